Source: an optimization exercise on an open RTL-to-GDS flow (aim: small area and a short achievable clock period). Production flows keep margins and buffers that such runs may drop. RTL that was checked went through simulation tests only; none was proved equivalent to the original. Runs are listed by start time; runs that overlapped did not see each other's results, and the first one shown may already differ from the original design. The series may have gaps, and a smaller design here may also do less where the tests do not look. Function not checked in runs 2 to 4, 6, 8, 13, 30, 32 and 33: the RTL went through the layout flow alone. No activity file was given, so power comes from the tool's default toggle rates.

`design/flow/run.sh`:
```
#!/bin/bash
# synth_recipe.tcl (not shown) runs the flow's synth.tcl, then flattens the netlist and writes it again
# the make line also repeats each setting of config.mk as NAME=value (left out here)
make -C /OpenROAD-flow-scripts/flow DESIGN_CONFIG=/design/flow/config.mk WORK_HOME=/design/flow/orfs CLKGATE_MAP_FILE= SYNTH_SCRIPT=/design/flow/synth_recipe.tcl finish
```
`design/flow/constraint.sdc`:
```
create_clock -name core_clock -period 5.0 [get_ports {clock}]
set_input_delay 1.0000 -clock core_clock [delete_from_list [all_inputs] [get_ports {clock}]]
set_output_delay 1.0000 -clock core_clock [all_outputs]
set_load 0.01 [all_outputs]
```
`design/flow/config.mk`:
```
export PLATFORM = sky130hd
export DESIGN_NAME = simple_fixed
export DESIGN_NICKNAME = simple_fixed
export VERILOG_FILES = /design/flow/design.v
export SDC_FILE = /design/flow/constraint.sdc
export NUM_CORES = 4
export LEC_CHECK = 0
export CAP_MARGIN = 20
export CORE_MARGIN = 2
export CORE_UTILIZATION = 40
export SLEW_MARGIN = 20
```
`design/flow/design.v`:
```
package fx_data_pkg;
  typedef logic [127:0] quad_t;
  typedef logic [31:0] word_t;
  typedef logic [15:0] half_t;
  typedef logic [6:0] reg_addr_t;
  typedef logic [17:0] imm_t;
  typedef logic [10:0] opcode_t;
  typedef logic [2:0] format_t;
  localparam word_t word_max = 32'h7fff_ffff;
  localparam word_t word_min = 32'h8000_0000;
  localparam half_t half_max = 16'h7fff;
  localparam half_t half_min = 16'h8000;
endpackage
package fx_isa_pkg;
  localparam logic [2:0]  fmt_rr   = 3'd0;
  localparam logic [2:0]  fmt_ri10 = 3'd4;
  localparam logic [10:0] op_ah  = 11'b00011001000;
  localparam logic [10:0] op_a   = 11'b00011000000;
  localparam logic [10:0] op_sfh = 11'b00001001000;
  localparam logic [10:0] op_sf  = 11'b00001000000;
  localparam logic [10:0] op_and  = 11'b00011000001;
  localparam logic [10:0] op_or   = 11'b00001000001;
  localparam logic [10:0] op_xor  = 11'b01001000001;
  localparam logic [10:0] op_nand = 11'b00011001001;
  localparam logic [10:0] op_ceqh = 11'b01111001000;
  localparam logic [10:0] op_ceq  = 11'b01111000000;
  localparam logic [10:0] op_cgth = 11'b01001001000;
  localparam logic [10:0] op_cgt  = 11'b01001000000;
  localparam logic [10:0] op_ahi   = 11'b000_00011101;
  localparam logic [10:0] op_ai    = 11'b000_00011100;
  localparam logic [10:0] op_sfhi  = 11'b000_00001101;
  localparam logic [10:0] op_sfi   = 11'b000_00001100;
  localparam logic [10:0] op_ceqhi = 11'b000_01111101;
  localparam logic [10:0] op_ceqi  = 11'b000_01111100;
  localparam logic [10:0] op_cgthi = 11'b000_01001101;
  localparam logic [10:0] op_cgti  = 11'b000_01001100;
  typedef enum logic [3:0] {
    op_none,
    op_add_h,
    op_add_w,
    op_sub_h,
    op_sub_w,
    op_and_q,
    op_or_q,
    op_xor_q,
    op_nand_q,
    op_ceq_h,
    op_ceq_w,
    op_cgt_h,
    op_cgt_w
  } fx_op_e;
endpackage
`timescale 1ns/1ns
import fx_data_pkg::*;
import fx_isa_pkg::*;
module fx_decode (
  input  fx_data_pkg::format_t   instr_format,
  input  fx_data_pkg::opcode_t   op_code,
  input  fx_data_pkg::reg_addr_t dest_reg_addr,
  input  fx_data_pkg::quad_t     src_reg_a,
  input  fx_data_pkg::quad_t     src_reg_b,
  input  fx_data_pkg::imm_t      imm_value,
  input  logic                   enable_reg_write,
  input  logic                   branch_is_taken,
  output fx_isa_pkg::fx_op_e     dec_op,
  output fx_data_pkg::quad_t     dec_opnd_a,
  output fx_data_pkg::quad_t     dec_opnd_b,
  output fx_data_pkg::reg_addr_t dec_dest,
  output logic                   dec_write
);
  fx_isa_pkg::fx_op_e op_sel;
  logic   half_op;
  fx_data_pkg::half_t imm_half;
  fx_data_pkg::word_t imm_word;
  always_comb begin
    op_sel = op_none;
    if (instr_format == fmt_rr) begin
      case (op_code)
        op_ah:   op_sel = op_add_h;
        op_a:    op_sel = op_add_w;
        op_sfh:  op_sel = op_sub_h;
        op_sf:   op_sel = op_sub_w;
        op_and:  op_sel = op_and_q;
        op_or:   op_sel = op_or_q;
        op_xor:  op_sel = op_xor_q;
        op_nand: op_sel = op_nand_q;
        op_ceqh: op_sel = op_ceq_h;
        op_ceq:  op_sel = op_ceq_w;
        op_cgth: op_sel = op_cgt_h;
        op_cgt:  op_sel = op_cgt_w;
        default: op_sel = op_none;
      endcase
    end else if (instr_format == fmt_ri10) begin
      case (op_code)
        op_ahi:   op_sel = op_add_h;
        op_ai:    op_sel = op_add_w;
        op_sfhi:  op_sel = op_sub_h;
        op_sfi:   op_sel = op_sub_w;
        op_ceqhi: op_sel = op_ceq_h;
        op_ceqi:  op_sel = op_ceq_w;
        op_cgthi: op_sel = op_cgt_h;
        op_cgti:  op_sel = op_cgt_w;
        default:  op_sel = op_none;
      endcase
    end
    if (branch_is_taken) begin
      op_sel = op_none;
    end
  end
  assign half_op = (op_sel == op_add_h) || (op_sel == op_sub_h) ||
                   (op_sel == op_ceq_h) || (op_sel == op_cgt_h);
  assign imm_half = {{6{imm_value[9]}}, imm_value[9:0]};
  assign imm_word = {{22{imm_value[9]}}, imm_value[9:0]};
  assign dec_op     = op_sel;
  assign dec_opnd_a = src_reg_a;
  always_comb begin
    if (instr_format == fmt_ri10) begin
      dec_opnd_b = half_op ? {8{imm_half}} : {4{imm_word}};
    end else begin
      dec_opnd_b = src_reg_b;
    end
  end
  assign dec_dest  = (op_sel == op_none) ? '0 : dest_reg_addr;
  assign dec_write = (op_sel == op_none) ? 1'b0 : enable_reg_write;
endmodule
`timescale 1ns/1ns
module fx_issue_reg (
  input  logic                   clock,
  input  logic                   reset,
  input  fx_isa_pkg::fx_op_e     in_op,
  input  fx_data_pkg::quad_t     in_opnd_a,
  input  fx_data_pkg::quad_t     in_opnd_b,
  input  fx_data_pkg::reg_addr_t in_dest,
  input  logic                   in_write,
  output fx_isa_pkg::fx_op_e     out_op,
  output fx_data_pkg::quad_t     out_opnd_a,
  output fx_data_pkg::quad_t     out_opnd_b,
  output fx_data_pkg::reg_addr_t out_dest,
  output logic                   out_write
);
  always_ff @(posedge clock) begin
    if (reset) begin
      out_op    <= fx_isa_pkg::op_none;
      out_dest  <= '0;
      out_write <= 1'b0;
    end else begin
      out_op    <= in_op;
      out_dest  <= in_dest;
      out_write <= in_write;
    end
  end
  always_ff @(posedge clock) begin
    out_opnd_a <= in_opnd_a;
    out_opnd_b <= in_opnd_b;
  end
endmodule
`timescale 1ns/1ns
import fx_data_pkg::*;
import fx_isa_pkg::*;
module fx_execute (
  input  logic                   clock,
  input  logic                   reset,
  input  fx_isa_pkg::fx_op_e     in_op,
  input  fx_data_pkg::quad_t     in_opnd_a,
  input  fx_data_pkg::quad_t     in_opnd_b,
  input  fx_data_pkg::reg_addr_t in_dest,
  input  logic                   in_write,
  output fx_data_pkg::quad_t     wb_data,
  output fx_data_pkg::reg_addr_t wb_reg_addr,
  output logic                   wb_enable_reg_write
);
  typedef logic signed [32:0] wide_t;
  fx_data_pkg::quad_t half_res;
  fx_data_pkg::quad_t word_res;
  fx_data_pkg::quad_t result;
  function automatic wide_t clamp(input wide_t value, input wide_t hi, input wide_t lo);
    if (value > hi) clamp = hi;
    else if (value < lo) clamp = lo;
    else clamp = value;
  endfunction
  for (genvar i = 0; i < 8; i++) begin : g_half
    fx_data_pkg::half_t a_h;
    fx_data_pkg::half_t b_h;
    wide_t sum_h;
    wide_t dif_h;
    assign a_h   = in_opnd_a[16*i +: 16];
    assign b_h   = in_opnd_b[16*i +: 16];
    assign sum_h = wide_t'(signed'(a_h)) + wide_t'(signed'(b_h));
    assign dif_h = wide_t'(signed'(b_h)) - wide_t'(signed'(a_h));
    assign half_res[16*i +: 16] =
      (in_op == op_add_h) ?
        16'(clamp(sum_h, wide_t'(signed'(half_max)), wide_t'(signed'(half_min)))) :
      (in_op == op_sub_h) ?
        16'(clamp(dif_h, wide_t'(signed'(half_max)), wide_t'(signed'(half_min)))) :
      (in_op == op_ceq_h) ? {16{a_h == b_h}} :
      {16{signed'(a_h) > signed'(b_h)}};
  end
  for (genvar i = 0; i < 4; i++) begin : g_word
    fx_data_pkg::word_t a_w;
    fx_data_pkg::word_t b_w;
    wide_t sum_w;
    wide_t dif_w;
    assign a_w   = in_opnd_a[32*i +: 32];
    assign b_w   = in_opnd_b[32*i +: 32];
    assign sum_w = wide_t'(signed'(a_w)) + wide_t'(signed'(b_w));
    assign dif_w = wide_t'(signed'(b_w)) - wide_t'(signed'(a_w));
    assign word_res[32*i +: 32] =
      (in_op == op_add_w) ?
        32'(clamp(sum_w, wide_t'(signed'(word_max)), wide_t'(signed'(word_min)))) :
      (in_op == op_sub_w) ?
        32'(clamp(dif_w, wide_t'(signed'(word_max)), wide_t'(signed'(word_min)))) :
      (in_op == op_ceq_w) ? {32{a_w == b_w}} :
      {32{signed'(a_w) > signed'(b_w)}};
  end
  always_comb begin
    case (in_op)
      op_add_h, op_sub_h, op_ceq_h, op_cgt_h: result = half_res;
      op_add_w, op_sub_w, op_ceq_w, op_cgt_w: result = word_res;
      op_and_q:  result = in_opnd_a & in_opnd_b;
      op_or_q:   result = in_opnd_a | in_opnd_b;
      op_xor_q:  result = in_opnd_a ^ in_opnd_b;
      op_nand_q: result = ~(in_opnd_a & in_opnd_b);
      default:   result = '0;
    endcase
  end
  always_ff @(posedge clock) begin
    if (reset) begin
      wb_data             <= '0;
      wb_reg_addr         <= '0;
      wb_enable_reg_write <= 1'b0;
    end else begin
      wb_data             <= result;
      wb_reg_addr         <= in_dest;
      wb_enable_reg_write <= in_write;
    end
  end
endmodule
`timescale 1ns/1ns
module simple_fixed (
  input  logic                   clock,
  input  logic                   reset,
  input  logic [2:0]             instr_format,
  input  logic [10:0]            op_code,
  input  logic [6:0]             dest_reg_addr,
  input  logic [127:0]           src_reg_a,
  input  logic [127:0]           src_reg_b,
  input  logic [17:0]            imm_value,
  input  logic                   enable_reg_write,
  input  logic                   branch_is_taken,
  output logic [127:0]           wb_data,
  output logic [6:0]             wb_reg_addr,
  output logic                   wb_enable_reg_write
);
  fx_isa_pkg::fx_op_e     dec_op,     iss_op;
  fx_data_pkg::quad_t     dec_opnd_a, iss_opnd_a;
  fx_data_pkg::quad_t     dec_opnd_b, iss_opnd_b;
  fx_data_pkg::reg_addr_t dec_dest,   iss_dest;
  logic                   dec_write,  iss_write;
  fx_decode i_decode (
    .instr_format     (instr_format),
    .op_code          (op_code),
    .dest_reg_addr    (dest_reg_addr),
    .src_reg_a        (src_reg_a),
    .src_reg_b        (src_reg_b),
    .imm_value        (imm_value),
    .enable_reg_write (enable_reg_write),
    .branch_is_taken  (branch_is_taken),
    .dec_op           (dec_op),
    .dec_opnd_a       (dec_opnd_a),
    .dec_opnd_b       (dec_opnd_b),
    .dec_dest         (dec_dest),
    .dec_write        (dec_write)
  );
  fx_issue_reg i_issue_reg (
    .clock      (clock),
    .reset      (reset),
    .in_op      (dec_op),
    .in_opnd_a  (dec_opnd_a),
    .in_opnd_b  (dec_opnd_b),
    .in_dest    (dec_dest),
    .in_write   (dec_write),
    .out_op     (iss_op),
    .out_opnd_a (iss_opnd_a),
    .out_opnd_b (iss_opnd_b),
    .out_dest   (iss_dest),
    .out_write  (iss_write)
  );
  fx_execute i_execute (
    .clock               (clock),
    .reset               (reset),
    .in_op               (iss_op),
    .in_opnd_a           (iss_opnd_a),
    .in_opnd_b           (iss_opnd_b),
    .in_dest             (iss_dest),
    .in_write            (iss_write),
    .wb_data             (wb_data),
    .wb_reg_addr         (wb_reg_addr),
    .wb_enable_reg_write (wb_enable_reg_write)
  );
endmodule
```
==> results of run 1 <==
-- final timing paths --
check / start / endpoint / slack (ns)
setup / recovery: i_issue_reg.out_opnd_a[96] / i_execute.wb_data[115] / 0.39
hold / removal: i_issue_reg.out_dest[0] / i_execute.wb_reg_addr[0] / 0.44
setup reg to reg: i_issue_reg.out_opnd_a[96] / i_execute.wb_data[115] / 0.39
hold reg to reg: i_issue_reg.out_dest[0] / i_execute.wb_reg_addr[0] / 0.44
-- sequential cells by signal, indices dropped and copies added, names as in the netlist --
name,flops
i_issue_reg.out_opnd_b,128
i_execute.wb_enable_reg_write,1
i_execute.wb_data,128
i_issue_reg.out_opnd_a,128
i_issue_reg.out_write,1
i_execute.wb_reg_addr,7
i_issue_reg.out_dest,7
i_issue_reg.out_op,4
-- cells by family after synthesis --
family,after synthesis
AO/OA/AOI/OAI,2000
AND/OR/NAND/NOR,1420
buffers and inverters,747
adder cells (fa/ha/maj),413
flip-flops,404
XOR/XNOR,323
multiplexers,9
-- worst register-to-register path, cell delays in order, from the launching register on --
cell       delay (ns)
dfxtp_1          0.33
ha_1             0.25
fa_1             0.49
a211oi_1         0.36
o21ai_1          0.23
a2111oi_2        0.67
nor4_1           0.16
or2_1            0.35
nand4_1          0.21
a21oi_1          0.14
a211oi_4         0.27
buf_4            0.27
buf_4            0.23
a32oi_1          0.08
a22oi_1          0.26
o221ai_1         0.16
-- placed cells by master (no fill, tap or decap), drive strengths merged, types with 35 or more instances in the layout --
master,count
o21a,35
o21ai,478
nand2b,37
o22ai,48
a21o,152
ha,396
xor2,45
inv,410
xnor2,278
nand3,69
nor2,478
nand4,36
nor4,55
dfxtp,404
a21oi,648
o211ai,76
nor3,90
o31ai,68
buf,187
clkdlybuf4s50,426
nand2,461
a211oi,71
a31oi,47
o21bai,74
and2,41
clkbuf,62
nor2b,50
-- synth_stat cells (69+ instances only) --
library cell  count
nor2_1          477
clkbuf_1        222
nand3_1          69
dfxtp_1         404
a21oi_1         635
ha_1            396
o211ai_1         75
o21bai_1         73
xnor2_1         278
o21ai_0         446
inv_1           403
nand2_1         459
nor3_1           88
a21o_1          152
-- cell type report --
| type | count | area, sq um |
|---|---|---|
| timing repair buffer | 613 | 5710 |
| clock buffer | 62 | 1400 |
| inverter | 419 | 1570 |
| tap | 1265 | 1580 |
| fill | 9671 | 48900 |
| clock inverter | 31 | 443 |
| sequential | 404 | 8090 |
| antenna | 7 | 17.5 |
| multi-input combinational | 4165 | 27600 |
-- stage by stage --
stage	instance area (sq um)	util, %
2_1_floorplan	38500	-
3_3_place_gp	44500	46.7
3_5_place_dp	44500	46.7
4_1_cts	46400	48.7
5_1_grt	46400	48.7
6_report	46400	48.7
-- power by group --
group / total (mW) / switching (mW) / leakage [nW] / internal [mW]
Combinational: 4.64 / 2.91 / 15.2 / 1.73
Clock: 4.13 / 1.62 / 0.896 / 2.51
Sequential: 3.49 / 0.133 / 3.35 / 3.36
Total: 12.3 / 4.66 / 19.4 / 7.60
-- routing by layer --
metal	up-vias	GRT usage, %	routed length, um
met4	26	13.8	7560
met1	19837	45.1	73000
li1	19479	-	-
met3	407	9.25	19500
met2	2311	51.9	74800
met5	-	0	171
==> out/metrics.cfg, run 1 <==
[yosys]
yosys.area.top_type_share_pct = 21.0
ys_types = 115
synth_edf_count = 0
synth-async-reset-ratio_pct = 0
ys_ff_latch = 404
synthCells = 5316
synth_simple_gate_area_share_pct = 16.8
synth_fp_nets = 6027
seq_area_frac_synth_pct = 21.0
synth_compound_area_share_pct = 33.1
yosysTopAreaCell = dfxtp_1
synthTopCellsByArea = dfxtp_1 21%, ha_1 13%, a21oi_1 8.2%
synthXorXnorAreaFrac_pct = 7.34
synth_comb_area_leader = compound AO/OA/AOI/OAI gates
syn_area_sq_um = 38500
synth_area_per_cell_sq_um = 7.25
yosysWarningCount = 3
synthAdderAreaFrac_pct = 13.7
synth_flop_cell = dfxtp_1
synth_mux_area_share_pct = 0.257

[min_path]
hp-class = reg2reg
holdPathStages = 1

[drt]
drc = 0
totalWireLength_mm = 175
vias = 42060
wire_per_inst_um = 25.1
viasPerCell = 6.04
drtPass1Iterations = 8
drtIter0Drc = 4581
ant_nets = 0

[setup_path]
cp_common_cell = buf_4
critPathKind = reg2reg
reg2regPathDepth = 15
cp_top_family = compound AO/OA/AOI/OAI gates
crit_required_ns = 5.49
cp.depth = 15
cp-start-kind = flip-flop
slowest_stage = a2111oi_2
path_max_fanout = 15
crit_chain = ha_1 -> fa_1 -> a211oi_1 -> o21ai_1 -> a2111oi_2 -> nor4_1 -> or2_1 -> nand4_1 -> a21oi_1 -> a211oi_4 -> buf_4 -> buf_4 -> a32oi_1 -> a22oi_1 -> o221ai_1
endpoint_kind = flip-flop
path_buf_inv = 2
max_stage_delay_ns = 0.66
arrival_ns = 5.10

[sta]
tightest_slew_ns = 1.21
timing.hold.ws_ns = 0.435
fin_crit_sh_pct = 92.1
drv_slew = 0
fin_tns_setup_ns = 0
setup_viol = 0
timing.slew.headroom_pct = 19.5
min_period_ns = 4.61
finClkSkew_ns = 0.0196
rsz0062_at_grt = no
fin_ws_ns = 0.395
fmax_ghz = 0.217
finalHoldViolations = 0

[cts]
clock_sinks = 404
clk_pin_slew_ns = 0.06
clock_latency_ns = 0.66
clockRootBuffer = clkbuf_16
htreeDepth = 2
hold_buffers = 0
postCtsSetupRepairBufs = 0
cts_max_path_buffers = 3
cts_resized = 0
cts_buffers = 50
cts_tree = built

[floorplan]
dieWidth_um = 314
dieArea_sq_um = 98800
ios = 435
core_sq_um = 95300
rows = 113
start_util_pct = 40.4
die_h_um = 314

[placed_design]
portBuffers = 426
place_ws_ns = 0.443
dpl.hpwl_mm = 131
dp_cells = 6866
globalplace.congestion = 1.02

[cells_and_area]
drive_gt1_share_pct = 6.95
stdcell_count = 6966
nets = 6364
synthToLayoutAreaGrowth_pct = 20.4

[global_routing]
antenna_found_initial = 18
grt_pass1_wl_mm = 255
globalRouteOverflowTotal = 0
grt_pass1_vias = 39747
grtUsageTotal_pct = 34.0
grt_max_degree = 74

[power]
vdd.ir_drop.worst_uv = 243
cellPowerDensity_nw_per_um2 = 264
p_leak_nw = 19.4
total_power_mw = 12.3

[run_status]
status = no timing/DRC/antenna violations

[flow_run]
max_cap_viol_count = 0

==> run 2: changes to the inputs <==
==> design/flow/design.v (replaced) <==
package fx_data_pkg;
  typedef logic [127:0] quad_t;
  typedef logic [31:0] word_t;
  typedef logic [15:0] half_t;
  typedef logic [6:0] reg_addr_t;
  typedef logic [17:0] imm_t;
  typedef logic [10:0] opcode_t;
  typedef logic [2:0] format_t;
  localparam word_t word_max = 32'h7fff_ffff;
  localparam word_t word_min = 32'h8000_0000;
  localparam half_t half_max = 16'h7fff;
  localparam half_t half_min = 16'h8000;
endpackage
package fx_isa_pkg;
  localparam logic [2:0]  fmt_rr   = 3'd0;
  localparam logic [2:0]  fmt_ri10 = 3'd4;
  localparam logic [10:0] op_ah  = 11'b00011001000;
  localparam logic [10:0] op_a   = 11'b00011000000;
  localparam logic [10:0] op_sfh = 11'b00001001000;
  localparam logic [10:0] op_sf  = 11'b00001000000;
  localparam logic [10:0] op_and  = 11'b00011000001;
  localparam logic [10:0] op_or   = 11'b00001000001;
  localparam logic [10:0] op_xor  = 11'b01001000001;
  localparam logic [10:0] op_nand = 11'b00011001001;
  localparam logic [10:0] op_ceqh = 11'b01111001000;
  localparam logic [10:0] op_ceq  = 11'b01111000000;
  localparam logic [10:0] op_cgth = 11'b01001001000;
  localparam logic [10:0] op_cgt  = 11'b01001000000;
  localparam logic [10:0] op_ahi   = 11'b000_00011101;
  localparam logic [10:0] op_ai    = 11'b000_00011100;
  localparam logic [10:0] op_sfhi  = 11'b000_00001101;
  localparam logic [10:0] op_sfi   = 11'b000_00001100;
  localparam logic [10:0] op_ceqhi = 11'b000_01111101;
  localparam logic [10:0] op_ceqi  = 11'b000_01111100;
  localparam logic [10:0] op_cgthi = 11'b000_01001101;
  localparam logic [10:0] op_cgti  = 11'b000_01001100;
  typedef enum logic [3:0] {
    op_none,
    op_add_h,
    op_add_w,
    op_sub_h,
    op_sub_w,
    op_and_q,
    op_or_q,
    op_xor_q,
    op_nand_q,
    op_ceq_h,
    op_ceq_w,
    op_cgt_h,
    op_cgt_w
  } fx_op_e;
endpackage
`timescale 1ns/1ns
import fx_isa_pkg::*;
module fx_decode (
  input  logic [2:0]   instr_format,
  input  logic [10:0]  op_code,
  input  logic         branch_is_taken,
  input  logic         reset,
  output logic         k_add,     
  output logic         k_sub,     
  output logic         k_ceq,     
  output logic         k_cgt,     
  output logic         k_and,
  output logic         k_or,
  output logic         k_xor,
  output logic         k_nand,
  output logic         is_half,   
  output logic         is_imm,    
  output logic         valid
);
  logic rr, ri;
  logic [7:0] hit;
  assign rr = (instr_format == fmt_rr);
  assign ri = (instr_format == fmt_ri10);
  always_comb begin
    hit = '0;
    is_half = 1'b0;
    if (rr) begin
      case (op_code)
        op_ah:   begin hit[0] = 1'b1; is_half = 1'b1; end
        op_a:    hit[0] = 1'b1;
        op_sfh:  begin hit[1] = 1'b1; is_half = 1'b1; end
        op_sf:   hit[1] = 1'b1;
        op_ceqh: begin hit[2] = 1'b1; is_half = 1'b1; end
        op_ceq:  hit[2] = 1'b1;
        op_cgth: begin hit[3] = 1'b1; is_half = 1'b1; end
        op_cgt:  hit[3] = 1'b1;
        op_and:  hit[4] = 1'b1;
        op_or:   hit[5] = 1'b1;
        op_xor:  hit[6] = 1'b1;
        op_nand: hit[7] = 1'b1;
        default: ;
      endcase
    end else if (ri) begin
      case (op_code)
        op_ahi:   begin hit[0] = 1'b1; is_half = 1'b1; end
        op_ai:    hit[0] = 1'b1;
        op_sfhi:  begin hit[1] = 1'b1; is_half = 1'b1; end
        op_sfi:   hit[1] = 1'b1;
        op_ceqhi: begin hit[2] = 1'b1; is_half = 1'b1; end
        op_ceqi:  hit[2] = 1'b1;
        op_cgthi: begin hit[3] = 1'b1; is_half = 1'b1; end
        op_cgti:  hit[3] = 1'b1;
        default: ;
      endcase
    end
  end
  logic live;
  assign live   = ~branch_is_taken & ~reset;
  assign k_add  = hit[0] & live;
  assign k_sub  = hit[1] & live;
  assign k_ceq  = hit[2] & live;
  assign k_cgt  = hit[3] & live;
  assign k_and  = hit[4] & live;
  assign k_or   = hit[5] & live;
  assign k_xor  = hit[6] & live;
  assign k_nand = hit[7] & live;
  assign is_imm = ri;
  assign valid  = (|hit) & live;
endmodule
`timescale 1ns/1ns
module fx_issue_reg (
  input  logic         clock,
  input  logic         k_add, k_sub, k_ceq, k_cgt, k_and, k_or, k_xor, k_nand,
  input  logic         is_half,
  input  logic         is_imm,
  input  logic [127:0] src_a,
  input  logic [127:0] src_b,
  input  logic [9:0]   imm,
  input  logic [6:0]   in_dest,
  input  logic         in_write,
  output logic         q_arith, q_ceq, q_cgt, q_and, q_or, q_xor, q_nand,
  output logic         q_half,
  output logic         q_cin,
  output logic         q_gp,
  output logic         q_gg,
  output logic [127:0] q_p,
  output logic [127:0] q_g,
  output logic [6:0]   q_dest,
  output logic         q_write
);
  logic         negate;
  logic [15:0]  imm_lo, imm_hi;
  logic [127:0] b, x;
  assign negate = k_sub | k_cgt;
  assign imm_lo = {{6{imm[9]}}, imm};
  assign imm_hi = is_half ? imm_lo : {16{imm[9]}};
  assign b = is_imm ? {4{imm_hi, imm_lo}} : src_b;
  assign x = src_a ^ {128{negate}};
  always_ff @(posedge clock) begin
    q_arith <= k_add | k_sub;
    q_ceq   <= k_ceq;
    q_cgt   <= k_cgt;
    q_and   <= k_and;
    q_or    <= k_or;
    q_xor   <= k_xor;
    q_nand  <= k_nand;
    q_half  <= is_half;
    q_cin   <= negate;
    q_gp    <= ~is_half;
    q_gg    <= is_half & negate;
    q_p     <= x ^ b;
    q_g     <= x & b;
    q_dest  <= in_dest;
    q_write <= in_write;
  end
endmodule
`timescale 1ns/1ns
module fx_execute (
  input  logic         k_arith,   
  input  logic         k_ceq,
  input  logic         k_cgt,
  input  logic         k_and,
  input  logic         k_or,
  input  logic         k_xor,
  input  logic         k_nand,
  input  logic         is_half,
  input  logic         cin,       
  input  logic         gp,        
  input  logic         gg,        
  input  logic [127:0] p,         
  input  logic [127:0] g,         
  output logic [127:0] result
);
  for (genvar w = 0; w < 4; w++) begin : g_word
    logic [31:0] pw, gw;
    logic [32:0] s;
    logic [15:0] s_lo, s_hi;
    logic        ovf_l, ovf_h, sgn_l, sgn_h, eq_l, eq_h, eq_w;
    logic        ovf_lo, sg_lo, e_lo, e_hi;
    logic [15:0] ar_lo, ar_hi, lg_lo, lg_hi;
    assign pw = p[32*w +: 32];
    assign gw = g[32*w +: 32];
    assign s = {pw[31:16], gp, pw[15:0]} + {gw[30:16], gg, gw[15:0], 1'b0} +
               {32'd0, cin};
    assign s_lo = s[15:0];
    assign s_hi = s[32:17];
    assign ovf_l = ~pw[15] & (s_lo[15] ^ gw[15]);
    assign sgn_l = ovf_l ? gw[15] : s_lo[15];
    assign ovf_h = ~pw[31] & (s_hi[15] ^ gw[31]);
    assign sgn_h = ovf_h ? gw[31] : s_hi[15];
    assign eq_l  = ~|pw[15:0];
    assign eq_h  = ~|pw[31:16];
    assign eq_w  = eq_l & eq_h;
    assign ovf_lo = is_half ? ovf_l : ovf_h;
    assign sg_lo  = is_half ? sgn_l : sgn_h;
    assign e_lo   = is_half ? eq_l  : eq_w;
    assign e_hi   = is_half ? eq_h  : eq_w;
    assign ar_lo = ovf_lo ? (is_half ? {sg_lo, {15{~sg_lo}}} : {16{~sg_lo}}) : s_lo;
    assign ar_hi = ovf_h ? {sgn_h, {15{~sgn_h}}} : s_hi;
    assign lg_lo = ({16{k_and}} & gw[15:0]) | ({16{k_or}} & (pw[15:0] | gw[15:0])) |
                   ({16{k_xor}} & pw[15:0]) | ({16{k_nand}} & ~gw[15:0]);
    assign lg_hi = ({16{k_and}} & gw[31:16]) | ({16{k_or}} & (pw[31:16] | gw[31:16])) |
                   ({16{k_xor}} & pw[31:16]) | ({16{k_nand}} & ~gw[31:16]);
    assign result[32*w +: 16]    = ({16{k_arith}} & ar_lo) | {16{k_ceq & e_lo}} |
                                   {16{k_cgt & sg_lo}} | lg_lo;
    assign result[32*w+16 +: 16] = ({16{k_arith}} & ar_hi) | {16{k_ceq & e_hi}} |
                                   {16{k_cgt & sgn_h}} | lg_hi;
  end
endmodule
`timescale 1ns/1ns
module simple_fixed (
  input  logic                   clock,
  input  logic                   reset,
  input  logic [2:0]             instr_format,
  input  logic [10:0]            op_code,
  input  logic [6:0]             dest_reg_addr,
  input  logic [127:0]           src_reg_a,
  input  logic [127:0]           src_reg_b,
  input  logic [17:0]            imm_value,
  input  logic                   enable_reg_write,
  input  logic                   branch_is_taken,
  output logic [127:0]           wb_data,
  output logic [6:0]             wb_reg_addr,
  output logic                   wb_enable_reg_write
);
  logic k_add, k_sub, k_ceq, k_cgt, k_and, k_or, k_xor, k_nand, is_half, is_imm, valid;
  fx_decode i_decode (
    .instr_format    (instr_format),
    .op_code         (op_code),
    .branch_is_taken (branch_is_taken),
    .reset           (reset),
    .k_add (k_add), .k_sub (k_sub), .k_ceq (k_ceq), .k_cgt (k_cgt),
    .k_and (k_and), .k_or (k_or), .k_xor (k_xor), .k_nand (k_nand),
    .is_half (is_half), .is_imm (is_imm), .valid (valid)
  );
  logic q_arith, q_ceq, q_cgt, q_and, q_or, q_xor, q_nand, q_half, q_cin, q_gp, q_gg;
  logic [127:0] q_p, q_g, result;
  logic [6:0]   q_dest;
  logic         q_write;
  fx_issue_reg i_issue_reg (
    .clock (clock),
    .k_add (k_add), .k_sub (k_sub), .k_ceq (k_ceq), .k_cgt (k_cgt),
    .k_and (k_and), .k_or (k_or), .k_xor (k_xor), .k_nand (k_nand),
    .is_half (is_half), .is_imm (is_imm),
    .src_a (src_reg_a), .src_b (src_reg_b), .imm (imm_value[9:0]),
    .in_dest  (valid ? dest_reg_addr : 7'd0),
    .in_write (valid & enable_reg_write),
    .q_arith (q_arith), .q_ceq (q_ceq), .q_cgt (q_cgt), .q_and (q_and), .q_or (q_or),
    .q_xor (q_xor), .q_nand (q_nand), .q_half (q_half), .q_cin (q_cin),
    .q_gp (q_gp), .q_gg (q_gg), .q_p (q_p), .q_g (q_g),
    .q_dest (q_dest), .q_write (q_write)
  );
  fx_execute i_execute (
    .k_arith (q_arith), .k_ceq (q_ceq), .k_cgt (q_cgt), .k_and (q_and), .k_or (q_or),
    .k_xor (q_xor), .k_nand (q_nand), .is_half (q_half), .cin (q_cin),
    .gp (q_gp), .gg (q_gg), .p (q_p), .g (q_g),
    .result (result)
  );
  always_ff @(posedge clock) begin
    if (reset) begin
      wb_data             <= '0;
      wb_reg_addr         <= '0;
      wb_enable_reg_write <= 1'b0;
    end else begin
      wb_data             <= result;
      wb_reg_addr         <= q_dest;
      wb_enable_reg_write <= q_write;
    end
  end
endmodule
--- a/design/flow/config.mk
+++ b/design/flow/config.mk
@@ -5,6 +5,7 @@
 export SDC_FILE = /design/flow/constraint.sdc
 export NUM_CORES = 4
 export LEC_CHECK = 0
+export ABC_AREA = 1
 export CAP_MARGIN = 20
 export CORE_MARGIN = 2
 export CORE_UTILIZATION = 40
==> run 2 against run 1 <==
Register-to-register slack improved by 1.1 ns. Global-route usage fell by 5.6 points. Via count fell by 38%. Largest power group is now the clock network. Power fell by 18%. Sequential share of layout area rose by 7.2 points. Utilization rose by 1.9 points. Worst setup slack improved by 1.1 ns. Critical endpoint is now wb_data[80]. Clock-buffer cell count rose by 1. Highest routed layer unchanged. Worst hold slack got worse by 0.038 ns. Maximum frequency rose by 31%. First-iteration DRC count fell by 58%. Clock power fell by 9.0%. Critical path type unchanged.
==> out/metrics.cfg, run 2 <==
[drt]
viasPerCell = 5.30  ; was 6.04
wire_per_inst_um = 20.6  ; was 25.1 um
drtIter0Drc = 1938  ; was 4,581
vias = 25917  ; was 42,060
drc = 0  ; unchanged
totalWireLength_mm = 101  ; was 175 mm
ant_nets = 0  ; unchanged
drtPass1Iterations = 5  ; was 8

[power]
comb_power_share_pct = 26.2  ; was 37.8%
p_leak_nw = 15.2  ; was 19.4 nW
p_clk_share_pct = 37.4  ; was 33.7%
swShare_pct = 32.8  ; was 38.0%
seq_power_share_pct = 36.4  ; was 28.5%
cellPowerDensity_nw_per_um2 = 302  ; was 264 nW/um^2
vdd.ir_drop.worst_uv = 245  ; was 243 uV
intPower_mw = 6.76  ; was 7.60 mW
power_switching_mw = 3.30  ; was 4.66 mW

[yosys]
synth-async-reset-ratio_pct = 0  ; unchanged
synthAdderAreaFrac_pct = 12.3  ; was 13.7%
synth_fp_nets = 4174  ; was 6,027
synth_edf_count = 0  ; unchanged
synthTopCellsByArea = dfxtp_1 31%, ha_1 12%, nand2_1 8.5%  ; was dfxtp_1 21%, ha_1 13%, a21oi_1 8.2%
syn_area_sq_um = 26800  ; was 38,500 sq um
synth_mux_area_share_pct = 0  ; was 0.257%
ys_types = 59  ; was 115
synth_simple_gate_area_share_pct = 24.2  ; was 16.8%
synthMostInstantiatedCell = nand2_1  ; was a21oi_1
synth_compound_area_share_pct = 16.3  ; was 33.1%
yosys.area.top_type_share_pct = 30.7  ; was 21.0%
synthCells = 3615  ; was 5,316
synth_comb_area_leader = simple AND/OR/NAND/NOR gates  ; was compound AO/OA/AOI/OAI gates
netlist_top_cells_count = 603 x nand2_1, 460 x inv_1, 411 x dfxtp_1  ; was 635 x a21oi_1, 477 x nor2_1, 459 x nand2_1
yosysWarningCount = 3  ; unchanged
seq_area_frac_synth_pct = 30.7  ; was 21.0%
synth_flop_cell = dfxtp_1  ; unchanged
ys_ff_latch = 411  ; was 404
synthXorXnorAreaFrac_pct = 7.26  ; was 7.34%
synth_area_per_cell_sq_um = 7.41  ; was 7.25 sq um
yosysTopAreaCell = dfxtp_1  ; unchanged

[cts]
clockRootBuffer = clkbuf_16  ; unchanged
postCtsSetupRepairBufs = 0  ; unchanged
clock_latency_ns = 0.60  ; was 0.66 ns
htreeDepth = 2  ; unchanged
hold_buffers = 0  ; unchanged
cts_resized = 0  ; unchanged
cts_buffers = 48  ; was 50
cts_max_path_buffers = 3  ; unchanged
clk_pin_slew_ns = 0.06  ; about the same
cts_tree = built  ; unchanged
clock_sinks = 411  ; was 404

[cells_and_area]
final_cell_mix = 602 x nand2_1, 459 x inv_1, 425 x clkdlybuf4s50_1  ; was 635 x a21oi_1, 474 x nor2_1, 456 x nand2_1
reg.largest.list = i_issue_reg.q_g (128), i_issue_reg.q_p (128), wb_data (128)  ; was i_execute.wb_data (128), i_issue_reg.out_opnd_a (128), i_issue_reg.out_opnd_b (128)
regArea_sq_um = 8230  ; was 8090 sq um
final_cell_area_sq_um = 33400  ; was 46,400 sq um
synthToLayoutAreaGrowth_pct = 24.7  ; was 20.4%
drive_gt1_share_pct = 7.49  ; was 6.95%
fillerInstances = 6630  ; was 9,671
layout_commonest_cell = nand2_1  ; was a21oi_1
nets = 4540  ; was 6,364
multiInputGateArea_sq_um = 16100  ; was 27,600 sq um

[min_path]
hp-class = reg2reg  ; unchanged

[global_routing]
grt_pass1_vias = 24523  ; was 39,747
globalRouteOverflowTotal = 0  ; unchanged
grt_max_degree = 80  ; was 74
grtUsageTotal_pct = 28.3  ; was 34.0%
antenna_found_initial = 12  ; was 18
grt_pass1_wl_mm = 150  ; was 255 mm

[sta]
min_period_ns = 3.50  ; was 4.61 ns
rsz0062_at_grt = no  ; unchanged
fmax_ghz = 0.285  ; was 0.217 GHz
fin_tns_setup_ns = 0  ; unchanged
timing.slew.headroom_pct = 36.5  ; was 19.5%
finalHoldViolations = 0  ; unchanged
setup_viol = 0  ; unchanged
finClkSkew_ns = 0.0171  ; was 0.0196 ns
fin_crit_sh_pct = 70.1  ; was 92.1%
tightest_slew_ns = 0.945  ; was 1.21 ns
drv_slew = 0  ; unchanged

[flow_run]
max_cap_viol_count = 0  ; unchanged

[placed_design]
placed_cell_area_sq_um = 31700  ; was 44,500 sq um
globalplace.congestion = 0.980  ; was 1.02
dpl.hpwl_mm = 76.7  ; was 131 mm
portBuffers = 426  ; unchanged

[floorplan]
start_util_pct = 40.6  ; was 40.4%
rows = 94  ; was 113
dieArea_sq_um = 69000  ; was 98,800 sq um
ios = 435  ; unchanged
core_sq_um = 66000  ; was 95,300 sq um
die_h_um = 263  ; was 314 um
dieWidth_um = 263  ; was 314 um

[setup_path]
crit_required_ns = 5.46  ; was 5.49 ns
path_max_fanout = 9  ; was 15
arrival_ns = 3.96  ; was 5.10 ns
endpoint_kind = flip-flop  ; unchanged
cp-start-kind = flip-flop  ; unchanged
critPathKind = reg2reg  ; unchanged

[run_status]
status = no timing/DRC/antenna violations  ; unchanged

run 2: kinds of logic (layout without fill, tap and decap cells):
logic type / after synthesis / after routing
xor+xnor: 222 / 222
buf+inv: 606 / 1010
fa+ha+maj: 260 / 260
simple gates: 1418 / 1418
compound gates: 698 / 698
other cells: 0 / 8
flops: 411 / 411
run 2: final timing paths:
path	cells past startpoint	endpoint	from	slack, ns
max	17	wb_data[80]	i_issue_reg.q_cin	1.50
min	2	wb_reg_addr[0]	i_issue_reg.q_dest[0]	0.40
max reg2reg	17	wb_data[80]	i_issue_reg.q_cin	1.50
min reg2reg	2	wb_reg_addr[0]	i_issue_reg.q_dest[0]	0.40
run 2: power groups by stage:
stage	combinational, mW	sequential [mW]	clock [mW]
2_1_floorplan	1.85	3.66	0
3_3_place_gp	2.58	3.73	0
3_5_place_dp	2.60	3.73	0
4_1_cts	2.62	3.66	3.83
5_1_grt	2.95	3.68	3.97
6_report	2.64	3.66	3.76
run 2: worst max-delay path, stage by stage, from the launching register on:
cell and delay (ns):
dfxtp_1 0.57, ha_1 0.36, fa_1 0.42, nand2_1 0.09, nand3_1 0.10, nand3_1 0.09
nand2_1 0.11, nand2_1 0.10, nand2_2 0.09, nand2_2 0.09, nand2_1 0.06, nand2_2 0.08
nand3_2 0.07, nand2_1 0.14, nand2_1 0.07, nand2_1 0.29, inv_2 0.20, a31oi_1 0.42
run 2: cell type report:
type,count,share of cell area (%)
timing repair buffer,449,13.4
tap,864,3.24
sequential,411,24.7
clock inverter,25,0.975
antenna,8,0.0600
multi-input combinational,2598,48.2
clock buffer,63,4.08
inverter,473,5.34
run 2: metrics by stage:
stage          total power [mW]  util (%)  worst slack, ns  instances  hold WS (ns)
2_1_floorplan              5.51         -             2.28       3615         0.388
3_3_place_gp               6.31      48.0            0.928       4794         0.390
3_5_place_dp               6.32      48.0            0.887       4794         0.395
4_1_cts                    10.1      50.5             1.50       4882         0.388
5_1_grt                    10.6      50.6             1.26       4884         0.412
6_report                   10.1      50.6             1.50       4891         0.398
run 2: routing by layer:
layer	track usage (%)	part of all wire, %
met5	0	0.074
met1	38.6	45
met4	8.82	3.0
met3	4.79	7.1
met2	45.6	45
==> run 3: changes to the inputs <==
==> design/flow/design.v (replaced) <==
package fx_data_pkg;
  typedef logic [127:0] quad_t;
  typedef logic [31:0] word_t;
  typedef logic [15:0] half_t;
  typedef logic [6:0] reg_addr_t;
  typedef logic [17:0] imm_t;
  typedef logic [10:0] opcode_t;
  typedef logic [2:0] format_t;
  localparam word_t word_max = 32'h7fff_ffff;
  localparam word_t word_min = 32'h8000_0000;
  localparam half_t half_max = 16'h7fff;
  localparam half_t half_min = 16'h8000;
endpackage
package fx_isa_pkg;
  localparam logic [2:0]  fmt_rr   = 3'd0;
  localparam logic [2:0]  fmt_ri10 = 3'd4;
  localparam logic [10:0] op_ah  = 11'b00011001000;
  localparam logic [10:0] op_a   = 11'b00011000000;
  localparam logic [10:0] op_sfh = 11'b00001001000;
  localparam logic [10:0] op_sf  = 11'b00001000000;
  localparam logic [10:0] op_and  = 11'b00011000001;
  localparam logic [10:0] op_or   = 11'b00001000001;
  localparam logic [10:0] op_xor  = 11'b01001000001;
  localparam logic [10:0] op_nand = 11'b00011001001;
  localparam logic [10:0] op_ceqh = 11'b01111001000;
  localparam logic [10:0] op_ceq  = 11'b01111000000;
  localparam logic [10:0] op_cgth = 11'b01001001000;
  localparam logic [10:0] op_cgt  = 11'b01001000000;
  localparam logic [10:0] op_ahi   = 11'b000_00011101;
  localparam logic [10:0] op_ai    = 11'b000_00011100;
  localparam logic [10:0] op_sfhi  = 11'b000_00001101;
  localparam logic [10:0] op_sfi   = 11'b000_00001100;
  localparam logic [10:0] op_ceqhi = 11'b000_01111101;
  localparam logic [10:0] op_ceqi  = 11'b000_01111100;
  localparam logic [10:0] op_cgthi = 11'b000_01001101;
  localparam logic [10:0] op_cgti  = 11'b000_01001100;
  typedef enum logic [3:0] {
    op_none,
    op_add_h,
    op_add_w,
    op_sub_h,
    op_sub_w,
    op_and_q,
    op_or_q,
    op_xor_q,
    op_nand_q,
    op_ceq_h,
    op_ceq_w,
    op_cgt_h,
    op_cgt_w
  } fx_op_e;
endpackage
`timescale 1ns/1ns
import fx_isa_pkg::*;
module fx_decode (
  input  logic         reset,
  input  logic [2:0]   instr_format,
  input  logic [10:0]  op_code,
  input  logic         branch_is_taken,
  output logic         k_add,     
  output logic         k_sub,     
  output logic         k_ceq,     
  output logic         k_cgt,     
  output logic         k_and,
  output logic         k_or,
  output logic         k_xor,
  output logic         k_nand,
  output logic         negate,    
  output logic         is_half,   
  output logic         is_imm,    
  output logic         valid
);
  logic rr, ri;
  logic [7:0] hit;
  assign rr = (instr_format == fmt_rr);
  assign ri = (instr_format == fmt_ri10);
  always_comb begin
    hit = '0;
    if (rr) begin
      case (op_code)
        op_ah, op_a:     hit[0] = 1'b1;
        op_sfh, op_sf:   hit[1] = 1'b1;
        op_ceqh, op_ceq: hit[2] = 1'b1;
        op_cgth, op_cgt: hit[3] = 1'b1;
        op_and:          hit[4] = 1'b1;
        op_or:           hit[5] = 1'b1;
        op_xor:          hit[6] = 1'b1;
        op_nand:         hit[7] = 1'b1;
        default: ;
      endcase
    end else if (ri) begin
      case (op_code)
        op_ahi, op_ai:     hit[0] = 1'b1;
        op_sfhi, op_sfi:   hit[1] = 1'b1;
        op_ceqhi, op_ceqi: hit[2] = 1'b1;
        op_cgthi, op_cgti: hit[3] = 1'b1;
        default: ;
      endcase
    end
  end
  logic live;
  assign live   = ~branch_is_taken & ~reset;
  assign k_add  = hit[0] & live;
  assign k_sub  = hit[1] & live;
  assign k_ceq  = hit[2] & live;
  assign k_cgt  = hit[3] & live;
  assign k_and  = hit[4] & live;
  assign k_or   = hit[5] & live;
  assign k_xor  = hit[6] & live;
  assign k_nand = hit[7] & live;
  assign valid  = (|hit) & live;
  assign is_imm  = instr_format[2];
  assign negate  = instr_format[2] ? ~op_code[4] : ~(op_code[7] | op_code[0]);
  assign is_half = instr_format[2] ? op_code[0] : op_code[3];
endmodule
`timescale 1ns/1ns
module fx_issue_reg #(
  parameter int BW = 8
) (
  input  logic                clock,
  input  logic                reset,
  input  logic                q_ar,       
  input  logic                q_gt,       
  input  logic                q_half,
  input  logic [127:0]        q_s,
  input  logic [128/BW-1:0]   q_c,
  input  logic [7:0]          q_xm,
  input  logic [7:0]          q_ym,
  input  logic [6:0]          q_dest,
  input  logic                q_write,
  output logic [127:0]        wb_data,
  output logic [6:0]          wb_reg_addr,
  output logic                wb_enable_reg_write
);
  localparam int NB = 128 / BW;
  localparam int NH = 16 / BW;      
  logic [127:0] sum, result;
  logic [NB-1:0] cin;               
  logic [NB-1:0] allone;
  localparam int NW = 32 / BW;      
  for (genvar k = 0; k < NB; k++) begin : g_blk
    assign allone[k] = &q_s[k*BW +: BW];
  end
  for (genvar k = 0; k < NB; k++) begin : g_cin
    localparam int M = k % NW;      
    logic [NW-1:0] term;
    for (genvar j = 0; j < NW; j++) begin : g_t
      if (j < M) begin : g_on
        logic [NW-1:0] run_p;
        for (genvar i = 0; i < NW; i++) begin : g_p
          assign run_p[i] = (i > j && i < M) ? allone[k - M + i] : 1'b1;
        end
        if (j < NH && M >= NH) begin : g_cross
          assign term[j] = ~q_half & q_c[k - M + j] & (&run_p);
        end else begin : g_in
          assign term[j] = q_c[k - M + j] & (&run_p);
        end
      end else begin : g_off
        assign term[j] = 1'b0;
      end
    end
    assign cin[k] = |term;
  end
  for (genvar k = 0; k < NB; k++) begin : g_inc
    logic [BW-1:0] run;
    assign run[0] = cin[k];
    for (genvar i = 1; i < BW; i++) begin : g_run
      assign run[i] = run[i-1] & q_s[k*BW + i - 1];
    end
    assign sum[k*BW +: BW] = q_s[k*BW +: BW] ^ run;
  end
  for (genvar j = 0; j < 8; j++) begin : g_half
    logic ovf, sgn, sm;
    assign sm  = sum[16*j + 15];
    assign ovf = (q_xm[j] ~^ q_ym[j]) & (sm ^ q_xm[j]);
    assign sgn = ovf ? q_xm[j] : sm;
  end
  for (genvar j = 0; j < 8; j++) begin : g_res
    logic ovf_l, sgn_l, fill, top, rest;
    if (j % 2 == 1) begin : g_up
      assign ovf_l = g_half[j].ovf;
      assign sgn_l = g_half[j].sgn;
    end else begin : g_lo
      assign ovf_l = q_half ? g_half[j].ovf : g_half[j+1].ovf;
      assign sgn_l = q_half ? g_half[j].sgn : g_half[j+1].sgn;
    end
    assign fill = reset | q_gt | (q_ar & ovf_l);
    assign top  = ~reset & (q_gt ? sgn_l : ((j % 2 == 1) | q_half) ? sgn_l : ~sgn_l);
    assign rest = ~reset & (q_gt ? sgn_l : ~sgn_l);
    assign result[16*j +: 16] = fill ? {top, {15{rest}}} : sum[16*j +: 16];
  end
  always_ff @(posedge clock) begin
    wb_data <= result;
    if (reset) begin
      wb_reg_addr         <= '0;
      wb_enable_reg_write <= 1'b0;
    end else begin
      wb_reg_addr         <= q_dest;
      wb_enable_reg_write <= q_write;
    end
  end
endmodule
`timescale 1ns/1ns
module fx_execute #(
  parameter int BW = 8                
) (
  input  logic                k_add,
  input  logic                k_sub,
  input  logic                k_ceq,
  input  logic                k_cgt,
  input  logic                k_and,
  input  logic                k_or,
  input  logic                k_xor,
  input  logic                k_nand,
  input  logic                negate,
  input  logic                is_half,
  input  logic                is_imm,
  input  logic [127:0]        src_a,
  input  logic [127:0]        src_b,
  input  logic [9:0]          imm,
  output logic [127:0]        s_field,    
  output logic [128/BW-1:0]   s_cout,     
  output logic [7:0]          s_xm,       
  output logic [7:0]          s_ym        
);
  localparam int NB = 128 / BW;
  localparam int LV = $clog2(BW);
  logic [15:0]  imm_lo, imm_hi;
  logic [127:0] b, x, p, g, c, lg, eqf;
  logic [7:0]   eq_h;
  logic         arith;
  assign imm_lo = {{6{imm[9]}}, imm};
  assign imm_hi = is_half ? imm_lo : {16{imm[9]}};
  assign b = is_imm ? {4{imm_hi, imm_lo}} : src_b;
  assign x = src_a ^ {128{negate}};
  assign p = x ^ b;
  assign g = x & b;
  assign arith = k_add | k_sub | k_cgt;
  for (genvar k = 0; k < NB; k++) begin : g_blk
    logic cin;
    logic [BW-1:0] gg [0:LV];
    logic [BW-1:0] pp [0:LV];
    if ((k * BW) % 32 == 0) begin : g_w
      assign cin = negate;
    end else if ((k * BW) % 16 == 0) begin : g_h
      assign cin = negate & is_half;
    end else begin : g_n
      assign cin = 1'b0;
    end
    assign gg[0] = g[k*BW +: BW];
    assign pp[0] = p[k*BW +: BW];
    for (genvar l = 1; l <= LV; l++) begin : g_lv
      for (genvar i = 0; i < BW; i++) begin : g_bit
        if ((i >> (l - 1)) % 2 == 1) begin : g_op
          localparam int J = ((i >> (l - 1)) << (l - 1)) - 1;
          assign gg[l][i] = gg[l-1][i] | (pp[l-1][i] & gg[l-1][J]);
          assign pp[l][i] = pp[l-1][i] & pp[l-1][J];
        end else begin : g_cp
          assign gg[l][i] = gg[l-1][i];
          assign pp[l][i] = pp[l-1][i];
        end
      end
    end
    logic [BW:0] cc;
    assign cc = {gg[LV] | (pp[LV] & {BW{cin}}), cin};
    assign c[k*BW +: BW] = cc[BW-1:0];
    assign s_cout[k] = arith & cc[BW];
  end
  for (genvar j = 0; j < 8; j++) begin : g_half
    assign eq_h[j] = ~|p[16*j +: 16];
    assign s_xm[j] = x[16*j + 15];
    assign s_ym[j] = b[16*j + 15];
  end
  for (genvar w = 0; w < 4; w++) begin : g_word
    logic e_lo, e_hi;
    assign e_lo = is_half ? eq_h[2*w]   : (eq_h[2*w] & eq_h[2*w+1]);
    assign e_hi = is_half ? eq_h[2*w+1] : (eq_h[2*w] & eq_h[2*w+1]);
    assign eqf[32*w +: 32] = {{16{k_ceq & e_hi}}, {16{k_ceq & e_lo}}};
  end
  assign lg = ({128{k_and | k_or}} & g) | ({128{k_or | k_xor}} & p) | ({128{k_nand}} & ~g);
  assign s_field = arith ? (p ^ c) : (lg | eqf);
endmodule
`timescale 1ns/1ns
module simple_fixed (
  input  logic                   clock,
  input  logic                   reset,
  input  logic [2:0]             instr_format,
  input  logic [10:0]            op_code,
  input  logic [6:0]             dest_reg_addr,
  input  logic [127:0]           src_reg_a,
  input  logic [127:0]           src_reg_b,
  input  logic [17:0]            imm_value,
  input  logic                   enable_reg_write,
  input  logic                   branch_is_taken,
  output logic [127:0]           wb_data,
  output logic [6:0]             wb_reg_addr,
  output logic                   wb_enable_reg_write
);
  localparam int BW = 8;
  localparam int NB = 128 / BW;
  logic k_add, k_sub, k_ceq, k_cgt, k_and, k_or, k_xor, k_nand;
  logic negate, is_half, is_imm, valid;
  fx_decode i_decode (
    .reset           (reset),
    .instr_format    (instr_format),
    .op_code         (op_code),
    .branch_is_taken (branch_is_taken),
    .k_add (k_add), .k_sub (k_sub), .k_ceq (k_ceq), .k_cgt (k_cgt),
    .k_and (k_and), .k_or (k_or), .k_xor (k_xor), .k_nand (k_nand),
    .negate (negate), .is_half (is_half), .is_imm (is_imm), .valid (valid)
  );
  logic [127:0]  s_field;
  logic [NB-1:0] s_cout;
  logic [7:0]    s_xm, s_ym;
  fx_execute #(.BW (BW)) i_execute (
    .k_add (k_add), .k_sub (k_sub), .k_ceq (k_ceq), .k_cgt (k_cgt),
    .k_and (k_and), .k_or (k_or), .k_xor (k_xor), .k_nand (k_nand),
    .negate (negate), .is_half (is_half), .is_imm (is_imm),
    .src_a (src_reg_a), .src_b (src_reg_b), .imm (imm_value[9:0]),
    .s_field (s_field), .s_cout (s_cout), .s_xm (s_xm), .s_ym (s_ym)
  );
  logic          q_ar, q_gt, q_half, q_write;
  logic [127:0]  q_s;
  logic [NB-1:0] q_c;
  logic [7:0]    q_xm, q_ym;
  logic [6:0]    q_dest;
  always_ff @(posedge clock) begin
    q_ar    <= k_add | k_sub;
    q_gt    <= k_cgt;
    q_half  <= is_half;
    q_s     <= s_field;
    q_c     <= s_cout;
    q_xm    <= s_xm;
    q_ym    <= s_ym;
    q_dest  <= valid ? dest_reg_addr : 7'd0;
    q_write <= valid & enable_reg_write;
  end
  fx_issue_reg #(.BW (BW)) i_wb (
    .clock (clock), .reset (reset),
    .q_ar (q_ar), .q_gt (q_gt), .q_half (q_half),
    .q_s (q_s), .q_c (q_c), .q_xm (q_xm), .q_ym (q_ym),
    .q_dest (q_dest), .q_write (q_write),
    .wb_data (wb_data), .wb_reg_addr (wb_reg_addr), .wb_enable_reg_write (wb_enable_reg_write)
  );
endmodule
==> run 3 against run 2 <==
Sequential power down 25%. Clock power is 23% lower. Critical path type unchanged. Routed wire length fell by 11%. Worst hold slack improved by 0.0014 ns. Sequential share of layout area decreased by 4.0 points. Clock skew up 0.0040 ns. Die area decreased by 14%. Combinational power up 5%. First-iteration DRC count decreased by 0.31%. Area after synthesis is 14% lower. Largest cell class unchanged.
==> out/metrics.cfg, run 3 <==
[run_status]
status = no timing/DRC/antenna violations  ; unchanged

[min_path]
hold_start = q_dest[6]  ; was i_issue_reg.q_dest[0]
hp-class = reg2reg  ; unchanged
holdPathStages = 2  ; unchanged
hold_end = i_wb.wb_reg_addr[6]  ; was wb_reg_addr[0]

[yosys]
synthCells = 3607  ; was 3,615
yosysWarningCount = 36  ; was 3
synth_fp_nets = 4146  ; was 4,174
ys_ff_latch = 303  ; was 411
syn_area_sq_um = 22900  ; was 26,800 sq um
synth_flop_cell = dfxtp_1  ; unchanged
netlist_top_cells_count = 990 x nand2_1, 484 x nor2_1, 451 x inv_1  ; was 603 x nand2_1, 460 x inv_1, 411 x dfxtp_1
ys_types = 34  ; was 59
synth_edf_count = 0  ; unchanged
yosys.area.top_type_share_pct = 26.5  ; was 30.7%
synthMostInstantiatedCell = nand2_1  ; unchanged
synth-async-reset-ratio_pct = 0  ; unchanged
synthTopCellsByArea = dfxtp_1 26%, nand2_1 16%, ha_1 12%  ; was dfxtp_1 31%, ha_1 12%, nand2_1 8.5%
synth_area_per_cell_sq_um = 6.35  ; was 7.41 sq um
seq_area_frac_synth_pct = 26.5  ; was 30.7%
yosysTopAreaCell = dfxtp_1  ; unchanged

[cts]
cts_tree = built  ; unchanged
clockRootBuffer = clkbuf_16  ; unchanged
cts_max_path_buffers = 3  ; unchanged
clk_pin_slew_ns = 0.06  ; about the same
cts_resized = 0  ; unchanged
hold_buffers = 0  ; unchanged
cts_buffers = 37  ; was 48
clock_latency_ns = 0.57  ; was 0.60 ns
postCtsSetupRepairBufs = 0  ; unchanged
htreeDepth = 2  ; unchanged
clock_sinks = 303  ; was 411

[global_routing]
grt_max_degree = 109  ; was 80
antenna_found_initial = 19  ; was 12
grt_pass1_wl_mm = 134  ; was 150 mm
grtUsageTotal_pct = 29.4  ; was 28.3%
globalRouteOverflowTotal = 0  ; unchanged
grt_pass1_vias = 22632  ; was 24,523

[cells_and_area]
drive_gt1_share_pct = 3.94  ; was 7.49%
fillerInstances = 5720  ; was 6,630
synthToLayoutAreaGrowth_pct = 28.5  ; was 24.7%
reg.largest.list = i_wb.wb_data (128), q_s (128), q_c (12)  ; was i_issue_reg.q_g (128), i_issue_reg.q_p (128), wb_data (128)
final_cell_mix = 987 x nand2_1, 481 x nor2_1, 451 x inv_1  ; was 602 x nand2_1, 459 x inv_1, 425 x clkdlybuf4s50_1
layout_commonest_cell = nand2_1  ; unchanged
nets = 4527  ; was 4,540
final_cell_area_sq_um = 29400  ; was 33,400 sq um

[power]
vdd.ir_drop.worst_uv = 202  ; was 245 uV
cellPowerDensity_nw_per_um2 = 286  ; was 302 nW/um^2
p_leak_nw = 15.9  ; was 15.2 nW
seq_power_share_pct = 32.5  ; was 36.4%
swShare_pct = 34.0  ; was 32.8%
power_switching_mw = 2.86  ; was 3.30 mW
comb_power_share_pct = 33.0  ; was 26.2%
p_clk_share_pct = 34.4  ; was 37.4%
intPower_mw = 5.55  ; was 6.76 mW

[sta]
timing.slew.headroom_pct = 31.5  ; was 36.5%
finalHoldViolations = 0  ; unchanged
setup_viol = 0  ; unchanged
fin_tns_setup_ns = 0  ; unchanged
tightest_slew_ns = 1.03  ; was 0.945 ns
finClkSkew_ns = 0.0211  ; was 0.0171 ns
fmax_ghz = 0.221  ; was 0.285 GHz
rsz0062_at_grt = no  ; unchanged
fin_crit_sh_pct = 90.5  ; was 70.1%
min_period_ns = 4.53  ; was 3.50 ns
drv_slew = 0  ; unchanged
timing.hold.ws_ns = 0.399  ; was 0.398 ns

[drt]
totalWireLength_mm = 89.3  ; was 101 mm
ant_nets = 0  ; unchanged
drc = 0  ; unchanged
drtPass1Iterations = 5  ; unchanged
drtIter0Drc = 1932  ; was 1,938
viasPerCell = 5.08  ; was 5.30
vias = 24285  ; was 25,917
wire_per_inst_um = 18.7  ; was 20.6 um

[setup_path]
max_stage_delay_ns = 0.43  ; was 0.57 ns
rr_startpoint = q_s[40]  ; was i_issue_reg.q_cin
critPathKind = reg2reg  ; unchanged
r2r_end = i_wb.wb_data[43]  ; was wb_data[80]
reg2regPathDepth = 22  ; was 17
r2r_setup_slack_ns = 0.47  ; was 1.50 ns
endpoint_kind = flip-flop  ; unchanged
slowest_stage = nand2_1  ; was dfxtp_1
path_max_fanout = 15  ; was 9
arrival_ns = 4.93  ; was 3.96 ns
cp-start-kind = flip-flop  ; unchanged
crit_chain = nand4_1 -> nor3_1 -> nor2_1 -> nor2_1 -> a21o_1 -> ha_1 -> ha_1 -> ha_1 -> ha_1 -> ha_1 -> ha_1 -> ha_1 -> xnor2_1 -> o21ai_0 -> nand2_1 -> nand2_1 -> nand2_1 -> nand2_1 -> nand2_1 -> nor2_1 -> nand2_1 -> nand2_1  ; was ha_1 -> fa_1 -> nand2_1 -> nand3_1 -> nand3_1 -> nand2_1 -> nand2_1 -> nand2_2 -> nand2_2 -> nand2_1 -> nand2_2 -> nand3_2 -> nand2_1 -> nand2_1 -> nand2_1 -> inv_2 -> a31oi_1
crit_required_ns = 5.40  ; was 5.46 ns

[placed_design]
portBuffers = 426  ; unchanged
dpl.hpwl_mm = 66.4  ; was 76.7 mm
globalplace.congestion = 0.926  ; was 0.980
placed_cell_area_sq_um = 28100  ; was 31,700 sq um

[floorplan]
dieArea_sq_um = 59200  ; was 69,000 sq um
rows = 87  ; was 94
dieWidth_um = 243  ; was 263 um
ios = 435  ; unchanged
core_sq_um = 56500  ; was 66,000 sq um
start_util_pct = 40.5  ; was 40.6%
die_h_um = 243  ; was 263 um

[flow_run]
max_cap_viol_count = 0  ; unchanged

==> run 3: cell types whose count changed after synthesis, moves of 35 or more <==
cell	before	now
a21oi_1	228	170
nand2_1	603	990
buf_2	24	59
a21oi_2	45	1
o221ai_1	116	0
xor2_1	185	148
o21ai_0	186	117
nand3_2	48	1
ha_1	256	212
dfxtp_1	411	303
nor2_1	401	484
nand3_1	185	429
==> run 3: per-stage QoR <==
stage	util [%]	power (mW)	instances	setup slack (ns)
6_report	52.1	8.41	4782	0.473
5_1_grt	52.1	8.91	4782	0.208
4_1_cts	52.0	8.45	4770	0.592
3_5_place_dp	49.8	5.53	4705	0.310
3_3_place_gp	49.8	5.52	4705	0.352
2_1_floorplan	-	4.51	3607	1.16
==> run 3: critical path: cells and delay by family, from the launching register on <==
family	cells	cell delay [ns]
flops	1	0.33
simple gates	12	1.92
fa+ha+maj	7	1.42
xor+xnor	1	0.26
compound gates	2	0.41
==> run 3: logic make-up after synthesis <==
group / synth area share (%)
xor gates and xnor gates: 6.50
adders and majority gates: 14.0
DFF: 26.5
muxes: 0.197
and+or+nand+nor: 35.7
buffers and inverters: 10.3
AOI/OAI and AO/OA: 6.77
==> run 3: final cells by class <==
type / count / area, sq um / area share (%)
Timing Repair Buffer: 490 / 4850 / 16.5
Multi-Input combinational cell: 2702 / 14500 / 49.4
Sequential cell: 303 / 6070 / 20.6
Antenna cell: 12 / 30.0 / 0.102
Clock inverter: 17 / 235 / 0.799
Clock buffer: 48 / 1040 / 3.53
Tap cell: 756 / 946 / 3.21
Inverter: 454 / 1710 / 5.80
==> run 3: per-layer routing <==
| layer | track usage [%] | part of all wire (%) | wire length [um] | up-vias |
|---|---|---|---|---|
| li1 | - | - | - | 12137 |
| met1 | 38.9 | 43 | 38800 | 11033 |
| met2 | 47.5 | 45 | 40400 | 949 |
| met3 | 5.78 | 8.0 | 7180 | 154 |
| met4 | 10.6 | 3.2 | 2840 | 12 |
| met5 | 0 | 0.095 | 85 | - |
==> run 3: worst max path at each step <==
stage                            end  slack, ns       startpoint
floorplan                    q_s[76]       1.16  instr_format[2]
global placement             q_s[50]       0.35       op_code[0]
detailed placement          q_s[116]       0.31       op_code[0]
CTS                 i_wb.wb_data[43]       0.59          q_s[40]
global route        i_wb.wb_data[43]       0.21          q_s[40]
finish              i_wb.wb_data[43]       0.47          q_s[40]
==> run 3: power groups by stage <==
stage | clock network, mW | registers, mW | logic, mW
floorplan | 0 | 2.82 | 1.69
detailed placement | 0 | 2.79 | 2.74
global route | 3.03 | 2.75 | 3.13
finish | 2.89 | 2.74 | 2.78
CTS | 2.95 | 2.74 | 2.76
global placement | 0 | 2.79 | 2.73
==> run 4: changes to the inputs <==
==> design/flow/design.v: back to that of run 2 <==
==> design/flow/flow/run.sh (new file) <==
#!/bin/bash
# The standard layout (standard.sh, unchanged synthesis and steps), except that the port
# buffers are the smallest buffer cell instead of the one buffer_ports picks by default.
# ORFS writes each step's log under orfs/logs/; make's own output goes to make_finish.log.
set -euo pipefail
cd "$(dirname "$0")/.."
bash standard.sh "BUFFER_PORTS_ARGS=-buffer_cell sky130_fd_sc_hd__buf_1" finish > make_finish.log 2>&1
==> design/flow/standard.sh (new file) <==
#!/bin/bash
# synth_recipe.tcl (not shown) runs the flow's synth.tcl, then flattens the netlist and writes it again
# the make line also repeats each setting of config.mk as NAME=value (left out here)
make -C /OpenROAD-flow-scripts/flow DESIGN_CONFIG=/design/flow/config.mk WORK_HOME=/design/flow/orfs CLKGATE_MAP_FILE= SYNTH_SCRIPT=/design/flow/synth_recipe.tcl "${@:-finish}"
removed: design/flow/run.sh
==> run 4 against run 3 <==
Still clean. Maximum frequency grew 27%. Critical path type unchanged. Largest power group is now registers. Combinational power shrank about 10%. Routed wire length grew 11%. Worst setup slack gained 0.96 ns. Cell count grew 2.1%. Cell area grew 3.8%. Highest routed layer unchanged. Flip-flop and latch count grew 108. Critical endpoint is now wb_data[83]. Area after synthesis grew 17%. Clock-buffer cell count grew 13. Utilization shrank 5.8 points. Critical path depth shrank 5.
==> out/metrics.cfg, run 4 <==
[yosys]
synth_fp_nets = 4174  ; was 4,146
synth_simple_gate_area_share_pct = 24.2  ; was 35.7%
synthTopCellsByArea = dfxtp_1 31%, ha_1 12%, nand2_1 8.5%  ; was dfxtp_1 26%, nand2_1 16%, ha_1 12%
yosysTopAreaCell = dfxtp_1  ; unchanged
syn_area_sq_um = 26800  ; was 22,900 sq um
synthCells = 3615  ; was 3,607
synth_flop_cell = dfxtp_1  ; unchanged
synthAdderAreaFrac_pct = 12.3  ; was 14.0%
synth_area_per_cell_sq_um = 7.41  ; was 6.35 sq um
ys_types = 59  ; was 34
yosys.area.top_type_share_pct = 30.7  ; was 26.5%
netlist_top_cells_count = 603 x nand2_1, 460 x inv_1, 411 x dfxtp_1  ; was 990 x nand2_1, 484 x nor2_1, 451 x inv_1
synth_edf_count = 0  ; unchanged
synth_mux_area_share_pct = 0  ; was 0.197%
synthXorXnorAreaFrac_pct = 7.26  ; was 6.50%
synth_comb_area_leader = simple AND/OR/NAND/NOR gates  ; unchanged
synthMostInstantiatedCell = nand2_1  ; unchanged
yosysWarningCount = 3  ; was 36
synth-async-reset-ratio_pct = 0  ; unchanged
seq_area_frac_synth_pct = 30.7  ; was 26.5%
synth_compound_area_share_pct = 16.3  ; was 6.77%
ys_ff_latch = 411  ; was 303

[drt]
drc = 0  ; unchanged
ant_nets = 0  ; unchanged
viasPerCell = 5.32  ; was 5.08
vias = 25982  ; was 24,285
drtPass1Iterations = 6  ; was 5
drtIter0Drc = 2102  ; was 1,932
wire_per_inst_um = 20.3  ; was 18.7 um
totalWireLength_mm = 99.0  ; was 89.3 mm

[floorplan]
rows = 94  ; was 87
core_sq_um = 66000  ; was 56,500 sq um
die_h_um = 263  ; was 243 um
ios = 435  ; unchanged
dieArea_sq_um = 69000  ; was 59,200 sq um
start_util_pct = 40.6  ; was 40.5%
dieWidth_um = 263  ; was 243 um

[run_status]
status = no timing/DRC/antenna violations  ; unchanged

[power]
p_leak_nw = 14.0  ; was 15.9 nW
seq_power_share_pct = 37.9  ; was 32.5%
swShare_pct = 34.2  ; was 34.0%
intPower_mw = 6.36  ; was 5.55 mW
total_power_mw = 9.66  ; was 8.41 mW
cellPowerDensity_nw_per_um2 = 316  ; was 286 nW/um^2
vdd.ir_drop.worst_uv = 238  ; was 202 uV
p_clk_share_pct = 36.3  ; was 34.4%
comb_power_share_pct = 25.8  ; was 33.0%
power_switching_mw = 3.30  ; was 2.86 mW

[global_routing]
globalRouteOverflowTotal = 0  ; unchanged
grtUsageTotal_pct = 27.7  ; was 29.4%
grt_pass1_vias = 24616  ; was 22,632
grt_max_degree = 79  ; was 109
antenna_found_initial = 16  ; was 19
grt_pass1_wl_mm = 148  ; was 134 mm

[sta]
fin_crit_sh_pct = 71.4  ; was 90.5%
fmax_ghz = 0.280  ; was 0.221 GHz
finClkSkew_ns = 0.0324  ; was 0.0211 ns
timing.slew.headroom_pct = 36.6  ; was 31.5%
timing.hold.ws_ns = 0.402  ; was 0.399 ns
setup_viol = 0  ; unchanged
fin_tns_setup_ns = 0  ; unchanged
min_period_ns = 3.57  ; was 4.53 ns
rsz0062_at_grt = no  ; unchanged
tightest_slew_ns = 0.951  ; was 1.03 ns
finalHoldViolations = 0  ; unchanged
drv_slew = 0  ; unchanged

[setup_path]
crit_required_ns = 5.45  ; was 5.40 ns
endpoint_kind = flip-flop  ; unchanged
arrival_ns = 4.02  ; was 4.93 ns
path_max_fanout = 9  ; was 15
cp-start-kind = flip-flop  ; unchanged
critPathKind = reg2reg  ; unchanged

[cts]
htreeDepth = 2  ; unchanged
cts_buffers = 46  ; was 37
hold_buffers = 0  ; unchanged
clockRootBuffer = clkbuf_16  ; unchanged
cts_resized = 0  ; unchanged
clock_latency_ns = 0.60  ; was 0.57 ns
cts_max_path_buffers = 3  ; unchanged
clock_sinks = 411  ; was 303
postCtsSetupRepairBufs = 0  ; unchanged
clk_pin_slew_ns = 0.06  ; about the same
cts_tree = built  ; unchanged

[cells_and_area]
final_cell_mix = 602 x nand2_1, 459 x inv_1, 425 x buf_1  ; was 987 x nand2_1, 481 x nor2_1, 451 x inv_1
synthToLayoutAreaGrowth_pct = 14.1  ; was 28.5%
drive_gt1_share_pct = 7.35  ; was 3.94%
stdcell_count = 4881  ; was 4,782
nets = 4536  ; was 4,527
fillerInstances = 6805  ; was 5,720
reg.largest.list = i_issue_reg.q_g (128), i_issue_reg.q_p (128), wb_data (128)  ; was i_wb.wb_data (128), q_s (128), q_c (12)
layout_commonest_cell = nand2_1  ; unchanged

[min_path]
hp-class = reg2reg  ; unchanged

[placed_design]
dp_cells = 4792  ; was 4,705
globalplace.congestion = 0.975  ; was 0.926
portBuffers = 426  ; unchanged
dpl.hpwl_mm = 75.1  ; was 66.4 mm

[flow_run]
max_cap_viol_count = 0  ; unchanged

## run 4: final cells by class
type	count	area (sq um)	share of cell area, %
inverters	473	1780	5.84
diodes	6	15.0	0.0492
repair buffers	447	1790	5.87
multi-input cells	2598	16100	52.7
flip-flops and latches	411	8230	27.0
well taps	864	1080	3.54
clock buffers	61	1320	4.32
clock inverters	21	221	0.725
## run 4: cell families (layout without fill, tap and decap cells)
family	after synthesis	count (layout)
xor+xnor	222	222
flops	411	411
buf+inv	606	1002
compound gates	698	698
other cells	0	6
fa+ha+maj	260	260
simple gates	1418	1418
## run 4: per-layer routing
layer | vias up | part of all wire, % | global-route usage (%)
met1 | 12041 | 45 | 37.8
met5 | - | 0.054 | 0
met4 | 8 | 3.4 | 9.40
met3 | 158 | 7.3 | 4.09
li1 | 12778 | - | -
met2 | 997 | 44 | 44.5
## run 4: critical path: stages (launching register included)
cell	delay, ns
dfxtp_1	0.57
ha_1	0.36
fa_1	0.41
nand2_1	0.09
nand3_1	0.08
nand3_1	0.08
nand2_1	0.11
nand2_1	0.10
nand2_2	0.08
nand2_2	0.10
nand2_1	0.07
nand2_2	0.09
nand3_2	0.07
nand2_1	0.16
nand2_1	0.07
nand2_1	0.36
inv_2	0.20
a31oi_1	0.40
## run 4: final timing paths
path / from / endpoint / slack [ns] / cells past startpoint
worst min register to register: i_issue_reg.q_dest[6] / wb_reg_addr[6] / 0.40 / 2
worst max-delay path: i_issue_reg.q_cin / wb_data[83] / 1.43 / 17
worst min-delay path: i_issue_reg.q_dest[6] / wb_reg_addr[6] / 0.40 / 2
worst max register to register: i_issue_reg.q_cin / wb_data[83] / 1.43 / 17
## run 4: power groups by stage
stage,clock network [mW],logic (mW),registers [mW]
floorplan,0,1.85,3.66
global placement,0,2.44,3.73
detailed placement,0,2.45,3.73
CTS,3.58,2.46,3.66
global route,3.70,2.79,3.69
finish,3.51,2.49,3.67
## run 4: stage by stage
step	util [%]	setup slack (ns)	area, sq um
after global routing	46.3	1.25	30500
after CTS	46.2	1.45	30500
final	46.3	1.43	30500
after detailed placement	43.9	1.20	29000
after floorplan	-	2.28	26800
after global placement	43.9	1.21	29000
==> run 5: changes to the inputs <==
==> design/flow/design.v (replaced) <==
package fx_data_pkg;
  typedef logic [127:0] quad_t;
  typedef logic [31:0] word_t;
  typedef logic [15:0] half_t;
  typedef logic [6:0] reg_addr_t;
  typedef logic [17:0] imm_t;
  typedef logic [10:0] opcode_t;
  typedef logic [2:0] format_t;
  localparam word_t word_max = 32'h7fff_ffff;
  localparam word_t word_min = 32'h8000_0000;
  localparam half_t half_max = 16'h7fff;
  localparam half_t half_min = 16'h8000;
endpackage
package fx_isa_pkg;
  localparam logic [2:0]  fmt_rr   = 3'd0;
  localparam logic [2:0]  fmt_ri10 = 3'd4;
  localparam logic [10:0] op_ah  = 11'b00011001000;
  localparam logic [10:0] op_a   = 11'b00011000000;
  localparam logic [10:0] op_sfh = 11'b00001001000;
  localparam logic [10:0] op_sf  = 11'b00001000000;
  localparam logic [10:0] op_and  = 11'b00011000001;
  localparam logic [10:0] op_or   = 11'b00001000001;
  localparam logic [10:0] op_xor  = 11'b01001000001;
  localparam logic [10:0] op_nand = 11'b00011001001;
  localparam logic [10:0] op_ceqh = 11'b01111001000;
  localparam logic [10:0] op_ceq  = 11'b01111000000;
  localparam logic [10:0] op_cgth = 11'b01001001000;
  localparam logic [10:0] op_cgt  = 11'b01001000000;
  localparam logic [10:0] op_ahi   = 11'b000_00011101;
  localparam logic [10:0] op_ai    = 11'b000_00011100;
  localparam logic [10:0] op_sfhi  = 11'b000_00001101;
  localparam logic [10:0] op_sfi   = 11'b000_00001100;
  localparam logic [10:0] op_ceqhi = 11'b000_01111101;
  localparam logic [10:0] op_ceqi  = 11'b000_01111100;
  localparam logic [10:0] op_cgthi = 11'b000_01001101;
  localparam logic [10:0] op_cgti  = 11'b000_01001100;
  typedef enum logic [3:0] {
    op_none,
    op_add_h,
    op_add_w,
    op_sub_h,
    op_sub_w,
    op_and_q,
    op_or_q,
    op_xor_q,
    op_nand_q,
    op_ceq_h,
    op_ceq_w,
    op_cgt_h,
    op_cgt_w
  } fx_op_e;
endpackage
`timescale 1ns/1ns
import fx_isa_pkg::*;
module fx_decode (
  input  logic         reset,
  input  logic [2:0]   instr_format,
  input  logic [10:0]  op_code,
  input  logic         branch_is_taken,
  output logic         k_add,     
  output logic         k_sub,     
  output logic         k_ceq,     
  output logic         k_cgt,     
  output logic         k_and,
  output logic         k_or,
  output logic         k_xor,
  output logic         k_nand,
  output logic         negate,    
  output logic         is_half,   
  output logic         is_imm,    
  output logic         valid
);
  logic rr, ri;
  logic [7:0] hit;
  assign rr = (instr_format == fmt_rr);
  assign ri = (instr_format == fmt_ri10);
  always_comb begin
    hit = '0;
    if (rr) begin
      case (op_code)
        op_ah, op_a:     hit[0] = 1'b1;
        op_sfh, op_sf:   hit[1] = 1'b1;
        op_ceqh, op_ceq: hit[2] = 1'b1;
        op_cgth, op_cgt: hit[3] = 1'b1;
        op_and:          hit[4] = 1'b1;
        op_or:           hit[5] = 1'b1;
        op_xor:          hit[6] = 1'b1;
        op_nand:         hit[7] = 1'b1;
        default: ;
      endcase
    end else if (ri) begin
      case (op_code)
        op_ahi, op_ai:     hit[0] = 1'b1;
        op_sfhi, op_sfi:   hit[1] = 1'b1;
        op_ceqhi, op_ceqi: hit[2] = 1'b1;
        op_cgthi, op_cgti: hit[3] = 1'b1;
        default: ;
      endcase
    end
  end
  logic live;
  assign live   = ~branch_is_taken & ~reset;
  assign k_add  = hit[0] & live;
  assign k_sub  = hit[1] & live;
  assign k_ceq  = hit[2] & live;
  assign k_cgt  = hit[3] & live;
  assign k_and  = hit[4] & live;
  assign k_or   = hit[5] & live;
  assign k_xor  = hit[6] & live;
  assign k_nand = hit[7] & live;
  assign valid  = (|hit) & live;
  assign is_imm  = instr_format[2];
  assign negate  = instr_format[2] ? ~op_code[4] : ~(op_code[7] | op_code[0]);
  assign is_half = instr_format[2] ? op_code[0] : op_code[3];
endmodule
`timescale 1ns/1ns
module fx_issue_reg (
  input  logic         clock,
  input  logic         k_add, k_sub, k_ceq, k_cgt, k_and, k_or, k_xor, k_nand,
  input  logic         negate,
  input  logic         is_half,
  input  logic         is_imm,
  input  logic [127:0] src_a,
  input  logic [127:0] src_b,
  input  logic [9:0]   imm,
  input  logic [6:0]   in_dest,
  input  logic         in_write,
  output logic         q_ar, q_ceq, q_cgt, q_and, q_or, q_xor, q_nand,
  output logic         q_half,
  output logic [127:0] q_p,         
  output logic [127:0] q_g,         
  output logic [3:0]   q_ps16,      
  output logic [6:0]   q_dest,
  output logic         q_write
);
  logic [15:0]  imm_lo, imm_hi;
  logic [127:0] b, x, p, g, pk, gk;
  logic [3:0]   ps16;
  assign imm_lo = {{6{imm[9]}}, imm};
  assign imm_hi = is_half ? imm_lo : {16{imm[9]}};
  assign b = is_imm ? {4{imm_hi, imm_lo}} : src_b;
  assign x = src_a ^ {128{negate}};
  assign p = x ^ b;
  assign g = x & b;
  for (genvar w = 0; w < 4; w++) begin : g_word
    logic hcin;
    assign hcin = is_half & negate;
    assign pk[32*w]          = p[32*w] ^ negate;
    assign gk[32*w]          = g[32*w] | (p[32*w] & negate);
    assign pk[32*w+1 +: 15]  = p[32*w+1 +: 15];
    assign gk[32*w+1 +: 15]  = g[32*w+1 +: 15];
    assign pk[32*w+16]       = ~is_half & p[32*w+16];
    assign gk[32*w+16]       = g[32*w+16] | (p[32*w+16] & hcin);
    assign ps16[w]           = p[32*w+16] ^ hcin;
    assign pk[32*w+17 +: 15] = p[32*w+17 +: 15];
    assign gk[32*w+17 +: 15] = g[32*w+17 +: 15];
  end
  always_ff @(posedge clock) begin
    q_ar    <= k_add | k_sub;
    q_ceq   <= k_ceq;
    q_cgt   <= k_cgt;
    q_and   <= k_and;
    q_or    <= k_or;
    q_xor   <= k_xor;
    q_nand  <= k_nand;
    q_half  <= is_half;
    q_p     <= pk;
    q_g     <= gk;
    q_ps16  <= ps16;
    q_dest  <= in_dest;
    q_write <= in_write;
  end
endmodule
`timescale 1ns/1ns
module fx_execute (
  input  logic         k_ar,      
  input  logic         k_ceq,
  input  logic         k_cgt,
  input  logic         k_and,
  input  logic         k_or,
  input  logic         k_xor,
  input  logic         k_nand,
  input  logic         is_half,
  input  logic [127:0] p,
  input  logic [127:0] g,
  input  logic [3:0]   ps16,
  output logic [127:0] result
);
  for (genvar w = 0; w < 4; w++) begin : g_word
    logic [31:0] gg [0:5];
    logic [31:0] pp [0:5];
    logic [31:0] c, ps, sum;
    assign gg[0] = g[32*w +: 32];
    assign pp[0] = p[32*w +: 32];
    for (genvar l = 1; l <= 5; l++) begin : g_lv
      for (genvar i = 0; i < 32; i++) begin : g_bit
        if ((i >> (l - 1)) % 2 == 1) begin : g_op
          localparam int J = ((i >> (l - 1)) << (l - 1)) - 1;
          assign gg[l][i] = gg[l-1][i] | (pp[l-1][i] & gg[l-1][J]);
          assign pp[l][i] = pp[l-1][i] & pp[l-1][J];
        end else begin : g_cp
          assign gg[l][i] = gg[l-1][i];
          assign pp[l][i] = pp[l-1][i];
        end
      end
    end
    assign c  = {gg[5][30:0], 1'b0};
    assign ps = {p[32*w+17 +: 15], ps16[w], p[32*w +: 16]};
    assign sum = ps ^ {c[31:17], c[16] & ~is_half, c[15:0]};
    logic ovf_l, ovf_h, sgn_l, sgn_h, eq_l, eq_h;
    assign ovf_l = ~p[32*w+15] & (sum[15] ^ g[32*w+15]);
    assign sgn_l = ovf_l ? g[32*w+15] : sum[15];
    assign ovf_h = ~p[32*w+31] & (sum[31] ^ g[32*w+31]);
    assign sgn_h = ovf_h ? g[32*w+31] : sum[31];
    assign eq_l  = ~|ps[15:0];
    assign eq_h  = ~|ps[31:16];
    logic ovf_lo, sgn_lo, e_lo, e_hi;
    assign ovf_lo = is_half ? ovf_l : ovf_h;
    assign sgn_lo = is_half ? sgn_l : sgn_h;
    assign e_lo   = is_half ? eq_l : (eq_l & eq_h);
    assign e_hi   = is_half ? eq_h : (eq_l & eq_h);
    logic pass_lo, pass_hi, top_lo, rest_lo, top_hi, rest_hi;
    assign pass_lo = k_ar & ~ovf_lo;
    assign pass_hi = k_ar & ~ovf_h;
    assign rest_lo = (k_ar & ovf_lo & ~sgn_lo) | (k_cgt & sgn_lo) | (k_ceq & e_lo);
    assign top_lo  = (k_ar & ovf_lo & (is_half ? sgn_lo : ~sgn_lo)) | (k_cgt & sgn_lo) |
                     (k_ceq & e_lo);
    assign rest_hi = (k_ar & ovf_h & ~sgn_h) | (k_cgt & sgn_h) | (k_ceq & e_hi);
    assign top_hi  = (k_ar & ovf_h & sgn_h) | (k_cgt & sgn_h) | (k_ceq & e_hi);
    logic [31:0] lg, fill, pass;
    assign lg   = ({32{k_and | k_or}} & g[32*w +: 32]) | ({32{k_or | k_xor}} & ps) |
                  ({32{k_nand}} & ~g[32*w +: 32]);
    assign fill = {top_hi, {15{rest_hi}}, top_lo, {15{rest_lo}}};
    assign pass = {{16{pass_hi}}, {16{pass_lo}}};
    assign result[32*w +: 32] = (pass & sum) | fill | lg;
  end
endmodule
`timescale 1ns/1ns
module simple_fixed (
  input  logic                   clock,
  input  logic                   reset,
  input  logic [2:0]             instr_format,
  input  logic [10:0]            op_code,
  input  logic [6:0]             dest_reg_addr,
  input  logic [127:0]           src_reg_a,
  input  logic [127:0]           src_reg_b,
  input  logic [17:0]            imm_value,
  input  logic                   enable_reg_write,
  input  logic                   branch_is_taken,
  output logic [127:0]           wb_data,
  output logic [6:0]             wb_reg_addr,
  output logic                   wb_enable_reg_write
);
  logic k_add, k_sub, k_ceq, k_cgt, k_and, k_or, k_xor, k_nand;
  logic negate, is_half, is_imm, valid;
  fx_decode i_decode (
    .reset           (reset),
    .instr_format    (instr_format),
    .op_code         (op_code),
    .branch_is_taken (branch_is_taken),
    .k_add (k_add), .k_sub (k_sub), .k_ceq (k_ceq), .k_cgt (k_cgt),
    .k_and (k_and), .k_or (k_or), .k_xor (k_xor), .k_nand (k_nand),
    .negate (negate), .is_half (is_half), .is_imm (is_imm), .valid (valid)
  );
  logic         q_ar, q_ceq, q_cgt, q_and, q_or, q_xor, q_nand, q_half, q_write;
  logic [127:0] q_p, q_g, result;
  logic [3:0]   q_ps16;
  logic [6:0]   q_dest;
  fx_issue_reg i_issue_reg (
    .clock (clock),
    .k_add (k_add), .k_sub (k_sub), .k_ceq (k_ceq), .k_cgt (k_cgt),
    .k_and (k_and), .k_or (k_or), .k_xor (k_xor), .k_nand (k_nand),
    .negate (negate), .is_half (is_half), .is_imm (is_imm),
    .src_a (src_reg_a), .src_b (src_reg_b), .imm (imm_value[9:0]),
    .in_dest  (valid ? dest_reg_addr : 7'd0),
    .in_write (valid & enable_reg_write),
    .q_ar (q_ar), .q_ceq (q_ceq), .q_cgt (q_cgt), .q_and (q_and), .q_or (q_or),
    .q_xor (q_xor), .q_nand (q_nand), .q_half (q_half),
    .q_p (q_p), .q_g (q_g), .q_ps16 (q_ps16),
    .q_dest (q_dest), .q_write (q_write)
  );
  fx_execute i_execute (
    .k_ar (q_ar), .k_ceq (q_ceq), .k_cgt (q_cgt), .k_and (q_and), .k_or (q_or),
    .k_xor (q_xor), .k_nand (q_nand), .is_half (q_half),
    .p (q_p), .g (q_g), .ps16 (q_ps16),
    .result (result)
  );
  always_ff @(posedge clock) begin
    if (reset) begin
      wb_data             <= '0;
      wb_reg_addr         <= '0;
      wb_enable_reg_write <= 1'b0;
    end else begin
      wb_data             <= result;
      wb_reg_addr         <= q_dest;
      wb_enable_reg_write <= q_write;
    end
  end
endmodule
--- a/design/flow/config.mk
+++ b/design/flow/config.mk
@@ -9,4 +9,5 @@
 export CAP_MARGIN = 20
 export CORE_MARGIN = 2
 export CORE_UTILIZATION = 40
+export CTS_BUF_LIST = sky130_fd_sc_hd__clkbuf_4 sky130_fd_sc_hd__clkbuf_8
 export SLEW_MARGIN = 20
==> run 5 against run 4 <==
Still clean. Clock-buffer cell count rose by 49. Via count decreased by 19%. Cell area is 16% lower. Routed wire length shrank 25%. Clock skew down 0.00067 ns. Non-clock buffer count is 3 higher. Critical path type is now in2reg.
==> out/metrics.cfg, run 5 <==
[setup_path]
arrival_ns = 3.51  ; was 4.02 ns
path_max_fanout = 78  ; was 9
r2r_setup_slack_ns = 2.35  ; was 1.43 ns
reg2regPathDepth = 16  ; was 17
crit_path_end = i_issue_reg.q_g[32]  ; was wb_data[83]
cp-startpoint = instr_format[2]  ; was i_issue_reg.q_cin
endpoint_kind = flip-flop  ; unchanged
cp-start-kind = input pin  ; was flip-flop
rr_startpoint = i_issue_reg.q_p[1]  ; was i_issue_reg.q_cin
critPathKind = in2reg  ; was reg2reg
crit_required_ns = 5.57  ; was 5.45 ns
r2r_end = wb_data[17]  ; was wb_data[83]

[yosys]
yosysTopAreaCell = dfxtp_1  ; unchanged
yosys.area.top_type_share_pct = 37.6  ; was 30.7%
ys_ff_latch = 412  ; was 411
synth_edf_count = 0  ; unchanged
syn_area_sq_um = 22000  ; was 26,800 sq um
yosysWarningCount = 12  ; was 3
netlist_top_cells_count = 529 x nor2_1, 456 x nand2_1, 412 x dfxtp_1  ; was 603 x nand2_1, 460 x inv_1, 411 x dfxtp_1
synthMostInstantiatedCell = nor2_1  ; was nand2_1
synthCells = 2931  ; was 3,615
ys_types = 46  ; was 59
seq_area_frac_synth_pct = 37.6  ; was 30.7%
synth-async-reset-ratio_pct = 0  ; unchanged
synth_flop_cell = dfxtp_1  ; unchanged
synth_area_per_cell_sq_um = 7.49  ; was 7.41 sq um
synthTopCellsByArea = dfxtp_1 38%, nor2_1 9.0%, ha_1 8.0%  ; was dfxtp_1 31%, ha_1 12%, nand2_1 8.5%
synth_fp_nets = 3374  ; was 4,174

[floorplan]
rows = 85  ; was 94
ios = 435  ; unchanged
start_util_pct = 40.6  ; about the same
dieArea_sq_um = 56800  ; was 69,000 sq um
core_sq_um = 54000  ; was 66,000 sq um
die_h_um = 238  ; was 263 um
dieWidth_um = 238  ; was 263 um

[global_routing]
grtUsageTotal_pct = 25.7  ; was 27.7%
antenna_found_initial = 4  ; was 16
globalRouteOverflowTotal = 0  ; unchanged
grt_pass1_wl_mm = 111  ; was 148 mm
grt_pass1_vias = 19913  ; was 24,616
grt_max_degree = 80  ; was 79

[placed_design]
place_ws_ns = 1.35  ; was 1.20 ns
dpl.hpwl_mm = 52.9  ; was 75.1 mm
portBuffers = 426  ; unchanged
globalplace.congestion = 0.913  ; was 0.975

[sta]
tightest_slew_ns = 1.09  ; was 0.951 ns
fmax_ghz = 0.340  ; was 0.280 GHz
timing.slew.headroom_pct = 27.5  ; was 36.6%
finClkSkew_ns = 0.0317  ; was 0.0324 ns
min_period_ns = 2.94  ; was 3.57 ns
fin_ws_ns = 2.06  ; was 1.43 ns
finalHoldViolations = 0  ; unchanged
drv_slew = 0  ; unchanged
setup_viol = 0  ; unchanged
rsz0062_at_grt = no  ; unchanged
fin_crit_sh_pct = 58.7  ; was 71.4%
fin_tns_setup_ns = 0  ; unchanged

[cts]
clk_pin_slew_ns = 0.06  ; about the same
clock_latency_ns = 0.67  ; was 0.60 ns
cts_max_path_buffers = 3  ; unchanged
cts_tree = built  ; unchanged
clock_sinks = 412  ; was 411
cts_resized = 0  ; unchanged
cts_buffers = 74  ; was 46
htreeDepth = 3  ; was 2
clockRootBuffer = clkbuf_8  ; was clkbuf_16
postCtsSetupRepairBufs = 0  ; unchanged
hold_buffers = 0  ; unchanged

[drt]
viasPerCell = 5.15  ; was 5.32
vias = 21120  ; was 25,982
totalWireLength_mm = 74.6  ; was 99.0 mm
drtIter0Drc = 1447  ; was 2,102
drtPass1Iterations = 6  ; unchanged
ant_nets = 0  ; unchanged
drc = 0  ; unchanged
wire_per_inst_um = 18.2  ; was 20.3 um

[cells_and_area]
layout_commonest_cell = nor2_1  ; was nand2_1
regArea_sq_um = 8250  ; was 8230 sq um
drive_gt1_share_pct = 8.88  ; was 7.35%
fillerInstances = 5616  ; was 6,805
multiInputGateArea_sq_um = 12000  ; was 16,100 sq um
reg.largest.list = i_issue_reg.q_g (128), i_issue_reg.q_p (128), wb_data (128)  ; unchanged
nets = 3791  ; was 4,536
synthToLayoutAreaGrowth_pct = 17.2  ; was 14.1%
final_cell_mix = 526 x nor2_1, 455 x nand2_1, 424 x buf_1  ; was 602 x nand2_1, 459 x inv_1, 425 x buf_1

[flow_run]
max_cap_viol_count = 0  ; unchanged

[power]
cellPowerDensity_nw_per_um2 = 366  ; was 316 nW/um^2
vdd.ir_drop.worst_uv = 232  ; was 238 uV
p_leak_nw = 11.8  ; was 14.0 nW

[min_path]
hp-class = reg2reg  ; unchanged

[run_status]
status = no timing/DRC/antenna violations  ; unchanged

run 5: changes by cell type in the layout (fill, tap and decap cells not counted), sizes merged, moves of 51 or more:
| cell | delta |
|---|---|
| inv | -155 |
| nor2 | +148 |
| nand2 | -146 |
| o21ai | -127 |
| ha | -116 |
| o221ai | -94 |
| a21oi | -91 |
| o22ai | +61 |
| nand3 | -51 |
run 5: power by group:
part	total [mW]	switching [mW]	leakage, nW	internal, mW
sequential	4.00	0.354	3.41	3.64
clock	3.44	1.47	0.848	1.96
combinational	1.97	1.28	7.54	0.691
run 5: logic make-up after synthesis:
kind of cell,synth area share [%]
flip-flops,37.6
XOR/XNOR,7.14
adder cells (fa/ha/maj),8.34
buffers and inverters,7.92
AND/OR/NAND/NOR,26.7
AO/OA/AOI/OAI,12.3
run 5: per-layer routing:
layer | track usage [%] | up-vias | share of wire [%]
li1 | - | 10463 | -
met1 | 33.8 | 9710 | 44
met2 | 40.6 | 800 | 45
met3 | 5.91 | 147 | 7.7
met4 | 10.0 | 0 | 3.3
met5 | 0 | - | 0
run 5: final cells by class:
class,instances,share of cell area [%]
clock buffer,110,5.47
multi-input combinational,2090,46.6
antenna,5,0.0486
clock inverter,18,0.734
sequential,412,32.1
timing repair buffer,450,6.99
inverter,320,4.68
tap,696,3.38
run 5: worst max-delay path, cell delays in order:
cell and delay [ns]:
clkbuf_4 0.10, buf_4 0.47, nand2_1 0.19, nand2_4 0.55, buf_12 0.57, inv_1 0.34
o21ai_0 0.23
run 5: how the worst min path moves through the flow:
| stage | from | cells past startpoint | slack [ns] | endpoint |
|---|---|---|---|---|
| final | i_issue_reg.q_dest[4] | 2 | 0.40 | wb_reg_addr[4] |
| after global routing | i_issue_reg.q_write | 2 | 0.41 | wb_enable_reg_write |
| after CTS | i_issue_reg.q_dest[4] | 2 | 0.40 | wb_reg_addr[4] |
| after detailed placement | i_issue_reg.q_write | 2 | 0.39 | wb_enable_reg_write |
| after global placement | i_issue_reg.q_dest[4] | 2 | 0.39 | wb_reg_addr[4] |
| after floorplan | i_issue_reg.q_write | 2 | 0.39 | wb_enable_reg_write |
run 5: stage by stage:
| step | std cells | instance area (sq um) | hold slack, ns | power [mW] | utilization, % |
|---|---|---|---|---|---|
| finish | 4101 | 25700 | 0.397 | 9.41 | 47.6 |
| detailed placement | 3968 | 24100 | 0.392 | 6.01 | 44.7 |
| CTS | 4096 | 25700 | 0.397 | 9.48 | 47.6 |
| global route | 4099 | 25700 | 0.411 | 9.95 | 47.6 |
| floorplan | 2931 | 22000 | 0.388 | 5.41 | - |
| global placement | 3968 | 24100 | 0.389 | 6.00 | 44.7 |
==> run 6: changes to the inputs <==
==> design/flow/design.v (replaced) <==
package fx_data_pkg;
  typedef logic [127:0] quad_t;
  typedef logic [31:0] word_t;
  typedef logic [15:0] half_t;
  typedef logic [6:0] reg_addr_t;
  typedef logic [17:0] imm_t;
  typedef logic [10:0] opcode_t;
  typedef logic [2:0] format_t;
  localparam word_t word_max = 32'h7fff_ffff;
  localparam word_t word_min = 32'h8000_0000;
  localparam half_t half_max = 16'h7fff;
  localparam half_t half_min = 16'h8000;
endpackage
package fx_isa_pkg;
  localparam logic [2:0]  fmt_rr   = 3'd0;
  localparam logic [2:0]  fmt_ri10 = 3'd4;
  localparam logic [10:0] op_ah  = 11'b00011001000;
  localparam logic [10:0] op_a   = 11'b00011000000;
  localparam logic [10:0] op_sfh = 11'b00001001000;
  localparam logic [10:0] op_sf  = 11'b00001000000;
  localparam logic [10:0] op_and  = 11'b00011000001;
  localparam logic [10:0] op_or   = 11'b00001000001;
  localparam logic [10:0] op_xor  = 11'b01001000001;
  localparam logic [10:0] op_nand = 11'b00011001001;
  localparam logic [10:0] op_ceqh = 11'b01111001000;
  localparam logic [10:0] op_ceq  = 11'b01111000000;
  localparam logic [10:0] op_cgth = 11'b01001001000;
  localparam logic [10:0] op_cgt  = 11'b01001000000;
  localparam logic [10:0] op_ahi   = 11'b000_00011101;
  localparam logic [10:0] op_ai    = 11'b000_00011100;
  localparam logic [10:0] op_sfhi  = 11'b000_00001101;
  localparam logic [10:0] op_sfi   = 11'b000_00001100;
  localparam logic [10:0] op_ceqhi = 11'b000_01111101;
  localparam logic [10:0] op_ceqi  = 11'b000_01111100;
  localparam logic [10:0] op_cgthi = 11'b000_01001101;
  localparam logic [10:0] op_cgti  = 11'b000_01001100;
  typedef enum logic [3:0] {
    op_none,
    op_add_h,
    op_add_w,
    op_sub_h,
    op_sub_w,
    op_and_q,
    op_or_q,
    op_xor_q,
    op_nand_q,
    op_ceq_h,
    op_ceq_w,
    op_cgt_h,
    op_cgt_w
  } fx_op_e;
endpackage
`timescale 1ns/1ns
import fx_isa_pkg::*;
module fx_decode (
  input  logic         reset,
  input  logic [2:0]   instr_format,
  input  logic [10:0]  op_code,
  input  logic         branch_is_taken,
  output logic         k_add,     
  output logic         k_sub,     
  output logic         k_ceq,     
  output logic         k_cgt,     
  output logic         k_and,
  output logic         k_or,
  output logic         k_xor,
  output logic         k_nand,
  output logic         negate,    
  output logic         is_half,   
  output logic         is_imm,    
  output logic         valid
);
  logic rr, ri;
  logic [7:0] hit;
  assign rr = (instr_format == fmt_rr);
  assign ri = (instr_format == fmt_ri10);
  always_comb begin
    hit = '0;
    if (rr) begin
      case (op_code)
        op_ah, op_a:     hit[0] = 1'b1;
        op_sfh, op_sf:   hit[1] = 1'b1;
        op_ceqh, op_ceq: hit[2] = 1'b1;
        op_cgth, op_cgt: hit[3] = 1'b1;
        op_and:          hit[4] = 1'b1;
        op_or:           hit[5] = 1'b1;
        op_xor:          hit[6] = 1'b1;
        op_nand:         hit[7] = 1'b1;
        default: ;
      endcase
    end else if (ri) begin
      case (op_code)
        op_ahi, op_ai:     hit[0] = 1'b1;
        op_sfhi, op_sfi:   hit[1] = 1'b1;
        op_ceqhi, op_ceqi: hit[2] = 1'b1;
        op_cgthi, op_cgti: hit[3] = 1'b1;
        default: ;
      endcase
    end
  end
  logic live;
  assign live   = ~branch_is_taken & ~reset;
  assign k_add  = hit[0] & live;
  assign k_sub  = hit[1] & live;
  assign k_ceq  = hit[2] & live;
  assign k_cgt  = hit[3] & live;
  assign k_and  = hit[4] & live;
  assign k_or   = hit[5] & live;
  assign k_xor  = hit[6] & live;
  assign k_nand = hit[7] & live;
  assign valid  = (|hit) & live;
  assign is_imm  = instr_format[2];
  assign negate  = instr_format[2] ? (~op_code[4] | op_code[5]) :
                                     (~op_code[0] & (~op_code[7] | op_code[8]));
  assign is_half = instr_format[2] ? op_code[0] : op_code[3];
endmodule
`timescale 1ns/1ns
module fx_issue_reg #(
  parameter int BW = 8
) (
  input  logic                clock,
  input  logic                reset,
  input  logic                q_ar,       
  input  logic                q_gt,       
  input  logic                q_eq,       
  input  logic                q_half,
  input  logic [127:0]        q_s,
  input  logic [128/BW-1:0]   q_c,
  input  logic [7:0]          q_xm,
  input  logic [7:0]          q_ym,
  input  logic [6:0]          q_dest,
  input  logic                q_write,
  output logic [127:0]        r_sum,      
  output logic [7:0]          r_pass,     
  output logic [7:0]          r_top,      
  output logic [7:0]          r_rest,     
  output logic [6:0]          wb_reg_addr,
  output logic                wb_enable_reg_write
);
  localparam int NB = 128 / BW;
  localparam int NH = 16 / BW;      
  logic [127:0] sum;
  logic [NB-1:0] cin;               
  logic [NB-1:0] allone;
  localparam int NW = 32 / BW;      
  for (genvar k = 0; k < NB; k++) begin : g_blk
    assign allone[k] = &q_s[k*BW +: BW];
  end
  for (genvar k = 0; k < NB; k++) begin : g_cin
    localparam int M = k % NW;      
    logic [NW-1:0] term;
    for (genvar j = 0; j < NW; j++) begin : g_t
      if (j < M) begin : g_on
        logic [NW-1:0] run_p;
        for (genvar i = 0; i < NW; i++) begin : g_p
          assign run_p[i] = (i > j && i < M) ? allone[k - M + i] : 1'b1;
        end
        if (j < NH && M >= NH) begin : g_cross
          assign term[j] = ~q_half & q_c[k - M + j] & (&run_p);
        end else begin : g_in
          assign term[j] = q_c[k - M + j] & (&run_p);
        end
      end else begin : g_off
        assign term[j] = 1'b0;
      end
    end
    assign cin[k] = |term;
  end
  for (genvar k = 0; k < NB; k++) begin : g_inc
    logic [BW-1:0] flip;
    assign flip[0] = cin[k];
    for (genvar i = 1; i < BW; i++) begin : g_run
      assign flip[i] = cin[k] & (&q_s[k*BW +: i]);
    end
    assign sum[k*BW +: BW] = q_s[k*BW +: BW] ^ flip;
  end
  for (genvar j = 0; j < 8; j++) begin : g_half
    logic ovf, sgn, sm, zero;
    assign sm  = sum[16*j + 15];
    assign ovf = (q_xm[j] ~^ q_ym[j]) & (sm ^ q_xm[j]);
    assign sgn = ovf ? q_xm[j] : sm;
    assign zero = ~|sum[16*j +: 16];
  end
  logic [7:0] pass, top, rest;
  for (genvar j = 0; j < 8; j++) begin : g_res
    logic ovf_l, sgn_l, eq_l, fill;
    if (j % 2 == 1) begin : g_up
      assign ovf_l = g_half[j].ovf;
      assign sgn_l = g_half[j].sgn;
      assign eq_l  = g_half[j].zero & (q_half | g_half[j-1].zero);
    end else begin : g_lo
      assign ovf_l = q_half ? g_half[j].ovf : g_half[j+1].ovf;
      assign sgn_l = q_half ? g_half[j].sgn : g_half[j+1].sgn;
      assign eq_l  = g_half[j].zero & (q_half | g_half[j+1].zero);
    end
    assign fill    = q_gt | q_eq | (q_ar & ovf_l);
    assign pass[j] = ~fill;
    assign top[j]  = q_gt ? sgn_l : q_eq ? eq_l :
                     q_ar & ovf_l & (((j % 2 == 1) | q_half) ? sgn_l : ~sgn_l);
    assign rest[j] = q_gt ? sgn_l : q_eq ? eq_l : q_ar & ovf_l & ~sgn_l;
  end
  always_ff @(posedge clock) begin
    r_sum <= sum;
    if (reset) begin
      r_pass              <= '0;
      r_top               <= '0;
      r_rest              <= '0;
      wb_reg_addr         <= '0;
      wb_enable_reg_write <= 1'b0;
    end else begin
      r_pass              <= pass;
      r_top               <= top;
      r_rest              <= rest;
      wb_reg_addr         <= q_dest;
      wb_enable_reg_write <= q_write;
    end
  end
endmodule
`timescale 1ns/1ns
module fx_execute #(
  parameter int BW = 8                
) (
  input  logic                k_add,
  input  logic                k_sub,
  input  logic                k_ceq,
  input  logic                k_cgt,
  input  logic                k_and,
  input  logic                k_or,
  input  logic                k_xor,
  input  logic                k_nand,
  input  logic                negate,
  input  logic                is_half,
  input  logic                is_imm,
  input  logic [127:0]        src_a,
  input  logic [127:0]        src_b,
  input  logic [9:0]          imm,
  output logic [127:0]        s_field,    
  output logic [128/BW-1:0]   s_cout,     
  output logic [7:0]          s_xm,       
  output logic [7:0]          s_ym        
);
  localparam int NB = 128 / BW;
  localparam int LV = $clog2(BW);
  logic [15:0]  imm_lo, imm_hi;
  logic [127:0] b, x, p, g, c, lg;
  logic         arith;
  assign imm_lo = {{6{imm[9]}}, imm};
  assign imm_hi = is_half ? imm_lo : {16{imm[9]}};
  assign b = is_imm ? {4{imm_hi, imm_lo}} : src_b;
  assign x = src_a ^ {128{negate}};
  assign p = x ^ b;
  assign g = x & b;
  assign arith = k_add | k_sub | k_cgt | k_ceq;
  for (genvar k = 0; k < NB; k++) begin : g_blk
    logic cin;
    logic [BW-1:0] gg [0:LV];
    logic [BW-1:0] pp [0:LV];
    if ((k * BW) % 32 == 0) begin : g_w
      assign cin = negate;
    end else if ((k * BW) % 16 == 0) begin : g_h
      assign cin = negate & is_half;
    end else begin : g_n
      assign cin = 1'b0;
    end
    assign gg[0] = g[k*BW +: BW];
    assign pp[0] = p[k*BW +: BW];
    for (genvar l = 1; l <= LV; l++) begin : g_lv
      for (genvar i = 0; i < BW; i++) begin : g_bit
        if ((i >> (l - 1)) % 2 == 1) begin : g_op
          localparam int J = ((i >> (l - 1)) << (l - 1)) - 1;
          assign gg[l][i] = gg[l-1][i] | (pp[l-1][i] & gg[l-1][J]);
          assign pp[l][i] = pp[l-1][i] & pp[l-1][J];
        end else begin : g_cp
          assign gg[l][i] = gg[l-1][i];
          assign pp[l][i] = pp[l-1][i];
        end
      end
    end
    logic [BW:0] cc;
    assign cc = {gg[LV] | (pp[LV] & {BW{cin}}), cin};
    assign c[k*BW +: BW] = cc[BW-1:0];
    assign s_cout[k] = arith & cc[BW];
  end
  for (genvar j = 0; j < 8; j++) begin : g_half
    assign s_xm[j] = x[16*j + 15];
    assign s_ym[j] = b[16*j + 15];
  end
  assign lg = ({128{k_and | k_or}} & g) | ({128{k_or | k_xor}} & p) | ({128{k_nand}} & ~g);
  assign s_field = arith ? (p ^ c) : lg;
endmodule
`timescale 1ns/1ns
module simple_fixed (
  input  logic                   clock,
  input  logic                   reset,
  input  logic [2:0]             instr_format,
  input  logic [10:0]            op_code,
  input  logic [6:0]             dest_reg_addr,
  input  logic [127:0]           src_reg_a,
  input  logic [127:0]           src_reg_b,
  input  logic [17:0]            imm_value,
  input  logic                   enable_reg_write,
  input  logic                   branch_is_taken,
  output logic [127:0]           wb_data,
  output logic [6:0]             wb_reg_addr,
  output logic                   wb_enable_reg_write
);
  localparam int BW = 8;
  localparam int NB = 128 / BW;
  logic k_add, k_sub, k_ceq, k_cgt, k_and, k_or, k_xor, k_nand;
  logic negate, is_half, is_imm, valid;
  fx_decode i_decode (
    .reset           (reset),
    .instr_format    (instr_format),
    .op_code         (op_code),
    .branch_is_taken (branch_is_taken),
    .k_add (k_add), .k_sub (k_sub), .k_ceq (k_ceq), .k_cgt (k_cgt),
    .k_and (k_and), .k_or (k_or), .k_xor (k_xor), .k_nand (k_nand),
    .negate (negate), .is_half (is_half), .is_imm (is_imm), .valid (valid)
  );
  logic [127:0]  s_field;
  logic [NB-1:0] s_cout;
  logic [7:0]    s_xm, s_ym;
  fx_execute #(.BW (BW)) i_execute (
    .k_add (k_add), .k_sub (k_sub), .k_ceq (k_ceq), .k_cgt (k_cgt),
    .k_and (k_and), .k_or (k_or), .k_xor (k_xor), .k_nand (k_nand),
    .negate (negate), .is_half (is_half), .is_imm (is_imm),
    .src_a (src_reg_a), .src_b (src_reg_b), .imm (imm_value[9:0]),
    .s_field (s_field), .s_cout (s_cout), .s_xm (s_xm), .s_ym (s_ym)
  );
  logic          q_ar, q_gt, q_eq, q_half, q_write;
  logic [127:0]  q_s;
  logic [NB-1:0] q_c;
  logic [7:0]    q_xm, q_ym;
  logic [6:0]    q_dest;
  always_ff @(posedge clock) begin
    q_ar    <= k_add | k_sub;
    q_gt    <= k_cgt;
    q_eq    <= k_ceq;
    q_half  <= is_half;
    q_s     <= s_field;
    q_c     <= s_cout;
    q_xm    <= s_xm;
    q_ym    <= s_ym;
    q_dest  <= valid ? dest_reg_addr : 7'd0;
    q_write <= valid & enable_reg_write;
  end
  logic [127:0] r_sum;
  logic [7:0]   r_pass, r_top, r_rest;
  fx_issue_reg #(.BW (BW)) i_wb (
    .clock (clock), .reset (reset),
    .q_ar (q_ar), .q_gt (q_gt), .q_eq (q_eq), .q_half (q_half),
    .q_s (q_s), .q_c (q_c), .q_xm (q_xm), .q_ym (q_ym),
    .q_dest (q_dest), .q_write (q_write),
    .r_sum (r_sum), .r_pass (r_pass), .r_top (r_top), .r_rest (r_rest),
    .wb_reg_addr (wb_reg_addr), .wb_enable_reg_write (wb_enable_reg_write)
  );
  for (genvar j = 0; j < 8; j++) begin : g_out
    assign wb_data[16*j +: 16] = ({16{r_pass[j]}} & r_sum[16*j +: 16]) |
                                 {r_top[j], {15{r_rest[j]}}};
  end
endmodule
==> run 6 against run 5 <==
Still clean on timing, DRC and antenna. Sequential share of layout area down 6.4 points. Area after synthesis about the same. Worst setup slack worse by 0.76 ns. Flip-flop and latch count down 84. Power down 24%. Via count up 3.1%. Largest power group is now the clock network.
==> out/metrics.cfg, run 6 <==
[run_status]
status = no timing/DRC/antenna violations  ; unchanged

[setup_path]
endpoint_kind = flip-flop  ; unchanged
reg2regPathDepth = 20  ; was 16
r2r_end = i_wb.r_top[0]  ; was wb_data[17]
cp-startpoint = op_code[4]  ; was instr_format[2]
arrival_ns = 4.23  ; was 3.51 ns
cp_common_cell = a21oi_1
crit_path_end = q_s[127]  ; was i_issue_reg.q_g[32]
path_max_fanout = 24  ; was 78
crit_required_ns = 5.53  ; was 5.57 ns
rr_startpoint = q_half  ; was i_issue_reg.q_p[1]
slowest_stage = fa_1  ; was buf_12
max_stage_delay_ns = 0.42  ; was 0.57 ns
r2r_setup_slack_ns = 1.57  ; was 2.35 ns
critPathKind = in2reg  ; unchanged
crit_chain = buf_1 -> inv_1 -> o21ai_1 -> nand2_8 -> buf_12 -> xor2_1 -> ha_1 -> fa_1 -> a21oi_1 -> o21ai_0 -> a21oi_1 -> o21ai_0 -> a21oi_1 -> xor2_1 -> nand2_1 -> o31ai_1 -> inv_2  ; was clkbuf_4 -> buf_4 -> nand2_1 -> nand2_4 -> buf_12 -> inv_1 -> o21ai_0
cp-start-kind = input pin  ; unchanged

[cts]
cts_max_path_buffers = 3  ; unchanged
clock_sinks = 328  ; was 412
clk_pin_slew_ns = 0.06  ; about the same
cts_resized = 0  ; unchanged
cts_buffers = 57  ; was 74
cts_tree = built  ; unchanged
postCtsSetupRepairBufs = 0  ; unchanged
hold_buffers = 0  ; unchanged
clock_latency_ns = 0.67  ; about the same
clockRootBuffer = clkbuf_8  ; unchanged
htreeDepth = 2  ; was 3

[sta]
timing.slew.headroom_pct = 29.5  ; was 27.5%
fin_crit_sh_pct = 74.0  ; was 58.7%
finClkSkew_ns = 0.0453  ; was 0.0317 ns
fin_tns_setup_ns = 0  ; unchanged
min_period_ns = 3.70  ; was 2.94 ns
fmax_ghz = 0.270  ; was 0.340 GHz
setup_viol = 0  ; unchanged
finalHoldViolations = 0  ; unchanged
rsz0062_at_grt = no  ; unchanged
tightest_slew_ns = 1.05  ; was 1.09 ns
drv_slew = 0  ; unchanged

[cells_and_area]
reg.largest.list = i_wb.r_sum (128), q_s (128), q_c (12)  ; was i_issue_reg.q_g (128), i_issue_reg.q_p (128), wb_data (128)
nets = 4140  ; was 3,791
layout_commonest_cell = nand2_1  ; was nor2_1
utilization_pct = 47.3  ; was 47.6%
fillerInstances = 5692  ; was 5,616
final_cell_mix = 953 x nand2_1, 424 x buf_1, 402 x inv_1  ; was 526 x nor2_1, 455 x nand2_1, 424 x buf_1
multiInputGateArea_sq_um = 13100  ; was 12,000 sq um
drive_gt1_share_pct = 7.72  ; was 8.88%
final_cell_area_sq_um = 25600  ; was 25,700 sq um
synthToLayoutAreaGrowth_pct = 16.4  ; was 17.2%
regArea_sq_um = 6570  ; was 8250 sq um

[drt]
drc = 0  ; unchanged
drtIter0Drc = 1362  ; was 1,447
viasPerCell = 4.93  ; was 5.15
ant_nets = 0  ; unchanged
totalWireLength_mm = 77.7  ; was 74.6 mm
drtPass1Iterations = 6  ; unchanged
vias = 21772  ; was 21,120
wire_per_inst_um = 17.6  ; was 18.2 um

[floorplan]
dieWidth_um = 238  ; about the same
start_util_pct = 40.7  ; was 40.6%
dieArea_sq_um = 56800  ; about the same
ios = 435  ; unchanged
rows = 85  ; unchanged
core_sq_um = 54000  ; unchanged
die_h_um = 238  ; about the same

[yosys]
ys_types = 44  ; was 46
netlist_top_cells_count = 957 x nand2_1, 403 x inv_1, 375 x nor2_1  ; was 529 x nor2_1, 456 x nand2_1, 412 x dfxtp_1
syn_area_sq_um = 22000  ; about the same
synth_area_per_cell_sq_um = 6.70  ; was 7.49 sq um
yosysWarningCount = 36  ; was 12
yosysTopAreaCell = dfxtp_1  ; unchanged
seq_area_frac_synth_pct = 29.9  ; was 37.6%
synthCells = 3282  ; was 2,931
synth-async-reset-ratio_pct = 0  ; unchanged
synthMostInstantiatedCell = nand2_1  ; was nor2_1
synthTopCellsByArea = dfxtp_1 30%, nand2_1 16%, ha_1 8.0%  ; was dfxtp_1 38%, nor2_1 9.0%, ha_1 8.0%
synth_edf_count = 0  ; unchanged
synth_flop_cell = dfxtp_1  ; unchanged
ys_ff_latch = 328  ; was 412
synth_fp_nets = 3749  ; was 3,374
yosys.area.top_type_share_pct = 29.9  ; was 37.6%

[global_routing]
grt_pass1_vias = 20422  ; was 19,913
antenna_found_initial = 7  ; was 4
globalRouteOverflowTotal = 0  ; unchanged
grt_pass1_wl_mm = 117  ; was 111 mm
grtUsageTotal_pct = 27.1  ; was 25.7%
grt_max_degree = 92  ; was 80

[power]
vdd.ir_drop.worst_uv = 153  ; was 232 uV
p_leak_nw = 13.6  ; was 11.8 nW
cellPowerDensity_nw_per_um2 = 280  ; was 366 nW/um^2

[min_path]
hp-class = reg2reg  ; unchanged

[placed_design]
dpl.hpwl_mm = 59.4  ; was 52.9 mm
placed_cell_area_sq_um = 24300  ; was 24,100 sq um
portBuffers = 426  ; unchanged
globalplace.congestion = 0.914  ; was 0.913

[flow_run]
max_cap_viol_count = 0  ; unchanged

==> run 6: cell count changes in the layout (fill, tap and decap cells not counted), sizes merged, moves of 54 or more <==
| cell | before | now |
|---|---|---|
| o31ai | 0 | 83 |
| inv | 320 | 471 |
| nor2 | 553 | 382 |
| a21oi | 183 | 77 |
| nand2 | 506 | 983 |
| nand3 | 184 | 130 |
| dfxtp | 412 | 328 |
==> run 6: worst min-delay path by stage <==
stage / endpoint / start / cells after the start / slack (ns)
after floorplan: i_wb.r_sum[100] / q_s[100] / 0 / 0.32
after global routing: i_wb.r_sum[67] / q_s[67] / 0 / 0.32
after global placement: i_wb.r_sum[100] / q_s[100] / 0 / 0.33
after CTS: i_wb.r_sum[67] / q_s[67] / 0 / 0.34
final: i_wb.r_sum[67] / q_s[67] / 0 / 0.33
after detailed placement: i_wb.r_sum[100] / q_s[100] / 0 / 0.33
==> run 6: metrics by stage <==
stage                     setup slack (ns)  hold slack [ns]  instances  total power [mW]
after detailed placement             0.677            0.330       4310              4.47
final                                 1.30            0.332       4417              7.17
after CTS                             1.35            0.335       4413              7.22
after global routing                  1.09            0.324       4414              7.59
after global placement               0.746            0.330       4310              4.46
after floorplan                       1.13            0.323       3282              3.96
==> run 6: per-layer routing <==
metal	up-vias	GRT usage, %	part of all wire (%)
li1	11153	-	-
met1	9760	37.5	46
met2	738	43.8	44
met3	117	4.21	7.0
met4	4	7.37	2.5
met5	-	0	0.032
==> run 6: cell type report <==
class	count	share of cell area, %
multi-input combinational	2345	51.0
sequential	328	25.7
timing repair buffer	472	7.96
inverter	469	6.88
clock buffer	82	4.17
tap	696	3.40
clock inverter	21	0.851
antenna	4	0.0391
==> run 6: power breakdown <==
| part | internal (mW) | switching, mW | total [mW] |
|---|---|---|---|
| Sequential | 2.66 | 0.0330 | 2.69 |
| Combinational | 0.652 | 1.09 | 1.74 |
| Clock | 1.58 | 1.15 | 2.73 |
==> run 6: cell families (layout without fill, tap and decap cells) <==
kind of cell / count (synthesis) / in the layout / share of synthesized area, %
flip-flops: 328 / 328 / 29.9
XOR/XNOR: 198 / 198 / 7.89
buffers and inverters: 609 / 1044 / 10.9
other: 0 / 4 / 0
AND/OR/NAND/NOR: 1576 / 1576 / 29.2
adder cells (fa/ha/maj): 168 / 168 / 10.5
AO/OA/AOI/OAI: 403 / 403 / 11.6
==> run 6: critical path: cells and delay by family <==
kind	cells	cell delay [ns]
and+or+nand+nor	2	0.31
xor gates and xnor gates	2	0.35
adders and majority gates	2	0.66
AOI/OAI and AO/OA	7	1.34
buffers and inverters	4	0.55
==> run 7: changes to the inputs <==
==> design/flow/design.v: back to that of run 5 <==
--- a/design/flow/config.mk
+++ b/design/flow/config.mk
@@ -10,4 +10,5 @@
 export CORE_MARGIN = 2
 export CORE_UTILIZATION = 40
 export CTS_BUF_LIST = sky130_fd_sc_hd__clkbuf_4 sky130_fd_sc_hd__clkbuf_8
+export SETUP_SLACK_MARGIN = 2.4
 export SLEW_MARGIN = 20
==> run 7 against run 6 <==
Synthesized cell count fell by 11%. Flip-flop and latch count rose by 84. Die area barely moved. Worst setup slack improved by 1.3 ns. Critical path depth fell by 10. Sequential power rose by 48%. Non-clock buffer count fell by 17. Critical endpoint is now i_issue_reg.q_p[111]. Largest power group is now registers.
==> out/metrics.cfg, run 7 <==
[cts]
hold_buffers = 0  ; unchanged
cts_max_path_buffers = 3  ; unchanged
clockRootBuffer = clkbuf_8  ; unchanged
clk_pin_slew_ns = 0.06  ; about the same
cts_buffers = 74  ; was 57
cts_tree = built  ; unchanged
clock_latency_ns = 0.66  ; was 0.67 ns
htreeDepth = 3  ; was 2
clock_sinks = 412  ; was 328

[cells_and_area]
fillerInstances = 5532  ; was 5,692
multiInputGateArea_sq_um = 12200  ; was 13,100 sq um
reg.largest.list = i_issue_reg.q_g (128), i_issue_reg.q_p (128), wb_data (128)  ; was i_wb.r_sum (128), q_s (128), q_c (12)
drive_gt1_share_pct = 9.43  ; was 7.72%
synthToLayoutAreaGrowth_pct = 18.0  ; was 16.4%
utilization_pct = 48.0  ; was 47.3%
final_cell_mix = 523 x nor2_1, 451 x nand2_1, 423 x buf_1  ; was 953 x nand2_1, 424 x buf_1, 402 x inv_1
final_cell_area_sq_um = 25900  ; was 25,600 sq um
layout_commonest_cell = nor2_1  ; was nand2_1
stdcell_count = 4104  ; was 4,417
nets = 3797  ; was 4,140
regArea_sq_um = 8250  ; was 6570 sq um

[drt]
drtIter0Drc = 1518  ; was 1,362
viasPerCell = 5.13  ; was 4.93
drtPass1Iterations = 5  ; was 6
vias = 21071  ; was 21,772
ant_nets = 0  ; unchanged
wire_per_inst_um = 18.3  ; was 17.6 um
totalWireLength_mm = 74.9  ; was 77.7 mm
drc = 0  ; unchanged

[yosys]
synth-async-reset-ratio_pct = 0  ; unchanged
netlist_top_cells_count = 529 x nor2_1, 456 x nand2_1, 412 x dfxtp_1  ; was 957 x nand2_1, 403 x inv_1, 375 x nor2_1
yosysTopAreaCell = dfxtp_1  ; unchanged
synthTopCellsByArea = dfxtp_1 38%, nor2_1 9.0%, ha_1 8.0%  ; was dfxtp_1 30%, nand2_1 16%, ha_1 8.0%
ys_types = 46  ; was 44
ys_ff_latch = 412  ; was 328
synth_edf_count = 0  ; unchanged
synth_flop_cell = dfxtp_1  ; unchanged
synthCells = 2931  ; was 3,282
synthMostInstantiatedCell = nor2_1  ; was nand2_1
seq_area_frac_synth_pct = 37.6  ; was 29.9%
syn_area_sq_um = 22000  ; about the same
synth_area_per_cell_sq_um = 7.49  ; was 6.70 sq um
synth_fp_nets = 3374  ; was 3,749
yosysWarningCount = 12  ; was 36
yosys.area.top_type_share_pct = 37.6  ; was 29.9%

[setup_path]
rr_startpoint = i_issue_reg.q_p[1]  ; was q_half
cp-startpoint = instr_format[2]  ; was op_code[4]
max_stage_delay_ns = 0.70  ; was 0.42 ns
endpoint_kind = flip-flop  ; unchanged
path_buf_inv = 4  ; unchanged
path_max_fanout = 56  ; was 24
cp-start-kind = input pin  ; unchanged
slowest_stage = buf_4  ; was fa_1
crit_required_ns = 5.53  ; about the same
arrival_ns = 2.94  ; was 4.23 ns
cp_common_cell = buf_4  ; was a21oi_1
crit_chain = clkbuf_8 -> clkinvlp_4 -> buf_4 -> nor2_4 -> buf_4 -> nor2_1 -> ha_1  ; was buf_1 -> inv_1 -> o21ai_1 -> nand2_8 -> buf_12 -> xor2_1 -> ha_1 -> fa_1 -> a21oi_1 -> o21ai_0 -> a21oi_1 -> o21ai_0 -> a21oi_1 -> xor2_1 -> nand2_1 -> o31ai_1 -> inv_2
cp_top_family = buffers and inverters  ; was compound AO/OA/AOI/OAI gates
critPathKind = in2reg  ; unchanged

[power]
total_power_mw = 9.30  ; was 7.17 mW
p_leak_nw = 11.8  ; was 13.6 nW
vdd.ir_drop.worst_uv = 261  ; was 153 uV
cellPowerDensity_nw_per_um2 = 359  ; was 280 nW/um^2

[placed_design]
dp_cells = 3969  ; was 4,310
globalplace.congestion = 0.921  ; was 0.914
placed_cell_area_sq_um = 24100  ; was 24,300 sq um
portBuffers = 426  ; unchanged
dpl.hpwl_mm = 53.3  ; was 59.4 mm
place_ws_ns = 1.52  ; was 0.677 ns

[floorplan]
rows = 85  ; unchanged
dieWidth_um = 238  ; about the same
core_sq_um = 54000  ; unchanged
start_util_pct = 40.6  ; was 40.7%
dieArea_sq_um = 56800  ; about the same
die_h_um = 238  ; about the same
ios = 435  ; unchanged

[global_routing]
antenna_found_initial = 3  ; was 7
globalRouteOverflowTotal = 0  ; unchanged
grt_pass1_wl_mm = 114  ; was 117 mm
grt_max_degree = 65  ; was 92
grtUsageTotal_pct = 26.1  ; was 27.1%
grt_pass1_vias = 20586  ; was 20,422

[sta]
tightest_slew_ns = 1.07  ; was 1.05 ns
fin_crit_sh_pct = 48.2  ; was 74.0%
rsz0062_at_grt = no  ; unchanged
setup_viol = 0  ; unchanged
fin_tns_setup_ns = 0  ; unchanged
min_period_ns = 2.41  ; was 3.70 ns
timing.slew.headroom_pct = 28.5  ; was 29.5%
drv_slew = 0  ; unchanged
timing.hold.ws_ns = 0.399  ; was 0.332 ns
fmax_ghz = 0.415  ; was 0.270 GHz
fin_ws_ns = 2.59  ; was 1.30 ns
finalHoldViolations = 0  ; unchanged
finClkSkew_ns = 0.0241  ; was 0.0453 ns

[min_path]
hold_start = i_issue_reg.q_dest[1]  ; was q_s[67]
hp-class = reg2reg  ; unchanged

[flow_run]
max_cap_viol_count = 0  ; unchanged

[run_status]
status = no timing/DRC/antenna violations  ; unchanged

==> run 7: worst min-delay path: stages, from the launching register on <==
cell and delay [ns]:
dfxtp_1 0.29, inv_1 0.04, nor2_1 0.03
==> run 7: cells by family (layout without fill, tap and decap cells) <==
group                      count (synthesis)  in the layout  synth area share [%]
DFF                                      412            412                  37.6
buffers and inverters                    429            901                  7.92
xor gates and xnor gates                 179            179                  7.14
AOI/OAI and AO/OA                        437            437                  12.3
adders and majority gates                144            144                  8.34
other                                      0              4                     0
and+or+nand+nor                         1330           1331                  26.7
==> run 7: layout make-up <==
type / count / area share, %
sequential: 412 / 31.8
tap: 696 / 3.36
timing repair buffer: 455 / 7.21
multi-input combinational: 2091 / 46.9
inverter: 320 / 4.79
clock inverter: 17 / 0.550
antenna: 4 / 0.0386
clock buffer: 109 / 5.33
==> run 7: report_power, final <==
group          leakage, nW  internal, mW  switching, mW
logic                 7.61         0.703           1.30
registers             3.41          3.64          0.353
clock network        0.810          1.87           1.44
==> run 7: repair_timing <==
action / in CTS / in global routing
setup buffers: 3 / 1
setup endpoints to repair: 184 / 103
endpoints found under the hold margin: 0 / 0
cloned: 0 / 1
pin swaps: 0 / 2
resized for setup: 5 / 42
==> run 7: per-layer routing <==
layer,GRT usage [%],part of all wire (%),vias to the layer above
li1,-,-,10469
met3,5.33,7.2,160
met4,9.70,3.5,0
met2,42.1,45,792
met5,0,0,-
met1,34.4,45,9650
==> run 7: worst paths after layout <==
path	end	slack (ns)	cells after the start
hold / removal	wb_reg_addr[1]	0.40	2
setup reg to reg	wb_data[18]	2.59	16
setup / recovery	i_issue_reg.q_p[111]	2.59	7
hold reg to reg	wb_reg_addr[1]	0.40	2
==> run 8: changes to the inputs <==
--- a/design/flow/design.v
+++ b/design/flow/design.v
@@ -184,7 +184,10 @@
   input  logic [127:0] p,
   input  logic [127:0] g,
   input  logic [3:0]   ps16,
-  output logic [127:0] result
+  output logic [127:0] data,
+  output logic [7:0]   pass,
+  output logic [7:0]   top,
+  output logic [7:0]   rest
 );
   for (genvar w = 0; w < 4; w++) begin : g_word
     logic [31:0] gg [0:5];
@@ -219,20 +222,16 @@
     assign sgn_lo = is_half ? sgn_l : sgn_h;
     assign e_lo   = is_half ? eq_l : (eq_l & eq_h);
     assign e_hi   = is_half ? eq_h : (eq_l & eq_h);
-    logic pass_lo, pass_hi, top_lo, rest_lo, top_hi, rest_hi;
-    assign pass_lo = k_ar & ~ovf_lo;
-    assign pass_hi = k_ar & ~ovf_h;
-    assign rest_lo = (k_ar & ovf_lo & ~sgn_lo) | (k_cgt & sgn_lo) | (k_ceq & e_lo);
-    assign top_lo  = (k_ar & ovf_lo & (is_half ? sgn_lo : ~sgn_lo)) | (k_cgt & sgn_lo) |
-                     (k_ceq & e_lo);
-    assign rest_hi = (k_ar & ovf_h & ~sgn_h) | (k_cgt & sgn_h) | (k_ceq & e_hi);
-    assign top_hi  = (k_ar & ovf_h & sgn_h) | (k_cgt & sgn_h) | (k_ceq & e_hi);
-    logic [31:0] lg, fill, pass;
-    assign lg   = ({32{k_and | k_or}} & g[32*w +: 32]) | ({32{k_or | k_xor}} & ps) |
-                  ({32{k_nand}} & ~g[32*w +: 32]);
-    assign fill = {top_hi, {15{rest_hi}}, top_lo, {15{rest_lo}}};
-    assign pass = {{16{pass_hi}}, {16{pass_lo}}};
-    assign result[32*w +: 32] = (pass & sum) | fill | lg;
+    assign pass[2*w]   = ~((k_ar & ovf_lo) | k_cgt | k_ceq);
+    assign pass[2*w+1] = ~((k_ar & ovf_h) | k_cgt | k_ceq);
+    assign rest[2*w]   = (k_ar & ovf_lo & ~sgn_lo) | (k_cgt & sgn_lo) | (k_ceq & e_lo);
+    assign top[2*w]    = (k_ar & ovf_lo & (is_half ? sgn_lo : ~sgn_lo)) | (k_cgt & sgn_lo) |
+                         (k_ceq & e_lo);
+    assign rest[2*w+1] = (k_ar & ovf_h & ~sgn_h) | (k_cgt & sgn_h) | (k_ceq & e_hi);
+    assign top[2*w+1]  = (k_ar & ovf_h & sgn_h) | (k_cgt & sgn_h) | (k_ceq & e_hi);
+    assign data[32*w +: 32] = ({32{k_ar}} & sum) |
+                              ({32{k_and | k_or}} & g[32*w +: 32]) | ({32{k_or | k_xor}} & ps) |
+                              ({32{k_nand}} & ~g[32*w +: 32]);
   end
 endmodule
 `timescale 1ns/1ns
@@ -263,7 +262,8 @@
     .negate (negate), .is_half (is_half), .is_imm (is_imm), .valid (valid)
   );
   logic         q_ar, q_ceq, q_cgt, q_and, q_or, q_xor, q_nand, q_half, q_write;
-  logic [127:0] q_p, q_g, result;
+  logic [127:0] q_p, q_g, data, r_data;
+  logic [7:0]   pass, top, rest, r_pass, r_top, r_rest;
   logic [3:0]   q_ps16;
   logic [6:0]   q_dest;
   fx_issue_reg i_issue_reg (
@@ -283,17 +283,26 @@
     .k_ar (q_ar), .k_ceq (q_ceq), .k_cgt (q_cgt), .k_and (q_and), .k_or (q_or),
     .k_xor (q_xor), .k_nand (q_nand), .is_half (q_half),
     .p (q_p), .g (q_g), .ps16 (q_ps16),
-    .result (result)
+    .data (data), .pass (pass), .top (top), .rest (rest)
   );
   always_ff @(posedge clock) begin
+    r_data <= data;
     if (reset) begin
-      wb_data             <= '0;
+      r_pass              <= '0;
+      r_top               <= '0;
+      r_rest              <= '0;
       wb_reg_addr         <= '0;
       wb_enable_reg_write <= 1'b0;
     end else begin
-      wb_data             <= result;
+      r_pass              <= pass;
+      r_top               <= top;
+      r_rest              <= rest;
       wb_reg_addr         <= q_dest;
       wb_enable_reg_write <= q_write;
     end
   end
+  for (genvar j = 0; j < 8; j++) begin : g_out
+    assign wb_data[16*j +: 16] = ({16{r_pass[j]}} & r_data[16*j +: 16]) |
+                                 {r_top[j], {15{r_rest[j]}}};
+  end
 endmodule
==> run 8 against run 7 <==
Cell count increased by 5.5%. Maximum frequency decreased by 5.2%. Clock skew increased by 0.0013 ns.
==> out/metrics.cfg, run 8 <==
[sta]
drv_slew = 0  ; unchanged
min_period_ns = 2.55  ; was 2.41 ns
timing.hold.ws_ns = 0.386  ; was 0.399 ns
tightest_slew_ns = 0.969  ; was 1.07 ns
rsz0062_at_grt = yes  ; was no
fin_crit_sh_pct = 50.9  ; was 48.2%
timing.slew.headroom_pct = 35.4  ; was 28.5%
finClkSkew_ns = 0.0254  ; was 0.0241 ns
fin_ws_ns = 2.45  ; was 2.59 ns
fin_tns_setup_ns = 0  ; unchanged
setup_viol = 0  ; unchanged
fmax_ghz = 0.393  ; was 0.415 GHz
finalHoldViolations = 0  ; unchanged

[drt]
vias = 21633  ; was 21,071
ant_nets = 0  ; unchanged
drc = 0  ; unchanged
totalWireLength_mm = 75.6  ; was 74.9 mm
drtIter0Drc = 1191  ; was 1,518
viasPerCell = 5.00  ; was 5.13
drtPass1Iterations = 5  ; unchanged
wire_per_inst_um = 17.5  ; was 18.3 um

[power]
comb_power_share_pct = 17.9  ; was 21.5%
cellPowerDensity_nw_per_um2 = 359  ; about the same
swShare_pct = 31.1  ; was 33.2%
seq_power_share_pct = 44.0  ; was 43.0%
total_power_mw = 9.58  ; was 9.30 mW
p_leak_nw = 12.9  ; was 11.8 nW
p_clk_share_pct = 38.2  ; was 35.5%
vdd.ir_drop.worst_uv = 186  ; was 261 uV
intPower_mw = 6.60  ; was 6.21 mW
power_switching_mw = 2.98  ; was 3.09 mW

[global_routing]
grt_max_degree = 64  ; was 65
grt_pass1_wl_mm = 114  ; about the same
grt_pass1_vias = 20356  ; was 20,586
grtUsageTotal_pct = 25.9  ; was 26.1%
globalRouteOverflowTotal = 0  ; unchanged
antenna_found_initial = 7  ; was 3

[yosys]
synth-async-reset-ratio_pct = 0  ; unchanged
synth_area_per_cell_sq_um = 7.20  ; was 7.49 sq um
syn_area_sq_um = 22300  ; was 22,000 sq um
synth_fp_nets = 3541  ; was 3,374
synth_comb_area_leader = simple AND/OR/NAND/NOR gates  ; unchanged
synthAdderAreaFrac_pct = 8.21  ; was 8.34%
ys_ff_latch = 436  ; was 412
ys_types = 49  ; was 46
netlist_top_cells_count = 822 x nand2_1, 436 x dfxtp_1, 419 x nor2_1  ; was 529 x nor2_1, 456 x nand2_1, 412 x dfxtp_1
synth_simple_gate_area_share_pct = 28.4  ; was 26.7%
seq_area_frac_synth_pct = 39.1  ; was 37.6%
synth_flop_cell = dfxtp_1  ; unchanged
synthTopCellsByArea = dfxtp_1 39%, nand2_1 14%, ha_1 7.9%  ; was dfxtp_1 38%, nor2_1 9.0%, ha_1 8.0%
synth_mux_area_share_pct = 0  ; unchanged
synth_compound_area_share_pct = 11.6  ; was 12.3%
synthMostInstantiatedCell = nand2_1  ; was nor2_1
yosys.area.top_type_share_pct = 39.1  ; was 37.6%
synth_edf_count = 0  ; unchanged
synthXorXnorAreaFrac_pct = 5.30  ; was 7.14%
yosysWarningCount = 12  ; unchanged
synthCells = 3098  ; was 2,931
yosysTopAreaCell = dfxtp_1  ; unchanged

[floorplan]
dieArea_sq_um = 57700  ; was 56,800 sq um
ios = 435  ; unchanged
dieWidth_um = 240  ; was 238 um
core_sq_um = 55100  ; was 54,000 sq um
die_h_um = 240  ; was 238 um
start_util_pct = 40.5  ; was 40.6%
rows = 86  ; was 85

[placed_design]
dpl.hpwl_mm = 53.2  ; was 53.3 mm
portBuffers = 426  ; unchanged
globalplace.congestion = 0.897  ; was 0.921
place_ws_ns = 1.05  ; was 1.52 ns

[setup_path]
arrival_ns = 1.55  ; was 2.94 ns
endpoint_kind = output port  ; was flip-flop
cp-start-kind = flip-flop  ; was input pin
path_max_fanout = 8  ; was 56
critPathKind = reg2out  ; was in2reg
crit_required_ns = 4.00  ; was 5.53 ns

[cells_and_area]
final_cell_mix = 817 x nand2_1, 420 x dfxtp_1, 411 x nor2_1  ; was 523 x nor2_1, 451 x nand2_1, 423 x buf_1
reg.largest.list = i_issue_reg.q_g (128), i_issue_reg.q_p (128), r_data (128)  ; was i_issue_reg.q_g (128), i_issue_reg.q_p (128), wb_data (128)
synthToLayoutAreaGrowth_pct = 19.6  ; was 18.0%
utilization_pct = 48.5  ; was 48.0%
drive_gt1_share_pct = 9.12  ; was 9.43%
nets = 3969  ; was 3,797
layout_commonest_cell = nand2_1  ; was nor2_1

[run_status]
status = no timing/DRC/antenna violations  ; unchanged

[cts]
clk_pin_slew_ns = 0.06  ; about the same
htreeDepth = 3  ; unchanged
hold_buffers = 0  ; unchanged
cts_tree = built  ; unchanged
clockRootBuffer = clkbuf_8  ; unchanged
cts_buffers = 77  ; was 74
cts_max_path_buffers = 3  ; unchanged
clock_latency_ns = 0.66  ; about the same
clock_sinks = 436  ; was 412

[min_path]
hp-class = reg2reg  ; unchanged

[flow_run]
max_cap_viol_count = 0  ; unchanged

run 8: final cells by class:
type | count | area (sq um)
clock buffers | 114 | 1500
fillers | 5716 | 28400
flip-flops and latches | 436 | 8770
multi-input cells | 2239 | 12000
repair buffers | 467 | 2040
repair inverters | 3 | 22.5
inverters | 302 | 1170
diodes | 6 | 15.0
clock inverters | 13 | 203
well taps | 748 | 936
run 8: per-stage QoR:
| stage | instance area [sq um] | instances |
|---|---|---|
| final | 26700 | 4328 |
| after detailed placement | 24600 | 4174 |
| after CTS | 26600 | 4321 |
| after global placement | 24600 | 4174 |
| after global routing | 26700 | 4328 |
| after floorplan | 22300 | 3098 |
run 8: metal layers:
layer	wire, um	global-route usage, %
met1	32500	32.1
met2	36100	44.6
met3	4130	4.26
met4	2830	10.5
met5	0	0
run 8: power groups by stage:
stage          clock network [mW]  logic, mW  registers (mW)
2_1_floorplan                   0       1.25            4.16
3_3_place_gp                    0       1.66            4.28
3_5_place_dp                    0       1.69            4.28
4_1_cts                      3.73       1.71            4.20
5_1_grt                      3.90       1.98            4.27
6_report                     3.66       1.71            4.21
run 8: what timing repair did:
action / CTS / global route
gates cloned: 3 / 1
endpoints found under the setup margin: 388 / 104
pin swaps: 1 / 0
setup buffers: 17 / 0
gates resized for setup: 52 / 33
run 8: cells by family after synthesis:
logic type / Yosys count
AO/OA/AOI/OAI: 428
XOR/XNOR: 135
adder cells (fa/ha/maj): 144
buffers and inverters: 424
flip-flops: 436
AND/OR/NAND/NOR: 1531
run 8: final timing paths:
| kind | startpoint | endpoint | slack, ns | cells after the start |
|---|---|---|---|---|
| min reg2reg | i_issue_reg.q_dest[6] | wb_reg_addr[6] | 0.39 | 2 |
| max | r_rest[1] | wb_data[25] | 2.45 | 3 |
| max reg2reg | i_issue_reg.q_ar | r_rest[2] | 2.57 | 7 |
| min | i_issue_reg.q_dest[6] | wb_reg_addr[6] | 0.39 | 2 |
run 8: worst max-delay path: stages, from the launching register on:
cell and delay [ns]:
dfxtp_2 0.41, clkinvlp_4 0.21, nand2_1 0.12, buf_1 0.15
==> run 9: changes to the inputs <==
==> design/flow/design.v: back to that of run 5 <==
--- a/design/flow/config.mk
+++ b/design/flow/config.mk
@@ -10,5 +10,5 @@
 export CORE_MARGIN = 2
 export CORE_UTILIZATION = 40
 export CTS_BUF_LIST = sky130_fd_sc_hd__clkbuf_4 sky130_fd_sc_hd__clkbuf_8
-export SETUP_SLACK_MARGIN = 2.4
+export SETUP_SLACK_MARGIN = 3.1
 export SLEW_MARGIN = 20
==> run 9 against run 8 <==
Routed wire length is 11% higher. Clock skew increased by 0.0061 ns. Clock power is 5% lower. Via count up 3.7%. Global-route usage grew 2.4 points. Largest power group unchanged.
==> out/metrics.cfg, run 9 <==
[sta]
fmax_ghz = 0.451  ; was 0.393 GHz
fin_tns_setup_ns = 0  ; unchanged
timing.hold.ws_ns = 0.392  ; was 0.386 ns
fin_crit_sh_pct = 44.4  ; was 50.9%
tightest_slew_ns = 0.886  ; was 0.969 ns
min_period_ns = 2.22  ; was 2.55 ns
finClkSkew_ns = 0.0315  ; was 0.0254 ns
drv_slew = 0  ; unchanged
setup_viol = 0  ; unchanged
rsz0062_at_grt = yes  ; unchanged
timing.slew.headroom_pct = 41.0  ; was 35.4%
finalHoldViolations = 0  ; unchanged

[yosys]
ys_ff_latch = 412  ; was 436
synthCells = 2931  ; was 3,098
synthAdderAreaFrac_pct = 8.34  ; was 8.21%
synth_edf_count = 0  ; unchanged
synthTopCellsByArea = dfxtp_1 38%, nor2_1 9.0%, ha_1 8.0%  ; was dfxtp_1 39%, nand2_1 14%, ha_1 7.9%
syn_area_sq_um = 22000  ; was 22,300 sq um
synth_compound_area_share_pct = 12.3  ; was 11.6%
synth-async-reset-ratio_pct = 0  ; unchanged
synth_comb_area_leader = simple AND/OR/NAND/NOR gates  ; unchanged
ys_types = 46  ; was 49
seq_area_frac_synth_pct = 37.6  ; was 39.1%
synth_flop_cell = dfxtp_1  ; unchanged
synth_simple_gate_area_share_pct = 26.7  ; was 28.4%
netlist_top_cells_count = 529 x nor2_1, 456 x nand2_1, 412 x dfxtp_1  ; was 822 x nand2_1, 436 x dfxtp_1, 419 x nor2_1
yosysTopAreaCell = dfxtp_1  ; unchanged
yosys.area.top_type_share_pct = 37.6  ; was 39.1%
synthXorXnorAreaFrac_pct = 7.14  ; was 5.30%
synth_fp_nets = 3374  ; was 3,541
synthMostInstantiatedCell = nor2_1  ; was nand2_1
synth_mux_area_share_pct = 0  ; unchanged
synth_area_per_cell_sq_um = 7.49  ; was 7.20 sq um
yosysWarningCount = 12  ; unchanged

[setup_path]
max_stage_delay_ns = 0.35  ; was 0.41 ns
crit_chain = nand2_2 -> inv_1 -> nand2_4 -> nand2_4 -> nand2_4 -> nand2_4 -> a21oi_4 -> buf_6 -> nand3_4 -> nand3_1 -> nand3_1 -> nand2_2 -> clkinv_4 -> nand2_8 -> nor2_4 -> nor2_2  ; was clkinvlp_4 -> nand2_1 -> buf_1
slowest_stage = dfxtp_2  ; unchanged
crit_required_ns = 5.58  ; was 4.00 ns
cp.depth = 16  ; was 3
cp-start-kind = flip-flop  ; unchanged
cp_common_cell = nand2_4
cp_top_family = simple AND/OR/NAND/NOR gates  ; was flip-flops
critPathKind = reg2reg  ; was reg2out
path_max_fanout = 7  ; was 8
arrival_ns = 2.80  ; was 1.55 ns
path_buf_inv = 3  ; was 2
reg2regPathDepth = 16  ; was 7
endpoint_kind = flip-flop  ; was output port

[drt]
vias = 22428  ; was 21,633
viasPerCell = 5.30  ; was 5.00
totalWireLength_mm = 84.2  ; was 75.6 mm
ant_nets = 0  ; unchanged
wire_per_inst_um = 19.9  ; was 17.5 um
drc = 0  ; unchanged
drtPass1Iterations = 6  ; was 5
drtIter0Drc = 1588  ; was 1,191

[cts]
hold_buffers = 0  ; unchanged
htreeDepth = 3  ; unchanged
cts_buffers = 74  ; was 77
clk_pin_slew_ns = 0.06  ; about the same
clock_sinks = 412  ; was 436
clock_latency_ns = 0.66  ; about the same
clockRootBuffer = clkbuf_8  ; unchanged
cts_max_path_buffers = 3  ; unchanged
cts_tree = built  ; unchanged

[global_routing]
grt_pass1_vias = 21205  ; was 20,356
grt_max_degree = 66  ; was 64
globalRouteOverflowTotal = 0  ; unchanged
grtUsageTotal_pct = 28.3  ; was 25.9%
antenna_found_initial = 11  ; was 7
grt_pass1_wl_mm = 122  ; was 114 mm

[floorplan]
rows = 85  ; was 86
dieArea_sq_um = 56800  ; was 57,700 sq um
start_util_pct = 40.6  ; was 40.5%
die_h_um = 238  ; was 240 um
dieWidth_um = 238  ; was 240 um
core_sq_um = 54000  ; was 55,100 sq um
ios = 435  ; unchanged

[cells_and_area]
utilization_pct = 56.0  ; was 48.5%
final_cell_mix = 453 x nor2_1, 366 x nand2_1, 287 x buf_1  ; was 817 x nand2_1, 420 x dfxtp_1, 411 x nor2_1
nets = 3917  ; was 3,969
stdcell_count = 4229  ; was 4,328
drive_gt1_share_pct = 28.9  ; was 9.12%
layout_commonest_cell = nor2_1  ; was nand2_1
synthToLayoutAreaGrowth_pct = 37.8  ; was 19.6%
reg.largest.list = i_issue_reg.q_g (128), i_issue_reg.q_p (128), wb_data (128)  ; was i_issue_reg.q_g (128), i_issue_reg.q_p (128), r_data (128)

[run_status]
status = no timing/DRC/antenna violations  ; unchanged

[placed_design]
dp_cells = 3969  ; was 4,174
globalplace.congestion = 0.883  ; was 0.897
portBuffers = 426  ; unchanged
dpl.hpwl_mm = 54.4  ; was 53.2 mm

[power]
total_power_mw = 10.1  ; was 9.58 mW
p_leak_nw = 13.8  ; was 12.9 nW
cellPowerDensity_nw_per_um2 = 333  ; was 359 nW/um^2
vdd.ir_drop.worst_uv = 215  ; was 186 uV

[min_path]
hp-class = reg2reg  ; unchanged
holdPathStages = 2  ; unchanged

[flow_run]
max_cap_viol_count = 0  ; unchanged

[run 9: cell count changes after synthesis, moves of 19 or more]
cell       change
o2111ai_1     -23
o21ai_1       +27
a221oi_1      +31
xor2_1        +44
nand3_1       +27
a31oi_1       +34
or2_2         -19
nor2_2        +20
nand2_1      -366
nor2_1       +110
o21ai_0       -62
dfxtp_1       -24
o22ai_1       +41
[run 9: path summary, 6_finish.rpt]
| kind | startpoint | end | slack (ns) |
|---|---|---|---|
| hold / removal | i_issue_reg.q_dest[0] | wb_reg_addr[0] | 0.39 |
| setup / recovery | i_issue_reg.q_p[50] | wb_data[42] | 2.78 |
| hold reg to reg | i_issue_reg.q_dest[0] | wb_reg_addr[0] | 0.39 |
| setup reg to reg | i_issue_reg.q_p[50] | wb_data[42] | 2.78 |
[run 9: cell type report]
cell class	count	area, sq um
Antenna cell	8	20.0
Timing Repair inverter	3	21.3
Fill cell	5029	23800
Sequential cell	412	8420
Clock inverter	7	115
Clock buffer	120	1510
Multi-Input combinational cell	2101	14200
Inverter	320	1320
Tap cell	696	871
Timing Repair Buffer	562	3750
[run 9: layer usage]
layer | vias to the layer above | track usage, % | wire [um]
met3 | 205 | 6.52 | 6230
met5 | - | 0 | 63
met4 | 8 | 12.3 | 3730
met1 | 10587 | 35.8 | 35100
li1 | 10751 | - | -
met2 | 877 | 46.0 | 39000
[run 9: worst reg2reg max path, delay by kind of cell (launching register included)]
| kind | cells | cell delay [ns] |
|---|---|---|
| compound gates | 1 | 0.23 |
| buf+inv | 3 | 0.34 |
| flops | 1 | 0.35 |
| simple gates | 12 | 1.24 |
[run 9: power breakdown]
part           switching, mW  total (mW)  leakage, nW  internal, mW
Clock                   1.43        3.48        0.856          2.06
Sequential             0.378        4.04         3.45          3.66
Combinational           1.58        2.57         9.51         0.986
[run 9: cells by family after synthesis]
group	count (synthesis)
xor gates and xnor gates	179
and+or+nand+nor	1330
DFF	412
AOI/OAI and AO/OA	437
buffers and inverters	429
adders and majority gates	144
[run 9: metrics by stage]
step / worst slack (ns) / instance area, sq um
after floorplan: 2.72 / 22100
after global placement: 1.75 / 24200
after detailed placement: 1.75 / 24200
after CTS: 2.81 / 28400
after global routing: 2.69 / 30200
final: 2.78 / 30300
[run 9: repair_timing]
item                                    CTS  global route
pin swaps                                88           110
setup buffers                            65            41
endpoints found under the setup margin  534           439
gates resized for setup                 575           366
gates cloned                             15             4
==> run 10: changes to the inputs <==
--- a/design/flow/config.mk
+++ b/design/flow/config.mk
@@ -10,5 +10,5 @@
 export CORE_MARGIN = 2
 export CORE_UTILIZATION = 40
 export CTS_BUF_LIST = sky130_fd_sc_hd__clkbuf_4 sky130_fd_sc_hd__clkbuf_8
-export SETUP_SLACK_MARGIN = 3.1
+export SETUP_SLACK_MARGIN = 2.7
 export SLEW_MARGIN = 20
==> run 10 against run 9 <==
Sequential power about the same. Largest power group unchanged. Utilization down 5.2 points. Synthesized cell count unchanged. Critical endpoint is now wb_data[33]. Worst setup slack worse by 0.11 ns. Sequential share of layout area up 2.4 points.
==> out/metrics.cfg, run 10 <==
[run_status]
status = no timing/DRC/antenna violations  ; unchanged

[placed_design]
globalplace.congestion = 0.916  ; was 0.883
dpl.hpwl_mm = 53.1  ; was 54.4 mm
placed_cell_area_sq_um = 24100  ; was 24,200 sq um
portBuffers = 426  ; unchanged

[cells_and_area]
nets = 3844  ; was 3,917
final_cell_mix = 482 x nor2_1, 428 x nand2_1, 418 x buf_1  ; was 453 x nor2_1, 366 x nand2_1, 287 x buf_1
synthToLayoutAreaGrowth_pct = 24.9  ; was 37.8%
reg.largest.list = i_issue_reg.q_g (128), i_issue_reg.q_p (128), wb_data (128)  ; unchanged
drive_gt1_share_pct = 15.2  ; was 28.9%
final_cell_area_sq_um = 27400  ; was 30,300 sq um
layout_commonest_cell = nor2_1  ; unchanged

[drt]
totalWireLength_mm = 78.0  ; was 84.2 mm
drc = 0  ; unchanged
viasPerCell = 5.18  ; was 5.30
vias = 21518  ; was 22,428
wire_per_inst_um = 18.8  ; was 19.9 um
drtPass1Iterations = 6  ; unchanged
drtIter0Drc = 1345  ; was 1,588
ant_nets = 0  ; unchanged

[floorplan]
die_h_um = 238  ; unchanged
dieWidth_um = 238  ; unchanged
dieArea_sq_um = 56800  ; unchanged
ios = 435  ; unchanged
start_util_pct = 40.6  ; unchanged
core_sq_um = 54000  ; unchanged
rows = 85  ; unchanged

[cts]
clockRootBuffer = clkbuf_8  ; unchanged
cts_max_path_buffers = 3  ; unchanged
htreeDepth = 3  ; unchanged
cts_buffers = 75  ; was 74
clk_pin_slew_ns = 0.06  ; about the same
clock_sinks = 412  ; unchanged
clock_latency_ns = 0.68  ; was 0.66 ns
cts_tree = built  ; unchanged

[yosys]
seq_area_frac_synth_pct = 37.6  ; unchanged
synth_edf_count = 0  ; unchanged
yosysTopAreaCell = dfxtp_1  ; unchanged
synthTopCellsByArea = dfxtp_1 38%, nor2_1 9.0%, ha_1 8.0%  ; unchanged
synth_simple_gate_area_share_pct = 26.7  ; unchanged
synth_compound_area_share_pct = 12.3  ; unchanged
synthMostInstantiatedCell = nor2_1  ; unchanged
synth_area_per_cell_sq_um = 7.49  ; unchanged
synthXorXnorAreaFrac_pct = 7.14  ; unchanged
ys_ff_latch = 412  ; unchanged
synth_comb_area_leader = simple AND/OR/NAND/NOR gates  ; unchanged
syn_area_sq_um = 22000  ; unchanged
synth_mux_area_share_pct = 0  ; unchanged
synth-async-reset-ratio_pct = 0  ; unchanged
netlist_top_cells_count = 529 x nor2_1, 456 x nand2_1, 412 x dfxtp_1  ; unchanged
synthAdderAreaFrac_pct = 8.34  ; unchanged
yosys.area.top_type_share_pct = 37.6  ; unchanged
ys_types = 46  ; unchanged
synth_flop_cell = dfxtp_1  ; unchanged
synth_fp_nets = 3374  ; unchanged
yosysWarningCount = 12  ; unchanged
synthCells = 2931  ; unchanged

[global_routing]
globalRouteOverflowTotal = 0  ; unchanged
grt_max_degree = 73  ; was 66
grt_pass1_wl_mm = 114  ; was 122 mm
grtUsageTotal_pct = 26.3  ; was 28.3%
grt_pass1_vias = 20233  ; was 21,205
antenna_found_initial = 1  ; was 11

[sta]
fmax_ghz = 0.430  ; was 0.451 GHz
fin_tns_setup_ns = 0  ; unchanged
rsz0062_at_grt = yes  ; unchanged
finClkSkew_ns = 0.0266  ; was 0.0315 ns
tightest_slew_ns = 1.24  ; was 0.886 ns
min_period_ns = 2.33  ; was 2.22 ns
setup_viol = 0  ; unchanged
drv_slew = 0  ; unchanged
timing.hold.ws_ns = 0.404  ; was 0.392 ns
finalHoldViolations = 0  ; unchanged
timing.slew.headroom_pct = 17.3  ; was 41.0%
fin_crit_sh_pct = 46.6  ; was 44.4%

[min_path]
hold_end = wb_reg_addr[6]  ; was wb_reg_addr[0]
hp-class = reg2reg  ; unchanged
hold_start = i_issue_reg.q_dest[6]  ; was i_issue_reg.q_dest[0]
holdPathStages = 2  ; unchanged

[setup_path]
path_max_fanout = 7  ; unchanged
endpoint_kind = flip-flop  ; unchanged
reg2regPathDepth = 18  ; was 16
cp_common_cell = nand2_4  ; unchanged
r2r_setup_slack_ns = 2.67  ; was 2.78 ns
rr_startpoint = i_issue_reg.q_p[33]  ; was i_issue_reg.q_p[50]
arrival_ns = 2.91  ; was 2.80 ns
cp-start-kind = flip-flop  ; unchanged
crit_chain = ha_2 -> inv_2 -> nand2_2 -> nand2_2 -> nand2_4 -> nand2_4 -> nand2_8 -> nand2_4 -> nand2_8 -> nand2_8 -> nand2_4 -> nand2_4 -> nand4_4 -> nand2_4 -> nand3_4 -> nand2_8 -> nor2_1 -> nor2_1  ; was nand2_2 -> inv_1 -> nand2_4 -> nand2_4 -> nand2_4 -> nand2_4 -> a21oi_4 -> buf_6 -> nand3_4 -> nand3_1 -> nand3_1 -> nand2_2 -> clkinv_4 -> nand2_8 -> nor2_4 -> nor2_2
slowest_stage = dfxtp_2  ; unchanged
crit_required_ns = 5.58  ; about the same
path_buf_inv = 1  ; was 3
max_stage_delay_ns = 0.33  ; was 0.35 ns
critPathKind = reg2reg  ; unchanged
r2r_end = wb_data[33]  ; was wb_data[42]
cp_top_family = simple AND/OR/NAND/NOR gates  ; unchanged

[power]
vdd.ir_drop.worst_uv = 232  ; was 215 uV
p_leak_nw = 12.4  ; was 13.8 nW
cellPowerDensity_nw_per_um2 = 360  ; was 333 nW/um^2

[flow_run]
max_cap_viol_count = 0  ; unchanged

-- run 10: worst max path at each step --
| stage | from | to | slack [ns] | depth (start not counted) |
|---|---|---|---|---|
| floorplan | op_code[0] | i_issue_reg.q_ps16[0] | 2.70 | 8 |
| global placement | instr_format[2] | i_issue_reg.q_ps16[0] | 1.51 | 8 |
| detailed placement | instr_format[2] | i_issue_reg.q_ps16[2] | 1.46 | 8 |
| CTS | i_issue_reg.q_p[33] | wb_data[33] | 2.61 | 18 |
| global route | i_issue_reg.q_p[33] | wb_data[33] | 2.60 | 18 |
| finish | i_issue_reg.q_p[33] | wb_data[33] | 2.67 | 18 |
-- run 10: per-layer routing --
metal	up-vias	GRT usage, %	routed length, um
li1	10584	-	-
met1	9970	34.7	34800
met2	790	41.7	35200
met3	174	5.12	4940
met4	0	11.6	3140
met5	-	0	0
-- run 10: area by class of cell --
cell class              count  area, sq um
diodes                      2         5.00
repair inverters            1         7.51
well taps                 696          871
clock inverters            17          224
fillers                  5448        26600
repair buffers            492         2230
multi-input cells        2099        13100
clock buffers             116         1500
flip-flops and latches    412         8280
inverters                 320         1240
-- run 10: timing repair --
item	in CTS	in global routing
resized for setup	73	219
setup endpoints to repair	341	140
endpoints found under the hold margin	0	0
cloned	6	4
pin swaps	10	71
setup buffers	14	35
hold buffers	0	0
-- run 10: power by group --
group / switching [mW] / internal, mW / total [mW] / leakage [nW]
Clock: 1.49 / 2.17 / 3.66 / 0.908
Combinational: 1.42 / 0.792 / 2.21 / 8.08
Sequential: 0.358 / 3.65 / 4.01 / 3.41
-- run 10: per-stage QoR --
step | cells | util (%) | setup slack [ns] | power, mW
after floorplan | 2931 | - | 2.70 | 5.41
after global placement | 3961 | 44.6 | 1.51 | 5.98
after detailed placement | 3961 | 44.6 | 1.46 | 5.99
after CTS | 4114 | 48.7 | 2.61 | 9.73
after global routing | 4154 | 50.7 | 2.60 | 10.4
final | 4155 | 50.8 | 2.67 | 9.87
-- run 10: cell families (layout without fill, tap and decap cells) --
kind of cell	Yosys count	count (layout)
AOI/OAI and AO/OA	437	437
xor gates and xnor gates	179	179
adders and majority gates	144	144
buffers and inverters	429	946
DFF	412	412
other	0	2
and+or+nand+nor	1330	1339
-- run 10: tightest hold or removal path: stages (launching register included) --
cell and delay (ns):
dfxtp_1 0.29, inv_1 0.04, nor2_1 0.03
==> run 11: changes to the inputs <==
==> design/flow/flow/run.sh (replaced) <==
#!/bin/bash
# The standard layout (standard.sh: unchanged synthesis and steps) with two changes to how
# cells are chosen: the port buffers are the smallest buffer cell instead of the one
# buffer_ports picks by default, and clock tree synthesis uses clkbuf_4/clkbuf_8 in clusters
# of up to 16 sinks, without dummy loads. ORFS writes each step's log under orfs/logs/;
# make's own output goes to make_finish.log.
set -euo pipefail
cd "$(dirname "$0")/.."
bash standard.sh \
  "BUFFER_PORTS_ARGS=-buffer_cell sky130_fd_sc_hd__buf_1" \
  "CTS_ARGS=-sink_clustering_enable -repair_clock_nets -dont_use_dummy_load -buf_list {sky130_fd_sc_hd__clkbuf_4 sky130_fd_sc_hd__clkbuf_8} -sink_clustering_size 16 -sink_clustering_max_diameter 60" \
  finish > make_finish.log 2>&1
--- a/design/flow/config.mk
+++ b/design/flow/config.mk
@@ -9,6 +9,5 @@
 export CAP_MARGIN = 20
 export CORE_MARGIN = 2
 export CORE_UTILIZATION = 40
-export CTS_BUF_LIST = sky130_fd_sc_hd__clkbuf_4 sky130_fd_sc_hd__clkbuf_8
-export SETUP_SLACK_MARGIN = 2.7
+export SETUP_SLACK_MARGIN = 2.4
 export SLEW_MARGIN = 20
==> run 11 against run 10 <==
Clock power fell by about 50%. Worst setup slack got worse by 0.21 ns. Flip-flop and latch count did not move. Non-clock buffer count shrank 37. Still clean.
==> out/metrics.cfg, run 11 <==
[sta]
drv_slew = 0  ; unchanged
fin_crit_sh_pct = 50.8  ; was 46.6%
fin_tns_setup_ns = 0  ; unchanged
setup_viol = 0  ; unchanged
finClkSkew_ns = 0.0609  ; was 0.0266 ns
min_period_ns = 2.54  ; was 2.33 ns
tightest_slew_ns = 1.12  ; was 1.24 ns
fmax_ghz = 0.394  ; was 0.430 GHz
timing.slew.headroom_pct = 25.3  ; was 17.3%
timing.hold.ws_ns = 0.394  ; was 0.404 ns
rsz0062_at_grt = yes  ; unchanged
finalHoldViolations = 0  ; unchanged
fin_ws_ns = 2.46  ; was 2.67 ns

[setup_path]
cp-start-kind = input pin  ; was flip-flop
crit_required_ns = 5.51  ; was 5.58 ns
critPathKind = in2reg  ; was reg2reg
endpoint_kind = flip-flop  ; unchanged
arrival_ns = 3.05  ; was 2.91 ns
reg2regPathDepth = 18  ; unchanged
path_max_fanout = 35  ; was 7

[drt]
wire_per_inst_um = 18.4  ; was 18.8 um
vias = 20743  ; was 21,518
viasPerCell = 5.16  ; was 5.18
drtPass1Iterations = 6  ; unchanged
ant_nets = 0  ; unchanged
drc = 0  ; unchanged
drtIter0Drc = 1620  ; was 1,345
totalWireLength_mm = 74.0  ; was 78.0 mm

[cts]
htreeDepth = 2  ; was 3
clk_pin_slew_ns = 0.09  ; was 0.06 ns
clockRootBuffer = clkbuf_8  ; unchanged
cts_buffers = 39  ; was 75
hold_buffers = 0  ; unchanged
clock_sinks = 412  ; unchanged
clock_latency_ns = 0.64  ; was 0.68 ns
cts_max_path_buffers = 3  ; unchanged
cts_tree = built  ; unchanged

[floorplan]
core_sq_um = 54000  ; unchanged
dieArea_sq_um = 56800  ; unchanged
rows = 85  ; unchanged
dieWidth_um = 238  ; unchanged
die_h_um = 238  ; unchanged
start_util_pct = 40.6  ; unchanged
ios = 435  ; unchanged

[yosys]
yosys.area.top_type_share_pct = 37.6  ; unchanged
ys_ff_latch = 412  ; unchanged
synthCells = 2931  ; unchanged
netlist_top_cells_count = 529 x nor2_1, 456 x nand2_1, 412 x dfxtp_1  ; unchanged
synthTopCellsByArea = dfxtp_1 38%, nor2_1 9.0%, ha_1 8.0%  ; unchanged
synth_fp_nets = 3374  ; unchanged
yosysTopAreaCell = dfxtp_1  ; unchanged
synthMostInstantiatedCell = nor2_1  ; unchanged
synth_area_per_cell_sq_um = 7.49  ; unchanged
synth_flop_cell = dfxtp_1  ; unchanged
syn_area_sq_um = 22000  ; unchanged
seq_area_frac_synth_pct = 37.6  ; unchanged
synth_edf_count = 0  ; unchanged
yosysWarningCount = 12  ; unchanged
ys_types = 46  ; unchanged
synth-async-reset-ratio_pct = 0  ; unchanged

[power]
vdd.ir_drop.worst_uv = 221  ; was 232 uV
cellPowerDensity_nw_per_um2 = 313  ; was 360 nW/um^2
p_leak_nw = 11.3  ; was 12.4 nW

[global_routing]
grt_pass1_vias = 20074  ; was 20,233
globalRouteOverflowTotal = 0  ; unchanged
grtUsageTotal_pct = 25.7  ; was 26.3%
grt_max_degree = 65  ; was 73
antenna_found_initial = 5  ; was 1
grt_pass1_wl_mm = 112  ; was 114 mm

[cells_and_area]
final_cell_mix = 524 x nor2_1, 450 x nand2_1, 423 x buf_1  ; was 482 x nor2_1, 428 x nand2_1, 418 x buf_1
drive_gt1_share_pct = 7.05  ; was 15.2%
layout_commonest_cell = nor2_1  ; unchanged
synthToLayoutAreaGrowth_pct = 13.6  ; was 24.9%
utilization_pct = 46.2  ; was 50.8%
reg.largest.list = i_issue_reg.q_g (128), i_issue_reg.q_p (128), wb_data (128)  ; unchanged
nets = 3763  ; was 3,844

[placed_design]
dpl.hpwl_mm = 53.3  ; was 53.1 mm
globalplace.congestion = 0.921  ; was 0.916
portBuffers = 426  ; unchanged
place_ws_ns = 1.52  ; was 1.46 ns

[min_path]
holdPathStages = 2  ; unchanged
hp-class = reg2reg  ; unchanged

[run_status]
status = no timing/DRC/antenna violations  ; unchanged

[flow_run]
max_cap_viol_count = 0  ; unchanged

## run 11: kinds of logic after synthesis
| kind of cell | Yosys count | synth area share (%) |
|---|---|---|
| AND/OR/NAND/NOR | 1330 | 26.7 |
| flip-flops | 412 | 37.6 |
| AO/OA/AOI/OAI | 437 | 12.3 |
| XOR/XNOR | 179 | 7.14 |
| adder cells (fa/ha/maj) | 144 | 8.34 |
| buffers and inverters | 429 | 7.92 |
## run 11: final timing paths
| path | from | to | slack, ns |
|---|---|---|---|
| setup / recovery | instr_format[2] | i_issue_reg.q_p[120] | 2.46 |
| hold / removal | i_issue_reg.q_dest[1] | wb_reg_addr[1] | 0.39 |
| setup reg to reg | i_issue_reg.q_p[97] | wb_data[99] | 2.60 |
| hold reg to reg | i_issue_reg.q_dest[1] | wb_reg_addr[1] | 0.39 |
## run 11: critical path: stages
cell and delay, ns:
clkbuf_8 0.29, clkinvlp_4 0.25, buf_12 0.19, nor2_1 0.08, buf_4 0.21, nand2_1 0.07, nand2_1 0.53, nor2_1 0.12
ha_1 0.30
## run 11: metal layers
| layer | GRT usage (%) | share of wire [%] |
|---|---|---|
| met1 | 34.1 | 45 |
| met2 | 42.1 | 45 |
| met3 | 4.59 | 7.2 |
| met4 | 8.33 | 3.2 |
| met5 | 0 | 0.011 |
## run 11: report_power, final
group / internal (mW) / switching, mW / total [mW]
combinational: 0.705 / 1.30 / 2.00
sequential: 3.63 / 0.352 / 3.99
clock: 0.697 / 1.12 / 1.82
## run 11: layout make-up
class | instances | area [sq um]
well taps | 696 | 871
flip-flops and latches | 412 | 8250
clock buffers | 39 | 537
repair inverters | 1 | 5.00
inverters | 320 | 1240
diodes | 5 | 12.5
multi-input cells | 2091 | 12100
fillers | 5639 | 29100
repair buffers | 455 | 1880
## run 11: metrics by stage
step / cell area [sq um] / power, mW / cells
6_report: 24900 / 7.81 / 4019
5_1_grt: 24900 / 8.36 / 4018
4_1_cts: 24700 / 7.84 / 4008
3_5_place_dp: 24100 / 6.01 / 3969
3_3_place_gp: 24100 / 6.00 / 3969
2_1_floorplan: 22000 / 5.41 / 2931
## run 11: what timing repair did
item	in CTS	in global routing
setup buffers	0	4
endpoints found under the setup margin	230	134
pin swaps	0	2
gates cloned	0	2
gates resized for setup	5	44
endpoints found under the hold margin	0	0
==> run 12: changes to the inputs <==
--- a/design/flow/config.mk
+++ b/design/flow/config.mk
@@ -9,5 +9,5 @@
 export CAP_MARGIN = 20
 export CORE_MARGIN = 2
 export CORE_UTILIZATION = 40
-export SETUP_SLACK_MARGIN = 2.4
+export SETUP_SLACK_MARGIN = 2.55
 export SLEW_MARGIN = 20
==> run 12 against run 11 <==
Combinational power rose by 6%. Largest cell class unchanged. Sequential share of layout area fell by 0.88 points. Clock power rose by 4%. Maximum frequency rose by 6.1%. Via count rose by 1.5%. Clock skew rose by 0.017 ns. Routed wire length rose by 4.1%. First-iteration DRC count fell by 8.1%. Sequential power barely moved. Global-route usage rose by 0.31 points. Cell count rose by 1.1%. Largest power group unchanged.
==> out/metrics.cfg, run 12 <==
[run_status]
status = no timing/DRC/antenna violations  ; unchanged

[global_routing]
use_met1_pct = 35.2  ; was 34.1%
antenna_found_initial = 7  ; was 5
gr-usage-met2_pct = 41.6  ; was 42.1%
busiest_layer = met2  ; unchanged
grt_pass1_wl_mm = 112  ; about the same
grt_pass1_vias = 19577  ; was 20,074
grt_max_degree = 75  ; was 65
grtUsageTotal_pct = 26.0  ; was 25.7%
globalRouteOverflowTotal = 0  ; unchanged
grtUsageMet3_pct = 4.29  ; was 4.59%

[floorplan]
die_h_um = 238  ; unchanged
dieArea_sq_um = 56800  ; unchanged
ios = 435  ; unchanged
core_sq_um = 54000  ; unchanged
dieWidth_um = 238  ; unchanged
rows = 85  ; unchanged
start_util_pct = 40.6  ; unchanged

[cts]
htreeDepth = 2  ; unchanged
clock_latency_ns = 0.65  ; was 0.64 ns
clk_pin_slew_ns = 0.10  ; was 0.09 ns
clock_sinks = 412  ; unchanged
cts_tree = built  ; unchanged
cts_max_path_buffers = 3  ; unchanged
cts_buffers = 43  ; was 39
hold_buffers = 0  ; unchanged
clockRootBuffer = clkbuf_8  ; unchanged

[placed_design]
portBuffers = 426  ; unchanged
placed_cell_area_sq_um = 24100  ; about the same
dp_cells = 3968  ; was 3,969
globalplace.congestion = 0.926  ; was 0.921
dpl.hpwl_mm = 53.3  ; about the same

[cells_and_area]
stdcell_count = 4063  ; was 4,019
synthToLayoutAreaGrowth_pct = 16.9  ; was 13.6%
final_cell_mix = 516 x nor2_1, 435 x nand2_1, 423 x buf_1  ; was 524 x nor2_1, 450 x nand2_1, 423 x buf_1
nets = 3807  ; was 3,763
drive_gt1_share_pct = 9.64  ; was 7.05%
final_cell_area_sq_um = 25700  ; was 24,900 sq um
reg.largest.list = i_issue_reg.q_g (128), i_issue_reg.q_p (128), wb_data (128)  ; unchanged
layout_commonest_cell = nor2_1  ; unchanged
fillerInstances = 5517  ; was 5,639

[power]
p_leak_nw = 11.6  ; was 11.3 nW
power_switching_mw = 2.85  ; was 2.77 mW
vdd.ir_drop.worst_uv = 165  ; was 221 uV
seq_power_share_pct = 49.8  ; was 51.0%
intPower_mw = 5.16  ; was 5.04 mW
cellPowerDensity_nw_per_um2 = 312  ; was 313 nW/um^2
swShare_pct = 35.6  ; was 35.5%
total_power_mw = 8.01  ; was 7.81 mW
comb_power_share_pct = 26.5  ; was 25.6%
p_clk_share_pct = 23.7  ; was 23.3%

[yosys]
netlist_top_cells_count = 529 x nor2_1, 456 x nand2_1, 412 x dfxtp_1  ; unchanged
synth_flop_cell = dfxtp_1  ; unchanged
synthMostInstantiatedCell = nor2_1  ; unchanged
ys_ff_latch = 412  ; unchanged
ys_types = 46  ; unchanged
synthCells = 2931  ; unchanged
syn_area_sq_um = 22000  ; unchanged
yosysTopAreaCell = dfxtp_1  ; unchanged
synth_edf_count = 0  ; unchanged
synth_area_per_cell_sq_um = 7.49  ; unchanged
yosys.area.top_type_share_pct = 37.6  ; unchanged
synth-async-reset-ratio_pct = 0  ; unchanged
yosysWarningCount = 12  ; unchanged
seq_area_frac_synth_pct = 37.6  ; unchanged
synth_fp_nets = 3374  ; unchanged
synthTopCellsByArea = dfxtp_1 38%, nor2_1 9.0%, ha_1 8.0%  ; unchanged

[sta]
finalHoldViolations = 0  ; unchanged
tightest_slew_ns = 1.04  ; was 1.12 ns
timing.slew.headroom_pct = 30.4  ; was 25.3%
min_period_ns = 2.39  ; was 2.54 ns
finClkSkew_ns = 0.0784  ; was 0.0609 ns
rsz0062_at_grt = yes  ; unchanged
setup_viol = 0  ; unchanged
fmax_ghz = 0.418  ; was 0.394 GHz
drv_slew = 0  ; unchanged
fin_tns_setup_ns = 0  ; unchanged
fin_crit_sh_pct = 47.9  ; was 50.8%

[drt]
drc = 0  ; unchanged
drtPass1Iterations = 9  ; was 6
drtIter0Drc = 1488  ; was 1,620
viasPerCell = 5.18  ; was 5.16
totalWireLength_mm = 77.0  ; was 74.0 mm
vias = 21058  ; was 20,743
ant_nets = 0  ; unchanged
wire_per_inst_um = 19.0  ; was 18.4 um

[setup_path]
arrival_ns = 2.88  ; was 3.05 ns
max_stage_delay_ns = 0.32  ; was 0.53 ns
slowest_stage = ha_1  ; was nand2_1
endpoint_kind = flip-flop  ; unchanged
critPathKind = in2reg  ; unchanged
crit_required_ns = 5.48  ; was 5.51 ns
crit_chain = clkbuf_4 -> clkinvlp_4 -> nand3b_1 -> buf_4 -> nand2_8 -> buf_12 -> xor2_1 -> ha_1  ; was clkbuf_8 -> clkinvlp_4 -> buf_12 -> nor2_1 -> buf_4 -> nand2_1 -> nand2_1 -> nor2_1 -> ha_1
path_max_fanout = 42  ; was 35
cp-start-kind = input pin  ; unchanged

[flow_run]
max_cap_viol_count = 0  ; unchanged

[min_path]
hp-class = reg2reg  ; unchanged

-- run 12: cell types whose count changed in the layout (fill, tap and decap cells not counted), moves of 5 or more --
cell / previous run / this run
dfxtp_1: 410 / 402
nand2_4: 17 / 23
nor2_2: 26 / 31
dfxtp_2: 2 / 10
nand2_2: 37 / 43
nor2_1: 524 / 516
buf_4: 24 / 56
nand2_1: 450 / 435
nand2_8: 3 / 11
-- run 12: cell type report --
cell class / count / area (sq um) / area share [%]
multi-input cells: 2097 / 12500 / 48.7
well taps: 696 / 871 / 3.39
inverters: 320 / 1250 / 4.88
clock buffers: 43 / 592 / 2.31
diodes: 5 / 12.5 / 0.0488
flip-flops and latches: 412 / 8260 / 32.2
repair buffers: 490 / 2170 / 8.46
-- run 12: worst paths after layout --
check | from | endpoint | slack, ns | cells after the start
worst max register to register | i_issue_reg.q_g[0] | wb_data[1] | 2.63 | 17
worst max-delay path | instr_format[2] | i_issue_reg.q_p[33] | 2.61 | 8
worst min register to register | i_issue_reg.q_dest[6] | wb_reg_addr[6] | 0.37 | 2
worst min-delay path | i_issue_reg.q_dest[6] | wb_reg_addr[6] | 0.37 | 2
-- run 12: per-stage QoR --
| stage | worst slack, ns | hold WS [ns] | util [%] |
|---|---|---|---|
| after detailed placement | 1.60 | 0.393 | 44.7 |
| final | 2.61 | 0.374 | 47.5 |
| after global placement | 1.60 | 0.391 | 44.7 |
| after floorplan | 2.57 | 0.388 | - |
| after global routing | 2.51 | 0.384 | 47.5 |
| after CTS | 2.30 | 0.382 | 45.9 |
-- run 12: power groups by stage --
| stage | sequential (mW) | combinational (mW) | clock, mW |
|---|---|---|---|
| detailed placement | 4.05 | 1.97 | 0 |
| global route | 4.04 | 2.42 | 2.08 |
| global placement | 4.05 | 1.94 | 0 |
| finish | 3.99 | 2.12 | 1.90 |
| floorplan | 3.95 | 1.46 | 0 |
| CTS | 3.97 | 1.99 | 1.97 |
-- run 12: critical path, delay by kind of cell --
kind                       cells  cell delay, ns
xor gates and xnor gates       1            0.19
buffers and inverters          4            0.94
and+or+nand+nor                2            0.37
adders and majority gates      1            0.32
-- run 12: cells by family (layout without fill, tap and decap cells) --
kind of cell,Yosys count,count (layout),synth area share (%)
adders and majority gates,144,144,8.34
other,0,5,0
buffers and inverters,429,853,7.92
xor gates and xnor gates,179,179,7.14
AOI/OAI and AO/OA,437,437,12.3
DFF,412,412,37.6
and+or+nand+nor,1330,1337,26.7
-- run 12: timing repair --
action                     4_1_cts  5_1_grt
pin swaps                        2       26
gates cloned                     2        5
setup endpoints to repair      221      155
setup buffers                    2       37
resized for setup               17      106
-- run 12: layer usage --
layer	vias to the layer above	part of all wire, %
li1	10472	-
met4	4	3.3
met2	703	45
met5	-	0.034
met3	142	6.4
met1	9737	45
==> run 13: changes to the inputs <==
--- a/design/flow/design.v
+++ b/design/flow/design.v
@@ -65,9 +65,9 @@
   output logic         k_or,
   output logic         k_xor,
   output logic         k_nand,
-  output logic         negate,    
+  output logic [1:0]   negate,    
   output logic         is_half,   
-  output logic         is_imm,    
+  output logic [1:0]   is_imm,    
   output logic         valid
 );
   logic rr, ri;
@@ -109,17 +109,19 @@
   assign k_xor  = hit[6] & live;
   assign k_nand = hit[7] & live;
   assign valid  = (|hit) & live;
-  assign is_imm  = instr_format[2];
-  assign negate  = instr_format[2] ? ~op_code[4] : ~(op_code[7] | op_code[0]);
+  assign is_imm[0] = instr_format[2];
+  assign is_imm[1] = op_code[2];
+  assign negate[0] = instr_format[2] ? ~op_code[4] : ~(op_code[7] | op_code[0]);
+  assign negate[1] = op_code[2] ? ~op_code[4] : ~(op_code[7] | op_code[0]);
   assign is_half = instr_format[2] ? op_code[0] : op_code[3];
 endmodule
 `timescale 1ns/1ns
 module fx_issue_reg (
   input  logic         clock,
   input  logic         k_add, k_sub, k_ceq, k_cgt, k_and, k_or, k_xor, k_nand,
-  input  logic         negate,
+  input  logic [1:0]   negate,    
   input  logic         is_half,
-  input  logic         is_imm,
+  input  logic [1:0]   is_imm,
   input  logic [127:0] src_a,
   input  logic [127:0] src_b,
   input  logic [9:0]   imm,
@@ -138,15 +140,17 @@
   logic [3:0]   ps16;
   assign imm_lo = {{6{imm[9]}}, imm};
   assign imm_hi = is_half ? imm_lo : {16{imm[9]}};
-  assign b = is_imm ? {4{imm_hi, imm_lo}} : src_b;
-  assign x = src_a ^ {128{negate}};
+  assign b[63:0]   = is_imm[0] ? {2{imm_hi, imm_lo}} : src_b[63:0];
+  assign b[127:64] = is_imm[1] ? {2{imm_hi, imm_lo}} : src_b[127:64];
+  assign x = src_a ^ {{64{negate[1]}}, {64{negate[0]}}};
   assign p = x ^ b;
   assign g = x & b;
   for (genvar w = 0; w < 4; w++) begin : g_word
-    logic hcin;
-    assign hcin = is_half & negate;
-    assign pk[32*w]          = p[32*w] ^ negate;
-    assign gk[32*w]          = g[32*w] | (p[32*w] & negate);
+    logic hcin, cin;
+    assign cin  = negate[w / 2];
+    assign hcin = is_half & cin;
+    assign pk[32*w]          = p[32*w] ^ cin;
+    assign gk[32*w]          = g[32*w] | (p[32*w] & cin);
     assign pk[32*w+1 +: 15]  = p[32*w+1 +: 15];
     assign gk[32*w+1 +: 15]  = g[32*w+1 +: 15];
     assign pk[32*w+16]       = ~is_half & p[32*w+16];
@@ -252,7 +256,8 @@
   output logic                   wb_enable_reg_write
 );
   logic k_add, k_sub, k_ceq, k_cgt, k_and, k_or, k_xor, k_nand;
-  logic negate, is_half, is_imm, valid;
+  logic [1:0] negate, is_imm;
+  logic       is_half, valid;
   fx_decode i_decode (
     .reset           (reset),
     .instr_format    (instr_format),
--- a/design/flow/config.mk
+++ b/design/flow/config.mk
@@ -9,5 +9,5 @@
 export CAP_MARGIN = 20
 export CORE_MARGIN = 2
 export CORE_UTILIZATION = 40
-export SETUP_SLACK_MARGIN = 2.55
+export SETUP_SLACK_MARGIN = 2.4
 export SLEW_MARGIN = 20
==> run 13 against run 12 <==
Still clean on timing, DRC and antenna. Global-route usage increased by 0.24 points. Flip-flop and latch count unchanged. Cell area shrank 2.3%. Worst hold slack better by 0.029 ns. Register-to-register slack worse by 0.11 ns. Clock power is essentially flat. Combinational power shrank 2%. Die area grew 0.11%. Synthesized cell count grew 0.89%. Sequential power about the same. Critical path depth grew 3. Largest cell class unchanged.
==> out/metrics.cfg, run 13 <==
[power]
p_leak_nw = 11.2  ; was 11.6 nW
vdd.ir_drop.worst_uv = 190  ; was 165 uV
cellPowerDensity_nw_per_um2 = 317  ; was 312 nW/um^2
total_power_mw = 7.94  ; was 8.01 mW

[min_path]
hp-class = reg2reg  ; unchanged

[yosys]
synth_area_per_cell_sq_um = 7.43  ; was 7.49 sq um
synth_flop_cell = dfxtp_1  ; unchanged
ys_ff_latch = 412  ; unchanged
netlist_top_cells_count = 561 x nor2_1, 445 x nand2_1, 412 x dfxtp_1  ; was 529 x nor2_1, 456 x nand2_1, 412 x dfxtp_1
seq_area_frac_synth_pct = 37.5  ; was 37.6%
synth_compound_area_share_pct = 12.3  ; about the same
synth_mux_area_share_pct = 0  ; unchanged
yosys.area.top_type_share_pct = 37.5  ; was 37.6%
synth_simple_gate_area_share_pct = 26.9  ; was 26.7%
syn_area_sq_um = 22000  ; about the same
ys_types = 44  ; was 46
yosysWarningCount = 12  ; unchanged
synthCells = 2957  ; was 2,931
synth_fp_nets = 3400  ; was 3,374
synthAdderAreaFrac_pct = 8.33  ; was 8.34%
synth_edf_count = 0  ; unchanged
synth_comb_area_leader = simple AND/OR/NAND/NOR gates  ; unchanged
synth-async-reset-ratio_pct = 0  ; unchanged
synthTopCellsByArea = dfxtp_1 38%, nor2_1 9.6%, ha_1 8.0%  ; was dfxtp_1 38%, nor2_1 9.0%, ha_1 8.0%
yosysTopAreaCell = dfxtp_1  ; unchanged
synthMostInstantiatedCell = nor2_1  ; unchanged
synthXorXnorAreaFrac_pct = 7.13  ; was 7.14%

[cts]
hold_buffers = 0  ; unchanged
htreeDepth = 2  ; unchanged
cts_tree = built  ; unchanged
clk_pin_slew_ns = 0.10  ; about the same
clock_sinks = 412  ; unchanged
cts_max_path_buffers = 3  ; unchanged
cts_buffers = 41  ; was 43
clock_latency_ns = 0.65  ; about the same
clockRootBuffer = clkbuf_8  ; unchanged

[cells_and_area]
reg.largest.list = i_issue_reg.q_g (128), i_issue_reg.q_p (128), wb_data (128)  ; unchanged
drive_gt1_share_pct = 7.29  ; was 9.64%
nets = 3791  ; was 3,807
final_cell_mix = 554 x nor2_1, 439 x nand2_1, 423 x buf_1  ; was 516 x nor2_1, 435 x nand2_1, 423 x buf_1
layout_commonest_cell = nor2_1  ; unchanged
synthToLayoutAreaGrowth_pct = 14.0  ; was 16.9%

[setup_path]
path_max_fanout = 17  ; was 42
cp-start-kind = input pin  ; unchanged
critPathKind = in2reg  ; unchanged
arrival_ns = 3.07  ; was 2.88 ns
endpoint_kind = flip-flop  ; unchanged
crit_required_ns = 5.54  ; was 5.48 ns

[placed_design]
globalplace.congestion = 0.916  ; was 0.926
place_ws_ns = 1.04  ; was 1.60 ns
portBuffers = 426  ; unchanged
dpl.hpwl_mm = 55.9  ; was 53.3 mm

[drt]
drtPass1Iterations = 8  ; was 9
totalWireLength_mm = 76.3  ; was 77.0 mm
wire_per_inst_um = 18.8  ; was 19.0 um
drtIter0Drc = 1562  ; was 1,488
vias = 21021  ; was 21,058
drc = 0  ; unchanged
viasPerCell = 5.19  ; was 5.18
ant_nets = 0  ; unchanged

[sta]
timing.hold.ws_ns = 0.403  ; was 0.374 ns
fin_crit_sh_pct = 50.5  ; was 47.9%
fin_tns_setup_ns = 0  ; unchanged
timing.slew.headroom_pct = 33.9  ; was 30.4%
drv_slew = 0  ; unchanged
rsz0062_at_grt = yes  ; unchanged
min_period_ns = 2.52  ; was 2.39 ns
setup_viol = 0  ; unchanged
finClkSkew_ns = 0.0683  ; was 0.0784 ns
tightest_slew_ns = 0.991  ; was 1.04 ns
fmax_ghz = 0.396  ; was 0.418 GHz
fin_ws_ns = 2.48  ; was 2.61 ns
finalHoldViolations = 0  ; unchanged

[run_status]
status = no timing/DRC/antenna violations  ; unchanged

[global_routing]
antenna_found_initial = 8  ; was 7
globalRouteOverflowTotal = 0  ; unchanged
grt_pass1_wl_mm = 114  ; was 112 mm
grtUsageTotal_pct = 26.2  ; was 26.0%
grt_pass1_vias = 19924  ; was 19,577
grt_max_degree = 66  ; was 75

[floorplan]
die_h_um = 238  ; about the same
start_util_pct = 40.7  ; was 40.6%
ios = 435  ; unchanged
dieWidth_um = 238  ; about the same
dieArea_sq_um = 56800  ; about the same
core_sq_um = 54000  ; unchanged
rows = 85  ; unchanged

[flow_run]
max_cap_viol_count = 0  ; unchanged

## run 13: changes by cell type after synthesis, sizes merged, moves of 3 or more
| cell | delta |
|---|---|
| a21oi | -4 |
| nand3 | +7 |
| nor2 | +35 |
| o21ai | +5 |
| xor2 | -59 |
| buf | +3 |
| xnor2 | +59 |
| nand4 | -3 |
| nand2 | -13 |
| nand3b | -3 |
## run 13: worst paths after layout
| kind | from | endpoint | slack (ns) | cells past startpoint |
|---|---|---|---|---|
| worst max-delay path | instr_format[2] | i_issue_reg.q_p[55] | 2.48 | 11 |
| worst min-delay path | i_issue_reg.q_dest[1] | wb_reg_addr[1] | 0.40 | 2 |
| worst max register to register | i_issue_reg.q_half | wb_data[99] | 2.52 | 7 |
| worst min register to register | i_issue_reg.q_dest[1] | wb_reg_addr[1] | 0.40 | 2 |
## run 13: repair_timing
item	4_1_cts	5_1_grt
pin swaps	0	5
gates cloned	1	2
endpoints found under the setup margin	120	117
resized for setup	12	33
setup buffers	1	7
endpoints found under the hold margin	0	0
## run 13: critical path: stages
cell	delay [ns]
clkbuf_4	0.21
buf_12	0.19
nand2_1	0.10
nand2_4	0.12
clkinvlp_4	0.10
or2_2	0.35
o21ai_0	0.10
inv_1	0.07
nor2_1	0.40
nor2_1	0.12
ha_1	0.29
## run 13: area by class of cell
class                           count  area [sq um]
Fill cell                        5630         29000
Sequential cell                   412          8250
Inverter                          319          1230
Antenna cell                        6          15.0
Tap cell                          696           871
Timing Repair Buffer              458          1920
Clock buffer                       41           564
Multi-Input combinational cell   2116         12200
## run 13: cells by family after synthesis
logic type                 count (synthesis)
adders and majority gates                144
buffers and inverters                    430
DFF                                      412
xor gates and xnor gates                 179
AOI/OAI and AO/OA                        438
and+or+nand+nor                         1354
## run 13: power by group
part | switching, mW | leakage (nW) | internal (mW)
Clock | 1.14 | 0.295 | 0.731
Sequential | 0.356 | 3.41 | 3.64
Combinational | 1.34 | 7.47 | 0.735
Total | 2.83 | 11.2 | 5.11
## run 13: metal layers
layer  track usage, %  share of wire [%]
met3             4.19                6.1
met4             7.84                2.7
met5                0              0.055
met1             34.5                 44
met2             44.0                 47
## run 13: per-stage QoR
stage | cell area (sq um) | util [%] | instances
6_report | 25100 | 46.4 | 4048
5_1_grt | 25100 | 46.4 | 4047
4_1_cts | 24800 | 45.9 | 4033
3_5_place_dp | 24200 | 44.7 | 3990
3_3_place_gp | 24200 | 44.7 | 3990
2_1_floorplan | 22000 | - | 2957
==> run 14: changes to the inputs <==
==> design/flow/design.v: back to that of run 5 <==
--- a/design/flow/config.mk
+++ b/design/flow/config.mk
@@ -9,5 +9,5 @@
 export CAP_MARGIN = 20
 export CORE_MARGIN = 2
 export CORE_UTILIZATION = 40
-export SETUP_SLACK_MARGIN = 2.4
+export SETUP_SLACK_MARGIN = 2.65
 export SLEW_MARGIN = 20
==> run 14 against run 13 <==
Still clean on timing, DRC and antenna. Synthesized cell count decreased by 0.88%. Via count grew 1.4%. Worst hold slack worse by 0.028 ns. Combinational power grew 8%. Utilization rose by 2.0 points. Clock power barely moved. Cell area rose by 4.4%. Critical path depth up 8. Clock skew is 0.0053 ns higher. Non-clock buffer count grew 46. Maximum frequency is 7.6% higher. Area after synthesis fell by 0.11%.
==> out/metrics.cfg, run 14 <==
[yosys]
synth-async-reset-ratio_pct = 0  ; unchanged
synth_mux_area_share_pct = 0  ; unchanged
synthCells = 2931  ; was 2,957
yosys.area.top_type_share_pct = 37.6  ; was 37.5%
synth_simple_gate_area_share_pct = 26.7  ; was 26.9%
syn_area_sq_um = 22000  ; about the same
yosysTopAreaCell = dfxtp_1  ; unchanged
yosysWarningCount = 12  ; unchanged
synth_area_per_cell_sq_um = 7.49  ; was 7.43 sq um
ys_types = 46  ; was 44
synth_fp_nets = 3374  ; was 3,400
synthTopCellsByArea = dfxtp_1 38%, nor2_1 9.0%, ha_1 8.0%  ; was dfxtp_1 38%, nor2_1 9.6%, ha_1 8.0%
seq_area_frac_synth_pct = 37.6  ; was 37.5%
synthAdderAreaFrac_pct = 8.34  ; was 8.33%
ys_ff_latch = 412  ; unchanged
netlist_top_cells_count = 529 x nor2_1, 456 x nand2_1, 412 x dfxtp_1  ; was 561 x nor2_1, 445 x nand2_1, 412 x dfxtp_1
synth_flop_cell = dfxtp_1  ; unchanged
synthXorXnorAreaFrac_pct = 7.14  ; was 7.13%
synth_edf_count = 0  ; unchanged
synthMostInstantiatedCell = nor2_1  ; unchanged
synth_comb_area_leader = simple AND/OR/NAND/NOR gates  ; unchanged
synth_compound_area_share_pct = 12.3  ; about the same

[drt]
drc = 0  ; unchanged
vias = 21306  ; was 21,021
drtPass1Iterations = 6  ; was 8
drtIter0Drc = 1650  ; was 1,562
viasPerCell = 5.23  ; was 5.19
wire_per_inst_um = 19.0  ; was 18.8 um
totalWireLength_mm = 77.5  ; was 76.3 mm
ant_nets = 0  ; unchanged

[min_path]
holdPathStages = 2  ; unchanged
hold_start = i_issue_reg.q_dest[4]  ; was i_issue_reg.q_dest[1]
hp-class = reg2reg  ; unchanged

[cells_and_area]
synthToLayoutAreaGrowth_pct = 19.1  ; was 14.0%
layout_commonest_cell = nor2_1  ; unchanged
drive_gt1_share_pct = 12.1  ; was 7.29%
reg.largest.list = i_issue_reg.q_g (128), i_issue_reg.q_p (128), wb_data (128)  ; unchanged
final_cell_mix = 502 x nor2_1, 424 x nand2_1, 423 x buf_1  ; was 554 x nor2_1, 439 x nand2_1, 423 x buf_1
nets = 3822  ; was 3,791

[global_routing]
grtUsageTotal_pct = 26.2  ; about the same
grt_max_degree = 66  ; unchanged
antenna_found_initial = 4  ; was 8
grt_pass1_wl_mm = 114  ; about the same
grt_pass1_vias = 19878  ; was 19,924
globalRouteOverflowTotal = 0  ; unchanged

[setup_path]
reg2regPathDepth = 19  ; was 7
rr_startpoint = i_issue_reg.q_g[64]  ; was i_issue_reg.q_half
path_max_fanout = 6  ; was 17
endpoint_kind = flip-flop  ; unchanged
max_stage_delay_ns = 0.35  ; was 0.40 ns
critPathKind = reg2reg  ; was in2reg
cp-start-kind = flip-flop  ; was input pin
crit_chain = ha_4 -> inv_2 -> nand2_2 -> nand2_2 -> nand2_2 -> nand2_2 -> nand2_4 -> nand2_4 -> nand2_8 -> nand2_8 -> nand2_4 -> nand2_4 -> nand4_4 -> nand2_4 -> nand3_4 -> nand2_8 -> buf_12 -> nor2_2 -> nor2_1  ; was clkbuf_4 -> buf_12 -> nand2_1 -> nand2_4 -> clkinvlp_4 -> or2_2 -> o21ai_0 -> inv_1 -> nor2_1 -> nor2_1 -> ha_1
arrival_ns = 2.90  ; was 3.07 ns
cp-startpoint = i_issue_reg.q_g[64]  ; was instr_format[2]
cp_top_family = simple AND/OR/NAND/NOR gates  ; unchanged
cp_common_cell = nand2_4  ; was nor2_1
slowest_stage = dfxtp_2  ; was nor2_1
crit_required_ns = 5.55  ; was 5.54 ns
path_buf_inv = 2  ; was 4
cp.depth = 19  ; was 11

[cts]
clk_pin_slew_ns = 0.10  ; about the same
cts_max_path_buffers = 3  ; unchanged
clock_sinks = 412  ; unchanged
hold_buffers = 0  ; unchanged
cts_buffers = 41  ; unchanged
clockRootBuffer = clkbuf_8  ; unchanged
clock_latency_ns = 0.65  ; about the same
htreeDepth = 2  ; unchanged
cts_tree = built  ; unchanged

[floorplan]
rows = 85  ; unchanged
ios = 435  ; unchanged
die_h_um = 238  ; about the same
start_util_pct = 40.6  ; was 40.7%
dieWidth_um = 238  ; about the same
dieArea_sq_um = 56800  ; about the same
core_sq_um = 54000  ; unchanged

[sta]
fin_crit_sh_pct = 46.9  ; was 50.5%
drv_slew = 0  ; unchanged
fmax_ghz = 0.426  ; was 0.396 GHz
fin_tns_setup_ns = 0  ; unchanged
setup_viol = 0  ; unchanged
min_period_ns = 2.35  ; was 2.52 ns
finalHoldViolations = 0  ; unchanged
tightest_slew_ns = 1.17  ; was 0.991 ns
rsz0062_at_grt = yes  ; unchanged
timing.slew.headroom_pct = 21.9  ; was 33.9%
finClkSkew_ns = 0.0737  ; was 0.0683 ns

[placed_design]
globalplace.congestion = 0.908  ; was 0.916
dpl.hpwl_mm = 53.7  ; was 55.9 mm
portBuffers = 426  ; unchanged

[power]
vdd.ir_drop.worst_uv = 180  ; was 190 uV
p_leak_nw = 11.8  ; was 11.2 nW
total_power_mw = 8.12  ; was 7.94 mW
cellPowerDensity_nw_per_um2 = 310  ; was 317 nW/um^2

[run_status]
status = no timing/DRC/antenna violations  ; unchanged

[flow_run]
max_cap_viol_count = 0  ; unchanged

==> run 14: cell types whose count changed in the layout (fill, tap and decap cells not counted), moves of 22 or more <==
cell and change:
xnor2_1 -59, dfxtp_1 -23, xor2_1 +59, buf_4 +35, nor2_1 -52, dfxtp_2 +22
==> run 14: worst min-delay path: stages, from the launching register on <==
cell	delay, ns
dfxtp_1	0.30
inv_1	0.04
nor2_1	0.03
==> run 14: what timing repair did <==
action                                  4_1_cts  5_1_grt
cloned                                        7        3
setup buffers                                16       40
resized for setup                            65      180
endpoints found under the setup margin      342      180
pin swaps                                    13       54
==> run 14: kinds of logic (layout without fill, tap and decap cells) <==
group	after synthesis	count (layout)
compound gates	437	437
fa+ha+maj	144	144
other cells	0	3
buf+inv	429	866
simple gates	1330	1339
xor+xnor	179	179
flops	412	412
==> run 14: through the flow <==
step / worst slack, ns / hold slack (ns) / utilization [%] / area (sq um) / cells
global placement: 1.43 / 0.390 / 44.6 / 24100 / 3966
detailed placement: 1.40 / 0.395 / 44.6 / 24100 / 3966
global route: 2.52 / 0.380 / 48.4 / 26200 / 4076
CTS: 2.64 / 0.376 / 46.6 / 25200 / 4030
floorplan: 2.66 / 0.388 / - / 22000 / 2931
finish: 2.65 / 0.375 / 48.4 / 26200 / 4076
==> run 14: power breakdown <==
| group | internal, mW | switching, mW |
|---|---|---|
| clock | 0.731 | 1.15 |
| combinational | 0.808 | 1.43 |
| sequential | 3.64 | 0.355 |
==> run 14: cell type report <==
class / instances / area [sq um]
timing repair buffer: 504 / 2320
tap: 696 / 871
sequential: 412 / 8280
timing repair inverter: 1 / 7.51
multi-input combinational: 2099 / 12800
fill: 5636 / 27900
inverter: 320 / 1250
antenna: 3 / 7.51
clock buffer: 41 / 564
==> run 14: path summary, 6_finish.rpt <==
check / endpoint / slack, ns
max: wb_data[71] / 2.65
min: wb_reg_addr[4] / 0.37
max reg2reg: wb_data[71] / 2.65
min reg2reg: wb_reg_addr[4] / 0.37
==> run 14: metal layers <==
metal / routed length [um] / global-route usage (%) / vias up
met4: 2350 / 8.64 / 2
met5: 13 / 0 / -
met2: 35300 / 42.4 / 763
met3: 5380 / 4.77 / 124
met1: 34400 / 35.2 / 9935
li1: - / - / 10482
==> run 15: changes to the inputs <==
--- a/design/flow/config.mk
+++ b/design/flow/config.mk
@@ -8,6 +8,6 @@
 export ABC_AREA = 1
 export CAP_MARGIN = 20
 export CORE_MARGIN = 2
-export CORE_UTILIZATION = 40
-export SETUP_SLACK_MARGIN = 2.65
+export CORE_UTILIZATION = 60
+export SETUP_SLACK_MARGIN = 2.55
 export SLEW_MARGIN = 20
==> run 15 against run 14 <==
Synthesized cell count stayed put. Register-to-register slack about the same. Critical path depth decreased by 10. Power is 3.7% lower. Worst setup slack worse by 0.081 ns. Sequential power hardly changed. Maximum frequency fell by 3.3%. Largest cell class unchanged. Largest power group unchanged.
==> out/metrics.cfg, run 15 <==
[run_status]
status = no timing/DRC/antenna violations  ; unchanged

[cells_and_area]
fillerInstances = 3165  ; was 5,636
reg.largest.list = i_issue_reg.q_g (128), i_issue_reg.q_p (128), wb_data (128)  ; unchanged
final_cell_mix = 509 x nor2_1, 446 x nand2_1, 424 x buf_1  ; was 502 x nor2_1, 424 x nand2_1, 423 x buf_1
final_cell_area_sq_um = 24900  ; was 26,200 sq um
nets = 3770  ; was 3,822
drive_gt1_share_pct = 8.21  ; was 12.1%
stdcell_count = 3796  ; was 4,076
multiInputGateArea_sq_um = 12400  ; was 12,800 sq um
synthToLayoutAreaGrowth_pct = 13.6  ; was 19.1%
regArea_sq_um = 8260  ; was 8280 sq um
layout_commonest_cell = nor2_1  ; unchanged

[placed_design]
dp_cells = 3731  ; was 3,966
globalplace.congestion = 0.946  ; was 0.908
portBuffers = 426  ; unchanged
placed_cell_area_sq_um = 23800  ; was 24,100 sq um
dpl.hpwl_mm = 49.5  ; was 53.7 mm

[yosys]
synth_fp_nets = 3374  ; unchanged
seq_area_frac_synth_pct = 37.6  ; unchanged
synth_edf_count = 0  ; unchanged
netlist_top_cells_count = 529 x nor2_1, 456 x nand2_1, 412 x dfxtp_1  ; unchanged
synth-async-reset-ratio_pct = 0  ; unchanged
synthXorXnorAreaFrac_pct = 7.14  ; unchanged
syn_area_sq_um = 22000  ; unchanged
synthAdderAreaFrac_pct = 8.34  ; unchanged
synth_compound_area_share_pct = 12.3  ; unchanged
ys_ff_latch = 412  ; unchanged
yosysWarningCount = 12  ; unchanged
synth_mux_area_share_pct = 0  ; unchanged
synth_simple_gate_area_share_pct = 26.7  ; unchanged
synth_comb_area_leader = simple AND/OR/NAND/NOR gates  ; unchanged
synth_flop_cell = dfxtp_1  ; unchanged
yosys.area.top_type_share_pct = 37.6  ; unchanged
ys_types = 46  ; unchanged
synth_area_per_cell_sq_um = 7.49  ; unchanged
synthCells = 2931  ; unchanged
synthTopCellsByArea = dfxtp_1 38%, nor2_1 9.0%, ha_1 8.0%  ; unchanged
synthMostInstantiatedCell = nor2_1  ; unchanged
yosysTopAreaCell = dfxtp_1  ; unchanged

[drt]
totalWireLength_mm = 71.7  ; was 77.5 mm
ant_nets = 0  ; unchanged
viasPerCell = 5.70  ; was 5.23
drtIter0Drc = 1704  ; was 1,650
vias = 21635  ; was 21,306
drc = 0  ; unchanged
drtPass1Iterations = 6  ; unchanged
wire_per_inst_um = 18.9  ; was 19.0 um

[cts]
clockRootBuffer = clkbuf_8  ; unchanged
clock_sinks = 412  ; unchanged
htreeDepth = 2  ; unchanged
clk_pin_slew_ns = 0.09  ; was 0.10 ns
hold_buffers = 0  ; unchanged
clock_latency_ns = 0.63  ; was 0.65 ns
cts_max_path_buffers = 3  ; unchanged
cts_tree = built  ; unchanged
cts_buffers = 37  ; was 41

[sta]
min_period_ns = 2.43  ; was 2.35 ns
fin_crit_sh_pct = 48.5  ; was 46.9%
setup_viol = 0  ; unchanged
finalHoldViolations = 0  ; unchanged
rsz0062_at_grt = yes  ; unchanged
timing.slew.headroom_pct = 26.4  ; was 21.9%
finClkSkew_ns = 0.0609  ; was 0.0737 ns
fin_tns_setup_ns = 0  ; unchanged
drv_slew = 0  ; unchanged
tightest_slew_ns = 1.10  ; was 1.17 ns
fmax_ghz = 0.412  ; was 0.426 GHz

[min_path]
hp-class = reg2reg  ; unchanged

[floorplan]
die_h_um = 195  ; was 238 um
core_sq_um = 36300  ; was 54,000 sq um
dieArea_sq_um = 38100  ; was 56,800 sq um
rows = 70  ; was 85
ios = 435  ; unchanged
start_util_pct = 60.4  ; was 40.6%
dieWidth_um = 195  ; was 238 um

[setup_path]
cp-startpoint = instr_format[2]  ; was i_issue_reg.q_g[64]
reg2regPathDepth = 18  ; was 19
arrival_ns = 2.92  ; was 2.90 ns
critPathKind = in2reg  ; was reg2reg
rr_startpoint = i_issue_reg.q_g[0]  ; was i_issue_reg.q_g[64]
r2r_end = wb_data[9]  ; was wb_data[71]
cp-start-kind = input pin  ; was flip-flop
crit_required_ns = 5.49  ; was 5.55 ns
crit_path_end = i_issue_reg.q_p[21]  ; was wb_data[71]
r2r_setup_slack_ns = 2.66  ; was 2.65 ns
path_max_fanout = 7  ; was 6
endpoint_kind = flip-flop  ; unchanged

[global_routing]
grtUsageTotal_pct = 36.2  ; was 26.2%
grt_pass1_vias = 20401  ; was 19,878
antenna_found_initial = 7  ; was 4
globalRouteOverflowTotal = 0  ; unchanged
grt_pass1_wl_mm = 108  ; was 114 mm
grt_max_degree = 89  ; was 66

[flow_run]
max_cap_viol_count = 0  ; unchanged

[power]
cellPowerDensity_nw_per_um2 = 313  ; was 310 nW/um^2
vdd.ir_drop.worst_uv = 260  ; was 180 uV
p_leak_nw = 11.4  ; was 11.8 nW

==> run 15: cell count changes in the layout (fill, tap and decap cells not counted), sizes merged, moves of 2 or more <==
cell / previous run / this run
buf: 502 / 458
clkbuf: 43 / 39
inv: 316 / 313
nand3: 187 / 185
==> run 15: logic make-up after synthesis <==
group | Yosys count
AO/OA/AOI/OAI | 437
XOR/XNOR | 179
buffers and inverters | 429
adder cells (fa/ha/maj) | 144
flip-flops | 412
AND/OR/NAND/NOR | 1330
==> run 15: worst min path at each step <==
stage	from	end	slack, ns	depth (start not counted)
floorplan	i_issue_reg.q_write	wb_enable_reg_write	0.39	2
global placement	i_issue_reg.q_dest[1]	wb_reg_addr[1]	0.39	2
detailed placement	i_issue_reg.q_dest[2]	wb_reg_addr[2]	0.39	2
CTS	i_issue_reg.q_dest[2]	wb_reg_addr[2]	0.41	2
global route	i_issue_reg.q_dest[1]	wb_reg_addr[1]	0.43	2
finish	i_issue_reg.q_dest[2]	wb_reg_addr[2]	0.40	2
==> run 15: timing repair <==
item,CTS,global route
gates cloned,3,4
pin swaps,2,8
setup buffers,8,10
resized for setup,21,82
endpoints found under the setup margin,280,175
==> run 15: area by class of cell <==
class	count	area share, %
clock buffer	37	2.04
timing repair buffer	460	7.74
tap	468	2.35
antenna	3	0.0301
sequential	412	33.1
multi-input combinational	2096	49.8
inverter	320	4.99
==> run 15: per-stage QoR <==
stage | power, mW | setup slack, ns | util [%] | hold WS (ns)
2_1_floorplan | 5.41 | 2.57 | - | 0.388
3_3_place_gp | 5.90 | 1.46 | 65.4 | 0.389
3_5_place_dp | 6.00 | 1.33 | 65.4 | 0.392
4_1_cts | 7.74 | 2.50 | 67.4 | 0.405
5_1_grt | 8.24 | 2.49 | 68.6 | 0.426
6_report | 7.82 | 2.57 | 68.6 | 0.404
==> run 15: worst max-delay path: stages <==
cell	delay, ns
clkbuf_4	0.22
clkinvlp_4	0.20
buf_4	0.20
buf_4	0.15
nor2_4	0.33
nand2_1	0.12
nand2_2	0.26
nor2_1	0.14
ha_1	0.29
==> run 15: routing by layer <==
layer / up-vias / share of wire, % / global-route usage, %
li1: 10379 / - / -
met1: 9964 / 40 / 45.5
met3: 205 / 9.6 / 7.18
met2: 1079 / 45 / 59.3
met5: - / 0.074 / 0
met4: 8 / 4.7 / 18.0
==> run 15: where the power goes <==
group          total [mW]  switching (mW)  internal [mW]
Combinational        2.07            1.35          0.722
Sequential           3.99           0.352           3.64
Clock                1.75            1.09          0.664
==> run 16: changes to the inputs <==
--- a/design/flow/config.mk
+++ b/design/flow/config.mk
@@ -8,6 +8,6 @@
 export ABC_AREA = 1
 export CAP_MARGIN = 20
 export CORE_MARGIN = 2
-export CORE_UTILIZATION = 60
-export SETUP_SLACK_MARGIN = 2.55
+export CORE_UTILIZATION = 40
+export SETUP_SLACK_MARGIN = 2.8
 export SLEW_MARGIN = 20
==> run 16 against run 15 <==
First-iteration DRC count is 19% lower. Still clean. Sequential power about the same. Critical path type is now reg2reg. Global-route usage is 9.6 points lower. Routed wire length increased by 10%. Cell count rose by 7.7%. Worst setup slack improved by 0.18 ns. Maximum frequency increased by 8.2%. Worst hold slack worse by 0.048 ns. Critical endpoint is now wb_data[59]. Highest routed layer is now met4. Largest cell class unchanged. Sequential share of layout area is 2.2 points lower.
==> out/metrics.cfg, run 16 <==
[run_status]
status = no timing/DRC/antenna violations  ; unchanged

[global_routing]
grt_pass1_vias = 20173  ; was 20,401
grt_pass1_wl_mm = 115  ; was 108 mm
grtUsageTotal_pct = 26.5  ; was 36.2%
grt_max_degree = 63  ; was 89
globalRouteOverflowTotal = 0  ; unchanged
antenna_found_initial = 2  ; was 7

[placed_design]
globalplace.congestion = 0.897  ; was 0.946
portBuffers = 426  ; unchanged
dpl.hpwl_mm = 53.4  ; was 49.5 mm
dp_cells = 3963  ; was 3,731
place_ws_ns = 1.18  ; was 1.33 ns

[drt]
drtIter0Drc = 1380  ; was 1,704
vias = 21419  ; was 21,635
drtPass1Iterations = 7  ; was 6
wl_met2_mm = 36.3  ; was 32.5 mm
totalWireLength_mm = 79.0  ; was 71.7 mm
highest_layer = met4  ; was met5
met3_length_mm = 5.15  ; was 6.85 mm
wire_per_inst_um = 19.3  ; was 18.9 um
viasPerCell = 5.24  ; was 5.70
ant_nets = 0  ; unchanged
drc = 0  ; unchanged
wl_met1_mm = 34.7  ; was 28.9 mm

[yosys]
synthTopCellsByArea = dfxtp_1 38%, nor2_1 9.0%, ha_1 8.0%  ; unchanged
synth_mux_area_share_pct = 0  ; unchanged
netlist_top_cells_count = 529 x nor2_1, 456 x nand2_1, 412 x dfxtp_1  ; unchanged
seq_area_frac_synth_pct = 37.6  ; unchanged
yosysWarningCount = 12  ; unchanged
synth_edf_count = 0  ; unchanged
synth_area_per_cell_sq_um = 7.49  ; unchanged
synth_simple_gate_area_share_pct = 26.7  ; unchanged
syn_area_sq_um = 22000  ; unchanged
yosysTopAreaCell = dfxtp_1  ; unchanged
synthAdderAreaFrac_pct = 8.34  ; unchanged
synthCells = 2931  ; unchanged
yosys.area.top_type_share_pct = 37.6  ; unchanged
synth_comb_area_leader = simple AND/OR/NAND/NOR gates  ; unchanged
synth_compound_area_share_pct = 12.3  ; unchanged
synth-async-reset-ratio_pct = 0  ; unchanged
ys_types = 46  ; unchanged
synthXorXnorAreaFrac_pct = 7.14  ; unchanged
ys_ff_latch = 412  ; unchanged
synth_flop_cell = dfxtp_1  ; unchanged
synthMostInstantiatedCell = nor2_1  ; unchanged
synth_fp_nets = 3374  ; unchanged

[sta]
setup_viol = 0  ; unchanged
tightest_slew_ns = 0.871  ; was 1.10 ns
drv_slew = 0  ; unchanged
timing.hold.ws_ns = 0.357  ; was 0.404 ns
finClkSkew_ns = 0.0786  ; was 0.0609 ns
fin_tns_setup_ns = 0  ; unchanged
fin_crit_sh_pct = 44.8  ; was 48.5%
fmax_ghz = 0.446  ; was 0.412 GHz
fin_ws_ns = 2.76  ; was 2.57 ns
min_period_ns = 2.24  ; was 2.43 ns
rsz0062_at_grt = yes  ; unchanged
timing.slew.headroom_pct = 41.9  ; was 26.4%
finalHoldViolations = 0  ; unchanged

[cts]
clk_pin_slew_ns = 0.09  ; about the same
cts_tree = built  ; unchanged
hold_buffers = 0  ; unchanged
clock_sinks = 412  ; unchanged
clock_latency_ns = 0.65  ; was 0.63 ns
htreeDepth = 2  ; unchanged
clockRootBuffer = clkbuf_8  ; unchanged
cts_buffers = 43  ; was 37
cts_max_path_buffers = 3  ; unchanged

[setup_path]
cp_common_cell = nand2_4  ; was buf_4
cp-start-kind = flip-flop  ; was input pin
critPathKind = reg2reg  ; was in2reg
max_stage_delay_ns = 0.35  ; was 0.33 ns
arrival_ns = 2.75  ; was 2.92 ns
endpoint_kind = flip-flop  ; unchanged
crit_required_ns = 5.50  ; was 5.49 ns
slowest_stage = dfxtp_2  ; was nor2_4
path_max_fanout = 6  ; was 7
crit_chain = ha_4 -> inv_2 -> nand2_2 -> nand2_2 -> nand2_4 -> nand2_4 -> nand2_8 -> nand2_4 -> nand2_4 -> nand2_4 -> nand2_4 -> nand2_4 -> buf_4 -> nand3_2 -> nand2_4 -> clkinvlp_4 -> a21oi_1 -> a21oi_1  ; was clkbuf_4 -> clkinvlp_4 -> buf_4 -> buf_4 -> nor2_4 -> nand2_1 -> nand2_2 -> nor2_1 -> ha_1

[cells_and_area]
utilization_pct = 49.7  ; was 68.6%
regArea_sq_um = 8300  ; was 8260 sq um
stdcell_count = 4087  ; was 3,796
multiInputGateArea_sq_um = 13300  ; was 12,400 sq um
reg.largest.list = i_issue_reg.q_g (128), i_issue_reg.q_p (128), wb_data (128)  ; unchanged
nets = 3833  ; was 3,770
fillerInstances = 5426  ; was 3,165
synthToLayoutAreaGrowth_pct = 22.3  ; was 13.6%
final_cell_mix = 473 x nor2_1, 403 x nand2_1, 387 x buf_1  ; was 509 x nor2_1, 446 x nand2_1, 424 x buf_1
drive_gt1_share_pct = 16.5  ; was 8.21%
layout_commonest_cell = nor2_1  ; unchanged

[floorplan]
core_sq_um = 54000  ; was 36,300 sq um
dieWidth_um = 238  ; was 195 um
ios = 435  ; unchanged
dieArea_sq_um = 56800  ; was 38,100 sq um
start_util_pct = 40.6  ; was 60.4%
die_h_um = 238  ; was 195 um
rows = 85  ; was 70

[power]
vdd.ir_drop.worst_uv = 208  ; was 260 uV
p_leak_nw = 12.2  ; was 11.4 nW
cellPowerDensity_nw_per_um2 = 307  ; was 313 nW/um^2

[flow_run]
max_cap_viol_count = 0  ; unchanged

[min_path]
hp-class = reg2reg  ; unchanged

## run 16: metal layers
| layer | GRT usage [%] | vias to the layer above |
|---|---|---|
| li1 | - | 10504 |
| met1 | 35.2 | 9972 |
| met2 | 43.1 | 801 |
| met3 | 4.01 | 142 |
| met4 | 10.8 | 0 |
| met5 | 0 | - |
## run 16: per-stage QoR
| stage | area, sq um | power [mW] |
|---|---|---|
| final | 26900 | 8.25 |
| after global routing | 26900 | 8.77 |
| after CTS | 25600 | 8.05 |
| after detailed placement | 24100 | 5.99 |
| after global placement | 24100 | 5.98 |
| after floorplan | 22000 | 5.41 |
## run 16: report_power, final
group	switching (mW)	leakage (nW)	total, mW	internal (mW)
Sequential	0.361	3.42	4.01	3.64
Clock	1.17	0.309	1.93	0.766
Combinational	1.46	8.46	2.31	0.852
Total	2.99	12.2	8.25	5.26
## run 16: worst paths after layout
check | startpoint | end | slack, ns | cells past startpoint
setup / recovery | i_issue_reg.q_p[33] | wb_data[59] | 2.76 | 18
hold / removal | i_issue_reg.q_dest[3] | wb_reg_addr[3] | 0.36 | 2
setup reg to reg | i_issue_reg.q_p[33] | wb_data[59] | 2.76 | 18
hold reg to reg | i_issue_reg.q_dest[3] | wb_reg_addr[3] | 0.36 | 2
## run 16: cells by family (layout without fill, tap and decap cells)
group | Yosys count | after routing
AO/OA/AOI/OAI | 437 | 437
XOR/XNOR | 179 | 179
buffers and inverters | 429 | 875
flip-flops | 412 | 412
adder cells (fa/ha/maj) | 144 | 144
other | 0 | 3
AND/OR/NAND/NOR | 1330 | 1341
## run 16: what timing repair did
action,4_1_cts,5_1_grt
setup endpoints to repair,426,196
gates cloned,7,6
pin swaps,30,75
resized for setup,178,250
setup buffers,33,32
## run 16: worst max-delay path: cells and delay by family, from the launching register on
kind	cells	cell delay [ns]
compound gates	2	0.26
fa+ha+maj	1	0.16
simple gates	12	0.98
flops	1	0.35
buf+inv	3	0.34
## run 16: area by class of cell
cell class	instances	area share, %
Tap cell	696	3.24
Sequential cell	412	30.9
Clock buffer	43	2.20
Inverter	320	4.68
Timing Repair inverter	2	0.0559
Antenna cell	3	0.0280
Multi-Input combinational cell	2101	49.7
Timing Repair Buffer	510	9.17
==> run 17: changes to the inputs <==
--- a/design/flow/design.v
+++ b/design/flow/design.v
@@ -125,7 +125,10 @@
   input  logic [9:0]   imm,
   input  logic [6:0]   in_dest,
   input  logic         in_write,
-  output logic         q_ar, q_ceq, q_cgt, q_and, q_or, q_xor, q_nand,
+  output logic         q_ar, q_ceq, q_cgt,
+  output logic         q_lg_g,      
+  output logic         q_lg_p,      
+  output logic         q_lg_n,      
   output logic         q_half,
   output logic [127:0] q_p,         
   output logic [127:0] q_g,         
@@ -159,10 +162,9 @@
     q_ar    <= k_add | k_sub;
     q_ceq   <= k_ceq;
     q_cgt   <= k_cgt;
-    q_and   <= k_and;
-    q_or    <= k_or;
-    q_xor   <= k_xor;
-    q_nand  <= k_nand;
+    q_lg_g  <= k_and | k_or;
+    q_lg_p  <= k_or | k_xor;
+    q_lg_n  <= k_nand;
     q_half  <= is_half;
     q_p     <= pk;
     q_g     <= gk;
@@ -176,10 +178,9 @@
   input  logic         k_ar,      
   input  logic         k_ceq,
   input  logic         k_cgt,
-  input  logic         k_and,
-  input  logic         k_or,
-  input  logic         k_xor,
-  input  logic         k_nand,
+  input  logic         lg_g,      
+  input  logic         lg_p,
+  input  logic         lg_n,
   input  logic         is_half,
   input  logic [127:0] p,
   input  logic [127:0] g,
@@ -228,8 +229,7 @@
     assign rest_hi = (k_ar & ovf_h & ~sgn_h) | (k_cgt & sgn_h) | (k_ceq & e_hi);
     assign top_hi  = (k_ar & ovf_h & sgn_h) | (k_cgt & sgn_h) | (k_ceq & e_hi);
     logic [31:0] lg, fill, pass;
-    assign lg   = ({32{k_and | k_or}} & g[32*w +: 32]) | ({32{k_or | k_xor}} & ps) |
-                  ({32{k_nand}} & ~g[32*w +: 32]);
+    assign lg   = ({32{lg_g}} & g[32*w +: 32]) | ({32{lg_p}} & ps) | ({32{lg_n}} & ~g[32*w +: 32]);
     assign fill = {top_hi, {15{rest_hi}}, top_lo, {15{rest_lo}}};
     assign pass = {{16{pass_hi}}, {16{pass_lo}}};
     assign result[32*w +: 32] = (pass & sum) | fill | lg;
@@ -262,7 +262,7 @@
     .k_and (k_and), .k_or (k_or), .k_xor (k_xor), .k_nand (k_nand),
     .negate (negate), .is_half (is_half), .is_imm (is_imm), .valid (valid)
   );
-  logic         q_ar, q_ceq, q_cgt, q_and, q_or, q_xor, q_nand, q_half, q_write;
+  logic         q_ar, q_ceq, q_cgt, q_lg_g, q_lg_p, q_lg_n, q_half, q_write;
   logic [127:0] q_p, q_g, result;
   logic [3:0]   q_ps16;
   logic [6:0]   q_dest;
@@ -274,14 +274,14 @@
     .src_a (src_reg_a), .src_b (src_reg_b), .imm (imm_value[9:0]),
     .in_dest  (valid ? dest_reg_addr : 7'd0),
     .in_write (valid & enable_reg_write),
-    .q_ar (q_ar), .q_ceq (q_ceq), .q_cgt (q_cgt), .q_and (q_and), .q_or (q_or),
-    .q_xor (q_xor), .q_nand (q_nand), .q_half (q_half),
+    .q_ar (q_ar), .q_ceq (q_ceq), .q_cgt (q_cgt),
+    .q_lg_g (q_lg_g), .q_lg_p (q_lg_p), .q_lg_n (q_lg_n), .q_half (q_half),
     .q_p (q_p), .q_g (q_g), .q_ps16 (q_ps16),
     .q_dest (q_dest), .q_write (q_write)
   );
   fx_execute i_execute (
-    .k_ar (q_ar), .k_ceq (q_ceq), .k_cgt (q_cgt), .k_and (q_and), .k_or (q_or),
-    .k_xor (q_xor), .k_nand (q_nand), .is_half (q_half),
+    .k_ar (q_ar), .k_ceq (q_ceq), .k_cgt (q_cgt),
+    .lg_g (q_lg_g), .lg_p (q_lg_p), .lg_n (q_lg_n), .is_half (q_half),
     .p (q_p), .g (q_g), .ps16 (q_ps16),
     .result (result)
   );
--- a/design/flow/config.mk
+++ b/design/flow/config.mk
@@ -9,5 +9,5 @@
 export CAP_MARGIN = 20
 export CORE_MARGIN = 2
 export CORE_UTILIZATION = 40
-export SETUP_SLACK_MARGIN = 2.8
+export SETUP_SLACK_MARGIN = 2.65
 export SLEW_MARGIN = 20
==> run 17 against run 16 <==
Maximum frequency down 4.4%. Non-clock buffer count down 14. Critical path type is now in2reg. Worst setup slack worse by 0.10 ns. Critical path depth down 10. Largest power group unchanged.
==> out/metrics.cfg, run 17 <==
[cts]
cts_buffers = 40  ; was 43
hold_buffers = 0  ; unchanged
clock_sinks = 411  ; was 412
clock_latency_ns = 0.65  ; about the same
htreeDepth = 2  ; unchanged
cts_max_path_buffers = 3  ; unchanged
clk_pin_slew_ns = 0.06  ; was 0.09 ns
cts_tree = built  ; unchanged
clockRootBuffer = clkbuf_8  ; unchanged

[setup_path]
arrival_ns = 2.83  ; was 2.75 ns
cp-start-kind = input pin  ; was flip-flop
cp_common_cell = nand2_1  ; was nand2_4
r2r_end = wb_data[73]  ; was wb_data[59]
reg2regPathDepth = 15  ; was 18
endpoint_kind = flip-flop  ; unchanged
path_max_fanout = 13  ; was 6
rr_startpoint = i_issue_reg.q_p[65]  ; was i_issue_reg.q_p[33]
crit_chain = clkbuf_4 -> clkinvlp_4 -> buf_12 -> nor2_2 -> nand2_1 -> nand2_1 -> nor2_1 -> ha_1  ; was ha_4 -> inv_2 -> nand2_2 -> nand2_2 -> nand2_4 -> nand2_4 -> nand2_8 -> nand2_4 -> nand2_4 -> nand2_4 -> nand2_4 -> nand2_4 -> buf_4 -> nand3_2 -> nand2_4 -> clkinvlp_4 -> a21oi_1 -> a21oi_1
r2r_setup_slack_ns = 2.69  ; was 2.76 ns
max_stage_delay_ns = 0.45  ; was 0.35 ns
slowest_stage = nor2_2  ; was dfxtp_2
cp_top_family = simple AND/OR/NAND/NOR gates  ; unchanged
critPathKind = in2reg  ; was reg2reg
crit_required_ns = 5.49  ; was 5.50 ns
path_buf_inv = 3  ; unchanged

[yosys]
synth_edf_count = 0  ; unchanged
yosys.area.top_type_share_pct = 37.5  ; was 37.6%
yosysTopAreaCell = dfxtp_1  ; unchanged
synth_flop_cell = dfxtp_1  ; unchanged
synthCells = 2906  ; was 2,931
synthMostInstantiatedCell = nor2_1  ; unchanged
synth_area_per_cell_sq_um = 7.55  ; was 7.49 sq um
synthTopCellsByArea = dfxtp_1 38%, nor2_1 9.0%, ha_1 8.0%  ; unchanged
seq_area_frac_synth_pct = 37.5  ; was 37.6%
syn_area_sq_um = 21900  ; was 22,000 sq um
netlist_top_cells_count = 525 x nor2_1, 451 x nand2_1, 411 x dfxtp_1  ; was 529 x nor2_1, 456 x nand2_1, 412 x dfxtp_1
synth_fp_nets = 3349  ; was 3,374
yosysWarningCount = 12  ; unchanged
ys_types = 48  ; was 46
synth-async-reset-ratio_pct = 0  ; unchanged
ys_ff_latch = 411  ; was 412

[drt]
wire_per_inst_um = 19.1  ; was 19.3 um
viasPerCell = 5.24  ; about the same
drc = 0  ; unchanged
drtPass1Iterations = 7  ; unchanged
totalWireLength_mm = 77.2  ; was 79.0 mm
vias = 21183  ; was 21,419
drtIter0Drc = 1286  ; was 1,380
ant_nets = 0  ; unchanged

[global_routing]
grt_pass1_wl_mm = 113  ; was 115 mm
grt_max_degree = 76  ; was 63
globalRouteOverflowTotal = 0  ; unchanged
antenna_found_initial = 7  ; was 2
grt_pass1_vias = 19681  ; was 20,173
grtUsageTotal_pct = 26.0  ; was 26.5%

[sta]
rsz0062_at_grt = yes  ; unchanged
finalHoldViolations = 0  ; unchanged
fin_tns_setup_ns = 0  ; unchanged
fmax_ghz = 0.426  ; was 0.446 GHz
timing.slew.headroom_pct = 27.6  ; was 41.9%
setup_viol = 0  ; unchanged
drv_slew = 0  ; unchanged
fin_crit_sh_pct = 46.9  ; was 44.8%
fin_ws_ns = 2.66  ; was 2.76 ns
timing.hold.ws_ns = 0.402  ; was 0.357 ns
finClkSkew_ns = 0.0665  ; was 0.0786 ns
min_period_ns = 2.34  ; was 2.24 ns
tightest_slew_ns = 1.09  ; was 0.871 ns

[min_path]
hp-class = reg2reg  ; unchanged
hold_end = wb_reg_addr[0]  ; was wb_reg_addr[3]
hold_start = i_issue_reg.q_dest[0]  ; was i_issue_reg.q_dest[3]
holdPathStages = 2  ; unchanged

[cells_and_area]
reg.largest.list = i_issue_reg.q_g (128), i_issue_reg.q_p (128), wb_data (128)  ; unchanged
fillerInstances = 5527  ; was 5,426
final_cell_mix = 508 x nor2_1, 432 x nand2_1, 424 x buf_1  ; was 473 x nor2_1, 403 x nand2_1, 387 x buf_1
drive_gt1_share_pct = 11.5  ; was 16.5%
layout_commonest_cell = nor2_1  ; unchanged
synthToLayoutAreaGrowth_pct = 18.2  ; was 22.3%
stdcell_count = 4043  ; was 4,087
nets = 3787  ; was 3,833

[placed_design]
portBuffers = 426  ; unchanged
globalplace.congestion = 0.902  ; was 0.897
dpl.hpwl_mm = 51.8  ; was 53.4 mm
place_ws_ns = 1.38  ; was 1.18 ns
dp_cells = 3941  ; was 3,963

[floorplan]
die_h_um = 238  ; about the same
dieArea_sq_um = 56700  ; was 56,800 sq um
core_sq_um = 54000  ; unchanged
start_util_pct = 40.6  ; about the same
rows = 85  ; unchanged
dieWidth_um = 238  ; about the same
ios = 435  ; unchanged

[run_status]
status = no timing/DRC/antenna violations  ; unchanged

[power]
p_leak_nw = 11.7  ; was 12.2 nW
cellPowerDensity_nw_per_um2 = 308  ; was 307 nW/um^2
total_power_mw = 7.98  ; was 8.25 mW
vdd.ir_drop.worst_uv = 197  ; was 208 uV

[flow_run]
max_cap_viol_count = 0  ; unchanged

-- run 17: how the worst max path moves through the flow --
stage	start	to	slack, ns	cells after the start
floorplan	op_code[0]	i_issue_reg.q_ps16[0]	2.63	9
global placement	instr_format[2]	i_issue_reg.q_p[33]	1.43	7
detailed placement	instr_format[2]	i_issue_reg.q_p[33]	1.38	7
CTS	i_issue_reg.q_g[0]	wb_data[10]	2.53	17
global route	i_issue_reg.q_p[65]	wb_data[71]	2.57	16
finish	instr_format[2]	i_issue_reg.q_p[115]	2.66	8
-- run 17: what timing repair did --
item / in CTS / in global routing
pin swaps: 1 / 41
setup endpoints to repair: 374 / 163
cloned: 6 / 8
setup buffers: 8 / 35
gates resized for setup: 32 / 145
-- run 17: power by group --
part           internal [mW]  total, mW  switching (mW)
Combinational          0.782       2.13            1.35
Sequential              3.63       4.01           0.377
Clock                  0.715       1.85            1.13
Total                   5.13       7.98            2.86
-- run 17: final cells by class --
class	count	area, sq um	share of cell area [%]
timing repair buffer	496	2280	8.77
antenna	5	12.5	0.0482
timing repair inverter	3	17.5	0.0675
sequential	411	8260	31.8
tap	696	871	3.36
clock buffer	40	551	2.12
multi-input combinational	2090	12700	49.1
inverter	302	1200	4.64
-- run 17: worst min-delay path, cell delays in order (launching register included) --
cell and delay, ns:
dfxtp_1 0.30, inv_1 0.04, nor2_1 0.03
-- run 17: cells by family after synthesis --
family | count (synthesis) | synth area share (%)
DFF | 411 | 37.5
xor gates and xnor gates | 178 | 7.11
and+or+nand+nor | 1339 | 27.3
buffers and inverters | 414 | 7.67
AOI/OAI and AO/OA | 420 | 12.0
adders and majority gates | 144 | 8.35
-- run 17: metal layers --
layer	up-vias	global-route usage (%)	part of all wire (%)
met1	9851	34.2	43
met3	147	4.33	7.0
met5	-	0	0.032
li1	10422	-	-
met2	759	42.6	46
met4	4	10.2	3.7
-- run 17: stage by stage --
step                      area (sq um)  util [%]
final                            25900      48.0
after global routing             25900      48.0
after CTS                        25000      46.3
after detailed placement         24200      44.7
after global placement           24200      44.7
after floorplan                  22000         -
==> run 18: changes to the inputs <==
--- a/design/flow/config.mk
+++ b/design/flow/config.mk
@@ -9,5 +9,5 @@
 export CAP_MARGIN = 20
 export CORE_MARGIN = 2
 export CORE_UTILIZATION = 40
-export SETUP_SLACK_MARGIN = 2.65
+export SETUP_SLACK_MARGIN = 3.0
 export SLEW_MARGIN = 20
==> run 18 against run 17 <==
Still clean. First-iteration DRC count increased by 19%. Die area did not move. Global-route usage up 1.5 points.
==> out/metrics.cfg, run 18 <==
[drt]
viasPerCell = 5.31  ; was 5.24
drtPass1Iterations = 8  ; was 7
drtIter0Drc = 1533  ; was 1,286
wire_per_inst_um = 19.9  ; was 19.1 um
drc = 0  ; unchanged
vias = 21987  ; was 21,183
totalWireLength_mm = 82.3  ; was 77.2 mm
ant_nets = 0  ; unchanged

[cts]
cts_buffers = 43  ; was 40
hold_buffers = 0  ; unchanged
htreeDepth = 2  ; unchanged
clockRootBuffer = clkbuf_8  ; unchanged
cts_max_path_buffers = 3  ; unchanged
cts_tree = built  ; unchanged
clk_pin_slew_ns = 0.10  ; was 0.06 ns
clock_sinks = 411  ; unchanged
clock_latency_ns = 0.66  ; was 0.65 ns

[yosys]
synth_edf_count = 0  ; unchanged
ys_types = 48  ; unchanged
yosys.area.top_type_share_pct = 37.5  ; unchanged
ys_ff_latch = 411  ; unchanged
synth_area_per_cell_sq_um = 7.55  ; unchanged
synth_fp_nets = 3349  ; unchanged
synth_flop_cell = dfxtp_1  ; unchanged
seq_area_frac_synth_pct = 37.5  ; unchanged
yosysWarningCount = 12  ; unchanged
yosysTopAreaCell = dfxtp_1  ; unchanged
synth-async-reset-ratio_pct = 0  ; unchanged
synthMostInstantiatedCell = nor2_1  ; unchanged
synthCells = 2906  ; unchanged
synthTopCellsByArea = dfxtp_1 38%, nor2_1 9.0%, ha_1 8.0%  ; unchanged
syn_area_sq_um = 21900  ; unchanged
netlist_top_cells_count = 525 x nor2_1, 451 x nand2_1, 411 x dfxtp_1  ; unchanged

[floorplan]
dieArea_sq_um = 56700  ; unchanged
core_sq_um = 54000  ; unchanged
dieWidth_um = 238  ; unchanged
rows = 85  ; unchanged
die_h_um = 238  ; unchanged
ios = 435  ; unchanged
start_util_pct = 40.6  ; unchanged

[power]
total_power_mw = 8.57  ; was 7.98 mW
swShare_pct = 36.8  ; was 35.8%
p_leak_nw = 13.4  ; was 11.7 nW
power_switching_mw = 3.16  ; was 2.86 mW
seq_power_share_pct = 47.2  ; was 50.2%
p_clk_share_pct = 22.5  ; was 23.1%
comb_power_share_pct = 30.3  ; was 26.7%
vdd.ir_drop.worst_uv = 171  ; was 197 uV
cellPowerDensity_nw_per_um2 = 289  ; was 308 nW/um^2
intPower_mw = 5.41  ; was 5.13 mW

[setup_path]
path_max_fanout = 8  ; was 13
cp-start-kind = flip-flop  ; was input pin
critPathKind = reg2reg  ; was in2reg
crit_required_ns = 5.50  ; was 5.49 ns
arrival_ns = 2.75  ; was 2.83 ns
endpoint_kind = flip-flop  ; unchanged

[global_routing]
grt_pass1_wl_mm = 119  ; was 113 mm
globalRouteOverflowTotal = 0  ; unchanged
grt_max_degree = 69  ; was 76
antenna_found_initial = 14  ; was 7
grt_pass1_vias = 20919  ; was 19,681
grtUsageTotal_pct = 27.5  ; was 26.0%

[sta]
finalHoldViolations = 0  ; unchanged
min_period_ns = 2.26  ; was 2.34 ns
timing.hold.ws_ns = 0.392  ; was 0.402 ns
fin_crit_sh_pct = 45.2  ; was 46.9%
setup_viol = 0  ; unchanged
drv_slew = 0  ; unchanged
fin_tns_setup_ns = 0  ; unchanged
finClkSkew_ns = 0.0822  ; was 0.0665 ns
timing.slew.headroom_pct = 27.5  ; was 27.6%
rsz0062_at_grt = yes  ; unchanged
fmax_ghz = 0.443  ; was 0.426 GHz
tightest_slew_ns = 1.09  ; about the same

[cells_and_area]
reg.largest.list = i_issue_reg.q_g (128), i_issue_reg.q_p (128), wb_data (128)  ; unchanged
final_cell_mix = 456 x nor2_1, 349 x nand2_1, 287 x buf_1  ; was 508 x nor2_1, 432 x nand2_1, 424 x buf_1
layout_commonest_cell = nor2_1  ; unchanged
stdcell_count = 4144  ; was 4,043
drive_gt1_share_pct = 29.3  ; was 11.5%
nets = 3885  ; was 3,787
synthToLayoutAreaGrowth_pct = 35.1  ; was 18.2%
fillerInstances = 5131  ; was 5,527

[flow_run]
max_cap_viol_count = 0  ; unchanged

[placed_design]
dpl.hpwl_mm = 52.8  ; was 51.8 mm
dp_cells = 3935  ; was 3,941
portBuffers = 426  ; unchanged
globalplace.congestion = 0.880  ; was 0.902

[min_path]
hp-class = reg2reg  ; unchanged

[run_status]
status = no timing/DRC/antenna violations  ; unchanged

run 18: cell counts after synthesis:
No cell type changed its count.
run 18: worst paths after layout:
check                              from             end  slack, ns  cells past startpoint
setup / recovery    i_issue_reg.q_g[64]     wb_data[90]       2.74                     17
hold / removal    i_issue_reg.q_dest[2]  wb_reg_addr[2]       0.39                      2
setup reg to reg    i_issue_reg.q_g[64]     wb_data[90]       2.74                     17
hold reg to reg   i_issue_reg.q_dest[2]  wb_reg_addr[2]       0.39                      2
run 18: final cells by class:
cell class	instances	area (sq um)	share of cell area [%]
inverters	302	1240	4.19
multi-input cells	2090	14500	49.0
clock buffers	43	592	2.00
repair buffers	588	3920	13.2
repair inverters	6	58.8	0.198
well taps	696	871	2.94
flip-flops and latches	411	8410	28.4
diodes	8	20.0	0.0675
run 18: metrics by stage:
stage                     setup WS (ns)  area [sq um]  util, %
after floorplan                    2.63         22100        -
after global placement             1.56         24100     44.7
after detailed placement           1.52         24100     44.7
after CTS                          2.82         27900     51.6
after global routing               2.69         29600     54.9
final                              2.74         29600     54.9
run 18: cells by family (layout without fill, tap and decap cells):
logic type | Yosys count | in the layout | synth area share [%]
xor+xnor | 178 | 178 | 7.11
flops | 411 | 411 | 37.5
other cells | 0 | 8 | 0
simple gates | 1339 | 1348 | 27.3
buf+inv | 414 | 939 | 7.67
fa+ha+maj | 144 | 144 | 8.35
compound gates | 420 | 420 | 12.0
run 18: per-layer routing:
layer	routed length, um	up-vias	global-route usage (%)
li1	-	10633	-
met1	35200	10364	35.7
met5	52	-	0
met2	38400	787	45.3
met3	5270	195	4.71
met4	3430	8	11.1
run 18: timing repair:
item / CTS / global route
cloned: 16 / 4
pin swaps: 96 / 137
gates resized for setup: 652 / 335
setup endpoints to repair: 529 / 327
setup buffers: 91 / 47
run 18: critical path: stages, from the launching register on:
cell	delay, ns
dfxtp_2	0.33
ha_2	0.18
inv_2	0.05
nand2_2	0.05
nand2_2	0.06
nand2_2	0.06
nand2_2	0.08
nand2_4	0.07
nand2_4	0.08
nand2_8	0.07
nand2_8	0.09
nand2_4	0.06
buf_4	0.14
nand4_1	0.11
nand3_4	0.24
buf_4	0.24
nor2_2	0.11
a21oi_2	0.07
run 18: power by group through the flow:
stage	registers [mW]	clock network (mW)	logic, mW
floorplan	3.96	0	1.46
global placement	4.06	0	1.90
detailed placement	4.06	0	1.92
CTS	4.00	1.98	2.33
global route	4.09	2.10	2.88
finish	4.04	1.93	2.60
==> run 19: changes to the inputs <==
--- a/design/flow/config.mk
+++ b/design/flow/config.mk
@@ -9,5 +9,5 @@
 export CAP_MARGIN = 20
 export CORE_MARGIN = 2
 export CORE_UTILIZATION = 40
-export SETUP_SLACK_MARGIN = 3.0
+export SETUP_SLACK_MARGIN = 2.85
 export SLEW_MARGIN = 20
==> run 19 against run 18 <==
Cell count decreased by 1.4%. Combinational power decreased by 11%. Critical path depth increased by 3. Clock skew decreased by 0.0037 ns. Largest cell class unchanged. Sequential power about the same. Global-route usage decreased by 1.0 points. Power decreased by 3.8%.
==> out/metrics.cfg, run 19 <==
[yosys]
synth_edf_count = 0  ; unchanged
seq_area_frac_synth_pct = 37.5  ; unchanged
yosys.area.top_type_share_pct = 37.5  ; unchanged
synthTopCellsByArea = dfxtp_1 38%, nor2_1 9.0%, ha_1 8.0%  ; unchanged
syn_area_sq_um = 21900  ; unchanged
ys_types = 48  ; unchanged
yosysWarningCount = 12  ; unchanged
synthCells = 2906  ; unchanged
netlist_top_cells_count = 525 x nor2_1, 451 x nand2_1, 411 x dfxtp_1  ; unchanged
synth_flop_cell = dfxtp_1  ; unchanged
ys_ff_latch = 411  ; unchanged
synthMostInstantiatedCell = nor2_1  ; unchanged
synth_area_per_cell_sq_um = 7.55  ; unchanged
synth_fp_nets = 3349  ; unchanged
yosysTopAreaCell = dfxtp_1  ; unchanged
synth-async-reset-ratio_pct = 0  ; unchanged

[drt]
drc = 0  ; unchanged
viasPerCell = 5.28  ; was 5.31
totalWireLength_mm = 78.9  ; was 82.3 mm
wire_per_inst_um = 19.3  ; was 19.9 um
ant_nets = 0  ; unchanged
drtPass1Iterations = 6  ; was 8
vias = 21567  ; was 21,987
drtIter0Drc = 1320  ; was 1,533

[setup_path]
cp-startpoint = i_issue_reg.q_p[33]  ; was i_issue_reg.q_g[64]
crit_chain = ha_2 -> inv_1 -> nand2_1 -> nand2_1 -> nand2_2 -> nand2_2 -> nand2_4 -> nand2_4 -> nand2_4 -> nand2_4 -> nand3_2 -> nand3_1 -> nand3_1 -> nand2_2 -> inv_2 -> nand2_4 -> buf_12 -> buf_12 -> nor2_4 -> nor2_1  ; was ha_2 -> inv_2 -> nand2_2 -> nand2_2 -> nand2_2 -> nand2_2 -> nand2_4 -> nand2_4 -> nand2_8 -> nand2_8 -> nand2_4 -> buf_4 -> nand4_1 -> nand3_4 -> buf_4 -> nor2_2 -> a21oi_2
crit_required_ns = 5.54  ; was 5.50 ns
rr_startpoint = i_issue_reg.q_p[33]  ; was i_issue_reg.q_g[64]
path_max_fanout = 5  ; was 8
max_stage_delay_ns = 0.35  ; was 0.33 ns
cp-start-kind = flip-flop  ; unchanged
critPathKind = reg2reg  ; unchanged
cp_common_cell = nand2_4  ; was nand2_2
arrival_ns = 2.75  ; about the same
endpoint_kind = flip-flop  ; unchanged
slowest_stage = dfxtp_2  ; unchanged

[cts]
clk_pin_slew_ns = 0.10  ; about the same
clockRootBuffer = clkbuf_8  ; unchanged
hold_buffers = 0  ; unchanged
cts_buffers = 42  ; was 43
htreeDepth = 2  ; unchanged
cts_max_path_buffers = 3  ; unchanged
cts_tree = built  ; unchanged
clock_sinks = 411  ; unchanged
clock_latency_ns = 0.66  ; about the same

[cells_and_area]
drive_gt1_share_pct = 21.8  ; was 29.3%
synthToLayoutAreaGrowth_pct = 26.0  ; was 35.1%
final_cell_area_sq_um = 27600  ; was 29,600 sq um
reg.largest.list = i_issue_reg.q_g (128), i_issue_reg.q_p (128), wb_data (128)  ; unchanged
layout_commonest_cell = nor2_1  ; unchanged
nets = 3824  ; was 3,885
final_cell_mix = 477 x nor2_1, 384 x nand2_1, 341 x dfxtp_1  ; was 456 x nor2_1, 349 x nand2_1, 287 x buf_1

[sta]
rsz0062_at_grt = yes  ; unchanged
fin_crit_sh_pct = 44.1  ; was 45.2%
fin_ws_ns = 2.79  ; was 2.74 ns
tightest_slew_ns = 1.08  ; was 1.09 ns
timing.hold.ws_ns = 0.389  ; was 0.392 ns
min_period_ns = 2.21  ; was 2.26 ns
fin_tns_setup_ns = 0  ; unchanged
finClkSkew_ns = 0.0785  ; was 0.0822 ns
setup_viol = 0  ; unchanged
fmax_ghz = 0.453  ; was 0.443 GHz
timing.slew.headroom_pct = 28.3  ; was 27.5%
finalHoldViolations = 0  ; unchanged
drv_slew = 0  ; unchanged

[global_routing]
grtUsageTotal_pct = 26.4  ; was 27.5%
globalRouteOverflowTotal = 0  ; unchanged
grt_max_degree = 66  ; was 69
grt_pass1_vias = 20123  ; was 20,919
antenna_found_initial = 12  ; was 14
grt_pass1_wl_mm = 114  ; was 119 mm

[floorplan]
start_util_pct = 40.6  ; unchanged
die_h_um = 238  ; unchanged
core_sq_um = 54000  ; unchanged
dieWidth_um = 238  ; unchanged
rows = 85  ; unchanged
dieArea_sq_um = 56700  ; unchanged
ios = 435  ; unchanged

[power]
cellPowerDensity_nw_per_um2 = 298  ; was 289 nW/um^2
vdd.ir_drop.worst_uv = 256  ; was 171 uV
p_leak_nw = 12.6  ; was 13.4 nW

[placed_design]
portBuffers = 426  ; unchanged
placed_cell_area_sq_um = 24100  ; about the same
place_ws_ns = 1.51  ; was 1.52 ns
dpl.hpwl_mm = 52.8  ; about the same
globalplace.congestion = 0.896  ; was 0.880

[min_path]
hold_start = i_issue_reg.q_dest[4]  ; was i_issue_reg.q_dest[2]
hp-class = reg2reg  ; unchanged

[run_status]
status = no timing/DRC/antenna violations  ; unchanged

[flow_run]
max_cap_viol_count = 0  ; unchanged

==> run 19: path summary, 6_finish.rpt <==
check        slack, ns             end  cells after the start
min reg2reg       0.39  wb_reg_addr[4]                      2
min               0.39  wb_reg_addr[4]                      2
max               2.79     wb_data[40]                     20
max reg2reg       2.79     wb_data[40]                     20
==> run 19: critical path: cells and delay by family, from the launching register on <==
kind                     cells  cell delay, ns
flip-flops                   1            0.35
adder cells (fa/ha/maj)      1            0.16
buffers and inverters        4            0.39
AND/OR/NAND/NOR             15            1.17
==> run 19: what timing repair did <==
item / CTS / global route
cloned: 9 / 6
endpoints found under the setup margin: 496 / 171
setup buffers: 38 / 38
pin swaps: 50 / 56
resized for setup: 364 / 266
==> run 19: layer usage <==
metal	GRT usage [%]	vias up	share of wire (%)
met5	0	-	0.024
met4	11.1	2	4.1
met3	4.45	163	6.7
met2	43.1	807	46
met1	34.6	10094	43
li1	-	10501	-
==> run 19: cell type report <==
type | instances | area [sq um]
Antenna cell | 10 | 25.0
Inverter | 302 | 1210
Clock buffer | 42 | 578
Timing Repair inverter | 6 | 45.0
Fill cell | 5493 | 26400
Multi-Input combinational cell | 2089 | 13600
Sequential cell | 411 | 8330
Tap cell | 696 | 871
Timing Repair Buffer | 529 | 2970
==> run 19: where the power goes <==
group	internal, mW	switching, mW	leakage (nW)	total, mW
sequential	3.64	0.392	3.42	4.03
clock	0.748	1.15	0.302	1.90
combinational	0.864	1.45	8.89	2.31
total	5.25	2.99	12.6	8.24
==> run 19: per-stage QoR <==
| step | power (mW) | instances | utilization, % |
|---|---|---|---|
| floorplan | 5.41 | 2906 | - |
| detailed placement | 5.98 | 3942 | 44.7 |
| CTS | 8.05 | 4031 | 48.6 |
| finish | 8.24 | 4085 | 51.2 |
| global route | 8.75 | 4083 | 51.2 |
| global placement | 5.96 | 3942 | 44.7 |
==> run 19: cell families after synthesis <==
logic type / Yosys count / synth area share [%]
buffers and inverters: 414 / 7.67
XOR/XNOR: 178 / 7.11
AO/OA/AOI/OAI: 420 / 12.0
AND/OR/NAND/NOR: 1339 / 27.3
adder cells (fa/ha/maj): 144 / 8.35
flip-flops: 411 / 37.5
==> run 20: changes to the inputs <==
--- a/design/flow/config.mk
+++ b/design/flow/config.mk
@@ -9,5 +9,5 @@
 export CAP_MARGIN = 20
 export CORE_MARGIN = 2
 export CORE_UTILIZATION = 40
-export SETUP_SLACK_MARGIN = 2.85
+export SETUP_SLACK_MARGIN = 2.75
 export SLEW_MARGIN = 20
==> run 20 against run 19 <==
Sequential share of layout area grew 1.4 points. Non-clock buffer count shrank 34. First-iteration DRC count grew 16%. Clock skew shrank 0.014 ns. Via count shrank 1.8%. Global-route usage shrank 0.49 points. Power shrank 2.2%. Clock-buffer cell count shrank 1. Critical path type unchanged.
==> out/metrics.cfg, run 20 <==
[yosys]
synth-async-reset-ratio_pct = 0  ; unchanged
synthTopCellsByArea = dfxtp_1 38%, nor2_1 9.0%, ha_1 8.0%  ; unchanged
ys_types = 48  ; unchanged
synthCells = 2906  ; unchanged
synth_area_per_cell_sq_um = 7.55  ; unchanged
yosys.area.top_type_share_pct = 37.5  ; unchanged
yosysWarningCount = 12  ; unchanged
seq_area_frac_synth_pct = 37.5  ; unchanged
ys_ff_latch = 411  ; unchanged
netlist_top_cells_count = 525 x nor2_1, 451 x nand2_1, 411 x dfxtp_1  ; unchanged
synthMostInstantiatedCell = nor2_1  ; unchanged
synth_fp_nets = 3349  ; unchanged
yosysTopAreaCell = dfxtp_1  ; unchanged
synth_edf_count = 0  ; unchanged
syn_area_sq_um = 21900  ; unchanged
synth_flop_cell = dfxtp_1  ; unchanged

[setup_path]
arrival_ns = 2.70  ; was 2.75 ns
crit_required_ns = 5.48  ; was 5.54 ns
path_buf_inv = 1  ; was 4
path_max_fanout = 7  ; was 5
cp-start-kind = flip-flop  ; unchanged
slowest_stage = dfxtp_2  ; unchanged
crit_chain = ha_2 -> inv_2 -> nand2_2 -> nand2_2 -> nand2_4 -> nand2_4 -> nand2_4 -> nand2_4 -> nand2_4 -> nand2_4 -> nand3_2 -> nand2_1 -> nand2_1 -> nand3_4 -> nor3_1 -> nor2_1  ; was ha_2 -> inv_1 -> nand2_1 -> nand2_1 -> nand2_2 -> nand2_2 -> nand2_4 -> nand2_4 -> nand2_4 -> nand2_4 -> nand3_2 -> nand3_1 -> nand3_1 -> nand2_2 -> inv_2 -> nand2_4 -> buf_12 -> buf_12 -> nor2_4 -> nor2_1
critPathKind = reg2reg  ; unchanged
max_stage_delay_ns = 0.36  ; was 0.35 ns
cp_common_cell = nand2_4  ; unchanged
cp_top_family = simple AND/OR/NAND/NOR gates  ; unchanged
endpoint_kind = flip-flop  ; unchanged

[cts]
clockRootBuffer = clkbuf_8  ; unchanged
clock_latency_ns = 0.64  ; was 0.66 ns
hold_buffers = 0  ; unchanged
cts_buffers = 41  ; was 42
cts_tree = built  ; unchanged
htreeDepth = 2  ; unchanged
cts_max_path_buffers = 3  ; unchanged
clock_sinks = 411  ; unchanged
clk_pin_slew_ns = 0.10  ; about the same

[drt]
vias = 21171  ; was 21,567
drc = 0  ; unchanged
drtPass1Iterations = 6  ; unchanged
wire_per_inst_um = 19.1  ; was 19.3 um
totalWireLength_mm = 77.5  ; was 78.9 mm
viasPerCell = 5.23  ; was 5.28
ant_nets = 0  ; unchanged
drtIter0Drc = 1535  ; was 1,320

[floorplan]
start_util_pct = 40.6  ; unchanged
ios = 435  ; unchanged
die_h_um = 238  ; unchanged
dieWidth_um = 238  ; unchanged
dieArea_sq_um = 56700  ; unchanged
core_sq_um = 54000  ; unchanged
rows = 85  ; unchanged

[global_routing]
antenna_found_initial = 8  ; was 12
grt_max_degree = 68  ; was 66
globalRouteOverflowTotal = 0  ; unchanged
grt_pass1_vias = 19836  ; was 20,123
grt_pass1_wl_mm = 112  ; was 114 mm
grtUsageTotal_pct = 25.9  ; was 26.4%

[power]
p_leak_nw = 11.8  ; was 12.6 nW
vdd.ir_drop.worst_uv = 195  ; was 256 uV
cellPowerDensity_nw_per_um2 = 307  ; was 298 nW/um^2

[cells_and_area]
reg.largest.list = i_issue_reg.q_g (128), i_issue_reg.q_p (128), wb_data (128)  ; unchanged
layout_commonest_cell = nor2_1  ; unchanged
final_cell_mix = 498 x nor2_1, 418 x buf_1, 405 x nand2_1  ; was 477 x nor2_1, 384 x nand2_1, 341 x dfxtp_1
nets = 3789  ; was 3,824
synthToLayoutAreaGrowth_pct = 19.7  ; was 26.0%
drive_gt1_share_pct = 14.4  ; was 21.8%
stdcell_count = 4049  ; was 4,085
fillerInstances = 5491  ; was 5,493

[sta]
drv_slew = 0  ; unchanged
fin_crit_sh_pct = 44.4  ; was 44.1%
finClkSkew_ns = 0.0644  ; was 0.0785 ns
min_period_ns = 2.22  ; was 2.21 ns
tightest_slew_ns = 1.11  ; was 1.08 ns
finalHoldViolations = 0  ; unchanged
rsz0062_at_grt = yes  ; unchanged
setup_viol = 0  ; unchanged
fin_tns_setup_ns = 0  ; unchanged
fmax_ghz = 0.451  ; was 0.453 GHz
timing.slew.headroom_pct = 26.3  ; was 28.3%

[placed_design]
dp_cells = 3939  ; was 3,942
dpl.hpwl_mm = 52.6  ; was 52.8 mm
portBuffers = 426  ; unchanged
globalplace.congestion = 0.889  ; was 0.896

[min_path]
hp-class = reg2reg  ; unchanged

[run_status]
status = no timing/DRC/antenna violations  ; unchanged

[flow_run]
max_cap_viol_count = 0  ; unchanged

-- run 20: area by class of cell --
class                      count  area [sq um]  share of cell area, %
clock buffer                  41           564                   2.15
timing repair inverter         4          30.0                  0.114
tap                          696           871                   3.32
inverter                     302          1210                   4.60
sequential                   411          8290                   31.6
antenna                        9          22.5                 0.0857
multi-input combinational   2091         13100                   49.7
timing repair buffer         495          2230                   8.48
-- run 20: cell families after synthesis --
logic type      synth area share [%]
compound gates                  12.0
fa+ha+maj                       8.35
xor+xnor                        7.11
flops                           37.5
buf+inv                         7.67
simple gates                    27.3
-- run 20: power by group --
group	internal (mW)	switching [mW]	leakage (nW)
Sequential	3.64	0.384	3.41
Clock	0.730	1.13	0.295
Combinational	0.792	1.39	8.07
Total	5.16	2.90	11.8
-- run 20: routing by layer --
| layer | vias up | GRT usage (%) | wire length [um] |
|---|---|---|---|
| li1 | 10435 | - | - |
| met4 | 2 | 11.0 | 3230 |
| met3 | 175 | 4.48 | 4610 |
| met1 | 9846 | 33.4 | 34000 |
| met5 | - | 0 | 13 |
| met2 | 713 | 42.8 | 35600 |
-- run 20: final timing paths --
| path | startpoint | endpoint | slack, ns | cells past startpoint |
|---|---|---|---|---|
| setup / recovery | i_issue_reg.q_p[33] | wb_data[55] | 2.78 | 16 |
| hold / removal | i_issue_reg.q_dest[2] | wb_reg_addr[2] | 0.39 | 2 |
| setup reg to reg | i_issue_reg.q_p[33] | wb_data[55] | 2.78 | 16 |
| hold reg to reg | i_issue_reg.q_dest[2] | wb_reg_addr[2] | 0.39 | 2 |
-- run 20: per-stage QoR --
stage	area (sq um)	hold WS [ns]	util [%]	total power [mW]	setup WS, ns
6_report	26300	0.395	48.6	8.06	2.78
5_1_grt	26300	0.416	48.6	8.57	2.69
4_1_cts	25200	0.390	46.7	7.92	2.67
3_5_place_dp	24100	0.394	44.7	5.99	1.52
3_3_place_gp	24100	0.388	44.7	5.96	1.56
2_1_floorplan	22000	0.388	-	5.41	2.63
-- run 20: timing repair --
action,CTS,global route
setup buffers,17,29
gates resized for setup,77,223
endpoints found under the setup margin,319,127
gates cloned,9,5
pin swaps,5,67
-- run 20: tightest hold or removal path, delay by kind of cell (launching register included) --
family | cells | cell delay (ns)
buffers and inverters | 1 | 0.04
AND/OR/NAND/NOR | 1 | 0.03
flip-flops | 1 | 0.30
==> run 21: changes to the inputs <==
--- a/design/flow/flow/run.sh
+++ b/design/flow/flow/run.sh
@@ -9,4 +9,5 @@
 bash standard.sh \
   "BUFFER_PORTS_ARGS=-buffer_cell sky130_fd_sc_hd__buf_1" \
   "CTS_ARGS=-sink_clustering_enable -repair_clock_nets -dont_use_dummy_load -buf_list {sky130_fd_sc_hd__clkbuf_4 sky130_fd_sc_hd__clkbuf_8} -sink_clustering_size 16 -sink_clustering_max_diameter 60" \
+  RECOVER_POWER=50 \
   finish > make_finish.log 2>&1
==> run 21 against run 20 <==
The layout now fails its checks (max-capacitance violations, max-slew violations). Via count up 0.36%. Highest routed layer is now met4. Maximum frequency decreased by 34%. Cell area decreased by 0.27%. Area after synthesis did not move. Clock-buffer cell count unchanged.
==> out/metrics.cfg, run 21 <==
[power]
vdd.ir_drop.worst_uv = 192  ; was 195 uV
cellPowerDensity_nw_per_um2 = 308  ; was 307 nW/um^2
p_leak_nw = 11.7  ; was 11.8 nW

[yosys]
yosys.area.top_type_share_pct = 37.5  ; unchanged
syn_area_sq_um = 21900  ; unchanged
netlist_top_cells_count = 525 x nor2_1, 451 x nand2_1, 411 x dfxtp_1  ; unchanged
synth_area_per_cell_sq_um = 7.55  ; unchanged
ys_ff_latch = 411  ; unchanged
synth_fp_nets = 3349  ; unchanged
synth-async-reset-ratio_pct = 0  ; unchanged
synthMostInstantiatedCell = nor2_1  ; unchanged
ys_types = 48  ; unchanged
yosysTopAreaCell = dfxtp_1  ; unchanged
seq_area_frac_synth_pct = 37.5  ; unchanged
yosysWarningCount = 12  ; unchanged
synthCells = 2906  ; unchanged
synth_edf_count = 0  ; unchanged
synth_flop_cell = dfxtp_1  ; unchanged
synthTopCellsByArea = dfxtp_1 38%, nor2_1 9.0%, ha_1 8.0%  ; unchanged

[cts]
clock_latency_ns = 0.64  ; about the same
clk_pin_slew_ns = 0.09  ; was 0.10 ns
clockRootBuffer = clkbuf_8  ; unchanged
htreeDepth = 2  ; unchanged
hold_buffers = 0  ; unchanged
cts_max_path_buffers = 3  ; unchanged
clock_sinks = 411  ; unchanged
cts_tree = built  ; unchanged
cts_buffers = 41  ; unchanged

[setup_path]
path_max_fanout = 67  ; was 7
critPathKind = in2reg  ; was reg2reg
arrival_ns = 3.77  ; was 2.70 ns
cp-start-kind = input pin  ; was flip-flop
endpoint_kind = flip-flop  ; unchanged
crit_required_ns = 5.41  ; was 5.48 ns

[drt]
drtPass1Iterations = 5  ; was 6
vias = 21248  ; was 21,171
wire_per_inst_um = 19.1  ; about the same
viasPerCell = 5.25  ; was 5.23
totalWireLength_mm = 77.5  ; about the same
ant_nets = 0  ; unchanged
drtIter0Drc = 1508  ; was 1,535
drc = 0  ; unchanged

[cells_and_area]
fillerInstances = 5507  ; was 5,491
reg.largest.list = i_issue_reg.q_g (128), i_issue_reg.q_p (128), wb_data (128)  ; unchanged
synthToLayoutAreaGrowth_pct = 19.4  ; was 19.7%
final_cell_mix = 498 x nor2_1, 418 x buf_1, 409 x nand2_1  ; was 498 x nor2_1, 418 x buf_1, 405 x nand2_1
final_cell_area_sq_um = 26200  ; was 26,300 sq um
drive_gt1_share_pct = 14.1  ; was 14.4%
nets = 3789  ; unchanged
layout_commonest_cell = nor2_1  ; unchanged

[floorplan]
dieArea_sq_um = 56700  ; unchanged
ios = 435  ; unchanged
rows = 85  ; unchanged
start_util_pct = 40.6  ; unchanged
die_h_um = 238  ; unchanged
core_sq_um = 54000  ; unchanged
dieWidth_um = 238  ; unchanged

[sta]
timing.slew.headroom_pct = -48.9  ; was 26.3%
finalHoldViolations = 0  ; unchanged
tightest_slew_ns = 2.23  ; was 1.11 ns
finClkSkew_ns = 0.0641  ; was 0.0644 ns
setup_viol = 0  ; unchanged
min_period_ns = 3.36  ; was 2.22 ns
rsz0062_at_grt = yes  ; unchanged
drv_slew = 98  ; was 0
fin_crit_sh_pct = 67.2  ; was 44.4%
fmax_ghz = 0.298  ; was 0.451 GHz
fin_tns_setup_ns = 0  ; unchanged
timing.hold.ws_ns = 0.395  ; about the same

[global_routing]
grt_pass1_wl_mm = 112  ; unchanged
grt_max_degree = 68  ; unchanged
globalRouteOverflowTotal = 0  ; unchanged
grtUsageTotal_pct = 25.9  ; unchanged
antenna_found_initial = 8  ; unchanged
grt_pass1_vias = 19836  ; unchanged

[run_status]
status = finished with violations  ; was no timing/DRC/antenna violations
violations = max-capacitance violations, max-slew violations

[placed_design]
placed_cell_area_sq_um = 24100  ; unchanged
dpl.hpwl_mm = 52.6  ; unchanged
portBuffers = 426  ; unchanged
globalplace.congestion = 0.889  ; unchanged

[flow_run]
max_cap_viol_count = 4  ; was 0

[min_path]
hp-class = reg2reg  ; unchanged

==> run 21: cell counts after synthesis <==
No cell type changed its count.
==> run 21: where the power goes <==
part	internal, mW	switching, mW	total (mW)
combinational	0.791	1.39	2.18
clock	0.730	1.13	1.86
sequential	3.64	0.385	4.02
total	5.16	2.90	8.06
==> run 21: cell families after synthesis <==
logic type / after synthesis / share of synthesized area, %
flip-flops: 411 / 37.5
buffers and inverters: 414 / 7.67
XOR/XNOR: 178 / 7.11
adder cells (fa/ha/maj): 144 / 8.35
AO/OA/AOI/OAI: 420 / 12.0
AND/OR/NAND/NOR: 1339 / 27.3
==> run 21: area by class of cell <==
class	instances	area (sq um)	area share (%)
antenna	9	22.5	0.0860
clock buffer	41	564	2.15
inverter	302	1200	4.60
multi-input combinational	2091	13000	49.6
sequential	411	8290	31.7
tap	696	871	3.32
timing repair buffer	495	2220	8.46
timing repair inverter	4	30.0	0.115
==> run 21: stage by stage <==
stage / cells / setup WS (ns) / utilization [%] / power [mW]
after floorplan: 2906 / 2.63 / - / 5.41
after global routing: 4044 / 1.54 / 48.5 / 8.57
after global placement: 3939 / 1.56 / 44.7 / 5.96
final: 4049 / 1.64 / 48.5 / 8.06
after CTS: 4006 / 2.67 / 46.7 / 7.92
after detailed placement: 3939 / 1.52 / 44.7 / 5.99
==> run 21: critical path, stage by stage <==
cell and delay (ns):
clkbuf_4 0.81, clkbuf_1 1.66, nor2_1 0.21
==> run 21: per-layer routing <==
metal | GRT usage, % | part of all wire (%) | up-vias | wire length (um)
li1 | - | - | 10427 | -
met1 | 33.4 | 44 | 9939 | 34000
met2 | 42.8 | 46 | 730 | 35700
met3 | 4.48 | 6.2 | 152 | 4790
met4 | 11.0 | 3.9 | 0 | 3030
met5 | 0 | 0 | - | 0
==> run 21: worst paths after layout <==
path / from / to / slack, ns / cells after the start
worst max-delay path: reset / wb_data[37] / 1.64 / 3
worst max register to register: i_issue_reg.q_p[107] / wb_data[124] / 2.35 / 13
worst min register to register: i_issue_reg.q_dest[2] / wb_reg_addr[2] / 0.40 / 2
worst min-delay path: i_issue_reg.q_dest[2] / wb_reg_addr[2] / 0.40 / 2
==> run 21: timing repair <==
item | 4_1_cts | 5_1_grt
setup buffers | 17 | 29
cloned | 9 | 5
hold endpoints to repair | 0 | 0
pin swaps | 5 | 67
setup endpoints to repair | 319 | 127
resized for setup | 77 | 223
==> run 22: changes to the inputs <==
--- a/design/flow/flow/run.sh
+++ b/design/flow/flow/run.sh
@@ -9,5 +9,4 @@
 bash standard.sh \
   "BUFFER_PORTS_ARGS=-buffer_cell sky130_fd_sc_hd__buf_1" \
   "CTS_ARGS=-sink_clustering_enable -repair_clock_nets -dont_use_dummy_load -buf_list {sky130_fd_sc_hd__clkbuf_4 sky130_fd_sc_hd__clkbuf_8} -sink_clustering_size 16 -sink_clustering_max_diameter 60" \
-  RECOVER_POWER=50 \
   finish > make_finish.log 2>&1
--- a/design/flow/config.mk
+++ b/design/flow/config.mk
@@ -9,5 +9,6 @@
 export CAP_MARGIN = 20
 export CORE_MARGIN = 2
 export CORE_UTILIZATION = 40
+export GPL_ROUTABILITY_DRIVEN = 0
 export SETUP_SLACK_MARGIN = 2.75
 export SLEW_MARGIN = 20
==> run 22 against run 21 <==
Now clean on timing, DRC and antenna. Maximum frequency rose by 51%. Area after synthesis did not move. Die area did not move. Synthesized cell count did not move. Clock power barely moved. Sequential power barely moved. Cell count did not move. Worst hold slack got worse by 0.00061 ns. Sequential share of layout area fell by 0.081 points. Utilization rose by 0.13 points. Cell area rose by 0.27%. Global-route usage did not move.
==> out/metrics.cfg, run 22 <==
[yosys]
yosysWarningCount = 12  ; unchanged
synth-async-reset-ratio_pct = 0  ; unchanged
synth_flop_cell = dfxtp_1  ; unchanged
netlist_top_cells_count = 525 x nor2_1, 451 x nand2_1, 411 x dfxtp_1  ; unchanged
synth_fp_nets = 3349  ; unchanged
synthCells = 2906  ; unchanged
yosys.area.top_type_share_pct = 37.5  ; unchanged
synth_edf_count = 0  ; unchanged
seq_area_frac_synth_pct = 37.5  ; unchanged
syn_area_sq_um = 21900  ; unchanged
yosysTopAreaCell = dfxtp_1  ; unchanged
ys_ff_latch = 411  ; unchanged
ys_types = 48  ; unchanged
synth_area_per_cell_sq_um = 7.55  ; unchanged
synthMostInstantiatedCell = nor2_1  ; unchanged
synthTopCellsByArea = dfxtp_1 38%, nor2_1 9.0%, ha_1 8.0%  ; unchanged

[setup_path]
crit_required_ns = 5.48  ; was 5.41 ns
cp-start-kind = flip-flop  ; was input pin
arrival_ns = 2.70  ; was 3.77 ns
endpoint_kind = flip-flop  ; unchanged
critPathKind = reg2reg  ; was in2reg
path_max_fanout = 7  ; was 67

[min_path]
hp-class = reg2reg  ; unchanged

[placed_design]
dpl.hpwl_mm = 52.6  ; unchanged
placed_cell_area_sq_um = 24100  ; unchanged
portBuffers = 426  ; unchanged
place_ws_ns = 1.52  ; unchanged
dp_cells = 3939  ; unchanged

[drt]
drtPass1Iterations = 6  ; was 5
totalWireLength_mm = 77.5  ; about the same
drtIter0Drc = 1535  ; was 1,508
drc = 0  ; unchanged
viasPerCell = 5.23  ; was 5.25
wire_per_inst_um = 19.1  ; about the same
vias = 21171  ; was 21,248
ant_nets = 0  ; unchanged

[sta]
timing.hold.ws_ns = 0.395  ; about the same
fin_crit_sh_pct = 44.4  ; was 67.2%
setup_viol = 0  ; unchanged
fin_ws_ns = 2.78  ; was 1.64 ns
rsz0062_at_grt = yes  ; unchanged
fmax_ghz = 0.451  ; was 0.298 GHz
tightest_slew_ns = 1.11  ; was 2.23 ns
fin_tns_setup_ns = 0  ; unchanged
timing.slew.headroom_pct = 26.3  ; was -48.9%
min_period_ns = 2.22  ; was 3.36 ns
drv_slew = 0  ; was 98
finClkSkew_ns = 0.0644  ; was 0.0641 ns
finalHoldViolations = 0  ; unchanged

[cts]
cts_buffers = 41  ; unchanged
clk_pin_slew_ns = 0.10  ; was 0.09 ns
clockRootBuffer = clkbuf_8  ; unchanged
clock_latency_ns = 0.64  ; about the same
hold_buffers = 0  ; unchanged
cts_tree = built  ; unchanged
htreeDepth = 2  ; unchanged
cts_max_path_buffers = 3  ; unchanged
clock_sinks = 411  ; unchanged

[floorplan]
die_h_um = 238  ; unchanged
dieWidth_um = 238  ; unchanged
ios = 435  ; unchanged
core_sq_um = 54000  ; unchanged
dieArea_sq_um = 56700  ; unchanged
start_util_pct = 40.6  ; unchanged
rows = 85  ; unchanged

[cells_and_area]
fillerInstances = 5491  ; was 5,507
nets = 3789  ; unchanged
final_cell_mix = 498 x nor2_1, 418 x buf_1, 405 x nand2_1  ; was 498 x nor2_1, 418 x buf_1, 409 x nand2_1
layout_commonest_cell = nor2_1  ; unchanged
stdcell_count = 4049  ; unchanged
final_cell_area_sq_um = 26300  ; was 26,200 sq um
synthToLayoutAreaGrowth_pct = 19.7  ; was 19.4%
reg.largest.list = i_issue_reg.q_g (128), i_issue_reg.q_p (128), wb_data (128)  ; unchanged
multiInputGateArea_sq_um = 13100  ; was 13,000 sq um
regArea_sq_um = 8290  ; about the same
drive_gt1_share_pct = 14.4  ; was 14.1%

[global_routing]
use_met1_pct = 33.4  ; unchanged
grt_pass1_vias = 19836  ; unchanged
globalRouteOverflowTotal = 0  ; unchanged
grtUsageMet3_pct = 4.48  ; unchanged
grtUsageTotal_pct = 25.9  ; unchanged
grt_max_degree = 68  ; unchanged
antenna_found_initial = 8  ; unchanged
busiest_layer = met2  ; unchanged
gr-usage-met2_pct = 42.8  ; unchanged
grt_pass1_wl_mm = 112  ; unchanged

[run_status]
status = no timing/DRC/antenna violations  ; was finished with violations

[flow_run]
max_cap_viol_count = 0  ; was 4

[power]
cellPowerDensity_nw_per_um2 = 307  ; was 308 nW/um^2
p_leak_nw = 11.8  ; was 11.7 nW
vdd.ir_drop.worst_uv = 195  ; was 192 uV

[run 22: layout make-up]
| cell class | count | area share (%) |
|---|---|---|
| antenna | 9 | 0.0857 |
| clock buffer | 41 | 2.15 |
| inverter | 302 | 4.60 |
| multi-input combinational | 2091 | 49.7 |
| sequential | 411 | 31.6 |
| tap | 696 | 3.32 |
| timing repair buffer | 495 | 8.48 |
| timing repair inverter | 4 | 0.114 |
[run 22: worst paths after layout]
check                        start              to  slack (ns)  cells past startpoint
max            i_issue_reg.q_p[33]     wb_data[55]        2.78                     16
min          i_issue_reg.q_dest[2]  wb_reg_addr[2]        0.39                      2
max reg2reg    i_issue_reg.q_p[33]     wb_data[55]        2.78                     16
min reg2reg  i_issue_reg.q_dest[2]  wb_reg_addr[2]        0.39                      2
[run 22: where the power goes]
| part | internal (mW) | switching [mW] |
|---|---|---|
| registers | 3.64 | 0.384 |
| clock network | 0.730 | 1.13 |
| logic | 0.792 | 1.39 |
| total | 5.16 | 2.90 |
[run 22: cells by family (layout without fill, tap and decap cells)]
kind of cell / after synthesis / count (layout) / share of synthesized area (%)
AND/OR/NAND/NOR: 1339 / 1349 / 27.3
flip-flops: 411 / 411 / 37.5
XOR/XNOR: 178 / 178 / 7.11
other: 0 / 9 / 0
AO/OA/AOI/OAI: 420 / 420 / 12.0
adder cells (fa/ha/maj): 144 / 144 / 8.35
buffers and inverters: 414 / 842 / 7.67
[run 22: worst max-delay path, cell delays in order (launching register included)]
cell	delay, ns
dfxtp_2	0.36
ha_2	0.17
inv_2	0.03
nand2_2	0.07
nand2_2	0.07
nand2_4	0.08
nand2_4	0.06
nand2_4	0.11
nand2_4	0.06
nand2_4	0.08
nand2_4	0.07
nand3_2	0.08
nand2_1	0.08
nand2_1	0.13
nand3_4	0.19
nor3_1	0.33
nor2_1	0.08
[run 22: timing repair]
| item | CTS | global route |
|---|---|---|
| gates cloned | 9 | 5 |
| resized for setup | 77 | 223 |
| pin swaps | 5 | 67 |
| hold endpoints to repair | 0 | 0 |
| setup endpoints to repair | 319 | 127 |
| setup buffers | 17 | 29 |
[run 22: metrics by stage]
stage	power [mW]	util [%]
2_1_floorplan	5.41	-
3_3_place_gp	5.96	44.7
3_5_place_dp	5.99	44.7
4_1_cts	7.92	46.7
5_1_grt	8.57	48.6
6_report	8.06	48.6
[run 22: routing by layer]
metal  wire length (um)  part of all wire [%]  up-vias
met4               3230                   4.2        2
met1              34000                    44     9846
li1                   -                     -    10435
met2              35600                    46      713
met5                 13                 0.017        -
met3               4610                   6.0      175
==> run 23: changes to the inputs <==
--- a/design/flow/config.mk
+++ b/design/flow/config.mk
@@ -8,7 +8,6 @@
 export ABC_AREA = 1
 export CAP_MARGIN = 20
 export CORE_MARGIN = 2
-export CORE_UTILIZATION = 40
-export GPL_ROUTABILITY_DRIVEN = 0
+export CORE_UTILIZATION = 50
 export SETUP_SLACK_MARGIN = 2.75
 export SLEW_MARGIN = 20
==> run 23 against run 22 <==
Still clean. Non-clock buffer count increased by 17. Register-to-register slack about the same. Cell count decreased by 2.4%. Via count increased by 2.1%. Utilization increased by 12 points. Maximum frequency increased by 0.20%. Combinational power increased by 2%. Largest power group unchanged.
==> out/metrics.cfg, run 23 <==
[run_status]
status = no timing/DRC/antenna violations  ; unchanged

[cells_and_area]
synthToLayoutAreaGrowth_pct = 19.0  ; was 19.7%
reg.largest.list = i_issue_reg.q_g (128), i_issue_reg.q_p (128), wb_data (128)  ; unchanged
nets = 3802  ; was 3,789
drive_gt1_share_pct = 13.8  ; was 14.4%
final_cell_mix = 503 x nor2_1, 423 x buf_1, 408 x nand2_1  ; was 498 x nor2_1, 418 x buf_1, 405 x nand2_1
layout_commonest_cell = nor2_1  ; unchanged
fillerInstances = 4173  ; was 5,491

[yosys]
ys_ff_latch = 411  ; unchanged
netlist_top_cells_count = 525 x nor2_1, 451 x nand2_1, 411 x dfxtp_1  ; unchanged
synthTopCellsByArea = dfxtp_1 38%, nor2_1 9.0%, ha_1 8.0%  ; unchanged
syn_area_sq_um = 21900  ; unchanged
seq_area_frac_synth_pct = 37.5  ; unchanged
synthMostInstantiatedCell = nor2_1  ; unchanged
yosysTopAreaCell = dfxtp_1  ; unchanged
synthCells = 2906  ; unchanged
synth_edf_count = 0  ; unchanged
synth_flop_cell = dfxtp_1  ; unchanged
synth_area_per_cell_sq_um = 7.55  ; unchanged
synth-async-reset-ratio_pct = 0  ; unchanged
yosysWarningCount = 12  ; unchanged
yosys.area.top_type_share_pct = 37.5  ; unchanged
synth_fp_nets = 3349  ; unchanged
ys_types = 48  ; unchanged

[sta]
fmax_ghz = 0.452  ; was 0.451 GHz
finalHoldViolations = 0  ; unchanged
fin_tns_setup_ns = 0  ; unchanged
drv_slew = 0  ; unchanged
timing.slew.headroom_pct = 29.7  ; was 26.3%
setup_viol = 0  ; unchanged
finClkSkew_ns = 0.0669  ; was 0.0644 ns
min_period_ns = 2.21  ; was 2.22 ns
fin_ws_ns = 2.79  ; was 2.78 ns
fin_crit_sh_pct = 44.3  ; was 44.4%
rsz0062_at_grt = yes  ; unchanged
tightest_slew_ns = 1.05  ; was 1.11 ns

[power]
swShare_pct = 36.1  ; was 36.0%
p_clk_share_pct = 22.3  ; was 23.0%
intPower_mw = 5.15  ; was 5.16 mW
vdd.ir_drop.worst_uv = 250  ; was 195 uV
seq_power_share_pct = 50.0  ; was 49.9%
p_leak_nw = 11.7  ; was 11.8 nW
cellPowerDensity_nw_per_um2 = 309  ; was 307 nW/um^2
power_switching_mw = 2.91  ; was 2.90 mW
comb_power_share_pct = 27.7  ; was 27.0%

[setup_path]
path_max_fanout = 46  ; was 7
arrival_ns = 2.74  ; was 2.70 ns
crit_required_ns = 5.53  ; was 5.48 ns
r2r_end = wb_data[76]  ; was wb_data[55]
endpoint_kind = flip-flop  ; unchanged
reg2regPathDepth = 18  ; was 16
critPathKind = in2reg  ; was reg2reg
r2r_setup_slack_ns = 2.79  ; was 2.78 ns
cp-start-kind = input pin  ; was flip-flop
rr_startpoint = i_issue_reg.q_p[65]  ; was i_issue_reg.q_p[33]
cp-startpoint = instr_format[2]  ; was i_issue_reg.q_p[33]

[global_routing]
busiest_layer = met2  ; unchanged
antenna_found_initial = 10  ; was 8
grtUsageMet3_pct = 5.99  ; was 4.48%
grt_max_degree = 66  ; was 68
use_met1_pct = 41.4  ; was 33.4%
grtUsageTotal_pct = 32.3  ; was 25.9%
globalRouteOverflowTotal = 0  ; unchanged
grt_pass1_wl_mm = 113  ; was 112 mm
grt_pass1_vias = 20759  ; was 19,836
gr-usage-met2_pct = 53.4  ; was 42.8%

[cts]
hold_buffers = 0  ; unchanged
clock_latency_ns = 0.65  ; was 0.64 ns
clock_sinks = 411  ; unchanged
clk_pin_slew_ns = 0.09  ; was 0.10 ns
cts_buffers = 38  ; was 41
clockRootBuffer = clkbuf_8  ; unchanged
cts_max_path_buffers = 3  ; unchanged
cts_tree = built  ; unchanged
htreeDepth = 2  ; unchanged

[floorplan]
dieArea_sq_um = 45600  ; was 56,700 sq um
die_h_um = 213  ; was 238 um
rows = 76  ; was 85
dieWidth_um = 213  ; was 238 um
start_util_pct = 50.8  ; was 40.6%
core_sq_um = 43200  ; was 54,000 sq um
ios = 435  ; unchanged

[drt]
wire_per_inst_um = 19.3  ; was 19.1 um
viasPerCell = 5.47  ; was 5.23
ant_nets = 0  ; unchanged
drtIter0Drc = 1505  ; was 1,535
drc = 0  ; unchanged
vias = 21623  ; was 21,171
drtPass1Iterations = 5  ; was 6
totalWireLength_mm = 76.1  ; was 77.5 mm

[placed_design]
portBuffers = 426  ; unchanged
place_ws_ns = 1.56  ; was 1.52 ns
globalplace.congestion = 0.918
dpl.hpwl_mm = 52.1  ; was 52.6 mm

[flow_run]
max_cap_viol_count = 0  ; unchanged

[min_path]
holdPathStages = 2  ; unchanged
hold_start = i_issue_reg.q_dest[6]  ; was i_issue_reg.q_dest[2]
hold_end = wb_reg_addr[6]  ; was wb_reg_addr[2]
hp-class = reg2reg  ; unchanged

[run 23: critical path: stages]
cell and delay (ns):
clkbuf_4 0.17, buf_12 0.21, o21ai_2 0.62, nand2_8 0.13, fa_1 0.56, inv_1 0.04
[run 23: what timing repair did]
action / 4_1_cts / 5_1_grt
setup endpoints to repair: 382 / 199
setup buffers: 26 / 35
gates resized for setup: 75 / 176
pin swaps: 12 / 45
gates cloned: 9 / 4
[run 23: area by class of cell]
class | instances | area (sq um) | area share [%]
well taps | 585 | 732 | 2.80
repair inverters | 3 | 22.5 | 0.0863
clock buffers | 38 | 523 | 2.00
flip-flops and latches | 411 | 8280 | 31.7
repair buffers | 512 | 2350 | 8.99
diodes | 8 | 20.0 | 0.0767
multi-input cells | 2091 | 13000 | 49.7
inverters | 302 | 1190 | 4.58
[run 23: worst max path at each step]
| stage | slack (ns) | cells past startpoint | to |
|---|---|---|---|
| 5_1_grt | 2.71 | 15 | wb_data[45] |
| 3_3_place_gp | 1.62 | 7 | i_issue_reg.q_ps16[1] |
| 4_1_cts | 2.74 | 6 | i_issue_reg.q_p[36] |
| 2_1_floorplan | 2.63 | 9 | i_issue_reg.q_ps16[0] |
| 3_5_place_dp | 1.56 | 7 | i_issue_reg.q_p[36] |
| 6_report | 2.79 | 6 | i_issue_reg.q_ps16[0] |
[run 23: routing by layer]
metal / share of wire, % / wire, um / vias to the layer above
li1: - / - / 10462
met5: 0.037 / 28 / -
met1: 43 / 32400 / 10149
met2: 46 / 34900 / 835
met3: 7.5 / 5740 / 173
met4: 4.0 / 3030 / 4
[run 23: cell families (layout without fill, tap and decap cells)]
logic type               Yosys count  after routing  share of synthesized area (%)
AND/OR/NAND/NOR                 1339           1349                           27.3
buffers and inverters            414            855                           7.67
flip-flops                       411            411                           37.5
adder cells (fa/ha/maj)          144            144                           8.35
XOR/XNOR                         178            178                           7.11
AO/OA/AOI/OAI                    420            420                           12.0
other                              0              8                              0
[run 23: through the flow]
| stage | cell area [sq um] | cells | total power, mW | hold WS [ns] | util, % |
|---|---|---|---|---|---|
| after floorplan | 22000 | 2906 | 5.41 | 0.388 | - |
| after global placement | 24000 | 3830 | 5.93 | 0.389 | 55.6 |
| after detailed placement | 24000 | 3830 | 6.00 | 0.397 | 55.6 |
| after CTS | 25200 | 3903 | 7.88 | 0.412 | 58.4 |
| after global routing | 26100 | 3945 | 8.54 | 0.434 | 60.4 |
| final | 26100 | 3950 | 8.06 | 0.412 | 60.5 |
[run 23: power groups by stage]
stage | clock [mW] | combinational, mW | sequential (mW)
6_report | 1.80 | 2.23 | 4.03
5_1_grt | 1.96 | 2.50 | 4.08
4_1_cts | 1.84 | 2.05 | 3.99
3_5_place_dp | 0 | 1.94 | 4.06
3_3_place_gp | 0 | 1.87 | 4.06
2_1_floorplan | 0 | 1.45 | 3.96
==> run 24: changes to the inputs <==
--- a/design/flow/design.v
+++ b/design/flow/design.v
@@ -175,6 +175,7 @@
 endmodule
 `timescale 1ns/1ns
 module fx_execute (
+  input  logic         reset,     
   input  logic         k_ar,      
   input  logic         k_ceq,
   input  logic         k_cgt,
@@ -221,15 +222,16 @@
     assign e_lo   = is_half ? eq_l : (eq_l & eq_h);
     assign e_hi   = is_half ? eq_h : (eq_l & eq_h);
     logic pass_lo, pass_hi, top_lo, rest_lo, top_hi, rest_hi;
-    assign pass_lo = k_ar & ~ovf_lo;
-    assign pass_hi = k_ar & ~ovf_h;
-    assign rest_lo = (k_ar & ovf_lo & ~sgn_lo) | (k_cgt & sgn_lo) | (k_ceq & e_lo);
-    assign top_lo  = (k_ar & ovf_lo & (is_half ? sgn_lo : ~sgn_lo)) | (k_cgt & sgn_lo) |
-                     (k_ceq & e_lo);
-    assign rest_hi = (k_ar & ovf_h & ~sgn_h) | (k_cgt & sgn_h) | (k_ceq & e_hi);
-    assign top_hi  = (k_ar & ovf_h & sgn_h) | (k_cgt & sgn_h) | (k_ceq & e_hi);
+    assign pass_lo = ~reset & k_ar & ~ovf_lo;
+    assign pass_hi = ~reset & k_ar & ~ovf_h;
+    assign rest_lo = ~reset & ((k_ar & ovf_lo & ~sgn_lo) | (k_cgt & sgn_lo) | (k_ceq & e_lo));
+    assign top_lo  = ~reset & ((k_ar & ovf_lo & (is_half ? sgn_lo : ~sgn_lo)) |
+                               (k_cgt & sgn_lo) | (k_ceq & e_lo));
+    assign rest_hi = ~reset & ((k_ar & ovf_h & ~sgn_h) | (k_cgt & sgn_h) | (k_ceq & e_hi));
+    assign top_hi  = ~reset & ((k_ar & ovf_h & sgn_h) | (k_cgt & sgn_h) | (k_ceq & e_hi));
     logic [31:0] lg, fill, pass;
-    assign lg   = ({32{lg_g}} & g[32*w +: 32]) | ({32{lg_p}} & ps) | ({32{lg_n}} & ~g[32*w +: 32]);
+    assign lg   = ({32{lg_g & ~reset}} & g[32*w +: 32]) | ({32{lg_p & ~reset}} & ps) |
+                  ({32{lg_n & ~reset}} & ~g[32*w +: 32]);
     assign fill = {top_hi, {15{rest_hi}}, top_lo, {15{rest_lo}}};
     assign pass = {{16{pass_hi}}, {16{pass_lo}}};
     assign result[32*w +: 32] = (pass & sum) | fill | lg;
@@ -280,18 +282,18 @@
     .q_dest (q_dest), .q_write (q_write)
   );
   fx_execute i_execute (
+    .reset (reset),
     .k_ar (q_ar), .k_ceq (q_ceq), .k_cgt (q_cgt),
     .lg_g (q_lg_g), .lg_p (q_lg_p), .lg_n (q_lg_n), .is_half (q_half),
     .p (q_p), .g (q_g), .ps16 (q_ps16),
     .result (result)
   );
   always_ff @(posedge clock) begin
+    wb_data <= result;
     if (reset) begin
-      wb_data             <= '0;
       wb_reg_addr         <= '0;
       wb_enable_reg_write <= 1'b0;
     end else begin
-      wb_data             <= result;
       wb_reg_addr         <= q_dest;
       wb_enable_reg_write <= q_write;
     end
--- a/design/flow/config.mk
+++ b/design/flow/config.mk
@@ -8,6 +8,6 @@
 export ABC_AREA = 1
 export CAP_MARGIN = 20
 export CORE_MARGIN = 2
-export CORE_UTILIZATION = 50
-export SETUP_SLACK_MARGIN = 2.75
+export CORE_UTILIZATION = 40
+export SETUP_SLACK_MARGIN = 2.85
 export SLEW_MARGIN = 20
==> run 24 against run 23 <==
Worst setup slack improved by 0.030 ns. Critical path depth rose by 2. Largest cell class unchanged. Synthesized cell count fell by 2.6%. Utilization fell by 9.7 points. Clock-buffer cell count rose by 4. Sequential power barely moved. Highest routed layer unchanged. Critical endpoint is now i_issue_reg.q_p[8]. First-iteration DRC count fell by 21%. Die area rose by 21%. Still clean on timing, DRC and antenna. Global-route usage fell by 6.0 points.
==> out/metrics.cfg, run 24 <==
[run_status]
status = no timing/DRC/antenna violations  ; unchanged

[sta]
rsz0062_at_grt = yes  ; unchanged
timing.hold.ws_ns = 0.400  ; was 0.412 ns
min_period_ns = 2.18  ; was 2.21 ns
drv_slew = 0  ; unchanged
timing.slew.headroom_pct = 44.6  ; was 29.7%
fmax_ghz = 0.458  ; was 0.452 GHz
tightest_slew_ns = 0.831  ; was 1.05 ns
finClkSkew_ns = 0.0682  ; was 0.0669 ns
fin_crit_sh_pct = 43.7  ; was 44.3%
fin_ws_ns = 2.82  ; was 2.79 ns
finalHoldViolations = 0  ; unchanged
fin_tns_setup_ns = 0  ; unchanged
setup_viol = 0  ; unchanged

[drt]
vias = 21194  ; was 21,623
wire_per_inst_um = 19.6  ; was 19.3 um
totalWireLength_mm = 78.2  ; was 76.1 mm
drtPass1Iterations = 5  ; unchanged
ant_nets = 0  ; unchanged
viasPerCell = 5.31  ; was 5.47
drtIter0Drc = 1184  ; was 1,505
drc = 0  ; unchanged

[yosys]
netlist_top_cells_count = 490 x nand2_1, 444 x nor2_1, 411 x dfxtp_1  ; was 525 x nor2_1, 451 x nand2_1, 411 x dfxtp_1
yosys.area.top_type_share_pct = 38.6  ; was 37.5%
synthCells = 2831  ; was 2,906
synth_edf_count = 0  ; unchanged
synth_fp_nets = 3274  ; was 3,349
syn_area_sq_um = 21300  ; was 21,900 sq um
yosysTopAreaCell = dfxtp_1  ; unchanged
synth-async-reset-ratio_pct = 0  ; unchanged
synth_area_per_cell_sq_um = 7.54  ; was 7.55 sq um
seq_area_frac_synth_pct = 38.6  ; was 37.5%
ys_ff_latch = 411  ; unchanged
ys_types = 41  ; was 48
synthMostInstantiatedCell = nand2_1  ; was nor2_1
synthTopCellsByArea = dfxtp_1 39%, nand2_1 8.6%, ha_1 8.2%  ; was dfxtp_1 38%, nor2_1 9.0%, ha_1 8.0%
yosysWarningCount = 12  ; unchanged
synth_flop_cell = dfxtp_1  ; unchanged

[cts]
clock_latency_ns = 0.65  ; about the same
clockRootBuffer = clkbuf_8  ; unchanged
htreeDepth = 2  ; unchanged
cts_buffers = 42  ; was 38
cts_tree = built  ; unchanged
clock_sinks = 411  ; unchanged
clk_pin_slew_ns = 0.09  ; about the same
cts_max_path_buffers = 3  ; unchanged

[floorplan]
dieWidth_um = 235  ; was 213 um
ios = 435  ; unchanged
rows = 84  ; was 76
die_h_um = 235  ; was 213 um
core_sq_um = 52700  ; was 43,200 sq um
start_util_pct = 40.5  ; was 50.8%
dieArea_sq_um = 55200  ; was 45,600 sq um

[setup_path]
crit_chain = clkbuf_4 -> inv_2 -> buf_12 -> or2_4 -> buf_12 -> nand2_4 -> xor2_1 -> ha_1  ; was clkbuf_4 -> buf_12 -> o21ai_2 -> nand2_8 -> fa_1 -> inv_1
r2r_end = wb_data[24]  ; was wb_data[76]
max_stage_delay_ns = 0.34  ; was 0.62 ns
path_max_fanout = 13  ; was 46
crit_required_ns = 5.53  ; about the same
reg2regPathDepth = 12  ; was 18
cp_top_family = simple AND/OR/NAND/NOR gates  ; was compound AO/OA/AOI/OAI gates
arrival_ns = 2.72  ; was 2.74 ns
path_buf_inv = 4  ; was 3
rr_startpoint = i_issue_reg.q_p[28]  ; was i_issue_reg.q_p[65]
critPathKind = in2reg  ; unchanged
cp_common_cell = buf_12
cp-start-kind = input pin  ; unchanged
slowest_stage = or2_4  ; was o21ai_2
endpoint_kind = flip-flop  ; unchanged
r2r_setup_slack_ns = 2.89  ; was 2.79 ns

[global_routing]
globalRouteOverflowTotal = 0  ; unchanged
grt_max_degree = 57  ; was 66
antenna_found_initial = 2  ; was 10
grt_pass1_wl_mm = 113  ; about the same
grt_pass1_vias = 20374  ; was 20,759
grtUsageTotal_pct = 26.3  ; was 32.3%

[placed_design]
place_ws_ns = 1.20  ; was 1.56 ns
dpl.hpwl_mm = 51.5  ; was 52.1 mm
globalplace.congestion = 0.931  ; was 0.918
portBuffers = 426  ; unchanged

[min_path]
holdPathStages = 2  ; unchanged
hp-class = reg2reg  ; unchanged
hold_start = i_issue_reg.q_dest[2]  ; was i_issue_reg.q_dest[6]
hold_end = wb_reg_addr[2]  ; was wb_reg_addr[6]

[power]
cellPowerDensity_nw_per_um2 = 304  ; was 309 nW/um^2
vdd.ir_drop.worst_uv = 213  ; was 250 uV
total_power_mw = 8.12  ; was 8.06 mW
p_leak_nw = 12.8  ; was 11.7 nW

[cells_and_area]
final_cell_mix = 428 x nand2_1, 425 x nor2_1, 326 x buf_1  ; was 503 x nor2_1, 423 x buf_1, 408 x nand2_1
utilization_pct = 50.8  ; was 60.5%
drive_gt1_share_pct = 19.5  ; was 13.8%
synthToLayoutAreaGrowth_pct = 25.3  ; was 19.0%
fillerInstances = 5139  ; was 4,173
layout_commonest_cell = nand2_1  ; was nor2_1
reg.largest.list = i_issue_reg.q_g (128), i_issue_reg.q_p (128), wb_data (128)  ; unchanged
nets = 3749  ; was 3,802

[flow_run]
max_cap_viol_count = 0  ; unchanged

-- run 24: changes by cell type in the layout (fill, tap and decap cells not counted), sizes merged, moves of 12 or more --
cell    previous run  this run
a31oi             36         0
o21a               0        14
nand2            506       582
buf              510       498
nor4              14        34
nor2             565       448
inv              295       318
nand4             53        17
a221oi            67        84
o221ai            16         4
clkbuf            40        53
-- run 24: cell families after synthesis --
family	count (synthesis)	synth area share, %
buffers and inverters	420	7.90
adder cells (fa/ha/maj)	144	8.59
AND/OR/NAND/NOR	1286	26.0
flip-flops	411	38.6
XOR/XNOR	176	7.23
AO/OA/AOI/OAI	394	11.7
-- run 24: what timing repair did --
| action | 4_1_cts | 5_1_grt |
|---|---|---|
| hold buffers | 0 | 0 |
| endpoints found under the setup margin | 488 | 207 |
| gates resized for setup | 288 | 223 |
| pin swaps | 33 | 72 |
| gates cloned | 10 | 7 |
| setup buffers | 38 | 22 |
-- run 24: routing by layer --
metal | vias up | share of wire, % | GRT usage, %
met1 | 9964 | 42 | 32.8
met2 | 840 | 47 | 44.8
met4 | 2 | 4.6 | 11.3
met5 | - | 0.014 | 0
met3 | 196 | 6.8 | 4.24
li1 | 10192 | - | -
-- run 24: per-stage QoR --
| step | cells | area [sq um] |
|---|---|---|
| after floorplan | 2831 | 21600 |
| after global placement | 3873 | 23700 |
| after detailed placement | 3873 | 23700 |
| after CTS | 3963 | 25700 |
| after global routing | 3992 | 26700 |
| final | 3994 | 26700 |
-- run 24: layout make-up --
type,count,area [sq um],share of cell area [%]
Clock buffer,42,578,2.16
Sequential cell,411,8350,31.2
Tap cell,688,861,3.22
Antenna cell,2,5.00,0.0187
Inverter,326,1270,4.75
Multi-Input combinational cell,2015,12900,48.3
Timing Repair Buffer,510,2750,10.3
-- run 24: worst max path at each step --
stage,slack (ns),endpoint,start,cells past startpoint
after global placement,1.28,wb_data[37],reset,9
after global routing,2.71,wb_data[24],i_issue_reg.q_p[8],14
after CTS,2.83,wb_data[1],wb_data[1],1
after floorplan,2.60,i_issue_reg.q_ps16[0],instr_format[2],8
final,2.82,i_issue_reg.q_p[8],instr_format[2],8
after detailed placement,1.20,i_issue_reg.q_write,instr_format[2],9
-- run 24: tightest hold or removal path, stage by stage, from the launching register on --
cell and delay, ns:
dfxtp_1 0.31, inv_1 0.04, nor2_1 0.03
-- run 24: power breakdown --
part           internal (mW)  total [mW]  switching (mW)  leakage [nW]
Clock                  0.748        1.89            1.14         0.302
Sequential              3.64        4.06           0.416          3.43
Combinational          0.844        2.18            1.33          9.05
Total                   5.23        8.12            2.89          12.8
==> run 25: changes to the inputs <==
--- a/design/flow/config.mk
+++ b/design/flow/config.mk
@@ -9,5 +9,5 @@
 export CAP_MARGIN = 20
 export CORE_MARGIN = 2
 export CORE_UTILIZATION = 40
-export SETUP_SLACK_MARGIN = 2.85
+export SETUP_SLACK_MARGIN = 2.75
 export SLEW_MARGIN = 20
==> run 25 against run 24 <==
Still clean on timing, DRC and antenna. Critical path depth is 1 higher. Area after synthesis unchanged. Via count decreased by 2.0%. Global-route usage down 0.67 points. Cell area decreased by 5.3%. Critical path type unchanged. Largest cell class unchanged.
==> out/metrics.cfg, run 25 <==
[global_routing]
grt_max_degree = 86  ; was 57
grt_pass1_wl_mm = 111  ; was 113 mm
grt_pass1_vias = 20502  ; was 20,374
antenna_found_initial = 3  ; was 2
globalRouteOverflowTotal = 0  ; unchanged
grtUsageTotal_pct = 25.6  ; was 26.3%

[cells_and_area]
fillerInstances = 5255  ; was 5,139
antenna_cells = 0  ; was 2
final_cell_area_sq_um = 25300  ; was 26,700 sq um
synthToLayoutAreaGrowth_pct = 18.7  ; was 25.3%
layout_commonest_cell = nand2_1  ; unchanged
final_cell_mix = 460 x nand2_1, 431 x nor2_1, 421 x buf_1  ; was 428 x nand2_1, 425 x nor2_1, 326 x buf_1
nets = 3720  ; was 3,749
drive_gt1_share_pct = 10.3  ; was 19.5%
reg.largest.list = i_issue_reg.q_g (128), i_issue_reg.q_p (128), wb_data (128)  ; unchanged

[yosys]
seq_area_frac_synth_pct = 38.6  ; unchanged
ys_ff_latch = 411  ; unchanged
synth_area_per_cell_sq_um = 7.54  ; unchanged
synthMostInstantiatedCell = nand2_1  ; unchanged
yosys.area.top_type_share_pct = 38.6  ; unchanged
synth_fp_nets = 3274  ; unchanged
synth_flop_cell = dfxtp_1  ; unchanged
yosysWarningCount = 12  ; unchanged
synthTopCellsByArea = dfxtp_1 39%, nand2_1 8.6%, ha_1 8.2%  ; unchanged
yosysTopAreaCell = dfxtp_1  ; unchanged
synthCells = 2831  ; unchanged
netlist_top_cells_count = 490 x nand2_1, 444 x nor2_1, 411 x dfxtp_1  ; unchanged
ys_types = 41  ; unchanged
synth-async-reset-ratio_pct = 0  ; unchanged
synth_edf_count = 0  ; unchanged
syn_area_sq_um = 21300  ; unchanged

[sta]
fmax_ghz = 0.444  ; was 0.458 GHz
finalHoldViolations = 0  ; unchanged
rsz0062_at_grt = yes  ; unchanged
fin_tns_setup_ns = 0  ; unchanged
drv_slew = 0  ; unchanged
fin_crit_sh_pct = 45.1  ; was 43.7%
finClkSkew_ns = 0.0448  ; was 0.0682 ns
tightest_slew_ns = 0.751  ; was 0.831 ns
min_period_ns = 2.25  ; was 2.18 ns
timing.slew.headroom_pct = 49.9  ; was 44.6%
timing.hold.ws_ns = 0.389  ; was 0.400 ns
setup_viol = 0  ; unchanged

[placed_design]
dpl.hpwl_mm = 52.1  ; was 51.5 mm
globalplace.congestion = 0.921  ; was 0.931
portBuffers = 426  ; unchanged
placed_cell_area_sq_um = 23600  ; was 23,700 sq um

[setup_path]
endpoint_kind = flip-flop  ; unchanged
crit_required_ns = 5.49  ; was 5.53 ns
path_max_fanout = 8  ; was 13
arrival_ns = 2.74  ; was 2.72 ns
critPathKind = in2reg  ; unchanged
cp-start-kind = input pin  ; unchanged

[min_path]
hp-class = reg2reg  ; unchanged

[drt]
wl_met1_mm = 31.2  ; was 32.5 mm
totalWireLength_mm = 74.4  ; was 78.2 mm
met3_length_mm = 4.97  ; was 5.33 mm
wire_per_inst_um = 18.8  ; was 19.6 um
wl_met2_mm = 35.7  ; was 36.7 mm
drtPass1Iterations = 6  ; was 5
vias = 20765  ; was 21,194
drtIter0Drc = 1134  ; was 1,184
highest_layer = met5  ; unchanged
ant_nets = 0  ; unchanged
viasPerCell = 5.24  ; was 5.31
drc = 0  ; unchanged

[cts]
htreeDepth = 2  ; unchanged
cts_max_path_buffers = 3  ; unchanged
clock_latency_ns = 0.63  ; was 0.65 ns
clock_sinks = 411  ; unchanged
cts_tree = built  ; unchanged
hold_buffers = 0  ; unchanged
clk_pin_slew_ns = 0.09  ; about the same
clockRootBuffer = clkbuf_8  ; unchanged
cts_buffers = 41  ; was 42

[power]
comb_power_share_pct = 25.2  ; was 26.8%
power_switching_mw = 2.74  ; was 2.89 mW
p_leak_nw = 11.9  ; was 12.8 nW
intPower_mw = 5.12  ; was 5.23 mW
cellPowerDensity_nw_per_um2 = 310  ; was 304 nW/um^2
p_clk_share_pct = 23.6  ; was 23.2%
seq_power_share_pct = 51.2  ; was 50.0%
swShare_pct = 34.9  ; was 35.6%
vdd.ir_drop.worst_uv = 194  ; was 213 uV

[floorplan]
dieWidth_um = 235  ; unchanged
dieArea_sq_um = 55200  ; unchanged
core_sq_um = 52700  ; unchanged
ios = 435  ; unchanged
rows = 84  ; unchanged
die_h_um = 235  ; unchanged
start_util_pct = 40.5  ; unchanged

[run_status]
status = no timing/DRC/antenna violations  ; unchanged

[flow_run]
max_cap_viol_count = 0  ; unchanged

[run 25: changes by cell type in the layout (fill, tap and decap cells not counted), sizes merged, moves of 2 or more]
cell and delta:
diode -2, buf -13, nand2 -5, o21a -2, clkbuf -8
[run 25: cells by family (layout without fill, tap and decap cells)]
| family | Yosys count | after routing | share of synthesized area, % |
|---|---|---|---|
| adders and majority gates | 144 | 144 | 8.59 |
| AOI/OAI and AO/OA | 394 | 396 | 11.7 |
| buffers and inverters | 420 | 856 | 7.90 |
| and+or+nand+nor | 1286 | 1292 | 26.0 |
| DFF | 411 | 411 | 38.6 |
| xor gates and xnor gates | 176 | 176 | 7.23 |
[run 25: worst paths after layout]
| check | end | cells after the start | from | slack (ns) |
|---|---|---|---|---|
| setup / recovery | i_issue_reg.q_p[88] | 9 | instr_format[2] | 2.75 |
| hold / removal | wb_reg_addr[6] | 2 | i_issue_reg.q_dest[6] | 0.39 |
| setup reg to reg | wb_data[68] | 15 | i_issue_reg.q_p[91] | 2.84 |
| hold reg to reg | wb_reg_addr[6] | 2 | i_issue_reg.q_dest[6] | 0.39 |
[run 25: what timing repair did]
action / 4_1_cts / 5_1_grt
gates resized for setup: 69 / 112
endpoints found under the setup margin: 398 / 253
pin swaps: 10 / 30
setup buffers: 18 / 24
hold endpoints to repair: 0 / 0
gates cloned: 4 / 6
[run 25: critical path, cell delays in order]
cell and delay, ns:
buf_6 0.11, clkinvlp_4 0.08, buf_4 0.16, or2_4 0.33
nand2_8 0.20, buf_6 0.15, buf_4 0.19, xor2_1 0.22
ha_1 0.26
[run 25: per-layer routing]
| layer | track usage [%] | vias to the layer above |
|---|---|---|
| met1 | 31.7 | 9729 |
| met3 | 4.70 | 150 |
| met2 | 44.2 | 767 |
| met5 | 0 | - |
| li1 | - | 10115 |
| met4 | 9.53 | 4 |
[run 25: per-stage QoR]
stage	std cells	utilization (%)	power [mW]	worst slack, ns
global route	3963	48.1	8.34	2.70
global placement	3870	44.8	5.78	1.25
finish	3963	48.1	7.86	2.75
CTS	3933	46.8	7.77	2.67
floorplan	2831	-	5.26	2.60
detailed placement	3870	44.8	5.84	1.23
[run 25: power by group through the flow]
| stage | sequential, mW | clock (mW) | combinational [mW] |
|---|---|---|---|
| after CTS | 4.00 | 1.92 | 1.84 |
| after global placement | 4.07 | 0 | 1.71 |
| final | 4.03 | 1.85 | 1.98 |
| after floorplan | 3.97 | 0 | 1.29 |
| after global routing | 4.08 | 2.04 | 2.23 |
| after detailed placement | 4.08 | 0 | 1.77 |
[run 25: cell type report]
cell class	count	area (sq um)	share of cell area, %
tap	688	861	3.40
inverter	326	1270	5.01
sequential	411	8250	32.6
timing repair buffer	489	2250	8.88
clock buffer	41	564	2.23
multi-input combinational	2008	12100	47.9
==> run 26: changes to the inputs <==
--- a/design/flow/config.mk
+++ b/design/flow/config.mk
@@ -9,5 +9,5 @@
 export CAP_MARGIN = 20
 export CORE_MARGIN = 2
 export CORE_UTILIZATION = 40
-export SETUP_SLACK_MARGIN = 2.75
+export SETUP_SLACK_MARGIN = 2.8
 export SLEW_MARGIN = 20
==> run 26 against run 25 <==
Worst hold slack better by 0.021 ns. Register-to-register slack improved by 0.04 ns. Utilization up 1.3 points. Combinational power rose by 6%. Area after synthesis stayed put. Cell area is 2.7% higher. Sequential power about the same. Maximum frequency rose by 2.2%. Clock power hardly changed. Clock skew up 0.0023 ns. Cell count grew 0.56%. Die area unchanged. Critical endpoint is now i_issue_reg.q_p[92]. Highest routed layer unchanged.
==> out/metrics.cfg, run 26 <==
[yosys]
yosys.area.top_type_share_pct = 38.6  ; unchanged
synthXorXnorAreaFrac_pct = 7.23  ; unchanged
synth_flop_cell = dfxtp_1  ; unchanged
synth_comb_area_leader = simple AND/OR/NAND/NOR gates  ; unchanged
synth_compound_area_share_pct = 11.7  ; unchanged
syn_area_sq_um = 21300  ; unchanged
synth_area_per_cell_sq_um = 7.54  ; unchanged
yosysTopAreaCell = dfxtp_1  ; unchanged
synth_simple_gate_area_share_pct = 26.0  ; unchanged
synthAdderAreaFrac_pct = 8.59  ; unchanged
ys_ff_latch = 411  ; unchanged
seq_area_frac_synth_pct = 38.6  ; unchanged
synth_fp_nets = 3274  ; unchanged
netlist_top_cells_count = 490 x nand2_1, 444 x nor2_1, 411 x dfxtp_1  ; unchanged
synth_mux_area_share_pct = 0  ; unchanged
yosysWarningCount = 12  ; unchanged
synth-async-reset-ratio_pct = 0  ; unchanged
synthMostInstantiatedCell = nand2_1  ; unchanged
ys_types = 41  ; unchanged
synthCells = 2831  ; unchanged
synthTopCellsByArea = dfxtp_1 39%, nand2_1 8.6%, ha_1 8.2%  ; unchanged
synth_edf_count = 0  ; unchanged

[floorplan]
rows = 84  ; unchanged
dieArea_sq_um = 55200  ; unchanged
core_sq_um = 52700  ; unchanged
dieWidth_um = 235  ; unchanged
ios = 435  ; unchanged
start_util_pct = 40.5  ; unchanged
die_h_um = 235  ; unchanged

[drt]
ant_nets = 0  ; unchanged
drc = 0  ; unchanged
wire_per_inst_um = 19.3  ; was 18.8 um
vias = 20968  ; was 20,765
viasPerCell = 5.26  ; was 5.24
drtPass1Iterations = 6  ; unchanged
drtIter0Drc = 1571  ; was 1,134
totalWireLength_mm = 76.8  ; was 74.4 mm

[cells_and_area]
drive_gt1_share_pct = 13.7  ; was 10.3%
final_cell_mix = 451 x nand2_1, 426 x nor2_1, 386 x buf_1  ; was 460 x nand2_1, 431 x nor2_1, 421 x buf_1
layout_commonest_cell = nand2_1  ; unchanged
synthToLayoutAreaGrowth_pct = 21.9  ; was 18.7%
reg.largest.list = i_issue_reg.q_g (128), i_issue_reg.q_p (128), wb_data (128)  ; unchanged
nets = 3742  ; was 3,720
fillerInstances = 5200  ; was 5,255
antenna_cells = 0  ; unchanged

[global_routing]
grtUsageTotal_pct = 25.8  ; was 25.6%
grt_max_degree = 71  ; was 86
globalRouteOverflowTotal = 0  ; unchanged
antenna_found_initial = 2  ; was 3
grt_pass1_vias = 20362  ; was 20,502
grt_pass1_wl_mm = 112  ; was 111 mm

[sta]
fin_tns_setup_ns = 0  ; unchanged
setup_viol = 0  ; unchanged
timing.slew.headroom_pct = 52.4  ; was 49.9%
tightest_slew_ns = 0.713  ; was 0.751 ns
fin_crit_sh_pct = 44.1  ; was 45.1%
rsz0062_at_grt = yes  ; unchanged
drv_slew = 0  ; unchanged
min_period_ns = 2.20  ; was 2.25 ns
finalHoldViolations = 0  ; unchanged
fmax_ghz = 0.454  ; was 0.444 GHz
finClkSkew_ns = 0.0471  ; was 0.0448 ns

[placed_design]
dpl.hpwl_mm = 51.4  ; was 52.1 mm
globalplace.congestion = 0.927  ; was 0.921
portBuffers = 426  ; unchanged

[setup_path]
endpoint_kind = flip-flop  ; unchanged
crit_chain = buf_12 -> clkinvlp_4 -> buf_6 -> or2_4 -> nand2_8 -> buf_16 -> xor2_1 -> ha_1  ; was buf_6 -> clkinvlp_4 -> buf_4 -> or2_4 -> nand2_8 -> buf_6 -> buf_4 -> xor2_1 -> ha_1
cp_top_family = buffers and inverters  ; unchanged
rr_startpoint = i_issue_reg.q_g[64]  ; was i_issue_reg.q_p[91]
r2r_setup_slack_ns = 2.88  ; was 2.84 ns
max_stage_delay_ns = 0.34  ; was 0.33 ns
path_max_fanout = 31  ; was 8
cp-start-kind = input pin  ; unchanged
r2r_end = wb_data[64]  ; was wb_data[68]
critPathKind = in2reg  ; unchanged
crit_required_ns = 5.53  ; was 5.49 ns
reg2regPathDepth = 18  ; was 15
slowest_stage = or2_4  ; unchanged
arrival_ns = 2.73  ; was 2.74 ns
path_buf_inv = 4  ; was 5

[flow_run]
max_cap_viol_count = 0  ; unchanged

[run_status]
status = no timing/DRC/antenna violations  ; unchanged

[power]
vdd.ir_drop.worst_uv = 185  ; was 194 uV
power_switching_mw = 2.81  ; was 2.74 mW
swShare_pct = 35.2  ; was 34.9%
p_leak_nw = 12.3  ; was 11.9 nW
cellPowerDensity_nw_per_um2 = 307  ; was 310 nW/um^2
comb_power_share_pct = 26.3  ; was 25.2%
total_power_mw = 7.98  ; was 7.86 mW
intPower_mw = 5.18  ; was 5.12 mW
seq_power_share_pct = 50.6  ; was 51.2%
p_clk_share_pct = 23.2  ; was 23.6%

[cts]
htreeDepth = 2  ; unchanged
clock_sinks = 411  ; unchanged
cts_tree = built  ; unchanged
clockRootBuffer = clkbuf_8  ; unchanged
clock_latency_ns = 0.65  ; was 0.63 ns
clk_pin_slew_ns = 0.09  ; about the same
cts_buffers = 41  ; unchanged
cts_max_path_buffers = 3  ; unchanged

[min_path]
holdPathStages = 2  ; unchanged
hp-class = reg2reg  ; unchanged
hold_start = i_issue_reg.q_dest[3]  ; was i_issue_reg.q_dest[6]
hold_end = wb_reg_addr[3]  ; was wb_reg_addr[6]

-- run 26: worst max-delay path by stage --
stage / from / endpoint / slack, ns / cells after the start
2_1_floorplan: instr_format[2] / i_issue_reg.q_ps16[0] / 2.60 / 8
3_3_place_gp: reset / wb_data[37] / 1.24 / 9
3_5_place_dp: reset / wb_data[14] / 1.18 / 9
4_1_cts: reset / wb_data[14] / 2.77 / 9
5_1_grt: i_issue_reg.q_g[32] / wb_data[35] / 2.73 / 18
6_report: instr_format[2] / i_issue_reg.q_p[92] / 2.80 / 8
-- run 26: cells by family (layout without fill, tap and decap cells) --
logic type      Yosys count  after routing
fa+ha+maj               144            144
simple gates           1286           1294
xor+xnor                176            176
buf+inv                 420            875
flops                   411            411
compound gates          394            397
-- run 26: tightest hold or removal path, stage by stage, from the launching register on --
cell and delay [ns]:
dfxtp_1 0.31, inv_1 0.04, nor2_1 0.03
-- run 26: repair_timing --
| action | 4_1_cts | 5_1_grt |
|---|---|---|
| setup buffers | 26 | 34 |
| gates resized for setup | 149 | 158 |
| hold buffers | 0 | 0 |
| setup endpoints to repair | 432 | 218 |
| pin swaps | 18 | 45 |
| cloned | 5 | 11 |
-- run 26: stage by stage --
| step | instances | utilization [%] | worst slack (ns) | area, sq um | hold slack [ns] |
|---|---|---|---|---|---|
| 3_3_place_gp | 3868 | 44.8 | 1.24 | 23600 | 0.390 |
| 3_5_place_dp | 3868 | 44.8 | 1.18 | 23600 | 0.399 |
| 6_report | 3985 | 49.4 | 2.80 | 26000 | 0.410 |
| 4_1_cts | 3940 | 47.4 | 2.77 | 25000 | 0.414 |
| 2_1_floorplan | 2831 | - | 2.60 | 21400 | 0.388 |
| 5_1_grt | 3985 | 49.4 | 2.73 | 26000 | 0.424 |
-- run 26: power by group through the flow --
stage	clock (mW)	combinational [mW]	sequential (mW)
after floorplan	0	1.29	3.97
after global placement	0	1.71	4.07
after detailed placement	0	1.76	4.08
after CTS	1.91	1.90	4.01
after global routing	2.04	2.36	4.09
final	1.85	2.10	4.04
-- run 26: area by class of cell --
type,instances,area [sq um],area share [%]
multi-input combinational,2011,12500,48.0
sequential,411,8280,31.8
timing repair buffer,507,2540,9.77
inverter,326,1280,4.93
tap,688,861,3.31
clock buffer,41,564,2.17
timing repair inverter,1,8.76,0.0337
-- run 26: routing by layer --
metal	wire length [um]	track usage (%)
met1	32400	32.6
met2	35700	42.5
met3	5450	4.75
met4	3230	11.9
met5	24	0
==> run 27: changes to the inputs <==
--- a/design/flow/config.mk
+++ b/design/flow/config.mk
@@ -9,5 +9,5 @@
 export CAP_MARGIN = 20
 export CORE_MARGIN = 2
 export CORE_UTILIZATION = 40
-export SETUP_SLACK_MARGIN = 2.8
+export SETUP_SLACK_MARGIN = 2.7
 export SLEW_MARGIN = 20
==> run 27 against run 26 <==
Power shrank 2.9%. Sequential power is essentially flat. Global-route usage shrank 0.26 points. Via count shrank 1.4%. Critical path type unchanged. Critical endpoint is now i_issue_reg.q_p[107]. Largest cell class unchanged. Largest power group unchanged. Highest routed layer unchanged.
==> out/metrics.cfg, run 27 <==
[run_status]
status = no timing/DRC/antenna violations  ; unchanged

[drt]
drtIter0Drc = 1433  ; was 1,571
drtPass1Iterations = 6  ; unchanged
vias = 20679  ; was 20,968
drc = 0  ; unchanged
totalWireLength_mm = 73.7  ; was 76.8 mm
viasPerCell = 5.21  ; was 5.26
ant_nets = 0  ; unchanged
wire_per_inst_um = 18.6  ; was 19.3 um

[floorplan]
die_h_um = 235  ; unchanged
start_util_pct = 40.5  ; unchanged
ios = 435  ; unchanged
rows = 84  ; unchanged
dieArea_sq_um = 55200  ; unchanged
core_sq_um = 52700  ; unchanged
dieWidth_um = 235  ; unchanged

[cts]
clockRootBuffer = clkbuf_8  ; unchanged
htreeDepth = 2  ; unchanged
clock_sinks = 411  ; unchanged
clock_latency_ns = 0.63  ; was 0.65 ns
cts_buffers = 39  ; was 41
clk_pin_slew_ns = 0.08  ; was 0.09 ns
cts_max_path_buffers = 3  ; unchanged
cts_tree = built  ; unchanged

[setup_path]
rr_startpoint = i_issue_reg.q_p[1]  ; was i_issue_reg.q_g[64]
critPathKind = in2reg  ; unchanged
arrival_ns = 2.77  ; was 2.73 ns
cp.depth = 7  ; was 8
path_max_fanout = 37  ; was 31
r2r_setup_slack_ns = 2.82  ; was 2.88 ns
r2r_end = wb_data[0]  ; was wb_data[64]
slowest_stage = or2_4  ; unchanged
cp_top_family = buffers and inverters  ; unchanged
crit_required_ns = 5.47  ; was 5.53 ns
path_buf_inv = 3  ; was 4
max_stage_delay_ns = 0.36  ; was 0.34 ns
reg2regPathDepth = 19  ; was 18
endpoint_kind = flip-flop  ; unchanged
cp-start-kind = input pin  ; unchanged
crit_chain = clkbuf_8 -> clkinvlp_4 -> or2_4 -> nand2_8 -> buf_12 -> xor2_1 -> ha_1  ; was buf_12 -> clkinvlp_4 -> buf_6 -> or2_4 -> nand2_8 -> buf_16 -> xor2_1 -> ha_1

[sta]
drv_slew = 0  ; unchanged
tightest_slew_ns = 0.829  ; was 0.713 ns
setup_viol = 0  ; unchanged
finClkSkew_ns = 0.0495  ; was 0.0471 ns
rsz0062_at_grt = yes  ; unchanged
min_period_ns = 2.30  ; was 2.20 ns
fmax_ghz = 0.436  ; was 0.454 GHz
timing.slew.headroom_pct = 44.8  ; was 52.4%
finalHoldViolations = 0  ; unchanged
timing.hold.ws_ns = 0.410  ; about the same
fin_crit_sh_pct = 45.9  ; was 44.1%
fin_tns_setup_ns = 0  ; unchanged

[cells_and_area]
reg.largest.list = i_issue_reg.q_g (128), i_issue_reg.q_p (128), wb_data (128)  ; unchanged
nets = 3718  ; was 3,742
fillerInstances = 5218  ; was 5,200
synthToLayoutAreaGrowth_pct = 17.5  ; was 21.9%
regArea_sq_um = 8240  ; was 8280 sq um
stdcell_count = 3966  ; was 3,985
multiInputGateArea_sq_um = 12000  ; was 12,500 sq um
final_cell_mix = 464 x nand2_1, 440 x nor2_1, 423 x buf_1  ; was 451 x nand2_1, 426 x nor2_1, 386 x buf_1
drive_gt1_share_pct = 9.50  ; was 13.7%
layout_commonest_cell = nand2_1  ; unchanged

[global_routing]
globalRouteOverflowTotal = 0  ; unchanged
grt_pass1_wl_mm = 111  ; was 112 mm
antenna_found_initial = 11  ; was 2
grtUsageTotal_pct = 25.5  ; was 25.8%
grt_pass1_vias = 20116  ; was 20,362
grt_max_degree = 65  ; was 71

[min_path]
hp-class = reg2reg  ; unchanged
holdPathStages = 2  ; unchanged
hold_end = wb_reg_addr[2]  ; was wb_reg_addr[3]
hold_start = i_issue_reg.q_dest[2]  ; was i_issue_reg.q_dest[3]

[yosys]
synth-async-reset-ratio_pct = 0  ; unchanged
synthMostInstantiatedCell = nand2_1  ; unchanged
synth_flop_cell = dfxtp_1  ; unchanged
synthTopCellsByArea = dfxtp_1 39%, nand2_1 8.6%, ha_1 8.2%  ; unchanged
synth_edf_count = 0  ; unchanged
synth_area_per_cell_sq_um = 7.54  ; unchanged
synth_fp_nets = 3274  ; unchanged
yosys.area.top_type_share_pct = 38.6  ; unchanged
seq_area_frac_synth_pct = 38.6  ; unchanged
yosysWarningCount = 12  ; unchanged
yosysTopAreaCell = dfxtp_1  ; unchanged
syn_area_sq_um = 21300  ; unchanged
ys_ff_latch = 411  ; unchanged
ys_types = 41  ; unchanged
netlist_top_cells_count = 490 x nand2_1, 444 x nor2_1, 411 x dfxtp_1  ; unchanged
synthCells = 2831  ; unchanged

[placed_design]
dp_cells = 3877  ; was 3,868
dpl.hpwl_mm = 52.0  ; was 51.4 mm
globalplace.congestion = 0.913  ; was 0.927
portBuffers = 426  ; unchanged

[power]
p_leak_nw = 11.9  ; was 12.3 nW
cellPowerDensity_nw_per_um2 = 309  ; was 307 nW/um^2
vdd.ir_drop.worst_uv = 183  ; was 185 uV

[flow_run]
max_cap_viol_count = 0  ; unchanged

## run 27: cell counts after synthesis
No cell type changed its count.
## run 27: cell type report
| cell class | instances | share of cell area (%) |
|---|---|---|
| multi-input combinational | 2009 | 47.9 |
| sequential | 411 | 32.9 |
| timing repair buffer | 488 | 8.59 |
| inverter | 326 | 4.99 |
| tap | 688 | 3.43 |
| clock buffer | 39 | 2.14 |
| antenna | 5 | 0.0499 |
## run 27: cell families (layout without fill, tap and decap cells)
logic type / after synthesis / after routing / synth area share [%]
xor gates and xnor gates: 176 / 176 / 7.23
and+or+nand+nor: 1286 / 1294 / 26.0
other: 0 / 5 / 0
AOI/OAI and AO/OA: 394 / 395 / 11.7
DFF: 411 / 411 / 38.6
buffers and inverters: 420 / 853 / 7.90
adders and majority gates: 144 / 144 / 8.59
## run 27: worst max-delay path by stage
stage | endpoint | startpoint
floorplan | i_issue_reg.q_ps16[0] | instr_format[2]
global placement | wb_data[110] | reset
detailed placement | wb_data[110] | reset
CTS | wb_data[0] | i_issue_reg.q_p[1]
global route | wb_data[122] | i_issue_reg.q_p[97]
finish | i_issue_reg.q_p[107] | instr_format[2]
## run 27: power breakdown
group | switching, mW | internal (mW) | total (mW)
Combinational | 1.21 | 0.729 | 1.94
Clock | 1.10 | 0.698 | 1.80
Sequential | 0.389 | 3.63 | 4.02
## run 27: per-stage QoR
stage	instance area (sq um)	worst slack (ns)	util, %	total power, mW
detailed placement	23600	1.33	44.8	5.84
CTS	24500	2.70	46.6	7.71
finish	25100	2.70	47.6	7.75
floorplan	21400	2.60	-	5.26
global route	25100	2.67	47.6	8.24
global placement	23600	1.38	44.8	5.78
## run 27: tightest hold or removal path, stage by stage, from the launching register on
cell     delay, ns
dfxtp_1       0.30
inv_1         0.04
nor2_1        0.03
## run 27: repair_timing
item	4_1_cts	5_1_grt
setup endpoints to repair	369	153
setup buffers	14	22
gates resized for setup	45	75
hold buffers	0	0
pin swaps	8	19
cloned	5	4
## run 27: metal layers
metal | vias up | track usage (%) | wire length (um)
li1 | 10111 | - | -
met1 | 9744 | 32.0 | 31300
met2 | 685 | 44.3 | 35800
met3 | 127 | 4.65 | 4510
met4 | 12 | 7.79 | 2050
met5 | - | 0 | 80
==> run 28: changes to the inputs <==
--- a/design/flow/config.mk
+++ b/design/flow/config.mk
@@ -9,5 +9,6 @@
 export CAP_MARGIN = 20
 export CORE_MARGIN = 2
 export CORE_UTILIZATION = 40
-export SETUP_SLACK_MARGIN = 2.7
+export SETUP_SLACK_MARGIN = 2.75
 export SLEW_MARGIN = 20
+export TNS_END_PERCENT = 20
==> run 28 against run 27 <==
Via count about the same. Clock power up 3%. Sequential power about the same. Area after synthesis unchanged. Sequential share of layout area down 0.22 points. Register-to-register slack worse by 0.09 ns. Still clean on timing, DRC and antenna. Utilization up 0.41 points. First-iteration DRC count up 2.7%.
==> out/metrics.cfg, run 28 <==
[run_status]
status = no timing/DRC/antenna violations  ; unchanged

[yosys]
synthCells = 2831  ; unchanged
synth_compound_area_share_pct = 11.7  ; unchanged
synth_comb_area_leader = simple AND/OR/NAND/NOR gates  ; unchanged
ys_types = 41  ; unchanged
netlist_top_cells_count = 490 x nand2_1, 444 x nor2_1, 411 x dfxtp_1  ; unchanged
synth_simple_gate_area_share_pct = 26.0  ; unchanged
seq_area_frac_synth_pct = 38.6  ; unchanged
synthXorXnorAreaFrac_pct = 7.23  ; unchanged
synth_area_per_cell_sq_um = 7.54  ; unchanged
synth_flop_cell = dfxtp_1  ; unchanged
synthTopCellsByArea = dfxtp_1 39%, nand2_1 8.6%, ha_1 8.2%  ; unchanged
syn_area_sq_um = 21300  ; unchanged
synth-async-reset-ratio_pct = 0  ; unchanged
ys_ff_latch = 411  ; unchanged
synthAdderAreaFrac_pct = 8.59  ; unchanged
yosysWarningCount = 12  ; unchanged
yosysTopAreaCell = dfxtp_1  ; unchanged
synthMostInstantiatedCell = nand2_1  ; unchanged
synth_edf_count = 0  ; unchanged
synth_fp_nets = 3274  ; unchanged
synth_mux_area_share_pct = 0  ; unchanged
yosys.area.top_type_share_pct = 38.6  ; unchanged

[placed_design]
portBuffers = 426  ; unchanged
place_ws_ns = 1.31  ; was 1.33 ns
placed_cell_area_sq_um = 23600  ; about the same
dpl.hpwl_mm = 52.6  ; was 52.0 mm
globalplace.congestion = 0.903  ; was 0.913
dp_cells = 3877  ; unchanged

[drt]
drtPass1Iterations = 6  ; unchanged
vias = 20685  ; was 20,679
drc = 0  ; unchanged
ant_nets = 0  ; unchanged
totalWireLength_mm = 74.8  ; was 73.7 mm
drtIter0Drc = 1471  ; was 1,433
viasPerCell = 5.21  ; about the same
wire_per_inst_um = 18.9  ; was 18.6 um

[min_path]
hp-class = reg2reg  ; unchanged
holdPathStages = 2  ; unchanged
hold_end = wb_enable_reg_write  ; was wb_reg_addr[2]
hold_start = i_issue_reg.q_write  ; was i_issue_reg.q_dest[2]

[floorplan]
rows = 84  ; unchanged
die_h_um = 235  ; unchanged
core_sq_um = 52700  ; unchanged
ios = 435  ; unchanged
dieWidth_um = 235  ; unchanged
dieArea_sq_um = 55200  ; unchanged
start_util_pct = 40.5  ; unchanged

[setup_path]
r2r_setup_slack_ns = 2.73  ; was 2.82 ns
reg2regPathDepth = 5  ; was 19
path_max_fanout = 13  ; was 37
endpoint_kind = flip-flop  ; unchanged
cp-start-kind = input pin  ; unchanged
r2r_end = wb_data[82]  ; was wb_data[0]
arrival_ns = 2.87  ; was 2.77 ns
rr_startpoint = i_issue_reg.q_ar  ; was i_issue_reg.q_p[1]
crit_required_ns = 5.49  ; was 5.47 ns
critPathKind = in2reg  ; unchanged

[sta]
fin_ws_ns = 2.62  ; was 2.70 ns
drv_slew = 0  ; unchanged
min_period_ns = 2.38  ; was 2.30 ns
timing.slew.headroom_pct = 42.8  ; was 44.8%
finalHoldViolations = 0  ; unchanged
tightest_slew_ns = 0.857  ; was 0.829 ns
fin_crit_sh_pct = 47.6  ; was 45.9%
setup_viol = 0  ; unchanged
fmax_ghz = 0.420  ; was 0.436 GHz
finClkSkew_ns = 0.0582  ; was 0.0495 ns
rsz0062_at_grt = yes  ; unchanged
fin_tns_setup_ns = 0  ; unchanged

[global_routing]
grt_pass1_vias = 20056  ; was 20,116
grt_pass1_wl_mm = 111  ; about the same
antenna_found_initial = 12  ; was 11
grt_max_degree = 79  ; was 65
grtUsageTotal_pct = 25.7  ; was 25.5%
globalRouteOverflowTotal = 0  ; unchanged

[cts]
cts_tree = built  ; unchanged
htreeDepth = 2  ; unchanged
cts_buffers = 41  ; was 39
clock_sinks = 411  ; unchanged
clock_latency_ns = 0.63  ; about the same
clockRootBuffer = clkbuf_8  ; unchanged
hold_buffers = 0  ; unchanged
clk_pin_slew_ns = 0.10  ; was 0.08 ns
cts_max_path_buffers = 3  ; unchanged

[power]
swShare_pct = 35.0  ; was 34.8%
cellPowerDensity_nw_per_um2 = 311  ; was 309 nW/um^2
intPower_mw = 5.11  ; was 5.06 mW
seq_power_share_pct = 51.3  ; was 51.8%
comb_power_share_pct = 25.0  ; about the same
vdd.ir_drop.worst_uv = 190  ; was 183 uV
p_leak_nw = 12.0  ; was 11.9 nW
p_clk_share_pct = 23.7  ; was 23.2%
power_switching_mw = 2.75  ; was 2.70 mW

[cells_and_area]
synthToLayoutAreaGrowth_pct = 18.5  ; was 17.5%
multiInputGateArea_sq_um = 12200  ; was 12,000 sq um
layout_commonest_cell = nand2_1  ; unchanged
drive_gt1_share_pct = 10.4  ; was 9.50%
nets = 3720  ; was 3,718
utilization_pct = 48.0  ; was 47.6%
reg.largest.list = i_issue_reg.q_g (128), i_issue_reg.q_p (128), wb_data (128)  ; unchanged
stdcell_count = 3968  ; was 3,966
fillerInstances = 5197  ; was 5,218
final_cell_mix = 461 x nand2_1, 436 x nor2_1, 423 x buf_1  ; was 464 x nand2_1, 440 x nor2_1, 423 x buf_1
final_cell_area_sq_um = 25300  ; was 25,100 sq um
regArea_sq_um = 8260  ; was 8240 sq um

[flow_run]
max_cap_viol_count = 0  ; unchanged

-- run 28: cell counts after synthesis --
No cell type changed its count.
-- run 28: cell type report --
type / instances / share of cell area [%]
Clock buffer: 41 / 2.23
Antenna cell: 5 / 0.0495
Timing Repair Buffer: 489 / 8.60
Sequential cell: 411 / 32.7
Tap cell: 688 / 3.40
Inverter: 326 / 4.96
Multi-Input combinational cell: 2008 / 48.1
-- run 28: critical path, cell delays in order --
cell,delay (ns)
clkbuf_4,0.12
inv_1,0.16
buf_4,0.26
nor2_1,0.33
nand2_1,0.10
nand2_1,0.45
nor2_1,0.13
ha_1,0.30
-- run 28: per-layer routing --
layer | wire [um] | vias up | share of wire, % | GRT usage (%)
met5 | 86 | - | 0.11 | 0
met3 | 4810 | 143 | 6.4 | 4.11
li1 | - | 10114 | - | -
met4 | 2510 | 14 | 3.4 | 9.17
met1 | 32200 | 9733 | 43 | 32.7
met2 | 35200 | 681 | 47 | 43.9
-- run 28: power groups by stage --
stage | Sequential, mW | Combinational [mW] | Clock, mW
final | 4.03 | 1.97 | 1.86
after global placement | 4.07 | 1.71 | 0
after floorplan | 3.97 | 1.29 | 0
after global routing | 4.09 | 2.23 | 2.03
after detailed placement | 4.08 | 1.77 | 0
after CTS | 4.01 | 1.83 | 1.92
-- run 28: worst max path at each step --
| stage | startpoint | endpoint | slack [ns] | cells after the start |
|---|---|---|---|---|
| floorplan | instr_format[2] | i_issue_reg.q_ps16[0] | 2.60 | 8 |
| global placement | reset | wb_data[16] | 1.42 | 7 |
| detailed placement | reset | wb_data[14] | 1.31 | 9 |
| CTS | instr_format[2] | i_issue_reg.q_ps16[0] | 2.65 | 7 |
| global route | instr_format[2] | i_issue_reg.q_p[53] | 2.62 | 9 |
| finish | instr_format[2] | i_issue_reg.q_p[56] | 2.62 | 8 |
-- run 28: per-stage QoR --
step	hold WS [ns]	total power, mW
3_3_place_gp	0.392	5.78
5_1_grt	0.423	8.34
2_1_floorplan	0.388	5.26
3_5_place_dp	0.396	5.85
6_report	0.410	7.86
4_1_cts	0.410	7.76
-- run 28: repair_timing --
action / in CTS / in global routing
pin swaps: 7 / 31
endpoints found under the hold margin: 0 / 0
setup buffers: 7 / 30
setup endpoints to repair: 339 / 314
cloned: 3 / 5
resized for setup: 48 / 119
-- run 28: kinds of logic (layout without fill, tap and decap cells) --
kind of cell	count (synthesis)	count (layout)
buffers and inverters	420	856
adder cells (fa/ha/maj)	144	144
XOR/XNOR	176	176
AND/OR/NAND/NOR	1286	1292
AO/OA/AOI/OAI	394	396
flip-flops	411	411
other	0	5
==> run 29: changes to the inputs <==
--- a/design/flow/config.mk
+++ b/design/flow/config.mk
@@ -9,6 +9,6 @@
 export CAP_MARGIN = 20
 export CORE_MARGIN = 2
 export CORE_UTILIZATION = 40
+export GPL_TIMING_DRIVEN = 0
 export SETUP_SLACK_MARGIN = 2.75
 export SLEW_MARGIN = 20
-export TNS_END_PERCENT = 20
==> run 29 against run 28 <==
Still clean on timing, DRC and antenna. Critical path depth grew 1. Clock skew is 0.0053 ns lower. Global-route usage is 2.0 points higher. Area after synthesis is the same. Via count increased by 0.53%. Die area unchanged. Clock-buffer cell count down 1. Non-clock buffer count up 90. Power barely moved. Clock power about the same. Cell area rose by 2.5%. Maximum frequency is 6.0% higher. Largest power group unchanged.
==> out/metrics.cfg, run 29 <==
[placed_design]
portBuffers = 425  ; was 426
dp_cells = 3945  ; was 3,877
placed_cell_area_sq_um = 23900  ; was 23,600 sq um
globalplace.congestion = 0.918  ; was 0.903
dpl.hpwl_mm = 60.8  ; was 52.6 mm

[sta]
min_period_ns = 2.24  ; was 2.38 ns
timing.hold.ws_ns = 0.403  ; was 0.410 ns
setup_viol = 0  ; unchanged
tightest_slew_ns = 0.903  ; was 0.857 ns
drv_slew = 0  ; unchanged
finalHoldViolations = 0  ; unchanged
fin_tns_setup_ns = 0  ; unchanged
fmax_ghz = 0.446  ; was 0.420 GHz
fin_crit_sh_pct = 44.9  ; was 47.6%
finClkSkew_ns = 0.0529  ; was 0.0582 ns
rsz0062_at_grt = yes  ; unchanged
timing.slew.headroom_pct = 39.8  ; was 42.8%

[cts]
htreeDepth = 2  ; unchanged
clockRootBuffer = clkbuf_8  ; unchanged
clock_sinks = 411  ; unchanged
cts_tree = built  ; unchanged
cts_max_path_buffers = 3  ; unchanged
cts_buffers = 40  ; was 41
clock_latency_ns = 0.65  ; was 0.63 ns
clk_pin_slew_ns = 0.09  ; was 0.10 ns

[global_routing]
antenna_found_initial = 6  ; was 12
globalRouteOverflowTotal = 0  ; unchanged
grt_pass1_wl_mm = 116  ; was 111 mm
grt_pass1_vias = 19623  ; was 20,056
grt_max_degree = 17  ; was 79
grtUsageTotal_pct = 27.7  ; was 25.7%

[floorplan]
ios = 435  ; unchanged
rows = 84  ; unchanged
core_sq_um = 52700  ; unchanged
start_util_pct = 40.5  ; unchanged
die_h_um = 235  ; unchanged
dieArea_sq_um = 55200  ; unchanged
dieWidth_um = 235  ; unchanged

[power]
cellPowerDensity_nw_per_um2 = 304  ; was 311 nW/um^2
p_leak_nw = 12.4  ; was 12.0 nW
vdd.ir_drop.worst_uv = 195  ; was 190 uV

[drt]
wl_met1_mm = 35.0  ; was 32.2 mm
drtIter0Drc = 1510  ; was 1,471
met3_length_mm = 5.12  ; was 4.81 mm
wire_per_inst_um = 19.7  ; was 18.9 um
vias = 20795  ; was 20,685
totalWireLength_mm = 79.8  ; was 74.8 mm
viasPerCell = 5.14  ; was 5.21
drtPass1Iterations = 6  ; unchanged
highest_layer = met5  ; unchanged
drc = 0  ; unchanged
ant_nets = 0  ; unchanged
wl_met2_mm = 36.7  ; was 35.2 mm

[min_path]
hp-class = reg2reg  ; unchanged

[yosys]
synthTopCellsByArea = dfxtp_1 39%, nand2_1 8.6%, ha_1 8.2%  ; unchanged
syn_area_sq_um = 21300  ; unchanged
ys_ff_latch = 411  ; unchanged
yosysWarningCount = 12  ; unchanged
synthMostInstantiatedCell = nand2_1  ; unchanged
synth_edf_count = 0  ; unchanged
synth-async-reset-ratio_pct = 0  ; unchanged
ys_types = 41  ; unchanged
synth_fp_nets = 3274  ; unchanged
synthCells = 2831  ; unchanged
yosys.area.top_type_share_pct = 38.6  ; unchanged
synth_area_per_cell_sq_um = 7.54  ; unchanged
seq_area_frac_synth_pct = 38.6  ; unchanged
synth_flop_cell = dfxtp_1  ; unchanged
netlist_top_cells_count = 490 x nand2_1, 444 x nor2_1, 411 x dfxtp_1  ; unchanged
yosysTopAreaCell = dfxtp_1  ; unchanged

[setup_path]
path_max_fanout = 10  ; was 13
max_stage_delay_ns = 0.30  ; was 0.45 ns
critPathKind = in2reg  ; unchanged
slowest_stage = a221oi_1  ; was nand2_1
crit_chain = buf_2 -> buf_6 -> clkinv_4 -> nand2_8 -> inv_1 -> buf_4 -> clkbuf_8 -> a221oi_1 -> o211ai_1  ; was clkbuf_4 -> inv_1 -> buf_4 -> nor2_1 -> nand2_1 -> nand2_1 -> nor2_1 -> ha_1
cp-start-kind = input pin  ; unchanged
crit_required_ns = 5.45  ; was 5.49 ns
arrival_ns = 2.69  ; was 2.87 ns
endpoint_kind = flip-flop  ; unchanged

[cells_and_area]
final_cell_mix = 455 x nand2_1, 426 x nor2_1, 424 x buf_1  ; was 461 x nand2_1, 436 x nor2_1, 423 x buf_1
drive_gt1_share_pct = 13.0  ; was 10.4%
final_cell_area_sq_um = 25900  ; was 25,300 sq um
fillerInstances = 5343  ; was 5,197
nets = 3801  ; was 3,720
stdcell_count = 4046  ; was 3,968
reg.largest.list = i_issue_reg.q_g (128), i_issue_reg.q_p (128), wb_data (128)  ; unchanged
layout_commonest_cell = nand2_1  ; unchanged
synthToLayoutAreaGrowth_pct = 21.5  ; was 18.5%
utilization_pct = 49.2  ; was 48.0%

[flow_run]
max_cap_viol_count = 0  ; unchanged

[run_status]
status = no timing/DRC/antenna violations  ; unchanged

run 29: kinds of logic (layout without fill, tap and decap cells):
logic type	Yosys count	after routing	synth area share, %
AOI/OAI and AO/OA	394	394	11.7
buffers and inverters	420	945	7.90
and+or+nand+nor	1286	1286	26.0
xor gates and xnor gates	176	176	7.23
other	0	2	0
DFF	411	411	38.6
adders and majority gates	144	144	8.59
run 29: area by class of cell:
class | instances | area [sq um] | share of cell area [%]
Multi-Input combinational cell | 2000 | 12100 | 46.8
Sequential cell | 411 | 8250 | 31.8
Inverter | 326 | 1240 | 4.80
Timing Repair Buffer | 485 | 2150 | 8.32
Antenna cell | 2 | 5.00 | 0.0193
Tap cell | 688 | 861 | 3.32
Clock buffer | 40 | 551 | 2.12
Buffer | 94 | 717 | 2.77
run 29: path summary, 6_finish.rpt:
path	start	endpoint	slack, ns	cells past startpoint
setup / recovery	reset	wb_data[127]	2.76	9
hold / removal	i_issue_reg.q_dest[6]	wb_reg_addr[6]	0.40	2
setup reg to reg	i_issue_reg.q_p[97]	wb_data[106]	2.79	19
hold reg to reg	i_issue_reg.q_dest[6]	wb_reg_addr[6]	0.40	2
run 29: metrics by stage:
stage | setup WS, ns | power (mW)
after floorplan | 2.60 | 5.26
after global placement | 0.764 | 5.83
after detailed placement | 1.13 | 5.84
after CTS | 2.73 | 7.73
after global routing | 2.72 | 8.33
final | 2.76 | 7.87
run 29: critical path: cells and delay by family:
kind | cells | cell delay (ns)
AND/OR/NAND/NOR | 1 | 0.17
buffers and inverters | 6 | 0.94
AO/OA/AOI/OAI | 2 | 0.56
run 29: where the power goes:
part	total (mW)	internal, mW	switching [mW]	leakage (nW)
combinational	1.99	0.763	1.23	8.70
sequential	4.03	3.63	0.402	3.40
clock	1.84	0.715	1.12	0.288
total	7.87	5.11	2.76	12.4
run 29: repair_timing:
item                       in CTS  in global routing
hold endpoints to repair        0                  0
pin swaps                      14                 34
cloned                          0                  5
hold buffers                    0                  0
resized for setup             113                175
setup endpoints to repair     348                141
setup buffers                  21                 33
run 29: per-layer routing:
layer	global-route usage, %	vias to the layer above
li1	-	10272
met1	36.5	9603
met2	45.9	778
met3	4.09	138
met4	10.5	4
met5	0	-
==> run 30: changes to the inputs <==
--- a/design/flow/design.v
+++ b/design/flow/design.v
@@ -210,10 +210,10 @@
     assign ps = {p[32*w+17 +: 15], ps16[w], p[32*w +: 16]};
     assign sum = ps ^ {c[31:17], c[16] & ~is_half, c[15:0]};
     logic ovf_l, ovf_h, sgn_l, sgn_h, eq_l, eq_h;
-    assign ovf_l = ~p[32*w+15] & (sum[15] ^ g[32*w+15]);
-    assign sgn_l = ovf_l ? g[32*w+15] : sum[15];
-    assign ovf_h = ~p[32*w+31] & (sum[31] ^ g[32*w+31]);
-    assign sgn_h = ovf_h ? g[32*w+31] : sum[31];
+    assign ovf_l = gg[5][14] ^ gg[5][15];
+    assign sgn_l = p[32*w+15] ^ gg[5][15];
+    assign ovf_h = gg[5][30] ^ gg[5][31];
+    assign sgn_h = p[32*w+31] ^ gg[5][31];
     assign eq_l  = ~|ps[15:0];
     assign eq_h  = ~|ps[31:16];
     logic ovf_lo, sgn_lo, e_lo, e_hi;
--- a/design/flow/config.mk
+++ b/design/flow/config.mk
@@ -9,6 +9,5 @@
 export CAP_MARGIN = 20
 export CORE_MARGIN = 2
 export CORE_UTILIZATION = 40
-export GPL_TIMING_DRIVEN = 0
 export SETUP_SLACK_MARGIN = 2.75
 export SLEW_MARGIN = 20
==> run 30 against run 29 <==
Still clean. Register-to-register slack lost 0.03 ns. Global-route usage is 1.9 points lower. Clock-buffer cell count increased by 3. Cell count grew 0.74%. Non-clock buffer count is 57 lower. Worst hold slack lost 0.044 ns. Maximum frequency is 0.27% higher. Sequential power barely moved. Worst setup slack improved by 0.0060 ns. Largest power group unchanged. Highest routed layer unchanged.
==> out/metrics.cfg, run 30 <==
[run_status]
status = no timing/DRC/antenna violations  ; unchanged

[cells_and_area]
stdcell_count = 4076  ; was 4,046
synthToLayoutAreaGrowth_pct = 25.0  ; was 21.5%
nets = 3822  ; was 3,801
final_cell_mix = 452 x nor2_1, 446 x nand2_1, 422 x buf_1  ; was 455 x nand2_1, 426 x nor2_1, 424 x buf_1
layout_commonest_cell = nor2_1  ; was nand2_1
drive_gt1_share_pct = 16.3  ; was 13.0%
reg.largest.list = i_issue_reg.q_g (128), i_issue_reg.q_p (128), wb_data (128)  ; unchanged
fillerInstances = 5359  ; was 5,343

[global_routing]
antenna_found_initial = 6  ; unchanged
grt_max_degree = 99  ; was 17
grtUsageTotal_pct = 25.8  ; was 27.7%
grt_pass1_wl_mm = 112  ; was 116 mm
globalRouteOverflowTotal = 0  ; unchanged
grt_pass1_vias = 19801  ; was 19,623

[drt]
drc = 0  ; unchanged
wire_per_inst_um = 18.7  ; was 19.7 um
drtIter0Drc = 1344  ; was 1,510
vias = 20977  ; was 20,795
totalWireLength_mm = 76.1  ; was 79.8 mm
drtPass1Iterations = 6  ; unchanged
viasPerCell = 5.15  ; was 5.14
ant_nets = 0  ; unchanged

[sta]
setup_viol = 0  ; unchanged
fin_crit_sh_pct = 44.8  ; was 44.9%
fin_tns_setup_ns = 0  ; unchanged
timing.slew.headroom_pct = 43.0  ; was 39.8%
min_period_ns = 2.24  ; about the same
rsz0062_at_grt = yes  ; unchanged
drv_slew = 0  ; unchanged
fmax_ghz = 0.447  ; was 0.446 GHz
finalHoldViolations = 0  ; unchanged
finClkSkew_ns = 0.0534  ; was 0.0529 ns
tightest_slew_ns = 0.855  ; was 0.903 ns

[min_path]
hp-class = reg2reg  ; unchanged

[floorplan]
dieArea_sq_um = 56100  ; was 55,200 sq um
ios = 435  ; unchanged
start_util_pct = 40.4  ; was 40.5%
core_sq_um = 53700  ; was 52,700 sq um
dieWidth_um = 237  ; was 235 um
die_h_um = 237  ; was 235 um
rows = 85  ; was 84

[cts]
htreeDepth = 2  ; unchanged
cts_buffers = 43  ; was 40
clock_latency_ns = 0.65  ; about the same
clock_sinks = 411  ; unchanged
clk_pin_slew_ns = 0.10  ; was 0.09 ns
cts_max_path_buffers = 3  ; unchanged
clockRootBuffer = clkbuf_8  ; unchanged
cts_tree = built  ; unchanged

[setup_path]
crit_chain = nand2_1 -> nor3_2 -> nand2_4 -> nand2_8 -> nand2_4 -> nand2_4 -> nand2_4 -> buf_6 -> a21oi_4 -> buf_6 -> buf_6 -> nand2_1 -> o211ai_1  ; was buf_2 -> buf_6 -> clkinv_4 -> nand2_8 -> inv_1 -> buf_4 -> clkbuf_8 -> a221oi_1 -> o211ai_1
path_max_fanout = 7  ; was 10
r2r_setup_slack_ns = 2.76  ; was 2.79 ns
critPathKind = reg2reg  ; was in2reg
cp-start-kind = flip-flop  ; was input pin
endpoint_kind = flip-flop  ; unchanged
crit_required_ns = 5.52  ; was 5.45 ns
cp_common_cell = nand2_4
arrival_ns = 2.76  ; was 2.69 ns
slowest_stage = dfxtp_1  ; was a221oi_1
max_stage_delay_ns = 0.48  ; was 0.30 ns

[power]
p_clk_share_pct = 22.8  ; was 23.4%
vdd.ir_drop.worst_uv = 224  ; was 195 uV
comb_power_share_pct = 28.7  ; was 25.4%
intPower_mw = 5.34  ; was 5.11 mW
cellPowerDensity_nw_per_um2 = 308  ; was 304 nW/um^2
power_switching_mw = 3.01  ; was 2.76 mW
swShare_pct = 36.1  ; was 35.0%
p_leak_nw = 12.7  ; was 12.4 nW
seq_power_share_pct = 48.5  ; was 51.3%

[yosys]
synth_flop_cell = dfxtp_1  ; unchanged
yosysWarningCount = 12  ; unchanged
synth_fp_nets = 3347  ; was 3,274
synth_area_per_cell_sq_um = 7.47  ; was 7.54 sq um
synth-async-reset-ratio_pct = 0  ; unchanged
synthTopCellsByArea = dfxtp_1 38%, nand2_1 9.3%, nor2_1 8.2%  ; was dfxtp_1 39%, nand2_1 8.6%, ha_1 8.2%
netlist_top_cells_count = 538 x nand2_1, 472 x nor2_1, 411 x dfxtp_1  ; was 490 x nand2_1, 444 x nor2_1, 411 x dfxtp_1
ys_ff_latch = 411  ; unchanged
seq_area_frac_synth_pct = 37.9  ; was 38.6%
syn_area_sq_um = 21700  ; was 21,300 sq um
ys_types = 51  ; was 41
yosys.area.top_type_share_pct = 37.9  ; was 38.6%
synthCells = 2904  ; was 2,831
synth_edf_count = 0  ; unchanged
yosysTopAreaCell = dfxtp_1  ; unchanged
synthMostInstantiatedCell = nand2_1  ; unchanged

[placed_design]
portBuffers = 426  ; was 425
globalplace.congestion = 0.881  ; was 0.918
dpl.hpwl_mm = 51.1  ; was 60.8 mm
dp_cells = 3947  ; was 3,945

[flow_run]
max_cap_viol_count = 0  ; unchanged

run 30: cell count changes in the layout (fill, tap and decap cells not counted), sizes merged, moves of 11 or more:
cell    previous run  this run
nor3              14        27
o21bai             0        12
clkbuf            91        49
nor2             448       479
nand2            571       610
nor4              34        15
o22ai             35        51
nand3            198       174
buf              527       516
run 30: power groups by stage:
stage / clock [mW] / sequential [mW] / combinational [mW]
floorplan: 0 / 3.96 / 1.44
global placement: 0 / 4.08 / 1.88
detailed placement: 0 / 4.07 / 1.89
CTS: 1.97 / 4.00 / 2.11
global route: 2.08 / 4.10 / 2.68
finish: 1.90 / 4.05 / 2.40
run 30: per-stage QoR:
step                      instance area [sq um]  setup WS (ns)  total power, mW  hold WS [ns]  util, %
after global routing                      27100           2.63             8.86         0.379     50.5
after detailed placement                  23900           1.43             5.97         0.396     44.5
after CTS                                 25600           2.72             8.08         0.368     47.7
after floorplan                           21700           2.61             5.40         0.388        -
final                                     27100           2.76             8.35         0.359     50.5
after global placement                    23900           1.45             5.95         0.388     44.5
run 30: worst paths after layout:
check	cells after the start	endpoint	startpoint
worst max-delay path	13	wb_data[51]	i_issue_reg.q_p[47]
worst min-delay path	2	wb_reg_addr[2]	i_issue_reg.q_dest[2]
worst min register to register	2	wb_reg_addr[2]	i_issue_reg.q_dest[2]
worst max register to register	13	wb_data[51]	i_issue_reg.q_p[47]
run 30: per-layer routing:
| metal | vias to the layer above | routed length [um] | global-route usage [%] |
|---|---|---|---|
| met5 | - | 40 | 0 |
| met4 | 6 | 2760 | 10.2 |
| met3 | 146 | 4460 | 4.33 |
| met2 | 665 | 35600 | 43.3 |
| met1 | 9761 | 33300 | 33.2 |
| li1 | 10399 | - | - |
run 30: cell type report:
class | instances | area [sq um] | share of cell area [%]
Timing Repair Buffer | 522 | 2700 | 9.96
Multi-Input combinational cell | 2081 | 13400 | 49.4
Antenna cell | 3 | 7.51 | 0.0277
Clock buffer | 43 | 592 | 2.18
Tap cell | 696 | 871 | 3.21
Sequential cell | 411 | 8310 | 30.7
Inverter | 320 | 1240 | 4.56
run 30: kinds of logic after synthesis:
logic type	synth area share (%)
flip-flops	37.9
XOR/XNOR	7.23
buffers and inverters	8.00
adder cells (fa/ha/maj)	8.45
AO/OA/AOI/OAI	12.2
AND/OR/NAND/NOR	26.2
run 30: what timing repair did:
| action | 4_1_cts | 5_1_grt |
|---|---|---|
| endpoints found under the setup margin | 364 | 188 |
| gates resized for setup | 132 | 325 |
| pin swaps | 21 | 57 |
| hold buffers | 0 | 0 |
| cloned | 13 | 3 |
| setup buffers | 36 | 31 |
run 30: worst max-delay path: cells and delay by family, from the launching register on:
kind                   cells  cell delay [ns]
flip-flops                 1             0.48
buffers and inverters      3             0.36
AO/OA/AOI/OAI              2             0.35
AND/OR/NAND/NOR            8             0.92
==> run 31: changes to the inputs <==
--- a/design/flow/design.v
+++ b/design/flow/design.v
@@ -148,13 +148,13 @@
   for (genvar w = 0; w < 4; w++) begin : g_word
     logic hcin;
     assign hcin = is_half & negate;
-    assign pk[32*w]          = p[32*w] ^ negate;
+    assign pk[32*w]          = src_a[32*w] ^ b[32*w];
     assign gk[32*w]          = g[32*w] | (p[32*w] & negate);
     assign pk[32*w+1 +: 15]  = p[32*w+1 +: 15];
     assign gk[32*w+1 +: 15]  = g[32*w+1 +: 15];
     assign pk[32*w+16]       = ~is_half & p[32*w+16];
     assign gk[32*w+16]       = g[32*w+16] | (p[32*w+16] & hcin);
-    assign ps16[w]           = p[32*w+16] ^ hcin;
+    assign ps16[w]           = src_a[32*w+16] ^ b[32*w+16] ^ (negate & ~is_half);
     assign pk[32*w+17 +: 15] = p[32*w+17 +: 15];
     assign gk[32*w+17 +: 15] = g[32*w+17 +: 15];
   end
@@ -210,10 +210,10 @@
     assign ps = {p[32*w+17 +: 15], ps16[w], p[32*w +: 16]};
     assign sum = ps ^ {c[31:17], c[16] & ~is_half, c[15:0]};
     logic ovf_l, ovf_h, sgn_l, sgn_h, eq_l, eq_h;
-    assign ovf_l = gg[5][14] ^ gg[5][15];
-    assign sgn_l = p[32*w+15] ^ gg[5][15];
-    assign ovf_h = gg[5][30] ^ gg[5][31];
-    assign sgn_h = p[32*w+31] ^ gg[5][31];
+    assign ovf_l = ~p[32*w+15] & (sum[15] ^ g[32*w+15]);
+    assign sgn_l = ovf_l ? g[32*w+15] : sum[15];
+    assign ovf_h = ~p[32*w+31] & (sum[31] ^ g[32*w+31]);
+    assign sgn_h = ovf_h ? g[32*w+31] : sum[31];
     assign eq_l  = ~|ps[15:0];
     assign eq_h  = ~|ps[31:16];
     logic ovf_lo, sgn_lo, e_lo, e_hi;
==> run 31 against run 30 <==
Die area decreased by 1.2%. Power decreased by 4.9%. Clock skew increased by 0.033 ns. Cell count decreased by 2.7%. Area after synthesis decreased by 1.2%. Flip-flop and latch count unchanged. Critical endpoint is now i_issue_reg.q_p[24].
==> out/metrics.cfg, run 31 <==
[placed_design]
portBuffers = 426  ; unchanged
globalplace.congestion = 0.917  ; was 0.881
place_ws_ns = 1.58  ; was 1.43 ns
dpl.hpwl_mm = 53.4  ; was 51.1 mm

[power]
comb_power_share_pct = 25.1  ; was 28.7%
swShare_pct = 35.2  ; was 36.1%
cellPowerDensity_nw_per_um2 = 314  ; was 308 nW/um^2
p_leak_nw = 11.9  ; was 12.7 nW
vdd.ir_drop.worst_uv = 209  ; was 224 uV
seq_power_share_pct = 50.7  ; was 48.5%
total_power_mw = 7.94  ; was 8.35 mW
power_switching_mw = 2.79  ; was 3.01 mW
p_clk_share_pct = 24.1  ; was 22.8%
intPower_mw = 5.15  ; was 5.34 mW

[setup_path]
crit_required_ns = 5.53  ; was 5.52 ns
rr_startpoint = i_issue_reg.q_g[48]  ; was i_issue_reg.q_p[47]
slowest_stage = nor2_2  ; was dfxtp_1
endpoint_kind = flip-flop  ; unchanged
arrival_ns = 2.83  ; was 2.76 ns
max_stage_delay_ns = 0.52  ; was 0.48 ns
path_max_fanout = 18  ; was 7
cp-start-kind = input pin  ; was flip-flop
critPathKind = in2reg  ; was reg2reg
cp_top_family = simple AND/OR/NAND/NOR gates  ; unchanged
cp_common_cell = nand2_1  ; was nand2_4
crit_chain = clkbuf_4 -> inv_6 -> nor2_2 -> nand2_1 -> nand2_1 -> nor2_1 -> ha_1  ; was nand2_1 -> nor3_2 -> nand2_4 -> nand2_8 -> nand2_4 -> nand2_4 -> nand2_4 -> buf_6 -> a21oi_4 -> buf_6 -> buf_6 -> nand2_1 -> o211ai_1
r2r_setup_slack_ns = 2.80  ; was 2.76 ns
reg2regPathDepth = 16  ; was 13
path_buf_inv = 2  ; was 3
r2r_end = wb_data[32]  ; was wb_data[51]

[cells_and_area]
final_cell_mix = 466 x nand2_1, 432 x nor2_1, 416 x buf_1  ; was 452 x nor2_1, 446 x nand2_1, 422 x buf_1
synthToLayoutAreaGrowth_pct = 18.0  ; was 25.0%
layout_commonest_cell = nand2_1  ; was nor2_1
reg.largest.list = i_issue_reg.q_g (128), i_issue_reg.q_p (128), wb_data (128)  ; unchanged
drive_gt1_share_pct = 10.4  ; was 16.3%
utilization_pct = 47.9  ; was 50.5%
nets = 3717  ; was 3,822
fillerInstances = 5312  ; was 5,359

[yosys]
synth_edf_count = 0  ; unchanged
synth_fp_nets = 3278  ; was 3,347
synth_flop_cell = dfxtp_1  ; unchanged
yosysWarningCount = 12  ; unchanged
ys_types = 42  ; was 51
synthCells = 2839  ; was 2,904
synth_area_per_cell_sq_um = 7.54  ; was 7.47 sq um
synthMostInstantiatedCell = nand2_1  ; unchanged
synthTopCellsByArea = dfxtp_1 38%, nand2_1 8.6%, ha_1 8.2%  ; was dfxtp_1 38%, nand2_1 9.3%, nor2_1 8.2%
ys_ff_latch = 411  ; unchanged
syn_area_sq_um = 21400  ; was 21,700 sq um
netlist_top_cells_count = 490 x nand2_1, 443 x nor2_1, 411 x dfxtp_1  ; was 538 x nand2_1, 472 x nor2_1, 411 x dfxtp_1
seq_area_frac_synth_pct = 38.4  ; was 37.9%
yosys.area.top_type_share_pct = 38.4  ; was 37.9%
synth-async-reset-ratio_pct = 0  ; unchanged
yosysTopAreaCell = dfxtp_1  ; unchanged

[cts]
htreeDepth = 2  ; unchanged
cts_max_path_buffers = 3  ; unchanged
hold_buffers = 0  ; unchanged
clock_latency_ns = 0.66  ; was 0.65 ns
cts_tree = built  ; unchanged
clock_sinks = 411  ; unchanged
clockRootBuffer = clkbuf_8  ; unchanged
cts_buffers = 43  ; unchanged
clk_pin_slew_ns = 0.08  ; was 0.10 ns

[sta]
min_period_ns = 2.30  ; was 2.24 ns
finClkSkew_ns = 0.0869  ; was 0.0534 ns
rsz0062_at_grt = yes  ; unchanged
fin_crit_sh_pct = 46.0  ; was 44.8%
timing.slew.headroom_pct = 42.1  ; was 43.0%
fin_ws_ns = 2.70  ; was 2.76 ns
tightest_slew_ns = 0.868  ; was 0.855 ns
drv_slew = 0  ; unchanged
setup_viol = 0  ; unchanged
fmax_ghz = 0.435  ; was 0.447 GHz
fin_tns_setup_ns = 0  ; unchanged
finalHoldViolations = 0  ; unchanged

[floorplan]
rows = 84  ; was 85
dieArea_sq_um = 55400  ; was 56,100 sq um
die_h_um = 235  ; was 237 um
core_sq_um = 52800  ; was 53,700 sq um
start_util_pct = 40.6  ; was 40.4%
dieWidth_um = 235  ; was 237 um
ios = 435  ; unchanged

[global_routing]
grt_max_degree = 69  ; was 99
grtUsageTotal_pct = 26.2  ; was 25.8%
antenna_found_initial = 9  ; was 6
grt_pass1_vias = 20263  ; was 19,801
globalRouteOverflowTotal = 0  ; unchanged
grt_pass1_wl_mm = 113  ; was 112 mm

[drt]
viasPerCell = 5.23  ; was 5.15
vias = 20767  ; was 20,977
ant_nets = 0  ; unchanged
drtIter0Drc = 1505  ; was 1,344
totalWireLength_mm = 75.8  ; was 76.1 mm
wire_per_inst_um = 19.1  ; was 18.7 um
drtPass1Iterations = 6  ; unchanged
drc = 0  ; unchanged

[run_status]
status = no timing/DRC/antenna violations  ; unchanged

[min_path]
hold_end = wb_reg_addr[5]  ; was wb_reg_addr[2]
hp-class = reg2reg  ; unchanged
hold_start = i_issue_reg.q_dest[5]  ; was i_issue_reg.q_dest[2]
holdPathStages = 2  ; unchanged

[flow_run]
max_cap_viol_count = 0  ; unchanged

-- run 31: cell types whose count changed in the layout (fill, tap and decap cells not counted), sizes merged, moves of 7 or more --
cell    previous run  this run
buf              516       478
nand3            174       207
nand2            610       580
nor2             479       449
nor4              15        36
o22ai             51        34
nor3              27        13
o21a               0        13
a221oi            77        85
o21bai            12         4
nand4             25        18
o211ai             9         2
-- run 31: what timing repair did --
| action | in CTS | in global routing |
|---|---|---|
| gates resized for setup | 80 | 96 |
| setup buffers | 12 | 24 |
| hold endpoints to repair | 0 | 0 |
| pin swaps | 6 | 27 |
| setup endpoints to repair | 342 | 207 |
| cloned | 6 | 3 |
-- run 31: layout make-up --
class	instances	area, sq um	share of cell area (%)
multi-input cells	2022	12200	48.4
flip-flops and latches	411	8260	32.7
repair buffers	480	2090	8.27
inverters	320	1230	4.88
well taps	688	861	3.41
clock buffers	43	592	2.34
diodes	3	7.51	0.0297
-- run 31: metal layers --
metal  GRT usage [%]  vias to the layer above  routed length [um]
li1                -                    10135                   -
met5               0                        -                  72
met4            10.6                       12                2720
met3            4.07                      158                4670
met2            45.0                      730               36000
met1            32.8                     9732               32300
-- run 31: worst reg2reg max path, stage by stage, from the launching register on --
cell and delay, ns:
dfxtp_1 0.34, nand2_1 0.06, nand2_1 0.08, nand2_1 0.06, nand2_1 0.09, nand2_1 0.16, nand2_2 0.12, a21oi_2 0.20
nand2_2 0.11, nand2_4 0.11, nand3_4 0.09, nand2_4 0.12, nor2_2 0.05, nand2_2 0.11, nand2_4 0.10, nand2_8 0.12
nand2_1 0.09
-- run 31: power by group through the flow --
stage               registers, mW  clock network (mW)  logic [mW]
finish                       4.03                1.92        2.00
global placement             4.07                   0        1.74
detailed placement           4.08                   0        1.79
CTS                          4.01                1.98        1.87
floorplan                    3.97                   0        1.31
global route                 4.08                2.09        2.26
-- run 31: stage by stage --
stage / std cells / hold WS [ns] / instance area (sq um)
6_report: 3967 / 0.377 / 25300
5_1_grt: 3967 / 0.425 / 25300
4_1_cts: 3937 / 0.380 / 24700
3_5_place_dp: 3876 / 0.397 / 23600
3_3_place_gp: 3876 / 0.395 / 23600
2_1_floorplan: 2839 / 0.388 / 21500
-- run 31: kinds of logic after synthesis --
family	share of synthesized area (%)
simple gates	26.6
xor+xnor	7.52
fa+ha+maj	8.18
flops	38.4
compound gates	11.6
buf+inv	7.69
-- run 31: how the worst max path moves through the flow --
stage	start	endpoint	slack, ns	cells past startpoint
finish	instr_format[2]	i_issue_reg.q_p[24]	2.70	7
global placement	reset	wb_data[75]	1.64	10
CTS	instr_format[2]	i_issue_reg.q_p[114]	2.69	7
floorplan	instr_format[2]	i_issue_reg.q_p[105]	2.72	7
global route	i_issue_reg.q_p[1]	wb_data[19]	2.67	16
detailed placement	reset	wb_data[75]	1.58	10
==> run 32: changes to the inputs <==
--- a/design/flow/design.v
+++ b/design/flow/design.v
@@ -67,6 +67,7 @@
   output logic         k_nand,
   output logic         negate,    
   output logic         is_half,   
+  output logic         imm_half,  
   output logic         is_imm,    
   output logic         valid
 );
@@ -112,6 +113,7 @@
   assign is_imm  = instr_format[2];
   assign negate  = instr_format[2] ? ~op_code[4] : ~(op_code[7] | op_code[0]);
   assign is_half = instr_format[2] ? op_code[0] : op_code[3];
+  assign imm_half = op_code[0];
 endmodule
 `timescale 1ns/1ns
 module fx_issue_reg (
@@ -119,6 +121,7 @@
   input  logic         k_add, k_sub, k_ceq, k_cgt, k_and, k_or, k_xor, k_nand,
   input  logic         negate,
   input  logic         is_half,
+  input  logic         imm_half,  
   input  logic         is_imm,
   input  logic [127:0] src_a,
   input  logic [127:0] src_b,
@@ -140,7 +143,7 @@
   logic [127:0] b, x, p, g, pk, gk;
   logic [3:0]   ps16;
   assign imm_lo = {{6{imm[9]}}, imm};
-  assign imm_hi = is_half ? imm_lo : {16{imm[9]}};
+  assign imm_hi = imm_half ? imm_lo : {16{imm[9]}};
   assign b = is_imm ? {4{imm_hi, imm_lo}} : src_b;
   assign x = src_a ^ {128{negate}};
   assign p = x ^ b;
@@ -254,7 +257,7 @@
   output logic                   wb_enable_reg_write
 );
   logic k_add, k_sub, k_ceq, k_cgt, k_and, k_or, k_xor, k_nand;
-  logic negate, is_half, is_imm, valid;
+  logic negate, is_half, imm_half, is_imm, valid;
   fx_decode i_decode (
     .reset           (reset),
     .instr_format    (instr_format),
@@ -262,7 +265,8 @@
     .branch_is_taken (branch_is_taken),
     .k_add (k_add), .k_sub (k_sub), .k_ceq (k_ceq), .k_cgt (k_cgt),
     .k_and (k_and), .k_or (k_or), .k_xor (k_xor), .k_nand (k_nand),
-    .negate (negate), .is_half (is_half), .is_imm (is_imm), .valid (valid)
+    .negate (negate), .is_half (is_half), .imm_half (imm_half), .is_imm (is_imm),
+    .valid (valid)
   );
   logic         q_ar, q_ceq, q_cgt, q_lg_g, q_lg_p, q_lg_n, q_half, q_write;
   logic [127:0] q_p, q_g, result;
@@ -272,7 +276,7 @@
     .clock (clock),
     .k_add (k_add), .k_sub (k_sub), .k_ceq (k_ceq), .k_cgt (k_cgt),
     .k_and (k_and), .k_or (k_or), .k_xor (k_xor), .k_nand (k_nand),
-    .negate (negate), .is_half (is_half), .is_imm (is_imm),
+    .negate (negate), .is_half (is_half), .imm_half (imm_half), .is_imm (is_imm),
     .src_a (src_reg_a), .src_b (src_reg_b), .imm (imm_value[9:0]),
     .in_dest  (valid ? dest_reg_addr : 7'd0),
     .in_write (valid & enable_reg_write),
--- a/design/flow/config.mk
+++ b/design/flow/config.mk
@@ -9,5 +9,5 @@
 export CAP_MARGIN = 20
 export CORE_MARGIN = 2
 export CORE_UTILIZATION = 40
-export SETUP_SLACK_MARGIN = 2.75
+export SETUP_SLACK_MARGIN = 2.8
 export SLEW_MARGIN = 20
==> run 32 against run 31 <==
Power grew 1.4%. Utilization grew 1.0 points. Via count grew 1.6%. Clock-buffer cell count shrank 5. Area after synthesis is essentially flat. Clock power shrank 7%. Non-clock buffer count grew 24. Worst hold slack gained 0.034 ns. Critical path type unchanged.
==> out/metrics.cfg, run 32 <==
[drt]
ant_nets = 0  ; unchanged
wire_per_inst_um = 19.5  ; was 19.1 um
totalWireLength_mm = 77.5  ; was 75.8 mm
drtPass1Iterations = 6  ; unchanged
drtIter0Drc = 1423  ; was 1,505
viasPerCell = 5.30  ; was 5.23
vias = 21090  ; was 20,767
drc = 0  ; unchanged

[sta]
finClkSkew_ns = 0.0551  ; was 0.0869 ns
fin_ws_ns = 2.82  ; was 2.70 ns
fmax_ghz = 0.458  ; was 0.435 GHz
drv_slew = 0  ; unchanged
fin_crit_sh_pct = 43.7  ; was 46.0%
rsz0062_at_grt = yes  ; unchanged
tightest_slew_ns = 0.825  ; was 0.868 ns
setup_viol = 0  ; unchanged
fin_tns_setup_ns = 0  ; unchanged
finalHoldViolations = 0  ; unchanged
min_period_ns = 2.18  ; was 2.30 ns
timing.slew.headroom_pct = 44.9  ; was 42.1%

[floorplan]
die_h_um = 235  ; about the same
rows = 84  ; unchanged
dieWidth_um = 235  ; about the same
core_sq_um = 52800  ; unchanged
dieArea_sq_um = 55500  ; was 55,400 sq um
ios = 435  ; unchanged
start_util_pct = 40.6  ; about the same

[global_routing]
grt_pass1_wl_mm = 115  ; was 113 mm
grtUsageTotal_pct = 26.5  ; was 26.2%
grt_pass1_vias = 20766  ; was 20,263
grt_max_degree = 87  ; was 69
antenna_found_initial = 7  ; was 9
globalRouteOverflowTotal = 0  ; unchanged

[setup_path]
crit_required_ns = 5.48  ; was 5.53 ns
critPathKind = in2reg  ; unchanged
endpoint_kind = flip-flop  ; unchanged
cp-start-kind = input pin  ; unchanged
arrival_ns = 2.66  ; was 2.83 ns
reg2regPathDepth = 14  ; was 16
path_max_fanout = 65  ; was 18

[yosys]
synthAdderAreaFrac_pct = 8.17  ; was 8.18%
syn_area_sq_um = 21400  ; about the same
synthTopCellsByArea = dfxtp_1 38%, nand2_1 8.3%, ha_1 8.2%  ; was dfxtp_1 38%, nand2_1 8.6%, ha_1 8.2%
synth_edf_count = 0  ; unchanged
yosysTopAreaCell = dfxtp_1  ; unchanged
yosysWarningCount = 12  ; unchanged
synth_mux_area_share_pct = 0  ; unchanged
seq_area_frac_synth_pct = 38.4  ; about the same
synth_compound_area_share_pct = 11.5  ; was 11.6%
yosys.area.top_type_share_pct = 38.4  ; about the same
synth_fp_nets = 3270  ; was 3,278
synth_area_per_cell_sq_um = 7.57  ; was 7.54 sq um
netlist_top_cells_count = 473 x nand2_1, 452 x nor2_1, 411 x dfxtp_1  ; was 490 x nand2_1, 443 x nor2_1, 411 x dfxtp_1
synthCells = 2831  ; was 2,839
ys_types = 42  ; unchanged
synth_simple_gate_area_share_pct = 26.8  ; was 26.6%
synth-async-reset-ratio_pct = 0  ; unchanged
synth_comb_area_leader = simple AND/OR/NAND/NOR gates  ; unchanged
ys_ff_latch = 411  ; unchanged
synth_flop_cell = dfxtp_1  ; unchanged
synthMostInstantiatedCell = nand2_1  ; unchanged
synthXorXnorAreaFrac_pct = 7.52  ; about the same

[cts]
clockRootBuffer = clkbuf_8  ; unchanged
clock_latency_ns = 0.64  ; was 0.66 ns
cts_max_path_buffers = 3  ; unchanged
clock_sinks = 411  ; unchanged
htreeDepth = 2  ; unchanged
cts_tree = built  ; unchanged
clk_pin_slew_ns = 0.09  ; was 0.08 ns
hold_buffers = 0  ; unchanged
cts_buffers = 38  ; was 43

[run_status]
status = no timing/DRC/antenna violations  ; unchanged

[cells_and_area]
final_cell_mix = 441 x nor2_1, 424 x nand2_1, 406 x buf_1  ; was 466 x nand2_1, 432 x nor2_1, 416 x buf_1
fillerInstances = 5260  ; was 5,312
reg.largest.list = i_issue_reg.q_g (128), i_issue_reg.q_p (128), wb_data (128)  ; unchanged
synthToLayoutAreaGrowth_pct = 20.4  ; was 18.0%
nets = 3728  ; was 3,717
layout_commonest_cell = nor2_1  ; was nand2_1
drive_gt1_share_pct = 13.7  ; was 10.4%

[placed_design]
portBuffers = 426  ; unchanged
place_ws_ns = 1.02  ; was 1.58 ns
globalplace.congestion = 0.916  ; was 0.917
dpl.hpwl_mm = 52.9  ; was 53.4 mm

[power]
p_leak_nw = 11.8  ; was 11.9 nW
cellPowerDensity_nw_per_um2 = 312  ; was 314 nW/um^2
vdd.ir_drop.worst_uv = 199  ; was 209 uV

[min_path]
holdPathStages = 2  ; unchanged
hp-class = reg2reg  ; unchanged

[flow_run]
max_cap_viol_count = 0  ; unchanged

run 32: cell types whose count changed in the layout (fill, tap and decap cells not counted), moves of 18 or more:
cell / before / now
dfxtp_1: 391 / 363
xnor2_1: 14 / 138
nand2_1: 466 / 424
nand2_2: 63 / 98
dfxtp_2: 18 / 47
xor2_1: 170 / 46
buf_4: 44 / 62
run 32: final timing paths:
| check | slack [ns] | end | startpoint |
|---|---|---|---|
| setup / recovery | 2.82 | wb_data[43] | reset |
| setup reg to reg | 2.85 | wb_data[32] | i_issue_reg.q_p[51] |
| hold / removal | 0.41 | wb_reg_addr[2] | i_issue_reg.q_dest[2] |
| hold reg to reg | 0.41 | wb_reg_addr[2] | i_issue_reg.q_dest[2] |
run 32: through the flow:
stage / total power, mW / utilization (%) / std cells / area [sq um] / hold WS, ns
2_1_floorplan: 5.39 / - / 2831 / 21600 / 0.388
3_3_place_gp: 5.92 / 44.9 / 3877 / 23700 / 0.394
3_5_place_dp: 5.98 / 44.9 / 3877 / 23700 / 0.399
4_1_cts: 7.87 / 47.1 / 3939 / 24900 / 0.412
5_1_grt: 8.54 / 48.9 / 3979 / 25800 / 0.423
6_report: 8.05 / 48.9 / 3980 / 25800 / 0.411
run 32: routing by layer:
layer | vias up | share of wire [%] | GRT usage [%]
met1 | 9894 | 42 | 33.8
met5 | - | 0.044 | 0
met2 | 845 | 45 | 43.1
li1 | 10142 | - | -
met4 | 6 | 5.3 | 13.9
met3 | 203 | 7.3 | 4.51
run 32: cell type report:
cell class	instances	area, sq um	share of cell area, %
multi-input cells	2021	12500	48.6
flip-flops and latches	411	8290	32.1
repair buffers	504	2390	9.26
inverters	313	1200	4.67
well taps	688	861	3.33
clock buffers	38	523	2.03
diodes	5	12.5	0.0485
run 32: timing repair:
action | CTS | global route
setup buffers | 18 | 31
endpoints found under the setup margin | 352 | 304
cloned | 6 | 5
resized for setup | 103 | 173
pin swaps | 17 | 44
run 32: kinds of logic after synthesis:
| kind of cell | count (synthesis) |
|---|---|
| compound gates | 386 |
| flops | 411 |
| fa+ha+maj | 140 |
| buf+inv | 408 |
| simple gates | 1302 |
| xor+xnor | 184 |
run 32: worst max-delay path: stages:
cell and delay, ns:
buf_6 0.18, clkinv_8 0.15, buf_12 0.22, nand2_2 0.12
clkinv_2 0.09, buf_12 0.20, a221oi_1 0.36, o21ai_1 0.11
inv_1 0.08, nand2_2 0.05
run 32: power breakdown:
part | switching (mW) | internal (mW) | total [mW]
logic | 1.35 | 0.856 | 2.20
clock network | 1.11 | 0.680 | 1.79
registers | 0.409 | 3.65 | 4.06
total | 2.86 | 5.19 | 8.05
==> run 33: changes to the inputs <==
--- a/design/flow/config.mk
+++ b/design/flow/config.mk
@@ -9,5 +9,5 @@
 export CAP_MARGIN = 20
 export CORE_MARGIN = 2
 export CORE_UTILIZATION = 40
-export SETUP_SLACK_MARGIN = 2.8
+export SETUP_SLACK_MARGIN = 2.75
 export SLEW_MARGIN = 20
==> run 33 against run 32 <==
Utilization barely moved. Cell area barely moved. Via count barely moved. Register-to-register slack got worse by 0.04 ns. Synthesized cell count did not move.
==> out/metrics.cfg, run 33 <==
[cells_and_area]
synthToLayoutAreaGrowth_pct = 20.5  ; was 20.4%
fillerInstances = 5265  ; was 5,260
reg.largest.list = i_issue_reg.q_g (128), i_issue_reg.q_p (128), wb_data (128)  ; unchanged
nets = 3730  ; was 3,728
multiInputGateArea_sq_um = 12500  ; about the same
final_cell_mix = 441 x nor2_1, 437 x nand2_1, 422 x buf_1  ; was 441 x nor2_1, 424 x nand2_1, 406 x buf_1
drive_gt1_share_pct = 11.8  ; was 13.7%
stdcell_count = 3981  ; was 3,980
regArea_sq_um = 8250  ; was 8290 sq um
layout_commonest_cell = nor2_1  ; unchanged

[sta]
tightest_slew_ns = 0.868  ; was 0.825 ns
min_period_ns = 2.29  ; was 2.18 ns
fin_tns_setup_ns = 0  ; unchanged
setup_viol = 0  ; unchanged
drv_slew = 0  ; unchanged
finClkSkew_ns = 0.0731  ; was 0.0551 ns
fin_crit_sh_pct = 45.7  ; was 43.7%
fmax_ghz = 0.438  ; was 0.458 GHz
finalHoldViolations = 0  ; unchanged
rsz0062_at_grt = yes  ; unchanged
timing.slew.headroom_pct = 42.0  ; was 44.9%

[drt]
drtIter0Drc = 1603  ; was 1,423
viasPerCell = 5.30  ; about the same
vias = 21099  ; was 21,090
totalWireLength_mm = 77.6  ; was 77.5 mm
wire_per_inst_um = 19.5  ; about the same
drc = 0  ; unchanged
ant_nets = 0  ; unchanged
drtPass1Iterations = 8  ; was 6

[yosys]
syn_area_sq_um = 21400  ; unchanged
synth_compound_area_share_pct = 11.5  ; unchanged
yosys.area.top_type_share_pct = 38.4  ; unchanged
synthAdderAreaFrac_pct = 8.17  ; unchanged
synth_fp_nets = 3270  ; unchanged
synth_comb_area_leader = simple AND/OR/NAND/NOR gates  ; unchanged
yosysTopAreaCell = dfxtp_1  ; unchanged
synth_simple_gate_area_share_pct = 26.8  ; unchanged
seq_area_frac_synth_pct = 38.4  ; unchanged
synthTopCellsByArea = dfxtp_1 38%, nand2_1 8.3%, ha_1 8.2%  ; unchanged
yosysWarningCount = 12  ; unchanged
synth_area_per_cell_sq_um = 7.57  ; unchanged
netlist_top_cells_count = 473 x nand2_1, 452 x nor2_1, 411 x dfxtp_1  ; unchanged
synthXorXnorAreaFrac_pct = 7.52  ; unchanged
synthCells = 2831  ; unchanged
synth_flop_cell = dfxtp_1  ; unchanged
ys_ff_latch = 411  ; unchanged
synthMostInstantiatedCell = nand2_1  ; unchanged
ys_types = 42  ; unchanged
synth_mux_area_share_pct = 0  ; unchanged
synth_edf_count = 0  ; unchanged
synth-async-reset-ratio_pct = 0  ; unchanged

[global_routing]
globalRouteOverflowTotal = 0  ; unchanged
antenna_found_initial = 8  ; was 7
grt_pass1_vias = 20487  ; was 20,766
grtUsageTotal_pct = 26.5  ; about the same
grt_max_degree = 70  ; was 87
grt_pass1_wl_mm = 114  ; was 115 mm

[floorplan]
core_sq_um = 52800  ; unchanged
ios = 435  ; unchanged
dieArea_sq_um = 55500  ; unchanged
die_h_um = 235  ; unchanged
start_util_pct = 40.6  ; unchanged
dieWidth_um = 235  ; unchanged
rows = 84  ; unchanged

[run_status]
status = no timing/DRC/antenna violations  ; unchanged

[cts]
clk_pin_slew_ns = 0.09  ; about the same
clock_sinks = 411  ; unchanged
htreeDepth = 2  ; unchanged
cts_tree = built  ; unchanged
hold_buffers = 0  ; unchanged
cts_max_path_buffers = 3  ; unchanged
cts_buffers = 39  ; was 38
clockRootBuffer = clkbuf_8  ; unchanged
clock_latency_ns = 0.66  ; was 0.64 ns

[placed_design]
dpl.hpwl_mm = 52.9  ; about the same
dp_cells = 3873  ; was 3,877
globalplace.congestion = 0.900  ; was 0.916
portBuffers = 426  ; unchanged

[power]
comb_power_share_pct = 27.3  ; was 27.4%
cellPowerDensity_nw_per_um2 = 312  ; about the same
p_clk_share_pct = 22.5  ; was 22.2%
p_leak_nw = 11.8  ; about the same
intPower_mw = 5.20  ; was 5.19 mW
vdd.ir_drop.worst_uv = 172  ; was 199 uV
power_switching_mw = 2.85  ; was 2.86 mW
swShare_pct = 35.4  ; was 35.5%
seq_power_share_pct = 50.2  ; was 50.4%

[setup_path]
cp-start-kind = input pin  ; unchanged
endpoint_kind = flip-flop  ; unchanged
crit_required_ns = 5.53  ; was 5.48 ns
arrival_ns = 2.81  ; was 2.66 ns
critPathKind = in2reg  ; unchanged
path_max_fanout = 5  ; was 65

[min_path]
hp-class = reg2reg  ; unchanged

[flow_run]
max_cap_viol_count = 0  ; unchanged

## run 33: cell counts after synthesis
No cell type changed its count.
## run 33: cells by family (layout without fill, tap and decap cells)
kind of cell,after synthesis,after routing
xor+xnor,184,184
compound gates,386,390
buf+inv,408,856
simple gates,1302,1308
fa+ha+maj,140,140
other cells,0,4
flops,411,411
## run 33: through the flow
| stage | total power [mW] | util, % | area, sq um | setup slack (ns) | hold WS (ns) |
|---|---|---|---|---|---|
| after floorplan | 5.39 | - | 21500 | 2.74 | 0.388 |
| after global placement | 5.92 | 44.9 | 23700 | 1.00 | 0.391 |
| after detailed placement | 5.98 | 44.9 | 23700 | 0.920 | 0.398 |
| after CTS | 7.89 | 47.2 | 24900 | 2.67 | 0.381 |
| after global routing | 8.53 | 48.9 | 25800 | 2.69 | 0.399 |
| final | 8.05 | 48.9 | 25800 | 2.71 | 0.379 |
## run 33: final cells by class
class	instances	area share [%]
Antenna cell	4	0.0388
Clock buffer	39	2.08
Tap cell	688	3.33
Sequential cell	411	31.9
Inverter	313	4.69
Timing Repair Buffer	504	9.60
Multi-Input combinational cell	2022	48.3
## run 33: worst max-delay path, cell delays in order
cell	delay, ns
clkbuf_4	0.17
clkinvlp_4	0.13
buf_4	0.17
nor2_4	0.34
nand2_1	0.09
nand2_1	0.51
nor2_1	0.09
ha_1	0.31
## run 33: path summary, 6_finish.rpt
path	start	end	slack [ns]	cells after the start
max	instr_format[2]	i_issue_reg.q_p[119]	2.71	8
min	i_issue_reg.q_dest[2]	wb_reg_addr[2]	0.38	2
max reg2reg	i_issue_reg.q_p[9]	wb_data[16]	2.81	14
min reg2reg	i_issue_reg.q_dest[2]	wb_reg_addr[2]	0.38	2
## run 33: what timing repair did
| item | 4_1_cts | 5_1_grt |
|---|---|---|
| gates cloned | 8 | 7 |
| setup endpoints to repair | 396 | 149 |
| setup buffers | 15 | 35 |
| gates resized for setup | 91 | 116 |
| pin swaps | 11 | 47 |
## run 33: layer usage
| layer | global-route usage (%) | vias to the layer above | share of wire (%) |
|---|---|---|---|
| li1 | - | 10150 | - |
| met3 | 4.51 | 163 | 7.3 |
| met4 | 10.7 | 8 | 3.6 |
| met2 | 43.8 | 864 | 46 |
| met5 | 0 | - | 0.081 |
| met1 | 34.2 | 9914 | 43 |
## run 33: power groups by stage
stage / Sequential (mW) / Clock [mW] / Combinational [mW]
final: 4.04 / 1.81 / 2.20
after global placement: 4.08 / 0 / 1.84
after global routing: 4.09 / 1.97 / 2.46
after CTS: 4.02 / 1.86 / 2.01
after floorplan: 3.99 / 0 / 1.40
after detailed placement: 4.09 / 0 / 1.89
==> run 34: changes to the inputs <==
==> design/flow/design.v: back to that of run 31 <==
--- a/design/flow/config.mk
+++ b/design/flow/config.mk
@@ -9,5 +9,5 @@
 export CAP_MARGIN = 20
 export CORE_MARGIN = 2
 export CORE_UTILIZATION = 40
-export SETUP_SLACK_MARGIN = 2.75
+export SETUP_SLACK_MARGIN = 2.8
 export SLEW_MARGIN = 20
==> run 34 against run 33 <==
First-iteration DRC count fell by 14%. Clock power increased by 3%. Maximum frequency rose by 3.5%. Combinational power is 7% lower. Critical path depth down 1. Critical endpoint is now i_issue_reg.q_p[77]. Routed wire length shrank 1.7%. Still clean on timing, DRC and antenna. Cell area down 0.66%. Clock-buffer cell count increased by 2. Area after synthesis barely moved.
==> out/metrics.cfg, run 34 <==
[power]
swShare_pct = 35.4  ; about the same
seq_power_share_pct = 50.9  ; was 50.2%
p_clk_share_pct = 23.4  ; was 22.5%
intPower_mw = 5.14  ; was 5.20 mW
cellPowerDensity_nw_per_um2 = 310  ; was 312 nW/um^2
p_leak_nw = 12.2  ; was 11.8 nW
comb_power_share_pct = 25.7  ; was 27.3%
vdd.ir_drop.worst_uv = 195  ; was 172 uV
power_switching_mw = 2.81  ; was 2.85 mW

[sta]
finalHoldViolations = 0  ; unchanged
min_period_ns = 2.21  ; was 2.29 ns
finClkSkew_ns = 0.0877  ; was 0.0731 ns
timing.slew.headroom_pct = 51.5  ; was 42.0%
setup_viol = 0  ; unchanged
drv_slew = 0  ; unchanged
fin_crit_sh_pct = 44.2  ; was 45.7%
rsz0062_at_grt = yes  ; unchanged
fin_tns_setup_ns = 0  ; unchanged
fmax_ghz = 0.453  ; was 0.438 GHz
tightest_slew_ns = 0.727  ; was 0.868 ns

[cts]
cts_tree = built  ; unchanged
clk_pin_slew_ns = 0.10  ; was 0.09 ns
clock_sinks = 411  ; unchanged
hold_buffers = 0  ; unchanged
cts_buffers = 41  ; was 39
cts_max_path_buffers = 3  ; unchanged
clock_latency_ns = 0.65  ; was 0.66 ns
clockRootBuffer = clkbuf_8  ; unchanged
htreeDepth = 2  ; unchanged

[cells_and_area]
reg.largest.list = i_issue_reg.q_g (128), i_issue_reg.q_p (128), wb_data (128)  ; unchanged
synthToLayoutAreaGrowth_pct = 19.7  ; was 20.5%
layout_commonest_cell = nand2_1  ; was nor2_1
final_cell_mix = 452 x nand2_1, 429 x nor2_1, 393 x buf_1  ; was 441 x nor2_1, 437 x nand2_1, 422 x buf_1
stdcell_count = 3962  ; was 3,981
nets = 3712  ; was 3,730
drive_gt1_share_pct = 12.4  ; was 11.8%
regArea_sq_um = 8270  ; was 8250 sq um
fillerInstances = 5244  ; was 5,265
multiInputGateArea_sq_um = 12500  ; about the same

[drt]
vias = 20852  ; was 21,099
viasPerCell = 5.26  ; was 5.30
ant_nets = 0  ; unchanged
drtIter0Drc = 1378  ; was 1,603
totalWireLength_mm = 76.2  ; was 77.6 mm
drtPass1Iterations = 6  ; was 8
wire_per_inst_um = 19.2  ; was 19.5 um
drc = 0  ; unchanged

[global_routing]
grt_pass1_wl_mm = 114  ; about the same
gr-usage-met2_pct = 45.2  ; was 43.8%
grt_pass1_vias = 20233  ; was 20,487
grtUsageMet3_pct = 3.79  ; was 4.51%
globalRouteOverflowTotal = 0  ; unchanged
grtUsageTotal_pct = 26.6  ; was 26.5%
grt_max_degree = 90  ; was 70
busiest_layer = met2  ; unchanged
antenna_found_initial = 9  ; was 8
use_met1_pct = 33.5  ; was 34.2%

[flow_run]
max_cap_viol_count = 0  ; unchanged

[yosys]
yosys.area.top_type_share_pct = 38.4  ; about the same
ys_types = 42  ; unchanged
synth_edf_count = 0  ; unchanged
synth_compound_area_share_pct = 11.6  ; was 11.5%
synth_simple_gate_area_share_pct = 26.6  ; was 26.8%
syn_area_sq_um = 21400  ; about the same
synth_area_per_cell_sq_um = 7.54  ; was 7.57 sq um
synthXorXnorAreaFrac_pct = 7.52  ; about the same
synthTopCellsByArea = dfxtp_1 38%, nand2_1 8.6%, ha_1 8.2%  ; was dfxtp_1 38%, nand2_1 8.3%, ha_1 8.2%
synthCells = 2839  ; was 2,831
synth_mux_area_share_pct = 0  ; unchanged
synth_comb_area_leader = simple AND/OR/NAND/NOR gates  ; unchanged
synth_flop_cell = dfxtp_1  ; unchanged
seq_area_frac_synth_pct = 38.4  ; about the same
synth-async-reset-ratio_pct = 0  ; unchanged
yosysWarningCount = 12  ; unchanged
yosysTopAreaCell = dfxtp_1  ; unchanged
netlist_top_cells_count = 490 x nand2_1, 443 x nor2_1, 411 x dfxtp_1  ; was 473 x nand2_1, 452 x nor2_1, 411 x dfxtp_1
synthAdderAreaFrac_pct = 8.18  ; was 8.17%
ys_ff_latch = 411  ; unchanged
synth_fp_nets = 3278  ; was 3,270
synthMostInstantiatedCell = nand2_1  ; unchanged

[floorplan]
dieArea_sq_um = 55400  ; was 55,500 sq um
core_sq_um = 52800  ; unchanged
die_h_um = 235  ; about the same
start_util_pct = 40.6  ; about the same
rows = 84  ; unchanged
ios = 435  ; unchanged
dieWidth_um = 235  ; about the same

[setup_path]
cp-start-kind = input pin  ; unchanged
path_max_fanout = 36  ; was 5
arrival_ns = 2.69  ; was 2.81 ns
endpoint_kind = flip-flop  ; unchanged
r2r_setup_slack_ns = 2.84  ; was 2.81 ns
critPathKind = in2reg  ; unchanged
crit_required_ns = 5.48  ; was 5.53 ns

[min_path]
hp-class = reg2reg  ; unchanged

[placed_design]
portBuffers = 426  ; unchanged
dpl.hpwl_mm = 52.8  ; was 52.9 mm
globalplace.congestion = 0.917  ; was 0.900
dp_cells = 3875  ; was 3,873

[run_status]
status = no timing/DRC/antenna violations  ; unchanged

run 34: cell count changes after synthesis, sizes merged, moves of 3 or more:
cell    change
nor4        +7
nand3       +6
nor3        -3
o21a        +3
buf        +11
nand4       -3
xor2      +124
inv         +8
xnor2     -124
clkbuf     -11
nor2        -9
run 34: logic make-up (layout without fill, tap and decap cells):
logic type / Yosys count / after routing
simple gates: 1301 / 1306
compound gates: 388 / 391
flops: 411 / 411
xor+xnor: 184 / 184
other cells: 0 / 3
buf+inv: 415 / 839
fa+ha+maj: 140 / 140
run 34: per-stage QoR:
step / hold slack (ns) / setup WS (ns) / power, mW / utilization [%] / cell area [sq um]
after floorplan: 0.388 / 2.72 / 5.28 / - / 21500
after global placement: 0.395 / 1.33 / 5.81 / 44.9 / 23700
after detailed placement: 0.395 / 1.32 / 5.88 / 44.9 / 23700
after CTS: 0.394 / 2.73 / 7.85 / 47.3 / 25000
after global routing: 0.418 / 2.73 / 8.43 / 48.6 / 25600
final: 0.391 / 2.79 / 7.95 / 48.6 / 25600
run 34: worst paths after layout:
| check | cells past startpoint | endpoint | start |
|---|---|---|---|
| max | 7 | i_issue_reg.q_p[77] | instr_format[2] |
| min | 2 | wb_reg_addr[3] | i_issue_reg.q_dest[3] |
| max reg2reg | 19 | wb_data[77] | i_issue_reg.q_p[65] |
| min reg2reg | 2 | wb_reg_addr[3] | i_issue_reg.q_dest[3] |
run 34: layer usage:
layer | vias to the layer above | share of wire (%)
li1 | 10122 | -
met4 | 10 | 4.0
met2 | 764 | 48
met3 | 171 | 6.3
met5 | - | 0.091
met1 | 9785 | 42
run 34: cell type report:
type / count / area share (%)
Tap cell: 688 / 3.36
Clock buffer: 41 / 2.20
Antenna cell: 3 / 0.0293
Sequential cell: 411 / 32.2
Multi-Input combinational cell: 2021 / 48.6
Inverter: 320 / 4.86
Timing Repair Buffer: 478 / 8.70
run 34: power by group through the flow:
stage / Clock (mW) / Sequential [mW] / Combinational [mW]
after CTS: 1.93 / 4.02 / 1.91
after global placement: 0 / 4.08 / 1.73
after detailed placement: 0 / 4.08 / 1.79
final: 1.86 / 4.04 / 2.05
after floorplan: 0 / 3.97 / 1.31
after global routing: 2.03 / 4.10 / 2.29
run 34: critical path, cell delays in order:
cell and delay, ns:
clkbuf_16 0.19, inv_8 0.12, or2_4 0.32, nand2_8 0.21, buf_6 0.23, xor2_1 0.26, ha_1 0.28
run 34: repair_timing:
item                                   CTS  global route
resized for setup                      133           140
setup endpoints to repair              415           181
gates cloned                             8             2
setup buffers                           18            15
pin swaps                               16            48
endpoints found under the hold margin    0             0
==> run 35: changes to the inputs <==
==> design/flow/flow/run.sh (replaced) <==
#!/bin/bash
# The standard layout (standard.sh: unchanged synthesis and steps) with two changes to how
# cells are chosen: the port buffers are the smallest buffer cell instead of the one
# buffer_ports picks by default, and clock tree synthesis uses clkbuf_4/clkbuf_8 in clusters
# of up to 18 sinks, without dummy loads. ORFS writes each step's log under orfs/logs/;
# make's own output goes to make_finish.log.
set -euo pipefail
cd "$(dirname "$0")/.."
bash standard.sh \
  "BUFFER_PORTS_ARGS=-buffer_cell sky130_fd_sc_hd__buf_1" \
  "CTS_ARGS=-sink_clustering_enable -repair_clock_nets -dont_use_dummy_load -buf_list {sky130_fd_sc_hd__clkbuf_4 sky130_fd_sc_hd__clkbuf_8} -sink_clustering_size 18 -sink_clustering_max_diameter 60" \
  finish > make_finish.log 2>&1
--- a/design/flow/config.mk
+++ b/design/flow/config.mk
@@ -9,5 +9,5 @@
 export CAP_MARGIN = 20
 export CORE_MARGIN = 2
 export CORE_UTILIZATION = 40
-export SETUP_SLACK_MARGIN = 2.8
+export SETUP_SLACK_MARGIN = 2.75
 export SLEW_MARGIN = 20
==> run 35 against run 34 <==
Still clean. Worst setup slack got worse by 0.039 ns. Utilization shrank 0.76 points. Worst hold slack improved by 0.0037 ns. Non-clock buffer count unchanged. Cell area fell by 1.6%. Synthesized cell count unchanged. Sequential share of layout area is 0.42 points higher. Global-route usage decreased by 0.27 points. Clock power increased by 2%. Routed wire length is 0.12% lower. Cell count barely moved. Die area unchanged.
==> out/metrics.cfg, run 35 <==
[run_status]
status = no timing/DRC/antenna violations  ; unchanged

[setup_path]
endpoint_kind = flip-flop  ; unchanged
arrival_ns = 2.81  ; was 2.69 ns
crit_chain = clkbuf_4 -> inv_6 -> nand3_4 -> nand2_8 -> buf_12 -> xor2_1 -> ha_1  ; was clkbuf_16 -> inv_8 -> or2_4 -> nand2_8 -> buf_6 -> xor2_1 -> ha_1
cp-start-kind = input pin  ; unchanged
critPathKind = in2reg  ; unchanged
slowest_stage = xor2_1  ; was or2_4
max_stage_delay_ns = 0.35  ; was 0.32 ns
crit_required_ns = 5.56  ; was 5.48 ns
path_max_fanout = 40  ; was 36

[cells_and_area]
final_cell_area_sq_um = 25200  ; was 25,600 sq um
drive_gt1_share_pct = 9.99  ; was 12.4%
synthToLayoutAreaGrowth_pct = 17.9  ; was 19.7%
nets = 3715  ; was 3,712
fillerInstances = 5301  ; was 5,244
final_cell_mix = 467 x nand2_1, 434 x nor2_1, 418 x buf_1  ; was 452 x nand2_1, 429 x nor2_1, 393 x buf_1
reg.largest.list = i_issue_reg.q_g (128), i_issue_reg.q_p (128), wb_data (128)  ; unchanged
stdcell_count = 3965  ; was 3,962
regArea_sq_um = 8250  ; was 8270 sq um
multiInputGateArea_sq_um = 12200  ; was 12,500 sq um
utilization_pct = 47.9  ; was 48.6%
layout_commonest_cell = nand2_1  ; unchanged

[yosys]
synth_area_per_cell_sq_um = 7.54  ; unchanged
synth_flop_cell = dfxtp_1  ; unchanged
syn_area_sq_um = 21400  ; unchanged
synth-async-reset-ratio_pct = 0  ; unchanged
synth_edf_count = 0  ; unchanged
netlist_top_cells_count = 490 x nand2_1, 443 x nor2_1, 411 x dfxtp_1  ; unchanged
synth_fp_nets = 3278  ; unchanged
synthCells = 2839  ; unchanged
seq_area_frac_synth_pct = 38.4  ; unchanged
ys_types = 42  ; unchanged
synth_simple_gate_area_share_pct = 26.6  ; unchanged
yosysWarningCount = 12  ; unchanged
ys_ff_latch = 411  ; unchanged
synth_comb_area_leader = simple AND/OR/NAND/NOR gates  ; unchanged
synthMostInstantiatedCell = nand2_1  ; unchanged
synthXorXnorAreaFrac_pct = 7.52  ; unchanged
yosys.area.top_type_share_pct = 38.4  ; unchanged
yosysTopAreaCell = dfxtp_1  ; unchanged
synth_compound_area_share_pct = 11.6  ; unchanged
synthTopCellsByArea = dfxtp_1 38%, nand2_1 8.6%, ha_1 8.2%  ; unchanged
synthAdderAreaFrac_pct = 8.18  ; unchanged
synth_mux_area_share_pct = 0  ; unchanged

[power]
total_power_mw = 7.93  ; was 7.95 mW
p_leak_nw = 11.9  ; was 12.2 nW
vdd.ir_drop.worst_uv = 213  ; was 195 uV
cellPowerDensity_nw_per_um2 = 314  ; was 310 nW/um^2

[global_routing]
grtUsageTotal_pct = 26.3  ; was 26.6%
grt_pass1_wl_mm = 114  ; about the same
grt_max_degree = 69  ; was 90
globalRouteOverflowTotal = 0  ; unchanged
antenna_found_initial = 9  ; unchanged
grt_pass1_vias = 20268  ; was 20,233

[floorplan]
dieArea_sq_um = 55400  ; unchanged
die_h_um = 235  ; unchanged
core_sq_um = 52800  ; unchanged
start_util_pct = 40.6  ; unchanged
ios = 435  ; unchanged
dieWidth_um = 235  ; unchanged
rows = 84  ; unchanged

[cts]
clock_latency_ns = 0.65  ; about the same
cts_max_path_buffers = 3  ; unchanged
clk_pin_slew_ns = 0.11  ; was 0.10 ns
hold_buffers = 0  ; unchanged
cts_tree = built  ; unchanged
clockRootBuffer = clkbuf_8  ; unchanged
htreeDepth = 2  ; unchanged
cts_buffers = 42  ; was 41
clock_sinks = 411  ; unchanged

[drt]
drtIter0Drc = 1513  ; was 1,378
vias = 20846  ; was 20,852
viasPerCell = 5.26  ; about the same
drtPass1Iterations = 6  ; unchanged
totalWireLength_mm = 76.1  ; was 76.2 mm
drc = 0  ; unchanged
ant_nets = 0  ; unchanged
wire_per_inst_um = 19.2  ; about the same

[sta]
finalHoldViolations = 0  ; unchanged
tightest_slew_ns = 0.870  ; was 0.727 ns
fin_tns_setup_ns = 0  ; unchanged
timing.slew.headroom_pct = 42.0  ; was 51.5%
fmax_ghz = 0.445  ; was 0.453 GHz
min_period_ns = 2.25  ; was 2.21 ns
setup_viol = 0  ; unchanged
fin_ws_ns = 2.75  ; was 2.79 ns
fin_crit_sh_pct = 44.9  ; was 44.2%
timing.hold.ws_ns = 0.395  ; was 0.391 ns
finClkSkew_ns = 0.0730  ; was 0.0877 ns
rsz0062_at_grt = yes  ; unchanged
drv_slew = 0  ; unchanged

[placed_design]
place_ws_ns = 1.58  ; was 1.32 ns
dp_cells = 3876  ; was 3,875
dpl.hpwl_mm = 53.4  ; was 52.8 mm
globalplace.congestion = 0.917  ; about the same
portBuffers = 426  ; unchanged
placed_cell_area_sq_um = 23600  ; was 23,700 sq um

[min_path]
hp-class = reg2reg  ; unchanged

[flow_run]
max_cap_viol_count = 0  ; unchanged

run 35: metal layers:
metal  global-route usage, %  vias to the layer above  part of all wire [%]
met5                       0                        -                 0.093
met2                    45.6                      734                    48
met1                    33.0                     9804                    43
li1                        -                    10129                     -
met4                    9.13                       12                   3.5
met3                    4.41                      167                   6.1
run 35: what timing repair did:
item | 4_1_cts | 5_1_grt
resized for setup | 81 | 76
setup buffers | 13 | 21
cloned | 7 | 3
pin swaps | 13 | 20
endpoints found under the hold margin | 0 | 0
setup endpoints to repair | 340 | 144
run 35: power by group:
part / internal, mW / leakage [nW] / switching, mW / total, mW
clock: 0.747 / 0.302 / 1.15 / 1.90
combinational: 0.758 / 8.20 / 1.24 / 2.00
sequential: 3.63 / 3.40 / 0.399 / 4.03
total: 5.13 / 11.9 / 2.79 / 7.93
run 35: path summary, 6_finish.rpt:
check,start,endpoint,slack (ns),cells after the start
worst min register to register,i_issue_reg.q_dest[5],wb_reg_addr[5],0.39,2
worst min-delay path,i_issue_reg.q_dest[5],wb_reg_addr[5],0.39,2
worst max-delay path,instr_format[2],i_issue_reg.q_p[114],2.75,7
worst max register to register,i_issue_reg.q_p[97],wb_data[109],2.81,19
run 35: area by class of cell:
cell class              count  area share (%)
multi-input cells        2023            48.5
flip-flops and latches    411            32.7
repair buffers            478            8.26
inverters                 320            4.89
well taps                 688            3.41
clock buffers              42            2.29
diodes                      3          0.0297
run 35: kinds of logic after synthesis:
logic type               after synthesis
adder cells (fa/ha/maj)              140
flip-flops                           411
AO/OA/AOI/OAI                        388
AND/OR/NAND/NOR                     1301
buffers and inverters                415
XOR/XNOR                             184
run 35: worst max-delay path: cells and delay by family:
kind                     cells  cell delay (ns)
XOR/XNOR                     1             0.35
adder cells (fa/ha/maj)      1             0.30
buffers and inverters        3             0.64
AND/OR/NAND/NOR              2             0.46

re-timing with driven ports:
Ports are ideal in the flow. The routed layouts listed here were re-timed in OpenROAD. Step 1, drivers: a clkbuf_16 drives clock and a buf_2 each remaining input, both assumed. Step 2, shift: input delay + t, output delay - t, t = (earliest + latest rising clock arrival at the registers) / 2. This alone moves slack from input paths to output paths. Slacks: ideal ports / drivers / drivers and shift; pairs: ideal ports / drivers.
| run | t, ns | setup slack, ns | worst setup path at the end | worst register clock-pin slew, ns | worst data-port slew with drivers (ns) |
|---|---|---|---|---|---|
| run 1 | 0.730 | 0.395 / 0.395 / 0.305 | input to register | 0.07 / 0.07 | 0.18 |
| run 2 | 0.661 | 1.497 / 1.497 / 0.883 | input to register | 0.06 / 0.06 | 0.15 |
| run 3 | 0.622 | 0.473 / 0.473 / 0.152 | input to register | 0.07 / 0.07 | 0.13 |
| run 4 | 0.650 | 1.429 / 1.429 / 1.104 | input to register | 0.07 / 0.07 | 0.15 |
| run 5 | 0.715 | 2.063 / 2.098 / 1.383 | input to register | 0.07 / 0.07 | 0.09 |
| run 6 | 0.703 | 1.299 / 1.278 / 0.576 | input to register | 0.07 / 0.07 | 0.21 |
| run 7 | 0.704 | 2.588 / 2.595 / 1.910 | input to register | 0.06 / 0.06 | 0.09 |
| run 8 | 0.701 | 2.454 / 2.401 / 1.774 | input to register | 0.06 / 0.06 | 0.12 |
| run 9 | 0.703 | 2.782 / 2.782 / 2.358 | input to register | 0.06 / 0.06 | 0.11 |
| run 10 | 0.725 | 2.672 / 2.672 / 2.001 | input to register | 0.07 / 0.07 | 0.10 |
| run 11 | 0.672 | 2.461 / 2.487 / 1.815 | input to register | 0.10 / 0.10 | 0.10 |
| run 12 | 0.667 | 2.607 / 2.628 / 1.974 | input to register | 0.10 / 0.10 | 0.10 |
| run 13 | 0.676 | 2.476 / 2.454 / 1.778 | input to register | 0.10 / 0.10 | 0.14 |
| run 14 | 0.672 | 2.654 / 2.649 / 2.067 | input to register | 0.11 / 0.11 | 0.11 |
| run 15 | 0.655 | 2.573 / 2.599 / 1.944 | input to register | 0.10 / 0.10 | 0.11 |
| run 16 | 0.669 | 2.758 / 2.758 / 2.136 | input to register | 0.10 / 0.10 | 0.09 |
| run 17 | 0.678 | 2.655 / 2.687 / 2.008 | input to register | 0.10 / 0.10 | 0.10 |
| run 18 | 0.676 | 2.742 / 2.742 / 2.331 | input to register | 0.11 / 0.11 | 0.11 |
| run 19 | 0.675 | 2.793 / 2.793 / 2.198 | input to register | 0.10 / 0.10 | 0.10 |
| run 20 | 0.664 | 2.782 / 2.747 / 2.147 | input to register | 0.10 / 0.10 | 0.11 |
| run 21 | 0.667 | 1.642 / 1.674 / 1.007 | input to register | 0.10 / 0.10 | 0.11 |
| run 22 | 0.664 | 2.782 / 2.747 / 2.147 | input to register | 0.10 / 0.10 | 0.11 |
| run 23 | 0.674 | 2.787 / 2.740 / 2.145 | input to register | 0.10 / 0.10 | 0.10 |
| run 24 | 0.671 | 2.817 / 2.816 / 2.156 | input to register | 0.11 / 0.11 | 0.10 |
| run 25 | 0.669 | 2.747 / 2.752 / 2.094 | input to register | 0.11 / 0.11 | 0.10 |
| run 26 | 0.676 | 2.795 / 2.774 / 2.107 | input to register | 0.10 / 0.10 | 0.10 |
| run 27 | 0.664 | 2.704 / 2.724 / 2.060 | input to register | 0.10 / 0.10 | 0.09 |
| run 28 | 0.663 | 2.621 / 2.654 / 1.991 | input to register | 0.10 / 0.10 | 0.10 |
| run 29 | 0.676 | 2.756 / 2.756 / 2.113 | input to register | 0.10 / 0.10 | 0.09 |
| run 30 | 0.684 | 2.762 / 2.732 / 2.134 | input to register | 0.10 / 0.10 | 0.08 |
| run 31 | 0.679 | 2.699 / 2.728 / 2.049 | input to register | 0.11 / 0.11 | 0.11 |
| run 32 | 0.670 | 2.816 / 2.773 / 2.137 | input to register | 0.11 / 0.11 | 0.11 |
| run 33 | 0.677 | 2.714 / 2.742 / 2.064 | input to register | 0.11 / 0.11 | 0.12 |
| run 34 | 0.660 | 2.792 / 2.771 / 2.111 | input to register | 0.11 / 0.11 | 0.11 |
| run 35 | 0.678 | 2.754 / 2.734 / 2.108 | input to register | 0.12 / 0.12 | 0.11 |
For run 6, which loses most, drivers alone change the setup slack by -0.021 ns; drivers and shift together by -0.723 ns.
